From an optimization exercise on the open Yosys and OpenROAD flow, aimed at small area, a short achievable clock period and few clock cycles per item; shortcuts taken in it are not production practice. RTL that was checked went through simulation tests only; none was proved equivalent to the original. Order is by start time. A run may have started before the one above it ended, and the first run may already hold edits. The series may have gaps, and a smaller design here may also do less where the tests do not look. No functional check of the RTL was part of runs 1, 3 to 5 and 10 to 15.

--- flow/design.v ---
package twc_pkg;
    localparam int SAMPLE_BITS_DEF = 16;
    localparam int W_W = 14;
    localparam int C_W = 16;
    localparam int PROD1_W = W_W + C_W;
    localparam int WEIGHT_W = 32;
    localparam int CFG_IDX_W = 2;
    localparam logic [CFG_IDX_W-1:0] CFG_P1_WEIGHT = 2'd0;
    localparam logic [CFG_IDX_W-1:0] CFG_P1_COUNT  = 2'd1;
    localparam logic [CFG_IDX_W-1:0] CFG_P2_WEIGHT = 2'd2;
    localparam logic [CFG_IDX_W-1:0] CFG_P2_COUNT  = 2'd3;
endpackage
module two_point_weight_conversion #(
    parameter int SAMPLE_BITS = 16
) (
    input  logic                   clk,
    input  logic                   rst_n,
    input  logic                   cfg_we,
    input  logic [1:0]             cfg_index,
    input  logic [15:0]            cfg_data,
    input  logic                   in_valid,
    output logic                   in_stall,
    input  logic [SAMPLE_BITS-1:0] adc_sample,
    output logic                   out_valid,
    input  logic                   out_stall,
    output logic [31:0]            weight_value,
    output logic                   below_zero,
    output logic                   span_error
);
    logic [13:0] w1_r, w2_r;
    logic [15:0] c1_r, c2_r;
    always_ff @(posedge clk or negedge rst_n)
    begin
        if (!rst_n)
        begin
            w1_r <= '0;
            c1_r <= '0;
            w2_r <= '0;
            c2_r <= '0;
        end
        else if (cfg_we)
        begin
            case (cfg_index)
                2'd0: w1_r <= cfg_data[13:0];
                2'd1: c1_r <= cfg_data;
                2'd2: w2_r <= cfg_data[13:0];
                default: c2_r <= cfg_data;
            endcase
        end
    end
    logic        cnt_gt, cnt_ge, err_c;
    logic [14:0] diff_c;
    logic [15:0] adc_c;
    assign cnt_gt = (c1_r > c2_r);
    assign cnt_ge = (c1_r >= c2_r);
    assign diff_c = cnt_ge ? ({1'b0, w1_r} - {1'b0, w2_r}) : ({1'b0, w2_r} - {1'b0, w1_r});
    assign adc_c  = cnt_gt ? (c1_r - c2_r) : (cnt_ge ? 16'd1 : (c2_r - c1_r));
    assign err_c  = diff_c[14] || (diff_c == 15'd0);
    localparam logic [3:0] S_IDLE = 4'd0, S_LOAD = 4'd1, S_M1 = 4'd2, S_M2 = 4'd3,
                           S_DIV = 4'd4, S_P2A = 4'd5, S_P2B = 4'd6, S_P3A = 4'd7,
                           S_P3B = 4'd8;
    logic [3:0]  st;
    logic [4:0]  cnt;
    logic        err_r;
    logic [15:0] a_r;       
    logic [13:0] d_r;       
    logic [31:0] k_r;       
    logic [15:0] x_r;       
    logic        x_v;
    logic [15:0] sk_r;
    logic        sk_v;
    logic        stall_r;
    logic        en;
    logic        acc;
    logic        out_v;
    logic [31:0] f;         
    assign en  = !(out_v && out_stall);
    assign acc = in_valid && !stall_r;
    logic [3:0] st_next;
    always_comb
    begin
        st_next = st;
        case (st)
            S_LOAD: st_next = S_M1;
            S_M1:   st_next = S_M2;
            S_M2:   st_next = S_DIV;
            S_DIV:  st_next = (cnt == 5'd29) ? S_P2A : S_DIV;
            S_P2A:  st_next = S_P2B;
            S_P2B:  st_next = S_P3A;
            S_P3A:  st_next = S_P3B;
            S_P3B:  st_next = S_IDLE;
            default: st_next = S_IDLE;
        endcase
        if (cfg_we)
            st_next = S_LOAD;
    end
    logic [13:0] cd_rem [2];
    assign cd_rem[0] = d_r;
    genvar gi;
    for (gi = 0; gi < 1; gi++)
    begin : g_cdiv
        logic [14:0] trial;
        logic [15:0] diff;
        assign trial = {cd_rem[gi], k_r[29 - gi]};
        assign diff  = {1'b0, trial} - {2'b00, a_r[13:0]};
        assign cd_rem[gi + 1] = diff[15] ? trial[13:0] : diff[13:0];
    end
    always_ff @(posedge clk or negedge rst_n)
    begin
        if (!rst_n)
        begin
            st      <= S_LOAD;
            stall_r <= 1'b1;
            x_v     <= 1'b0;
            sk_v    <= 1'b0;
        end
        else
        begin
            st <= st_next;
            if (en || !x_v)
            begin
                x_v  <= sk_v || acc;
                sk_v <= 1'b0;
                stall_r <= (st_next != S_IDLE) && (st_next != S_P3B);
            end
            else
            begin
                if (acc)
                    sk_v <= 1'b1;
                stall_r <= sk_v || acc || ((st_next != S_IDLE) && (st_next != S_P3B));
            end
        end
    end
    always_ff @(posedge clk)
    begin
        if (!en && x_v && acc)
            sk_r <= adc_sample;
        case (st)
            S_LOAD:
            begin
                a_r   <= {2'b00, diff_c[13:0]};
                x_r   <= err_c ? 16'd0 : adc_c;
                d_r   <= w1_r;
                err_r <= err_c;
            end
            S_M2:
            begin
                k_r <= f;
                d_r <= '0;
                cnt <= 5'd0;
            end
            S_DIV:
            begin
                d_r <= cd_rem[1];
                k_r[29:0] <= {k_r[28:0], k_r[29:29]};
                cnt <= cnt + 5'd1;
                x_r <= 16'd1;
            end
            S_P2A:
            begin
                x_r <= c1_r;
                d_r <= err_r ? 14'd0 : a_r[13:0];
                a_r <= adc_c;
            end
            S_P2B, S_P3B:
                k_r <= f;
            default: ;
        endcase
        if ((st == S_IDLE || st == S_P3B) && (en || !x_v))
            x_r <= sk_v ? sk_r : adc_sample;
    end
    logic        zero_c, inv_c, cin_b;
    logic [31:0] cin_c;
    assign zero_c = (st == S_M1);
    assign inv_c  = (st != S_P3A);
    assign cin_b  = inv_c && !zero_c;
    assign cin_c  = zero_c ? 32'd0 : (inv_c ? ~k_r : k_r);
    logic [15:0] pp [14];
    genvar gj;
    for (gj = 0; gj < 14; gj++)
    begin : g_pp
        assign pp[gj] = x_r & {16{d_r[gj]}};
    end
    logic t_1, t_2, t_3, t_4, t_5, t_6, t_7, t_8, t_9, t_10, t_11, t_12, t_13, t_14, t_15, t_16, t_17, t_18, t_19, t_20, t_21, t_22, t_23, t_24, t_25, t_26, t_27, t_28, t_29, t_30, t_31, t_32, t_33, t_34, t_35, t_36, t_37, t_38, t_39, t_40, t_41, t_42, t_43, t_44, t_45, t_46, t_47, t_48, t_49, t_50, t_51, t_52, t_53, t_54, t_55, t_56, t_57, t_58, t_59, t_60, t_61, t_62, t_63, t_64, t_65, t_66, t_67, t_68, t_69, t_70, t_71, t_72, t_73, t_74, t_75, t_76, t_77, t_78, t_79, t_80, t_81, t_82, t_83, t_84, t_85, t_86, t_87, t_88, t_89, t_90, t_91, t_92, t_93, t_94, t_95, t_96, t_97, t_98, t_99, t_100, t_101, t_102, t_103, t_104, t_105, t_106, t_107, t_108, t_109, t_110, t_111, t_112, t_113, t_114, t_115, t_116, t_117, t_118, t_119, t_120, t_121, t_122, t_123, t_124, t_125, t_126, t_127, t_128, t_129, t_130, t_131, t_132, t_133, t_134, t_135, t_136, t_137, t_138, t_139, t_140, t_141, t_142, t_143, t_144, t_145, t_146, t_147, t_148, t_149, t_150, t_151, t_152, t_153, t_154, t_155, t_156, t_157, t_158, t_159, t_160, t_161, t_162, t_163, t_164, t_165, t_166, t_167, t_168, t_169, t_170, t_171, t_172, t_173, t_174, t_175, t_176, t_177, t_178, t_179, t_180, t_181, t_182, t_183, t_184, t_185, t_186, t_187, t_188, t_189, t_190, t_191, t_192, t_193, t_194, t_195, t_196, t_197, t_198, t_199, t_200, t_201, t_202, t_203, t_204, t_205, t_206, t_207, t_208, t_209, t_210, t_211, t_212, t_213, t_214, t_215, t_216, t_217, t_218, t_219, t_220, t_221, t_222, t_223, t_224, t_225, t_226, t_227, t_228, t_229, t_230, t_231, t_232, t_233, t_234, t_235, t_236, t_237, t_238, t_239, t_240, t_241, t_242, t_243, t_244, t_245, t_246, t_247, t_248, t_249, t_250, t_251, t_252, t_253, t_254, t_255, t_256, t_257, t_258, t_259, t_260, t_261, t_262, t_263, t_264, t_265, t_266, t_267, t_268, t_269, t_270, t_271, t_272, t_273, t_274, t_275, t_276, t_277, t_278, t_279, t_280, t_281, t_282, t_283, t_284, t_285, t_286, t_287, t_288, t_289, t_290, t_291, t_292, t_293, t_294, t_295, t_296, t_297, t_298, t_299, t_300, t_301, t_302, t_303, t_304, t_305, t_306, t_307, t_308, t_309, t_310, t_311, t_312, t_313, t_314, t_315, t_316, t_317, t_318, t_319, t_320, t_321, t_322, t_323, t_324, t_325, t_326, t_327, t_328, t_329, t_330, t_331, t_332, t_333, t_334, t_335, t_336, t_337, t_338, t_339, t_340, t_341, t_342, t_343, t_344, t_345, t_346, t_347, t_348, t_349, t_350, t_351, t_352, t_353, t_354, t_355, t_356, t_357, t_358, t_359, t_360, t_361, t_362, t_363, t_364, t_365, t_366, t_367, t_368, t_369, t_370, t_371, t_372, t_373, t_374, t_375, t_376, t_377, t_378, t_379, t_380, t_381, t_382, t_383, t_384, t_385, t_386, t_387, t_388, t_389, t_390, t_391, t_392, t_393, t_394, t_395, t_396, t_397, t_398, t_399, t_400, t_401, t_402, t_403, t_404, t_405, t_406, t_407, t_408, t_409, t_410, t_411, t_412, t_413, t_414, t_415, t_416, t_417, t_418;
    assign t_1 = pp[0][12] ^ pp[1][11];
    assign t_2 = pp[0][12] & pp[1][11];
    assign t_3 = pp[0][13] ^ pp[1][12] ^ pp[2][11];
    assign t_4 = (pp[0][13] & pp[1][12]) | (pp[0][13] & pp[2][11]) | (pp[1][12] & pp[2][11]);
    assign t_5 = pp[3][10] ^ pp[4][9];
    assign t_6 = pp[3][10] & pp[4][9];
    assign t_7 = pp[0][14] ^ pp[1][13] ^ pp[2][12];
    assign t_8 = (pp[0][14] & pp[1][13]) | (pp[0][14] & pp[2][12]) | (pp[1][13] & pp[2][12]);
    assign t_9 = pp[3][11] ^ pp[4][10] ^ pp[5][9];
    assign t_10 = (pp[3][11] & pp[4][10]) | (pp[3][11] & pp[5][9]) | (pp[4][10] & pp[5][9]);
    assign t_11 = pp[0][15] ^ pp[1][14] ^ pp[2][13];
    assign t_12 = (pp[0][15] & pp[1][14]) | (pp[0][15] & pp[2][13]) | (pp[1][14] & pp[2][13]);
    assign t_13 = pp[3][12] ^ pp[4][11] ^ pp[5][10];
    assign t_14 = (pp[3][12] & pp[4][11]) | (pp[3][12] & pp[5][10]) | (pp[4][11] & pp[5][10]);
    assign t_15 = pp[1][15] ^ pp[2][14] ^ pp[3][13];
    assign t_16 = (pp[1][15] & pp[2][14]) | (pp[1][15] & pp[3][13]) | (pp[2][14] & pp[3][13]);
    assign t_17 = pp[4][12] ^ pp[5][11];
    assign t_18 = pp[4][12] & pp[5][11];
    assign t_19 = pp[2][15] ^ pp[3][14] ^ pp[4][13];
    assign t_20 = (pp[2][15] & pp[3][14]) | (pp[2][15] & pp[4][13]) | (pp[3][14] & pp[4][13]);
    assign t_21 = pp[0][8] ^ pp[1][7];
    assign t_22 = pp[0][8] & pp[1][7];
    assign t_23 = pp[0][9] ^ pp[1][8] ^ pp[2][7];
    assign t_24 = (pp[0][9] & pp[1][8]) | (pp[0][9] & pp[2][7]) | (pp[1][8] & pp[2][7]);
    assign t_25 = pp[3][6] ^ pp[4][5];
    assign t_26 = pp[3][6] & pp[4][5];
    assign t_27 = pp[0][10] ^ pp[1][9] ^ pp[2][8];
    assign t_28 = (pp[0][10] & pp[1][9]) | (pp[0][10] & pp[2][8]) | (pp[1][9] & pp[2][8]);
    assign t_29 = pp[3][7] ^ pp[4][6] ^ pp[5][5];
    assign t_30 = (pp[3][7] & pp[4][6]) | (pp[3][7] & pp[5][5]) | (pp[4][6] & pp[5][5]);
    assign t_31 = pp[6][4] ^ pp[7][3];
    assign t_32 = pp[6][4] & pp[7][3];
    assign t_33 = pp[0][11] ^ pp[1][10] ^ pp[2][9];
    assign t_34 = (pp[0][11] & pp[1][10]) | (pp[0][11] & pp[2][9]) | (pp[1][10] & pp[2][9]);
    assign t_35 = pp[3][8] ^ pp[4][7] ^ pp[5][6];
    assign t_36 = (pp[3][8] & pp[4][7]) | (pp[3][8] & pp[5][6]) | (pp[4][7] & pp[5][6]);
    assign t_37 = pp[6][5] ^ pp[7][4] ^ pp[8][3];
    assign t_38 = (pp[6][5] & pp[7][4]) | (pp[6][5] & pp[8][3]) | (pp[7][4] & pp[8][3]);
    assign t_39 = pp[9][2] ^ pp[10][1];
    assign t_40 = pp[9][2] & pp[10][1];
    assign t_41 = t_1 ^ pp[2][10] ^ pp[3][9];
    assign t_42 = (t_1 & pp[2][10]) | (t_1 & pp[3][9]) | (pp[2][10] & pp[3][9]);
    assign t_43 = pp[4][8] ^ pp[5][7] ^ pp[6][6];
    assign t_44 = (pp[4][8] & pp[5][7]) | (pp[4][8] & pp[6][6]) | (pp[5][7] & pp[6][6]);
    assign t_45 = pp[7][5] ^ pp[8][4] ^ pp[9][3];
    assign t_46 = (pp[7][5] & pp[8][4]) | (pp[7][5] & pp[9][3]) | (pp[8][4] & pp[9][3]);
    assign t_47 = pp[10][2] ^ pp[11][1] ^ pp[12][0];
    assign t_48 = (pp[10][2] & pp[11][1]) | (pp[10][2] & pp[12][0]) | (pp[11][1] & pp[12][0]);
    assign t_49 = t_2 ^ t_3 ^ t_5;
    assign t_50 = (t_2 & t_3) | (t_2 & t_5) | (t_3 & t_5);
    assign t_51 = pp[5][8] ^ pp[6][7] ^ pp[7][6];
    assign t_52 = (pp[5][8] & pp[6][7]) | (pp[5][8] & pp[7][6]) | (pp[6][7] & pp[7][6]);
    assign t_53 = pp[8][5] ^ pp[9][4] ^ pp[10][3];
    assign t_54 = (pp[8][5] & pp[9][4]) | (pp[8][5] & pp[10][3]) | (pp[9][4] & pp[10][3]);
    assign t_55 = pp[11][2] ^ pp[12][1] ^ pp[13][0];
    assign t_56 = (pp[11][2] & pp[12][1]) | (pp[11][2] & pp[13][0]) | (pp[12][1] & pp[13][0]);
    assign t_57 = t_4 ^ t_6 ^ t_7;
    assign t_58 = (t_4 & t_6) | (t_4 & t_7) | (t_6 & t_7);
    assign t_59 = t_9 ^ pp[6][8] ^ pp[7][7];
    assign t_60 = (t_9 & pp[6][8]) | (t_9 & pp[7][7]) | (pp[6][8] & pp[7][7]);
    assign t_61 = pp[8][6] ^ pp[9][5] ^ pp[10][4];
    assign t_62 = (pp[8][6] & pp[9][5]) | (pp[8][6] & pp[10][4]) | (pp[9][5] & pp[10][4]);
    assign t_63 = pp[11][3] ^ pp[12][2] ^ pp[13][1];
    assign t_64 = (pp[11][3] & pp[12][2]) | (pp[11][3] & pp[13][1]) | (pp[12][2] & pp[13][1]);
    assign t_65 = t_8 ^ t_10 ^ t_11;
    assign t_66 = (t_8 & t_10) | (t_8 & t_11) | (t_10 & t_11);
    assign t_67 = t_13 ^ pp[6][9] ^ pp[7][8];
    assign t_68 = (t_13 & pp[6][9]) | (t_13 & pp[7][8]) | (pp[6][9] & pp[7][8]);
    assign t_69 = pp[8][7] ^ pp[9][6] ^ pp[10][5];
    assign t_70 = (pp[8][7] & pp[9][6]) | (pp[8][7] & pp[10][5]) | (pp[9][6] & pp[10][5]);
    assign t_71 = pp[11][4] ^ pp[12][3] ^ pp[13][2];
    assign t_72 = (pp[11][4] & pp[12][3]) | (pp[11][4] & pp[13][2]) | (pp[12][3] & pp[13][2]);
    assign t_73 = t_12 ^ t_14 ^ t_15;
    assign t_74 = (t_12 & t_14) | (t_12 & t_15) | (t_14 & t_15);
    assign t_75 = t_17 ^ pp[6][10] ^ pp[7][9];
    assign t_76 = (t_17 & pp[6][10]) | (t_17 & pp[7][9]) | (pp[6][10] & pp[7][9]);
    assign t_77 = pp[8][8] ^ pp[9][7] ^ pp[10][6];
    assign t_78 = (pp[8][8] & pp[9][7]) | (pp[8][8] & pp[10][6]) | (pp[9][7] & pp[10][6]);
    assign t_79 = pp[11][5] ^ pp[12][4] ^ pp[13][3];
    assign t_80 = (pp[11][5] & pp[12][4]) | (pp[11][5] & pp[13][3]) | (pp[12][4] & pp[13][3]);
    assign t_81 = t_16 ^ t_18 ^ t_19;
    assign t_82 = (t_16 & t_18) | (t_16 & t_19) | (t_18 & t_19);
    assign t_83 = pp[5][12] ^ pp[6][11] ^ pp[7][10];
    assign t_84 = (pp[5][12] & pp[6][11]) | (pp[5][12] & pp[7][10]) | (pp[6][11] & pp[7][10]);
    assign t_85 = pp[8][9] ^ pp[9][8] ^ pp[10][7];
    assign t_86 = (pp[8][9] & pp[9][8]) | (pp[8][9] & pp[10][7]) | (pp[9][8] & pp[10][7]);
    assign t_87 = pp[11][6] ^ pp[12][5] ^ pp[13][4];
    assign t_88 = (pp[11][6] & pp[12][5]) | (pp[11][6] & pp[13][4]) | (pp[12][5] & pp[13][4]);
    assign t_89 = t_20 ^ pp[3][15] ^ pp[4][14];
    assign t_90 = (t_20 & pp[3][15]) | (t_20 & pp[4][14]) | (pp[3][15] & pp[4][14]);
    assign t_91 = pp[5][13] ^ pp[6][12] ^ pp[7][11];
    assign t_92 = (pp[5][13] & pp[6][12]) | (pp[5][13] & pp[7][11]) | (pp[6][12] & pp[7][11]);
    assign t_93 = pp[8][10] ^ pp[9][9] ^ pp[10][8];
    assign t_94 = (pp[8][10] & pp[9][9]) | (pp[8][10] & pp[10][8]) | (pp[9][9] & pp[10][8]);
    assign t_95 = pp[11][7] ^ pp[12][6] ^ pp[13][5];
    assign t_96 = (pp[11][7] & pp[12][6]) | (pp[11][7] & pp[13][5]) | (pp[12][6] & pp[13][5]);
    assign t_97 = pp[4][15] ^ pp[5][14] ^ pp[6][13];
    assign t_98 = (pp[4][15] & pp[5][14]) | (pp[4][15] & pp[6][13]) | (pp[5][14] & pp[6][13]);
    assign t_99 = pp[7][12] ^ pp[8][11] ^ pp[9][10];
    assign t_100 = (pp[7][12] & pp[8][11]) | (pp[7][12] & pp[9][10]) | (pp[8][11] & pp[9][10]);
    assign t_101 = pp[10][9] ^ pp[11][8] ^ pp[12][7];
    assign t_102 = (pp[10][9] & pp[11][8]) | (pp[10][9] & pp[12][7]) | (pp[11][8] & pp[12][7]);
    assign t_103 = pp[5][15] ^ pp[6][14] ^ pp[7][13];
    assign t_104 = (pp[5][15] & pp[6][14]) | (pp[5][15] & pp[7][13]) | (pp[6][14] & pp[7][13]);
    assign t_105 = pp[8][12] ^ pp[9][11] ^ pp[10][10];
    assign t_106 = (pp[8][12] & pp[9][11]) | (pp[8][12] & pp[10][10]) | (pp[9][11] & pp[10][10]);
    assign t_107 = pp[6][15] ^ pp[7][14] ^ pp[8][13];
    assign t_108 = (pp[6][15] & pp[7][14]) | (pp[6][15] & pp[8][13]) | (pp[7][14] & pp[8][13]);
    assign t_109 = pp[0][5] ^ pp[1][4];
    assign t_110 = pp[0][5] & pp[1][4];
    assign t_111 = pp[0][6] ^ pp[1][5] ^ pp[2][4];
    assign t_112 = (pp[0][6] & pp[1][5]) | (pp[0][6] & pp[2][4]) | (pp[1][5] & pp[2][4]);
    assign t_113 = pp[3][3] ^ pp[4][2];
    assign t_114 = pp[3][3] & pp[4][2];
    assign t_115 = pp[0][7] ^ pp[1][6] ^ pp[2][5];
    assign t_116 = (pp[0][7] & pp[1][6]) | (pp[0][7] & pp[2][5]) | (pp[1][6] & pp[2][5]);
    assign t_117 = pp[3][4] ^ pp[4][3] ^ pp[5][2];
    assign t_118 = (pp[3][4] & pp[4][3]) | (pp[3][4] & pp[5][2]) | (pp[4][3] & pp[5][2]);
    assign t_119 = pp[6][1] ^ pp[7][0];
    assign t_120 = pp[6][1] & pp[7][0];
    assign t_121 = t_21 ^ pp[2][6] ^ pp[3][5];
    assign t_122 = (t_21 & pp[2][6]) | (t_21 & pp[3][5]) | (pp[2][6] & pp[3][5]);
    assign t_123 = pp[4][4] ^ pp[5][3] ^ pp[6][2];
    assign t_124 = (pp[4][4] & pp[5][3]) | (pp[4][4] & pp[6][2]) | (pp[5][3] & pp[6][2]);
    assign t_125 = pp[7][1] ^ pp[8][0] ^ cin_c[8];
    assign t_126 = (pp[7][1] & pp[8][0]) | (pp[7][1] & cin_c[8]) | (pp[8][0] & cin_c[8]);
    assign t_127 = t_22 ^ t_23 ^ t_25;
    assign t_128 = (t_22 & t_23) | (t_22 & t_25) | (t_23 & t_25);
    assign t_129 = pp[5][4] ^ pp[6][3] ^ pp[7][2];
    assign t_130 = (pp[5][4] & pp[6][3]) | (pp[5][4] & pp[7][2]) | (pp[6][3] & pp[7][2]);
    assign t_131 = pp[8][1] ^ pp[9][0] ^ cin_c[9];
    assign t_132 = (pp[8][1] & pp[9][0]) | (pp[8][1] & cin_c[9]) | (pp[9][0] & cin_c[9]);
    assign t_133 = t_24 ^ t_26 ^ t_27;
    assign t_134 = (t_24 & t_26) | (t_24 & t_27) | (t_26 & t_27);
    assign t_135 = t_29 ^ t_31 ^ pp[8][2];
    assign t_136 = (t_29 & t_31) | (t_29 & pp[8][2]) | (t_31 & pp[8][2]);
    assign t_137 = pp[9][1] ^ pp[10][0] ^ cin_c[10];
    assign t_138 = (pp[9][1] & pp[10][0]) | (pp[9][1] & cin_c[10]) | (pp[10][0] & cin_c[10]);
    assign t_139 = t_28 ^ t_30 ^ t_32;
    assign t_140 = (t_28 & t_30) | (t_28 & t_32) | (t_30 & t_32);
    assign t_141 = t_33 ^ t_35 ^ t_37;
    assign t_142 = (t_33 & t_35) | (t_33 & t_37) | (t_35 & t_37);
    assign t_143 = t_39 ^ pp[11][0] ^ cin_c[11];
    assign t_144 = (t_39 & pp[11][0]) | (t_39 & cin_c[11]) | (pp[11][0] & cin_c[11]);
    assign t_145 = t_34 ^ t_36 ^ t_38;
    assign t_146 = (t_34 & t_36) | (t_34 & t_38) | (t_36 & t_38);
    assign t_147 = t_40 ^ t_41 ^ t_43;
    assign t_148 = (t_40 & t_41) | (t_40 & t_43) | (t_41 & t_43);
    assign t_149 = t_45 ^ t_47 ^ cin_c[12];
    assign t_150 = (t_45 & t_47) | (t_45 & cin_c[12]) | (t_47 & cin_c[12]);
    assign t_151 = t_42 ^ t_44 ^ t_46;
    assign t_152 = (t_42 & t_44) | (t_42 & t_46) | (t_44 & t_46);
    assign t_153 = t_48 ^ t_49 ^ t_51;
    assign t_154 = (t_48 & t_49) | (t_48 & t_51) | (t_49 & t_51);
    assign t_155 = t_53 ^ t_55 ^ cin_c[13];
    assign t_156 = (t_53 & t_55) | (t_53 & cin_c[13]) | (t_55 & cin_c[13]);
    assign t_157 = t_50 ^ t_52 ^ t_54;
    assign t_158 = (t_50 & t_52) | (t_50 & t_54) | (t_52 & t_54);
    assign t_159 = t_56 ^ t_57 ^ t_59;
    assign t_160 = (t_56 & t_57) | (t_56 & t_59) | (t_57 & t_59);
    assign t_161 = t_61 ^ t_63 ^ cin_c[14];
    assign t_162 = (t_61 & t_63) | (t_61 & cin_c[14]) | (t_63 & cin_c[14]);
    assign t_163 = t_58 ^ t_60 ^ t_62;
    assign t_164 = (t_58 & t_60) | (t_58 & t_62) | (t_60 & t_62);
    assign t_165 = t_64 ^ t_65 ^ t_67;
    assign t_166 = (t_64 & t_65) | (t_64 & t_67) | (t_65 & t_67);
    assign t_167 = t_69 ^ t_71 ^ cin_c[15];
    assign t_168 = (t_69 & t_71) | (t_69 & cin_c[15]) | (t_71 & cin_c[15]);
    assign t_169 = t_66 ^ t_68 ^ t_70;
    assign t_170 = (t_66 & t_68) | (t_66 & t_70) | (t_68 & t_70);
    assign t_171 = t_72 ^ t_73 ^ t_75;
    assign t_172 = (t_72 & t_73) | (t_72 & t_75) | (t_73 & t_75);
    assign t_173 = t_77 ^ t_79 ^ cin_c[16];
    assign t_174 = (t_77 & t_79) | (t_77 & cin_c[16]) | (t_79 & cin_c[16]);
    assign t_175 = t_74 ^ t_76 ^ t_78;
    assign t_176 = (t_74 & t_76) | (t_74 & t_78) | (t_76 & t_78);
    assign t_177 = t_80 ^ t_81 ^ t_83;
    assign t_178 = (t_80 & t_81) | (t_80 & t_83) | (t_81 & t_83);
    assign t_179 = t_85 ^ t_87 ^ cin_c[17];
    assign t_180 = (t_85 & t_87) | (t_85 & cin_c[17]) | (t_87 & cin_c[17]);
    assign t_181 = t_82 ^ t_84 ^ t_86;
    assign t_182 = (t_82 & t_84) | (t_82 & t_86) | (t_84 & t_86);
    assign t_183 = t_88 ^ t_89 ^ t_91;
    assign t_184 = (t_88 & t_89) | (t_88 & t_91) | (t_89 & t_91);
    assign t_185 = t_93 ^ t_95 ^ cin_c[18];
    assign t_186 = (t_93 & t_95) | (t_93 & cin_c[18]) | (t_95 & cin_c[18]);
    assign t_187 = t_90 ^ t_92 ^ t_94;
    assign t_188 = (t_90 & t_92) | (t_90 & t_94) | (t_92 & t_94);
    assign t_189 = t_96 ^ t_97 ^ t_99;
    assign t_190 = (t_96 & t_97) | (t_96 & t_99) | (t_97 & t_99);
    assign t_191 = t_101 ^ pp[13][6] ^ cin_c[19];
    assign t_192 = (t_101 & pp[13][6]) | (t_101 & cin_c[19]) | (pp[13][6] & cin_c[19]);
    assign t_193 = t_98 ^ t_100 ^ t_102;
    assign t_194 = (t_98 & t_100) | (t_98 & t_102) | (t_100 & t_102);
    assign t_195 = t_103 ^ t_105 ^ pp[11][9];
    assign t_196 = (t_103 & t_105) | (t_103 & pp[11][9]) | (t_105 & pp[11][9]);
    assign t_197 = pp[12][8] ^ pp[13][7] ^ cin_c[20];
    assign t_198 = (pp[12][8] & pp[13][7]) | (pp[12][8] & cin_c[20]) | (pp[13][7] & cin_c[20]);
    assign t_199 = t_104 ^ t_106 ^ t_107;
    assign t_200 = (t_104 & t_106) | (t_104 & t_107) | (t_106 & t_107);
    assign t_201 = pp[9][12] ^ pp[10][11] ^ pp[11][10];
    assign t_202 = (pp[9][12] & pp[10][11]) | (pp[9][12] & pp[11][10]) | (pp[10][11] & pp[11][10]);
    assign t_203 = pp[12][9] ^ pp[13][8] ^ cin_c[21];
    assign t_204 = (pp[12][9] & pp[13][8]) | (pp[12][9] & cin_c[21]) | (pp[13][8] & cin_c[21]);
    assign t_205 = t_108 ^ pp[7][15] ^ pp[8][14];
    assign t_206 = (t_108 & pp[7][15]) | (t_108 & pp[8][14]) | (pp[7][15] & pp[8][14]);
    assign t_207 = pp[9][13] ^ pp[10][12] ^ pp[11][11];
    assign t_208 = (pp[9][13] & pp[10][12]) | (pp[9][13] & pp[11][11]) | (pp[10][12] & pp[11][11]);
    assign t_209 = pp[12][10] ^ pp[13][9] ^ cin_c[22];
    assign t_210 = (pp[12][10] & pp[13][9]) | (pp[12][10] & cin_c[22]) | (pp[13][9] & cin_c[22]);
    assign t_211 = pp[8][15] ^ pp[9][14] ^ pp[10][13];
    assign t_212 = (pp[8][15] & pp[9][14]) | (pp[8][15] & pp[10][13]) | (pp[9][14] & pp[10][13]);
    assign t_213 = pp[11][12] ^ pp[12][11] ^ pp[13][10];
    assign t_214 = (pp[11][12] & pp[12][11]) | (pp[11][12] & pp[13][10]) | (pp[12][11] & pp[13][10]);
    assign t_215 = pp[9][15] ^ pp[10][14] ^ pp[11][13];
    assign t_216 = (pp[9][15] & pp[10][14]) | (pp[9][15] & pp[11][13]) | (pp[10][14] & pp[11][13]);
    assign t_217 = pp[0][3] ^ pp[1][2];
    assign t_218 = pp[0][3] & pp[1][2];
    assign t_219 = pp[0][4] ^ pp[1][3] ^ pp[2][2];
    assign t_220 = (pp[0][4] & pp[1][3]) | (pp[0][4] & pp[2][2]) | (pp[1][3] & pp[2][2]);
    assign t_221 = pp[3][1] ^ pp[4][0];
    assign t_222 = pp[3][1] & pp[4][0];
    assign t_223 = t_109 ^ pp[2][3] ^ pp[3][2];
    assign t_224 = (t_109 & pp[2][3]) | (t_109 & pp[3][2]) | (pp[2][3] & pp[3][2]);
    assign t_225 = pp[4][1] ^ pp[5][0] ^ cin_c[5];
    assign t_226 = (pp[4][1] & pp[5][0]) | (pp[4][1] & cin_c[5]) | (pp[5][0] & cin_c[5]);
    assign t_227 = t_110 ^ t_111 ^ t_113;
    assign t_228 = (t_110 & t_111) | (t_110 & t_113) | (t_111 & t_113);
    assign t_229 = pp[5][1] ^ pp[6][0] ^ cin_c[6];
    assign t_230 = (pp[5][1] & pp[6][0]) | (pp[5][1] & cin_c[6]) | (pp[6][0] & cin_c[6]);
    assign t_231 = t_112 ^ t_114 ^ t_115;
    assign t_232 = (t_112 & t_114) | (t_112 & t_115) | (t_114 & t_115);
    assign t_233 = t_117 ^ t_119 ^ cin_c[7];
    assign t_234 = (t_117 & t_119) | (t_117 & cin_c[7]) | (t_119 & cin_c[7]);
    assign t_235 = t_116 ^ t_118 ^ t_120;
    assign t_236 = (t_116 & t_118) | (t_116 & t_120) | (t_118 & t_120);
    assign t_237 = t_121 ^ t_123 ^ t_125;
    assign t_238 = (t_121 & t_123) | (t_121 & t_125) | (t_123 & t_125);
    assign t_239 = t_122 ^ t_124 ^ t_126;
    assign t_240 = (t_122 & t_124) | (t_122 & t_126) | (t_124 & t_126);
    assign t_241 = t_127 ^ t_129 ^ t_131;
    assign t_242 = (t_127 & t_129) | (t_127 & t_131) | (t_129 & t_131);
    assign t_243 = t_128 ^ t_130 ^ t_132;
    assign t_244 = (t_128 & t_130) | (t_128 & t_132) | (t_130 & t_132);
    assign t_245 = t_133 ^ t_135 ^ t_137;
    assign t_246 = (t_133 & t_135) | (t_133 & t_137) | (t_135 & t_137);
    assign t_247 = t_134 ^ t_136 ^ t_138;
    assign t_248 = (t_134 & t_136) | (t_134 & t_138) | (t_136 & t_138);
    assign t_249 = t_139 ^ t_141 ^ t_143;
    assign t_250 = (t_139 & t_141) | (t_139 & t_143) | (t_141 & t_143);
    assign t_251 = t_140 ^ t_142 ^ t_144;
    assign t_252 = (t_140 & t_142) | (t_140 & t_144) | (t_142 & t_144);
    assign t_253 = t_145 ^ t_147 ^ t_149;
    assign t_254 = (t_145 & t_147) | (t_145 & t_149) | (t_147 & t_149);
    assign t_255 = t_146 ^ t_148 ^ t_150;
    assign t_256 = (t_146 & t_148) | (t_146 & t_150) | (t_148 & t_150);
    assign t_257 = t_151 ^ t_153 ^ t_155;
    assign t_258 = (t_151 & t_153) | (t_151 & t_155) | (t_153 & t_155);
    assign t_259 = t_152 ^ t_154 ^ t_156;
    assign t_260 = (t_152 & t_154) | (t_152 & t_156) | (t_154 & t_156);
    assign t_261 = t_157 ^ t_159 ^ t_161;
    assign t_262 = (t_157 & t_159) | (t_157 & t_161) | (t_159 & t_161);
    assign t_263 = t_158 ^ t_160 ^ t_162;
    assign t_264 = (t_158 & t_160) | (t_158 & t_162) | (t_160 & t_162);
    assign t_265 = t_163 ^ t_165 ^ t_167;
    assign t_266 = (t_163 & t_165) | (t_163 & t_167) | (t_165 & t_167);
    assign t_267 = t_164 ^ t_166 ^ t_168;
    assign t_268 = (t_164 & t_166) | (t_164 & t_168) | (t_166 & t_168);
    assign t_269 = t_169 ^ t_171 ^ t_173;
    assign t_270 = (t_169 & t_171) | (t_169 & t_173) | (t_171 & t_173);
    assign t_271 = t_170 ^ t_172 ^ t_174;
    assign t_272 = (t_170 & t_172) | (t_170 & t_174) | (t_172 & t_174);
    assign t_273 = t_175 ^ t_177 ^ t_179;
    assign t_274 = (t_175 & t_177) | (t_175 & t_179) | (t_177 & t_179);
    assign t_275 = t_176 ^ t_178 ^ t_180;
    assign t_276 = (t_176 & t_178) | (t_176 & t_180) | (t_178 & t_180);
    assign t_277 = t_181 ^ t_183 ^ t_185;
    assign t_278 = (t_181 & t_183) | (t_181 & t_185) | (t_183 & t_185);
    assign t_279 = t_182 ^ t_184 ^ t_186;
    assign t_280 = (t_182 & t_184) | (t_182 & t_186) | (t_184 & t_186);
    assign t_281 = t_187 ^ t_189 ^ t_191;
    assign t_282 = (t_187 & t_189) | (t_187 & t_191) | (t_189 & t_191);
    assign t_283 = t_188 ^ t_190 ^ t_192;
    assign t_284 = (t_188 & t_190) | (t_188 & t_192) | (t_190 & t_192);
    assign t_285 = t_193 ^ t_195 ^ t_197;
    assign t_286 = (t_193 & t_195) | (t_193 & t_197) | (t_195 & t_197);
    assign t_287 = t_194 ^ t_196 ^ t_198;
    assign t_288 = (t_194 & t_196) | (t_194 & t_198) | (t_196 & t_198);
    assign t_289 = t_199 ^ t_201 ^ t_203;
    assign t_290 = (t_199 & t_201) | (t_199 & t_203) | (t_201 & t_203);
    assign t_291 = t_200 ^ t_202 ^ t_204;
    assign t_292 = (t_200 & t_202) | (t_200 & t_204) | (t_202 & t_204);
    assign t_293 = t_205 ^ t_207 ^ t_209;
    assign t_294 = (t_205 & t_207) | (t_205 & t_209) | (t_207 & t_209);
    assign t_295 = t_206 ^ t_208 ^ t_210;
    assign t_296 = (t_206 & t_208) | (t_206 & t_210) | (t_208 & t_210);
    assign t_297 = t_211 ^ t_213 ^ cin_c[23];
    assign t_298 = (t_211 & t_213) | (t_211 & cin_c[23]) | (t_213 & cin_c[23]);
    assign t_299 = t_212 ^ t_214 ^ t_215;
    assign t_300 = (t_212 & t_214) | (t_212 & t_215) | (t_214 & t_215);
    assign t_301 = pp[12][12] ^ pp[13][11] ^ cin_c[24];
    assign t_302 = (pp[12][12] & pp[13][11]) | (pp[12][12] & cin_c[24]) | (pp[13][11] & cin_c[24]);
    assign t_303 = t_216 ^ pp[10][15] ^ pp[11][14];
    assign t_304 = (t_216 & pp[10][15]) | (t_216 & pp[11][14]) | (pp[10][15] & pp[11][14]);
    assign t_305 = pp[12][13] ^ pp[13][12] ^ cin_c[25];
    assign t_306 = (pp[12][13] & pp[13][12]) | (pp[12][13] & cin_c[25]) | (pp[13][12] & cin_c[25]);
    assign t_307 = pp[11][15] ^ pp[12][14] ^ pp[13][13];
    assign t_308 = (pp[11][15] & pp[12][14]) | (pp[11][15] & pp[13][13]) | (pp[12][14] & pp[13][13]);
    assign t_309 = pp[0][2] ^ pp[1][1];
    assign t_310 = pp[0][2] & pp[1][1];
    assign t_311 = t_217 ^ pp[2][1] ^ pp[3][0];
    assign t_312 = (t_217 & pp[2][1]) | (t_217 & pp[3][0]) | (pp[2][1] & pp[3][0]);
    assign t_313 = t_218 ^ t_219 ^ t_221;
    assign t_314 = (t_218 & t_219) | (t_218 & t_221) | (t_219 & t_221);
    assign t_315 = t_220 ^ t_222 ^ t_223;
    assign t_316 = (t_220 & t_222) | (t_220 & t_223) | (t_222 & t_223);
    assign t_317 = t_224 ^ t_226 ^ t_227;
    assign t_318 = (t_224 & t_226) | (t_224 & t_227) | (t_226 & t_227);
    assign t_319 = t_228 ^ t_230 ^ t_231;
    assign t_320 = (t_228 & t_230) | (t_228 & t_231) | (t_230 & t_231);
    assign t_321 = t_232 ^ t_234 ^ t_235;
    assign t_322 = (t_232 & t_234) | (t_232 & t_235) | (t_234 & t_235);
    assign t_323 = t_236 ^ t_238 ^ t_239;
    assign t_324 = (t_236 & t_238) | (t_236 & t_239) | (t_238 & t_239);
    assign t_325 = t_240 ^ t_242 ^ t_243;
    assign t_326 = (t_240 & t_242) | (t_240 & t_243) | (t_242 & t_243);
    assign t_327 = t_244 ^ t_246 ^ t_247;
    assign t_328 = (t_244 & t_246) | (t_244 & t_247) | (t_246 & t_247);
    assign t_329 = t_248 ^ t_250 ^ t_251;
    assign t_330 = (t_248 & t_250) | (t_248 & t_251) | (t_250 & t_251);
    assign t_331 = t_252 ^ t_254 ^ t_255;
    assign t_332 = (t_252 & t_254) | (t_252 & t_255) | (t_254 & t_255);
    assign t_333 = t_256 ^ t_258 ^ t_259;
    assign t_334 = (t_256 & t_258) | (t_256 & t_259) | (t_258 & t_259);
    assign t_335 = t_260 ^ t_262 ^ t_263;
    assign t_336 = (t_260 & t_262) | (t_260 & t_263) | (t_262 & t_263);
    assign t_337 = t_264 ^ t_266 ^ t_267;
    assign t_338 = (t_264 & t_266) | (t_264 & t_267) | (t_266 & t_267);
    assign t_339 = t_268 ^ t_270 ^ t_271;
    assign t_340 = (t_268 & t_270) | (t_268 & t_271) | (t_270 & t_271);
    assign t_341 = t_272 ^ t_274 ^ t_275;
    assign t_342 = (t_272 & t_274) | (t_272 & t_275) | (t_274 & t_275);
    assign t_343 = t_276 ^ t_278 ^ t_279;
    assign t_344 = (t_276 & t_278) | (t_276 & t_279) | (t_278 & t_279);
    assign t_345 = t_280 ^ t_282 ^ t_283;
    assign t_346 = (t_280 & t_282) | (t_280 & t_283) | (t_282 & t_283);
    assign t_347 = t_284 ^ t_286 ^ t_287;
    assign t_348 = (t_284 & t_286) | (t_284 & t_287) | (t_286 & t_287);
    assign t_349 = t_288 ^ t_290 ^ t_291;
    assign t_350 = (t_288 & t_290) | (t_288 & t_291) | (t_290 & t_291);
    assign t_351 = t_292 ^ t_294 ^ t_295;
    assign t_352 = (t_292 & t_294) | (t_292 & t_295) | (t_294 & t_295);
    assign t_353 = t_296 ^ t_298 ^ t_299;
    assign t_354 = (t_296 & t_298) | (t_296 & t_299) | (t_298 & t_299);
    assign t_355 = t_300 ^ t_302 ^ t_303;
    assign t_356 = (t_300 & t_302) | (t_300 & t_303) | (t_302 & t_303);
    assign t_357 = t_304 ^ t_306 ^ t_307;
    assign t_358 = (t_304 & t_306) | (t_304 & t_307) | (t_306 & t_307);
    assign t_359 = t_308 ^ pp[12][15] ^ pp[13][14];
    assign t_360 = (t_308 & pp[12][15]) | (t_308 & pp[13][14]) | (pp[12][15] & pp[13][14]);
    assign t_361 = pp[0][0] ^ cin_c[0];
    assign t_362 = pp[0][0] & cin_c[0];
    assign t_363 = pp[0][1] ^ pp[1][0] ^ cin_c[1];
    assign t_364 = (pp[0][1] & pp[1][0]) | (pp[0][1] & cin_c[1]) | (pp[1][0] & cin_c[1]);
    assign t_365 = t_309 ^ pp[2][0] ^ cin_c[2];
    assign t_366 = (t_309 & pp[2][0]) | (t_309 & cin_c[2]) | (pp[2][0] & cin_c[2]);
    assign t_367 = t_310 ^ t_311 ^ cin_c[3];
    assign t_368 = (t_310 & t_311) | (t_310 & cin_c[3]) | (t_311 & cin_c[3]);
    assign t_369 = t_312 ^ t_313 ^ cin_c[4];
    assign t_370 = (t_312 & t_313) | (t_312 & cin_c[4]) | (t_313 & cin_c[4]);
    assign t_371 = t_314 ^ t_315 ^ t_225;
    assign t_372 = (t_314 & t_315) | (t_314 & t_225) | (t_315 & t_225);
    assign t_373 = t_316 ^ t_317 ^ t_229;
    assign t_374 = (t_316 & t_317) | (t_316 & t_229) | (t_317 & t_229);
    assign t_375 = t_318 ^ t_319 ^ t_233;
    assign t_376 = (t_318 & t_319) | (t_318 & t_233) | (t_319 & t_233);
    assign t_377 = t_320 ^ t_321 ^ t_237;
    assign t_378 = (t_320 & t_321) | (t_320 & t_237) | (t_321 & t_237);
    assign t_379 = t_322 ^ t_323 ^ t_241;
    assign t_380 = (t_322 & t_323) | (t_322 & t_241) | (t_323 & t_241);
    assign t_381 = t_324 ^ t_325 ^ t_245;
    assign t_382 = (t_324 & t_325) | (t_324 & t_245) | (t_325 & t_245);
    assign t_383 = t_326 ^ t_327 ^ t_249;
    assign t_384 = (t_326 & t_327) | (t_326 & t_249) | (t_327 & t_249);
    assign t_385 = t_328 ^ t_329 ^ t_253;
    assign t_386 = (t_328 & t_329) | (t_328 & t_253) | (t_329 & t_253);
    assign t_387 = t_330 ^ t_331 ^ t_257;
    assign t_388 = (t_330 & t_331) | (t_330 & t_257) | (t_331 & t_257);
    assign t_389 = t_332 ^ t_333 ^ t_261;
    assign t_390 = (t_332 & t_333) | (t_332 & t_261) | (t_333 & t_261);
    assign t_391 = t_334 ^ t_335 ^ t_265;
    assign t_392 = (t_334 & t_335) | (t_334 & t_265) | (t_335 & t_265);
    assign t_393 = t_336 ^ t_337 ^ t_269;
    assign t_394 = (t_336 & t_337) | (t_336 & t_269) | (t_337 & t_269);
    assign t_395 = t_338 ^ t_339 ^ t_273;
    assign t_396 = (t_338 & t_339) | (t_338 & t_273) | (t_339 & t_273);
    assign t_397 = t_340 ^ t_341 ^ t_277;
    assign t_398 = (t_340 & t_341) | (t_340 & t_277) | (t_341 & t_277);
    assign t_399 = t_342 ^ t_343 ^ t_281;
    assign t_400 = (t_342 & t_343) | (t_342 & t_281) | (t_343 & t_281);
    assign t_401 = t_344 ^ t_345 ^ t_285;
    assign t_402 = (t_344 & t_345) | (t_344 & t_285) | (t_345 & t_285);
    assign t_403 = t_346 ^ t_347 ^ t_289;
    assign t_404 = (t_346 & t_347) | (t_346 & t_289) | (t_347 & t_289);
    assign t_405 = t_348 ^ t_349 ^ t_293;
    assign t_406 = (t_348 & t_349) | (t_348 & t_293) | (t_349 & t_293);
    assign t_407 = t_350 ^ t_351 ^ t_297;
    assign t_408 = (t_350 & t_351) | (t_350 & t_297) | (t_351 & t_297);
    assign t_409 = t_352 ^ t_353 ^ t_301;
    assign t_410 = (t_352 & t_353) | (t_352 & t_301) | (t_353 & t_301);
    assign t_411 = t_354 ^ t_355 ^ t_305;
    assign t_412 = (t_354 & t_355) | (t_354 & t_305) | (t_355 & t_305);
    assign t_413 = t_356 ^ t_357 ^ cin_c[26];
    assign t_414 = (t_356 & t_357) | (t_356 & cin_c[26]) | (t_357 & cin_c[26]);
    assign t_415 = t_358 ^ t_359 ^ cin_c[27];
    assign t_416 = (t_358 & t_359) | (t_358 & cin_c[27]) | (t_359 & cin_c[27]);
    assign t_417 = t_360 ^ pp[13][15] ^ cin_c[28];
    assign t_418 = (t_360 & pp[13][15]) | (t_360 & cin_c[28]) | (pp[13][15] & cin_c[28]);
    logic [31:0] row_s, row_c;
    assign row_s = {cin_c[31], cin_c[30], t_418, t_416, t_414, t_412, t_410, t_408, t_406, t_404, t_402, t_400, t_398, t_396, t_394, t_392, t_390, t_388, t_386, t_384, t_382, t_380, t_378, t_376, t_374, t_372, t_370, t_368, t_366, t_364, t_362, t_361};
    assign row_c = {1'b0, 1'b0, cin_c[29], t_417, t_415, t_413, t_411, t_409, t_407, t_405, t_403, t_401, t_399, t_397, t_395, t_393, t_391, t_389, t_387, t_385, t_383, t_381, t_379, t_377, t_375, t_373, t_371, t_369, t_367, t_365, t_363, cin_b};
    logic [31:0] cs_s, cs_c;
    always_ff @(posedge clk)
    begin
        if (en)
        begin
            cs_s <= row_s;
            cs_c <= row_c;
        end
    end
    logic [30:0] n_r;
    logic        nb_r;
    logic [31:0] fneg;
    assign f    = cs_s + cs_c;
    assign fneg = (~cs_s) + (~cs_c) + 32'd2;
    always_ff @(posedge clk)
    begin
        if (en)
        begin
            nb_r <= f[31];
            n_r  <= f[31] ? fneg[30:0] : f[30:0];
        end
    end
    logic [17:0] a18, a18n;
    assign a18  = {2'b00, a_r};
    assign a18n = 18'd0 - a18;
    logic [30:0] nq_0;
    logic [0:0] tr_0;
    logic [16:0] df_0;
    logic [0:0] rm_0;
    assign tr_0 = n_r[30];
    assign df_0 = 17'(tr_0) - 17'(a_r);
    assign rm_0 = df_0[16] ? 1'(tr_0) : 1'(df_0);
    assign nq_0 = {n_r[29:0], ~df_0[16]};
    logic [0:0] sr_0;
    logic [30:0] sq_0;
    logic sb_0;
    always_ff @(posedge clk)
    begin
        if (en)
        begin
            sr_0 <= rm_0;
            sq_0 <= nq_0;
            sb_0 <= nb_r;
        end
    end
    logic [30:0] nq_1;
    logic [1:0] tr_1;
    logic [16:0] df_1;
    logic [1:0] rm_1;
    assign tr_1 = {sr_0, sq_0[30]};
    assign df_1 = 17'(tr_1) - 17'(a_r);
    assign rm_1 = df_1[16] ? 2'(tr_1) : 2'(df_1);
    assign nq_1 = {sq_0[29:0], ~df_1[16]};
    logic [1:0] sr_1;
    logic [30:0] sq_1;
    logic sb_1;
    always_ff @(posedge clk)
    begin
        if (en)
        begin
            sr_1 <= rm_1;
            sq_1 <= nq_1;
            sb_1 <= sb_0;
        end
    end
    logic [30:0] nq_2;
    logic [2:0] tr_2;
    logic [16:0] df_2;
    logic [2:0] rm_2;
    assign tr_2 = {sr_1, sq_1[30]};
    assign df_2 = 17'(tr_2) - 17'(a_r);
    assign rm_2 = df_2[16] ? 3'(tr_2) : 3'(df_2);
    assign nq_2 = {sq_1[29:0], ~df_2[16]};
    logic [2:0] sr_2;
    logic [30:0] sq_2;
    logic sb_2;
    always_ff @(posedge clk)
    begin
        if (en)
        begin
            sr_2 <= rm_2;
            sq_2 <= nq_2;
            sb_2 <= sb_1;
        end
    end
    logic [30:0] nq_3;
    logic [3:0] tr_3;
    logic [16:0] df_3;
    logic [3:0] rm_3;
    assign tr_3 = {sr_2, sq_2[30]};
    assign df_3 = 17'(tr_3) - 17'(a_r);
    assign rm_3 = df_3[16] ? 4'(tr_3) : 4'(df_3);
    assign nq_3 = {sq_2[29:0], ~df_3[16]};
    logic [3:0] sr_3;
    logic [30:0] sq_3;
    logic sb_3;
    always_ff @(posedge clk)
    begin
        if (en)
        begin
            sr_3 <= rm_3;
            sq_3 <= nq_3;
            sb_3 <= sb_2;
        end
    end
    logic [30:0] nq_4;
    logic [4:0] tr_4;
    logic [16:0] df_4;
    logic [4:0] rm_4;
    assign tr_4 = {sr_3, sq_3[30]};
    assign df_4 = 17'(tr_4) - 17'(a_r);
    assign rm_4 = df_4[16] ? 5'(tr_4) : 5'(df_4);
    assign nq_4 = {sq_3[29:0], ~df_4[16]};
    logic [4:0] sr_4;
    logic [30:0] sq_4;
    logic sb_4;
    always_ff @(posedge clk)
    begin
        if (en)
        begin
            sr_4 <= rm_4;
            sq_4 <= nq_4;
            sb_4 <= sb_3;
        end
    end
    logic [30:0] nq_5;
    logic [5:0] tr_5;
    logic [16:0] df_5;
    logic [5:0] rm_5;
    assign tr_5 = {sr_4, sq_4[30]};
    assign df_5 = 17'(tr_5) - 17'(a_r);
    assign rm_5 = df_5[16] ? 6'(tr_5) : 6'(df_5);
    assign nq_5 = {sq_4[29:0], ~df_5[16]};
    logic [5:0] sr_5;
    logic [30:0] sq_5;
    logic sb_5;
    always_ff @(posedge clk)
    begin
        if (en)
        begin
            sr_5 <= rm_5;
            sq_5 <= nq_5;
            sb_5 <= sb_4;
        end
    end
    logic [30:0] nq_6;
    logic [6:0] tr_6;
    logic [16:0] df_6;
    logic [6:0] rm_6;
    assign tr_6 = {sr_5, sq_5[30]};
    assign df_6 = 17'(tr_6) - 17'(a_r);
    assign rm_6 = df_6[16] ? 7'(tr_6) : 7'(df_6);
    assign nq_6 = {sq_5[29:0], ~df_6[16]};
    logic [6:0] sr_6;
    logic [30:0] sq_6;
    logic sb_6;
    always_ff @(posedge clk)
    begin
        if (en)
        begin
            sr_6 <= rm_6;
            sq_6 <= nq_6;
            sb_6 <= sb_5;
        end
    end
    logic [30:0] nq_7;
    logic [7:0] tr_7;
    logic [16:0] df_7;
    logic [7:0] rm_7;
    assign tr_7 = {sr_6, sq_6[30]};
    assign df_7 = 17'(tr_7) - 17'(a_r);
    assign rm_7 = df_7[16] ? 8'(tr_7) : 8'(df_7);
    assign nq_7 = {sq_6[29:0], ~df_7[16]};
    logic [7:0] sr_7;
    logic [30:0] sq_7;
    logic sb_7;
    always_ff @(posedge clk)
    begin
        if (en)
        begin
            sr_7 <= rm_7;
            sq_7 <= nq_7;
            sb_7 <= sb_6;
        end
    end
    logic [30:0] nq_8;
    logic [17:0] tr_8;
    logic [16:0] rm_8;
    assign tr_8 = 18'({sr_7, sq_7[30]}) - 18'(a_r);
    assign rm_8 = tr_8[16:0];
    assign nq_8 = {sq_7[29:0], ~tr_8[17]};
    logic [16:0] sr_8;
    logic [30:0] sq_8;
    logic sb_8;
    always_ff @(posedge clk)
    begin
        if (en)
        begin
            sr_8 <= rm_8;
            sq_8 <= nq_8;
            sb_8 <= sb_7;
        end
    end
    logic [30:0] nq_9;
    logic [17:0] tr_9;
    logic [16:0] rm_9;
    assign tr_9 = {sr_8, sq_8[30]} + (sr_8[16] ? a18 : a18n);
    assign rm_9 = tr_9[16:0];
    assign nq_9 = {sq_8[29:0], ~tr_9[17]};
    logic [16:0] sr_9;
    logic [30:0] sq_9;
    logic sb_9;
    always_ff @(posedge clk)
    begin
        if (en)
        begin
            sr_9 <= rm_9;
            sq_9 <= nq_9;
            sb_9 <= sb_8;
        end
    end
    logic [30:0] nq_10;
    logic [17:0] tr_10;
    logic [16:0] rm_10;
    assign tr_10 = {sr_9, sq_9[30]} + (sr_9[16] ? a18 : a18n);
    assign rm_10 = tr_10[16:0];
    assign nq_10 = {sq_9[29:0], ~tr_10[17]};
    logic [16:0] sr_10;
    logic [30:0] sq_10;
    logic sb_10;
    always_ff @(posedge clk)
    begin
        if (en)
        begin
            sr_10 <= rm_10;
            sq_10 <= nq_10;
            sb_10 <= sb_9;
        end
    end
    logic [30:0] nq_11;
    logic [17:0] tr_11;
    logic [16:0] rm_11;
    assign tr_11 = {sr_10, sq_10[30]} + (sr_10[16] ? a18 : a18n);
    assign rm_11 = tr_11[16:0];
    assign nq_11 = {sq_10[29:0], ~tr_11[17]};
    logic [16:0] sr_11;
    logic [30:0] sq_11;
    logic sb_11;
    always_ff @(posedge clk)
    begin
        if (en)
        begin
            sr_11 <= rm_11;
            sq_11 <= nq_11;
            sb_11 <= sb_10;
        end
    end
    logic [30:0] nq_12;
    logic [17:0] tr_12;
    logic [16:0] rm_12;
    assign tr_12 = {sr_11, sq_11[30]} + (sr_11[16] ? a18 : a18n);
    assign rm_12 = tr_12[16:0];
    assign nq_12 = {sq_11[29:0], ~tr_12[17]};
    logic [16:0] sr_12;
    logic [30:0] sq_12;
    logic sb_12;
    always_ff @(posedge clk)
    begin
        if (en)
        begin
            sr_12 <= rm_12;
            sq_12 <= nq_12;
            sb_12 <= sb_11;
        end
    end
    logic [30:0] nq_13;
    logic [17:0] tr_13;
    logic [16:0] rm_13;
    assign tr_13 = {sr_12, sq_12[30]} + (sr_12[16] ? a18 : a18n);
    assign rm_13 = tr_13[16:0];
    assign nq_13 = {sq_12[29:0], ~tr_13[17]};
    logic [16:0] sr_13;
    logic [30:0] sq_13;
    logic sb_13;
    always_ff @(posedge clk)
    begin
        if (en)
        begin
            sr_13 <= rm_13;
            sq_13 <= nq_13;
            sb_13 <= sb_12;
        end
    end
    logic [30:0] nq_14;
    logic [17:0] tr_14;
    logic [16:0] rm_14;
    assign tr_14 = {sr_13, sq_13[30]} + (sr_13[16] ? a18 : a18n);
    assign rm_14 = tr_14[16:0];
    assign nq_14 = {sq_13[29:0], ~tr_14[17]};
    logic [16:0] sr_14;
    logic [30:0] sq_14;
    logic sb_14;
    always_ff @(posedge clk)
    begin
        if (en)
        begin
            sr_14 <= rm_14;
            sq_14 <= nq_14;
            sb_14 <= sb_13;
        end
    end
    logic [30:0] nq_15;
    logic [17:0] tr_15;
    logic [16:0] rm_15;
    assign tr_15 = {sr_14, sq_14[30]} + (sr_14[16] ? a18 : a18n);
    assign rm_15 = tr_15[16:0];
    assign nq_15 = {sq_14[29:0], ~tr_15[17]};
    logic [16:0] sr_15;
    logic [30:0] sq_15;
    logic sb_15;
    always_ff @(posedge clk)
    begin
        if (en)
        begin
            sr_15 <= rm_15;
            sq_15 <= nq_15;
            sb_15 <= sb_14;
        end
    end
    logic [30:0] nq_16;
    logic [17:0] tr_16;
    logic [16:0] rm_16;
    assign tr_16 = {sr_15, sq_15[30]} + (sr_15[16] ? a18 : a18n);
    assign rm_16 = tr_16[16:0];
    assign nq_16 = {sq_15[29:0], ~tr_16[17]};
    logic [16:0] sr_16;
    logic [30:0] sq_16;
    logic sb_16;
    always_ff @(posedge clk)
    begin
        if (en)
        begin
            sr_16 <= rm_16;
            sq_16 <= nq_16;
            sb_16 <= sb_15;
        end
    end
    logic [30:0] nq_17;
    logic [17:0] tr_17;
    logic [16:0] rm_17;
    assign tr_17 = {sr_16, sq_16[30]} + (sr_16[16] ? a18 : a18n);
    assign rm_17 = tr_17[16:0];
    assign nq_17 = {sq_16[29:0], ~tr_17[17]};
    logic [16:0] sr_17;
    logic [30:0] sq_17;
    logic sb_17;
    always_ff @(posedge clk)
    begin
        if (en)
        begin
            sr_17 <= rm_17;
            sq_17 <= nq_17;
            sb_17 <= sb_16;
        end
    end
    logic [30:0] nq_18;
    logic [17:0] tr_18;
    logic [16:0] rm_18;
    assign tr_18 = {sr_17, sq_17[30]} + (sr_17[16] ? a18 : a18n);
    assign rm_18 = tr_18[16:0];
    assign nq_18 = {sq_17[29:0], ~tr_18[17]};
    logic [16:0] sr_18;
    logic [30:0] sq_18;
    logic sb_18;
    always_ff @(posedge clk)
    begin
        if (en)
        begin
            sr_18 <= rm_18;
            sq_18 <= nq_18;
            sb_18 <= sb_17;
        end
    end
    logic [30:0] nq_19;
    logic [17:0] tr_19;
    logic [16:0] rm_19;
    assign tr_19 = {sr_18, sq_18[30]} + (sr_18[16] ? a18 : a18n);
    assign rm_19 = tr_19[16:0];
    assign nq_19 = {sq_18[29:0], ~tr_19[17]};
    logic [16:0] sr_19;
    logic [30:0] sq_19;
    logic sb_19;
    always_ff @(posedge clk)
    begin
        if (en)
        begin
            sr_19 <= rm_19;
            sq_19 <= nq_19;
            sb_19 <= sb_18;
        end
    end
    logic [30:0] nq_20;
    logic [17:0] tr_20;
    logic [16:0] rm_20;
    assign tr_20 = {sr_19, sq_19[30]} + (sr_19[16] ? a18 : a18n);
    assign rm_20 = tr_20[16:0];
    assign nq_20 = {sq_19[29:0], ~tr_20[17]};
    logic [16:0] sr_20;
    logic [30:0] sq_20;
    logic sb_20;
    always_ff @(posedge clk)
    begin
        if (en)
        begin
            sr_20 <= rm_20;
            sq_20 <= nq_20;
            sb_20 <= sb_19;
        end
    end
    logic [30:0] nq_21;
    logic [17:0] tr_21;
    logic [16:0] rm_21;
    assign tr_21 = {sr_20, sq_20[30]} + (sr_20[16] ? a18 : a18n);
    assign rm_21 = tr_21[16:0];
    assign nq_21 = {sq_20[29:0], ~tr_21[17]};
    logic [16:0] sr_21;
    logic [30:0] sq_21;
    logic sb_21;
    always_ff @(posedge clk)
    begin
        if (en)
        begin
            sr_21 <= rm_21;
            sq_21 <= nq_21;
            sb_21 <= sb_20;
        end
    end
    logic [30:0] nq_22;
    logic [17:0] tr_22;
    logic [16:0] rm_22;
    assign tr_22 = {sr_21, sq_21[30]} + (sr_21[16] ? a18 : a18n);
    assign rm_22 = tr_22[16:0];
    assign nq_22 = {sq_21[29:0], ~tr_22[17]};
    logic [16:0] sr_22;
    logic [30:0] sq_22;
    logic sb_22;
    always_ff @(posedge clk)
    begin
        if (en)
        begin
            sr_22 <= rm_22;
            sq_22 <= nq_22;
            sb_22 <= sb_21;
        end
    end
    logic [30:0] nq_23;
    logic [17:0] tr_23;
    logic [16:0] rm_23;
    assign tr_23 = {sr_22, sq_22[30]} + (sr_22[16] ? a18 : a18n);
    assign rm_23 = tr_23[16:0];
    assign nq_23 = {sq_22[29:0], ~tr_23[17]};
    logic [16:0] sr_23;
    logic [30:0] sq_23;
    logic sb_23;
    always_ff @(posedge clk)
    begin
        if (en)
        begin
            sr_23 <= rm_23;
            sq_23 <= nq_23;
            sb_23 <= sb_22;
        end
    end
    logic [30:0] nq_24;
    logic [17:0] tr_24;
    logic [16:0] rm_24;
    assign tr_24 = {sr_23, sq_23[30]} + (sr_23[16] ? a18 : a18n);
    assign rm_24 = tr_24[16:0];
    assign nq_24 = {sq_23[29:0], ~tr_24[17]};
    logic [16:0] sr_24;
    logic [30:0] sq_24;
    logic sb_24;
    always_ff @(posedge clk)
    begin
        if (en)
        begin
            sr_24 <= rm_24;
            sq_24 <= nq_24;
            sb_24 <= sb_23;
        end
    end
    logic [30:0] nq_25;
    logic [17:0] tr_25;
    logic [16:0] rm_25;
    assign tr_25 = {sr_24, sq_24[30]} + (sr_24[16] ? a18 : a18n);
    assign rm_25 = tr_25[16:0];
    assign nq_25 = {sq_24[29:0], ~tr_25[17]};
    logic [16:0] sr_25;
    logic [30:0] sq_25;
    logic sb_25;
    always_ff @(posedge clk)
    begin
        if (en)
        begin
            sr_25 <= rm_25;
            sq_25 <= nq_25;
            sb_25 <= sb_24;
        end
    end
    logic [30:0] nq_26;
    logic [17:0] tr_26;
    logic [16:0] rm_26;
    assign tr_26 = {sr_25, sq_25[30]} + (sr_25[16] ? a18 : a18n);
    assign rm_26 = tr_26[16:0];
    assign nq_26 = {sq_25[29:0], ~tr_26[17]};
    logic [16:0] sr_26;
    logic [30:0] sq_26;
    logic sb_26;
    always_ff @(posedge clk)
    begin
        if (en)
        begin
            sr_26 <= rm_26;
            sq_26 <= nq_26;
            sb_26 <= sb_25;
        end
    end
    logic [30:0] nq_27;
    logic [17:0] tr_27;
    logic [16:0] rm_27;
    assign tr_27 = {sr_26, sq_26[30]} + (sr_26[16] ? a18 : a18n);
    assign rm_27 = tr_27[16:0];
    assign nq_27 = {sq_26[29:0], ~tr_27[17]};
    logic [16:0] sr_27;
    logic [30:0] sq_27;
    logic sb_27;
    always_ff @(posedge clk)
    begin
        if (en)
        begin
            sr_27 <= rm_27;
            sq_27 <= nq_27;
            sb_27 <= sb_26;
        end
    end
    logic [30:0] nq_28;
    logic [17:0] tr_28;
    logic [16:0] rm_28;
    assign tr_28 = {sr_27, sq_27[30]} + (sr_27[16] ? a18 : a18n);
    assign rm_28 = tr_28[16:0];
    assign nq_28 = {sq_27[29:0], ~tr_28[17]};
    logic [16:0] sr_28;
    logic [30:0] sq_28;
    logic sb_28;
    always_ff @(posedge clk)
    begin
        if (en)
        begin
            sr_28 <= rm_28;
            sq_28 <= nq_28;
            sb_28 <= sb_27;
        end
    end
    logic [30:0] nq_29;
    logic [17:0] tr_29;
    logic [16:0] rm_29;
    assign tr_29 = {sr_28, sq_28[30]} + (sr_28[16] ? a18 : a18n);
    assign rm_29 = tr_29[16:0];
    assign nq_29 = {sq_28[29:0], ~tr_29[17]};
    logic [16:0] sr_29;
    logic [30:0] sq_29;
    logic sb_29;
    always_ff @(posedge clk)
    begin
        if (en)
        begin
            sr_29 <= rm_29;
            sq_29 <= nq_29;
            sb_29 <= sb_28;
        end
    end
    logic [30:0] nq_30;
    logic [17:0] tr_30;
    logic [16:0] rm_30;
    assign tr_30 = {sr_29, sq_29[30]} + (sr_29[16] ? a18 : a18n);
    assign rm_30 = tr_30[16:0];
    assign nq_30 = {sq_29[29:0], ~tr_30[17]};
    logic [30:0] q_r;
    logic        qb_r;
    always_ff @(posedge clk)
    begin
        if (en)
        begin
            q_r  <= nq_30;
            qb_r <= sb_29;
        end
    end
    logic [31:0] v_r;    
    always_ff @(posedge clk or negedge rst_n)
    begin
        if (!rst_n)
        begin
            v_r   <= '0;
            out_v <= 1'b0;
        end
        else if (en)
        begin
            v_r   <= {v_r[30:0], x_v};
            out_v <= v_r[31];
        end
    end
    assign in_stall     = stall_r;
    assign out_valid    = out_v;
    assign weight_value = {1'b0, q_r};
    assign below_zero   = qb_r;
    assign span_error   = err_r;
endmodule
--- flow/run.sh ---
#!/bin/bash
# synth_recipe.tcl (not shown) runs the flow's synth.tcl, then flattens the netlist and writes it again
# the make line also repeats each setting of config.mk as NAME=value (left out here)
make -C /OpenROAD-flow-scripts/flow DESIGN_CONFIG=/design/flow/config.mk WORK_HOME=/design/flow/orfs CLKGATE_MAP_FILE= SYNTH_SCRIPT=/design/flow/synth_recipe.tcl finish
--- flow/config.mk ---
export PLATFORM = sky130hd
export DESIGN_NAME = two_point_weight_conversion
export DESIGN_NICKNAME = two_point_weight_conversion
export VERILOG_FILES = /design/flow/design.v
export SDC_FILE = /design/flow/constraint.sdc
export NUM_CORES = 4
export LEC_CHECK = 0
export CAP_MARGIN = 20
export CORE_MARGIN = 2
export CORE_UTILIZATION = 40
export SLEW_MARGIN = 20
--- flow/constraint.sdc ---
create_clock -name core_clock -period 10.0 [get_ports {clk}]
set_input_delay 2.0000 -clock core_clock [delete_from_list [all_inputs] [get_ports {clk}]]
set_output_delay 2.0000 -clock core_clock [all_outputs]
set_load 0.01 [all_outputs]
==> flow_summary.ini, run 1 <==
[grt]
grt_pass1_wl_um = 293000
grt_pass1_vias = 51439
grt_max_degree = 182
grt_use_total_pct = 16.8
grt_antenna_before_repair = 2
grt_overflow = 0

[final_layout]
syn_to_final_growth_pct = 11.6
mostFrequentLayoutCells = edfxtp_1, xnor2_1, ha_1
reg_top3 = cs_s x32, k_r x32, v_r x32
regArea_mm2 = 0.0504
fillCellCount = 19202
final_common_cell = edfxtp_1
multi_input_area_mm2 = 0.0348
nets = 7726
drive_above_1_share_pct = 8.21

[floorplan]
die_h_um = 472
core_mm2 = 0.218
dieArea_mm2 = 0.223
start_util_pct = 40.3
die_w_um = 472
pin_count = 75
std_cell_rows = 171

[synth]
avgSynthCellArea_um2 = 13.0
synth_seq_cells = 1696
synth_comb_area_leader = adder cells
synth_area_mm2 = 0.0878
ys_types = 77
ys_top_cells_by_area = edfxtp_1, ha_1, xnor2_1, fa_1, dfrtp_1
synth_nets = 7604
synth_xor_xnor_area_share_pct = 7.95
synth_adder_area_share_pct = 13.7
ys.flop_type = edfxtp_1
yosys.area.top_type = edfxtp_1
synthSimpleGateAreaFrac_pct = 8.09
synth_mux_area_share_pct = 2.57
synth-async-reset-ratio_pct = 5.90
netlist_instances = 6739
synth-compound-area-share_pct = 7.13
synth-seq-area-share_pct = 57.4
synth_edf_count = 1596
synth_top_area_share_pct = 54.6
yosys_warnings = 3

[worst_setup_path]
cp-start-kind = flip-flop
end_kind = flip-flop
cp_slowest_cell = and3_2
crit_path_max_fanout = 34
crit_path_frequent_cell = buf_4
slowest_delay_ns = 0.85
worstPathCellList = buf_4 > inv_1 > ha_1 > buf_4 > and3_1 > buf_4 > nand2_1 > nor3_2 > buf_4 > and3_2 > and3_1 > and3_2 > nor2_1 > xor2_1 > ha_1 > and3_1 > a21oi_1 > o21ai_0 > nor4_1 > nor3_1 > xor2_1
crit_type = flip-flop to flip-flop
crit_arrival_ns = 6.62
worstPathRequired_ns = 10.54

[clock_network]
htreeDepth = 4
cts_setup_buffers = 0
hold_buffers = 0
path_clk_slew_ns = 0.06
clock_sinks = 1696
clockBufferDepth = 3
cts_tree = built
numCtsBuffers = 181
clk_latency_ns = 0.83
cts_resized = 0
cts_root_buffer = clkbuf_16

[sta]
fin_skew_ns = 0.0342
hold_violations = 0
report.final.slew_viol_count = 0
slew_headroom_pct = 25.4
final.setup.tns_ns = 0
setup_violations = 0
worst_pin_slew_ns = 1.12
rsz0062_at_grt = no
finalCriticalPeriod_ns = 6.07
post-route-period-util_pct = 60.7
fmax_ghz = 0.165

[routing]
viasPerCell = 5.12
routed_wl_um = 189000
detail_route.iter0.violations = 3629
dr.pass1.iters = 5
drc = 0
post_drt_wl_per_cell_um = 19.2
vias = 50484
drtAntennaViolNets = 0

[hold_path]
min-delay-path-class = flip-flop to flip-flop

[placed_design]
dp_hpwl_um = 127000
gp_congestion = 0.862
io_buffers = 73

[flow_run]
drv_cap = 0

[outcome]
status = no timing/DRC/antenna violations
==> critical path, delay by kind of cell, from the launching register on <==
kind / cells / cell delay (ns)
buffers and inverters: 5 / 1.82
xor gates and xnor gates: 2 / 0.34
DFF: 1 / 0.35
AOI/OAI and AO/OA: 2 / 0.28
adders and majority gates: 2 / 0.58
and+or+nand+nor: 10 / 2.39
==> path summary, 6_finish.rpt <==
check	start	endpoint	slack (ns)	cells past startpoint
setup / recovery	a_r[1]	sq_9[0]	3.93	21
hold / removal	sq_0[22]	sq_1[23]	0.40	0
setup reg to reg	a_r[1]	sq_9[0]	3.93	21
hold reg to reg	sq_0[22]	sq_1[23]	0.40	0
max in group asynchronous	rst_n	w2_r[6]	7.64	2
min in group asynchronous	rst_n	c2_r[12]	1.15	1
==> cell usage after synthesis, drive strengths merged (46+ instances only) <==
cell,n
inv,494
clkbuf,178
xor2,145
and2,135
and3,59
nor2,596
nand4,46
mux2,163
nor3,94
xnor2,652
ha,595
a21oi,367
nand2,333
o21ai,152
dfrtp,98
fa,231
o21bai,137
edfxtp,1596
nand3,107
a21o,147
==> stage by stage <==
step	setup slack, ns	hold slack (ns)	area, µm²	cells	utilization [%]
2_1_floorplan	0.751	0.400	87800	6739	-
6_report	3.93	0.400	98000	9858	45.0
3_3_place_gp	3.95	0.400	92000	9532	42.3
5_1_grt	3.58	0.407	98000	9858	45.0
3_5_place_dp	3.95	0.405	92000	9532	42.3
4_1_cts	3.90	0.397	98000	9857	45.0
==> final cells by class <==
type | count | area share, %
Sequential cell | 1696 | 51.5
Multi-Input combinational cell | 4338 | 35.5
Clock buffer | 222 | 4.80
Tap cell | 2854 | 3.64
Inverter | 495 | 1.90
Timing Repair Buffer | 149 | 1.42
Clock inverter | 103 | 1.27
Antenna cell | 1 | 0.00255
==> cell families (layout without fill, tap and decap cells) <==
family                     Yosys count  count (layout)
other                                1               2
muxes                              205             205
and+or+nand+nor                   1519            1519
DFF                               1696            1696
AOI/OAI and AO/OA                  990             990
buffers and inverters              705             969
xor gates and xnor gates           797             797
adders and majority gates          826             826
==> per-layer routing <==
layer	track usage, %	vias to the layer above	part of all wire [%]
met5	0	-	0
li1	-	24149	-
met2	28.2	980	48
met1	22.2	25059	45
met3	2.66	296	4.0
met4	5.89	0	3.2
Power of run 1 is not shown: default switching activity piles up to over one toggle a cycle in this logic, so the estimate is an artifact.
==> inputs of run 2 (changes only) <==
--- a/flow/design.v
+++ b/flow/design.v
@@ -60,7 +60,7 @@
                            S_DIV = 4'd4, S_P2A = 4'd5, S_P2B = 4'd6, S_P3A = 4'd7,
                            S_P3B = 4'd8;
     logic [3:0]  st;
-    logic [4:0]  cnt;
+    logic [3:0]  cnt;
     logic        err_r;
     logic [15:0] a_r;       
     logic [13:0] d_r;       
@@ -84,7 +84,7 @@
             S_LOAD: st_next = S_M1;
             S_M1:   st_next = S_M2;
             S_M2:   st_next = S_DIV;
-            S_DIV:  st_next = (cnt == 5'd29) ? S_P2A : S_DIV;
+            S_DIV:  st_next = (cnt == 4'd14) ? S_P2A : S_DIV;
             S_P2A:  st_next = S_P2B;
             S_P2B:  st_next = S_P3A;
             S_P3A:  st_next = S_P3B;
@@ -94,10 +94,10 @@
         if (cfg_we)
             st_next = S_LOAD;
     end
-    logic [13:0] cd_rem [2];
+    logic [13:0] cd_rem [3];
     assign cd_rem[0] = d_r;
     genvar gi;
-    for (gi = 0; gi < 1; gi++)
+    for (gi = 0; gi < 2; gi++)
     begin : g_cdiv
         logic [14:0] trial;
         logic [15:0] diff;
@@ -147,13 +147,13 @@
             begin
                 k_r <= f;
                 d_r <= '0;
-                cnt <= 5'd0;
+                cnt <= 4'd0;
             end
             S_DIV:
             begin
-                d_r <= cd_rem[1];
-                k_r[29:0] <= {k_r[28:0], k_r[29:29]};
-                cnt <= cnt + 5'd1;
+                d_r <= cd_rem[2];
+                k_r[29:0] <= {k_r[27:0], k_r[29:28]};
+                cnt <= cnt + 4'd1;
                 x_r <= 16'd1;
             end
             S_P2A:
@@ -604,6 +604,7 @@
     assign row_s = {cin_c[31], cin_c[30], t_418, t_416, t_414, t_412, t_410, t_408, t_406, t_404, t_402, t_400, t_398, t_396, t_394, t_392, t_390, t_388, t_386, t_384, t_382, t_380, t_378, t_376, t_374, t_372, t_370, t_368, t_366, t_364, t_362, t_361};
     assign row_c = {1'b0, 1'b0, cin_c[29], t_417, t_415, t_413, t_411, t_409, t_407, t_405, t_403, t_401, t_399, t_397, t_395, t_393, t_391, t_389, t_387, t_385, t_383, t_381, t_379, t_377, t_375, t_373, t_371, t_369, t_367, t_365, t_363, cin_b};
     logic [31:0] cs_s, cs_c;
+    logic        vb;
     always_ff @(posedge clk)
     begin
         if (en)
@@ -613,583 +614,444 @@
         end
     end
     logic [30:0] n_r;
-    logic        nb_r;
-    logic [31:0] fneg;
-    assign f    = cs_s + cs_c;
-    assign fneg = (~cs_s) + (~cs_c) + 32'd2;
+    logic        nb_r, vc;
+    assign f = cs_s + cs_c;
     always_ff @(posedge clk)
     begin
         if (en)
         begin
             nb_r <= f[31];
-            n_r  <= f[31] ? fneg[30:0] : f[30:0];
+            n_r  <= f[31] ? (31'(~f) + 31'd1) : f[30:0];
         end
     end
-    logic [17:0] a18, a18n;
-    assign a18  = {2'b00, a_r};
-    assign a18n = 18'd0 - a18;
-    logic [30:0] nq_0;
     logic [0:0] tr_0;
     logic [16:0] df_0;
     logic [0:0] rm_0;
+    logic [30:0] nq_0;
     assign tr_0 = n_r[30];
     assign df_0 = 17'(tr_0) - 17'(a_r);
     assign rm_0 = df_0[16] ? 1'(tr_0) : 1'(df_0);
     assign nq_0 = {n_r[29:0], ~df_0[16]};
-    logic [0:0] sr_0;
-    logic [30:0] sq_0;
-    logic sb_0;
-    always_ff @(posedge clk)
-    begin
-        if (en)
-        begin
-            sr_0 <= rm_0;
-            sq_0 <= nq_0;
-            sb_0 <= nb_r;
-        end
-    end
-    logic [30:0] nq_1;
     logic [1:0] tr_1;
     logic [16:0] df_1;
     logic [1:0] rm_1;
-    assign tr_1 = {sr_0, sq_0[30]};
+    logic [30:0] nq_1;
+    assign tr_1 = {rm_0, nq_0[30]};
     assign df_1 = 17'(tr_1) - 17'(a_r);
     assign rm_1 = df_1[16] ? 2'(tr_1) : 2'(df_1);
-    assign nq_1 = {sq_0[29:0], ~df_1[16]};
-    logic [1:0] sr_1;
-    logic [30:0] sq_1;
-    logic sb_1;
+    assign nq_1 = {nq_0[29:0], ~df_1[16]};
+    logic [1:0] sr_0;
+    logic [30:0] sq_0;
+    logic sb_0;
     always_ff @(posedge clk)
     begin
         if (en)
         begin
-            sr_1 <= rm_1;
-            sq_1 <= nq_1;
-            sb_1 <= sb_0;
+            sr_0 <= rm_1;
+            sq_0 <= nq_1;
+            sb_0 <= nb_r;
         end
     end
-    logic [30:0] nq_2;
     logic [2:0] tr_2;
     logic [16:0] df_2;
     logic [2:0] rm_2;
-    assign tr_2 = {sr_1, sq_1[30]};
+    logic [30:0] nq_2;
+    assign tr_2 = {sr_0, sq_0[30]};
     assign df_2 = 17'(tr_2) - 17'(a_r);
     assign rm_2 = df_2[16] ? 3'(tr_2) : 3'(df_2);
-    assign nq_2 = {sq_1[29:0], ~df_2[16]};
-    logic [2:0] sr_2;
-    logic [30:0] sq_2;
-    logic sb_2;
-    always_ff @(posedge clk)
-    begin
-        if (en)
-        begin
-            sr_2 <= rm_2;
-            sq_2 <= nq_2;
-            sb_2 <= sb_1;
-        end
-    end
-    logic [30:0] nq_3;
+    assign nq_2 = {sq_0[29:0], ~df_2[16]};
     logic [3:0] tr_3;
     logic [16:0] df_3;
     logic [3:0] rm_3;
-    assign tr_3 = {sr_2, sq_2[30]};
+    logic [30:0] nq_3;
+    assign tr_3 = {rm_2, nq_2[30]};
     assign df_3 = 17'(tr_3) - 17'(a_r);
     assign rm_3 = df_3[16] ? 4'(tr_3) : 4'(df_3);
-    assign nq_3 = {sq_2[29:0], ~df_3[16]};
-    logic [3:0] sr_3;
-    logic [30:0] sq_3;
-    logic sb_3;
+    assign nq_3 = {nq_2[29:0], ~df_3[16]};
+    logic [3:0] sr_1;
+    logic [30:0] sq_1;
+    logic sb_1;
     always_ff @(posedge clk)
     begin
         if (en)
         begin
-            sr_3 <= rm_3;
-            sq_3 <= nq_3;
-            sb_3 <= sb_2;
+            sr_1 <= rm_3;
+            sq_1 <= nq_3;
+            sb_1 <= sb_0;
         end
     end
-    logic [30:0] nq_4;
     logic [4:0] tr_4;
     logic [16:0] df_4;
     logic [4:0] rm_4;
-    assign tr_4 = {sr_3, sq_3[30]};
+    logic [30:0] nq_4;
+    assign tr_4 = {sr_1, sq_1[30]};
     assign df_4 = 17'(tr_4) - 17'(a_r);
     assign rm_4 = df_4[16] ? 5'(tr_4) : 5'(df_4);
-    assign nq_4 = {sq_3[29:0], ~df_4[16]};
-    logic [4:0] sr_4;
-    logic [30:0] sq_4;
-    logic sb_4;
-    always_ff @(posedge clk)
-    begin
-        if (en)
-        begin
-            sr_4 <= rm_4;
-            sq_4 <= nq_4;
-            sb_4 <= sb_3;
-        end
-    end
-    logic [30:0] nq_5;
+    assign nq_4 = {sq_1[29:0], ~df_4[16]};
     logic [5:0] tr_5;
     logic [16:0] df_5;
     logic [5:0] rm_5;
-    assign tr_5 = {sr_4, sq_4[30]};
+    logic [30:0] nq_5;
+    assign tr_5 = {rm_4, nq_4[30]};
     assign df_5 = 17'(tr_5) - 17'(a_r);
     assign rm_5 = df_5[16] ? 6'(tr_5) : 6'(df_5);
-    assign nq_5 = {sq_4[29:0], ~df_5[16]};
-    logic [5:0] sr_5;
-    logic [30:0] sq_5;
-    logic sb_5;
+    assign nq_5 = {nq_4[29:0], ~df_5[16]};
+    logic [5:0] sr_2;
+    logic [30:0] sq_2;
+    logic sb_2;
     always_ff @(posedge clk)
     begin
         if (en)
         begin
-            sr_5 <= rm_5;
-            sq_5 <= nq_5;
-            sb_5 <= sb_4;
+            sr_2 <= rm_5;
+            sq_2 <= nq_5;
+            sb_2 <= sb_1;
         end
     end
-    logic [30:0] nq_6;
     logic [6:0] tr_6;
     logic [16:0] df_6;
     logic [6:0] rm_6;
-    assign tr_6 = {sr_5, sq_5[30]};
+    logic [30:0] nq_6;
+    assign tr_6 = {sr_2, sq_2[30]};
     assign df_6 = 17'(tr_6) - 17'(a_r);
     assign rm_6 = df_6[16] ? 7'(tr_6) : 7'(df_6);
-    assign nq_6 = {sq_5[29:0], ~df_6[16]};
-    logic [6:0] sr_6;
-    logic [30:0] sq_6;
-    logic sb_6;
-    always_ff @(posedge clk)
-    begin
-        if (en)
-        begin
-            sr_6 <= rm_6;
-            sq_6 <= nq_6;
-            sb_6 <= sb_5;
-        end
-    end
-    logic [30:0] nq_7;
+    assign nq_6 = {sq_2[29:0], ~df_6[16]};
     logic [7:0] tr_7;
     logic [16:0] df_7;
     logic [7:0] rm_7;
-    assign tr_7 = {sr_6, sq_6[30]};
+    logic [30:0] nq_7;
+    assign tr_7 = {rm_6, nq_6[30]};
     assign df_7 = 17'(tr_7) - 17'(a_r);
     assign rm_7 = df_7[16] ? 8'(tr_7) : 8'(df_7);
-    assign nq_7 = {sq_6[29:0], ~df_7[16]};
-    logic [7:0] sr_7;
-    logic [30:0] sq_7;
-    logic sb_7;
+    assign nq_7 = {nq_6[29:0], ~df_7[16]};
+    logic [7:0] sr_3;
+    logic [30:0] sq_3;
+    logic sb_3;
     always_ff @(posedge clk)
     begin
         if (en)
         begin
-            sr_7 <= rm_7;
-            sq_7 <= nq_7;
-            sb_7 <= sb_6;
+            sr_3 <= rm_7;
+            sq_3 <= nq_7;
+            sb_3 <= sb_2;
         end
     end
+    logic [8:0] tr_8;
+    logic [16:0] df_8;
+    logic [8:0] rm_8;
     logic [30:0] nq_8;
-    logic [17:0] tr_8;
-    logic [16:0] rm_8;
-    assign tr_8 = 18'({sr_7, sq_7[30]}) - 18'(a_r);
-    assign rm_8 = tr_8[16:0];
-    assign nq_8 = {sq_7[29:0], ~tr_8[17]};
-    logic [16:0] sr_8;
-    logic [30:0] sq_8;
-    logic sb_8;
-    always_ff @(posedge clk)
-    begin
-        if (en)
-        begin
-            sr_8 <= rm_8;
-            sq_8 <= nq_8;
-            sb_8 <= sb_7;
-        end
-    end
+    assign tr_8 = {sr_3, sq_3[30]};
+    assign df_8 = 17'(tr_8) - 17'(a_r);
+    assign rm_8 = df_8[16] ? 9'(tr_8) : 9'(df_8);
+    assign nq_8 = {sq_3[29:0], ~df_8[16]};
+    logic [9:0] tr_9;
+    logic [16:0] df_9;
+    logic [9:0] rm_9;
     logic [30:0] nq_9;
-    logic [17:0] tr_9;
-    logic [16:0] rm_9;
-    assign tr_9 = {sr_8, sq_8[30]} + (sr_8[16] ? a18 : a18n);
-    assign rm_9 = tr_9[16:0];
-    assign nq_9 = {sq_8[29:0], ~tr_9[17]};
-    logic [16:0] sr_9;
-    logic [30:0] sq_9;
-    logic sb_9;
+    assign tr_9 = {rm_8, nq_8[30]};
+    assign df_9 = 17'(tr_9) - 17'(a_r);
+    assign rm_9 = df_9[16] ? 10'(tr_9) : 10'(df_9);
+    assign nq_9 = {nq_8[29:0], ~df_9[16]};
+    logic [9:0] sr_4;
+    logic [30:0] sq_4;
+    logic sb_4;
     always_ff @(posedge clk)
     begin
         if (en)
         begin
-            sr_9 <= rm_9;
-            sq_9 <= nq_9;
-            sb_9 <= sb_8;
+            sr_4 <= rm_9;
+            sq_4 <= nq_9;
+            sb_4 <= sb_3;
         end
     end
+    logic [10:0] tr_10;
+    logic [16:0] df_10;
+    logic [10:0] rm_10;
     logic [30:0] nq_10;
-    logic [17:0] tr_10;
-    logic [16:0] rm_10;
-    assign tr_10 = {sr_9, sq_9[30]} + (sr_9[16] ? a18 : a18n);
-    assign rm_10 = tr_10[16:0];
-    assign nq_10 = {sq_9[29:0], ~tr_10[17]};
-    logic [16:0] sr_10;
-    logic [30:0] sq_10;
-    logic sb_10;
-    always_ff @(posedge clk)
-    begin
-        if (en)
-        begin
-            sr_10 <= rm_10;
-            sq_10 <= nq_10;
-            sb_10 <= sb_9;
-        end
-    end
+    assign tr_10 = {sr_4, sq_4[30]};
+    assign df_10 = 17'(tr_10) - 17'(a_r);
+    assign rm_10 = df_10[16] ? 11'(tr_10) : 11'(df_10);
+    assign nq_10 = {sq_4[29:0], ~df_10[16]};
+    logic [11:0] tr_11;
+    logic [16:0] df_11;
+    logic [11:0] rm_11;
     logic [30:0] nq_11;
-    logic [17:0] tr_11;
-    logic [16:0] rm_11;
-    assign tr_11 = {sr_10, sq_10[30]} + (sr_10[16] ? a18 : a18n);
-    assign rm_11 = tr_11[16:0];
-    assign nq_11 = {sq_10[29:0], ~tr_11[17]};
-    logic [16:0] sr_11;
-    logic [30:0] sq_11;
-    logic sb_11;
+    assign tr_11 = {rm_10, nq_10[30]};
+    assign df_11 = 17'(tr_11) - 17'(a_r);
+    assign rm_11 = df_11[16] ? 12'(tr_11) : 12'(df_11);
+    assign nq_11 = {nq_10[29:0], ~df_11[16]};
+    logic [11:0] sr_5;
+    logic [30:0] sq_5;
+    logic sb_5;
     always_ff @(posedge clk)
     begin
         if (en)
         begin
-            sr_11 <= rm_11;
-            sq_11 <= nq_11;
-            sb_11 <= sb_10;
+            sr_5 <= rm_11;
+            sq_5 <= nq_11;
+            sb_5 <= sb_4;
         end
     end
+    logic [12:0] tr_12;
+    logic [16:0] df_12;
+    logic [12:0] rm_12;
     logic [30:0] nq_12;
-    logic [17:0] tr_12;
-    logic [16:0] rm_12;
-    assign tr_12 = {sr_11, sq_11[30]} + (sr_11[16] ? a18 : a18n);
-    assign rm_12 = tr_12[16:0];
-    assign nq_12 = {sq_11[29:0], ~tr_12[17]};
-    logic [16:0] sr_12;
-    logic [30:0] sq_12;
-    logic sb_12;
-    always_ff @(posedge clk)
-    begin
-        if (en)
-        begin
-            sr_12 <= rm_12;
-            sq_12 <= nq_12;
-            sb_12 <= sb_11;
-        end
-    end
+    assign tr_12 = {sr_5, sq_5[30]};
+    assign df_12 = 17'(tr_12) - 17'(a_r);
+    assign rm_12 = df_12[16] ? 13'(tr_12) : 13'(df_12);
+    assign nq_12 = {sq_5[29:0], ~df_12[16]};
+    logic [13:0] tr_13;
+    logic [16:0] df_13;
+    logic [13:0] rm_13;
     logic [30:0] nq_13;
-    logic [17:0] tr_13;
-    logic [16:0] rm_13;
-    assign tr_13 = {sr_12, sq_12[30]} + (sr_12[16] ? a18 : a18n);
-    assign rm_13 = tr_13[16:0];
-    assign nq_13 = {sq_12[29:0], ~tr_13[17]};
-    logic [16:0] sr_13;
-    logic [30:0] sq_13;
-    logic sb_13;
+    assign tr_13 = {rm_12, nq_12[30]};
+    assign df_13 = 17'(tr_13) - 17'(a_r);
+    assign rm_13 = df_13[16] ? 14'(tr_13) : 14'(df_13);
+    assign nq_13 = {nq_12[29:0], ~df_13[16]};
+    logic [13:0] sr_6;
+    logic [30:0] sq_6;
+    logic sb_6;
     always_ff @(posedge clk)
     begin
         if (en)
         begin
-            sr_13 <= rm_13;
-            sq_13 <= nq_13;
-            sb_13 <= sb_12;
+            sr_6 <= rm_13;
+            sq_6 <= nq_13;
+            sb_6 <= sb_5;
         end
     end
+    logic [14:0] tr_14;
+    logic [16:0] df_14;
+    logic [14:0] rm_14;
     logic [30:0] nq_14;
-    logic [17:0] tr_14;
-    logic [16:0] rm_14;
-    assign tr_14 = {sr_13, sq_13[30]} + (sr_13[16] ? a18 : a18n);
-    assign rm_14 = tr_14[16:0];
-    assign nq_14 = {sq_13[29:0], ~tr_14[17]};
-    logic [16:0] sr_14;
-    logic [30:0] sq_14;
-    logic sb_14;
-    always_ff @(posedge clk)
-    begin
-        if (en)
-        begin
-            sr_14 <= rm_14;
-            sq_14 <= nq_14;
-            sb_14 <= sb_13;
-        end
-    end
+    assign tr_14 = {sr_6, sq_6[30]};
+    assign df_14 = 17'(tr_14) - 17'(a_r);
+    assign rm_14 = df_14[16] ? 15'(tr_14) : 15'(df_14);
+    assign nq_14 = {sq_6[29:0], ~df_14[16]};
+    logic [15:0] tr_15;
+    logic [16:0] df_15;
+    logic [15:0] rm_15;
     logic [30:0] nq_15;
-    logic [17:0] tr_15;
-    logic [16:0] rm_15;
-    assign tr_15 = {sr_14, sq_14[30]} + (sr_14[16] ? a18 : a18n);
-    assign rm_15 = tr_15[16:0];
-    assign nq_15 = {sq_14[29:0], ~tr_15[17]};
-    logic [16:0] sr_15;
-    logic [30:0] sq_15;
-    logic sb_15;
+    assign tr_15 = {rm_14, nq_14[30]};
+    assign df_15 = 17'(tr_15) - 17'(a_r);
+    assign rm_15 = df_15[16] ? 16'(tr_15) : 16'(df_15);
+    assign nq_15 = {nq_14[29:0], ~df_15[16]};
+    logic [15:0] sr_7;
+    logic [30:0] sq_7;
+    logic sb_7;
     always_ff @(posedge clk)
     begin
         if (en)
         begin
-            sr_15 <= rm_15;
-            sq_15 <= nq_15;
-            sb_15 <= sb_14;
+            sr_7 <= rm_15;
+            sq_7 <= nq_15;
+            sb_7 <= sb_6;
         end
     end
+    logic [16:0] tr_16;
+    logic [17:0] df_16;
+    logic [15:0] rm_16;
     logic [30:0] nq_16;
-    logic [17:0] tr_16;
-    logic [16:0] rm_16;
-    assign tr_16 = {sr_15, sq_15[30]} + (sr_15[16] ? a18 : a18n);
-    assign rm_16 = tr_16[16:0];
-    assign nq_16 = {sq_15[29:0], ~tr_16[17]};
-    logic [16:0] sr_16;
-    logic [30:0] sq_16;
-    logic sb_16;
-    always_ff @(posedge clk)
-    begin
-        if (en)
-        begin
-            sr_16 <= rm_16;
-            sq_16 <= nq_16;
-            sb_16 <= sb_15;
-        end
-    end
+    assign tr_16 = {sr_7, sq_7[30]};
+    assign df_16 = 18'(tr_16) - 18'(a_r);
+    assign rm_16 = df_16[17] ? 16'(tr_16) : 16'(df_16);
+    assign nq_16 = {sq_7[29:0], ~df_16[17]};
+    logic [16:0] tr_17;
+    logic [17:0] df_17;
+    logic [15:0] rm_17;
     logic [30:0] nq_17;
-    logic [17:0] tr_17;
-    logic [16:0] rm_17;
-    assign tr_17 = {sr_16, sq_16[30]} + (sr_16[16] ? a18 : a18n);
-    assign rm_17 = tr_17[16:0];
-    assign nq_17 = {sq_16[29:0], ~tr_17[17]};
-    logic [16:0] sr_17;
-    logic [30:0] sq_17;
-    logic sb_17;
+    assign tr_17 = {rm_16, nq_16[30]};
+    assign df_17 = 18'(tr_17) - 18'(a_r);
+    assign rm_17 = df_17[17] ? 16'(tr_17) : 16'(df_17);
+    assign nq_17 = {nq_16[29:0], ~df_17[17]};
+    logic [15:0] sr_8;
+    logic [30:0] sq_8;
+    logic sb_8;
     always_ff @(posedge clk)
     begin
         if (en)
         begin
-            sr_17 <= rm_17;
-            sq_17 <= nq_17;
-            sb_17 <= sb_16;
+            sr_8 <= rm_17;
+            sq_8 <= nq_17;
+            sb_8 <= sb_7;
         end
     end
+    logic [16:0] tr_18;
+    logic [17:0] df_18;
+    logic [15:0] rm_18;
     logic [30:0] nq_18;
-    logic [17:0] tr_18;
-    logic [16:0] rm_18;
-    assign tr_18 = {sr_17, sq_17[30]} + (sr_17[16] ? a18 : a18n);
-    assign rm_18 = tr_18[16:0];
-    assign nq_18 = {sq_17[29:0], ~tr_18[17]};
-    logic [16:0] sr_18;
-    logic [30:0] sq_18;
-    logic sb_18;
-    always_ff @(posedge clk)
-    begin
-        if (en)
-        begin
-            sr_18 <= rm_18;
-            sq_18 <= nq_18;
-            sb_18 <= sb_17;
-        end
-    end
+    assign tr_18 = {sr_8, sq_8[30]};
+    assign df_18 = 18'(tr_18) - 18'(a_r);
+    assign rm_18 = df_18[17] ? 16'(tr_18) : 16'(df_18);
+    assign nq_18 = {sq_8[29:0], ~df_18[17]};
+    logic [16:0] tr_19;
+    logic [17:0] df_19;
+    logic [15:0] rm_19;
     logic [30:0] nq_19;
-    logic [17:0] tr_19;
-    logic [16:0] rm_19;
-    assign tr_19 = {sr_18, sq_18[30]} + (sr_18[16] ? a18 : a18n);
-    assign rm_19 = tr_19[16:0];
-    assign nq_19 = {sq_18[29:0], ~tr_19[17]};
-    logic [16:0] sr_19;
-    logic [30:0] sq_19;
-    logic sb_19;
+    assign tr_19 = {rm_18, nq_18[30]};
+    assign df_19 = 18'(tr_19) - 18'(a_r);
+    assign rm_19 = df_19[17] ? 16'(tr_19) : 16'(df_19);
+    assign nq_19 = {nq_18[29:0], ~df_19[17]};
+    logic [15:0] sr_9;
+    logic [30:0] sq_9;
+    logic sb_9;
     always_ff @(posedge clk)
     begin
         if (en)
         begin
-            sr_19 <= rm_19;
-            sq_19 <= nq_19;
-            sb_19 <= sb_18;
+            sr_9 <= rm_19;
+            sq_9 <= nq_19;
+            sb_9 <= sb_8;
         end
     end
+    logic [16:0] tr_20;
+    logic [17:0] df_20;
+    logic [15:0] rm_20;
     logic [30:0] nq_20;
-    logic [17:0] tr_20;
-    logic [16:0] rm_20;
-    assign tr_20 = {sr_19, sq_19[30]} + (sr_19[16] ? a18 : a18n);
-    assign rm_20 = tr_20[16:0];
-    assign nq_20 = {sq_19[29:0], ~tr_20[17]};
-    logic [16:0] sr_20;
-    logic [30:0] sq_20;
-    logic sb_20;
-    always_ff @(posedge clk)
-    begin
-        if (en)
-        begin
-            sr_20 <= rm_20;
-            sq_20 <= nq_20;
-            sb_20 <= sb_19;
-        end
-    end
+    assign tr_20 = {sr_9, sq_9[30]};
+    assign df_20 = 18'(tr_20) - 18'(a_r);
+    assign rm_20 = df_20[17] ? 16'(tr_20) : 16'(df_20);
+    assign nq_20 = {sq_9[29:0], ~df_20[17]};
+    logic [16:0] tr_21;
+    logic [17:0] df_21;
+    logic [15:0] rm_21;
     logic [30:0] nq_21;
-    logic [17:0] tr_21;
-    logic [16:0] rm_21;
-    assign tr_21 = {sr_20, sq_20[30]} + (sr_20[16] ? a18 : a18n);
-    assign rm_21 = tr_21[16:0];
-    assign nq_21 = {sq_20[29:0], ~tr_21[17]};
-    logic [16:0] sr_21;
-    logic [30:0] sq_21;
-    logic sb_21;
+    assign tr_21 = {rm_20, nq_20[30]};
+    assign df_21 = 18'(tr_21) - 18'(a_r);
+    assign rm_21 = df_21[17] ? 16'(tr_21) : 16'(df_21);
+    assign nq_21 = {nq_20[29:0], ~df_21[17]};
+    logic [15:0] sr_10;
+    logic [30:0] sq_10;
+    logic sb_10;
     always_ff @(posedge clk)
     begin
         if (en)
         begin
-            sr_21 <= rm_21;
-            sq_21 <= nq_21;
-            sb_21 <= sb_20;
+            sr_10 <= rm_21;
+            sq_10 <= nq_21;
+            sb_10 <= sb_9;
         end
     end
+    logic [16:0] tr_22;
+    logic [17:0] df_22;
+    logic [15:0] rm_22;
     logic [30:0] nq_22;
-    logic [17:0] tr_22;
-    logic [16:0] rm_22;
-    assign tr_22 = {sr_21, sq_21[30]} + (sr_21[16] ? a18 : a18n);
-    assign rm_22 = tr_22[16:0];
-    assign nq_22 = {sq_21[29:0], ~tr_22[17]};
-    logic [16:0] sr_22;
-    logic [30:0] sq_22;
-    logic sb_22;
-    always_ff @(posedge clk)
-    begin
-        if (en)
-        begin
-            sr_22 <= rm_22;
-            sq_22 <= nq_22;
-            sb_22 <= sb_21;
-        end
-    end
+    assign tr_22 = {sr_10, sq_10[30]};
+    assign df_22 = 18'(tr_22) - 18'(a_r);
+    assign rm_22 = df_22[17] ? 16'(tr_22) : 16'(df_22);
+    assign nq_22 = {sq_10[29:0], ~df_22[17]};
+    logic [16:0] tr_23;
+    logic [17:0] df_23;
+    logic [15:0] rm_23;
     logic [30:0] nq_23;
-    logic [17:0] tr_23;
-    logic [16:0] rm_23;
-    assign tr_23 = {sr_22, sq_22[30]} + (sr_22[16] ? a18 : a18n);
-    assign rm_23 = tr_23[16:0];
-    assign nq_23 = {sq_22[29:0], ~tr_23[17]};
-    logic [16:0] sr_23;
-    logic [30:0] sq_23;
-    logic sb_23;
+    assign tr_23 = {rm_22, nq_22[30]};
+    assign df_23 = 18'(tr_23) - 18'(a_r);
+    assign rm_23 = df_23[17] ? 16'(tr_23) : 16'(df_23);
+    assign nq_23 = {nq_22[29:0], ~df_23[17]};
+    logic [15:0] sr_11;
+    logic [30:0] sq_11;
+    logic sb_11;
     always_ff @(posedge clk)
     begin
         if (en)
         begin
-            sr_23 <= rm_23;
-            sq_23 <= nq_23;
-            sb_23 <= sb_22;
+            sr_11 <= rm_23;
+            sq_11 <= nq_23;
+            sb_11 <= sb_10;
         end
     end
+    logic [16:0] tr_24;
+    logic [17:0] df_24;
+    logic [15:0] rm_24;
     logic [30:0] nq_24;
-    logic [17:0] tr_24;
-    logic [16:0] rm_24;
-    assign tr_24 = {sr_23, sq_23[30]} + (sr_23[16] ? a18 : a18n);
-    assign rm_24 = tr_24[16:0];
-    assign nq_24 = {sq_23[29:0], ~tr_24[17]};
-    logic [16:0] sr_24;
-    logic [30:0] sq_24;
-    logic sb_24;
-    always_ff @(posedge clk)
-    begin
-        if (en)
-        begin
-            sr_24 <= rm_24;
-            sq_24 <= nq_24;
-            sb_24 <= sb_23;
-        end
-    end
+    assign tr_24 = {sr_11, sq_11[30]};
+    assign df_24 = 18'(tr_24) - 18'(a_r);
+    assign rm_24 = df_24[17] ? 16'(tr_24) : 16'(df_24);
+    assign nq_24 = {sq_11[29:0], ~df_24[17]};
+    logic [16:0] tr_25;
+    logic [17:0] df_25;
+    logic [15:0] rm_25;
     logic [30:0] nq_25;
-    logic [17:0] tr_25;
-    logic [16:0] rm_25;
-    assign tr_25 = {sr_24, sq_24[30]} + (sr_24[16] ? a18 : a18n);
-    assign rm_25 = tr_25[16:0];
-    assign nq_25 = {sq_24[29:0], ~tr_25[17]};
-    logic [16:0] sr_25;
-    logic [30:0] sq_25;
-    logic sb_25;
+    assign tr_25 = {rm_24, nq_24[30]};
+    assign df_25 = 18'(tr_25) - 18'(a_r);
+    assign rm_25 = df_25[17] ? 16'(tr_25) : 16'(df_25);
+    assign nq_25 = {nq_24[29:0], ~df_25[17]};
+    logic [15:0] sr_12;
+    logic [30:0] sq_12;
+    logic sb_12;
     always_ff @(posedge clk)
     begin
         if (en)
         begin
-            sr_25 <= rm_25;
-            sq_25 <= nq_25;
-            sb_25 <= sb_24;
+            sr_12 <= rm_25;
+            sq_12 <= nq_25;
+            sb_12 <= sb_11;
         end
     end
+    logic [16:0] tr_26;
+    logic [17:0] df_26;
+    logic [15:0] rm_26;
     logic [30:0] nq_26;
-    logic [17:0] tr_26;
-    logic [16:0] rm_26;
-    assign tr_26 = {sr_25, sq_25[30]} + (sr_25[16] ? a18 : a18n);
-    assign rm_26 = tr_26[16:0];
-    assign nq_26 = {sq_25[29:0], ~tr_26[17]};
-    logic [16:0] sr_26;
-    logic [30:0] sq_26;
-    logic sb_26;
-    always_ff @(posedge clk)
-    begin
-        if (en)
-        begin
-            sr_26 <= rm_26;
-            sq_26 <= nq_26;
-            sb_26 <= sb_25;
-        end
-    end
+    assign tr_26 = {sr_12, sq_12[30]};
+    assign df_26 = 18'(tr_26) - 18'(a_r);
+    assign rm_26 = df_26[17] ? 16'(tr_26) : 16'(df_26);
+    assign nq_26 = {sq_12[29:0], ~df_26[17]};
+    logic [16:0] tr_27;
+    logic [17:0] df_27;
+    logic [15:0] rm_27;
     logic [30:0] nq_27;
-    logic [17:0] tr_27;
-    logic [16:0] rm_27;
-    assign tr_27 = {sr_26, sq_26[30]} + (sr_26[16] ? a18 : a18n);
-    assign rm_27 = tr_27[16:0];
-    assign nq_27 = {sq_26[29:0], ~tr_27[17]};
-    logic [16:0] sr_27;
-    logic [30:0] sq_27;
-    logic sb_27;
+    assign tr_27 = {rm_26, nq_26[30]};
+    assign df_27 = 18'(tr_27) - 18'(a_r);
+    assign rm_27 = df_27[17] ? 16'(tr_27) : 16'(df_27);
+    assign nq_27 = {nq_26[29:0], ~df_27[17]};
+    logic [15:0] sr_13;
+    logic [30:0] sq_13;
+    logic sb_13;
     always_ff @(posedge clk)
     begin
         if (en)
         begin
-            sr_27 <= rm_27;
-            sq_27 <= nq_27;
-            sb_27 <= sb_26;
+            sr_13 <= rm_27;
+            sq_13 <= nq_27;
+            sb_13 <= sb_12;
         end
     end
+    logic [16:0] tr_28;
+    logic [17:0] df_28;
+    logic [15:0] rm_28;
     logic [30:0] nq_28;
-    logic [17:0] tr_28;
-    logic [16:0] rm_28;
-    assign tr_28 = {sr_27, sq_27[30]} + (sr_27[16] ? a18 : a18n);
-    assign rm_28 = tr_28[16:0];
-    assign nq_28 = {sq_27[29:0], ~tr_28[17]};
-    logic [16:0] sr_28;
-    logic [30:0] sq_28;
-    logic sb_28;
-    always_ff @(posedge clk)
-    begin
-        if (en)
-        begin
-            sr_28 <= rm_28;
-            sq_28 <= nq_28;
-            sb_28 <= sb_27;
-        end
-    end
+    assign tr_28 = {sr_13, sq_13[30]};
+    assign df_28 = 18'(tr_28) - 18'(a_r);
+    assign rm_28 = df_28[17] ? 16'(tr_28) : 16'(df_28);
+    assign nq_28 = {sq_13[29:0], ~df_28[17]};
+    logic [16:0] tr_29;
+    logic [17:0] df_29;
+    logic [15:0] rm_29;
     logic [30:0] nq_29;
-    logic [17:0] tr_29;
-    logic [16:0] rm_29;
-    assign tr_29 = {sr_28, sq_28[30]} + (sr_28[16] ? a18 : a18n);
-    assign rm_29 = tr_29[16:0];
-    assign nq_29 = {sq_28[29:0], ~tr_29[17]};
-    logic [16:0] sr_29;
-    logic [30:0] sq_29;
-    logic sb_29;
+    assign tr_29 = {rm_28, nq_28[30]};
+    assign df_29 = 18'(tr_29) - 18'(a_r);
+    assign rm_29 = df_29[17] ? 16'(tr_29) : 16'(df_29);
+    assign nq_29 = {nq_28[29:0], ~df_29[17]};
+    logic [15:0] sr_14;
+    logic [30:0] sq_14;
+    logic sb_14;
     always_ff @(posedge clk)
     begin
         if (en)
         begin
-            sr_29 <= rm_29;
-            sq_29 <= nq_29;
-            sb_29 <= sb_28;
+            sr_14 <= rm_29;
+            sq_14 <= nq_29;
+            sb_14 <= sb_13;
         end
     end
+    logic [16:0] tr_30;
+    logic [17:0] df_30;
+    logic [15:0] rm_30;
     logic [30:0] nq_30;
-    logic [17:0] tr_30;
-    logic [16:0] rm_30;
-    assign tr_30 = {sr_29, sq_29[30]} + (sr_29[16] ? a18 : a18n);
-    assign rm_30 = tr_30[16:0];
-    assign nq_30 = {sq_29[29:0], ~tr_30[17]};
+    assign tr_30 = {sr_14, sq_14[30]};
+    assign df_30 = 18'(tr_30) - 18'(a_r);
+    assign rm_30 = df_30[17] ? 16'(tr_30) : 16'(df_30);
+    assign nq_30 = {sq_14[29:0], ~df_30[17]};
     logic [30:0] q_r;
     logic        qb_r;
     always_ff @(posedge clk)
@@ -1197,10 +1059,10 @@
         if (en)
         begin
             q_r  <= nq_30;
-            qb_r <= sb_29;
+            qb_r <= sb_14;
         end
     end
-    logic [31:0] v_r;    
+    logic [16:0] v_r;    
     always_ff @(posedge clk or negedge rst_n)
     begin
         if (!rst_n)
@@ -1210,10 +1072,12 @@
         end
         else if (en)
         begin
-            v_r   <= {v_r[30:0], x_v};
-            out_v <= v_r[31];
+            v_r   <= {v_r[15:0], x_v};
+            out_v <= v_r[16];
         end
     end
+    assign vb = v_r[0];
+    assign vc = v_r[1];
     assign in_stall     = stall_r;
     assign out_valid    = out_v;
     assign weight_value = {1'b0, q_r};
==> flow_summary.ini, run 2 <==
[routing]
post_drt_wl_per_cell_um = 18.4
routed_wl_um = 144000
vias = 41874
dr.pass1.iters = 5
viasPerCell = 5.35
drc = 0
detail_route.iter0.violations = 2467
drtAntennaViolNets = 0

[synth]
synth-async-reset-ratio_pct = 8.73
synth-compound-area-share_pct = 11.3
synth_mux_area_share_pct = 7.40
avgSynthCellArea_um2 = 11.5
synth_area_mm2 = 0.0638
synth_top_area_share_pct = 41.8
synth_nets = 6329
synth_adder_area_share_pct = 17.2
netlist_instances = 5552
ys_top_cells_by_area = edfxtp_1, ha_1, fa_1, mux2_2, xnor2_1
yosys_warnings = 3
synthSimpleGateAreaFrac_pct = 10.3
yosysMostFrequentCell = edfxtp_1
synth_edf_count = 889
synth_seq_cells = 974
ys.flop_type = edfxtp_1
ys_types = 103
synth-seq-area-share_pct = 45.2
yosys-top-cells-count = edfxtp_1, ha_1, inv_1, nor2_1, mux2_2
synth_xor_xnor_area_share_pct = 4.72
yosys.area.top_type = edfxtp_1
synth_comb_area_leader = adder cells

[sta]
hold_violations = 0
post-route-period-util_pct = 71.5
finalCriticalPeriod_ns = 7.15
slew_headroom_pct = 23.8
fin_hold_ws_ns = 0.394
setup_violations = 0
rsz0062_at_grt = no
final.setup.tns_ns = 0
fin_skew_ns = 0.0328
fmax_ghz = 0.140
report.final.slew_viol_count = 0
worst_pin_slew_ns = 1.14

[placed_design]
io_buffers = 73
dp_hpwl_um = 103000
gp_congestion = 0.884
place_area_mm2 = 0.0671

[floorplan]
die_w_um = 403
start_util_pct = 40.3
dieArea_mm2 = 0.163
core_mm2 = 0.158
pin_count = 75
die_h_um = 403
std_cell_rows = 146

[final_layout]
reg_top3 = cs_s x32, k_r x32
nets = 6440
drive_above_1_share_pct = 11.2
syn_to_final_growth_pct = 11.0
mostFrequentLayoutCells = edfxtp_1, ha_1, inv_1
finalInstanceArea_mm2 = 0.0708
final_common_cell = edfxtp_1

[hold_path]
min_from = n_r[22]
min_delay_path_depth = 0
min-delay-path-class = flip-flop to flip-flop
min_to = sq_0[24]

[clock_network]
path_clk_slew_ns = 0.06
cts_root_buffer = clkbuf_16
clockBufferDepth = 3
cts_resized = 0
clock_sinks = 974
cts_setup_buffers = 0
hold_buffers = 0
numCtsBuffers = 111
cts_tree = built
clk_latency_ns = 0.73
htreeDepth = 3

[worst_setup_path]
end_kind = flip-flop
crit_type = flip-flop to flip-flop
worstPathRequired_ns = 10.46
cp-start-kind = flip-flop
r2r_slack_ns = 2.85
reg2reg_from = a_r[1]
rr_worst_depth = 24
crit_arrival_ns = 7.62
crit_path_max_fanout = 16
reg2reg_to = sr_10[4]

[grt]
grt_pass1_wl_um = 230000
grt_pass1_vias = 42141
grt_use_total_pct = 17.7
grt_antenna_before_repair = 2
grt_overflow = 0
grt_max_degree = 166

[outcome]
status = no timing/DRC/antenna violations

[flow_run]
drv_cap = 0
[run 2: cell count changes after synthesis, sizes merged, moves of 88 or more]
cell,change
edfxtp,-707
xnor2,-411
nor2,-256
mux2,+180
o21bai,-121
o21ai,+106
ha,-88
[run 2: worst max-delay path by stage]
stage	from	to	slack [ns]
floorplan	out_stall	v_r[10]	1.12
global placement	a_r[1]	sr_10[14]	2.87
detailed placement	a_r[1]	sr_10[4]	2.85
CTS	a_r[1]	sr_10[4]	2.81
global route	a_r[1]	sr_10[4]	2.14
finish	a_r[1]	sr_10[4]	2.85
[run 2: cell families after synthesis]
group           count (synthesis)
simple gates                 1314
fa+ha+maj                     738
compound gates               1120
other cells                     1
buf+inv                       632
xor+xnor                      344
mux                           429
flops                         974
[run 2: worst max-delay path, stage by stage (launching register included)]
cell	delay (ns)
edfxtp_1	0.39
inv_2	0.40
buf_4	0.32
ha_1	0.25
nor2b_1	0.13
o21a_1	0.17
o21ai_0	0.31
a31oi_1	0.18
o21ai_0	0.26
a31oi_1	0.16
o311ai_0	0.44
nand2_1	0.50
mux2_2	0.41
inv_1	0.05
ha_1	0.26
nor2b_1	0.12
o21ai_0	0.10
a21boi_0	0.33
o211ai_1	0.16
a21oi_1	0.22
o21a_1	0.18
o21ai_0	0.10
a21oi_1	0.26
a311o_1	0.76
mux2_2	0.42
[run 2: area by class of cell]
class | instances | area, µm²
Antenna cell | 2 | 5.00
Clock inverter | 74 | 842
Clock buffer | 132 | 2920
Inverter | 493 | 1850
Multi-Input combinational cell | 3946 | 32600
Fill cell | 14537 | 87500
Tap cell | 2072 | 2590
Sequential cell | 974 | 28800
Timing Repair Buffer | 137 | 1260
[run 2: through the flow]
step	setup slack, ns	instances	util [%]
global route	2.14	7828	44.7
CTS	2.81	7828	44.7
global placement	2.87	7622	42.4
finish	2.85	7830	44.7
detailed placement	2.85	7622	42.4
floorplan	1.12	5552	-
[run 2: metal layers]
metal | share of wire, % | up-vias | global-route usage [%]
met5 | 0 | - | 0
met4 | 3.2 | 0 | 5.71
met3 | 4.1 | 232 | 2.55
li1 | - | 20285 | -
met2 | 48 | 793 | 30.0
met1 | 45 | 20564 | 23.2
Testbench counts for the RTL of run 2, summed over its fixed seeds: cycles 10,656, items 9,600.
Power of run 2 is left out for the same reason.
==> run 3: too many edits to list; what changed since run 2 <==
flow/design.v: 1086 -> 1591 lines; modules unchanged: 0
  two_point_weight_conversion: edited, 1074 -> 1579 lines, shown in part
==> module two_point_weight_conversion, changes in run 3, first 50 of 2437 lines <==
@@ -44,55 +44,68 @@
     assign diff_c = cnt_ge ? ({1'b0, w1_r} - {1'b0, w2_r}) : ({1'b0, w2_r} - {1'b0, w1_r});
     assign adc_c  = cnt_gt ? (c1_r - c2_r) : (cnt_ge ? 16'd1 : (c2_r - c1_r));
     assign err_c  = diff_c[14] || (diff_c == 15'd0);
-    localparam logic [3:0] S_IDLE = 4'd0, S_LOAD = 4'd1, S_M1 = 4'd2, S_M2 = 4'd3,
-                           S_DIV = 4'd4, S_P2A = 4'd5, S_P2B = 4'd6, S_P3A = 4'd7,
-                           S_P3B = 4'd8;
-    logic [3:0]  st;
-    logic [3:0]  cnt;
+    localparam logic [2:0] S_IDLE = 3'd0, S_LOAD = 3'd1, S_M1 = 3'd2, S_M2 = 3'd3,
+                           S_AB = 3'd4, S_C = 3'd5, S_P = 3'd6, S_W = 3'd7;
+    logic [2:0]  st, st_next;
+    logic [4:0]  cnt;
     logic        err_r;
     logic [15:0] a_r;       
-    logic [13:0] d_r;       
-    logic [31:0] k_r;       
-    logic [15:0] x_r;       
+    logic [17:0] an_r;      
+    logic [13:0] dw_r;      
+    logic [25:0] dq_r;      
+    logic [15:0] e0_r, e1_r, e2_r, rb_r;    
+    logic [15:0] hc_r;      
+    logic [31:0] kc_r;      
+    logic [13:0] ra_r;      
+    logic [29:0] ma_r;      
+    logic [15:0] x_r;
     logic        x_v;
-    logic [15:0] sk_r;
-    logic        sk_v;
+    logic        os_v;      
+    logic        take, inc, os_v_next;
     logic        stall_r;
     logic        en;
     logic        acc;
     logic        out_v;
-    logic [31:0] f;         
-    assign en  = !(out_v && out_stall);
-    assign acc = in_valid && !stall_r;
-    logic [3:0] st_next;
+    logic        m_mode;
+    logic [31:0] kx1;       
+    assign en     = !os_v;
+    assign acc    = in_valid && !stall_r;
+    assign m_mode = (st == S_M1);
     always_comb
     begin
         st_next = st;
         case (st)
             S_LOAD: st_next = S_M1;
--- a/flow/config.mk
+++ b/flow/config.mk
@@ -8,4 +8,5 @@
 export CAP_MARGIN = 20
 export CORE_MARGIN = 2
 export CORE_UTILIZATION = 40
+export SETUP_SLACK_MARGIN = 5
 export SLEW_MARGIN = 20
==> flow_summary.ini, run 3 <==
[floorplan]
start_util_pct = 40.3
core_mm2 = 0.148
die_h_um = 390
std_cell_rows = 141
pin_count = 75
die_w_um = 390
dieArea_mm2 = 0.152

[synth]
synth_adder_area_share_pct = 25.9
synth-seq-area-share_pct = 38.9
ys_top_cells_by_area = edfxtp_1, fa_1, ha_1, inv_1, mux2_2
synth_seq_cells = 783
synth_edf_count = 707
synth_mux_area_share_pct = 4.94
synth_top_area_share_pct = 35.7
yosys-top-cells-count = inv_1, edfxtp_1, fa_1, nand2_1, ha_1
avgSynthCellArea_um2 = 10.9
synth-compound-area-share_pct = 8.49
synth-async-reset-ratio_pct = 9.71
synthSimpleGateAreaFrac_pct = 12.2
yosys.area.top_type = edfxtp_1
netlist_instances = 5440
yosys_warnings = 2
synth_area_mm2 = 0.0595
yosysMostFrequentCell = inv_1
ys_types = 87
ys.flop_type = edfxtp_1
synth_nets = 6386
synth_comb_area_leader = adder cells
synth_xor_xnor_area_share_pct = 3.46

[routing]
viasPerCell = 5.37
post_drt_wl_per_cell_um = 22.1
routed_wl_um = 167000
drtAntennaViolNets = 0
detail_route.iter0.violations = 3162
vias = 40472
dr.pass1.iters = 5
drc = 0

[clock_network]
clockBufferDepth = 3
clock_sinks = 783
path_clk_slew_ns = 0.06
numCtsBuffers = 88
clk_latency_ns = 0.72
cts_tree = built
htreeDepth = 3
cts_root_buffer = clkbuf_16

[placed_design]
gp_congestion = 0.932
io_buffers = 73
place_area_mm2 = 0.0625
dp_hpwl_um = 124000

[grt]
grt_use_total_pct = 22.0
grt_antenna_before_repair = 13
grt_max_degree = 185
grt_pass1_wl_um = 253000
grt_pass1_vias = 41413
grt_overflow = 0

[worst_setup_path]
cp_slowest_cell = dfstp_4
r2r_slack_ns = 4.90
crit_arrival_ns = 5.50
cp-start-kind = flip-flop
rr_worst_depth = 15
crit_type = flip-flop to flip-flop
crit_path_frequent_cell = fa_1
crit_path_max_fanout = 18
worstPathRequired_ns = 10.40
reg2reg_from = st[0]
worstPathCellList = nand2b_4 > nor2_4 > buf_12 > mux2_4 > and2_1 > fa_1 > inv_1 > fa_1 > inv_1 > fa_1 > inv_1 > fa_2 > fa_1 > inv_1 > fa_1
slowest_delay_ns = 0.63
reg2reg_to = kcs_c[7]
startpoint = st[0]
crit_end = kcs_c[7]
end_kind = flip-flop

[sta]
worst_pin_slew_ns = 1.19
final.setup.tns_ns = 0
post-route-period-util_pct = 51.0
fin_hold_ws_ns = 0.412
finalCriticalPeriod_ns = 5.10
fmax_ghz = 0.196
rsz0062_at_grt = yes
fin_skew_ns = 0.0735
report.final.slew_viol_count = 0
hold_violations = 0
slew_headroom_pct = 21.0
setup_violations = 0

[final_layout]
final_common_cell = inv_1
finalInstanceArea_mm2 = 0.0662
nets = 6475
reg_top3 = kc_r x32, kcs_s x32
utilization_pct = 44.8
mostFrequentLayoutCells = inv_1, edfxtp_1, fa_1
syn_to_final_growth_pct = 11.2
drive_above_1_share_pct = 9.07
fillCellCount = 13588

[outcome]
status = no timing/DRC/antenna violations

[flow_run]
drv_cap = 0

[hold_path]
min-delay-path-class = flip-flop to flip-flop
[run 3: cell types whose count changed in the layout (fill, tap and decap cells not counted), moves of 143 or more]
cell,before,now
edfxtp_1,889,707
fa_1,231,528
ha_1,507,364
inv_1,489,787
mux2_2,332,177
nand2_1,330,521
[run 3: cell families (layout without fill, tap and decap cells)]
family	Yosys count	count (layout)
simple gates	1475	1475
buf+inv	962	1114
xor+xnor	235	235
flops	783	783
other cells	1	8
compound gates	806	806
fa+ha+maj	907	907
mux	271	282
[run 3: how the worst min path moves through the flow]
| stage | start | to | slack (ns) | depth (start not counted) |
|---|---|---|---|---|
| 3_5_place_dp | dn_2[0] | dn_3[1] | 0.40 | 0 |
| 2_1_floorplan | t_r[0] | dn_0[1] | 0.40 | 0 |
| 5_1_grt | t_r[1] | dn_0[2] | 0.42 | 0 |
| 6_report | ds_0[0] | ds_1[0] | 0.41 | 0 |
| 4_1_cts | ds_0[0] | ds_1[0] | 0.41 | 0 |
| 3_3_place_gp | dn_1[4] | dn_2[5] | 0.40 | 0 |
[run 3: metrics by stage]
step / worst slack, ns / cells
after global placement: 4.09 / 7325
after global routing: 4.77 / 7536
after CTS: 4.92 / 7530
final: 4.90 / 7540
after detailed placement: 4.08 / 7325
after floorplan: 5.02 / 5440
[run 3: timing repair]
action | in CTS | in global routing
setup buffers | 29 | 2
gates resized for setup | 37 | 31
endpoints found under the hold margin | 0 | 0
pin swaps | 6 | 7
setup endpoints to repair | 58 | 52
hold buffers | 0 | 0
gates cloned | 12 | 1
[run 3: layout make-up]
cell class	count	area (µm²)	share of cell area, %
clock inverters	66	793	1.20
repair buffers	156	1450	2.19
clock buffers	98	2260	3.42
multi-input cells	3706	33100	50.0
diodes	7	17.5	0.0265
well taps	1930	2410	3.65
flip-flops and latches	783	23100	35.0
inverters	794	2990	4.51
[run 3: per-layer routing]
layer / global-route usage [%] / routed length, µm / vias to the layer above
met5: 0 / 42 / -
li1: - / - / 18429
met2: 37.9 / 81400 / 1262
met4: 8.29 / 6950 / 6
met3: 3.34 / 9950 / 323
met1: 28.0 / 68500 / 20452
[run 3: worst max-delay path: cells and delay by family, from the launching register on]
kind	cells	cell delay (ns)
DFF	1	0.63
and+or+nand+nor	3	0.38
buffers and inverters	5	0.42
muxes	1	0.37
adders and majority gates	6	2.98
Power of run 3 is not shown: the default activity estimate is doubtful for this run.
==> inputs of run 4 (changes only) <==
==> flow/flow/run.sh (new file) <==
#!/bin/bash
# Standard layout, with timing repair aimed at a setup slack of 6.6 ns.
set -euo pipefail
bash standard.sh SETUP_SLACK_MARGIN=6.6 finish > standard_flow.log 2>&1
test -f out/final.def
==> flow/standard.sh (new file) <==
#!/bin/bash
# synth_recipe.tcl (not shown) runs the flow's synth.tcl, then flattens the netlist and writes it again
# the make line also repeats each setting of config.mk as NAME=value (left out here)
make -C /OpenROAD-flow-scripts/flow DESIGN_CONFIG=/design/flow/config.mk WORK_HOME=/design/flow/orfs CLKGATE_MAP_FILE= SYNTH_SCRIPT=/design/flow/synth_recipe.tcl "${@:-finish}"
--- a/flow/config.mk
+++ b/flow/config.mk
@@ -8,5 +8,4 @@
 export CAP_MARGIN = 20
 export CORE_MARGIN = 2
 export CORE_UTILIZATION = 40
-export SETUP_SLACK_MARGIN = 5
 export SLEW_MARGIN = 20
removed: flow/run.sh
==> flow_summary.ini, run 4 <==
[sta]
fin_skew_ns = 0.0308
rsz0062_at_grt = yes
worst_pin_slew_ns = 1.15
final.setup.tns_ns = 0
hold_violations = 0
fmax_ghz = 0.204
slew_headroom_pct = 23.3
setup_violations = 0
report.final.slew_viol_count = 0
finalCriticalPeriod_ns = 4.90
post-route-period-util_pct = 49.0

[floorplan]
die_w_um = 390
die_h_um = 390
core_mm2 = 0.148
dieArea_mm2 = 0.152
pin_count = 75
start_util_pct = 40.3
std_cell_rows = 141

[worst_setup_path]
crit_arrival_ns = 5.35
r2r_slack_ns = 5.10
reg2reg_from = st[0]
cp-start-kind = flip-flop
reg2reg_to = kcs_c[9]
crit_family = adder cells
end_kind = flip-flop
crit_type = flip-flop to flip-flop
critPathBufInv = 6
cp_slowest_cell = fa_1
worstPathCellList = nand2b_4 > nor2_4 > buf_12 > buf_16 > mux2_4 > and2_4 > fa_1 > inv_1 > fa_1 > inv_1 > fa_2 > inv_2 > fa_2 > fa_2 > inv_1 > fa_2
worstPathRequired_ns = 10.45
rr_worst_depth = 16
crit_path_frequent_cell = fa_2
slowest_delay_ns = 0.58
crit_path_max_fanout = 8

[clock_network]
clockBufferDepth = 3
htreeDepth = 3
cts_tree = built
numCtsBuffers = 90
clock_sinks = 783
cts_root_buffer = clkbuf_16
path_clk_slew_ns = 0.06
clk_latency_ns = 0.71

[synth]
ys.flop_type = edfxtp_1
synth_top_area_share_pct = 35.7
synth-compound-area-share_pct = 8.49
synth-seq-area-share_pct = 38.9
yosysMostFrequentCell = inv_1
synthSimpleGateAreaFrac_pct = 12.2
yosys-top-cells-count = inv_1, edfxtp_1, fa_1, nand2_1, ha_1
synth_adder_area_share_pct = 25.9
synth_seq_cells = 783
synth_comb_area_leader = adder cells
synth_edf_count = 707
synth_mux_area_share_pct = 4.94
synth_nets = 6386
netlist_instances = 5440
synth-async-reset-ratio_pct = 9.71
yosys.area.top_type = edfxtp_1
avgSynthCellArea_um2 = 10.9
ys_top_cells_by_area = edfxtp_1, fa_1, ha_1, inv_1, mux2_2
synth_xor_xnor_area_share_pct = 3.46
synth_area_mm2 = 0.0595
ys_types = 87
yosys_warnings = 2

[final_layout]
drive_above_1_share_pct = 24.5
fillCellCount = 13020
syn_to_final_growth_pct = 21.6
reg_top3 = kc_r x32, kcs_s x32
mostFrequentLayoutCells = edfxtp_1, inv_1, nand2_1
nets = 6752
final_common_cell = edfxtp_1

[routing]
drc = 0
vias = 41940
routed_wl_um = 171000
drtAntennaViolNets = 0
viasPerCell = 5.37
post_drt_wl_per_cell_um = 21.9
dr.pass1.iters = 7
detail_route.iter0.violations = 3029

[grt]
grt_pass1_wl_um = 257000
grt_pass1_vias = 42958
grt_antenna_before_repair = 7
grt_use_total_pct = 22.2
grt_overflow = 0
grt_max_degree = 183

[hold_path]
min_to = dn_4[4]
min_from = dn_3[3]
min_delay_path_depth = 0
min-delay-path-class = flip-flop to flip-flop

[outcome]
status = no timing/DRC/antenna violations

[flow_run]
drv_cap = 0

[placed_design]
gp_congestion = 0.884
dp_hpwl_um = 118000
io_buffers = 73
## run 4: cell type report
class	instances	area, µm²	area share, %
inverter	794	3010	4.16
multi-input combinational	3711	36400	50.4
antenna	4	10.0	0.0138
tap	1930	2410	3.34
sequential	783	23100	32.0
clock inverter	51	497	0.686
clock buffer	115	2430	3.35
timing repair buffer	426	4420	6.11
## run 4: metrics by stage
stage	util, %	hold WS (ns)	instances	cell area, µm²	worst slack, ns
finish	49.0	0.397	7814	72400	5.10
floorplan	-	0.400	5440	60100	5.31
CTS	47.4	0.404	7697	70000	5.12
global route	49.0	0.409	7811	72400	5.02
global placement	42.5	0.400	7315	62800	4.50
detailed placement	42.5	0.405	7316	62800	4.47
## run 4: logic make-up after synthesis
group                      Yosys count
DFF                                783
AOI/OAI and AO/OA                  806
other                                1
muxes                              271
adders and majority gates          907
and+or+nand+nor                   1475
xor gates and xnor gates           235
buffers and inverters              962
## run 4: how the worst max path moves through the flow
stage,from,endpoint,depth (start not counted)
floorplan,st[0],kcs_c[17],16
global placement,st[2],kcs_c[13],13
detailed placement,st[2],kcs_c[6],12
CTS,st[0],kcs_c[6],16
global route,st[0],kcs_c[9],15
finish,st[0],kcs_c[9],16
## run 4: metal layers
layer / vias up / global-route usage [%] / routed length, µm
met5: - / 0 / 7
met4: 2 / 10.0 / 8990
met3: 436 / 3.23 / 9490
met2: 1296 / 36.7 / 80400
met1: 21210 / 29.0 / 72400
li1: 18996 / - / -
## run 4: what timing repair did
item                                    CTS  global route
resized for setup                       700           343
cloned                                   23             4
pin swaps                               209           179
setup buffers                           192           108
hold endpoints to repair                  0             0
hold buffers                              0             0
endpoints found under the setup margin  446           390
Power of run 4 is not shown: the default activity estimate is doubtful for this run.
==> inputs of run 5 (changes only) <==
--- a/flow/design.v
+++ b/flow/design.v
@@ -846,12 +846,6 @@
     logic [5:0] qt;
     assign sk = m_mode ? a_r : ds_5;
     assign qt = m_mode ? 6'd0 : dn_5;
-    logic [13:0] d0;
-    logic [3:0]  d1, d2, d3;
-    assign d0 = dq_r[25:12];
-    assign d1 = dq_r[11:8];
-    assign d2 = dq_r[7:4];
-    assign d3 = dq_r[3:0];
     logic ka_1, ka_2, ka_3, ka_4, ka_5, ka_6, ka_7, ka_8, ka_9, ka_10, ka_11, ka_12, ka_13, ka_14, ka_15, ka_16;
     logic ka_17, ka_18, ka_19, ka_20, ka_21, ka_22, ka_23, ka_24, ka_25, ka_26, ka_27, ka_28, ka_29, ka_30, ka_31, ka_32;
     logic ka_33, ka_34, ka_35, ka_36, ka_37, ka_38, ka_39, ka_40, ka_41, ka_42, ka_43, ka_44, ka_45, ka_46, ka_47, ka_48;
@@ -892,290 +886,290 @@
     logic ka_593, ka_594, ka_595, ka_596, ka_597, ka_598, ka_599, ka_600, ka_601, ka_602, ka_603, ka_604, ka_605, ka_606, ka_607, ka_608;
     logic ka_609, ka_610, ka_611, ka_612, ka_613, ka_614, ka_615, ka_616, ka_617, ka_618, ka_619, ka_620, ka_621, ka_622, ka_623, ka_624;
     logic ka_625, ka_626, ka_627, ka_628;
-    assign ka_1 = (sk[2] & d0[0]) ^ (sk[1] & d0[1]);
-    assign ka_2 = (sk[2] & d0[0]) & (sk[1] & d0[1]);
-    assign ka_3 = (sk[3] & d0[0]) ^ (sk[2] & d0[1]) ^ (sk[1] & d0[2]);
-    assign ka_4 = ((sk[3] & d0[0]) & (sk[2] & d0[1])) | ((sk[3] & d0[0]) & (sk[1] & d0[2])) | ((sk[2] & d0[1]) & (sk[1] & d0[2]));
-    assign ka_5 = (sk[0] & d0[3]) ^ (sk[7] & d1[0]) ^ (sk[6] & d1[1]);
-    assign ka_6 = ((sk[0] & d0[3]) & (sk[7] & d1[0])) | ((sk[0] & d0[3]) & (sk[6] & d1[1])) | ((sk[7] & d1[0]) & (sk[6] & d1[1]));
-    assign ka_7 = (sk[5] & d1[2]) ^ (sk[4] & d1[3]) ^ (sk[11] & d2[0]);
-    assign ka_8 = ((sk[5] & d1[2]) & (sk[4] & d1[3])) | ((sk[5] & d1[2]) & (sk[11] & d2[0])) | ((sk[4] & d1[3]) & (sk[11] & d2[0]));
-    assign ka_9 = (sk[4] & d0[0]) ^ (sk[3] & d0[1]) ^ (sk[2] & d0[2]);
-    assign ka_10 = ((sk[4] & d0[0]) & (sk[3] & d0[1])) | ((sk[4] & d0[0]) & (sk[2] & d0[2])) | ((sk[3] & d0[1]) & (sk[2] & d0[2]));
-    assign ka_11 = (sk[1] & d0[3]) ^ (sk[0] & d0[4]) ^ (sk[8] & d1[0]);
-    assign ka_12 = ((sk[1] & d0[3]) & (sk[0] & d0[4])) | ((sk[1] & d0[3]) & (sk[8] & d1[0])) | ((sk[0] & d0[4]) & (sk[8] & d1[0]));
-    assign ka_13 = (sk[7] & d1[1]) ^ (sk[6] & d1[2]) ^ (sk[5] & d1[3]);
-    assign ka_14 = ((sk[7] & d1[1]) & (sk[6] & d1[2])) | ((sk[7] & d1[1]) & (sk[5] & d1[3])) | ((sk[6] & d1[2]) & (sk[5] & d1[3]));
-    assign ka_15 = (sk[12] & d2[0]) ^ (sk[11] & d2[1]) ^ (sk[10] & d2[2]);
-    assign ka_16 = ((sk[12] & d2[0]) & (sk[11] & d2[1])) | ((sk[12] & d2[0]) & (sk[10] & d2[2])) | ((sk[11] & d2[1]) & (sk[10] & d2[2]));
-    assign ka_17 = (sk[5] & d0[0]) ^ (sk[4] & d0[1]) ^ (sk[3] & d0[2]);
-    assign ka_18 = ((sk[5] & d0[0]) & (sk[4] & d0[1])) | ((sk[5] & d0[0]) & (sk[3] & d0[2])) | ((sk[4] & d0[1]) & (sk[3] & d0[2]));
-    assign ka_19 = (sk[2] & d0[3]) ^ (sk[1] & d0[4]) ^ (sk[0] & d0[5]);
-    assign ka_20 = ((sk[2] & d0[3]) & (sk[1] & d0[4])) | ((sk[2] & d0[3]) & (sk[0] & d0[5])) | ((sk[1] & d0[4]) & (sk[0] & d0[5]));
-    assign ka_21 = (sk[9] & d1[0]) ^ (sk[8] & d1[1]) ^ (sk[7] & d1[2]);
-    assign ka_22 = ((sk[9] & d1[0]) & (sk[8] & d1[1])) | ((sk[9] & d1[0]) & (sk[7] & d1[2])) | ((sk[8] & d1[1]) & (sk[7] & d1[2]));
-    assign ka_23 = (sk[6] & d1[3]) ^ (sk[13] & d2[0]) ^ (sk[12] & d2[1]);
-    assign ka_24 = ((sk[6] & d1[3]) & (sk[13] & d2[0])) | ((sk[6] & d1[3]) & (sk[12] & d2[1])) | ((sk[13] & d2[0]) & (sk[12] & d2[1]));
-    assign ka_25 = (sk[11] & d2[2]) ^ (sk[10] & d2[3]);
-    assign ka_26 = (sk[11] & d2[2]) & (sk[10] & d2[3]);
-    assign ka_27 = (sk[6] & d0[0]) ^ (sk[5] & d0[1]) ^ (sk[4] & d0[2]);
-    assign ka_28 = ((sk[6] & d0[0]) & (sk[5] & d0[1])) | ((sk[6] & d0[0]) & (sk[4] & d0[2])) | ((sk[5] & d0[1]) & (sk[4] & d0[2]));
-    assign ka_29 = (sk[3] & d0[3]) ^ (sk[2] & d0[4]) ^ (sk[1] & d0[5]);
-    assign ka_30 = ((sk[3] & d0[3]) & (sk[2] & d0[4])) | ((sk[3] & d0[3]) & (sk[1] & d0[5])) | ((sk[2] & d0[4]) & (sk[1] & d0[5]));
-    assign ka_31 = (sk[0] & d0[6]) ^ (sk[10] & d1[0]) ^ (sk[9] & d1[1]);
-    assign ka_32 = ((sk[0] & d0[6]) & (sk[10] & d1[0])) | ((sk[0] & d0[6]) & (sk[9] & d1[1])) | ((sk[10] & d1[0]) & (sk[9] & d1[1]));
-    assign ka_33 = (sk[8] & d1[2]) ^ (sk[7] & d1[3]) ^ (sk[14] & d2[0]);
-    assign ka_34 = ((sk[8] & d1[2]) & (sk[7] & d1[3])) | ((sk[8] & d1[2]) & (sk[14] & d2[0])) | ((sk[7] & d1[3]) & (sk[14] & d2[0]));
-    assign ka_35 = (sk[13] & d2[1]) ^ (sk[12] & d2[2]);
-    assign ka_36 = (sk[13] & d2[1]) & (sk[12] & d2[2]);
-    assign ka_37 = (sk[7] & d0[0]) ^ (sk[6] & d0[1]) ^ (sk[5] & d0[2]);
-    assign ka_38 = ((sk[7] & d0[0]) & (sk[6] & d0[1])) | ((sk[7] & d0[0]) & (sk[5] & d0[2])) | ((sk[6] & d0[1]) & (sk[5] & d0[2]));
-    assign ka_39 = (sk[4] & d0[3]) ^ (sk[3] & d0[4]) ^ (sk[2] & d0[5]);
-    assign ka_40 = ((sk[4] & d0[3]) & (sk[3] & d0[4])) | ((sk[4] & d0[3]) & (sk[2] & d0[5])) | ((sk[3] & d0[4]) & (sk[2] & d0[5]));
-    assign ka_41 = (sk[1] & d0[6]) ^ (sk[0] & d0[7]) ^ (sk[11] & d1[0]);
-    assign ka_42 = ((sk[1] & d0[6]) & (sk[0] & d0[7])) | ((sk[1] & d0[6]) & (sk[11] & d1[0])) | ((sk[0] & d0[7]) & (sk[11] & d1[0]));
-    assign ka_43 = (sk[10] & d1[1]) ^ (sk[9] & d1[2]) ^ (sk[8] & d1[3]);
-    assign ka_44 = ((sk[10] & d1[1]) & (sk[9] & d1[2])) | ((sk[10] & d1[1]) & (sk[8] & d1[3])) | ((sk[9] & d1[2]) & (sk[8] & d1[3]));
-    assign ka_45 = (sk[15] & d2[0]) ^ (sk[14] & d2[1]);
-    assign ka_46 = (sk[15] & d2[0]) & (sk[14] & d2[1]);
-    assign ka_47 = (sk[8] & d0[0]) ^ (sk[7] & d0[1]) ^ (sk[6] & d0[2]);
-    assign ka_48 = ((sk[8] & d0[0]) & (sk[7] & d0[1])) | ((sk[8] & d0[0]) & (sk[6] & d0[2])) | ((sk[7] & d0[1]) & (sk[6] & d0[2]));
-    assign ka_49 = (sk[5] & d0[3]) ^ (sk[4] & d0[4]) ^ (sk[3] & d0[5]);
-    assign ka_50 = ((sk[5] & d0[3]) & (sk[4] & d0[4])) | ((sk[5] & d0[3]) & (sk[3] & d0[5])) | ((sk[4] & d0[4]) & (sk[3] & d0[5]));
-    assign ka_51 = (sk[2] & d0[6]) ^ (sk[1] & d0[7]) ^ (sk[0] & d0[8]);
-    assign ka_52 = ((sk[2] & d0[6]) & (sk[1] & d0[7])) | ((sk[2] & d0[6]) & (sk[0] & d0[8])) | ((sk[1] & d0[7]) & (sk[0] & d0[8]));
-    assign ka_53 = (sk[12] & d1[0]) ^ (sk[11] & d1[1]) ^ (sk[10] & d1[2]);
-    assign ka_54 = ((sk[12] & d1[0]) & (sk[11] & d1[1])) | ((sk[12] & d1[0]) & (sk[10] & d1[2])) | ((sk[11] & d1[1]) & (sk[10] & d1[2]));
-    assign ka_55 = (sk[9] & d1[3]) ^ (sk[15] & d2[1]);
-    assign ka_56 = (sk[9] & d1[3]) & (sk[15] & d2[1]);
-    assign ka_57 = (sk[9] & d0[0]) ^ (sk[8] & d0[1]) ^ (sk[7] & d0[2]);
-    assign ka_58 = ((sk[9] & d0[0]) & (sk[8] & d0[1])) | ((sk[9] & d0[0]) & (sk[7] & d0[2])) | ((sk[8] & d0[1]) & (sk[7] & d0[2]));
-    assign ka_59 = (sk[6] & d0[3]) ^ (sk[5] & d0[4]) ^ (sk[4] & d0[5]);
-    assign ka_60 = ((sk[6] & d0[3]) & (sk[5] & d0[4])) | ((sk[6] & d0[3]) & (sk[4] & d0[5])) | ((sk[5] & d0[4]) & (sk[4] & d0[5]));
-    assign ka_61 = (sk[3] & d0[6]) ^ (sk[2] & d0[7]) ^ (sk[1] & d0[8]);
-    assign ka_62 = ((sk[3] & d0[6]) & (sk[2] & d0[7])) | ((sk[3] & d0[6]) & (sk[1] & d0[8])) | ((sk[2] & d0[7]) & (sk[1] & d0[8]));
-    assign ka_63 = (sk[0] & d0[9]) ^ (sk[13] & d1[0]) ^ (sk[12] & d1[1]);
-    assign ka_64 = ((sk[0] & d0[9]) & (sk[13] & d1[0])) | ((sk[0] & d0[9]) & (sk[12] & d1[1])) | ((sk[13] & d1[0]) & (sk[12] & d1[1]));
-    assign ka_65 = (sk[11] & d1[2]) ^ (sk[10] & d1[3]);
-    assign ka_66 = (sk[11] & d1[2]) & (sk[10] & d1[3]);
-    assign ka_67 = (sk[10] & d0[0]) ^ (sk[9] & d0[1]) ^ (sk[8] & d0[2]);
-    assign ka_68 = ((sk[10] & d0[0]) & (sk[9] & d0[1])) | ((sk[10] & d0[0]) & (sk[8] & d0[2])) | ((sk[9] & d0[1]) & (sk[8] & d0[2]));
-    assign ka_69 = (sk[7] & d0[3]) ^ (sk[6] & d0[4]) ^ (sk[5] & d0[5]);
-    assign ka_70 = ((sk[7] & d0[3]) & (sk[6] & d0[4])) | ((sk[7] & d0[3]) & (sk[5] & d0[5])) | ((sk[6] & d0[4]) & (sk[5] & d0[5]));
-    assign ka_71 = (sk[4] & d0[6]) ^ (sk[3] & d0[7]) ^ (sk[2] & d0[8]);
-    assign ka_72 = ((sk[4] & d0[6]) & (sk[3] & d0[7])) | ((sk[4] & d0[6]) & (sk[2] & d0[8])) | ((sk[3] & d0[7]) & (sk[2] & d0[8]));
-    assign ka_73 = (sk[1] & d0[9]) ^ (sk[0] & d0[10]) ^ (sk[14] & d1[0]);
-    assign ka_74 = ((sk[1] & d0[9]) & (sk[0] & d0[10])) | ((sk[1] & d0[9]) & (sk[14] & d1[0])) | ((sk[0] & d0[10]) & (sk[14] & d1[0]));
-    assign ka_75 = (sk[13] & d1[1]) ^ (sk[12] & d1[2]);
-    assign ka_76 = (sk[13] & d1[1]) & (sk[12] & d1[2]);
-    assign ka_77 = (sk[11] & d0[0]) ^ (sk[10] & d0[1]) ^ (sk[9] & d0[2]);
-    assign ka_78 = ((sk[11] & d0[0]) & (sk[10] & d0[1])) | ((sk[11] & d0[0]) & (sk[9] & d0[2])) | ((sk[10] & d0[1]) & (sk[9] & d0[2]));
-    assign ka_79 = (sk[8] & d0[3]) ^ (sk[7] & d0[4]) ^ (sk[6] & d0[5]);
-    assign ka_80 = ((sk[8] & d0[3]) & (sk[7] & d0[4])) | ((sk[8] & d0[3]) & (sk[6] & d0[5])) | ((sk[7] & d0[4]) & (sk[6] & d0[5]));
-    assign ka_81 = (sk[5] & d0[6]) ^ (sk[4] & d0[7]) ^ (sk[3] & d0[8]);
-    assign ka_82 = ((sk[5] & d0[6]) & (sk[4] & d0[7])) | ((sk[5] & d0[6]) & (sk[3] & d0[8])) | ((sk[4] & d0[7]) & (sk[3] & d0[8]));
-    assign ka_83 = (sk[2] & d0[9]) ^ (sk[1] & d0[10]) ^ (sk[0] & d0[11]);
-    assign ka_84 = ((sk[2] & d0[9]) & (sk[1] & d0[10])) | ((sk[2] & d0[9]) & (sk[0] & d0[11])) | ((sk[1] & d0[10]) & (sk[0] & d0[11]));
-    assign ka_85 = (sk[15] & d1[0]) ^ (sk[14] & d1[1]);
-    assign ka_86 = (sk[15] & d1[0]) & (sk[14] & d1[1]);
-    assign ka_87 = (sk[12] & d0[0]) ^ (sk[11] & d0[1]) ^ (sk[10] & d0[2]);
-    assign ka_88 = ((sk[12] & d0[0]) & (sk[11] & d0[1])) | ((sk[12] & d0[0]) & (sk[10] & d0[2])) | ((sk[11] & d0[1]) & (sk[10] & d0[2]));
-    assign ka_89 = (sk[9] & d0[3]) ^ (sk[8] & d0[4]) ^ (sk[7] & d0[5]);
-    assign ka_90 = ((sk[9] & d0[3]) & (sk[8] & d0[4])) | ((sk[9] & d0[3]) & (sk[7] & d0[5])) | ((sk[8] & d0[4]) & (sk[7] & d0[5]));
-    assign ka_91 = (sk[6] & d0[6]) ^ (sk[5] & d0[7]) ^ (sk[4] & d0[8]);
-    assign ka_92 = ((sk[6] & d0[6]) & (sk[5] & d0[7])) | ((sk[6] & d0[6]) & (sk[4] & d0[8])) | ((sk[5] & d0[7]) & (sk[4] & d0[8]));
-    assign ka_93 = (sk[3] & d0[9]) ^ (sk[2] & d0[10]) ^ (sk[1] & d0[11]);
-    assign ka_94 = ((sk[3] & d0[9]) & (sk[2] & d0[10])) | ((sk[3] & d0[9]) & (sk[1] & d0[11])) | ((sk[2] & d0[10]) & (sk[1] & d0[11]));
-    assign ka_95 = (sk[0] & d0[12]) ^ (sk[15] & d1[1]);
-    assign ka_96 = (sk[0] & d0[12]) & (sk[15] & d1[1]);
-    assign ka_97 = (sk[13] & d0[0]) ^ (sk[12] & d0[1]) ^ (sk[11] & d0[2]);
-    assign ka_98 = ((sk[13] & d0[0]) & (sk[12] & d0[1])) | ((sk[13] & d0[0]) & (sk[11] & d0[2])) | ((sk[12] & d0[1]) & (sk[11] & d0[2]));
-    assign ka_99 = (sk[10] & d0[3]) ^ (sk[9] & d0[4]) ^ (sk[8] & d0[5]);
-    assign ka_100 = ((sk[10] & d0[3]) & (sk[9] & d0[4])) | ((sk[10] & d0[3]) & (sk[8] & d0[5])) | ((sk[9] & d0[4]) & (sk[8] & d0[5]));
-    assign ka_101 = (sk[7] & d0[6]) ^ (sk[6] & d0[7]) ^ (sk[5] & d0[8]);
-    assign ka_102 = ((sk[7] & d0[6]) & (sk[6] & d0[7])) | ((sk[7] & d0[6]) & (sk[5] & d0[8])) | ((sk[6] & d0[7]) & (sk[5] & d0[8]));
-    assign ka_103 = (sk[4] & d0[9]) ^ (sk[3] & d0[10]) ^ (sk[2] & d0[11]);
-    assign ka_104 = ((sk[4] & d0[9]) & (sk[3] & d0[10])) | ((sk[4] & d0[9]) & (sk[2] & d0[11])) | ((sk[3] & d0[10]) & (sk[2] & d0[11]));
-    assign ka_105 = (sk[1] & d0[12]) ^ (sk[0] & d0[13]);
-    assign ka_106 = (sk[1] & d0[12]) & (sk[0] & d0[13]);
-    assign ka_107 = (sk[14] & d0[0]) ^ (sk[13] & d0[1]) ^ (sk[12] & d0[2]);
-    assign ka_108 = ((sk[14] & d0[0]) & (sk[13] & d0[1])) | ((sk[14] & d0[0]) & (sk[12] & d0[2])) | ((sk[13] & d0[1]) & (sk[12] & d0[2]));
-    assign ka_109 = (sk[11] & d0[3]) ^ (sk[10] & d0[4]) ^ (sk[9] & d0[5]);
-    assign ka_110 = ((sk[11] & d0[3]) & (sk[10] & d0[4])) | ((sk[11] & d0[3]) & (sk[9] & d0[5])) | ((sk[10] & d0[4]) & (sk[9] & d0[5]));
-    assign ka_111 = (sk[8] & d0[6]) ^ (sk[7] & d0[7]) ^ (sk[6] & d0[8]);
-    assign ka_112 = ((sk[8] & d0[6]) & (sk[7] & d0[7])) | ((sk[8] & d0[6]) & (sk[6] & d0[8])) | ((sk[7] & d0[7]) & (sk[6] & d0[8]));
-    assign ka_113 = (sk[5] & d0[9]) ^ (sk[4] & d0[10]) ^ (sk[3] & d0[11]);
-    assign ka_114 = ((sk[5] & d0[9]) & (sk[4] & d0[10])) | ((sk[5] & d0[9]) & (sk[3] & d0[11])) | ((sk[4] & d0[10]) & (sk[3] & d0[11]));
-    assign ka_115 = (sk[15] & d0[0]) ^ (sk[14] & d0[1]) ^ (sk[13] & d0[2]);
-    assign ka_116 = ((sk[15] & d0[0]) & (sk[14] & d0[1])) | ((sk[15] & d0[0]) & (sk[13] & d0[2])) | ((sk[14] & d0[1]) & (sk[13] & d0[2]));
-    assign ka_117 = (sk[12] & d0[3]) ^ (sk[11] & d0[4]) ^ (sk[10] & d0[5]);
-    assign ka_118 = ((sk[12] & d0[3]) & (sk[11] & d0[4])) | ((sk[12] & d0[3]) & (sk[10] & d0[5])) | ((sk[11] & d0[4]) & (sk[10] & d0[5]));
-    assign ka_119 = (sk[9] & d0[6]) ^ (sk[8] & d0[7]) ^ (sk[7] & d0[8]);
-    assign ka_120 = ((sk[9] & d0[6]) & (sk[8] & d0[7])) | ((sk[9] & d0[6]) & (sk[7] & d0[8])) | ((sk[8] & d0[7]) & (sk[7] & d0[8]));
-    assign ka_121 = (sk[15] & d0[1]) ^ (sk[14] & d0[2]) ^ (sk[13] & d0[3]);
-    assign ka_122 = ((sk[15] & d0[1]) & (sk[14] & d0[2])) | ((sk[15] & d0[1]) & (sk[13] & d0[3])) | ((sk[14] & d0[2]) & (sk[13] & d0[3]));
-    assign ka_123 = (sk[12] & d0[4]) ^ (sk[11] & d0[5]) ^ (sk[10] & d0[6]);
-    assign ka_124 = ((sk[12] & d0[4]) & (sk[11] & d0[5])) | ((sk[12] & d0[4]) & (sk[10] & d0[6])) | ((sk[11] & d0[5]) & (sk[10] & d0[6]));
-    assign ka_125 = (sk[15] & d0[2]) ^ (sk[14] & d0[3]) ^ (sk[13] & d0[4]);
-    assign ka_126 = ((sk[15] & d0[2]) & (sk[14] & d0[3])) | ((sk[15] & d0[2]) & (sk[13] & d0[4])) | ((sk[14] & d0[3]) & (sk[13] & d0[4]));
-    assign ka_127 = (sk[1] & d0[0]) ^ (sk[0] & d0[1]);
-    assign ka_128 = (sk[1] & d0[0]) & (sk[0] & d0[1]);
-    assign ka_129 = ka_1 ^ (sk[0] & d0[2]) ^ (sk[6] & d1[0]);
-    assign ka_130 = (ka_1 & (sk[0] & d0[2])) | (ka_1 & (sk[6] & d1[0])) | ((sk[0] & d0[2]) & (sk[6] & d1[0]));
-    assign ka_131 = (sk[5] & d1[1]) ^ (sk[4] & d1[2]) ^ (sk[10] & d2[0]);
-    assign ka_132 = ((sk[5] & d1[1]) & (sk[4] & d1[2])) | ((sk[5] & d1[1]) & (sk[10] & d2[0])) | ((sk[4] & d1[2]) & (sk[10] & d2[0]));
-    assign ka_133 = (sk[9] & d2[1]) ^ (sk[8] & d2[2]);
-    assign ka_134 = (sk[9] & d2[1]) & (sk[8] & d2[2]);
+    assign ka_1 = (sk[0] & dq_r[14]) ^ (sk[1] & dq_r[13]);
+    assign ka_2 = (sk[0] & dq_r[14]) & (sk[1] & dq_r[13]);
+    assign ka_3 = (sk[0] & dq_r[15]) ^ (sk[1] & dq_r[14]) ^ (sk[2] & dq_r[13]);
+    assign ka_4 = ((sk[0] & dq_r[15]) & (sk[1] & dq_r[14])) | ((sk[0] & dq_r[15]) & (sk[2] & dq_r[13])) | ((sk[1] & dq_r[14]) & (sk[2] & dq_r[13]));
+    assign ka_5 = (sk[3] & dq_r[12]) ^ (sk[4] & dq_r[11]) ^ (sk[5] & dq_r[10]);
+    assign ka_6 = ((sk[3] & dq_r[12]) & (sk[4] & dq_r[11])) | ((sk[3] & dq_r[12]) & (sk[5] & dq_r[10])) | ((sk[4] & dq_r[11]) & (sk[5] & dq_r[10]));
+    assign ka_7 = (sk[6] & dq_r[9]) ^ (sk[7] & dq_r[8]) ^ (sk[8] & dq_r[7]);
+    assign ka_8 = ((sk[6] & dq_r[9]) & (sk[7] & dq_r[8])) | ((sk[6] & dq_r[9]) & (sk[8] & dq_r[7])) | ((sk[7] & dq_r[8]) & (sk[8] & dq_r[7]));
+    assign ka_9 = (sk[0] & dq_r[16]) ^ (sk[1] & dq_r[15]) ^ (sk[2] & dq_r[14]);
+    assign ka_10 = ((sk[0] & dq_r[16]) & (sk[1] & dq_r[15])) | ((sk[0] & dq_r[16]) & (sk[2] & dq_r[14])) | ((sk[1] & dq_r[15]) & (sk[2] & dq_r[14]));
+    assign ka_11 = (sk[3] & dq_r[13]) ^ (sk[4] & dq_r[12]) ^ (sk[5] & dq_r[11]);
+    assign ka_12 = ((sk[3] & dq_r[13]) & (sk[4] & dq_r[12])) | ((sk[3] & dq_r[13]) & (sk[5] & dq_r[11])) | ((sk[4] & dq_r[12]) & (sk[5] & dq_r[11]));
+    assign ka_13 = (sk[6] & dq_r[10]) ^ (sk[7] & dq_r[9]) ^ (sk[8] & dq_r[8]);
+    assign ka_14 = ((sk[6] & dq_r[10]) & (sk[7] & dq_r[9])) | ((sk[6] & dq_r[10]) & (sk[8] & dq_r[8])) | ((sk[7] & dq_r[9]) & (sk[8] & dq_r[8]));
+    assign ka_15 = (sk[9] & dq_r[7]) ^ (sk[10] & dq_r[6]) ^ (sk[11] & dq_r[5]);
+    assign ka_16 = ((sk[9] & dq_r[7]) & (sk[10] & dq_r[6])) | ((sk[9] & dq_r[7]) & (sk[11] & dq_r[5])) | ((sk[10] & dq_r[6]) & (sk[11] & dq_r[5]));
+    assign ka_17 = (sk[0] & dq_r[17]) ^ (sk[1] & dq_r[16]) ^ (sk[2] & dq_r[15]);
+    assign ka_18 = ((sk[0] & dq_r[17]) & (sk[1] & dq_r[16])) | ((sk[0] & dq_r[17]) & (sk[2] & dq_r[15])) | ((sk[1] & dq_r[16]) & (sk[2] & dq_r[15]));
+    assign ka_19 = (sk[3] & dq_r[14]) ^ (sk[4] & dq_r[13]) ^ (sk[5] & dq_r[12]);
+    assign ka_20 = ((sk[3] & dq_r[14]) & (sk[4] & dq_r[13])) | ((sk[3] & dq_r[14]) & (sk[5] & dq_r[12])) | ((sk[4] & dq_r[13]) & (sk[5] & dq_r[12]));
+    assign ka_21 = (sk[6] & dq_r[11]) ^ (sk[7] & dq_r[10]) ^ (sk[8] & dq_r[9]);
+    assign ka_22 = ((sk[6] & dq_r[11]) & (sk[7] & dq_r[10])) | ((sk[6] & dq_r[11]) & (sk[8] & dq_r[9])) | ((sk[7] & dq_r[10]) & (sk[8] & dq_r[9]));
+    assign ka_23 = (sk[9] & dq_r[8]) ^ (sk[10] & dq_r[7]) ^ (sk[11] & dq_r[6]);
+    assign ka_24 = ((sk[9] & dq_r[8]) & (sk[10] & dq_r[7])) | ((sk[9] & dq_r[8]) & (sk[11] & dq_r[6])) | ((sk[10] & dq_r[7]) & (sk[11] & dq_r[6]));
+    assign ka_25 = (sk[12] & dq_r[5]) ^ (sk[13] & dq_r[4]);
+    assign ka_26 = (sk[12] & dq_r[5]) & (sk[13] & dq_r[4]);
+    assign ka_27 = (sk[0] & dq_r[18]) ^ (sk[1] & dq_r[17]) ^ (sk[2] & dq_r[16]);
+    assign ka_28 = ((sk[0] & dq_r[18]) & (sk[1] & dq_r[17])) | ((sk[0] & dq_r[18]) & (sk[2] & dq_r[16])) | ((sk[1] & dq_r[17]) & (sk[2] & dq_r[16]));
+    assign ka_29 = (sk[3] & dq_r[15]) ^ (sk[4] & dq_r[14]) ^ (sk[5] & dq_r[13]);
+    assign ka_30 = ((sk[3] & dq_r[15]) & (sk[4] & dq_r[14])) | ((sk[3] & dq_r[15]) & (sk[5] & dq_r[13])) | ((sk[4] & dq_r[14]) & (sk[5] & dq_r[13]));
+    assign ka_31 = (sk[6] & dq_r[12]) ^ (sk[7] & dq_r[11]) ^ (sk[8] & dq_r[10]);
+    assign ka_32 = ((sk[6] & dq_r[12]) & (sk[7] & dq_r[11])) | ((sk[6] & dq_r[12]) & (sk[8] & dq_r[10])) | ((sk[7] & dq_r[11]) & (sk[8] & dq_r[10]));
+    assign ka_33 = (sk[9] & dq_r[9]) ^ (sk[10] & dq_r[8]) ^ (sk[11] & dq_r[7]);
+    assign ka_34 = ((sk[9] & dq_r[9]) & (sk[10] & dq_r[8])) | ((sk[9] & dq_r[9]) & (sk[11] & dq_r[7])) | ((sk[10] & dq_r[8]) & (sk[11] & dq_r[7]));
+    assign ka_35 = (sk[12] & dq_r[6]) ^ (sk[13] & dq_r[5]);
+    assign ka_36 = (sk[12] & dq_r[6]) & (sk[13] & dq_r[5]);
+    assign ka_37 = (sk[0] & dq_r[19]) ^ (sk[1] & dq_r[18]) ^ (sk[2] & dq_r[17]);
+    assign ka_38 = ((sk[0] & dq_r[19]) & (sk[1] & dq_r[18])) | ((sk[0] & dq_r[19]) & (sk[2] & dq_r[17])) | ((sk[1] & dq_r[18]) & (sk[2] & dq_r[17]));
+    assign ka_39 = (sk[3] & dq_r[16]) ^ (sk[4] & dq_r[15]) ^ (sk[5] & dq_r[14]);
+    assign ka_40 = ((sk[3] & dq_r[16]) & (sk[4] & dq_r[15])) | ((sk[3] & dq_r[16]) & (sk[5] & dq_r[14])) | ((sk[4] & dq_r[15]) & (sk[5] & dq_r[14]));
+    assign ka_41 = (sk[6] & dq_r[13]) ^ (sk[7] & dq_r[12]) ^ (sk[8] & dq_r[11]);
+    assign ka_42 = ((sk[6] & dq_r[13]) & (sk[7] & dq_r[12])) | ((sk[6] & dq_r[13]) & (sk[8] & dq_r[11])) | ((sk[7] & dq_r[12]) & (sk[8] & dq_r[11]));
+    assign ka_43 = (sk[9] & dq_r[10]) ^ (sk[10] & dq_r[9]) ^ (sk[11] & dq_r[8]);
+    assign ka_44 = ((sk[9] & dq_r[10]) & (sk[10] & dq_r[9])) | ((sk[9] & dq_r[10]) & (sk[11] & dq_r[8])) | ((sk[10] & dq_r[9]) & (sk[11] & dq_r[8]));
+    assign ka_45 = (sk[12] & dq_r[7]) ^ (sk[13] & dq_r[6]);
+    assign ka_46 = (sk[12] & dq_r[7]) & (sk[13] & dq_r[6]);
+    assign ka_47 = (sk[0] & dq_r[20]) ^ (sk[1] & dq_r[19]) ^ (sk[2] & dq_r[18]);
+    assign ka_48 = ((sk[0] & dq_r[20]) & (sk[1] & dq_r[19])) | ((sk[0] & dq_r[20]) & (sk[2] & dq_r[18])) | ((sk[1] & dq_r[19]) & (sk[2] & dq_r[18]));
+    assign ka_49 = (sk[3] & dq_r[17]) ^ (sk[4] & dq_r[16]) ^ (sk[5] & dq_r[15]);
+    assign ka_50 = ((sk[3] & dq_r[17]) & (sk[4] & dq_r[16])) | ((sk[3] & dq_r[17]) & (sk[5] & dq_r[15])) | ((sk[4] & dq_r[16]) & (sk[5] & dq_r[15]));
+    assign ka_51 = (sk[6] & dq_r[14]) ^ (sk[7] & dq_r[13]) ^ (sk[8] & dq_r[12]);
+    assign ka_52 = ((sk[6] & dq_r[14]) & (sk[7] & dq_r[13])) | ((sk[6] & dq_r[14]) & (sk[8] & dq_r[12])) | ((sk[7] & dq_r[13]) & (sk[8] & dq_r[12]));
+    assign ka_53 = (sk[9] & dq_r[11]) ^ (sk[10] & dq_r[10]) ^ (sk[11] & dq_r[9]);
+    assign ka_54 = ((sk[9] & dq_r[11]) & (sk[10] & dq_r[10])) | ((sk[9] & dq_r[11]) & (sk[11] & dq_r[9])) | ((sk[10] & dq_r[10]) & (sk[11] & dq_r[9]));
+    assign ka_55 = (sk[12] & dq_r[8]) ^ (sk[13] & dq_r[7]);
+    assign ka_56 = (sk[12] & dq_r[8]) & (sk[13] & dq_r[7]);
+    assign ka_57 = (sk[0] & dq_r[21]) ^ (sk[1] & dq_r[20]) ^ (sk[2] & dq_r[19]);
+    assign ka_58 = ((sk[0] & dq_r[21]) & (sk[1] & dq_r[20])) | ((sk[0] & dq_r[21]) & (sk[2] & dq_r[19])) | ((sk[1] & dq_r[20]) & (sk[2] & dq_r[19]));
+    assign ka_59 = (sk[3] & dq_r[18]) ^ (sk[4] & dq_r[17]) ^ (sk[5] & dq_r[16]);
+    assign ka_60 = ((sk[3] & dq_r[18]) & (sk[4] & dq_r[17])) | ((sk[3] & dq_r[18]) & (sk[5] & dq_r[16])) | ((sk[4] & dq_r[17]) & (sk[5] & dq_r[16]));
+    assign ka_61 = (sk[6] & dq_r[15]) ^ (sk[7] & dq_r[14]) ^ (sk[8] & dq_r[13]);
+    assign ka_62 = ((sk[6] & dq_r[15]) & (sk[7] & dq_r[14])) | ((sk[6] & dq_r[15]) & (sk[8] & dq_r[13])) | ((sk[7] & dq_r[14]) & (sk[8] & dq_r[13]));
+    assign ka_63 = (sk[9] & dq_r[12]) ^ (sk[10] & dq_r[11]) ^ (sk[11] & dq_r[10]);
+    assign ka_64 = ((sk[9] & dq_r[12]) & (sk[10] & dq_r[11])) | ((sk[9] & dq_r[12]) & (sk[11] & dq_r[10])) | ((sk[10] & dq_r[11]) & (sk[11] & dq_r[10]));
+    assign ka_65 = (sk[12] & dq_r[9]) ^ (sk[13] & dq_r[8]);
+    assign ka_66 = (sk[12] & dq_r[9]) & (sk[13] & dq_r[8]);
+    assign ka_67 = (sk[0] & dq_r[22]) ^ (sk[1] & dq_r[21]) ^ (sk[2] & dq_r[20]);
+    assign ka_68 = ((sk[0] & dq_r[22]) & (sk[1] & dq_r[21])) | ((sk[0] & dq_r[22]) & (sk[2] & dq_r[20])) | ((sk[1] & dq_r[21]) & (sk[2] & dq_r[20]));
+    assign ka_69 = (sk[3] & dq_r[19]) ^ (sk[4] & dq_r[18]) ^ (sk[5] & dq_r[17]);
+    assign ka_70 = ((sk[3] & dq_r[19]) & (sk[4] & dq_r[18])) | ((sk[3] & dq_r[19]) & (sk[5] & dq_r[17])) | ((sk[4] & dq_r[18]) & (sk[5] & dq_r[17]));
+    assign ka_71 = (sk[6] & dq_r[16]) ^ (sk[7] & dq_r[15]) ^ (sk[8] & dq_r[14]);
+    assign ka_72 = ((sk[6] & dq_r[16]) & (sk[7] & dq_r[15])) | ((sk[6] & dq_r[16]) & (sk[8] & dq_r[14])) | ((sk[7] & dq_r[15]) & (sk[8] & dq_r[14]));
+    assign ka_73 = (sk[9] & dq_r[13]) ^ (sk[10] & dq_r[12]) ^ (sk[11] & dq_r[11]);
+    assign ka_74 = ((sk[9] & dq_r[13]) & (sk[10] & dq_r[12])) | ((sk[9] & dq_r[13]) & (sk[11] & dq_r[11])) | ((sk[10] & dq_r[12]) & (sk[11] & dq_r[11]));
+    assign ka_75 = (sk[12] & dq_r[10]) ^ (sk[13] & dq_r[9]);
+    assign ka_76 = (sk[12] & dq_r[10]) & (sk[13] & dq_r[9]);
+    assign ka_77 = (sk[0] & dq_r[23]) ^ (sk[1] & dq_r[22]) ^ (sk[2] & dq_r[21]);
+    assign ka_78 = ((sk[0] & dq_r[23]) & (sk[1] & dq_r[22])) | ((sk[0] & dq_r[23]) & (sk[2] & dq_r[21])) | ((sk[1] & dq_r[22]) & (sk[2] & dq_r[21]));
+    assign ka_79 = (sk[3] & dq_r[20]) ^ (sk[4] & dq_r[19]) ^ (sk[5] & dq_r[18]);
+    assign ka_80 = ((sk[3] & dq_r[20]) & (sk[4] & dq_r[19])) | ((sk[3] & dq_r[20]) & (sk[5] & dq_r[18])) | ((sk[4] & dq_r[19]) & (sk[5] & dq_r[18]));
+    assign ka_81 = (sk[6] & dq_r[17]) ^ (sk[7] & dq_r[16]) ^ (sk[8] & dq_r[15]);
+    assign ka_82 = ((sk[6] & dq_r[17]) & (sk[7] & dq_r[16])) | ((sk[6] & dq_r[17]) & (sk[8] & dq_r[15])) | ((sk[7] & dq_r[16]) & (sk[8] & dq_r[15]));
+    assign ka_83 = (sk[9] & dq_r[14]) ^ (sk[10] & dq_r[13]) ^ (sk[11] & dq_r[12]);
+    assign ka_84 = ((sk[9] & dq_r[14]) & (sk[10] & dq_r[13])) | ((sk[9] & dq_r[14]) & (sk[11] & dq_r[12])) | ((sk[10] & dq_r[13]) & (sk[11] & dq_r[12]));
+    assign ka_85 = (sk[12] & dq_r[11]) ^ (sk[13] & dq_r[10]);
+    assign ka_86 = (sk[12] & dq_r[11]) & (sk[13] & dq_r[10]);
+    assign ka_87 = (sk[0] & dq_r[24]) ^ (sk[1] & dq_r[23]) ^ (sk[2] & dq_r[22]);
+    assign ka_88 = ((sk[0] & dq_r[24]) & (sk[1] & dq_r[23])) | ((sk[0] & dq_r[24]) & (sk[2] & dq_r[22])) | ((sk[1] & dq_r[23]) & (sk[2] & dq_r[22]));
+    assign ka_89 = (sk[3] & dq_r[21]) ^ (sk[4] & dq_r[20]) ^ (sk[5] & dq_r[19]);
+    assign ka_90 = ((sk[3] & dq_r[21]) & (sk[4] & dq_r[20])) | ((sk[3] & dq_r[21]) & (sk[5] & dq_r[19])) | ((sk[4] & dq_r[20]) & (sk[5] & dq_r[19]));
+    assign ka_91 = (sk[6] & dq_r[18]) ^ (sk[7] & dq_r[17]) ^ (sk[8] & dq_r[16]);
+    assign ka_92 = ((sk[6] & dq_r[18]) & (sk[7] & dq_r[17])) | ((sk[6] & dq_r[18]) & (sk[8] & dq_r[16])) | ((sk[7] & dq_r[17]) & (sk[8] & dq_r[16]));
+    assign ka_93 = (sk[9] & dq_r[15]) ^ (sk[10] & dq_r[14]) ^ (sk[11] & dq_r[13]);
+    assign ka_94 = ((sk[9] & dq_r[15]) & (sk[10] & dq_r[14])) | ((sk[9] & dq_r[15]) & (sk[11] & dq_r[13])) | ((sk[10] & dq_r[14]) & (sk[11] & dq_r[13]));
+    assign ka_95 = (sk[12] & dq_r[12]) ^ (sk[13] & dq_r[11]);
+    assign ka_96 = (sk[12] & dq_r[12]) & (sk[13] & dq_r[11]);
+    assign ka_97 = (sk[0] & dq_r[25]) ^ (sk[1] & dq_r[24]) ^ (sk[2] & dq_r[23]);
+    assign ka_98 = ((sk[0] & dq_r[25]) & (sk[1] & dq_r[24])) | ((sk[0] & dq_r[25]) & (sk[2] & dq_r[23])) | ((sk[1] & dq_r[24]) & (sk[2] & dq_r[23]));
+    assign ka_99 = (sk[3] & dq_r[22]) ^ (sk[4] & dq_r[21]) ^ (sk[5] & dq_r[20]);
+    assign ka_100 = ((sk[3] & dq_r[22]) & (sk[4] & dq_r[21])) | ((sk[3] & dq_r[22]) & (sk[5] & dq_r[20])) | ((sk[4] & dq_r[21]) & (sk[5] & dq_r[20]));
+    assign ka_101 = (sk[6] & dq_r[19]) ^ (sk[7] & dq_r[18]) ^ (sk[8] & dq_r[17]);
+    assign ka_102 = ((sk[6] & dq_r[19]) & (sk[7] & dq_r[18])) | ((sk[6] & dq_r[19]) & (sk[8] & dq_r[17])) | ((sk[7] & dq_r[18]) & (sk[8] & dq_r[17]));
+    assign ka_103 = (sk[9] & dq_r[16]) ^ (sk[10] & dq_r[15]) ^ (sk[11] & dq_r[14]);
+    assign ka_104 = ((sk[9] & dq_r[16]) & (sk[10] & dq_r[15])) | ((sk[9] & dq_r[16]) & (sk[11] & dq_r[14])) | ((sk[10] & dq_r[15]) & (sk[11] & dq_r[14]));
+    assign ka_105 = (sk[12] & dq_r[13]) ^ (sk[13] & dq_r[12]);
+    assign ka_106 = (sk[12] & dq_r[13]) & (sk[13] & dq_r[12]);
+    assign ka_107 = (sk[1] & dq_r[25]) ^ (sk[2] & dq_r[24]) ^ (sk[3] & dq_r[23]);
+    assign ka_108 = ((sk[1] & dq_r[25]) & (sk[2] & dq_r[24])) | ((sk[1] & dq_r[25]) & (sk[3] & dq_r[23])) | ((sk[2] & dq_r[24]) & (sk[3] & dq_r[23]));
+    assign ka_109 = (sk[4] & dq_r[22]) ^ (sk[5] & dq_r[21]) ^ (sk[6] & dq_r[20]);
+    assign ka_110 = ((sk[4] & dq_r[22]) & (sk[5] & dq_r[21])) | ((sk[4] & dq_r[22]) & (sk[6] & dq_r[20])) | ((sk[5] & dq_r[21]) & (sk[6] & dq_r[20]));
+    assign ka_111 = (sk[7] & dq_r[19]) ^ (sk[8] & dq_r[18]) ^ (sk[9] & dq_r[17]);
+    assign ka_112 = ((sk[7] & dq_r[19]) & (sk[8] & dq_r[18])) | ((sk[7] & dq_r[19]) & (sk[9] & dq_r[17])) | ((sk[8] & dq_r[18]) & (sk[9] & dq_r[17]));
+    assign ka_113 = (sk[10] & dq_r[16]) ^ (sk[11] & dq_r[15]) ^ (sk[12] & dq_r[14]);
+    assign ka_114 = ((sk[10] & dq_r[16]) & (sk[11] & dq_r[15])) | ((sk[10] & dq_r[16]) & (sk[12] & dq_r[14])) | ((sk[11] & dq_r[15]) & (sk[12] & dq_r[14]));
+    assign ka_115 = (sk[2] & dq_r[25]) ^ (sk[3] & dq_r[24]) ^ (sk[4] & dq_r[23]);
+    assign ka_116 = ((sk[2] & dq_r[25]) & (sk[3] & dq_r[24])) | ((sk[2] & dq_r[25]) & (sk[4] & dq_r[23])) | ((sk[3] & dq_r[24]) & (sk[4] & dq_r[23]));
+    assign ka_117 = (sk[5] & dq_r[22]) ^ (sk[6] & dq_r[21]) ^ (sk[7] & dq_r[20]);
+    assign ka_118 = ((sk[5] & dq_r[22]) & (sk[6] & dq_r[21])) | ((sk[5] & dq_r[22]) & (sk[7] & dq_r[20])) | ((sk[6] & dq_r[21]) & (sk[7] & dq_r[20]));
+    assign ka_119 = (sk[8] & dq_r[19]) ^ (sk[9] & dq_r[18]) ^ (sk[10] & dq_r[17]);
+    assign ka_120 = ((sk[8] & dq_r[19]) & (sk[9] & dq_r[18])) | ((sk[8] & dq_r[19]) & (sk[10] & dq_r[17])) | ((sk[9] & dq_r[18]) & (sk[10] & dq_r[17]));
+    assign ka_121 = (sk[3] & dq_r[25]) ^ (sk[4] & dq_r[24]) ^ (sk[5] & dq_r[23]);
+    assign ka_122 = ((sk[3] & dq_r[25]) & (sk[4] & dq_r[24])) | ((sk[3] & dq_r[25]) & (sk[5] & dq_r[23])) | ((sk[4] & dq_r[24]) & (sk[5] & dq_r[23]));
+    assign ka_123 = (sk[6] & dq_r[22]) ^ (sk[7] & dq_r[21]) ^ (sk[8] & dq_r[20]);
+    assign ka_124 = ((sk[6] & dq_r[22]) & (sk[7] & dq_r[21])) | ((sk[6] & dq_r[22]) & (sk[8] & dq_r[20])) | ((sk[7] & dq_r[21]) & (sk[8] & dq_r[20]));
+    assign ka_125 = (sk[4] & dq_r[25]) ^ (sk[5] & dq_r[24]) ^ (sk[6] & dq_r[23]);
+    assign ka_126 = ((sk[4] & dq_r[25]) & (sk[5] & dq_r[24])) | ((sk[4] & dq_r[25]) & (sk[6] & dq_r[23])) | ((sk[5] & dq_r[24]) & (sk[6] & dq_r[23]));
+    assign ka_127 = (sk[0] & dq_r[13]) ^ (sk[1] & dq_r[12]);
+    assign ka_128 = (sk[0] & dq_r[13]) & (sk[1] & dq_r[12]);
+    assign ka_129 = ka_1 ^ (sk[2] & dq_r[12]) ^ (sk[4] & dq_r[10]);
+    assign ka_130 = (ka_1 & (sk[2] & dq_r[12])) | (ka_1 & (sk[4] & dq_r[10])) | ((sk[2] & dq_r[12]) & (sk[4] & dq_r[10]));
+    assign ka_131 = (sk[5] & dq_r[9]) ^ (sk[6] & dq_r[8]) ^ (sk[8] & dq_r[6]);
+    assign ka_132 = ((sk[5] & dq_r[9]) & (sk[6] & dq_r[8])) | ((sk[5] & dq_r[9]) & (sk[8] & dq_r[6])) | ((sk[6] & dq_r[8]) & (sk[8] & dq_r[6]));
+    assign ka_133 = (sk[9] & dq_r[5]) ^ (sk[10] & dq_r[4]);
+    assign ka_134 = (sk[9] & dq_r[5]) & (sk[10] & dq_r[4]);
     assign ka_135 = ka_2 ^ ka_3 ^ ka_5;
     assign ka_136 = (ka_2 & ka_3) | (ka_2 & ka_5) | (ka_3 & ka_5);
-    assign ka_137 = ka_7 ^ (sk[10] & d2[1]) ^ (sk[9] & d2[2]);
-    assign ka_138 = (ka_7 & (sk[10] & d2[1])) | (ka_7 & (sk[9] & d2[2])) | ((sk[10] & d2[1]) & (sk[9] & d2[2]));
-    assign ka_139 = (sk[8] & d2[3]) ^ (sk[15] & d3[0]) ^ (sk[14] & d3[1]);
-    assign ka_140 = ((sk[8] & d2[3]) & (sk[15] & d3[0])) | ((sk[8] & d2[3]) & (sk[14] & d3[1])) | ((sk[15] & d3[0]) & (sk[14] & d3[1]));
-    assign ka_141 = (sk[13] & d3[2]) ^ (sk[12] & d3[3]);
-    assign ka_142 = (sk[13] & d3[2]) & (sk[12] & d3[3]);
+    assign ka_137 = ka_7 ^ (sk[9] & dq_r[6]) ^ (sk[10] & dq_r[5]);
+    assign ka_138 = (ka_7 & (sk[9] & dq_r[6])) | (ka_7 & (sk[10] & dq_r[5])) | ((sk[9] & dq_r[6]) & (sk[10] & dq_r[5]));
+    assign ka_139 = (sk[11] & dq_r[4]) ^ (sk[12] & dq_r[3]) ^ (sk[13] & dq_r[2]);
+    assign ka_140 = ((sk[11] & dq_r[4]) & (sk[12] & dq_r[3])) | ((sk[11] & dq_r[4]) & (sk[13] & dq_r[2])) | ((sk[12] & dq_r[3]) & (sk[13] & dq_r[2]));
+    assign ka_141 = (sk[14] & dq_r[1]) ^ (sk[15] & dq_r[0]);
+    assign ka_142 = (sk[14] & dq_r[1]) & (sk[15] & dq_r[0]);
     assign ka_143 = ka_4 ^ ka_6 ^ ka_8;
     assign ka_144 = (ka_4 & ka_6) | (ka_4 & ka_8) | (ka_6 & ka_8);
     assign ka_145 = ka_9 ^ ka_11 ^ ka_13;
     assign ka_146 = (ka_9 & ka_11) | (ka_9 & ka_13) | (ka_11 & ka_13);
-    assign ka_147 = ka_15 ^ (sk[9] & d2[3]) ^ (sk[15] & d3[1]);
-    assign ka_148 = (ka_15 & (sk[9] & d2[3])) | (ka_15 & (sk[15] & d3[1])) | ((sk[9] & d2[3]) & (sk[15] & d3[1]));
-    assign ka_149 = (sk[14] & d3[2]) ^ (sk[13] & d3[3]) ^ qt[4];
-    assign ka_150 = ((sk[14] & d3[2]) & (sk[13] & d3[3])) | ((sk[14] & d3[2]) & qt[4]) | ((sk[13] & d3[3]) & qt[4]);
+    assign ka_147 = ka_15 ^ (sk[12] & dq_r[4]) ^ (sk[13] & dq_r[3]);
+    assign ka_148 = (ka_15 & (sk[12] & dq_r[4])) | (ka_15 & (sk[13] & dq_r[3])) | ((sk[12] & dq_r[4]) & (sk[13] & dq_r[3]));
+    assign ka_149 = (sk[14] & dq_r[2]) ^ (sk[15] & dq_r[1]) ^ qt[4];
+    assign ka_150 = ((sk[14] & dq_r[2]) & (sk[15] & dq_r[1])) | ((sk[14] & dq_r[2]) & qt[4]) | ((sk[15] & dq_r[1]) & qt[4]);
     assign ka_151 = ka_10 ^ ka_12 ^ ka_14;
     assign ka_152 = (ka_10 & ka_12) | (ka_10 & ka_14) | (ka_12 & ka_14);
     assign ka_153 = ka_16 ^ ka_17 ^ ka_19;
     assign ka_154 = (ka_16 & ka_17) | (ka_16 & ka_19) | (ka_17 & ka_19);
     assign ka_155 = ka_21 ^ ka_23 ^ ka_25;
     assign ka_156 = (ka_21 & ka_23) | (ka_21 & ka_25) | (ka_23 & ka_25);
-    assign ka_157 = (sk[15] & d3[2]) ^ (sk[14] & d3[3]) ^ qt[5];
-    assign ka_158 = ((sk[15] & d3[2]) & (sk[14] & d3[3])) | ((sk[15] & d3[2]) & qt[5]) | ((sk[14] & d3[3]) & qt[5]);
+    assign ka_157 = (sk[14] & dq_r[3]) ^ (sk[15] & dq_r[2]) ^ qt[5];
+    assign ka_158 = ((sk[14] & dq_r[3]) & (sk[15] & dq_r[2])) | ((sk[14] & dq_r[3]) & qt[5]) | ((sk[15] & dq_r[2]) & qt[5]);
     assign ka_159 = ka_18 ^ ka_20 ^ ka_22;
     assign ka_160 = (ka_18 & ka_20) | (ka_18 & ka_22) | (ka_20 & ka_22);
     assign ka_161 = ka_24 ^ ka_26 ^ ka_27;
     assign ka_162 = (ka_24 & ka_26) | (ka_24 & ka_27) | (ka_26 & ka_27);
     assign ka_163 = ka_29 ^ ka_31 ^ ka_33;
     assign ka_164 = (ka_29 & ka_31) | (ka_29 & ka_33) | (ka_31 & ka_33);
-    assign ka_165 = ka_35 ^ (sk[11] & d2[3]) ^ (sk[15] & d3[3]);
-    assign ka_166 = (ka_35 & (sk[11] & d2[3])) | (ka_35 & (sk[15] & d3[3])) | ((sk[11] & d2[3]) & (sk[15] & d3[3]));
+    assign ka_165 = ka_35 ^ (sk[14] & dq_r[4]) ^ (sk[15] & dq_r[3]);
+    assign ka_166 = (ka_35 & (sk[14] & dq_r[4])) | (ka_35 & (sk[15] & dq_r[3])) | ((sk[14] & dq_r[4]) & (sk[15] & dq_r[3]));
     assign ka_167 = ka_28 ^ ka_30 ^ ka_32;
     assign ka_168 = (ka_28 & ka_30) | (ka_28 & ka_32) | (ka_30 & ka_32);
     assign ka_169 = ka_34 ^ ka_36 ^ ka_37;
     assign ka_170 = (ka_34 & ka_36) | (ka_34 & ka_37) | (ka_36 & ka_37);
     assign ka_171 = ka_39 ^ ka_41 ^ ka_43;
     assign ka_172 = (ka_39 & ka_41) | (ka_39 & ka_43) | (ka_41 & ka_43);
-    assign ka_173 = ka_45 ^ (sk[13] & d2[2]) ^ (sk[12] & d2[3]);
-    assign ka_174 = (ka_45 & (sk[13] & d2[2])) | (ka_45 & (sk[12] & d2[3])) | ((sk[13] & d2[2]) & (sk[12] & d2[3]));
+    assign ka_173 = ka_45 ^ (sk[14] & dq_r[5]) ^ (sk[15] & dq_r[4]);
+    assign ka_174 = (ka_45 & (sk[14] & dq_r[5])) | (ka_45 & (sk[15] & dq_r[4])) | ((sk[14] & dq_r[5]) & (sk[15] & dq_r[4]));
     assign ka_175 = ka_38 ^ ka_40 ^ ka_42;
     assign ka_176 = (ka_38 & ka_40) | (ka_38 & ka_42) | (ka_40 & ka_42);
     assign ka_177 = ka_44 ^ ka_46 ^ ka_47;
     assign ka_178 = (ka_44 & ka_46) | (ka_44 & ka_47) | (ka_46 & ka_47);
     assign ka_179 = ka_49 ^ ka_51 ^ ka_53;
     assign ka_180 = (ka_49 & ka_51) | (ka_49 & ka_53) | (ka_51 & ka_53);
-    assign ka_181 = ka_55 ^ (sk[14] & d2[2]) ^ (sk[13] & d2[3]);
-    assign ka_182 = (ka_55 & (sk[14] & d2[2])) | (ka_55 & (sk[13] & d2[3])) | ((sk[14] & d2[2]) & (sk[13] & d2[3]));
+    assign ka_181 = ka_55 ^ (sk[14] & dq_r[6]) ^ (sk[15] & dq_r[5]);
+    assign ka_182 = (ka_55 & (sk[14] & dq_r[6])) | (ka_55 & (sk[15] & dq_r[5])) | ((sk[14] & dq_r[6]) & (sk[15] & dq_r[5]));
     assign ka_183 = ka_48 ^ ka_50 ^ ka_52;
     assign ka_184 = (ka_48 & ka_50) | (ka_48 & ka_52) | (ka_50 & ka_52);
     assign ka_185 = ka_54 ^ ka_56 ^ ka_57;
     assign ka_186 = (ka_54 & ka_56) | (ka_54 & ka_57) | (ka_56 & ka_57);
     assign ka_187 = ka_59 ^ ka_61 ^ ka_63;
     assign ka_188 = (ka_59 & ka_61) | (ka_59 & ka_63) | (ka_61 & ka_63);
-    assign ka_189 = ka_65 ^ (sk[15] & d2[2]) ^ (sk[14] & d2[3]);
-    assign ka_190 = (ka_65 & (sk[15] & d2[2])) | (ka_65 & (sk[14] & d2[3])) | ((sk[15] & d2[2]) & (sk[14] & d2[3]));
+    assign ka_189 = ka_65 ^ (sk[14] & dq_r[7]) ^ (sk[15] & dq_r[6]);
+    assign ka_190 = (ka_65 & (sk[14] & dq_r[7])) | (ka_65 & (sk[15] & dq_r[6])) | ((sk[14] & dq_r[7]) & (sk[15] & dq_r[6]));
     assign ka_191 = ka_58 ^ ka_60 ^ ka_62;
     assign ka_192 = (ka_58 & ka_60) | (ka_58 & ka_62) | (ka_60 & ka_62);
     assign ka_193 = ka_64 ^ ka_66 ^ ka_67;
     assign ka_194 = (ka_64 & ka_66) | (ka_64 & ka_67) | (ka_66 & ka_67);
     assign ka_195 = ka_69 ^ ka_71 ^ ka_73;
     assign ka_196 = (ka_69 & ka_71) | (ka_69 & ka_73) | (ka_71 & ka_73);
-    assign ka_197 = ka_75 ^ (sk[11] & d1[3]) ^ (sk[15] & d2[3]);
-    assign ka_198 = (ka_75 & (sk[11] & d1[3])) | (ka_75 & (sk[15] & d2[3])) | ((sk[11] & d1[3]) & (sk[15] & d2[3]));
+    assign ka_197 = ka_75 ^ (sk[14] & dq_r[8]) ^ (sk[15] & dq_r[7]);
+    assign ka_198 = (ka_75 & (sk[14] & dq_r[8])) | (ka_75 & (sk[15] & dq_r[7])) | ((sk[14] & dq_r[8]) & (sk[15] & dq_r[7]));
     assign ka_199 = ka_68 ^ ka_70 ^ ka_72;
     assign ka_200 = (ka_68 & ka_70) | (ka_68 & ka_72) | (ka_70 & ka_72);
     assign ka_201 = ka_74 ^ ka_76 ^ ka_77;
     assign ka_202 = (ka_74 & ka_76) | (ka_74 & ka_77) | (ka_76 & ka_77);
     assign ka_203 = ka_79 ^ ka_81 ^ ka_83;
     assign ka_204 = (ka_79 & ka_81) | (ka_79 & ka_83) | (ka_81 & ka_83);
-    assign ka_205 = ka_85 ^ (sk[13] & d1[2]) ^ (sk[12] & d1[3]);
-    assign ka_206 = (ka_85 & (sk[13] & d1[2])) | (ka_85 & (sk[12] & d1[3])) | ((sk[13] & d1[2]) & (sk[12] & d1[3]));
+    assign ka_205 = ka_85 ^ (sk[14] & dq_r[9]) ^ (sk[15] & dq_r[8]);
+    assign ka_206 = (ka_85 & (sk[14] & dq_r[9])) | (ka_85 & (sk[15] & dq_r[8])) | ((sk[14] & dq_r[9]) & (sk[15] & dq_r[8]));
     assign ka_207 = ka_78 ^ ka_80 ^ ka_82;
     assign ka_208 = (ka_78 & ka_80) | (ka_78 & ka_82) | (ka_80 & ka_82);
     assign ka_209 = ka_84 ^ ka_86 ^ ka_87;
     assign ka_210 = (ka_84 & ka_86) | (ka_84 & ka_87) | (ka_86 & ka_87);
     assign ka_211 = ka_89 ^ ka_91 ^ ka_93;
     assign ka_212 = (ka_89 & ka_91) | (ka_89 & ka_93) | (ka_91 & ka_93);
-    assign ka_213 = ka_95 ^ (sk[14] & d1[2]) ^ (sk[13] & d1[3]);
-    assign ka_214 = (ka_95 & (sk[14] & d1[2])) | (ka_95 & (sk[13] & d1[3])) | ((sk[14] & d1[2]) & (sk[13] & d1[3]));
+    assign ka_213 = ka_95 ^ (sk[14] & dq_r[10]) ^ (sk[15] & dq_r[9]);
+    assign ka_214 = (ka_95 & (sk[14] & dq_r[10])) | (ka_95 & (sk[15] & dq_r[9])) | ((sk[14] & dq_r[10]) & (sk[15] & dq_r[9]));
     assign ka_215 = ka_88 ^ ka_90 ^ ka_92;
     assign ka_216 = (ka_88 & ka_90) | (ka_88 & ka_92) | (ka_90 & ka_92);
     assign ka_217 = ka_94 ^ ka_96 ^ ka_97;
     assign ka_218 = (ka_94 & ka_96) | (ka_94 & ka_97) | (ka_96 & ka_97);
     assign ka_219 = ka_99 ^ ka_101 ^ ka_103;
     assign ka_220 = (ka_99 & ka_101) | (ka_99 & ka_103) | (ka_101 & ka_103);
-    assign ka_221 = ka_105 ^ (sk[15] & d1[2]) ^ (sk[14] & d1[3]);
-    assign ka_222 = (ka_105 & (sk[15] & d1[2])) | (ka_105 & (sk[14] & d1[3])) | ((sk[15] & d1[2]) & (sk[14] & d1[3]));
+    assign ka_221 = ka_105 ^ (sk[14] & dq_r[11]) ^ (sk[15] & dq_r[10]);
+    assign ka_222 = (ka_105 & (sk[14] & dq_r[11])) | (ka_105 & (sk[15] & dq_r[10])) | ((sk[14] & dq_r[11]) & (sk[15] & dq_r[10]));
     assign ka_223 = ka_98 ^ ka_100 ^ ka_102;
     assign ka_224 = (ka_98 & ka_100) | (ka_98 & ka_102) | (ka_100 & ka_102);
     assign ka_225 = ka_104 ^ ka_106 ^ ka_107;
     assign ka_226 = (ka_104 & ka_106) | (ka_104 & ka_107) | (ka_106 & ka_107);
     assign ka_227 = ka_109 ^ ka_111 ^ ka_113;
     assign ka_228 = (ka_109 & ka_111) | (ka_109 & ka_113) | (ka_111 & ka_113);
-    assign ka_229 = (sk[2] & d0[12]) ^ (sk[1] & d0[13]) ^ (sk[15] & d1[3]);
-    assign ka_230 = ((sk[2] & d0[12]) & (sk[1] & d0[13])) | ((sk[2] & d0[12]) & (sk[15] & d1[3])) | ((sk[1] & d0[13]) & (sk[15] & d1[3]));
+    assign ka_229 = (sk[13] & dq_r[13]) ^ (sk[14] & dq_r[12]) ^ (sk[15] & dq_r[11]);
+    assign ka_230 = ((sk[13] & dq_r[13]) & (sk[14] & dq_r[12])) | ((sk[13] & dq_r[13]) & (sk[15] & dq_r[11])) | ((sk[14] & dq_r[12]) & (sk[15] & dq_r[11]));
     assign ka_231 = ka_108 ^ ka_110 ^ ka_112;
     assign ka_232 = (ka_108 & ka_110) | (ka_108 & ka_112) | (ka_110 & ka_112);
     assign ka_233 = ka_114 ^ ka_115 ^ ka_117;
     assign ka_234 = (ka_114 & ka_115) | (ka_114 & ka_117) | (ka_115 & ka_117);
-    assign ka_235 = ka_119 ^ (sk[6] & d0[9]) ^ (sk[5] & d0[10]);
-    assign ka_236 = (ka_119 & (sk[6] & d0[9])) | (ka_119 & (sk[5] & d0[10])) | ((sk[6] & d0[9]) & (sk[5] & d0[10]));
-    assign ka_237 = (sk[4] & d0[11]) ^ (sk[3] & d0[12]) ^ (sk[2] & d0[13]);
-    assign ka_238 = ((sk[4] & d0[11]) & (sk[3] & d0[12])) | ((sk[4] & d0[11]) & (sk[2] & d0[13])) | ((sk[3] & d0[12]) & (sk[2] & d0[13]));
+    assign ka_235 = ka_119 ^ (sk[11] & dq_r[16]) ^ (sk[12] & dq_r[15]);
+    assign ka_236 = (ka_119 & (sk[11] & dq_r[16])) | (ka_119 & (sk[12] & dq_r[15])) | ((sk[11] & dq_r[16]) & (sk[12] & dq_r[15]));
+    assign ka_237 = (sk[13] & dq_r[14]) ^ (sk[14] & dq_r[13]) ^ (sk[15] & dq_r[12]);
+    assign ka_238 = ((sk[13] & dq_r[14]) & (sk[14] & dq_r[13])) | ((sk[13] & dq_r[14]) & (sk[15] & dq_r[12])) | ((sk[14] & dq_r[13]) & (sk[15] & dq_r[12]));
     assign ka_239 = ka_116 ^ ka_118 ^ ka_120;
     assign ka_240 = (ka_116 & ka_118) | (ka_116 & ka_120) | (ka_118 & ka_120);
-    assign ka_241 = ka_121 ^ ka_123 ^ (sk[9] & d0[7]);
-    assign ka_242 = (ka_121 & ka_123) | (ka_121 & (sk[9] & d0[7])) | (ka_123 & (sk[9] & d0[7]));
-    assign ka_243 = (sk[8] & d0[8]) ^ (sk[7] & d0[9]) ^ (sk[6] & d0[10]);
-    assign ka_244 = ((sk[8] & d0[8]) & (sk[7] & d0[9])) | ((sk[8] & d0[8]) & (sk[6] & d0[10])) | ((sk[7] & d0[9]) & (sk[6] & d0[10]));
-    assign ka_245 = (sk[5] & d0[11]) ^ (sk[4] & d0[12]) ^ (sk[3] & d0[13]);
-    assign ka_246 = ((sk[5] & d0[11]) & (sk[4] & d0[12])) | ((sk[5] & d0[11]) & (sk[3] & d0[13])) | ((sk[4] & d0[12]) & (sk[3] & d0[13]));
+    assign ka_241 = ka_121 ^ ka_123 ^ (sk[9] & dq_r[19]);
+    assign ka_242 = (ka_121 & ka_123) | (ka_121 & (sk[9] & dq_r[19])) | (ka_123 & (sk[9] & dq_r[19]));
+    assign ka_243 = (sk[10] & dq_r[18]) ^ (sk[11] & dq_r[17]) ^ (sk[12] & dq_r[16]);
+    assign ka_244 = ((sk[10] & dq_r[18]) & (sk[11] & dq_r[17])) | ((sk[10] & dq_r[18]) & (sk[12] & dq_r[16])) | ((sk[11] & dq_r[17]) & (sk[12] & dq_r[16]));
+    assign ka_245 = (sk[13] & dq_r[15]) ^ (sk[14] & dq_r[14]) ^ (sk[15] & dq_r[13]);
+    assign ka_246 = ((sk[13] & dq_r[15]) & (sk[14] & dq_r[14])) | ((sk[13] & dq_r[15]) & (sk[15] & dq_r[13])) | ((sk[14] & dq_r[14]) & (sk[15] & dq_r[13]));
     assign ka_247 = ka_122 ^ ka_124 ^ ka_125;
     assign ka_248 = (ka_122 & ka_124) | (ka_122 & ka_125) | (ka_124 & ka_125);
-    assign ka_249 = (sk[12] & d0[5]) ^ (sk[11] & d0[6]) ^ (sk[10] & d0[7]);
-    assign ka_250 = ((sk[12] & d0[5]) & (sk[11] & d0[6])) | ((sk[12] & d0[5]) & (sk[10] & d0[7])) | ((sk[11] & d0[6]) & (sk[10] & d0[7]));
-    assign ka_251 = (sk[9] & d0[8]) ^ (sk[8] & d0[9]) ^ (sk[7] & d0[10]);
-    assign ka_252 = ((sk[9] & d0[8]) & (sk[8] & d0[9])) | ((sk[9] & d0[8]) & (sk[7] & d0[10])) | ((sk[8] & d0[9]) & (sk[7] & d0[10]));
-    assign ka_253 = (sk[6] & d0[11]) ^ (sk[5] & d0[12]) ^ (sk[4] & d0[13]);
-    assign ka_254 = ((sk[6] & d0[11]) & (sk[5] & d0[12])) | ((sk[6] & d0[11]) & (sk[4] & d0[13])) | ((sk[5] & d0[12]) & (sk[4] & d0[13]));
-    assign ka_255 = ka_126 ^ (sk[15] & d0[3]) ^ (sk[14] & d0[4]);
-    assign ka_256 = (ka_126 & (sk[15] & d0[3])) | (ka_126 & (sk[14] & d0[4])) | ((sk[15] & d0[3]) & (sk[14] & d0[4]));
-    assign ka_257 = (sk[13] & d0[5]) ^ (sk[12] & d0[6]) ^ (sk[11] & d0[7]);
-    assign ka_258 = ((sk[13] & d0[5]) & (sk[12] & d0[6])) | ((sk[13] & d0[5]) & (sk[11] & d0[7])) | ((sk[12] & d0[6]) & (sk[11] & d0[7]));
-    assign ka_259 = (sk[10] & d0[8]) ^ (sk[9] & d0[9]) ^ (sk[8] & d0[10]);
-    assign ka_260 = ((sk[10] & d0[8]) & (sk[9] & d0[9])) | ((sk[10] & d0[8]) & (sk[8] & d0[10])) | ((sk[9] & d0[9]) & (sk[8] & d0[10]));
-    assign ka_261 = (sk[7] & d0[11]) ^ (sk[6] & d0[12]) ^ (sk[5] & d0[13]);
-    assign ka_262 = ((sk[7] & d0[11]) & (sk[6] & d0[12])) | ((sk[7] & d0[11]) & (sk[5] & d0[13])) | ((sk[6] & d0[12]) & (sk[5] & d0[13]));
-    assign ka_263 = (sk[15] & d0[4]) ^ (sk[14] & d0[5]) ^ (sk[13] & d0[6]);
-    assign ka_264 = ((sk[15] & d0[4]) & (sk[14] & d0[5])) | ((sk[15] & d0[4]) & (sk[13] & d0[6])) | ((sk[14] & d0[5]) & (sk[13] & d0[6]));
-    assign ka_265 = (sk[12] & d0[7]) ^ (sk[11] & d0[8]) ^ (sk[10] & d0[9]);
-    assign ka_266 = ((sk[12] & d0[7]) & (sk[11] & d0[8])) | ((sk[12] & d0[7]) & (sk[10] & d0[9])) | ((sk[11] & d0[8]) & (sk[10] & d0[9]));
-    assign ka_267 = (sk[9] & d0[10]) ^ (sk[8] & d0[11]) ^ (sk[7] & d0[12]);
-    assign ka_268 = ((sk[9] & d0[10]) & (sk[8] & d0[11])) | ((sk[9] & d0[10]) & (sk[7] & d0[12])) | ((sk[8] & d0[11]) & (sk[7] & d0[12]));
-    assign ka_269 = (sk[15] & d0[5]) ^ (sk[14] & d0[6]) ^ (sk[13] & d0[7]);
-    assign ka_270 = ((sk[15] & d0[5]) & (sk[14] & d0[6])) | ((sk[15] & d0[5]) & (sk[13] & d0[7])) | ((sk[14] & d0[6]) & (sk[13] & d0[7]));
-    assign ka_271 = (sk[12] & d0[8]) ^ (sk[11] & d0[9]) ^ (sk[10] & d0[10]);
-    assign ka_272 = ((sk[12] & d0[8]) & (sk[11] & d0[9])) | ((sk[12] & d0[8]) & (sk[10] & d0[10])) | ((sk[11] & d0[9]) & (sk[10] & d0[10]));
-    assign ka_273 = (sk[15] & d0[6]) ^ (sk[14] & d0[7]) ^ (sk[13] & d0[8]);
-    assign ka_274 = ((sk[15] & d0[6]) & (sk[14] & d0[7])) | ((sk[15] & d0[6]) & (sk[13] & d0[8])) | ((sk[14] & d0[7]) & (sk[13] & d0[8]));
-    assign ka_275 = ka_127 ^ (sk[5] & d1[0]) ^ (sk[4] & d1[1]);
-    assign ka_276 = (ka_127 & (sk[5] & d1[0])) | (ka_127 & (sk[4] & d1[1])) | ((sk[5] & d1[0]) & (sk[4] & d1[1]));
-    assign ka_277 = (sk[9] & d2[0]) ^ (sk[8] & d2[1]);
-    assign ka_278 = (sk[9] & d2[0]) & (sk[8] & d2[1]);
+    assign ka_249 = (sk[7] & dq_r[22]) ^ (sk[8] & dq_r[21]) ^ (sk[9] & dq_r[20]);
+    assign ka_250 = ((sk[7] & dq_r[22]) & (sk[8] & dq_r[21])) | ((sk[7] & dq_r[22]) & (sk[9] & dq_r[20])) | ((sk[8] & dq_r[21]) & (sk[9] & dq_r[20]));
+    assign ka_251 = (sk[10] & dq_r[19]) ^ (sk[11] & dq_r[18]) ^ (sk[12] & dq_r[17]);
+    assign ka_252 = ((sk[10] & dq_r[19]) & (sk[11] & dq_r[18])) | ((sk[10] & dq_r[19]) & (sk[12] & dq_r[17])) | ((sk[11] & dq_r[18]) & (sk[12] & dq_r[17]));
+    assign ka_253 = (sk[13] & dq_r[16]) ^ (sk[14] & dq_r[15]) ^ (sk[15] & dq_r[14]);
+    assign ka_254 = ((sk[13] & dq_r[16]) & (sk[14] & dq_r[15])) | ((sk[13] & dq_r[16]) & (sk[15] & dq_r[14])) | ((sk[14] & dq_r[15]) & (sk[15] & dq_r[14]));
+    assign ka_255 = ka_126 ^ (sk[5] & dq_r[25]) ^ (sk[6] & dq_r[24]);
+    assign ka_256 = (ka_126 & (sk[5] & dq_r[25])) | (ka_126 & (sk[6] & dq_r[24])) | ((sk[5] & dq_r[25]) & (sk[6] & dq_r[24]));
+    assign ka_257 = (sk[7] & dq_r[23]) ^ (sk[8] & dq_r[22]) ^ (sk[9] & dq_r[21]);
+    assign ka_258 = ((sk[7] & dq_r[23]) & (sk[8] & dq_r[22])) | ((sk[7] & dq_r[23]) & (sk[9] & dq_r[21])) | ((sk[8] & dq_r[22]) & (sk[9] & dq_r[21]));
+    assign ka_259 = (sk[10] & dq_r[20]) ^ (sk[11] & dq_r[19]) ^ (sk[12] & dq_r[18]);
+    assign ka_260 = ((sk[10] & dq_r[20]) & (sk[11] & dq_r[19])) | ((sk[10] & dq_r[20]) & (sk[12] & dq_r[18])) | ((sk[11] & dq_r[19]) & (sk[12] & dq_r[18]));
+    assign ka_261 = (sk[13] & dq_r[17]) ^ (sk[14] & dq_r[16]) ^ (sk[15] & dq_r[15]);
+    assign ka_262 = ((sk[13] & dq_r[17]) & (sk[14] & dq_r[16])) | ((sk[13] & dq_r[17]) & (sk[15] & dq_r[15])) | ((sk[14] & dq_r[16]) & (sk[15] & dq_r[15]));
+    assign ka_263 = (sk[6] & dq_r[25]) ^ (sk[7] & dq_r[24]) ^ (sk[8] & dq_r[23]);
+    assign ka_264 = ((sk[6] & dq_r[25]) & (sk[7] & dq_r[24])) | ((sk[6] & dq_r[25]) & (sk[8] & dq_r[23])) | ((sk[7] & dq_r[24]) & (sk[8] & dq_r[23]));
+    assign ka_265 = (sk[9] & dq_r[22]) ^ (sk[10] & dq_r[21]) ^ (sk[11] & dq_r[20]);
+    assign ka_266 = ((sk[9] & dq_r[22]) & (sk[10] & dq_r[21])) | ((sk[9] & dq_r[22]) & (sk[11] & dq_r[20])) | ((sk[10] & dq_r[21]) & (sk[11] & dq_r[20]));
+    assign ka_267 = (sk[12] & dq_r[19]) ^ (sk[13] & dq_r[18]) ^ (sk[14] & dq_r[17]);
+    assign ka_268 = ((sk[12] & dq_r[19]) & (sk[13] & dq_r[18])) | ((sk[12] & dq_r[19]) & (sk[14] & dq_r[17])) | ((sk[13] & dq_r[18]) & (sk[14] & dq_r[17]));
+    assign ka_269 = (sk[7] & dq_r[25]) ^ (sk[8] & dq_r[24]) ^ (sk[9] & dq_r[23]);
+    assign ka_270 = ((sk[7] & dq_r[25]) & (sk[8] & dq_r[24])) | ((sk[7] & dq_r[25]) & (sk[9] & dq_r[23])) | ((sk[8] & dq_r[24]) & (sk[9] & dq_r[23]));
+    assign ka_271 = (sk[10] & dq_r[22]) ^ (sk[11] & dq_r[21]) ^ (sk[12] & dq_r[20]);
+    assign ka_272 = ((sk[10] & dq_r[22]) & (sk[11] & dq_r[21])) | ((sk[10] & dq_r[22]) & (sk[12] & dq_r[20])) | ((sk[11] & dq_r[21]) & (sk[12] & dq_r[20]));
+    assign ka_273 = (sk[8] & dq_r[25]) ^ (sk[9] & dq_r[24]) ^ (sk[10] & dq_r[23]);
+    assign ka_274 = ((sk[8] & dq_r[25]) & (sk[9] & dq_r[24])) | ((sk[8] & dq_r[25]) & (sk[10] & dq_r[23])) | ((sk[9] & dq_r[24]) & (sk[10] & dq_r[23]));
+    assign ka_275 = ka_127 ^ (sk[4] & dq_r[9]) ^ (sk[5] & dq_r[8]);
+    assign ka_276 = (ka_127 & (sk[4] & dq_r[9])) | (ka_127 & (sk[5] & dq_r[8])) | ((sk[4] & dq_r[9]) & (sk[5] & dq_r[8]));
+    assign ka_277 = (sk[8] & dq_r[5]) ^ (sk[9] & dq_r[4]);
+    assign ka_278 = (sk[8] & dq_r[5]) & (sk[9] & dq_r[4]);
     assign ka_279 = ka_128 ^ ka_129 ^ ka_131;
     assign ka_280 = (ka_128 & ka_129) | (ka_128 & ka_131) | (ka_129 & ka_131);
-    assign ka_281 = ka_133 ^ (sk[14] & d3[0]) ^ (sk[13] & d3[1]);
-    assign ka_282 = (ka_133 & (sk[14] & d3[0])) | (ka_133 & (sk[13] & d3[1])) | ((sk[14] & d3[0]) & (sk[13] & d3[1]));
-    assign ka_283 = (sk[12] & d3[2]) ^ qt[2];
-    assign ka_284 = (sk[12] & d3[2]) & qt[2];
+    assign ka_281 = ka_133 ^ (sk[12] & dq_r[2]) ^ (sk[13] & dq_r[1]);
+    assign ka_282 = (ka_133 & (sk[12] & dq_r[2])) | (ka_133 & (sk[13] & dq_r[1])) | ((sk[12] & dq_r[2]) & (sk[13] & dq_r[1]));
+    assign ka_283 = (sk[14] & dq_r[0]) ^ qt[2];
+    assign ka_284 = (sk[14] & dq_r[0]) & qt[2];
     assign ka_285 = ka_130 ^ ka_132 ^ ka_134;
     assign ka_286 = (ka_130 & ka_132) | (ka_130 & ka_134) | (ka_132 & ka_134);
     assign ka_287 = ka_135 ^ ka_137 ^ ka_139;
@@ -1276,38 +1270,38 @@
     assign ka_382 = (ka_256 & ka_258) | (ka_256 & ka_260) | (ka_258 & ka_260);
     assign ka_383 = ka_262 ^ ka_263 ^ ka_265;
     assign ka_384 = (ka_262 & ka_263) | (ka_262 & ka_265) | (ka_263 & ka_265);
-    assign ka_385 = ka_267 ^ (sk[6] & d0[13]) ^ kc_r[19];
-    assign ka_386 = (ka_267 & (sk[6] & d0[13])) | (ka_267 & kc_r[19]) | ((sk[6] & d0[13]) & kc_r[19]);
+    assign ka_385 = ka_267 ^ (sk[15] & dq_r[16]) ^ kc_r[19];
+    assign ka_386 = (ka_267 & (sk[15] & dq_r[16])) | (ka_267 & kc_r[19]) | ((sk[15] & dq_r[16]) & kc_r[19]);
     assign ka_387 = ka_264 ^ ka_266 ^ ka_268;
     assign ka_388 = (ka_264 & ka_266) | (ka_264 & ka_268) | (ka_266 & ka_268);
-    assign ka_389 = ka_269 ^ ka_271 ^ (sk[9] & d0[11]);
-    assign ka_390 = (ka_269 & ka_271) | (ka_269 & (sk[9] & d0[11])) | (ka_271 & (sk[9] & d0[11]));
-    assign ka_391 = (sk[8] & d0[12]) ^ (sk[7] & d0[13]) ^ kc_r[20];
-    assign ka_392 = ((sk[8] & d0[12]) & (sk[7] & d0[13])) | ((sk[8] & d0[12]) & kc_r[20]) | ((sk[7] & d0[13]) & kc_r[20]);
+    assign ka_389 = ka_269 ^ ka_271 ^ (sk[13] & dq_r[19]);
+    assign ka_390 = (ka_269 & ka_271) | (ka_269 & (sk[13] & dq_r[19])) | (ka_271 & (sk[13] & dq_r[19]));
+    assign ka_391 = (sk[14] & dq_r[18]) ^ (sk[15] & dq_r[17]) ^ kc_r[20];
+    assign ka_392 = ((sk[14] & dq_r[18]) & (sk[15] & dq_r[17])) | ((sk[14] & dq_r[18]) & kc_r[20]) | ((sk[15] & dq_r[17]) & kc_r[20]);
     assign ka_393 = ka_270 ^ ka_272 ^ ka_273;
     assign ka_394 = (ka_270 & ka_272) | (ka_270 & ka_273) | (ka_272 & ka_273);
-    assign ka_395 = (sk[12] & d0[9]) ^ (sk[11] & d0[10]) ^ (sk[10] & d0[11]);
-    assign ka_396 = ((sk[12] & d0[9]) & (sk[11] & d0[10])) | ((sk[12] & d0[9]) & (sk[10] & d0[11])) | ((sk[11] & d0[10]) & (sk[10] & d0[11]));
-    assign ka_397 = (sk[9] & d0[12]) ^ (sk[8] & d0[13]) ^ kc_r[21];
-    assign ka_398 = ((sk[9] & d0[12]) & (sk[8] & d0[13])) | ((sk[9] & d0[12]) & kc_r[21]) | ((sk[8] & d0[13]) & kc_r[21]);
-    assign ka_399 = ka_274 ^ (sk[15] & d0[7]) ^ (sk[14] & d0[8]);
-    assign ka_400 = (ka_274 & (sk[15] & d0[7])) | (ka_274 & (sk[14] & d0[8])) | ((sk[15] & d0[7]) & (sk[14] & d0[8]));
-    assign ka_401 = (sk[13] & d0[9]) ^ (sk[12] & d0[10]) ^ (sk[11] & d0[11]);
-    assign ka_402 = ((sk[13] & d0[9]) & (sk[12] & d0[10])) | ((sk[13] & d0[9]) & (sk[11] & d0[11])) | ((sk[12] & d0[10]) & (sk[11] & d0[11]));
-    assign ka_403 = (sk[10] & d0[12]) ^ (sk[9] & d0[13]) ^ kc_r[22];
-    assign ka_404 = ((sk[10] & d0[12]) & (sk[9] & d0[13])) | ((sk[10] & d0[12]) & kc_r[22]) | ((sk[9] & d0[13]) & kc_r[22]);
-    assign ka_405 = (sk[15] & d0[8]) ^ (sk[14] & d0[9]) ^ (sk[13] & d0[10]);
-    assign ka_406 = ((sk[15] & d0[8]) & (sk[14] & d0[9])) | ((sk[15] & d0[8]) & (sk[13] & d0[10])) | ((sk[14] & d0[9]) & (sk[13] & d0[10]));
-    assign ka_407 = (sk[12] & d0[11]) ^ (sk[11] & d0[12]) ^ (sk[10] & d0[13]);
-    assign ka_408 = ((sk[12] & d0[11]) & (sk[11] & d0[12])) | ((sk[12] & d0[11]) & (sk[10] & d0[13])) | ((sk[11] & d0[12]) & (sk[10] & d0[13]));
-    assign ka_409 = (sk[15] & d0[9]) ^ (sk[14] & d0[10]) ^ (sk[13] & d0[11]);
-    assign ka_410 = ((sk[15] & d0[9]) & (sk[14] & d0[10])) | ((sk[15] & d0[9]) & (sk[13] & d0[11])) | ((sk[14] & d0[10]) & (sk[13] & d0[11]));
-    assign ka_411 = (sk[0] & d0[0]) ^ (sk[4] & d1[0]) ^ (sk[8] & d2[0]);
-    assign ka_412 = ((sk[0] & d0[0]) & (sk[4] & d1[0])) | ((sk[0] & d0[0]) & (sk[8] & d2[0])) | ((sk[4] & d1[0]) & (sk[8] & d2[0]));
-    assign ka_413 = ka_275 ^ ka_277 ^ (sk[13] & d3[0]);
-    assign ka_414 = (ka_275 & ka_277) | (ka_275 & (sk[13] & d3[0])) | (ka_277 & (sk[13] & d3[0]));
-    assign ka_415 = (sk[12] & d3[1]) ^ qt[1];
-    assign ka_416 = (sk[12] & d3[1]) & qt[1];
+    assign ka_395 = (sk[11] & dq_r[22]) ^ (sk[12] & dq_r[21]) ^ (sk[13] & dq_r[20]);
+    assign ka_396 = ((sk[11] & dq_r[22]) & (sk[12] & dq_r[21])) | ((sk[11] & dq_r[22]) & (sk[13] & dq_r[20])) | ((sk[12] & dq_r[21]) & (sk[13] & dq_r[20]));
+    assign ka_397 = (sk[14] & dq_r[19]) ^ (sk[15] & dq_r[18]) ^ kc_r[21];
+    assign ka_398 = ((sk[14] & dq_r[19]) & (sk[15] & dq_r[18])) | ((sk[14] & dq_r[19]) & kc_r[21]) | ((sk[15] & dq_r[18]) & kc_r[21]);
+    assign ka_399 = ka_274 ^ (sk[9] & dq_r[25]) ^ (sk[10] & dq_r[24]);
+    assign ka_400 = (ka_274 & (sk[9] & dq_r[25])) | (ka_274 & (sk[10] & dq_r[24])) | ((sk[9] & dq_r[25]) & (sk[10] & dq_r[24]));
+    assign ka_401 = (sk[11] & dq_r[23]) ^ (sk[12] & dq_r[22]) ^ (sk[13] & dq_r[21]);
+    assign ka_402 = ((sk[11] & dq_r[23]) & (sk[12] & dq_r[22])) | ((sk[11] & dq_r[23]) & (sk[13] & dq_r[21])) | ((sk[12] & dq_r[22]) & (sk[13] & dq_r[21]));
+    assign ka_403 = (sk[14] & dq_r[20]) ^ (sk[15] & dq_r[19]) ^ kc_r[22];
+    assign ka_404 = ((sk[14] & dq_r[20]) & (sk[15] & dq_r[19])) | ((sk[14] & dq_r[20]) & kc_r[22]) | ((sk[15] & dq_r[19]) & kc_r[22]);
+    assign ka_405 = (sk[10] & dq_r[25]) ^ (sk[11] & dq_r[24]) ^ (sk[12] & dq_r[23]);
+    assign ka_406 = ((sk[10] & dq_r[25]) & (sk[11] & dq_r[24])) | ((sk[10] & dq_r[25]) & (sk[12] & dq_r[23])) | ((sk[11] & dq_r[24]) & (sk[12] & dq_r[23]));
+    assign ka_407 = (sk[13] & dq_r[22]) ^ (sk[14] & dq_r[21]) ^ (sk[15] & dq_r[20]);
+    assign ka_408 = ((sk[13] & dq_r[22]) & (sk[14] & dq_r[21])) | ((sk[13] & dq_r[22]) & (sk[15] & dq_r[20])) | ((sk[14] & dq_r[21]) & (sk[15] & dq_r[20]));
+    assign ka_409 = (sk[11] & dq_r[25]) ^ (sk[12] & dq_r[24]) ^ (sk[13] & dq_r[23]);
+    assign ka_410 = ((sk[11] & dq_r[25]) & (sk[12] & dq_r[24])) | ((sk[11] & dq_r[25]) & (sk[13] & dq_r[23])) | ((sk[12] & dq_r[24]) & (sk[13] & dq_r[23]));
+    assign ka_411 = (sk[0] & dq_r[12]) ^ (sk[4] & dq_r[8]) ^ (sk[8] & dq_r[4]);
+    assign ka_412 = ((sk[0] & dq_r[12]) & (sk[4] & dq_r[8])) | ((sk[0] & dq_r[12]) & (sk[8] & dq_r[4])) | ((sk[4] & dq_r[8]) & (sk[8] & dq_r[4]));
+    assign ka_413 = ka_275 ^ ka_277 ^ (sk[12] & dq_r[1]);
+    assign ka_414 = (ka_275 & ka_277) | (ka_275 & (sk[12] & dq_r[1])) | (ka_277 & (sk[12] & dq_r[1]));
+    assign ka_415 = (sk[13] & dq_r[0]) ^ qt[1];
+    assign ka_416 = (sk[13] & dq_r[0]) & qt[1];
     assign ka_417 = ka_276 ^ ka_278 ^ ka_279;
     assign ka_418 = (ka_276 & ka_278) | (ka_276 & ka_279) | (ka_278 & ka_279);
     assign ka_419 = ka_281 ^ ka_283 ^ kc_r[2];
@@ -1398,16 +1392,16 @@
     assign ka_504 = (ka_405 & ka_407) | (ka_405 & kc_r[23]) | (ka_407 & kc_r[23]);
     assign ka_505 = ka_406 ^ ka_408 ^ ka_409;
     assign ka_506 = (ka_406 & ka_408) | (ka_406 & ka_409) | (ka_408 & ka_409);
-    assign ka_507 = (sk[12] & d0[12]) ^ (sk[11] & d0[13]) ^ kc_r[24];
-    assign ka_508 = ((sk[12] & d0[12]) & (sk[11] & d0[13])) | ((sk[12] & d0[12]) & kc_r[24]) | ((sk[11] & d0[13]) & kc_r[24]);
-    assign ka_509 = ka_410 ^ (sk[15] & d0[10]) ^ (sk[14] & d0[11]);
-    assign ka_510 = (ka_410 & (sk[15] & d0[10])) | (ka_410 & (sk[14] & d0[11])) | ((sk[15] & d0[10]) & (sk[14] & d0[11]));
-    assign ka_511 = (sk[13] & d0[12]) ^ (sk[12] & d0[13]) ^ kc_r[25];
-    assign ka_512 = ((sk[13] & d0[12]) & (sk[12] & d0[13])) | ((sk[13] & d0[12]) & kc_r[25]) | ((sk[12] & d0[13]) & kc_r[25]);
-    assign ka_513 = (sk[15] & d0[11]) ^ (sk[14] & d0[12]) ^ (sk[13] & d0[13]);
-    assign ka_514 = ((sk[15] & d0[11]) & (sk[14] & d0[12])) | ((sk[15] & d0[11]) & (sk[13] & d0[13])) | ((sk[14] & d0[12]) & (sk[13] & d0[13]));
-    assign ka_515 = ka_411 ^ (sk[12] & d3[0]);
-    assign ka_516 = ka_411 & (sk[12] & d3[0]);
+    assign ka_507 = (sk[14] & dq_r[22]) ^ (sk[15] & dq_r[21]) ^ kc_r[24];
+    assign ka_508 = ((sk[14] & dq_r[22]) & (sk[15] & dq_r[21])) | ((sk[14] & dq_r[22]) & kc_r[24]) | ((sk[15] & dq_r[21]) & kc_r[24]);
+    assign ka_509 = ka_410 ^ (sk[12] & dq_r[25]) ^ (sk[13] & dq_r[24]);
+    assign ka_510 = (ka_410 & (sk[12] & dq_r[25])) | (ka_410 & (sk[13] & dq_r[24])) | ((sk[12] & dq_r[25]) & (sk[13] & dq_r[24]));
+    assign ka_511 = (sk[14] & dq_r[23]) ^ (sk[15] & dq_r[22]) ^ kc_r[25];
+    assign ka_512 = ((sk[14] & dq_r[23]) & (sk[15] & dq_r[22])) | ((sk[14] & dq_r[23]) & kc_r[25]) | ((sk[15] & dq_r[22]) & kc_r[25]);
+    assign ka_513 = (sk[13] & dq_r[25]) ^ (sk[14] & dq_r[24]) ^ (sk[15] & dq_r[23]);
+    assign ka_514 = ((sk[13] & dq_r[25]) & (sk[14] & dq_r[24])) | ((sk[13] & dq_r[25]) & (sk[15] & dq_r[23])) | ((sk[14] & dq_r[24]) & (sk[15] & dq_r[23]));
+    assign ka_515 = ka_411 ^ (sk[12] & dq_r[0]);
+    assign ka_516 = ka_411 & (sk[12] & dq_r[0]);
     assign ka_517 = ka_412 ^ ka_413 ^ ka_415;
     assign ka_518 = (ka_412 & ka_413) | (ka_412 & ka_415) | (ka_413 & ka_415);
     assign ka_519 = ka_414 ^ ka_416 ^ ka_417;
@@ -1460,8 +1454,8 @@
     assign ka_566 = (ka_506 & ka_508) | (ka_506 & ka_509) | (ka_508 & ka_509);
     assign ka_567 = ka_510 ^ ka_512 ^ ka_513;
     assign ka_568 = (ka_510 & ka_512) | (ka_510 & ka_513) | (ka_512 & ka_513);
-    assign ka_569 = ka_514 ^ (sk[15] & d0[12]) ^ (sk[14] & d0[13]);
-    assign ka_570 = (ka_514 & (sk[15] & d0[12])) | (ka_514 & (sk[14] & d0[13])) | ((sk[15] & d0[12]) & (sk[14] & d0[13]));
+    assign ka_569 = ka_514 ^ (sk[14] & dq_r[25]) ^ (sk[15] & dq_r[24]);
+    assign ka_570 = (ka_514 & (sk[14] & dq_r[25])) | (ka_514 & (sk[15] & dq_r[24])) | ((sk[14] & dq_r[25]) & (sk[15] & dq_r[24]));
     assign ka_571 = ka_515 ^ qt[0];
     assign ka_572 = ka_515 & qt[0];
     assign ka_573 = ka_516 ^ ka_517 ^ kc_r[1];
@@ -1518,8 +1512,8 @@
     assign ka_624 = (ka_566 & ka_567) | (ka_566 & kc_r[26]) | (ka_567 & kc_r[26]);
     assign ka_625 = ka_568 ^ ka_569 ^ kc_r[27];
     assign ka_626 = (ka_568 & ka_569) | (ka_568 & kc_r[27]) | (ka_569 & kc_r[27]);
-    assign ka_627 = ka_570 ^ (sk[15] & d0[13]) ^ kc_r[28];
-    assign ka_628 = (ka_570 & (sk[15] & d0[13])) | (ka_570 & kc_r[28]) | ((sk[15] & d0[13]) & kc_r[28]);
+    assign ka_627 = ka_570 ^ (sk[15] & dq_r[25]) ^ kc_r[28];
+    assign ka_628 = (ka_570 & (sk[15] & dq_r[25])) | (ka_570 & kc_r[28]) | ((sk[15] & dq_r[25]) & kc_r[28]);
     logic [31:0] kb_s, kb_c;
     assign kb_s = {kc_r[31], kc_r[30], ka_628, ka_626, ka_624, ka_622, ka_620, ka_618, ka_616, ka_614, ka_612, ka_610, ka_608, ka_606, ka_604, ka_602, ka_600, ka_598, ka_596, ka_594, ka_592, ka_590, ka_588, ka_586, ka_584, ka_582, ka_580, ka_578, ka_576, ka_574, ka_572, ka_571};
     assign kb_c = {1'b0, 1'b0, kc_r[29], ka_627, ka_625, ka_623, ka_621, ka_619, ka_617, ka_615, ka_613, ka_611, ka_609, ka_607, ka_605, ka_603, ka_601, ka_599, ka_597, ka_595, ka_593, ka_591, ka_589, ka_587, ka_585, ka_583, ka_581, ka_579, ka_577, ka_575, ka_573, kc_r[0]};
==> flow/flow/run.sh (replaced) <==
#!/bin/bash
# Standard layout, with timing repair aimed at a setup slack of 6.0 ns.
set -euo pipefail
bash standard.sh SETUP_SLACK_MARGIN=6.0 finish > standard_flow.log 2>&1
test -f out/final.def
==> flow_summary.ini, run 5 <==
[outcome]
status = no timing/DRC/antenna violations

[placed_design]
io_buffers = 73
dp_hpwl_um = 121000
dp.cells = 7306
gp_congestion = 0.905
dp_slack_ns = 4.20

[worst_setup_path]
critPathBufInv = 6
crit_path_max_fanout = 8
end_kind = flip-flop
crit_arrival_ns = 5.51
crit_path_frequent_cell = fa_2
worstPathCellList = nand2b_4 > nor2_4 > buf_12 > buf_8 > mux2_4 > buf_8 > buf_4 > and2_4 > fa_1 > fa_1 > fa_2 > inv_1 > fa_2 > fa_2 > inv_2 > fa_2
crit_family = adder cells
crit_type = flip-flop to flip-flop
cp_slowest_cell = dfstp_4
cp-start-kind = flip-flop
slowest_delay_ns = 0.62
worstPathRequired_ns = 10.45

[clock_network]
clk_latency_ns = 0.71
htreeDepth = 3
clockBufferDepth = 3
clock_sinks = 783
numCtsBuffers = 87
cts_tree = built
cts_root_buffer = clkbuf_16
path_clk_slew_ns = 0.06

[final_layout]
reg_top3 = kc_r x32, kcs_s x32
final_cell_count_no_fill = 7651
syn_to_final_growth_pct = 15.8
final_common_cell = edfxtp_1
drive_above_1_share_pct = 17.5
mostFrequentLayoutCells = edfxtp_1, inv_1, nand2_1
nets = 6594

[routing]
drc = 0
routed_wl_um = 170000
viasPerCell = 5.35
detail_route.iter0.violations = 3124
vias = 40936
post_drt_wl_per_cell_um = 22.2
dr.pass1.iters = 6
drtAntennaViolNets = 0

[sta]
worst_pin_slew_ns = 1.16
fin_ws_ns = 4.94
setup_violations = 0
final.setup.tns_ns = 0
finalCriticalPeriod_ns = 5.06
report.final.slew_viol_count = 0
fin_skew_ns = 0.0596
rsz0062_at_grt = yes
fin_hold_ws_ns = 0.407
slew_headroom_pct = 22.5
fmax_ghz = 0.198
post-route-period-util_pct = 50.6
hold_violations = 0

[synth]
avgSynthCellArea_um2 = 10.9
yosys-top-cells-count = inv_1, edfxtp_1, fa_1, nand2_1, ha_1
ys.flop_type = edfxtp_1
yosys_warnings = 2
synth_top_area_share_pct = 35.7
ys_top_cells_by_area = edfxtp_1, fa_1, ha_1, inv_1, mux2_2
yosysMostFrequentCell = inv_1
synth_nets = 6381
ys_types = 85
synth-async-reset-ratio_pct = 9.71
netlist_instances = 5435
synth-seq-area-share_pct = 38.9
synth_seq_cells = 783
yosys.area.top_type = edfxtp_1
synth_edf_count = 707
synth_area_mm2 = 0.0594

[flow_run]
drv_cap = 0

[grt]
grt_pass1_wl_um = 256000
grt_antenna_before_repair = 5
grt_max_degree = 180
grt_pass1_vias = 41584
grt_overflow = 0
grt_use_total_pct = 22.3

[floorplan]
pin_count = 75
start_util_pct = 40.2
die_w_um = 389
dieArea_mm2 = 0.152
std_cell_rows = 141
core_mm2 = 0.148
die_h_um = 389

[hold_path]
min-delay-path-class = flip-flop to flip-flop
==> run 5: changes by cell type after synthesis, moves of 14 or more <==
| cell | previous run | this run |
|---|---|---|
| a21o_1 | 54 | 79 |
| clkbuf_1 | 142 | 161 |
| nand2_1 | 521 | 507 |
| nor2_1 | 251 | 266 |
| nor2b_1 | 115 | 99 |
| nor3_1 | 77 | 61 |
==> run 5: timing repair <==
item / 4_1_cts / 5_1_grt
hold buffers: 0 / 0
setup buffers: 100 / 63
gates resized for setup: 183 / 272
setup endpoints to repair: 286 / 243
pin swaps: 98 / 136
gates cloned: 16 / 4
==> run 5: per-stage QoR <==
step	util, %	instance area (µm²)
after CTS	45.6	67300
after global routing	46.6	68800
after floorplan	-	59900
after global placement	42.4	62600
after detailed placement	42.4	62600
final	46.6	68800
==> run 5: final timing paths <==
| kind | start | endpoint | slack, ns | cells after the start |
|---|---|---|---|---|
| setup / recovery | st[0] | kcs_c[4] | 4.94 | 16 |
| hold / removal | sb_r[7] | sc_r[7] | 0.41 | 0 |
| setup reg to reg | st[0] | kcs_c[4] | 4.94 | 16 |
| hold reg to reg | sb_r[7] | sc_r[7] | 0.41 | 0 |
| max in group asynchronous | rst_n | st[2] | 8.05 | 1 |
| min in group asynchronous | rst_n | c2_r[4] | 1.31 | 1 |
==> run 5: logic make-up after synthesis <==
group,count (synthesis),synth area share [%]
adder cells (fa/ha/maj),907,26.0
flip-flops,783,38.9
buffers and inverters,961,6.11
AO/OA/AOI/OAI,832,8.77
multiplexers,258,4.73
XOR/XNOR,242,3.57
AND/OR/NAND/NOR,1451,11.9
other,1,0.00631
==> run 5: metal layers <==
layer	part of all wire, %	up-vias	GRT usage, %
met5	0.0053	-	0
met4	3.9	2	7.85
met3	5.3	313	3.40
met2	48	1134	37.7
met1	42	20843	29.1
li1	-	18644	-
==> run 5: area by class of cell <==
class	instances	area, µm²
Inverter	783	2950
Clock buffer	103	2290
Clock inverter	55	622
Fill cell	13451	78800
Tap cell	1930	2410
Multi-Input combinational cell	3705	34400
Timing Repair Buffer	288	3020
Antenna cell	4	10.0
Sequential cell	783	23100
Power of run 5 is not shown: the default activity estimate is doubtful for this run.
--- run 6: outline of the changes from run 5 ---
flow/design.v: 1585 -> 1626 lines; modules unchanged: 0
  two_point_weight_conversion: edited, 1573 -> 1614 lines, shown in part
==> module two_point_weight_conversion, changes in run 6, first 47 of 1672 lines <==
@@ -44,14 +44,15 @@
     assign diff_c = cnt_ge ? ({1'b0, w1_r} - {1'b0, w2_r}) : ({1'b0, w2_r} - {1'b0, w1_r});
     assign adc_c  = cnt_gt ? (c1_r - c2_r) : (cnt_ge ? 16'd1 : (c2_r - c1_r));
     assign err_c  = diff_c[14] || (diff_c == 15'd0);
-    localparam logic [2:0] S_IDLE = 3'd0, S_LOAD = 3'd1, S_M1 = 3'd2, S_M2 = 3'd3,
-                           S_AB = 3'd4, S_C = 3'd5, S_P = 3'd6, S_W = 3'd7;
-    logic [2:0]  st, st_next;
+    localparam logic [3:0] S_IDLE = 4'd0, S_LOAD = 4'd1, S_M0 = 4'd2, S_M1 = 4'd3,
+                           S_M2 = 4'd4, S_M3 = 4'd5, S_AB = 4'd6, S_C = 4'd7,
+                           S_P = 4'd8, S_W = 4'd9;
+    logic [3:0]  st, st_next;
     logic [4:0]  cnt;
     logic        err_r;
     logic [15:0] a_r;       
     logic [17:0] an_r;      
-    logic [13:0] dw_r;      
+    logic [15:0] dw_r;      
     logic [25:0] dq_r;      
     logic [15:0] e0_r, e1_r, e2_r, rb_r;    
     logic [15:0] hc_r;      
@@ -66,18 +67,18 @@
     logic        en;
     logic        acc;
     logic        out_v;
-    logic        m_mode;
     logic [31:0] kx1;       
     assign en     = !os_v;
     assign acc    = in_valid && !stall_r;
-    assign m_mode = (st == S_M1);
     always_comb
     begin
         st_next = st;
         case (st)
-            S_LOAD: st_next = S_M1;
+            S_LOAD: st_next = S_M0;
+            S_M0:   st_next = S_M1;
             S_M1:   st_next = S_M2;
-            S_M2:   st_next = S_AB;
+            S_M2:   st_next = S_M3;
+            S_M3:   st_next = S_AB;
             S_AB:   st_next = (cnt == 5'd29) ? S_C : S_AB;
             S_C:    st_next = (cnt == 5'd13) ? S_P : S_C;
             S_P:    st_next = S_W;
@@ -87,13 +88,11 @@
         if (cfg_we)
             st_next = S_LOAD;
     end
==> flow/flow/run.sh (replaced) <==
#!/bin/bash
# Standard layout, with timing repair aimed at a setup slack of 6.6 ns.
set -euo pipefail
bash standard.sh SETUP_SLACK_MARGIN=6.6 finish > standard_flow.log 2>&1
test -f out/final.def
==> flow_summary.ini, run 6 <==
[placed_design]
dp_hpwl_um = 126000
io_buffers = 73
gp_congestion = 0.891
place_area_mm2 = 0.0665
dp_slack_ns = 5.67

[worst_setup_path]
crit_type = flip-flop to flip-flop
slowest_delay_ns = 0.52
critPathBufInv = 1
crit_arrival_ns = 4.19
worstPathRequired_ns = 10.47
worstPathCellList = fa_1 > fa_1 > inv_1 > fa_2 > nor2b_2 > o21ai_2 > a21boi_2 > o21bai_2 > a21o_1 > a21boi_2 > o31a_1 > o221a_4 > mux2i_1 > nand3_1
crit_path_max_fanout = 3
end_kind = flip-flop
crit_family = adder cells
r2r_slack_ns = 6.29
cp-start-kind = flip-flop
cp_slowest_cell = fa_1

[synth]
yosys-top-cells-count = edfxtp_1, inv_1, fa_1, nand2_1, ha_1
yosysMostFrequentCell = edfxtp_1
netlist_instances = 5448
synth_edf_count = 850
yosys.area.top_type = edfxtp_1
synth-seq-area-share_pct = 43.3
avgSynthCellArea_um2 = 11.6
synth_nets = 6410
yosys_warnings = 2
synth_top_area_share_pct = 40.3
ys_top_cells_by_area = edfxtp_1, fa_1, ha_1, inv_1, mux2_2
synth_seq_cells = 927
synth-async-reset-ratio_pct = 8.31
synth_area_mm2 = 0.0634
ys.flop_type = edfxtp_1
ys_types = 91

[grt]
grt_use_total_pct = 21.3
grt_pass1_vias = 43523
grt_antenna_before_repair = 11
grt_overflow = 0
grt_pass1_wl_um = 262000
grt_max_degree = 151

[final_layout]
nets = 6724
mostFrequentLayoutCells = edfxtp_1, inv_1, fa_1
fillCellCount = 14175
reg_top3 = kc_r x32, kcs_s x32, kp_0 x32
syn_to_final_growth_pct = 17.7
drive_above_1_share_pct = 17.3
final_common_cell = edfxtp_1
finalInstanceArea_mm2 = 0.0746

[clock_network]
path_clk_slew_ns = 0.06
clock_sinks = 927
cts_root_buffer = clkbuf_16
numCtsBuffers = 102
clk_latency_ns = 0.75
clockBufferDepth = 3
cts_tree = built
htreeDepth = 3
hold_buffers = 0

[routing]
drtAntennaViolNets = 0
post_drt_wl_per_cell_um = 22.1
viasPerCell = 5.36
vias = 42509
detail_route.iter0.violations = 3407
drc = 0
dr.pass1.iters = 7
routed_wl_um = 175000

[floorplan]
start_util_pct = 40.2
dieArea_mm2 = 0.162
core_mm2 = 0.158
die_h_um = 402
die_w_um = 402
std_cell_rows = 146
pin_count = 75

[hold_path]
min-delay-path-class = flip-flop to flip-flop

[sta]
slew_headroom_pct = 23.7
fin_ws_ns = 6.29
fin_skew_ns = 0.0427
finalCriticalPeriod_ns = 3.71
rsz0062_at_grt = yes
setup_violations = 0
post-route-period-util_pct = 37.1
hold_violations = 0
worst_pin_slew_ns = 1.14
final.setup.tns_ns = 0
fmax_ghz = 0.269
report.final.slew_viol_count = 0

[outcome]
status = no timing/DRC/antenna violations

[flow_run]
drv_cap = 0
==> run 6: cells by family (layout without fill, tap and decap cells) <==
| family | Yosys count | in the layout | synth area share, % |
|---|---|---|---|
| mux | 249 | 249 | 4.31 |
| simple gates | 1437 | 1438 | 10.9 |
| compound gates | 808 | 810 | 8.23 |
| buf+inv | 859 | 1257 | 5.16 |
| xor+xnor | 244 | 244 | 3.40 |
| fa+ha+maj | 923 | 923 | 24.6 |
| other cells | 1 | 8 | 0.00592 |
| flops | 927 | 927 | 43.3 |
==> run 6: area by class of cell <==
type / instances / area [µm²] / share of cell area, %
Clock inverter: 52 / 637 / 0.853
Clock buffer: 139 / 2820 / 3.78
Timing Repair Buffer: 381 / 3640 / 4.88
Timing Repair inverter: 3 / 43.8 / 0.0587
Inverter: 682 / 2610 / 3.49
Multi-Input combinational cell: 3665 / 34800 / 46.6
Sequential cell: 927 / 27500 / 36.8
Tap cell: 2072 / 2590 / 3.47
Antenna cell: 7 / 17.5 / 0.0235
==> run 6: repair_timing <==
| action | in CTS | in global routing |
|---|---|---|
| cloned | 6 | 3 |
| setup endpoints to repair | 381 | 374 |
| resized for setup | 366 | 249 |
| pin swaps | 97 | 134 |
| setup buffers | 152 | 101 |
==> run 6: path summary, 6_finish.rpt <==
kind,from,to,depth (start not counted)
min in group asynchronous,rst_n,x_v,1
min,kc_r[31],kp_0[31],0
max,tp_2[1],t_r[20],14
max reg2reg,tp_2[1],t_r[20],14
min reg2reg,kc_r[31],kp_0[31],0
max in group asynchronous,rst_n,c1_r[9],2
==> run 6: layer usage <==
metal / share of wire (%) / wire, µm / GRT usage (%)
met5: 0 / 0 / 0
met4: 3.9 / 6790 / 7.83
met3: 6.1 / 10700 / 3.44
met2: 48 / 84400 / 35.8
met1: 42 / 73400 / 27.8
==> run 6: metrics by stage <==
stage               instances  hold WS, ns  utilization (%)
finish                   7928        0.413             47.3
CTS                      7817        0.410             46.0
global route             7923        0.420             47.3
global placement         7468        0.400             42.2
floorplan                5448        0.400                -
detailed placement       7468        0.405             42.2
Testbench counts for the RTL of run 6, summed over its fixed seeds: cycles 11,400, items 9,600.
Power of run 6 is not shown: the default activity estimate is doubtful for this run.
==> inputs of run 7 (changes only) <==
==> flow/flow/run.sh (replaced) <==
#!/bin/bash
# Standard layout, with timing repair aimed at a setup slack of 6.2 ns.
set -euo pipefail
bash standard.sh SETUP_SLACK_MARGIN=6.2 finish > standard_flow.log 2>&1
test -f out/final.def
==> flow_summary.ini, run 7 <==
[synth]
synth_seq_cells = 927
yosys_warnings = 2
synth_edf_count = 850
ys.flop_type = edfxtp_1
yosys.area.top_type = edfxtp_1
ys_types = 91
yosys-top-cells-count = edfxtp_1, inv_1, fa_1, nand2_1, ha_1
synth_nets = 6410
ys_top_cells_by_area = edfxtp_1, fa_1, ha_1, inv_1, mux2_2
yosysMostFrequentCell = edfxtp_1
synth_area_mm2 = 0.0634
avgSynthCellArea_um2 = 11.6
synth-async-reset-ratio_pct = 8.31
synth-seq-area-share_pct = 43.3
synth_top_area_share_pct = 40.3
netlist_instances = 5448

[routing]
routed_wl_um = 168000
vias = 41353
viasPerCell = 5.36
post_drt_wl_per_cell_um = 21.8
dr.pass1.iters = 8
drc = 0
detail_route.iter0.violations = 3195
drtAntennaViolNets = 0

[clock_network]
clock_sinks = 927
hold_buffers = 0
numCtsBuffers = 102
path_clk_slew_ns = 0.06
clockBufferDepth = 3
cts_tree = built
cts_root_buffer = clkbuf_16
htreeDepth = 3
clk_latency_ns = 0.74

[worst_setup_path]
crit_path_max_fanout = 17
reg2reg_to = tp_3[8]
crit_arrival_ns = 4.20
rr_worst_depth = 6
cp-start-kind = flip-flop
reg2reg_from = x_r[0]
worstPathRequired_ns = 10.47
crit_type = flip-flop to flip-flop
r2r_slack_ns = 6.27
end_kind = flip-flop

[sta]
setup_violations = 0
fin_skew_ns = 0.0314
hold_violations = 0
report.final.slew_viol_count = 0
post-route-period-util_pct = 37.3
final.setup.tns_ns = 0
fmax_ghz = 0.268
slew_headroom_pct = 19.5
fin_hold_ws_ns = 0.414
worst_pin_slew_ns = 1.20
finalCriticalPeriod_ns = 3.73
rsz0062_at_grt = yes

[grt]
grt_pass1_wl_um = 254000
grt_max_degree = 157
grt_pass1_vias = 42621
grt_use_total_pct = 20.7
grt_overflow = 0
grt_antenna_before_repair = 12

[outcome]
status = no timing/DRC/antenna violations

[floorplan]
die_w_um = 402
dieArea_mm2 = 0.162
die_h_um = 402
std_cell_rows = 146
start_util_pct = 40.2
pin_count = 75
core_mm2 = 0.158

[hold_path]
min-delay-path-class = flip-flop to flip-flop
min_from = kp_0[31]
min_to = kcs_s[31]
min_delay_path_depth = 0

[final_layout]
final_common_cell = edfxtp_1
syn_to_final_growth_pct = 12.0
final_cell_count_no_fill = 7717
mostFrequentLayoutCells = edfxtp_1, inv_1, fa_1
reg_top3 = kc_r x32, kcs_s x32, kp_0 x32
finalInstanceArea_mm2 = 0.0710
nets = 6522
drive_above_1_share_pct = 10.0

[flow_run]
drv_cap = 0

[placed_design]
dp_hpwl_um = 124000
gp_congestion = 0.891
io_buffers = 73
place_area_mm2 = 0.0665
dp.cells = 7469
-- run 7: cell types whose count changed in the layout (fill, tap and decap cells not counted), moves of 22 or more --
cell / delta
ha_1: +32
mux2_4: -35
mux2i_1: +30
o21ai_0: +32
buf_12: -34
mux2_2: +28
buf_6: -22
a21oi_2: -27
a21oi_1: +30
clkdlybuf4s50_1: +33
buf_4: -137
ha_4: -24
mux2i_4: -23
-- run 7: timing repair --
| item | 4_1_cts | 5_1_grt |
|---|---|---|
| endpoints found under the setup margin | 141 | 132 |
| pin swaps | 12 | 33 |
| cloned | 1 | 1 |
| setup buffers | 31 | 26 |
| resized for setup | 38 | 78 |
-- run 7: metal layers --
metal	share of wire, %	GRT usage (%)	up-vias
met4	3.6	7.23	0
met3	6.5	3.63	311
met2	48	34.3	1298
met5	0	0	-
li1	-	-	18751
met1	42	27.2	20993
-- run 7: worst max path at each step --
stage | slack [ns] | from | end
after floorplan | 6.20 | tp_0[1] | t_r[20]
after global placement | 5.74 | cfg_we | w2_r[4]
after detailed placement | 5.71 | cfg_we | c2_r[6]
after CTS | 6.13 | kcs_s[5] | q_r[24]
after global routing | 6.10 | a_r[1] | dn_1[0]
final | 6.27 | x_r[0] | tp_3[8]
-- run 7: cell type report --
type                       instances  area, µm²
antenna                            3       7.51
timing repair buffer             184       1680
sequential                       927      27500
tap                             2072       2590
fill                           14483      86900
multi-input combinational       3662      33300
clock buffer                     136       2810
inverter                         682       2600
clock inverter                    50        556
timing repair inverter             1       8.76
-- run 7: critical path, cell delays in order, from the launching register on --
cell and delay [ns]:
edfxtp_1 1.09, nand2_1 0.27, fa_1 0.52, fa_1 0.55
inv_1 0.06, fa_1 0.53, fa_1 0.44
-- run 7: metrics by stage --
stage	util [%]	setup WS [ns]
after global placement	42.1	5.74
final	45.0	6.27
after detailed placement	42.1	5.71
after global routing	45.0	6.10
after floorplan	-	6.20
after CTS	44.6	6.13
-- run 7: logic make-up after synthesis --
| family | after synthesis | share of synthesized area (%) |
|---|---|---|
| AND/OR/NAND/NOR | 1437 | 10.9 |
| AO/OA/AOI/OAI | 808 | 8.23 |
| buffers and inverters | 859 | 5.16 |
| flip-flops | 927 | 43.3 |
| XOR/XNOR | 244 | 3.40 |
| other | 1 | 0.00592 |
| multiplexers | 249 | 4.31 |
| adder cells (fa/ha/maj) | 923 | 24.6 |
Power of run 7 is not shown: the default activity estimate is doubtful for this run.
==> inputs of run 8 (changes only) <==
==> flow/flow/run.sh (replaced) <==
#!/bin/bash
# Standard layout, with timing repair aimed at a setup slack of 6.4 ns.
set -euo pipefail
bash standard.sh SETUP_SLACK_MARGIN=6.4 finish > standard_flow.log 2>&1
test -f out/final.def
==> flow_summary.ini, run 8 <==
[outcome]
status = no timing/DRC/antenna violations

[sta]
worst_pin_slew_ns = 1.23
fin_skew_ns = 0.0427
rsz0062_at_grt = yes
slew_headroom_pct = 17.5
post-route-period-util_pct = 37.3
finalCriticalPeriod_ns = 3.73
final.setup.tns_ns = 0
report.final.slew_viol_count = 0
setup_violations = 0
fmax_ghz = 0.268
hold_violations = 0

[grt]
grt_overflow = 0
grt_use_total_pct = 21.0
grt_pass1_wl_um = 258000
grt_antenna_before_repair = 12
grt_max_degree = 158
grt_pass1_vias = 42983

[clock_network]
path_clk_slew_ns = 0.06
htreeDepth = 3
clock_sinks = 927
clockBufferDepth = 3
cts_root_buffer = clkbuf_16
numCtsBuffers = 102
clk_latency_ns = 0.74
cts_tree = built

[final_layout]
utilization_pct = 45.7
syn_to_final_growth_pct = 13.8
drive_above_1_share_pct = 12.1
nets = 6577
final_common_cell = edfxtp_1
reg_top3 = kc_r x32, kcs_s x32, kp_0 x32
mostFrequentLayoutCells = edfxtp_1, inv_1, fa_1

[worst_setup_path]
rr_worst_depth = 13
end_kind = flip-flop
crit_arrival_ns = 4.21
crit_type = flip-flop to flip-flop
crit_path_max_fanout = 3
worstPathRequired_ns = 10.48
cp-start-kind = flip-flop
crit_end = t_r[21]
reg2reg_from = tp_2[1]
r2r_slack_ns = 6.27
startpoint = tp_2[1]
reg2reg_to = t_r[21]

[synth]
synth_area_mm2 = 0.0634
ys_types = 91
synth_nets = 6410
ys.flop_type = edfxtp_1
yosysMostFrequentCell = edfxtp_1
avgSynthCellArea_um2 = 11.6
synth-async-reset-ratio_pct = 8.31
synth-seq-area-share_pct = 43.3
yosys-top-cells-count = edfxtp_1, inv_1, fa_1, nand2_1, ha_1
synth_seq_cells = 927
synth_top_area_share_pct = 40.3
netlist_instances = 5448
yosys.area.top_type = edfxtp_1
yosys_warnings = 2
ys_top_cells_by_area = edfxtp_1, fa_1, ha_1, inv_1, mux2_2
synth_edf_count = 850

[floorplan]
pin_count = 75
start_util_pct = 40.2
die_w_um = 402
dieArea_mm2 = 0.162
core_mm2 = 0.158
std_cell_rows = 146
die_h_um = 402

[routing]
drc = 0
vias = 41616
viasPerCell = 5.35
dr.pass1.iters = 8
detail_route.iter0.violations = 3339
routed_wl_um = 172000
post_drt_wl_per_cell_um = 22.1
drtAntennaViolNets = 0

[placed_design]
dp_hpwl_um = 126000
gp_congestion = 0.876
io_buffers = 73

[hold_path]
min-delay-path-class = flip-flop to flip-flop
min_from = ds_2[8]

[flow_run]
drv_cap = 0
-- run 8: cell counts after synthesis --
Identical to the previous run, type by type.
-- run 8: cell type report --
cell class              instances  area [µm²]
clock inverters                66         782
repair buffers                237        2130
diodes                          1        2.50
fillers                     14477       85700
flip-flops and latches        927       27500
inverters                     682        2600
well taps                    2072        2590
repair inverters                1        8.76
multi-input cells            3664       33800
clock buffers                 127        2750
-- run 8: cell families (layout without fill, tap and decap cells) --
kind of cell             after synthesis  in the layout  synth area share [%]
other                                  1              2               0.00592
AND/OR/NAND/NOR                     1437           1437                  10.9
flip-flops                           927            927                  43.3
XOR/XNOR                             244            244                  3.40
multiplexers                         249            249                  4.31
buffers and inverters                859           1113                  5.16
adder cells (fa/ha/maj)              923            923                  24.6
AO/OA/AOI/OAI                        808            810                  8.23
-- run 8: timing repair --
action,4_1_cts,5_1_grt
resized for setup,129,133
gates cloned,2,2
hold buffers,0,0
pin swaps,30,54
setup buffers,58,52
setup endpoints to repair,234,191
-- run 8: worst min-delay path by stage --
| stage | endpoint | slack, ns | depth (start not counted) |
|---|---|---|---|
| floorplan | dn_0[1] | 0.40 | 0 |
| global placement | ds_1[4] | 0.40 | 0 |
| detailed placement | ds_0[0] | 0.40 | 0 |
| CTS | dn_1[1] | 0.42 | 0 |
| global route | sc_r[10] | 0.42 | 0 |
| finish | ds_3[8] | 0.41 | 0 |
-- run 8: metrics by stage --
step                      cell area, µm²  setup slack [ns]  cells  hold WS (ns)
after floorplan                    63400              6.41   5448         0.400
after global placement             66500              5.73   7467         0.400
after detailed placement           66500              5.70   7467         0.405
after CTS                          71000              6.25   7720         0.416
after global routing               72100              6.10   7776         0.420
final                              72100              6.27   7777         0.413
-- run 8: metal layers --
| metal | routed length [µm] | GRT usage [%] |
|---|---|---|
| met1 | 72300 | 27.6 |
| met2 | 82700 | 35.2 |
| met3 | 10300 | 3.35 |
| met4 | 6270 | 7.12 |
| met5 | 0 | 0 |
-- run 8: worst max-delay path, stage by stage (launching register included) --
cell and delay [ns]:
edfxtp_1 0.40, fa_1 0.57, fa_1 0.44, ha_1 0.28, a21o_1 0.19, a21oi_2 0.18
o21ai_2 0.08, a21oi_2 0.20, o31ai_2 0.11, o41a_1 0.37, a21oi_4 0.23, o31ai_4 0.11
nor4_1 0.25, a21oi_1 0.07
Power of run 8 is not shown: the default activity estimate is doubtful for this run.
==> inputs of run 9 (changes only) <==
==> flow/flow/run.sh (replaced) <==
#!/bin/bash
# Standard layout, with timing repair aimed at a setup slack of 6.2 ns.
set -euo pipefail
bash standard.sh SETUP_SLACK_MARGIN=6.2 finish > standard_flow.log 2>&1
test -f out/final.def
--- a/flow/config.mk
+++ b/flow/config.mk
@@ -5,6 +5,7 @@
 export SDC_FILE = /design/flow/constraint.sdc
 export NUM_CORES = 4
 export LEC_CHECK = 0
+export ABC_AREA = 1
 export CAP_MARGIN = 20
 export CORE_MARGIN = 2
 export CORE_UTILIZATION = 40
==> flow_summary.ini, run 9 <==
[worst_setup_path]
cp-start-kind = flip-flop
cp_slowest_cell = dfstp_2
reg2reg_to = tp_3[4]
crit_family = flip-flops
r2r_slack_ns = 6.37
cp.depth = 1
critPathBufInv = 1
worstPathCellList = dlygate4sd2_1
slowest_delay_ns = 0.60
startpoint = stall_r
crit_path_max_fanout = 2
crit_arrival_ns = 1.64
crit_type = flip-flop to output port
worstPathRequired_ns = 8.00
end_kind = output port
reg2reg_from = x_r[7]
rr_worst_depth = 8
crit_end = in_stall

[routing]
post_drt_wl_per_cell_um = 21.0
detail_route.iter0.violations = 4444
vias = 48934
routed_wl_um = 198000
drtAntennaViolNets = 0
drc = 0
viasPerCell = 5.20
dr.pass1.iters = 6

[sta]
slew_headroom_pct = 22.4
setup_violations = 0
hold_violations = 0
post-route-period-util_pct = 36.4
fin_skew_ns = 0.0456
fmax_ghz = 0.275
final.setup.tns_ns = 0
worst_pin_slew_ns = 1.16
finalCriticalPeriod_ns = 3.64
report.final.slew_viol_count = 0
rsz0062_at_grt = no

[final_layout]
reg_top3 = kc_r x32, kcs_s x32, kp_0 x32
mostFrequentLayoutCells = nand2_1, inv_1, edfxtp_1
drive_above_1_share_pct = 4.21
final_common_cell = nand2_1
syn_to_final_growth_pct = 9.78
nets = 8094

[clock_network]
numCtsBuffers = 102
clockBufferDepth = 3
cts_tree = built
path_clk_slew_ns = 0.07
clock_sinks = 927
cts_root_buffer = clkbuf_16
clk_latency_ns = 0.75
htreeDepth = 3

[synth]
avgSynthCellArea_um2 = 9.34
ys_top_cells_by_area = edfxtp_1, fa_1, nand2_1, inv_1, ha_1
ys_types = 66
yosys-top-cells-count = nand2_1, inv_1, edfxtp_1, fa_1, o21ai_0
synth-async-reset-ratio_pct = 8.31
synth_edf_count = 850
synth_top_area_share_pct = 38.3
synth-seq-area-share_pct = 41.2
synth_area_mm2 = 0.0667
ys.flop_type = edfxtp_1
netlist_instances = 7138
yosysMostFrequentCell = nand2_1
synth_nets = 8100
yosys_warnings = 2
yosys.area.top_type = edfxtp_1
synth_seq_cells = 927

[hold_path]
min-delay-path-class = flip-flop to flip-flop

[flow_run]
drv_cap = 0

[floorplan]
die_h_um = 412
std_cell_rows = 149
dieArea_mm2 = 0.170
die_w_um = 412
start_util_pct = 40.4
core_mm2 = 0.165
pin_count = 75

[placed_design]
dp_hpwl_um = 153000
io_buffers = 73
gp_congestion = 0.991

[grt]
grt_pass1_wl_um = 300000
grt_antenna_before_repair = 17
grt_use_total_pct = 23.4
grt_max_degree = 179
grt_pass1_vias = 49085
grt_overflow = 0

[outcome]
status = no timing/DRC/antenna violations
==> run 9: cell types whose count changed after synthesis, moves of 58 or more <==
cell     change
inv_1      +617
nand3_1    +170
a21oi_1    +114
xnor2_1     -97
xor2_1      +79
mux2i_1     -58
o21ai_0    +208
mux2_2     -183
nand2_1   +1327
and2_1     -287
nor2b_1     -70
==> run 9: logic make-up (layout without fill, tap and decap cells) <==
group	after synthesis	count (layout)	share of synthesized area, %
other cells	1	11	0.00562
flops	927	927	41.2
xor+xnor	224	224	2.94
simple gates	2573	2573	15.8
fa+ha+maj	923	923	23.4
compound gates	947	947	7.82
buf+inv	1543	1623	8.87
==> run 9: area by class of cell <==
| type | instances | area (µm²) |
|---|---|---|
| Fill cell | 15891 | 92000 |
| Timing Repair Buffer | 118 | 1130 |
| Clock buffer | 119 | 2710 |
| Tap cell | 2189 | 2740 |
| Clock inverter | 71 | 797 |
| Antenna cell | 10 | 25.0 |
| Inverter | 1315 | 4960 |
| Multi-Input combinational cell | 4668 | 33400 |
| Sequential cell | 927 | 27500 |
==> run 9: how the worst min path moves through the flow <==
stage | start | end | slack [ns] | depth (start not counted)
after floorplan | t_r[0] | dn_0[1] | 0.40 | 0
after global placement | sc_r[5] | ds_0[5] | 0.40 | 0
after detailed placement | dn_0[4] | dn_1[5] | 0.40 | 0
after CTS | dn_3[4] | dn_4[5] | 0.41 | 0
after global routing | sb_r[8] | sc_r[8] | 0.42 | 0
final | dn_3[4] | dn_4[5] | 0.40 | 0
==> run 9: worst register-to-register path, stage by stage (launching register included) <==
cell and delay (ns):
edfxtp_1 0.93, nand2_1 0.13, inv_1 0.13, fa_1 0.46
fa_1 0.52, inv_1 0.06, fa_1 0.53, inv_1 0.06
fa_1 0.51
==> run 9: per-layer routing <==
layer  GRT usage, %  share of wire [%]  wire, µm
met2           37.2                 46     90400
met1           32.6                 43     85100
met4           7.91                3.6      7050
met3           3.90                7.8     15400
met5              0              0.031        62
==> run 9: metrics by stage <==
step	hold slack [ns]	setup WS (ns)	cells	util, %	cell area [µm²]
final	0.403	6.36	9417	44.3	73200
after CTS	0.412	6.04	9403	44.2	73100
after detailed placement	0.405	5.87	9213	42.1	69600
after floorplan	0.400	6.22	7138	-	66700
after global routing	0.419	6.22	9408	44.3	73200
after global placement	0.401	5.88	9213	42.1	69600
==> run 9: what timing repair did <==
action	in CTS	in global routing
endpoints found under the hold margin	0	0
setup buffers	0	3
endpoints found under the setup margin	106	119
hold buffers	0	0
cloned	0	0
resized for setup	6	4
Power of run 9 is not shown: the default activity estimate is doubtful for this run.
==> inputs of run 10 (changes only) <==
--- a/flow/design.v
+++ b/flow/design.v
@@ -752,19 +752,32 @@
     logic [21:0] tb_s, tb_c;
     assign tb_s = {1'b0, tc_80, tc_78, tc_76, tc_74, tc_72, tc_70, tc_68, tc_66, tc_64, tc_62, tc_60, tc_58, tc_56, tc_54, tc_52, tc_50, tc_48, tc_46, tc_44, tc_42, tc_41};
     assign tb_c = {1'b0, tc_40, tc_79, tc_77, tc_75, tc_73, tc_71, tc_69, tc_67, tc_65, tc_63, tc_61, tc_59, tc_57, tc_55, tc_53, tc_51, tc_49, tc_47, tc_45, tc_43, tp_3[0]};
-    logic [21:0] t_sum, t_r;
+    logic [6:0] t_low;
+    logic [15:0] th_s, th_c;
+    logic [5:0] tl_r;
+    logic        tc_r;
     logic [15:0] sc_r;
-    assign t_sum = tb_s + tb_c;
+    assign t_low = {1'b0, tb_s[5:0]} + {1'b0, tb_c[5:0]};
     always_ff @(posedge clk)
     begin
         if (en)
         begin
-            t_r  <= t_sum;
+            th_s <= tb_s[21:6];
+            th_c <= tb_c[21:6];
+            tl_r <= t_low[5:0];
+            tc_r <= t_low[6];
             sc_r <= sb_r;
         end
     end
     logic [17:0] dt_0;
-    assign dt_0 = {1'b0, t_r[21:6], t_r[5]} + an_r;
+    logic [17:0] d0x, d0y, d0s, d0c;
+    assign d0x = {1'b0, th_s, tl_r[5]};
+    assign d0y = {1'b0, th_c, tc_r};
+    assign d0s = d0x ^ d0y ^ an_r;
+    assign d0c = {((d0x[16:0] & d0y[16:0]) | (d0x[16:0] & an_r[16:0]) | (d0y[16:0] & an_r[16:0])), 1'b0};
+    logic [18:0] d0sum;
+    assign d0sum = {d0s, tc_r} + {d0c, tc_r};
+    assign dt_0 = d0sum[18:1];
     logic [16:0] dr_0;
     logic [5:0] dn_0;
     logic [15:0] ds_0;
@@ -773,7 +786,7 @@
         if (en)
         begin
             dr_0 <= dt_0[16:0];
-            dn_0 <= {t_r[4:0], ~dt_0[17]};
+            dn_0 <= {tl_r[4:0], ~dt_0[17]};
             ds_0 <= sc_r;
         end
     end
--- a/flow/config.mk
+++ b/flow/config.mk
@@ -5,7 +5,6 @@
 export SDC_FILE = /design/flow/constraint.sdc
 export NUM_CORES = 4
 export LEC_CHECK = 0
-export ABC_AREA = 1
 export CAP_MARGIN = 20
 export CORE_MARGIN = 2
 export CORE_UTILIZATION = 40
==> flow_summary.ini, run 10 <==
[worst_setup_path]
cp-start-kind = flip-flop
cp_slowest_cell = xnor2_1
worstPathRequired_ns = 10.51
rr_worst_depth = 12
worstPathCellList = inv_1 > ha_2 > o211ai_1 > o21ai_2 > a21oi_4 > a211oi_2 > nor3_2 > o31ai_1 > a21oi_1 > xnor2_1 > a211oi_1 > a21oi_1
slowest_delay_ns = 0.73
crit_path_max_fanout = 10
reg2reg_from = kcs_c[2]
startpoint = kcs_c[2]
end_kind = flip-flop
reg2reg_to = ma_r[29]
crit_arrival_ns = 4.23
crit_type = flip-flop to flip-flop
critPathBufInv = 1
crit_family = compound AO/OA/AOI/OAI gates
crit_path_frequent_cell = a21oi_1
r2r_slack_ns = 6.28

[sta]
report.final.slew_viol_count = 0
setup_violations = 0
rsz0062_at_grt = yes
final.setup.tns_ns = 0
post-route-period-util_pct = 37.2
slew_headroom_pct = 24.0
fin_ws_ns = 6.28
finalCriticalPeriod_ns = 3.72
fmax_ghz = 0.269
fin_skew_ns = 0.0374
worst_pin_slew_ns = 1.14
hold_violations = 0

[clock_network]
clk_latency_ns = 0.74
cts_tree = built
hold_buffers = 0
clock_sinks = 942
numCtsBuffers = 103
cts_root_buffer = clkbuf_16
clockBufferDepth = 3
path_clk_slew_ns = 0.07
htreeDepth = 3

[floorplan]
start_util_pct = 40.4
die_h_um = 402
core_mm2 = 0.157
std_cell_rows = 145
die_w_um = 402
pin_count = 75
dieArea_mm2 = 0.161

[synth]
ys.flop_type = edfxtp_1
synth_nets = 6374
synth-seq-area-share_pct = 44.1
yosys-top-cells-count = edfxtp_1, inv_1, nand2_1, fa_1, ha_1
ys_types = 90
yosys_warnings = 2
synth_edf_count = 865
synth_area_mm2 = 0.0632
ys_top_cells_by_area = edfxtp_1, fa_1, ha_1, inv_1, nand2_1
synth_seq_cells = 942
yosys.area.top_type = edfxtp_1
synth-async-reset-ratio_pct = 8.17
synth_top_area_share_pct = 41.1
yosysMostFrequentCell = edfxtp_1
avgSynthCellArea_um2 = 11.7
netlist_instances = 5413

[grt]
grt_pass1_wl_um = 253000
grt_use_total_pct = 20.5
grt_max_degree = 165
grt_pass1_vias = 42184
grt_overflow = 0
grt_antenna_before_repair = 14

[routing]
drtAntennaViolNets = 0
dr.pass1.iters = 8
drc = 0
viasPerCell = 5.33
routed_wl_um = 166000
vias = 40752
post_drt_wl_per_cell_um = 21.7
detail_route.iter0.violations = 3076

[final_layout]
syn_to_final_growth_pct = 11.7
nets = 6456
regArea_mm2 = 0.0279
final_common_cell = edfxtp_1
fillCellCount = 14394
reg_top3 = kc_r x32, kcs_s x32, kp_0 x32
finalInstanceArea_mm2 = 0.0706
mostFrequentLayoutCells = edfxtp_1, inv_1, nand2_1
drive_above_1_share_pct = 10.1
multi_input_area_mm2 = 0.0325

[placed_design]
gp_congestion = 0.909
place_area_mm2 = 0.0662
io_buffers = 73
dp_hpwl_um = 125000
dp_slack_ns = 5.36

[outcome]
status = no timing/DRC/antenna violations

[hold_path]
min-delay-path-class = flip-flop to flip-flop
min_delay_path_depth = 0
min_from = ds_1[12]
min_to = ds_2[12]

[flow_run]
drv_cap = 0
## run 10: worst max path at each step
stage,endpoint,slack [ns],depth (start not counted)
after floorplan,sq_r[0],6.23,2
after global placement,stall_r,4.99,4
after detailed placement,c2_r[3],5.36,3
after CTS,q_r[29],6.20,13
after global routing,dr_0[16],6.09,12
final,ma_r[29],6.28,12
## run 10: layout make-up
| cell class | count | area share (%) |
|---|---|---|
| multi-input combinational | 3598 | 46.0 |
| sequential | 942 | 39.5 |
| clock buffer | 117 | 3.77 |
| tap | 2058 | 3.65 |
| inverter | 675 | 3.60 |
| timing repair buffer | 175 | 2.25 |
| clock inverter | 76 | 1.22 |
| antenna | 3 | 0.0106 |
## run 10: per-layer routing
metal | routed length [µm] | vias to the layer above | GRT usage [%]
met4 | 5240 | 6 | 6.40
met2 | 80800 | 1241 | 34.9
met5 | 45 | - | 0
met3 | 9630 | 310 | 3.45
li1 | - | 18549 | -
met1 | 70300 | 20646 | 26.8
## run 10: worst reg2reg max path, delay by kind of cell, from the launching register on
family,cells,cell delay [ns]
XOR/XNOR,1,0.73
AND/OR/NAND/NOR,1,0.13
AO/OA/AOI/OAI,8,1.79
adder cells (fa/ha/maj),1,0.47
buffers and inverters,1,0.05
flip-flops,1,0.35
## run 10: logic make-up (layout without fill, tap and decap cells)
group,after synthesis,after routing,share of synthesized area (%)
muxes,242,242,4.20
AOI/OAI and AO/OA,795,795,7.94
xor gates and xnor gates,244,244,3.38
adders and majority gates,923,923,24.9
DFF,942,942,44.1
other,1,4,0.00593
and+or+nand+nor,1390,1393,10.2
buffers and inverters,876,1043,5.29
## run 10: through the flow
step                      std cells  hold WS, ns  utilization [%]
after floorplan                5413        0.400                -
after global placement         7393        0.400             42.3
after detailed placement       7393        0.405             42.3
after CTS                      7613        0.414             44.8
after global routing           7641        0.414             45.1
final                          7644        0.413             45.1
## run 10: repair_timing
action                     4_1_cts  5_1_grt
setup endpoints to repair      138      171
cloned                           3        1
setup buffers                   24       25
pin swaps                        7       20
gates resized for setup         38       50
Power of run 10 is not shown: the default activity estimate is doubtful for this run.
==> inputs of run 11 (changes only) <==
--- a/flow/config.mk
+++ b/flow/config.mk
@@ -7,5 +7,5 @@
 export LEC_CHECK = 0
 export CAP_MARGIN = 20
 export CORE_MARGIN = 2
-export CORE_UTILIZATION = 40
+export CORE_UTILIZATION = 55
 export SLEW_MARGIN = 20
==> flow_summary.ini, run 11 <==
[sta]
worst_pin_slew_ns = 1.06
post-route-period-util_pct = 38.3
slew_headroom_pct = 29.5
final.setup.tns_ns = 0
report.final.slew_viol_count = 0
rsz0062_at_grt = yes
fmax_ghz = 0.261
finalCriticalPeriod_ns = 3.83
hold_violations = 0
setup_violations = 0
fin_ws_ns = 6.17
fin_skew_ns = 0.0436

[clock_network]
path_clk_slew_ns = 0.06
hold_buffers = 0
cts_root_buffer = clkbuf_16
clock_sinks = 942
clockBufferDepth = 3
htreeDepth = 3
clk_latency_ns = 0.72
numCtsBuffers = 104
cts_tree = built

[grt]
grt_max_degree = 139
grt_overflow = 0
grt_use_total_pct = 27.9
grt_pass1_vias = 41585
grt_pass1_wl_um = 246000
grt_antenna_before_repair = 8

[synth]
avgSynthCellArea_um2 = 11.7
synth-async-reset-ratio_pct = 8.17
ys_types = 90
synth_top_area_share_pct = 41.1
synth_area_mm2 = 0.0632
synth_edf_count = 865
ys_top_cells_by_area = edfxtp_1, fa_1, ha_1, inv_1, nand2_1
ys.flop_type = edfxtp_1
synth_seq_cells = 942
synth_nets = 6374
yosysMostFrequentCell = edfxtp_1
yosys-top-cells-count = edfxtp_1, inv_1, nand2_1, fa_1, ha_1
synth-seq-area-share_pct = 44.1
yosys.area.top_type = edfxtp_1
yosys_warnings = 2
netlist_instances = 5413

[routing]
drc = 0
routed_wl_um = 162000
post_drt_wl_per_cell_um = 22.8
vias = 40378
dr.pass1.iters = 6
viasPerCell = 5.69
detail_route.iter0.violations = 2871
drtAntennaViolNets = 0

[floorplan]
std_cell_rows = 124
die_w_um = 343
core_mm2 = 0.114
die_h_um = 343
dieArea_mm2 = 0.118
pin_count = 75
start_util_pct = 55.4

[worst_setup_path]
crit_arrival_ns = 4.42
worstPathRequired_ns = 10.59
slowest_delay_ns = 0.82
cp_slowest_cell = clkdlybuf4s50_1
end_kind = flip-flop
crit_type = input port to flip-flop
worstPathCellList = clkdlybuf4s50_1 > a2111o_1 > nor4_1 > o21ai_0
crit_path_max_fanout = 8
cp-start-kind = input port

[placed_design]
gp_congestion = 0.910
dp_slack_ns = 5.38
io_buffers = 73
dp_hpwl_um = 124000

[final_layout]
syn_to_final_growth_pct = 10.6
mostFrequentLayoutCells = edfxtp_1, inv_1, nand2_1
reg_top3 = kc_r x32, kcs_s x32, kp_0 x32
nets = 6460
drive_above_1_share_pct = 10.1
final_common_cell = edfxtp_1

[outcome]
status = no timing/DRC/antenna violations

[hold_path]
min-delay-path-class = flip-flop to flip-flop

[flow_run]
drv_cap = 0
run 11: cell counts after synthesis:
No cell type changed its count.
run 11: metrics by stage:
step	hold slack [ns]	util, %	area, µm²	std cells
detailed placement	0.405	57.5	65600	6854
finish	0.416	61.2	69900	7102
global placement	0.400	57.5	65600	6854
CTS	0.416	60.9	69500	7071
floorplan	0.400	-	63300	5413
global route	0.423	61.2	69900	7098
run 11: repair_timing:
action / CTS / global route
setup buffers: 21 / 24
gates resized for setup: 37 / 43
pin swaps: 8 / 29
setup endpoints to repair: 149 / 100
cloned: 3 / 2
run 11: worst max-delay path, delay by kind of cell:
| family | cells | cell delay [ns] |
|---|---|---|
| AOI/OAI and AO/OA | 2 | 0.79 |
| and+or+nand+nor | 1 | 0.79 |
| buffers and inverters | 1 | 0.82 |
run 11: cell type report:
cell class	count	area (µm²)
Multi-Input combinational cell	3599	32500
Antenna cell	4	10.0
Inverter	675	2540
Tap cell	1512	1890
Clock buffer	136	2860
Timing Repair Buffer	177	1590
Fill cell	9356	44300
Sequential cell	942	27900
Clock inverter	57	669
run 11: final timing paths:
check / startpoint / slack [ns] / cells after the start / to
setup / recovery: cfg_we / 6.17 / 4 / stall_r
hold / removal: dn_1[3] / 0.42 / 0 / dn_2[4]
setup reg to reg: kcs_s[1] / 6.25 / 13 / q_r[29]
hold reg to reg: dn_1[3] / 0.42 / 0 / dn_2[4]
max in group asynchronous: rst_n / 7.58 / 2 / c2_r[15]
min in group asynchronous: rst_n / 1.27 / 1 / os_v
run 11: routing by layer:
metal | vias up | wire length (µm) | track usage, %
li1 | 18559 | - | -
met1 | 20452 | 66100 | 35.3
met2 | 1024 | 82300 | 49.1
met3 | 341 | 6710 | 2.93
met4 | 2 | 6700 | 11.2
met5 | - | 13 | 0
run 11: cell families (layout without fill, tap and decap cells):
group                      after synthesis  count (layout)  share of synthesized area [%]
and+or+nand+nor                       1390            1393                           10.2
DFF                                    942             942                           44.1
adders and majority gates              923             923                           24.9
buffers and inverters                  876            1045                           5.29
AOI/OAI and AO/OA                      795             796                           7.94
xor gates and xnor gates               244             244                           3.38
muxes                                  242             242                           4.20
other                                    1               5                        0.00593
Power of run 11 is not shown: the default activity estimate is doubtful for this run.
==> inputs of run 12 (changes only) <==
==> flow/flow/run.sh (replaced) <==
#!/bin/bash
# Standard layout, with timing repair aimed at a setup slack of 6.5 ns.
set -euo pipefail
bash standard.sh SETUP_SLACK_MARGIN=6.5 finish > standard_flow.log 2>&1
test -f out/final.def
--- a/flow/config.mk
+++ b/flow/config.mk
@@ -7,5 +7,5 @@
 export LEC_CHECK = 0
 export CAP_MARGIN = 20
 export CORE_MARGIN = 2
-export CORE_UTILIZATION = 55
+export CORE_UTILIZATION = 40
 export SLEW_MARGIN = 20
==> flow_summary.ini, run 12 <==
[grt]
grt_antenna_before_repair = 10
grt_overflow = 0
grt_use_total_pct = 20.6
grt_pass1_vias = 41925
grt_max_degree = 170
grt_pass1_wl_um = 253000

[routing]
post_drt_wl_per_cell_um = 21.6
drc = 0
viasPerCell = 5.30
vias = 41323
routed_wl_um = 168000
dr.pass1.iters = 7
detail_route.iter0.violations = 3085
drtAntennaViolNets = 0

[synth]
synth_comb_area_leader = adder cells
synth-compound-area-share_pct = 7.94
synth-async-reset-ratio_pct = 8.17
synth_nets = 6374
yosysMostFrequentCell = edfxtp_1
ys_types = 90
synth-seq-area-share_pct = 44.1
synth_adder_area_share_pct = 24.9
ys_top_cells_by_area = edfxtp_1, fa_1, ha_1, inv_1, nand2_1
synth_mux_area_share_pct = 4.20
synth_seq_cells = 942
yosys.area.top_type = edfxtp_1
synth_edf_count = 865
yosys_warnings = 2
avgSynthCellArea_um2 = 11.7
synthSimpleGateAreaFrac_pct = 10.2
yosys-top-cells-count = edfxtp_1, inv_1, nand2_1, fa_1, ha_1
netlist_instances = 5413
synth_top_area_share_pct = 41.1
synth_area_mm2 = 0.0632
synth_xor_xnor_area_share_pct = 3.38
ys.flop_type = edfxtp_1

[sta]
final.setup.tns_ns = 0
report.final.slew_viol_count = 0
worst_pin_slew_ns = 1.14
finalCriticalPeriod_ns = 3.62
slew_headroom_pct = 23.8
fin_ws_ns = 6.38
rsz0062_at_grt = yes
fmax_ghz = 0.277
fin_skew_ns = 0.0417
setup_violations = 0
post-route-period-util_pct = 36.2
hold_violations = 0

[floorplan]
pin_count = 75
die_h_um = 402
std_cell_rows = 145
start_util_pct = 40.4
dieArea_mm2 = 0.161
core_mm2 = 0.157
die_w_um = 402

[worst_setup_path]
end_kind = flip-flop
worstPathRequired_ns = 10.48
crit_type = flip-flop to flip-flop
crit_path_max_fanout = 6
cp-start-kind = flip-flop
crit_arrival_ns = 4.09

[placed_design]
io_buffers = 73
gp_congestion = 0.882
dp_slack_ns = 5.33
dp_hpwl_um = 124000

[hold_path]
min-delay-path-class = flip-flop to flip-flop

[outcome]
status = no timing/DRC/antenna violations

[clock_network]
hold_buffers = 0
numCtsBuffers = 103
clk_latency_ns = 0.75
cts_tree = built
clockBufferDepth = 3
cts_root_buffer = clkbuf_16
htreeDepth = 3
clock_sinks = 942
path_clk_slew_ns = 0.06

[final_layout]
final_common_cell = edfxtp_1
drive_above_1_share_pct = 14.5
reg_top3 = kc_r x32, kcs_s x32, kp_0 x32
syn_to_final_growth_pct = 15.4
mostFrequentLayoutCells = edfxtp_1, inv_1, nand2_1
nets = 6607

[flow_run]
drv_cap = 0
## run 12: stage by stage
stage          cells  hold WS (ns)  area (µm²)  util, %
2_1_floorplan   5413         0.400       63300        -
3_3_place_gp    7395         0.401       66300     42.3
3_5_place_dp    7395         0.405       66300     42.3
4_1_cts         7681         0.411       71200     45.5
5_1_grt         7791         0.419       73000     46.6
6_report        7795         0.409       73000     46.6
## run 12: critical path: stages (launching register included)
cell       delay, ns
edfxtp_1        0.43
ha_4            0.30
inv_4           0.03
ha_4            0.15
inv_2           0.05
fa_2            0.22
buf_6           0.11
nand2b_4        0.06
a2111oi_4       0.33
nor3_2          0.10
o311a_1         0.35
o21ai_4         0.25
o2111a_2        0.27
nor4_1          0.08
a211oi_2        0.18
mux2i_1         0.14
mux2_2          0.29
## run 12: area by class of cell
| type | instances | area, µm² |
|---|---|---|
| diodes | 4 | 10.0 |
| flip-flops and latches | 942 | 27900 |
| multi-input cells | 3601 | 33400 |
| clock buffers | 128 | 2750 |
| well taps | 2058 | 2570 |
| fillers | 14171 | 83600 |
| repair buffers | 323 | 3090 |
| clock inverters | 64 | 762 |
| inverters | 675 | 2550 |
## run 12: routing by layer
| metal | GRT usage (%) | wire, µm | vias up |
|---|---|---|---|
| met3 | 3.36 | 10400 | 323 |
| li1 | - | - | 18878 |
| met2 | 34.5 | 81000 | 1292 |
| met4 | 7.00 | 5890 | 4 |
| met5 | 0 | 33 | - |
| met1 | 27.1 | 70800 | 20826 |
## run 12: path summary, 6_finish.rpt
check	from	endpoint	slack, ns	depth (start not counted)
min in group asynchronous	rst_n	w1_r[13]	1.20	1
hold / removal	dn_1[3]	dn_2[4]	0.41	0
setup / recovery	kcs_c[0]	q_r[28]	6.38	16
max in group asynchronous	rst_n	w1_r[0]	7.59	2
setup reg to reg	kcs_c[0]	q_r[28]	6.38	16
hold reg to reg	dn_1[3]	dn_2[4]	0.41	0
## run 12: what timing repair did
action,CTS,global route
cloned,6,1
pin swaps,43,64
setup buffers,88,109
setup endpoints to repair,322,377
resized for setup,164,172
## run 12: kinds of logic (layout without fill, tap and decap cells)
family | count (synthesis) | in the layout
buffers and inverters | 876 | 1190
adders and majority gates | 923 | 923
muxes | 242 | 242
AOI/OAI and AO/OA | 795 | 797
DFF | 942 | 942
other | 1 | 5
and+or+nand+nor | 1390 | 1394
xor gates and xnor gates | 244 | 244
Power of run 12 is not shown: the default activity estimate is doubtful for this run.
==> inputs of run 13 (changes only) <==
--- a/flow/design.v
+++ b/flow/design.v
@@ -29,23 +29,36 @@
 );
     logic [13:0] w1_r, w2_r;
     logic [15:0] c1_r, c2_r;
+    logic        we_q;
+    logic [1:0]  idx_q;
+    logic [15:0] dat_q;
+    always_ff @(posedge clk)
+    begin
+        idx_q <= cfg_index;
+        dat_q <= cfg_data;
+    end
     always_ff @(posedge clk or negedge rst_n)
     begin
         if (!rst_n)
         begin
+            we_q <= 1'b0;
             w1_r <= '0;
             c1_r <= '0;
             w2_r <= '0;
             c2_r <= '0;
         end
-        else if (cfg_we)
+        else
         begin
-            case (cfg_index)
-                2'd0: w1_r <= cfg_data[13:0];
-                2'd1: c1_r <= cfg_data;
-                2'd2: w2_r <= cfg_data[13:0];
-                default: c2_r <= cfg_data;
-            endcase
+            we_q <= cfg_we;
+            if (we_q)
+            begin
+                case (idx_q)
+                    2'd0: w1_r <= dat_q[13:0];
+                    2'd1: c1_r <= dat_q;
+                    2'd2: w2_r <= dat_q[13:0];
+                    default: c2_r <= dat_q;
+                endcase
+            end
         end
     end
     logic        cnt_gt, cnt_ge, err_c;
@@ -97,7 +110,7 @@
             S_W:    st_next = (cnt == 5'd9) ? S_IDLE : S_W;
             default: st_next = S_IDLE;
         endcase
-        if (cfg_we)
+        if (we_q)
             st_next = S_LOAD;
     end
     logic [14:0] ua_trial;
@@ -128,7 +141,7 @@
         else
         begin
             st      <= st_next;
-            stall_r <= os_v_next || (st_next != S_IDLE);
+            stall_r <= os_v_next || cfg_we || (st_next != S_IDLE);
             if (en)
                 x_v <= acc;
         end
==> flow/flow/run.sh (replaced) <==
#!/bin/bash
# Standard layout, with timing repair aimed at a setup slack of 6.4 ns.
set -euo pipefail
bash standard.sh SETUP_SLACK_MARGIN=6.4 finish > standard_flow.log 2>&1
test -f out/final.def
==> flow_summary.ini, run 13 <==
[grt]
grt_use_total_pct = 20.8
grt_pass1_vias = 42961
grt_overflow = 0
grt_pass1_wl_um = 258000
grt_max_degree = 165
grt_antenna_before_repair = 4

[worst_setup_path]
cp-start-kind = flip-flop
slowest_delay_ns = 0.60
end_kind = flip-flop
cp_slowest_cell = or4b_4
worstPathCellList = buf_6 > ha_4 > inv_4 > ha_4 > inv_2 > fa_2 > nor2b_4 > o211ai_1 > nand3b_1 > a31oi_4 > or4b_4 > a31oi_4 > o21ai_2 > xor2_1 > mux2_4 > mux2_2
crit_arrival_ns = 4.23
reg2reg_from = kcs_c[0]
crit_type = flip-flop to flip-flop
worstPathRequired_ns = 10.51
crit_path_max_fanout = 3
startpoint = kcs_c[0]
r2r_slack_ns = 6.28

[synth]
avgSynthCellArea_um2 = 11.6
synth_nets = 6454
synth-seq-area-share_pct = 44.3
synth_edf_count = 865
yosys-top-cells-count = edfxtp_1, inv_1, nand2_1, fa_1, ha_1
synth_top_area_share_pct = 40.7
ys_types = 89
synth_area_mm2 = 0.0638
synth-async-reset-ratio_pct = 8.12
yosysMostFrequentCell = edfxtp_1
yosys.area.top_type = edfxtp_1
netlist_instances = 5493
synth_seq_cells = 961
ys.flop_type = edfxtp_1
ys_top_cells_by_area = edfxtp_1, fa_1, ha_1, inv_1, nand2_1
yosys_warnings = 2

[clock_network]
htreeDepth = 3
clock_sinks = 961
clk_latency_ns = 0.77
hold_buffers = 0
path_clk_slew_ns = 0.06
numCtsBuffers = 107
cts_tree = built
clockBufferDepth = 3
cts_root_buffer = clkbuf_16

[routing]
drc = 0
detail_route.iter0.violations = 3253
routed_wl_um = 171000
post_drt_wl_per_cell_um = 21.8
dr.pass1.iters = 8
vias = 42069
viasPerCell = 5.37
drtAntennaViolNets = 0

[hold_path]
min_from = ds_2[14]
min-delay-path-class = flip-flop to flip-flop

[floorplan]
dieArea_mm2 = 0.163
die_h_um = 403
core_mm2 = 0.158
start_util_pct = 40.3
std_cell_rows = 146
die_w_um = 403
pin_count = 75

[sta]
fmax_ghz = 0.269
final.setup.tns_ns = 0
hold_violations = 0
slew_headroom_pct = 23.3
setup_violations = 0
rsz0062_at_grt = yes
fin_skew_ns = 0.0476
finalCriticalPeriod_ns = 3.72
fin_hold_ws_ns = 0.409
post-route-period-util_pct = 37.2
report.final.slew_viol_count = 0
worst_pin_slew_ns = 1.15

[final_layout]
fillCellCount = 14322
mostFrequentLayoutCells = edfxtp_1, inv_1, nand2_1
multi_input_area_mm2 = 0.0332
nets = 6627
drive_above_1_share_pct = 12.3
reg_top3 = kc_r x32, kcs_s x32, kp_0 x32
syn_to_final_growth_pct = 13.8
final_common_cell = edfxtp_1
regArea_mm2 = 0.0283

[placed_design]
dp_hpwl_um = 127000
gp_congestion = 0.880
io_buffers = 73

[outcome]
status = no timing/DRC/antenna violations

[flow_run]
drv_cap = 0
[run 13: cell types whose count changed after synthesis, sizes merged, moves of 11 or more]
cell    change
nand2      +54
nor2b      -19
dfxtp      +18
inv        +17
o21ai      -14
a211oi     -13
a21o       +13
o22ai      -11
[run 13: layout make-up]
type	count	area share, %
repair buffers	254	3.21
clock inverters	66	1.04
flip-flops and latches	961	38.9
well taps	2072	3.57
multi-input cells	3650	45.7
inverters	692	3.61
diodes	1	0.00344
clock buffers	136	3.97
[run 13: kinds of logic (layout without fill, tap and decap cells)]
| logic type | count (synthesis) | after routing | synth area share, % |
|---|---|---|---|
| buffers and inverters | 884 | 1148 | 5.22 |
| adder cells (fa/ha/maj) | 923 | 923 | 24.6 |
| other | 1 | 2 | 0.00588 |
| flip-flops | 961 | 961 | 44.3 |
| AO/OA/AOI/OAI | 794 | 796 | 7.91 |
| AND/OR/NAND/NOR | 1457 | 1457 | 10.5 |
| multiplexers | 241 | 241 | 4.17 |
| XOR/XNOR | 232 | 232 | 3.18 |
[run 13: worst max-delay path, delay by kind of cell (launching register included)]
| family | cells | cell delay (ns) |
|---|---|---|
| and+or+nand+nor | 3 | 0.96 |
| AOI/OAI and AO/OA | 4 | 0.61 |
| DFF | 1 | 0.41 |
| buffers and inverters | 3 | 0.22 |
| adders and majority gates | 3 | 0.61 |
| muxes | 2 | 0.53 |
| xor gates and xnor gates | 1 | 0.15 |
[run 13: per-layer routing]
layer  wire length (µm)  share of wire [%]  track usage, %
met3              10400                6.1            3.37
met2              81700                 48            34.5
met5                 13             0.0076               0
met4               7470                4.4            8.46
met1              71200                 42            27.2
[run 13: stage by stage]
| step | cell area [µm²] | setup WS [ns] | util (%) | std cells |
|---|---|---|---|---|
| 4_1_cts | 71400 | 6.25 | 45.1 | 7762 |
| 3_5_place_dp | 67000 | 5.75 | 42.3 | 7504 |
| 3_3_place_gp | 67000 | 5.80 | 42.3 | 7503 |
| 5_1_grt | 72600 | 6.19 | 45.9 | 7831 |
| 6_report | 72600 | 6.28 | 45.9 | 7832 |
| 2_1_floorplan | 63900 | 6.40 | - | 5493 |
[run 13: repair_timing]
action,4_1_cts,5_1_grt
setup endpoints to repair,216,178
gates resized for setup,111,138
pin swaps,16,55
gates cloned,1,4
setup buffers,55,65
endpoints found under the hold margin,0,0
[run 13: path summary, 6_finish.rpt]
| path | to | cells past startpoint |
|---|---|---|
| hold / removal | ds_3[14] | 0 |
| hold reg to reg | ds_3[14] | 0 |
| max in group asynchronous | c2_r[1] | 2 |
| setup / recovery | q_r[26] | 16 |
| setup reg to reg | q_r[26] | 16 |
| min in group asynchronous | w2_r[5] | 1 |
Power of run 13 is not shown: the default activity estimate is doubtful for this run.
==> inputs of run 14 (changes only) <==
--- a/flow/design.v
+++ b/flow/design.v
@@ -63,11 +63,12 @@
     end
     logic        cnt_gt, cnt_ge, err_c;
     logic [14:0] diff_c;
-    logic [15:0] adc_c;
+    logic [15:0] adc_c, am1_c;
     assign cnt_gt = (c1_r > c2_r);
     assign cnt_ge = (c1_r >= c2_r);
     assign diff_c = cnt_ge ? ({1'b0, w1_r} - {1'b0, w2_r}) : ({1'b0, w2_r} - {1'b0, w1_r});
     assign adc_c  = cnt_gt ? (c1_r - c2_r) : (cnt_ge ? 16'd1 : (c2_r - c1_r));
+    assign am1_c  = cnt_gt ? (c1_r + ~c2_r) : (cnt_ge ? 16'd0 : (c2_r + ~c1_r));
     assign err_c  = diff_c[14] || (diff_c == 15'd0);
     localparam logic [3:0] S_IDLE = 4'd0, S_LOAD = 4'd1, S_M0 = 4'd2, S_M1 = 4'd3,
                            S_M2 = 4'd4, S_M3 = 4'd5, S_AB = 4'd6, S_C = 4'd7,
@@ -75,9 +76,9 @@
     logic [3:0]  st, st_next;
     logic [4:0]  cnt;
     logic        err_r;
-    logic [15:0] a_r;       
-    logic [17:0] an_r;      
+    logic [15:0] m_r;       
     logic [15:0] dw_r;      
+    logic        one_r;     
     logic [25:0] dq_r;      
     logic [15:0] e0_r, e1_r, e2_r, rb_r;    
     logic [15:0] hc_r;      
@@ -117,18 +118,22 @@
     logic [16:0] ua_diff;
     logic [13:0] ua_rem;
     assign ua_trial = {ra_r, ma_r[29]};
-    assign ua_diff  = {2'b00, ua_trial} - {1'b0, dw_r};
+    logic        ua_ci;
+    logic [17:0] ua_sum;
+    assign ua_ci    = (st != S_C);
+    assign ua_sum   = {2'b00, ua_trial, ua_ci} + {~{1'b0, dw_r}, ua_ci};
+    assign ua_diff  = ua_sum[17:1];
     assign ua_rem   = ua_diff[16] ? ua_trial[13:0] : ua_diff[13:0];
     logic [16:0] ub_trial;
     logic [17:0] ub_diff;
     logic [15:0] ub_rem;
     assign ub_trial = {rb_r, dq_r[25]};
-    assign ub_diff  = {1'b0, ub_trial} - {2'b00, a_r};
+    assign ub_diff  = {1'b0, ub_trial} + ~{2'b00, m_r};
     assign ub_rem   = ub_diff[17] ? ub_trial[15:0] : ub_diff[15:0];
     logic [16:0] r5;
     logic [15:0] hc_new;
     logic [14:0] kc_p;
-    assign hc_new = r5[16] ? (16'd0 - r5[15:0]) : (a_r - r5[15:0]);
+    assign hc_new = r5[16] ? ~r5[15:0] : (m_r - r5[15:0]);
     assign kc_p   = {1'b0, ma_r[13:0]} - {1'b0, w1_r};
     always_ff @(posedge clk or negedge rst_n)
     begin
@@ -154,13 +159,11 @@
             S_LOAD:
             begin
                 dw_r  <= {2'b00, diff_c[13:0]};
-                a_r   <= adc_c;
+                m_r   <= am1_c;
                 err_r <= err_c;
                 dq_r  <= {w1_r, 12'd0};
-                kc_r  <= '0;
+                kc_r  <= {18'd0, w1_r};
             end
-            S_M0:
-                an_r <= 18'd0 - {2'b00, a_r};
             S_M3:
             begin
                 ma_r <= kx1[29:0];
@@ -176,7 +179,7 @@
                 begin
                     ma_r <= {ua_rem, 16'd0};
                     ra_r <= '0;
-                    dw_r <= a_r;
+                    dw_r <= m_r;
                     cnt  <= 5'd0;
                 end
                 else
@@ -204,7 +207,8 @@
             end
             S_P:
             begin
-                hc_r <= {2'b00, ra_r};
+                hc_r  <= {2'b00, ra_r};
+                one_r <= 1'b0;
                 kc_r <= {{17{kc_p[14]}}, kc_p};
                 x_r  <= c1_r;
             end
@@ -212,14 +216,18 @@
             begin
                 cnt <= cnt + 5'd1;
                 if (cnt == 5'd8)
-                    hc_r <= hc_new;
+                begin
+                    hc_r  <= hc_new;
+                    one_r <= 1'b1;
+                end
                 if (cnt == 5'd9)
                 begin
                     kc_r <= ~kx1;
                     if (err_r)
                     begin
                         kc_r <= '1;
-                        hc_r <= a_r;
+                        hc_r  <= m_r;
+                        one_r <= 1'b1;
                         dq_r <= '0;
                         e0_r <= '0;
                         e1_r <= '0;
@@ -587,8 +595,8 @@
     assign ta_324 = (ta_218 & ta_220) | (ta_218 & ta_222) | (ta_220 & ta_222);
     assign ta_325 = (x_r[3] & ee[0][15]) ^ (x_r[7] & ee[1][15]) ^ (x_r[11] & ee[2][15]);
     assign ta_326 = ((x_r[3] & ee[0][15]) & (x_r[7] & ee[1][15])) | ((x_r[3] & ee[0][15]) & (x_r[11] & ee[2][15])) | ((x_r[7] & ee[1][15]) & (x_r[11] & ee[2][15]));
-    assign ta_327 = (x_r[0] & ee[0][0]) ^ (x_r[4] & ee[1][0]);
-    assign ta_328 = (x_r[0] & ee[0][0]) & (x_r[4] & ee[1][0]);
+    assign ta_327 = (x_r[0] & ee[0][0]) ^ (x_r[4] & ee[1][0]) ^ (x_r[8] & ee[2][0]);
+    assign ta_328 = ((x_r[0] & ee[0][0]) & (x_r[4] & ee[1][0])) | ((x_r[0] & ee[0][0]) & (x_r[8] & ee[2][0])) | ((x_r[4] & ee[1][0]) & (x_r[8] & ee[2][0]));
     assign ta_329 = ta_223 ^ ta_225 ^ (x_r[9] & ee[2][0]);
     assign ta_330 = (ta_223 & ta_225) | (ta_223 & (x_r[9] & ee[2][0])) | (ta_225 & (x_r[9] & ee[2][0]));
     assign ta_331 = (x_r[12] & ee[3][1]) ^ (x_r[13] & ee[3][0]);
@@ -671,9 +679,9 @@
         if (en)
         begin
             tp_0 <= {1'b0, 1'b0, ta_398, ta_394, ta_390, ta_386, ta_382, ta_378, ta_374, ta_370, ta_366, ta_362, ta_358, ta_354, ta_350, ta_346, ta_342, ta_338, ta_334, ta_330, ta_328, ta_327};
-            tp_1 <= {1'b0, 1'b0, ta_400, ta_396, ta_392, ta_388, ta_384, ta_380, ta_376, ta_372, ta_368, ta_364, ta_360, ta_356, ta_352, ta_348, ta_344, ta_340, ta_336, ta_332, ta_329, (x_r[8] & ee[2][0])};
-            tp_2 <= {1'b0, 1'b0, ta_324, ta_397, ta_393, ta_389, ta_385, ta_381, ta_377, ta_373, ta_369, ta_365, ta_361, ta_357, ta_353, ta_349, ta_345, ta_341, ta_337, ta_333, ta_331, (x_r[12] & ee[3][0])};
-            tp_3 <= {1'b0, 1'b0, ta_326, ta_399, ta_395, ta_391, ta_387, ta_383, ta_379, ta_375, ta_371, ta_367, ta_363, ta_359, ta_355, ta_351, ta_347, ta_343, ta_339, ta_335, hc_r[1], hc_r[0]};
+            tp_1 <= {1'b0, 1'b0, ta_400, ta_396, ta_392, ta_388, ta_384, ta_380, ta_376, ta_372, ta_368, ta_364, ta_360, ta_356, ta_352, ta_348, ta_344, ta_340, ta_336, ta_332, ta_329, (x_r[12] & ee[3][0])};
+            tp_2 <= {1'b0, 1'b0, ta_324, ta_397, ta_393, ta_389, ta_385, ta_381, ta_377, ta_373, ta_369, ta_365, ta_361, ta_357, ta_353, ta_349, ta_345, ta_341, ta_337, ta_333, ta_331, hc_r[0]};
+            tp_3 <= {1'b0, 1'b0, ta_326, ta_399, ta_395, ta_391, ta_387, ta_383, ta_379, ta_375, ta_371, ta_367, ta_363, ta_359, ta_355, ta_351, ta_347, ta_343, ta_339, ta_335, hc_r[1], one_r};
             sb_r <= x_r;
         end
     end
@@ -786,8 +794,10 @@
     logic [17:0] d0x, d0y, d0s, d0c;
     assign d0x = {1'b0, th_s, tl_r[5]};
     assign d0y = {1'b0, th_c, tc_r};
-    assign d0s = d0x ^ d0y ^ an_r;
-    assign d0c = {((d0x[16:0] & d0y[16:0]) | (d0x[16:0] & an_r[16:0]) | (d0y[16:0] & an_r[16:0])), 1'b0};
+    logic [17:0] d0z;
+    assign d0z = ~{2'b00, m_r};
+    assign d0s = d0x ^ d0y ^ d0z;
+    assign d0c = {((d0x[16:0] & d0y[16:0]) | (d0x[16:0] & d0z[16:0]) | (d0y[16:0] & d0z[16:0])), 1'b0};
     logic [18:0] d0sum;
     assign d0sum = {d0s, tc_r} + {d0c, tc_r};
     assign dt_0 = d0sum[18:1];
@@ -804,7 +814,9 @@
         end
     end
     logic [17:0] dt_1;
-    assign dt_1 = {dr_0, dn_0[5]} + (dr_0[16] ? {2'b00, a_r} : an_r);
+    logic [18:0] dt_1w;
+    assign dt_1w = {dr_0, dn_0[5], dr_0[16]} + {({2'b00, m_r} ^ {18{~dr_0[16]}}), dr_0[16]};
+    assign dt_1 = dt_1w[18:1];
     logic [16:0] dr_1;
     logic [5:0] dn_1;
     logic [15:0] ds_1;
@@ -818,7 +830,9 @@
         end
     end
     logic [17:0] dt_2;
-    assign dt_2 = {dr_1, dn_1[5]} + (dr_1[16] ? {2'b00, a_r} : an_r);
+    logic [18:0] dt_2w;
+    assign dt_2w = {dr_1, dn_1[5], dr_1[16]} + {({2'b00, m_r} ^ {18{~dr_1[16]}}), dr_1[16]};
+    assign dt_2 = dt_2w[18:1];
     logic [16:0] dr_2;
     logic [5:0] dn_2;
     logic [15:0] ds_2;
@@ -832,7 +846,9 @@
         end
     end
     logic [17:0] dt_3;
-    assign dt_3 = {dr_2, dn_2[5]} + (dr_2[16] ? {2'b00, a_r} : an_r);
+    logic [18:0] dt_3w;
+    assign dt_3w = {dr_2, dn_2[5], dr_2[16]} + {({2'b00, m_r} ^ {18{~dr_2[16]}}), dr_2[16]};
+    assign dt_3 = dt_3w[18:1];
     logic [16:0] dr_3;
     logic [5:0] dn_3;
     logic [15:0] ds_3;
@@ -846,7 +862,9 @@
         end
     end
     logic [17:0] dt_4;
-    assign dt_4 = {dr_3, dn_3[5]} + (dr_3[16] ? {2'b00, a_r} : an_r);
+    logic [18:0] dt_4w;
+    assign dt_4w = {dr_3, dn_3[5], dr_3[16]} + {({2'b00, m_r} ^ {18{~dr_3[16]}}), dr_3[16]};
+    assign dt_4 = dt_4w[18:1];
     logic [16:0] dr_4;
     logic [5:0] dn_4;
     logic [15:0] ds_4;
@@ -856,11 +874,13 @@
         begin
             dr_4 <= dt_4[16:0];
             dn_4 <= {dn_3[4:0], ~dt_4[17]};
-            ds_4 <= (st == S_M0) ? a_r : ds_3;
+            ds_4 <= (st == S_M0) ? m_r : ds_3;
         end
     end
     logic [17:0] dt_5;
-    assign dt_5 = {dr_4, dn_4[5]} + (dr_4[16] ? {2'b00, a_r} : an_r);
+    logic [18:0] dt_5w;
+    assign dt_5w = {dr_4, dn_4[5], dr_4[16]} + {({2'b00, m_r} ^ {18{~dr_4[16]}}), dr_4[16]};
+    assign dt_5 = dt_5w[18:1];
     logic [16:0] dr_5;
     logic [5:0] dn_5;
     logic ka_1, ka_2, ka_3, ka_4, ka_5, ka_6, ka_7, ka_8, ka_9, ka_10, ka_11, ka_12, ka_13, ka_14, ka_15, ka_16;
@@ -1587,7 +1607,7 @@
     logic [31:0] kcs_s, kcs_c;
     logic        rt0_r;
     logic        rt0;
-    assign rt0 = (r5 == 17'd0) || (r5 == {1'b1, an_r[15:0]});
+    assign rt0 = (r5 == 17'd0) || (r5 == ~{1'b0, m_r});
     always_ff @(posedge clk)
     begin
         if (en)
==> flow/flow/run.sh (replaced) <==
#!/bin/bash
# Standard layout, with timing repair aimed at a setup slack of 6.3 ns.
set -euo pipefail
bash standard.sh SETUP_SLACK_MARGIN=6.3 finish > standard_flow.log 2>&1
test -f out/final.def
==> flow_summary.ini, run 14 <==
[final_layout]
drive_above_1_share_pct = 10.4
nets = 6542
final_common_cell = edfxtp_1
mostFrequentLayoutCells = edfxtp_1, inv_1, nand2_1
reg_top3 = kc_r x32, kcs_s x32, kp_0 x32
fillCellCount = 14255
syn_to_final_growth_pct = 13.1

[synth]
synth_edf_count = 849
synth_area_mm2 = 0.0633
yosys-top-cells-count = edfxtp_1, inv_1, nand2_1, fa_1, ha_1
synth_nets = 6405
ys.flop_type = edfxtp_1
synth-async-reset-ratio_pct = 8.25
yosysMostFrequentCell = edfxtp_1
netlist_instances = 5451
yosys.area.top_type = edfxtp_1
ys_top_cells_by_area = edfxtp_1, fa_1, ha_1, inv_1, nand2_1
synth_seq_cells = 945
synth_top_area_share_pct = 40.3
ys_types = 98
yosys_warnings = 2
avgSynthCellArea_um2 = 11.6
synth-seq-area-share_pct = 44.0

[grt]
use_met1_pct = 27.2
grt_use_total_pct = 20.6
grt_pass1_vias = 42012
grt_max_degree = 181
grt_antenna_before_repair = 8
grt_overflow = 0
met3_usage_pct = 3.55
grtUsageMet2_pct = 34.3
grt_pass1_wl_um = 253000
busiest_layer = met2

[sta]
setup_violations = 0
finalCriticalPeriod_ns = 3.69
slew_headroom_pct = 23.8
final.setup.tns_ns = 0
worst_pin_slew_ns = 1.14
post-route-period-util_pct = 36.9
report.final.slew_viol_count = 0
hold_violations = 0
rsz0062_at_grt = yes
fin_ws_ns = 6.31
fin_skew_ns = 0.0591
fmax_ghz = 0.271

[worst_setup_path]
r2r_slack_ns = 6.31
crit_path_frequent_cell = buf_12
crit_type = flip-flop to flip-flop
critPathBufInv = 4
end_kind = flip-flop
worstPathCellList = buf_12 > buf_12 > buf_12 > buf_4 > fa_1 > a21o_1 > a21oi_1 > o21bai_1 > a31o_2 > a211oi_1 > o31ai_1 > xnor2_1 > o21ai_0 > o211ai_1 > a21oi_1
reg2reg_from = m_r[1]
rr_worst_depth = 15
reg2reg_to = hc_r[14]
crit_arrival_ns = 4.26
crit_family = compound AO/OA/AOI/OAI gates
cp_slowest_cell = fa_1
crit_path_max_fanout = 7
cp-start-kind = flip-flop
slowest_delay_ns = 0.45
worstPathRequired_ns = 10.57

[clock_network]
path_clk_slew_ns = 0.06
clk_latency_ns = 0.77
htreeDepth = 3
clock_sinks = 945
cts_tree = built
cts_root_buffer = clkbuf_16
numCtsBuffers = 104
clockBufferDepth = 3

[placed_design]
gp_congestion = 0.898
dp_slack_ns = 5.42
dp_hpwl_um = 125000
io_buffers = 73

[floorplan]
die_w_um = 402
start_util_pct = 40.4
pin_count = 75
dieArea_mm2 = 0.161
die_h_um = 402
std_cell_rows = 145
core_mm2 = 0.157

[routing]
drc = 0
detail_route.iter0.violations = 3547
routed_wl_um = 170000
vias = 41293
post_drt_wl_per_cell_um = 21.9
dr.pass1.iters = 8
drtAntennaViolNets = 0
viasPerCell = 5.34

[hold_path]
min_to = dn_0[5]
min_delay_path_depth = 0
min_from = tl_r[4]
min-delay-path-class = flip-flop to flip-flop

[flow_run]
drv_cap = 0

[outcome]
status = no timing/DRC/antenna violations
==> run 14: repair_timing <==
item	in CTS	in global routing
gates resized for setup	68	114
cloned	1	2
hold buffers	0	0
pin swaps	22	39
setup buffers	23	64
endpoints found under the setup margin	188	184
==> run 14: worst max-delay path by stage <==
stage,from,endpoint,slack [ns],cells after the start
after floorplan,m_r[0],e0_r[10],6.30,15
after global placement,m_r[2],e0_r[0],5.48,11
after detailed placement,m_r[2],e0_r[3],5.42,11
after CTS,m_r[1],e2_r[3],6.21,15
after global routing,m_r[1],dr_0[16],6.19,14
final,m_r[1],hc_r[14],6.31,15
==> run 14: cell families (layout without fill, tap and decap cells) <==
family	Yosys count	count (layout)	share of synthesized area [%]
buf+inv	928	1151	5.61
fa+ha+maj	916	916	24.7
compound gates	819	819	8.53
flops	945	945	44.0
other cells	1	6	0.00593
simple gates	1355	1356	9.83
xor+xnor	297	297	4.11
mux	190	190	3.28
==> run 14: final cells by class <==
type	instances	area, µm²	share of cell area (%)
diodes	5	12.5	0.0175
clock buffers	143	2880	4.02
clock inverters	50	522	0.729
inverters	742	2820	3.95
multi-input cells	3579	32800	45.8
flip-flops and latches	945	27800	38.9
well taps	2058	2570	3.60
repair buffers	216	2120	2.96
==> run 14: per-layer routing <==
metal,share of wire [%],vias up
met5,0.016,-
met1,42,20879
met3,6.6,320
li1,-,18718
met4,3.6,4
met2,47,1372
==> run 14: stage by stage <==
stage | std cells | area (µm²) | util (%) | hold WS (ns)
finish | 7738 | 71500 | 45.7 | 0.390
global route | 7733 | 71500 | 45.7 | 0.406
CTS | 7667 | 70200 | 44.8 | 0.385
detailed placement | 7450 | 66300 | 42.4 | 0.405
global placement | 7448 | 66300 | 42.4 | 0.401
floorplan | 5451 | 63300 | - | 0.400
Power of run 14 is not shown: the default activity estimate is doubtful for this run.
==> inputs of run 15 (changes only) <==
--- a/flow/design.v
+++ b/flow/design.v
@@ -78,6 +78,7 @@
     logic        err_r;
     logic [15:0] m_r;       
     logic [15:0] dw_r;      
+    logic [17:0] t3_r;      
     logic        one_r;     
     logic [25:0] dq_r;      
     logic [15:0] e0_r, e1_r, e2_r, rb_r;    
@@ -105,8 +106,7 @@
             S_M1:   st_next = S_M2;
             S_M2:   st_next = S_M3;
             S_M3:   st_next = S_AB;
-            S_AB:   st_next = (cnt == 5'd29) ? S_C : S_AB;
-            S_C:    st_next = (cnt == 5'd13) ? S_P : S_C;
+            S_AB:   st_next = (cnt == 5'd25) ? S_P : S_AB;
             S_P:    st_next = S_W;
             S_W:    st_next = (cnt == 5'd9) ? S_IDLE : S_W;
             default: st_next = S_IDLE;
@@ -114,16 +114,20 @@
         if (we_q)
             st_next = S_LOAD;
     end
-    logic [14:0] ua_trial;
-    logic [16:0] ua_diff;
+    logic [15:0] ua_trial;
+    logic [18:0] ua_e1, ua_e2, ua_e3;
+    logic        ua_q1, ua_q2, ua_q3;
     logic [13:0] ua_rem;
-    assign ua_trial = {ra_r, ma_r[29]};
-    logic        ua_ci;
-    logic [17:0] ua_sum;
-    assign ua_ci    = (st != S_C);
-    assign ua_sum   = {2'b00, ua_trial, ua_ci} + {~{1'b0, dw_r}, ua_ci};
-    assign ua_diff  = ua_sum[17:1];
-    assign ua_rem   = ua_diff[16] ? ua_trial[13:0] : ua_diff[13:0];
+    logic [1:0]  ua_q;
+    assign ua_trial = {ra_r, ma_r[29:28]};
+    assign ua_e1    = {3'b000, ua_trial} - {3'b000, dw_r};
+    assign ua_e2    = {3'b000, ua_trial} - {2'b00, dw_r, 1'b0};
+    assign ua_e3    = {3'b000, ua_trial} - {1'b0, t3_r};
+    assign ua_q1    = !ua_e1[18];
+    assign ua_q2    = !ua_e2[18];
+    assign ua_q3    = !ua_e3[18];
+    assign ua_rem   = ua_q3 ? ua_e3[13:0] : (ua_q2 ? ua_e2[13:0] : (ua_q1 ? ua_e1[13:0] : ua_trial[13:0]));
+    assign ua_q     = {ua_q2, ua_q3 || (ua_q1 && !ua_q2)};
     logic [16:0] ub_trial;
     logic [17:0] ub_diff;
     logic [15:0] ub_rem;
@@ -164,6 +168,8 @@
                 dq_r  <= {w1_r, 12'd0};
                 kc_r  <= {18'd0, w1_r};
             end
+            S_M0:
+                t3_r <= {2'b00, dw_r} + {1'b0, dw_r, 1'b0};
             S_M3:
             begin
                 ma_r <= kx1[29:0];
@@ -174,17 +180,22 @@
             end
             S_AB:
             begin
-                cnt <= cnt + 5'd1;
-                if (cnt == 5'd29)
+                cnt <= (cnt == 5'd25) ? 5'd0 : cnt + 5'd1;
+                if (cnt == 5'd14)
                 begin
                     ma_r <= {ua_rem, 16'd0};
                     ra_r <= '0;
-                    dw_r <= m_r;
-                    cnt  <= 5'd0;
+                    dw_r <= m_r + 16'd1;
+                    t3_r <= {2'b00, m_r} + {1'b0, m_r, 1'b0} + 18'd3;
+                end
+                else if (cnt < 5'd14)
+                begin
+                    ma_r <= {ma_r[27:0], 2'b00};
+                    ra_r <= ua_rem;
                 end
-                else
+                else if (cnt < 5'd22)
                 begin
-                    ma_r <= {ma_r[28:0], 1'b0};
+                    ma_r <= {ma_r[27:0], ua_q};
                     ra_r <= ua_rem;
                 end
                 if (cnt < 5'd26)
@@ -199,12 +210,6 @@
                 if (cnt == 5'd21)
                     e2_r <= ub_rem;
             end
-            S_C:
-            begin
-                cnt  <= (cnt == 5'd13) ? 5'd0 : cnt + 5'd1;
-                ma_r <= {ma_r[28:0], ~ua_diff[16]};
-                ra_r <= ua_rem;
-            end
             S_P:
             begin
                 hc_r  <= {2'b00, ra_r};
@@ -1608,6 +1613,10 @@
     logic        rt0_r;
     logic        rt0;
     assign rt0 = (r5 == 17'd0) || (r5 == ~{1'b0, m_r});
+    logic [8:0]  klo1;
+    assign klo1 = {1'b0, kb_s[7:0]} + {1'b0, kb_c[7:0]};
+    logic [7:0]  kl1_r;
+    logic        kc1_r;
     always_ff @(posedge clk)
     begin
         if (en)
@@ -1615,12 +1624,16 @@
             kcs_s <= kb_s;
             kcs_c <= kb_c;
             rt0_r <= rt0;
+            kl1_r <= klo1[7:0];
+            kc1_r <= klo1[8];
         end
     end
     logic [31:0] kx2;
     logic [30:0] q_next, q_r, sq_r;
     logic        qb_next, qb_r, sqb_r;
-    assign kx1 = kcs_s + kcs_c;
+    logic [24:0] kh1;
+    assign kh1 = {kcs_s[31:8], kc1_r} + {kcs_c[31:8], kc1_r};
+    assign kx1 = {kh1[24:1], kl1_r};
     assign kx2 = (~kcs_s) + (~kcs_c) + {31'd0, rt0_r} + 32'd1;
     assign q_next  = kx1[31] ? kx2[30:0] : kx1[30:0];
     assign qb_next = kx1[31];
==> flow/flow/run.sh (replaced) <==
#!/bin/bash
# Standard layout, with timing repair aimed at a setup slack of 6.4 ns.
set -euo pipefail
bash standard.sh SETUP_SLACK_MARGIN=6.4 finish > standard_flow.log 2>&1
test -f out/final.def
==> flow_summary.ini, run 15 <==
[outcome]
status = no timing/DRC/antenna violations

[final_layout]
mostFrequentLayoutCells = edfxtp_1, inv_1, nand2_1
regArea_mm2 = 0.0286
nets = 7214
final_common_cell = edfxtp_1
fillCellCount = 15423
syn_to_final_growth_pct = 13.3
multi_input_area_mm2 = 0.0360
drive_above_1_share_pct = 10.8
reg_top3 = kc_r x32, kcs_s x32, kp_0 x32

[floorplan]
pin_count = 75
die_w_um = 415
dieArea_mm2 = 0.172
core_mm2 = 0.167
die_h_um = 415
start_util_pct = 40.3
std_cell_rows = 150

[worst_setup_path]
crit_arrival_ns = 4.10
startpoint = kcs_c[0]
slowest_delay_ns = 0.40
reg2reg_from = kcs_c[0]
cp_slowest_cell = o41a_1
crit_type = flip-flop to flip-flop
r2r_slack_ns = 6.39
cp-start-kind = flip-flop
worstPathCellList = ha_1 > inv_2 > ha_4 > inv_2 > fa_2 > nor2b_2 > o31a_1 > o41a_1 > o21ai_4 > o21ai_4 > buf_6 > a31o_4 > a311oi_2 > xor2_1 > mux2i_1 > mux2_2
crit_path_max_fanout = 4
critPathBufInv = 3
crit_family = compound AO/OA/AOI/OAI gates
worstPathRequired_ns = 10.49
end_kind = flip-flop

[sta]
finalCriticalPeriod_ns = 3.61
report.final.slew_viol_count = 0
rsz0062_at_grt = yes
slew_headroom_pct = 26.1
hold_violations = 0
worst_pin_slew_ns = 1.11
fmax_ghz = 0.277
setup_violations = 0
fin_skew_ns = 0.0621
final.setup.tns_ns = 0
post-route-period-util_pct = 36.1

[synth]
synth_top_area_share_pct = 39.0
yosysMostFrequentCell = edfxtp_1
synth_edf_count = 876
avgSynthCellArea_um2 = 11.2
ys_types = 101
synth_seq_cells = 972
yosys-top-cells-count = edfxtp_1, inv_1, nand2_1, fa_1, ha_1
ys_top_cells_by_area = edfxtp_1, fa_1, ha_1, inv_1, nand2_1
netlist_instances = 6004
ys.flop_type = edfxtp_1
synth-seq-area-share_pct = 42.4
synth-async-reset-ratio_pct = 8.02
synth_area_mm2 = 0.0675
yosys.area.top_type = edfxtp_1
yosys_warnings = 2
synth_nets = 7044

[routing]
dr.pass1.iters = 6
routed_wl_um = 184000
routed.top_layer = met5
vias = 45570
wl_met3_um = 12600
drtAntennaViolNets = 0
drt-met1-wl_um = 78900
post_drt_wl_per_cell_um = 21.7
detail_route.iter0.violations = 3913
met2_length_um = 84700
drc = 0
viasPerCell = 5.38

[clock_network]
htreeDepth = 3
cts_root_buffer = clkbuf_16
clock_sinks = 972
hold_buffers = 0
clk_latency_ns = 0.78
path_clk_slew_ns = 0.06
clockBufferDepth = 3
numCtsBuffers = 109
cts_tree = built

[placed_design]
io_buffers = 73
dp_hpwl_um = 135000
gp_congestion = 0.915

[grt]
grt_use_total_pct = 21.1
grt_pass1_vias = 46492
grt_pass1_wl_um = 279000
grt_overflow = 0
grt_antenna_before_repair = 7
grt_max_degree = 212

[hold_path]
min_from = sc_r[4]
min-delay-path-class = flip-flop to flip-flop

[flow_run]
drv_cap = 0
## run 15: per-layer routing
| layer | GRT usage (%) | vias to the layer above |
|---|---|---|
| met4 | 7.60 | 2 |
| met5 | 0 | - |
| met1 | 28.5 | 22866 |
| li1 | - | 20783 |
| met3 | 3.73 | 366 |
| met2 | 34.1 | 1553 |
## run 15: logic make-up after synthesis
family | Yosys count | synth area share, %
muxes | 165 | 2.67
adders and majority gates | 1001 | 24.7
xor gates and xnor gates | 347 | 4.50
buffers and inverters | 997 | 5.69
other | 1 | 0.00555
AOI/OAI and AO/OA | 962 | 9.30
DFF | 972 | 42.4
and+or+nand+nor | 1559 | 10.7
## run 15: area by class of cell
type | count | share of cell area (%)
clock inverters | 72 | 1.04
diodes | 1 | 0.00327
well taps | 2204 | 3.61
inverters | 800 | 3.96
flip-flops and latches | 972 | 37.4
repair buffers | 252 | 3.13
clock buffers | 132 | 3.73
multi-input cells | 4039 | 47.1
## run 15: path summary, 6_finish.rpt
kind / to / cells after the start
hold / removal: ds_0[4] / 0
max in group asynchronous: w1_r[4] / 2
min in group asynchronous: v_r[0] / 1
setup reg to reg: q_r[20] / 16
hold reg to reg: ds_0[4] / 0
setup / recovery: q_r[20] / 16
## run 15: through the flow
stage	hold WS [ns]	utilization (%)	cell area (µm²)	std cells	worst slack [ns]
global route	0.417	45.7	76500	8471	6.25
finish	0.408	45.7	76500	8472	6.39
floorplan	0.400	-	67600	6004	6.41
global placement	0.401	42.2	70700	8136	5.66
CTS	0.405	44.8	74900	8377	6.34
detailed placement	0.405	42.2	70700	8136	5.68
## run 15: worst reg2reg max path, cell delays in order, from the launching register on
cell      delay, ns
edfxtp_1       0.36
ha_1           0.29
inv_2          0.05
ha_4           0.15
inv_2          0.05
fa_2           0.21
nor2b_2        0.05
o31a_1         0.28
o41a_1         0.40
o21ai_4        0.24
o21ai_4        0.13
buf_6          0.14
a31o_4         0.23
a311oi_2       0.23
xor2_1         0.17
mux2i_1        0.10
mux2_2         0.30
## run 15: timing repair
item,4_1_cts,5_1_grt
setup endpoints to repair,281,401
gates cloned,2,5
setup buffers,35,88
gates resized for setup,130,143
pin swaps,31,68
Power of run 15 is not shown: the default activity estimate is doubtful for this run.
==> inputs of run 16 (changes only) <==
--- a/flow/design.v
+++ b/flow/design.v
@@ -78,7 +78,6 @@
     logic        err_r;
     logic [15:0] m_r;       
     logic [15:0] dw_r;      
-    logic [17:0] t3_r;      
     logic        one_r;     
     logic [25:0] dq_r;      
     logic [15:0] e0_r, e1_r, e2_r, rb_r;    
@@ -106,7 +105,8 @@
             S_M1:   st_next = S_M2;
             S_M2:   st_next = S_M3;
             S_M3:   st_next = S_AB;
-            S_AB:   st_next = (cnt == 5'd25) ? S_P : S_AB;
+            S_AB:   st_next = (cnt == 5'd29) ? S_C : S_AB;
+            S_C:    st_next = (cnt == 5'd13) ? S_P : S_C;
             S_P:    st_next = S_W;
             S_W:    st_next = (cnt == 5'd9) ? S_IDLE : S_W;
             default: st_next = S_IDLE;
@@ -114,20 +114,16 @@
         if (we_q)
             st_next = S_LOAD;
     end
-    logic [15:0] ua_trial;
-    logic [18:0] ua_e1, ua_e2, ua_e3;
-    logic        ua_q1, ua_q2, ua_q3;
+    logic [14:0] ua_trial;
+    logic [16:0] ua_diff;
     logic [13:0] ua_rem;
-    logic [1:0]  ua_q;
-    assign ua_trial = {ra_r, ma_r[29:28]};
-    assign ua_e1    = {3'b000, ua_trial} - {3'b000, dw_r};
-    assign ua_e2    = {3'b000, ua_trial} - {2'b00, dw_r, 1'b0};
-    assign ua_e3    = {3'b000, ua_trial} - {1'b0, t3_r};
-    assign ua_q1    = !ua_e1[18];
-    assign ua_q2    = !ua_e2[18];
-    assign ua_q3    = !ua_e3[18];
-    assign ua_rem   = ua_q3 ? ua_e3[13:0] : (ua_q2 ? ua_e2[13:0] : (ua_q1 ? ua_e1[13:0] : ua_trial[13:0]));
-    assign ua_q     = {ua_q2, ua_q3 || (ua_q1 && !ua_q2)};
+    assign ua_trial = {ra_r, ma_r[29]};
+    logic        ua_ci;
+    logic [17:0] ua_sum;
+    assign ua_ci    = (st != S_C);
+    assign ua_sum   = {2'b00, ua_trial, ua_ci} + {~{1'b0, dw_r}, ua_ci};
+    assign ua_diff  = ua_sum[17:1];
+    assign ua_rem   = ua_diff[16] ? ua_trial[13:0] : ua_diff[13:0];
     logic [16:0] ub_trial;
     logic [17:0] ub_diff;
     logic [15:0] ub_rem;
@@ -168,8 +164,6 @@
                 dq_r  <= {w1_r, 12'd0};
                 kc_r  <= {18'd0, w1_r};
             end
-            S_M0:
-                t3_r <= {2'b00, dw_r} + {1'b0, dw_r, 1'b0};
             S_M3:
             begin
                 ma_r <= kx1[29:0];
@@ -180,22 +174,17 @@
             end
             S_AB:
             begin
-                cnt <= (cnt == 5'd25) ? 5'd0 : cnt + 5'd1;
-                if (cnt == 5'd14)
+                cnt <= cnt + 5'd1;
+                if (cnt == 5'd29)
                 begin
                     ma_r <= {ua_rem, 16'd0};
                     ra_r <= '0;
-                    dw_r <= m_r + 16'd1;
-                    t3_r <= {2'b00, m_r} + {1'b0, m_r, 1'b0} + 18'd3;
+                    dw_r <= m_r;
+                    cnt  <= 5'd0;
                 end
-                else if (cnt < 5'd14)
+                else
                 begin
-                    ma_r <= {ma_r[27:0], 2'b00};
-                    ra_r <= ua_rem;
-                end
-                else if (cnt < 5'd22)
-                begin
-                    ma_r <= {ma_r[27:0], ua_q};
+                    ma_r <= {ma_r[28:0], 1'b0};
                     ra_r <= ua_rem;
                 end
                 if (cnt < 5'd26)
@@ -210,6 +199,12 @@
                 if (cnt == 5'd21)
                     e2_r <= ub_rem;
             end
+            S_C:
+            begin
+                cnt  <= (cnt == 5'd13) ? 5'd0 : cnt + 5'd1;
+                ma_r <= {ma_r[28:0], ~ua_diff[16]};
+                ra_r <= ua_rem;
+            end
             S_P:
             begin
                 hc_r  <= {2'b00, ra_r};
==> flow_summary.ini, run 16 <==
[grt]
grt_overflow = 0
grt_use_total_pct = 20.4
grt_max_degree = 173
busiest_layer = met2
grt_pass1_wl_um = 251000
grt_pass1_vias = 42227
use_met1_pct = 27.0
met3_usage_pct = 3.40
grt_antenna_before_repair = 9
grtUsageMet2_pct = 33.8

[sta]
fin_ws_ns = 6.38
hold_violations = 0
fmax_ghz = 0.276
slew_headroom_pct = 25.4
rsz0062_at_grt = yes
final.setup.tns_ns = 0
fin_skew_ns = 0.0610
post-route-period-util_pct = 36.2
finalCriticalPeriod_ns = 3.62
setup_violations = 0
worst_pin_slew_ns = 1.12
report.final.slew_viol_count = 0

[synth]
synth_edf_count = 858
synth_top_area_share_pct = 40.8
synth_nets = 6369
yosys.area.top_type = edfxtp_1
ys_types = 94
yosys-top-cells-count = edfxtp_1, inv_1, nand2_1, fa_1, ha_1
ys.flop_type = edfxtp_1
yosysMostFrequentCell = edfxtp_1
ys_top_cells_by_area = edfxtp_1, fa_1, ha_1, inv_1, nand2_1
avgSynthCellArea_um2 = 11.7
synth-async-reset-ratio_pct = 8.18
synth-seq-area-share_pct = 44.5
synth_area_mm2 = 0.0632
yosys_warnings = 2
synth_seq_cells = 954
netlist_instances = 5413

[final_layout]
syn_to_final_growth_pct = 14.2
drive_above_1_share_pct = 11.4
mostFrequentLayoutCells = edfxtp_1, inv_1, nand2_1
final_common_cell = edfxtp_1
nets = 6535
reg_top3 = kc_r x32, kcs_s x32, kp_0 x32
fillCellCount = 14134
regArea_mm2 = 0.0281
multi_input_area_mm2 = 0.0324

[clock_network]
hold_buffers = 0
numCtsBuffers = 105
clockBufferDepth = 3
clk_latency_ns = 0.76
cts_tree = built
htreeDepth = 3
path_clk_slew_ns = 0.06
clock_sinks = 954
cts_root_buffer = clkbuf_16

[routing]
drtAntennaViolNets = 0
dr.pass1.iters = 6
drc = 0
detail_route.iter0.violations = 3347
viasPerCell = 5.30
vias = 40970
post_drt_wl_per_cell_um = 21.3
routed_wl_um = 165000

[worst_setup_path]
crit_type = flip-flop to flip-flop
slowest_delay_ns = 0.42
cp-start-kind = flip-flop
cp_slowest_cell = ha_1
crit_family = compound AO/OA/AOI/OAI gates
end_kind = flip-flop
crit_path_max_fanout = 5
critPathBufInv = 3
crit_arrival_ns = 4.11
worstPathCellList = inv_1 > ha_1 > nand4_1 > nor2_1 > nand3_1 > o311ai_2 > a31o_1 > a21oi_4 > xnor2_4 > buf_16 > buf_12 > mux2_1 > mux2_2
worstPathRequired_ns = 10.48

[placed_design]
gp_congestion = 0.894
dp_slack_ns = 5.74
dp_hpwl_um = 121000
io_buffers = 73

[hold_path]
min-delay-path-class = flip-flop to flip-flop

[floorplan]
std_cell_rows = 145
start_util_pct = 40.3
core_mm2 = 0.157
dieArea_mm2 = 0.161
die_w_um = 401
pin_count = 75
die_h_um = 401

[flow_run]
drv_cap = 0

[outcome]
status = no timing/DRC/antenna violations
==> run 16: cell types whose count changed in the layout (fill, tap and decap cells not counted), sizes merged, moves of 18 or more <==
cell,change
nand2,-75
inv,-30
ha,-81
edfxtp,-18
nor2b,-24
nor3,-22
xnor2,-41
nor2,-65
o21ai,-33
a21oi,-60
==> run 16: logic make-up after synthesis <==
logic type               after synthesis  share of synthesized area, %
flip-flops                           954                          44.5
multiplexers                         184                          3.18
AO/OA/AOI/OAI                        800                          8.23
XOR/XNOR                             296                          4.10
AND/OR/NAND/NOR                     1308                          9.46
adder cells (fa/ha/maj)              917                          24.8
buffers and inverters                953                          5.81
other                                  1                       0.00594
==> run 16: cell type report <==
class | count | area share (%)
multi-input cells | 3507 | 44.9
clock buffers | 135 | 4.03
repair buffers | 244 | 3.38
flip-flops and latches | 954 | 38.9
diodes | 2 | 0.00694
inverters | 767 | 4.01
clock inverters | 65 | 1.18
well taps | 2058 | 3.57
==> run 16: stage by stage <==
stage | utilization, % | std cells | hold slack (ns) | instance area, µm²
after detailed placement | 42.3 | 7414 | 0.405 | 66200
after global placement | 42.3 | 7414 | 0.401 | 66200
after CTS | 45.3 | 7668 | 0.412 | 70900
after global routing | 46.1 | 7730 | 0.419 | 72100
after floorplan | - | 5413 | 0.400 | 63200
final | 46.1 | 7732 | 0.411 | 72100
==> run 16: layer usage <==
layer | wire (µm) | vias up | share of wire (%)
li1 | - | 18586 | -
met1 | 69900 | 20752 | 42
met2 | 78500 | 1343 | 48
met3 | 10800 | 289 | 6.6
met4 | 5870 | 0 | 3.6
met5 | 0 | - | 0
==> run 16: repair_timing <==
action | CTS | global route
gates resized for setup | 120 | 139
cloned | 4 | 3
pin swaps | 22 | 54
endpoints found under the setup margin | 239 | 174
setup buffers | 50 | 58
hold endpoints to repair | 0 | 0
==> run 16: worst paths after layout <==
path	startpoint	endpoint	slack, ns	depth (start not counted)
max reg2reg	kcs_s[24]	q_r[20]	6.38	13
min reg2reg	kc_r[30]	kp_0[30]	0.41	0
min in group asynchronous	rst_n	c2_r[9]	1.23	1
max	kcs_s[24]	q_r[20]	6.38	13
max in group asynchronous	rst_n	st[3]	7.58	2
min	kc_r[30]	kp_0[30]	0.41	0
==> run 16: worst register-to-register path: stages, from the launching register on <==
cell and delay [ns]:
edfxtp_1 0.38, inv_1 0.06, ha_1 0.42, nand4_1 0.21, nor2_1 0.24, nand3_1 0.14, o311ai_2 0.35, a31o_1 0.25
a21oi_4 0.09, xnor2_4 0.37, buf_16 0.17, buf_12 0.10, mux2_1 0.33, mux2_2 0.27
Testbench counts for the RTL of run 16, summed over its fixed seeds: cycles 11,424, items 9,600.
Power of run 16 is not shown: the default activity estimate is doubtful for this run.
==> inputs of run 17 (changes only) <==
--- a/flow/design.v
+++ b/flow/design.v
@@ -78,6 +78,7 @@
     logic        err_r;
     logic [15:0] m_r;       
     logic [15:0] dw_r;      
+    logic [17:0] t3_r;      
     logic        one_r;     
     logic [25:0] dq_r;      
     logic [15:0] e0_r, e1_r, e2_r, rb_r;    
@@ -105,8 +106,7 @@
             S_M1:   st_next = S_M2;
             S_M2:   st_next = S_M3;
             S_M3:   st_next = S_AB;
-            S_AB:   st_next = (cnt == 5'd29) ? S_C : S_AB;
-            S_C:    st_next = (cnt == 5'd13) ? S_P : S_C;
+            S_AB:   st_next = (cnt == 5'd23) ? S_W : S_AB;
             S_P:    st_next = S_W;
             S_W:    st_next = (cnt == 5'd9) ? S_IDLE : S_W;
             default: st_next = S_IDLE;
@@ -114,16 +114,20 @@
         if (we_q)
             st_next = S_LOAD;
     end
-    logic [14:0] ua_trial;
-    logic [16:0] ua_diff;
+    logic [15:0] ua_trial;
+    logic [18:0] ua_e1, ua_e2, ua_e3;
+    logic        ua_q1, ua_q2, ua_q3;
     logic [13:0] ua_rem;
-    assign ua_trial = {ra_r, ma_r[29]};
-    logic        ua_ci;
-    logic [17:0] ua_sum;
-    assign ua_ci    = (st != S_C);
-    assign ua_sum   = {2'b00, ua_trial, ua_ci} + {~{1'b0, dw_r}, ua_ci};
-    assign ua_diff  = ua_sum[17:1];
-    assign ua_rem   = ua_diff[16] ? ua_trial[13:0] : ua_diff[13:0];
+    logic [1:0]  ua_q;
+    assign ua_trial = {ra_r, ma_r[29:28]};
+    assign ua_e1    = {3'b000, ua_trial} - {3'b000, dw_r};
+    assign ua_e2    = {3'b000, ua_trial} - {2'b00, dw_r, 1'b0};
+    assign ua_e3    = {3'b000, ua_trial} - {1'b0, t3_r};
+    assign ua_q1    = !ua_e1[18];
+    assign ua_q2    = !ua_e2[18];
+    assign ua_q3    = !ua_e3[18];
+    assign ua_rem   = ua_q3 ? ua_e3[13:0] : (ua_q2 ? ua_e2[13:0] : (ua_q1 ? ua_e1[13:0] : ua_trial[13:0]));
+    assign ua_q     = {ua_q2, ua_q3 || (ua_q1 && !ua_q2)};
     logic [16:0] ub_trial;
     logic [17:0] ub_diff;
     logic [15:0] ub_rem;
@@ -164,53 +168,61 @@
                 dq_r  <= {w1_r, 12'd0};
                 kc_r  <= {18'd0, w1_r};
             end
+            S_M0:
+                t3_r <= {2'b00, dw_r} + {1'b0, dw_r, 1'b0};
+            S_M1:
+            begin
+                dq_r <= {dw_r[13:0], 12'd0};
+                rb_r <= '0;
+            end
+            S_M2:
+            begin
+                rb_r <= ub_rem;
+                dq_r <= {dq_r[24:0], ~ub_diff[17]};
+            end
             S_M3:
             begin
                 ma_r <= kx1[29:0];
                 ra_r <= '0;
-                dq_r <= {dw_r[13:0], 12'd0};
-                rb_r <= '0;
+                rb_r <= ub_rem;
+                dq_r <= {dq_r[24:0], ~ub_diff[17]};
                 cnt  <= 5'd0;
             end
             S_AB:
             begin
-                cnt <= cnt + 5'd1;
-                if (cnt == 5'd29)
+                cnt <= (cnt == 5'd23) ? 5'd0 : cnt + 5'd1;
+                if (cnt == 5'd14)
                 begin
                     ma_r <= {ua_rem, 16'd0};
                     ra_r <= '0;
-                    dw_r <= m_r;
-                    cnt  <= 5'd0;
+                    dw_r <= m_r + 16'd1;
+                    t3_r <= {2'b00, m_r} + {1'b0, m_r, 1'b0} + 18'd3;
                 end
-                else
+                else if (cnt < 5'd14)
                 begin
-                    ma_r <= {ma_r[28:0], 1'b0};
+                    ma_r <= {ma_r[27:0], 2'b00};
                     ra_r <= ua_rem;
                 end
-                if (cnt < 5'd26)
+                else if (cnt < 5'd22)
                 begin
-                    rb_r <= ub_rem;
-                    dq_r <= {dq_r[24:0], ~ub_diff[17]};
+                    ma_r <= {ma_r[27:0], ua_q};
+                    ra_r <= ua_rem;
                 end
-                if (cnt == 5'd13)
+                rb_r <= ub_rem;
+                dq_r <= {dq_r[24:0], ~ub_diff[17]};
+                if (cnt == 5'd11)
                     e0_r <= ub_rem;
-                if (cnt == 5'd17)
+                if (cnt == 5'd15)
                     e1_r <= ub_rem;
-                if (cnt == 5'd21)
+                if (cnt == 5'd19)
                     e2_r <= ub_rem;
-            end
-            S_C:
-            begin
-                cnt  <= (cnt == 5'd13) ? 5'd0 : cnt + 5'd1;
-                ma_r <= {ma_r[28:0], ~ua_diff[16]};
-                ra_r <= ua_rem;
-            end
-            S_P:
-            begin
-                hc_r  <= {2'b00, ra_r};
-                one_r <= 1'b0;
-                kc_r <= {{17{kc_p[14]}}, kc_p};
-                x_r  <= c1_r;
+                if (cnt == 5'd23)
+                begin
+                    hc_r  <= {2'b00, ra_r};
+                    one_r <= 1'b0;
+                    kc_r  <= {{17{kc_p[14]}}, kc_p};
+                    x_r   <= c1_r;
+                end
             end
             S_W:
             begin
==> flow_summary.ini, run 17 <==
[sta]
finalCriticalPeriod_ns = 3.56
worst_pin_slew_ns = 1.22
final.setup.tns_ns = 0
setup_violations = 0
rsz0062_at_grt = yes
post-route-period-util_pct = 35.6
slew_headroom_pct = 18.5
fin_hold_ws_ns = 0.409
fin_skew_ns = 0.0477
fin_ws_ns = 6.44
report.final.slew_viol_count = 0
fmax_ghz = 0.281
hold_violations = 0

[worst_setup_path]
slowest_delay_ns = 0.50
crit_family = flip-flops
crit_arrival_ns = 1.56
cp-start-kind = flip-flop
critPathBufInv = 2
crit_path_max_fanout = 2
cp_slowest_cell = edfxtp_1
worstPathCellList = buf_12 > buf_6
end_kind = output port
r2r_slack_ns = 6.45
rr_worst_depth = 14
reg2reg_to = dn_0[0]
crit_type = flip-flop to output port
cp.depth = 2
reg2reg_from = m_r[0]
worstPathRequired_ns = 8.00

[clock_network]
cts_tree = built
numCtsBuffers = 110
path_clk_slew_ns = 0.06
htreeDepth = 3
cts_root_buffer = clkbuf_16
clock_sinks = 972
clk_latency_ns = 0.77
clockBufferDepth = 3

[synth]
synth_nets = 7040
synth_edf_count = 860
yosys_warnings = 2
ys_types = 96
netlist_instances = 5999
synth-async-reset-ratio_pct = 8.02
yosys-top-cells-count = edfxtp_1, inv_1, nand2_1, fa_1, ha_1
yosysMostFrequentCell = edfxtp_1
yosys.area.top_type = edfxtp_1
ys_top_cells_by_area = edfxtp_1, fa_1, ha_1, inv_1, nand2_1
synth-seq-area-share_pct = 42.2
avgSynthCellArea_um2 = 11.2
synth_area_mm2 = 0.0674
synth_seq_cells = 972
synth_top_area_share_pct = 38.3
ys.flop_type = edfxtp_1

[hold_path]
min_from = sc_r[15]
min_to = ds_0[15]
min_delay_path_depth = 0
min-delay-path-class = flip-flop to flip-flop

[routing]
detail_route.iter0.violations = 4131
dr.pass1.iters = 12
vias = 44922
viasPerCell = 5.33
routed_wl_um = 182000
drtAntennaViolNets = 0
drc = 0
post_drt_wl_per_cell_um = 21.5

[placed_design]
gp_congestion = 0.907
io_buffers = 73
dp_hpwl_um = 134000
dp_slack_ns = 5.56

[floorplan]
dieArea_mm2 = 0.172
pin_count = 75
die_w_um = 414
start_util_pct = 40.3
die_h_um = 414
core_mm2 = 0.167
std_cell_rows = 150

[grt]
grt_pass1_wl_um = 276000
grt_max_degree = 191
grt_use_total_pct = 20.9
grt_pass1_vias = 45714
grt_antenna_before_repair = 4
grt_overflow = 0

[final_layout]
mostFrequentLayoutCells = edfxtp_1, inv_1, nand2_1
nets = 7175
antenna_cells = 0
drive_above_1_share_pct = 9.70
syn_to_final_growth_pct = 12.7
final_common_cell = edfxtp_1
reg_top3 = kc_r x32, kcs_s x32, kp_0 x32
utilization_pct = 45.4

[flow_run]
drv_cap = 0

[outcome]
status = no timing/DRC/antenna violations
-- run 17: kinds of logic (layout without fill, tap and decap cells) --
| kind of cell | Yosys count | in the layout | synth area share (%) |
|---|---|---|---|
| xor gates and xnor gates | 343 | 343 | 4.49 |
| buffers and inverters | 998 | 1227 | 5.66 |
| adders and majority gates | 1002 | 1002 | 24.8 |
| and+or+nand+nor | 1500 | 1501 | 10.3 |
| other | 1 | 1 | 0.00557 |
| AOI/OAI and AO/OA | 993 | 994 | 9.41 |
| DFF | 972 | 972 | 42.2 |
| muxes | 190 | 190 | 3.10 |
-- run 17: timing repair --
| item | CTS | global route |
|---|---|---|
| hold buffers | 0 | 0 |
| setup endpoints to repair | 203 | 201 |
| setup buffers | 36 | 56 |
| gates resized for setup | 109 | 99 |
| pin swaps | 17 | 42 |
| gates cloned | 3 | 4 |
-- run 17: final cells by class --
class,instances,area (µm²)
clock buffers,141,2940
clock inverters,67,781
fillers,15317,91300
inverters,791,2990
multi-input cells,4031,35800
flip-flops and latches,972,28500
well taps,2204,2760
repair buffers,228,2190
-- run 17: how the worst max path moves through the flow --
stage                       to  slack, ns      from
finish              span_error       6.44     err_r
floorplan             hc_r[14]       6.41    m_r[0]
global route          ma_r[27]       6.30  ma_r[28]
global placement       e0_r[1]       5.77    m_r[5]
detailed placement     e0_r[1]       5.56    m_r[5]
CTS                   e2_r[14]       6.39    m_r[0]
-- run 17: metrics by stage --
step	instances	cell area, µm²
6_report	8434	76000
5_1_grt	8434	76000
4_1_cts	8373	74900
3_5_place_dp	8126	70600
3_3_place_gp	8126	70600
2_1_floorplan	5999	67400
-- run 17: metal layers --
layer / part of all wire (%) / wire (µm) / vias up / track usage, %
met5: 0.0050 / 9 / - / 0
met1: 44 / 80400 / 22505 / 29.4
li1: - / - / 20652 / -
met2: 46 / 83200 / 1489 / 33.4
met4: 2.9 / 5330 / 2 / 5.88
met3: 7.0 / 12700 / 274 / 3.29
Testbench counts for the RTL of run 17, summed over its fixed seeds: cycles 10,920, items 9,600.
Power of run 17 is not shown: the default activity estimate is doubtful for this run.
==> inputs of run 18 (changes only) <==
--- a/flow/config.mk
+++ b/flow/config.mk
@@ -8,4 +8,6 @@
 export CAP_MARGIN = 20
 export CORE_MARGIN = 2
 export CORE_UTILIZATION = 40
+export CTS_CLUSTER_DIAMETER = 100
+export CTS_CLUSTER_SIZE = 25
 export SLEW_MARGIN = 20
==> flow_summary.ini, run 18 <==
[final_layout]
final_cell_count_no_fill = 8299
mostFrequentLayoutCells = edfxtp_1, inv_1, nand2_1
fillCellCount = 15495
finalInstanceArea_mm2 = 0.0736
utilization_pct = 44.0
final_common_cell = edfxtp_1
nets = 7096
syn_to_final_growth_pct = 9.27
drive_above_1_share_pct = 7.86
reg_top3 = kc_r x32, kcs_s x32, kp_0 x32

[clock_network]
clockBufferDepth = 3
htreeDepth = 2
clk_latency_ns = 0.72
path_clk_slew_ns = 0.10
cts_tree = built
cts_root_buffer = clkbuf_16
numCtsBuffers = 50
clock_sinks = 972

[floorplan]
pin_count = 75
die_h_um = 414
die_w_um = 414
std_cell_rows = 150
dieArea_mm2 = 0.172
core_mm2 = 0.167
start_util_pct = 40.3

[worst_setup_path]
crit_type = flip-flop to output port
crit_arrival_ns = 1.57
crit_family = flip-flops
crit_path_max_fanout = 23
end_kind = output port
cp_slowest_cell = edfxtp_1
slowest_delay_ns = 0.48
critPathBufInv = 2
worstPathRequired_ns = 8.00
worstPathCellList = buf_12 > buf_4
cp-start-kind = flip-flop

[synth]
synth_edf_count = 860
ys_types = 96
synth_top_area_share_pct = 38.3
yosys_warnings = 2
synth_nets = 7040
yosys-top-cells-count = edfxtp_1, inv_1, nand2_1, fa_1, ha_1
synth_seq_cells = 972
avgSynthCellArea_um2 = 11.2
yosys.area.top_type = edfxtp_1
synth_area_mm2 = 0.0674
ys_top_cells_by_area = edfxtp_1, fa_1, ha_1, inv_1, nand2_1
yosysMostFrequentCell = edfxtp_1
ys.flop_type = edfxtp_1
synth-seq-area-share_pct = 42.2
netlist_instances = 5999
synth-async-reset-ratio_pct = 8.02

[routing]
drtAntennaViolNets = 0
drc = 0
post_drt_wl_per_cell_um = 21.6
dr.pass1.iters = 8
detail_route.iter0.violations = 4153
viasPerCell = 5.35
vias = 44401
routed_wl_um = 179000

[sta]
rsz0062_at_grt = yes
fmax_ghz = 0.280
post-route-period-util_pct = 35.7
worst_pin_slew_ns = 1.33
report.final.slew_viol_count = 0
setup_violations = 0
final.setup.tns_ns = 0
finalCriticalPeriod_ns = 3.57
hold_violations = 0
slew_headroom_pct = 11.3
fin_skew_ns = 0.0582

[grt]
grt_antenna_before_repair = 5
grt_max_degree = 191
grt_pass1_vias = 45002
grt_use_total_pct = 20.5
grt_pass1_wl_um = 272000
grt_overflow = 0

[placed_design]
dp.cells = 8126
gp_congestion = 0.907
dp_hpwl_um = 134000
place_area_mm2 = 0.0706
io_buffers = 73

[hold_path]
min-delay-path-class = flip-flop to flip-flop

[outcome]
status = no timing/DRC/antenna violations

[flow_run]
drv_cap = 0
## run 18: cell counts after synthesis
Identical to the previous run, type by type.
## run 18: cell type report
| type | count | area (µm²) | share of cell area, % |
|---|---|---|---|
| multi-input combinational | 4031 | 35800 | 48.6 |
| clock buffer | 71 | 1390 | 1.89 |
| sequential | 972 | 28500 | 38.7 |
| clock inverter | 19 | 204 | 0.277 |
| timing repair buffer | 209 | 2020 | 2.74 |
| tap | 2204 | 2760 | 3.75 |
| inverter | 791 | 2980 | 4.05 |
| antenna | 2 | 5.00 | 0.00680 |
## run 18: metrics by stage
stage | worst slack [ns] | hold slack (ns)
6_report | 6.43 | 0.403
5_1_grt | 6.35 | 0.414
4_1_cts | 6.40 | 0.389
3_5_place_dp | 5.56 | 0.405
3_3_place_gp | 5.77 | 0.400
2_1_floorplan | 6.41 | 0.400
## run 18: cell families after synthesis
kind of cell | share of synthesized area, %
mux | 3.10
compound gates | 9.41
fa+ha+maj | 24.8
xor+xnor | 4.49
other cells | 0.00557
flops | 42.2
simple gates | 10.3
buf+inv | 5.66
## run 18: worst register-to-register path: stages (launching register included)
cell	delay, ns
edfxtp_1	0.51
ha_1	0.34
a2111oi_1	1.16
a2111o_1	0.40
a31o_4	0.23
nor2_2	0.15
a222oi_1	0.37
nand2_1	0.13
## run 18: timing repair
| action | in CTS | in global routing |
|---|---|---|
| resized for setup | 79 | 98 |
| gates cloned | 3 | 3 |
| pin swaps | 14 | 50 |
| hold buffers | 0 | 0 |
| setup endpoints to repair | 179 | 206 |
| setup buffers | 34 | 40 |
## run 18: routing by layer
layer | global-route usage [%] | share of wire (%) | vias up
li1 | - | - | 20438
met1 | 29.1 | 45 | 22297
met2 | 32.9 | 46 | 1429
met3 | 2.73 | 6.6 | 233
met4 | 5.70 | 3.0 | 4
met5 | 0 | 0.015 | -
## run 18: path summary, 6_finish.rpt
kind	from	to	slack (ns)	cells past startpoint
worst max-delay path	err_r	span_error	6.43	2
worst min-delay path	ds_2[1]	ds_3[1]	0.40	0
worst max register to register	ra_r[13]	ma_r[29]	6.45	7
worst min register to register	ds_2[1]	ds_3[1]	0.40	0
max in group asynchronous	rst_n	out_v	7.57	2
min in group asynchronous	rst_n	c1_r[11]	1.25	1
Power of run 18 is not shown: the default activity estimate is doubtful for this run.
==> inputs of run 19 (changes only) <==
--- a/flow/config.mk
+++ b/flow/config.mk
@@ -9,5 +9,5 @@
 export CORE_MARGIN = 2
 export CORE_UTILIZATION = 40
 export CTS_CLUSTER_DIAMETER = 100
-export CTS_CLUSTER_SIZE = 25
+export CTS_CLUSTER_SIZE = 22
 export SLEW_MARGIN = 20
==> flow_summary.ini, run 19 <==
[worst_setup_path]
critPathBufInv = 1
crit_type = flip-flop to flip-flop
crit_path_max_fanout = 7
end_kind = flip-flop
worstPathCellList = inv_1 > ha_1 > and2_1 > a22oi_1 > a31oi_1 > a221oi_1 > o21ai_0 > a21o_1 > a211oi_1 > a21oi_1 > xnor2_2 > a41o_1
crit_arrival_ns = 3.99
crit_family = compound AO/OA/AOI/OAI gates
cp-start-kind = flip-flop
cp.depth = 12
worstPathRequired_ns = 10.45
rr_worst_depth = 12
cp_slowest_cell = dfrtp_2
slowest_delay_ns = 0.50

[clock_network]
path_clk_slew_ns = 0.11
cts_tree = built
htreeDepth = 2
numCtsBuffers = 53
cts_root_buffer = clkbuf_16
hold_buffers = 0
clock_sinks = 972
clk_latency_ns = 0.71
clockBufferDepth = 3

[final_layout]
drive_above_1_share_pct = 8.35
fillCellCount = 15508
syn_to_final_growth_pct = 9.70
nets = 7114
final_common_cell = edfxtp_1
mostFrequentLayoutCells = edfxtp_1, inv_1, nand2_1
reg_top3 = kc_r x32, kcs_s x32, kp_0 x32

[synth]
synth_area_mm2 = 0.0674
ys_top_cells_by_area = edfxtp_1, fa_1, ha_1, inv_1, nand2_1
synth-async-reset-ratio_pct = 8.02
avgSynthCellArea_um2 = 11.2
yosys.area.top_type = edfxtp_1
synth_edf_count = 860
synth_top_area_share_pct = 38.3
synth_nets = 7040
synth-seq-area-share_pct = 42.2
synth_seq_cells = 972
yosys_warnings = 2
netlist_instances = 5999
yosys-top-cells-count = edfxtp_1, inv_1, nand2_1, fa_1, ha_1
yosysMostFrequentCell = edfxtp_1
ys_types = 96
ys.flop_type = edfxtp_1

[routing]
vias = 44559
routed_wl_um = 180000
drtAntennaViolNets = 0
post_drt_wl_per_cell_um = 21.7
viasPerCell = 5.36
detail_route.iter0.violations = 4158
dr.pass1.iters = 12
drc = 0

[placed_design]
io_buffers = 73
dp_hpwl_um = 134000
gp_congestion = 0.907

[grt]
grt_pass1_wl_um = 273000
grt_antenna_before_repair = 2
grt_overflow = 0
grt_max_degree = 191
grt_use_total_pct = 20.6
grt_pass1_vias = 45151

[sta]
finalCriticalPeriod_ns = 3.55
hold_violations = 0
final.setup.tns_ns = 0
setup_violations = 0
slew_headroom_pct = 20.9
fin_skew_ns = 0.0534
worst_pin_slew_ns = 1.18
rsz0062_at_grt = yes
fmax_ghz = 0.282
report.final.slew_viol_count = 0
post-route-period-util_pct = 35.5

[floorplan]
die_w_um = 414
pin_count = 75
dieArea_mm2 = 0.172
start_util_pct = 40.3
die_h_um = 414
std_cell_rows = 150
core_mm2 = 0.167

[flow_run]
drv_cap = 0

[outcome]
status = no timing/DRC/antenna violations

[hold_path]
min-delay-path-class = flip-flop to flip-flop
min_delay_path_depth = 0
## run 19: cell counts after synthesis
Identical to the previous run, type by type.
## run 19: final timing paths
| check | startpoint | to | slack (ns) |
|---|---|---|---|
| worst min-delay path | ds_2[1] | ds_3[1] | 0.40 |
| max in group asynchronous | rst_n | out_v | 7.56 |
| worst max-delay path | w1_r[4] | err_r | 6.45 |
| min in group asynchronous | rst_n | c1_r[13] | 1.25 |
| worst max register to register | w1_r[4] | err_r | 6.45 |
| worst min register to register | ds_2[1] | ds_3[1] | 0.40 |
## run 19: worst register-to-register path: stages (launching register included)
cell	delay (ns)
dfrtp_2	0.50
inv_1	0.31
ha_1	0.37
and2_1	0.21
a22oi_1	0.22
a31oi_1	0.18
a221oi_1	0.37
o21ai_0	0.19
a21o_1	0.21
a211oi_1	0.24
a21oi_1	0.11
xnor2_2	0.21
a41o_1	0.19
## run 19: metal layers
metal / track usage (%) / vias to the layer above / wire length [µm]
li1: - / 20459 / -
met1: 29.1 / 22405 / 80500
met2: 33.2 / 1429 / 82400
met3: 2.62 / 266 / 11700
met4: 5.83 / 0 / 5740
met5: 0 / - / 0
## run 19: layout make-up
type	count	area, µm²	area share [%]
flip-flops and latches	972	28500	38.5
repair buffers	224	2210	2.99
diodes	3	7.51	0.0102
inverters	791	2980	4.04
multi-input cells	4031	35900	48.6
well taps	2204	2760	3.73
clock inverters	11	109	0.147
clock buffers	79	1480	2.00
## run 19: repair_timing
action | 4_1_cts | 5_1_grt
cloned | 5 | 2
endpoints found under the setup margin | 187 | 205
pin swaps | 18 | 58
setup buffers | 36 | 52
gates resized for setup | 85 | 122
## run 19: cells by family after synthesis
kind of cell / synth area share [%]
AOI/OAI and AO/OA: 9.41
adders and majority gates: 24.8
and+or+nand+nor: 10.3
other: 0.00557
xor gates and xnor gates: 4.49
buffers and inverters: 5.66
DFF: 42.2
muxes: 3.10
## run 19: metrics by stage
stage	instances	util, %	hold WS [ns]	setup slack, ns	area, µm²
CTS	8257	43.6	0.403	6.34	72900
global route	8312	44.2	0.414	6.36	73900
detailed placement	8126	42.2	0.405	5.56	70600
finish	8315	44.2	0.399	6.45	73900
global placement	8126	42.2	0.400	5.77	70600
floorplan	5999	-	0.400	6.41	67400
Power of run 19 is not shown: the default activity estimate is doubtful for this run.
==> inputs of run 20 (changes only) <==
--- a/flow/config.mk
+++ b/flow/config.mk
@@ -11,3 +11,4 @@
 export CTS_CLUSTER_DIAMETER = 100
 export CTS_CLUSTER_SIZE = 22
 export SLEW_MARGIN = 20
+export TNS_END_PERCENT = 30
==> flow_summary.ini, run 20 <==
[synth]
ys_types = 96
avgSynthCellArea_um2 = 11.2
synth_top_area_share_pct = 38.3
synth_edf_count = 860
synth_seq_cells = 972
ys.flop_type = edfxtp_1
netlist_instances = 5999
synth_nets = 7040
synth-async-reset-ratio_pct = 8.02
yosys_warnings = 2
yosysMostFrequentCell = edfxtp_1
synth_area_mm2 = 0.0674
synth-seq-area-share_pct = 42.2
yosys-top-cells-count = edfxtp_1, inv_1, nand2_1, fa_1, ha_1
yosys.area.top_type = edfxtp_1
ys_top_cells_by_area = edfxtp_1, fa_1, ha_1, inv_1, nand2_1

[clock_network]
clock_sinks = 972
path_clk_slew_ns = 0.09
clockBufferDepth = 3
hold_buffers = 0
htreeDepth = 2
cts_tree = built
cts_root_buffer = clkbuf_16
clk_latency_ns = 0.72
numCtsBuffers = 56

[grt]
grt_max_degree = 164
grt_antenna_before_repair = 9
grt_pass1_wl_um = 265000
grt_overflow = 0
grt_use_total_pct = 20.0
grt_pass1_vias = 44075

[floorplan]
pin_count = 75
std_cell_rows = 150
die_h_um = 414
dieArea_mm2 = 0.172
start_util_pct = 40.3
die_w_um = 414
core_mm2 = 0.167

[routing]
drtAntennaViolNets = 0
viasPerCell = 5.30
drc = 0
vias = 43933
detail_route.iter0.violations = 3605
dr.pass1.iters = 8
post_drt_wl_per_cell_um = 21.1
routed_wl_um = 175000

[sta]
fin_skew_ns = 0.0548
rsz0062_at_grt = yes
finalCriticalPeriod_ns = 3.68
worst_pin_slew_ns = 1.18
setup_violations = 0
final.setup.tns_ns = 0
report.final.slew_viol_count = 0
fmax_ghz = 0.272
hold_violations = 0
slew_headroom_pct = 21.5
post-route-period-util_pct = 36.8

[final_layout]
drive_above_1_share_pct = 7.19
reg_top3 = kc_r x32, kcs_s x32, kp_0 x32
mostFrequentLayoutCells = edfxtp_1, inv_1, nand2_1
nets = 7091
final_common_cell = edfxtp_1
syn_to_final_growth_pct = 9.13

[worst_setup_path]
crit_path_max_fanout = 3
worstPathRequired_ns = 10.48
crit_arrival_ns = 4.16
cp-start-kind = flip-flop
crit_type = flip-flop to flip-flop
end_kind = flip-flop

[hold_path]
min-delay-path-class = flip-flop to flip-flop

[outcome]
status = no timing/DRC/antenna violations

[placed_design]
dp_hpwl_um = 130000
io_buffers = 73
gp_congestion = 0.905

[flow_run]
drv_cap = 0
==> run 20: through the flow <==
| stage | cells | worst slack, ns | utilization, % | cell area (µm²) | hold slack [ns] |
|---|---|---|---|---|---|
| 3_3_place_gp | 8126 | 5.92 | 42.2 | 70600 | 0.401 |
| 2_1_floorplan | 5999 | 6.24 | - | 67400 | 0.400 |
| 5_1_grt | 8294 | 6.18 | 44.0 | 73500 | 0.419 |
| 6_report | 8295 | 6.32 | 44.0 | 73500 | 0.415 |
| 3_5_place_dp | 8127 | 5.89 | 42.2 | 70600 | 0.405 |
| 4_1_cts | 8240 | 6.10 | 43.5 | 72700 | 0.399 |
==> run 20: what timing repair did <==
| item | 4_1_cts | 5_1_grt |
|---|---|---|
| setup buffers | 11 | 49 |
| pin swaps | 8 | 18 |
| endpoints found under the setup margin | 172 | 193 |
| resized for setup | 60 | 63 |
| gates cloned | 4 | 5 |
==> run 20: worst max-delay path, stage by stage, from the launching register on <==
cell and delay, ns:
edfxtp_1 0.44, fa_1 0.50, a211oi_2 0.27, o21a_1 0.21
o21ai_0 0.15, a211o_1 0.38, a21oi_1 0.19, xor2_1 0.68
o21ai_1 0.28, mux2_2 0.33
==> run 20: kinds of logic after synthesis <==
kind of cell               after synthesis  share of synthesized area [%]
AOI/OAI and AO/OA                      993                           9.41
adders and majority gates             1002                           24.8
muxes                                  190                           3.10
other                                    1                        0.00557
buffers and inverters                  998                           5.66
xor gates and xnor gates               343                           4.49
and+or+nand+nor                       1500                           10.3
DFF                                    972                           42.2
==> run 20: layout make-up <==
type | instances | area (µm²)
Sequential cell | 972 | 28500
Tap cell | 2204 | 2760
Fill cell | 15517 | 93700
Multi-Input combinational cell | 4033 | 35600
Clock inverter | 16 | 208
Antenna cell | 1 | 2.50
Timing Repair Buffer | 196 | 1950
Inverter | 791 | 2980
Clock buffer | 82 | 1570
==> run 20: worst paths after layout <==
kind | start | to | slack, ns | cells past startpoint
max | kcs_s[8] | q_r[21] | 6.32 | 9
min | kp_0[30] | kcs_c[30] | 0.41 | 0
max reg2reg | kcs_s[8] | q_r[21] | 6.32 | 9
min reg2reg | kp_0[30] | kcs_c[30] | 0.41 | 0
max in group asynchronous | rst_n | w1_r[4] | 7.62 | 2
min in group asynchronous | rst_n | c1_r[10] | 1.21 | 1
==> run 20: layer usage <==
layer  track usage, %  vias to the layer above  share of wire [%]
met5                0                        -              0.037
met3             2.98                      208                6.8
li1                 -                    20440                  -
met2             32.5                     1370                 46
met4             5.08                        4                2.7
met1             27.9                    21911                 44
Power of run 20 is not shown: the default activity estimate is doubtful for this run.
==> inputs of run 21 (changes only) <==
==> flow/flow/run.sh (replaced) <==
#!/bin/bash
# Standard layout, with timing repair aimed at a setup slack of 6.3 ns.
set -euo pipefail
bash standard.sh SETUP_SLACK_MARGIN=6.3 finish > standard_flow.log 2>&1
test -f out/final.def
--- a/flow/config.mk
+++ b/flow/config.mk
@@ -11,4 +11,3 @@
 export CTS_CLUSTER_DIAMETER = 100
 export CTS_CLUSTER_SIZE = 22
 export SLEW_MARGIN = 20
-export TNS_END_PERCENT = 30
==> flow_summary.ini, run 21 <==
[routing]
routed_wl_um = 177000
detail_route.iter0.violations = 3552
dr.pass1.iters = 9
vias = 44244
post_drt_wl_per_cell_um = 21.3
drc = 0
viasPerCell = 5.35
drtAntennaViolNets = 0

[floorplan]
core_mm2 = 0.167
std_cell_rows = 150
die_w_um = 414
die_h_um = 414
start_util_pct = 40.3
dieArea_mm2 = 0.172
pin_count = 75

[hold_path]
min-delay-path-class = flip-flop to flip-flop
min_delay_path_depth = 0
min_from = ds_1[12]
min_to = ds_2[12]

[clock_network]
clk_latency_ns = 0.71
numCtsBuffers = 55
hold_buffers = 0
clock_sinks = 972
path_clk_slew_ns = 0.09
cts_root_buffer = clkbuf_16
htreeDepth = 2
cts_tree = built
clockBufferDepth = 3

[synth]
ys.flop_type = edfxtp_1
synth_area_mm2 = 0.0674
yosys_warnings = 2
yosys-top-cells-count = edfxtp_1, inv_1, nand2_1, fa_1, ha_1
yosysMostFrequentCell = edfxtp_1
netlist_instances = 5999
ys_types = 96
ys_top_cells_by_area = edfxtp_1, fa_1, ha_1, inv_1, nand2_1
synth-async-reset-ratio_pct = 8.02
synth-seq-area-share_pct = 42.2
synth_nets = 7040
avgSynthCellArea_um2 = 11.2
synth_seq_cells = 972
yosys.area.top_type = edfxtp_1
synth_edf_count = 860
synth_top_area_share_pct = 38.3

[worst_setup_path]
slowest_delay_ns = 0.36
r2r_slack_ns = 6.36
cp_slowest_cell = edfxtp_1
worstPathCellList = buf_6 > clkbuf_2
crit_arrival_ns = 1.64
reg2reg_to = kp_3[8]
worstPathRequired_ns = 8.00
crit_type = flip-flop to output port
end_kind = output port
reg2reg_from = ds_4[11]
crit_path_max_fanout = 23
rr_worst_depth = 6
cp-start-kind = flip-flop

[sta]
fin_skew_ns = 0.0464
fmax_ghz = 0.275
slew_headroom_pct = 21.3
report.final.slew_viol_count = 0
fin_hold_ws_ns = 0.417
hold_violations = 0
rsz0062_at_grt = yes
worst_pin_slew_ns = 1.18
setup_violations = 0
finalCriticalPeriod_ns = 3.64
final.setup.tns_ns = 0
fin_ws_ns = 6.36
post-route-period-util_pct = 36.4

[final_layout]
final_common_cell = edfxtp_1
nets = 7073
antenna_cells = 0
mostFrequentLayoutCells = edfxtp_1, inv_1, nand2_1
fillCellCount = 15499
syn_to_final_growth_pct = 8.67
drive_above_1_share_pct = 6.89
reg_top3 = kc_r x32, kcs_s x32, kp_0 x32

[placed_design]
dp_hpwl_um = 133000
gp_congestion = 0.905
io_buffers = 73
dp_slack_ns = 6.06

[grt]
grt_max_degree = 161
grt_pass1_vias = 44418
grt_overflow = 0
grt_pass1_wl_um = 268000
grt_antenna_before_repair = 2
grt_use_total_pct = 20.2

[flow_run]
drv_cap = 0

[outcome]
status = no timing/DRC/antenna violations
==> run 21: cell counts after synthesis <==
Identical to the previous run, type by type.
==> run 21: critical path, delay by kind of cell, from the launching register on <==
kind / cells / cell delay [ns]
buffers and inverters: 2 / 0.56
flip-flops: 1 / 0.36
==> run 21: per-layer routing <==
metal  part of all wire (%)  GRT usage, %  wire, µm  vias to the layer above
met5                 0.0062             0        11                        -
met4                    2.9          5.71      5170                        2
met3                    6.8          2.73     12000                      235
met2                     45          32.0     79700                     1467
met1                     45          28.9     79800                    22166
li1                       -             -         -                    20374
==> run 21: through the flow <==
| stage | std cells | utilization [%] | area [µm²] |
|---|---|---|---|
| floorplan | 5999 | - | 67400 |
| global placement | 8127 | 42.2 | 70600 |
| detailed placement | 8129 | 42.2 | 70600 |
| CTS | 8235 | 43.4 | 72500 |
| global route | 8274 | 43.8 | 73200 |
| finish | 8274 | 43.8 | 73200 |
==> run 21: how the worst max path moves through the flow <==
stage	start	to	slack [ns]
after floorplan	m_r[0]	e0_r[14]	6.31
after global placement	m_r[3]	e0_r[1]	5.91
after detailed placement	c1_r[9]	err_r	6.06
after CTS	err_r	span_error	6.05
after global routing	kcs_s[9]	sq_r[30]	6.25
final	err_r	span_error	6.36
==> run 21: what timing repair did <==
action                     4_1_cts  5_1_grt
setup buffers                   10       35
cloned                           1        4
setup endpoints to repair       98      146
pin swaps                        3       27
resized for setup               31       73
hold endpoints to repair         0        0
==> run 21: kinds of logic after synthesis <==
logic type               after synthesis  share of synthesized area (%)
flip-flops                           972                           42.2
other                                  1                        0.00557
AND/OR/NAND/NOR                     1500                           10.3
buffers and inverters                998                           5.66
AO/OA/AOI/OAI                        993                           9.41
adder cells (fa/ha/maj)             1002                           24.8
XOR/XNOR                             343                           4.49
multiplexers                         190                           3.10
==> run 21: final cells by class <==
class                      instances  area, µm²  area share, %
clock buffer                      81       1540           2.10
clock inverter                    14        191          0.261
tap                             2204       2760           3.77
multi-input combinational       4032      35600           48.6
timing repair buffer             180       1720           2.35
inverter                         791       2980           4.07
sequential                       972      28500           38.9
Power of run 21 is not shown: the default activity estimate is doubtful for this run.
==> inputs of run 22 (changes only) <==
==> flow/flow/run.sh (replaced) <==
#!/bin/bash
# Standard layout, with timing repair aimed at a setup slack of 6.5 ns.
set -euo pipefail
bash standard.sh SETUP_SLACK_MARGIN=6.5 finish > standard_flow.log 2>&1
test -f out/final.def
==> flow_summary.ini, run 22 <==
[synth]
synth-async-reset-ratio_pct = 8.02
yosys.area.top_type = edfxtp_1
synth_nets = 7040
ys.flop_type = edfxtp_1
synth_seq_cells = 972
synth-seq-area-share_pct = 42.2
ys_types = 96
ys_top_cells_by_area = edfxtp_1, fa_1, ha_1, inv_1, nand2_1
synth_area_mm2 = 0.0674
synth_top_area_share_pct = 38.3
yosysMostFrequentCell = edfxtp_1
netlist_instances = 5999
yosys_warnings = 2
avgSynthCellArea_um2 = 11.2
yosys-top-cells-count = edfxtp_1, inv_1, nand2_1, fa_1, ha_1
synth_edf_count = 860

[flow_run]
drv_cap = 0

[grt]
grt_max_degree = 192
grt_pass1_wl_um = 270000
grt_antenna_before_repair = 4
grt_overflow = 0
grt_use_total_pct = 20.4
grt_pass1_vias = 44331

[clock_network]
htreeDepth = 2
cts_tree = built
path_clk_slew_ns = 0.09
cts_root_buffer = clkbuf_16
clk_latency_ns = 0.70
numCtsBuffers = 52
clock_sinks = 972
clockBufferDepth = 3
hold_buffers = 0

[placed_design]
gp_congestion = 0.903
io_buffers = 73
dp_hpwl_um = 132000

[floorplan]
dieArea_mm2 = 0.172
std_cell_rows = 150
pin_count = 75
die_h_um = 414
core_mm2 = 0.167
start_util_pct = 40.3
die_w_um = 414

[routing]
drc = 0
routed_wl_um = 179000
detail_route.iter0.violations = 3523
dr.pass1.iters = 6
viasPerCell = 5.33
post_drt_wl_per_cell_um = 21.4
vias = 44566
drtAntennaViolNets = 0

[outcome]
status = no timing/DRC/antenna violations

[sta]
post-route-period-util_pct = 35.2
slew_headroom_pct = 20.5
setup_violations = 0
rsz0062_at_grt = yes
fmax_ghz = 0.284
worst_pin_slew_ns = 1.19
report.final.slew_viol_count = 0
hold_violations = 0
finalCriticalPeriod_ns = 3.52
fin_skew_ns = 0.0380
final.setup.tns_ns = 0

[worst_setup_path]
cp-start-kind = flip-flop
crit_path_max_fanout = 6
worstPathCellList = inv_1 > ha_1 > inv_1 > ha_4 > a211oi_2 > o211ai_1 > a41oi_2 > o22ai_2 > a41o_1 > a31oi_4 > o211a_1 > nor3_1 > mux2_4 > mux2_2
end_kind = flip-flop
crit_type = flip-flop to flip-flop
worstPathRequired_ns = 10.45
slowest_delay_ns = 0.36
cp_slowest_cell = edfxtp_1
crit_path_frequent_cell = inv_1
crit_arrival_ns = 3.98

[hold_path]
min-delay-path-class = flip-flop to flip-flop

[final_layout]
antenna_cells = 0
drive_above_1_share_pct = 10.1
reg_top3 = kc_r x32, kcs_s x32, kp_0 x32
fillCellCount = 15450
mostFrequentLayoutCells = edfxtp_1, inv_1, nand2_1
nets = 7177
syn_to_final_growth_pct = 10.8
final_common_cell = edfxtp_1
==> run 22: cell counts after synthesis <==
No cell type changed its count.
==> run 22: final timing paths <==
check	from	endpoint	slack (ns)	cells past startpoint
worst max-delay path	rt0_r	q_r[29]	6.48	14
worst min-delay path	ds_1[10]	ds_2[10]	0.42	0
worst max register to register	rt0_r	q_r[29]	6.48	14
worst min register to register	ds_1[10]	ds_2[10]	0.42	0
max in group asynchronous	rst_n	out_v	7.54	2
min in group asynchronous	rst_n	c1_r[1]	1.17	1
==> run 22: through the flow <==
stage	hold slack, ns	instance area (µm²)	cells	worst slack, ns	util (%)
after floorplan	0.400	67400	5999	6.51	-
after global placement	0.401	70500	8121	5.71	42.2
after detailed placement	0.405	70600	8123	5.96	42.2
after CTS	0.417	73100	8273	6.27	43.7
after global routing	0.422	74700	8368	6.34	44.6
final	0.422	74700	8368	6.48	44.6
==> run 22: worst max-delay path, delay by kind of cell (launching register included) <==
family | cells | cell delay [ns]
AOI/OAI and AO/OA | 7 | 1.74
muxes | 2 | 0.52
adders and majority gates | 2 | 0.45
DFF | 1 | 0.36
buffers and inverters | 2 | 0.16
and+or+nand+nor | 1 | 0.05
==> run 22: cell families (layout without fill, tap and decap cells) <==
kind of cell	count (synthesis)	after routing	share of synthesized area, %
adder cells (fa/ha/maj)	1002	1002	24.8
AND/OR/NAND/NOR	1500	1500	10.3
XOR/XNOR	343	343	4.49
multiplexers	190	190	3.10
buffers and inverters	998	1161	5.66
other	1	1	0.00557
flip-flops	972	972	42.2
AO/OA/AOI/OAI	993	995	9.41
==> run 22: metal layers <==
metal	global-route usage, %	part of all wire [%]
met1	29.2	45
met2	32.4	45
met3	2.47	6.7
met4	6.36	3.4
met5	0	0.0039
==> run 22: cell type report <==
class	count	area (µm²)	area share, %
inverter	791	2990	4.01
sequential	972	28500	38.2
multi-input combinational	4031	36100	48.4
clock buffer	72	1440	1.93
timing repair buffer	288	2760	3.69
clock inverter	10	85.1	0.114
tap	2204	2760	3.69
==> run 22: what timing repair did <==
item / 4_1_cts / 5_1_grt
endpoints found under the setup margin: 457 / 406
resized for setup: 155 / 159
setup buffers: 62 / 90
gates cloned: 6 / 5
pin swaps: 32 / 95
Power of run 22 is not shown: the default activity estimate is doubtful for this run.
==> inputs of run 23 (changes only) <==
--- a/flow/config.mk
+++ b/flow/config.mk
@@ -9,5 +9,5 @@
 export CORE_MARGIN = 2
 export CORE_UTILIZATION = 40
 export CTS_CLUSTER_DIAMETER = 100
-export CTS_CLUSTER_SIZE = 22
+export CTS_CLUSTER_SIZE = 25
 export SLEW_MARGIN = 20
==> flow_summary.ini, run 23 <==
[final_layout]
reg_top3 = kc_r x32, kcs_s x32, kp_0 x32
mostFrequentLayoutCells = edfxtp_1, inv_1, nand2_1
drive_above_1_share_pct = 10.2
final_cell_count_no_fill = 8371
syn_to_final_growth_pct = 10.9
final_common_cell = edfxtp_1
utilization_pct = 44.7
nets = 7172
antenna_cells = 0

[hold_path]
min-delay-path-class = flip-flop to flip-flop
min_to = ds_1[6]
min_delay_path_depth = 0
min_from = ds_0[6]

[worst_setup_path]
end_kind = flip-flop
rr_worst_depth = 14
crit_arrival_ns = 3.95
crit_path_max_fanout = 6
reg2reg_to = q_r[23]
cp_slowest_cell = edfxtp_1
crit_type = flip-flop to flip-flop
reg2reg_from = rt0_r
worstPathRequired_ns = 10.47
worstPathCellList = inv_1 > ha_1 > inv_1 > ha_4 > a211oi_4 > o211ai_1 > a41oi_2 > o22ai_2 > a41o_1 > a31oi_4 > or4b_1 > nand4_1 > mux2_4 > mux2_4
r2r_slack_ns = 6.52
cp-start-kind = flip-flop
slowest_delay_ns = 0.37

[synth]
synth_seq_cells = 972
yosysMostFrequentCell = edfxtp_1
synth-async-reset-ratio_pct = 8.02
synth-seq-area-share_pct = 42.2
ys_top_cells_by_area = edfxtp_1, fa_1, ha_1, inv_1, nand2_1
ys_types = 96
yosys.area.top_type = edfxtp_1
ys.flop_type = edfxtp_1
synth_top_area_share_pct = 38.3
yosys-top-cells-count = edfxtp_1, inv_1, nand2_1, fa_1, ha_1
yosys_warnings = 2
synth_edf_count = 860
netlist_instances = 5999
synth_nets = 7040
synth_area_mm2 = 0.0674
avgSynthCellArea_um2 = 11.2

[sta]
slew_headroom_pct = 18.5
setup_violations = 0
worst_pin_slew_ns = 1.22
finalCriticalPeriod_ns = 3.48
post-route-period-util_pct = 34.8
fin_skew_ns = 0.0838
final.setup.tns_ns = 0
rsz0062_at_grt = yes
report.final.slew_viol_count = 0
hold_violations = 0
fmax_ghz = 0.287
fin_ws_ns = 6.52

[clock_network]
clock_sinks = 972
cts_tree = built
htreeDepth = 2
clk_latency_ns = 0.72
path_clk_slew_ns = 0.10
clockBufferDepth = 3
cts_root_buffer = clkbuf_16
numCtsBuffers = 50

[flow_run]
drv_cap = 0

[grt]
grt_pass1_wl_um = 270000
grt_max_degree = 192
grt_overflow = 0
grt_use_total_pct = 20.4
grt_antenna_before_repair = 3
grt_pass1_vias = 44296

[routing]
detail_route.iter0.violations = 3648
drc = 0
vias = 44546
drtAntennaViolNets = 0
viasPerCell = 5.32
post_drt_wl_per_cell_um = 21.4
routed_wl_um = 179000
dr.pass1.iters = 9

[floorplan]
start_util_pct = 40.3
core_mm2 = 0.167
pin_count = 75
die_w_um = 414
die_h_um = 414
std_cell_rows = 150
dieArea_mm2 = 0.172

[placed_design]
dp_slack_ns = 5.96
dp.cells = 8123
gp_congestion = 0.903
dp_hpwl_um = 132000
io_buffers = 73

[outcome]
status = no timing/DRC/antenna violations
[run 23: metrics by stage]
| stage | instance area [µm²] | hold slack (ns) |
|---|---|---|
| after floorplan | 67400 | 0.400 |
| after global placement | 70500 | 0.401 |
| after detailed placement | 70600 | 0.405 |
| after CTS | 73200 | 0.396 |
| after global routing | 74700 | 0.413 |
| final | 74700 | 0.422 |
[run 23: worst max path at each step]
stage | end | start | cells past startpoint
final | q_r[23] | rt0_r | 14
after global routing | sq_r[30] | kcs_c[0] | 17
after CTS | span_error | err_r | 2
after detailed placement | e0_r[11] | m_r[4] | 11
after global placement | e0_r[1] | m_r[4] | 10
after floorplan | hc_r[14] | m_r[0] | 17
[run 23: critical path: cells and delay by family, from the launching register on]
kind | cells | cell delay, ns
adder cells (fa/ha/maj) | 2 | 0.46
AO/OA/AOI/OAI | 6 | 1.50
AND/OR/NAND/NOR | 2 | 0.26
multiplexers | 2 | 0.53
flip-flops | 1 | 0.37
buffers and inverters | 2 | 0.18
[run 23: cell type report]
cell class	count	area, µm²
clock buffers	69	1390
clock inverters	19	259
fillers	15455	92500
inverters	791	2990
multi-input cells	4031	36100
flip-flops and latches	972	28500
well taps	2204	2760
repair buffers	285	2720
[run 23: cell families after synthesis]
family / count (synthesis) / share of synthesized area, %
other cells: 1 / 0.00557
buf+inv: 998 / 5.66
flops: 972 / 42.2
simple gates: 1500 / 10.3
compound gates: 993 / 9.41
mux: 190 / 3.10
fa+ha+maj: 1002 / 24.8
xor+xnor: 343 / 4.49
[run 23: metal layers]
| layer | track usage [%] | part of all wire, % | vias up |
|---|---|---|---|
| met1 | 29.1 | 45 | 22308 |
| met2 | 32.4 | 46 | 1414 |
| met4 | 6.05 | 3.2 | 2 |
| met5 | 0 | 0.0039 | - |
| met3 | 2.55 | 6.3 | 247 |
| li1 | - | - | 20575 |
[run 23: timing repair]
action,4_1_cts,5_1_grt
endpoints found under the setup margin,443,431
pin swaps,30,87
hold buffers,0,0
setup buffers,57,95
resized for setup,155,160
cloned,6,2
Power of run 23 is not shown: the default activity estimate is doubtful for this run.

[separate check: timing with driven ports]
In the flow no input, the clock included, has a driving cell. The finished layouts below were timed again as built, in two steps.
Step 1 sets driving cells, clkbuf_16 on the clock port and buf_2 on the other inputs (assumed; they add their load-dependent delay and slew).
Step 2, shift: input delay + t, output delay - t, t = (earliest + latest rising clock arrival at the registers) / 2. This alone moves slack from input paths to output paths.
Slacks: ideal / step 1 / step 2; pairs: ideal / step 1.
run | t, ns | setup slack, ns | hold slack, ns | worst setup path after step 2 | slew at the worst register clock pin (ns)
run 1 | 0.901 | 3.926 / 3.926 / 3.926 | 0.400 / 0.400 / 0.400 | register to register | 0.07 / 0.07
run 2 | 0.783 | 2.847 / 2.847 / 2.847 | 0.394 / 0.394 / 0.394 | register to register | 0.06 / 0.06
run 3 | 0.758 | 4.900 / 4.900 / 4.900 | 0.412 / 0.412 / 0.412 | register to register | 0.07 / 0.07
run 4 | 0.778 | 5.102 / 5.102 / 5.102 | 0.397 / 0.397 / 0.397 | register to register | 0.07 / 0.07
run 5 | 0.762 | 4.939 / 4.939 / 4.939 | 0.407 / 0.407 / 0.407 | register to register | 0.07 / 0.07
run 6 | 0.805 | 6.287 / 6.287 / 5.995 | 0.413 / 0.413 / 0.413 | input to register | 0.07 / 0.07
run 7 | 0.796 | 6.268 / 6.213 / 5.646 | 0.414 / 0.414 / 0.414 | input to register | 0.07 / 0.07
run 8 | 0.793 | 6.268 / 6.268 / 5.699 | 0.413 / 0.413 / 0.413 | input to register | 0.07 / 0.07
run 9 | 0.809 | 6.357 / 6.275 / 5.753 | 0.403 / 0.403 / 0.403 | input to register | 0.07 / 0.07
run 10 | 0.809 | 6.281 / 6.205 / 5.544 | 0.413 / 0.413 / 0.413 | input to register | 0.07 / 0.07
run 11 | 0.781 | 6.170 / 6.137 / 5.451 | 0.416 / 0.416 / 0.416 | input to register | 0.07 / 0.07
run 12 | 0.802 | 6.384 / 6.384 / 5.902 | 0.409 / 0.409 / 0.409 | input to register | 0.07 / 0.07
run 13 | 0.821 | 6.284 / 6.284 / 6.020 | 0.409 / 0.409 / 0.409 | input to register | 0.07 / 0.07
run 14 | 0.816 | 6.314 / 6.262 / 6.016 | 0.390 / 0.390 / 0.390 | input to register | 0.07 / 0.07
run 15 | 0.837 | 6.394 / 6.387 / 6.133 | 0.408 / 0.408 / 0.408 | input to register | 0.07 / 0.07
run 16 | 0.802 | 6.375 / 6.375 / 5.961 | 0.411 / 0.411 / 0.411 | input to register | 0.07 / 0.07
run 17 | 0.823 | 6.442 / 6.362 / 5.868 | 0.409 / 0.409 / 0.409 | input to register | 0.07 / 0.07
run 18 | 0.773 | 6.430 / 6.346 / 5.867 | 0.403 / 0.403 / 0.403 | input to register | 0.12 / 0.12
run 19 | 0.766 | 6.451 / 6.381 / 5.949 | 0.399 / 0.399 / 0.399 | input to register | 0.11 / 0.11
run 20 | 0.782 | 6.320 / 6.278 / 5.907 | 0.415 / 0.415 / 0.415 | input to register | 0.10 / 0.10
run 21 | 0.782 | 6.363 / 6.276 / 6.089 | 0.417 / 0.417 / 0.417 | input to register | 0.11 / 0.11
run 22 | 0.766 | 6.477 / 6.466 / 6.054 | 0.422 / 0.422 / 0.422 | input to register | 0.10 / 0.10
run 23 | 0.764 | 6.522 / 6.453 / 6.035 | 0.422 / 0.422 / 0.422 | input to register | 0.11 / 0.11
After both steps every run listed still meets setup and hold. For run 10, which loses most, drivers alone change the setup slack by -0.076 ns; drivers and shift together by -0.737 ns.
